Source: an optimization exercise on an open RTL-to-GDS flow (aim: small area, a short achievable clock period and few clock cycles). Production flows keep margins and buffers that such runs may drop.
In this exercise RTL edits were held to simulation tests only and were not proved equivalent to the original.
Order is by start time. A run may have started before the one above it ended, and the first run may already hold edits.
Some runs may be left out. An edit can pass the tests and still lose a function that they never use.

### flow/config.mk
export PLATFORM = sky130hd
export DESIGN_NAME = ntt_top
export DESIGN_NICKNAME = ntt_top
export VERILOG_FILES = /design/flow/design.v
export SDC_FILE = /design/flow/constraint.sdc
export NUM_CORES = 4
export LEC_CHECK = 0
export CAP_MARGIN = 20
export CORE_MARGIN = 2
export CORE_UTILIZATION = 25
export PLACE_DENSITY = 0.35
export SLEW_MARGIN = 20
### flow/constraint.sdc
create_clock -name core_clock -period 13.5 [get_ports {clk}]
set_input_delay 2.7000 -clock core_clock [delete_from_list [all_inputs] [get_ports {clk}]]
set_output_delay 2.7000 -clock core_clock [all_outputs]
set_load 0.01 [all_outputs]
### flow/design.v
package ntt_pkg;
    localparam int NTT_Q = 3329;
endpackage
`timescale 1ns/1ps
module zeta_rom (
    input  logic [6:0]  i_k,
    output logic [11:0] o_z
);
    function automatic logic [11:0] zeta_mont(input logic [6:0] k);
        case (k)
            7'd0: zeta_mont = 12'd2285;
            7'd1: zeta_mont = 12'd2571;
            7'd2: zeta_mont = 12'd2970;
            7'd3: zeta_mont = 12'd1812;
            7'd4: zeta_mont = 12'd1493;
            7'd5: zeta_mont = 12'd1422;
            7'd6: zeta_mont = 12'd287;
            7'd7: zeta_mont = 12'd202;
            7'd8: zeta_mont = 12'd3158;
            7'd9: zeta_mont = 12'd622;
            7'd10: zeta_mont = 12'd1577;
            7'd11: zeta_mont = 12'd182;
            7'd12: zeta_mont = 12'd962;
            7'd13: zeta_mont = 12'd2127;
            7'd14: zeta_mont = 12'd1855;
            7'd15: zeta_mont = 12'd1468;
            7'd16: zeta_mont = 12'd573;
            7'd17: zeta_mont = 12'd2004;
            7'd18: zeta_mont = 12'd264;
            7'd19: zeta_mont = 12'd383;
            7'd20: zeta_mont = 12'd2500;
            7'd21: zeta_mont = 12'd1458;
            7'd22: zeta_mont = 12'd1727;
            7'd23: zeta_mont = 12'd3199;
            7'd24: zeta_mont = 12'd2648;
            7'd25: zeta_mont = 12'd1017;
            7'd26: zeta_mont = 12'd732;
            7'd27: zeta_mont = 12'd608;
            7'd28: zeta_mont = 12'd1787;
            7'd29: zeta_mont = 12'd411;
            7'd30: zeta_mont = 12'd3124;
            7'd31: zeta_mont = 12'd1758;
            7'd32: zeta_mont = 12'd1223;
            7'd33: zeta_mont = 12'd652;
            7'd34: zeta_mont = 12'd2777;
            7'd35: zeta_mont = 12'd1015;
            7'd36: zeta_mont = 12'd2036;
            7'd37: zeta_mont = 12'd1491;
            7'd38: zeta_mont = 12'd3047;
            7'd39: zeta_mont = 12'd1785;
            7'd40: zeta_mont = 12'd516;
            7'd41: zeta_mont = 12'd3321;
            7'd42: zeta_mont = 12'd3009;
            7'd43: zeta_mont = 12'd2663;
            7'd44: zeta_mont = 12'd1711;
            7'd45: zeta_mont = 12'd2167;
            7'd46: zeta_mont = 12'd126;
            7'd47: zeta_mont = 12'd1469;
            7'd48: zeta_mont = 12'd2476;
            7'd49: zeta_mont = 12'd3239;
            7'd50: zeta_mont = 12'd3058;
            7'd51: zeta_mont = 12'd830;
            7'd52: zeta_mont = 12'd107;
            7'd53: zeta_mont = 12'd1908;
            7'd54: zeta_mont = 12'd3082;
            7'd55: zeta_mont = 12'd2378;
            7'd56: zeta_mont = 12'd2931;
            7'd57: zeta_mont = 12'd961;
            7'd58: zeta_mont = 12'd1821;
            7'd59: zeta_mont = 12'd2604;
            7'd60: zeta_mont = 12'd448;
            7'd61: zeta_mont = 12'd2264;
            7'd62: zeta_mont = 12'd677;
            7'd63: zeta_mont = 12'd2054;
            7'd64: zeta_mont = 12'd2226;
            7'd65: zeta_mont = 12'd430;
            7'd66: zeta_mont = 12'd555;
            7'd67: zeta_mont = 12'd843;
            7'd68: zeta_mont = 12'd2078;
            7'd69: zeta_mont = 12'd871;
            7'd70: zeta_mont = 12'd1550;
            7'd71: zeta_mont = 12'd105;
            7'd72: zeta_mont = 12'd422;
            7'd73: zeta_mont = 12'd587;
            7'd74: zeta_mont = 12'd177;
            7'd75: zeta_mont = 12'd3094;
            7'd76: zeta_mont = 12'd3038;
            7'd77: zeta_mont = 12'd2869;
            7'd78: zeta_mont = 12'd1574;
            7'd79: zeta_mont = 12'd1653;
            7'd80: zeta_mont = 12'd3083;
            7'd81: zeta_mont = 12'd778;
            7'd82: zeta_mont = 12'd1159;
            7'd83: zeta_mont = 12'd3182;
            7'd84: zeta_mont = 12'd2552;
            7'd85: zeta_mont = 12'd1483;
            7'd86: zeta_mont = 12'd2727;
            7'd87: zeta_mont = 12'd1119;
            7'd88: zeta_mont = 12'd1739;
            7'd89: zeta_mont = 12'd644;
            7'd90: zeta_mont = 12'd2457;
            7'd91: zeta_mont = 12'd349;
            7'd92: zeta_mont = 12'd418;
            7'd93: zeta_mont = 12'd329;
            7'd94: zeta_mont = 12'd3173;
            7'd95: zeta_mont = 12'd3254;
            7'd96: zeta_mont = 12'd817;
            7'd97: zeta_mont = 12'd1097;
            7'd98: zeta_mont = 12'd603;
            7'd99: zeta_mont = 12'd610;
            7'd100: zeta_mont = 12'd1322;
            7'd101: zeta_mont = 12'd2044;
            7'd102: zeta_mont = 12'd1864;
            7'd103: zeta_mont = 12'd384;
            7'd104: zeta_mont = 12'd2114;
            7'd105: zeta_mont = 12'd3193;
            7'd106: zeta_mont = 12'd1218;
            7'd107: zeta_mont = 12'd1994;
            7'd108: zeta_mont = 12'd2455;
            7'd109: zeta_mont = 12'd220;
            7'd110: zeta_mont = 12'd2142;
            7'd111: zeta_mont = 12'd1670;
            7'd112: zeta_mont = 12'd2144;
            7'd113: zeta_mont = 12'd1799;
            7'd114: zeta_mont = 12'd2051;
            7'd115: zeta_mont = 12'd794;
            7'd116: zeta_mont = 12'd1819;
            7'd117: zeta_mont = 12'd2475;
            7'd118: zeta_mont = 12'd2459;
            7'd119: zeta_mont = 12'd478;
            7'd120: zeta_mont = 12'd3221;
            7'd121: zeta_mont = 12'd3021;
            7'd122: zeta_mont = 12'd996;
            7'd123: zeta_mont = 12'd991;
            7'd124: zeta_mont = 12'd958;
            7'd125: zeta_mont = 12'd1869;
            7'd126: zeta_mont = 12'd1522;
            7'd127: zeta_mont = 12'd1628;
            default: zeta_mont = 12'd0;
        endcase
    endfunction
    assign o_z = zeta_mont(i_k);
endmodule
`timescale 1ns/1ps
module butterfly_unit (
    input  logic        clk,
    input  logic        i_inv,
    input  logic [11:0] i_u,
    input  logic [11:0] i_v,
    input  logic [11:0] i_z,
    output logic [11:0] o_r0,
    output logic [11:0] o_r1
);
    localparam logic [12:0] Q13 = 13'd3329;
    logic [12:0] s_uv;
    logic [12:0] x_c;
    logic [11:0] w_c;
    assign s_uv = {1'b0, i_u} + {1'b0, i_v};
    assign x_c  = i_inv ? ({1'b0, i_v} + Q13 - {1'b0, i_u}) : {1'b0, i_v};
    assign w_c  = i_inv ? ((s_uv >= Q13) ? 12'(s_uv - Q13) : s_uv[11:0]) : i_u;
    logic [12:0] x1;
    logic [11:0] z1, w1;
    always_ff @(posedge clk) begin
        x1 <= x_c;
        z1 <= i_z;
        w1 <= w_c;
    end
    logic [24:0] p2;
    logic [11:0] w2;
    always_ff @(posedge clk) begin
        p2 <= 25'(z1) * 25'(x1);
        w2 <= w1;
    end
    logic [16:0] t1_c;
    assign t1_c = 17'(p2[24:8]) + 17'd3329 - 17'(13 * 17'(p2[7:0]));
    logic [16:0] t3;
    logic [11:0] w3;
    always_ff @(posedge clk) begin
        t3 <= t1_c;
        w3 <= w2;
    end
    logic [11:0] t2_c;
    assign t2_c = 12'(t3[16:8]) + 12'd3329 - 12'(13 * 12'(t3[7:0]));
    logic [11:0] t4;
    logic [11:0] w4;
    always_ff @(posedge clk) begin
        t4 <= t2_c;
        w4 <= w3;
    end
    logic [11:0] t5, w5;
    always_ff @(posedge clk) begin
        t5 <= (t4 >= 12'd3329) ? 12'(t4 - 12'd3329) : t4;
        w5 <= w4;
    end
    logic [12:0] s6, d6;
    logic [11:0] add_c, sub_c;
    assign s6    = {1'b0, w5} + {1'b0, t5};
    assign add_c = (s6 >= Q13) ? 12'(s6 - Q13) : s6[11:0];
    assign d6    = {1'b0, w5} - {1'b0, t5};
    assign sub_c = d6[12] ? 12'(d6 + Q13) : d6[11:0];
    always_ff @(posedge clk) begin
        o_r0 <= i_inv ? w5 : add_c;
        o_r1 <= i_inv ? t5 : sub_c;
    end
endmodule
`timescale 1ns/1ps
module ntt_top (
    input  logic        clk,
    input  logic        rst,
    input  logic        i_start,
    input  logic        i_mode,
    output logic        o_done,
    output logic        o_bram_a_we,
    output logic [7:0]  o_bram_a_addr,
    output logic [15:0] o_bram_a_wdata,
    output logic        o_bram_b_we,
    output logic [7:0]  o_bram_b_addr,
    output logic [15:0] o_bram_b_wdata,
    input  logic [15:0] i_bram_dout_a,
    input  logic [15:0] i_bram_dout_b
);
    localparam int D        = 6;
    localparam int LAG_L2   = D + 5;        
    localparam int LAG_WR2  = 2 * D + 5;    
    localparam int LAG_WR1  = D + 3;        
    localparam int T_LAST   = 1022 + LAG_WR2;
    logic        busy;
    logic        mode_q;
    logic [10:0] t;
    logic        done_q;
    function automatic logic [23:0] grp_addr(input logic inv, input logic [1:0] p,
                                             input logic [6:0] g);
        logic [7:0] base, fb, sb;
        base = '0; fb = '0; sb = '0;
        if (!inv) begin
            case (p)
                2'd0: begin base = {1'b0, g};             fb = 8'h80; sb = 8'h00; end
                2'd1: begin base = {g[5], 2'b00, g[4:0]}; fb = 8'h40; sb = 8'h20; end
                2'd2: begin base = {g[5:3], 2'b00, g[2:0]}; fb = 8'h10; sb = 8'h08; end
                default: begin base = {g[5:1], 2'b00, g[0]}; fb = 8'h04; sb = 8'h02; end
            endcase
        end else begin
            case (p)
                2'd0: begin base = {g[6:1], 1'b0, g[0]};  fb = 8'h02; sb = 8'h00; end
                2'd1: begin base = {g[5:2], 2'b00, g[1:0]}; fb = 8'h04; sb = 8'h08; end
                2'd2: begin base = {g[5:4], 2'b00, g[3:0]}; fb = 8'h10; sb = 8'h20; end
                default: begin base = {2'b00, g[5:0]};    fb = 8'h40; sb = 8'h80; end
            endcase
        end
        grp_addr = {base, fb, sb};
    endfunction
    logic        start;
    assign start = !busy && i_start;
    always_ff @(posedge clk or posedge rst) begin
        if (rst) begin
            busy   <= 1'b0;
            mode_q <= 1'b0;
            t      <= '0;
            done_q <= 1'b0;
        end else begin
            done_q <= 1'b0;
            if (start) begin
                busy   <= 1'b1;
                mode_q <= i_mode;
                t      <= '0;
            end else if (busy) begin
                t <= t + 11'd1;
                if (t == 11'(T_LAST)) begin
                    busy   <= 1'b0;
                    done_q <= 1'b1;
                end
            end
        end
    end
    assign o_done = done_q;
    logic [10:0] c, cw1, cw2;
    assign c   = t + 11'd1;
    assign cw1 = c - 11'(LAG_WR1);
    assign cw2 = c - 11'(LAG_WR2);
    logic        wr1_n, wr2_n;
    logic [23:0] ra, wa1, wa2;
    logic [7:0]  n_addr_a, n_addr_b;
    always_comb begin
        wr1_n = busy && (cw1[10:8] == 3'd0) && !cw1[0] && (c >= 11'(LAG_WR1));
        wr2_n = busy && (cw2[10:8] != 3'd0) && !cw2[10] && !cw2[0] && (c >= 11'(LAG_WR2));
        ra  = grp_addr(mode_q, c[9:8], (c[9:8] == 2'd0) ? c[7:1] : {1'b0, c[7:2]});
        wa1 = grp_addr(mode_q, 2'd0, cw1[7:1]);
        wa2 = grp_addr(mode_q, cw2[9:8], {1'b0, cw2[7:2]});
        if (!busy) begin
            n_addr_a = 8'd0;
            n_addr_b = i_mode ? 8'd2 : 8'd128;
        end else if (wr1_n) begin
            n_addr_a = wa1[23:16];
            n_addr_b = wa1[23:16] | wa1[15:8];
        end else if (wr2_n) begin
            n_addr_a = wa2[23:16] | (cw2[1] ? wa2[15:8] : 8'h00);
            n_addr_b = wa2[23:16] | wa2[7:0] | (cw2[1] ? wa2[15:8] : 8'h00);
        end else begin
            n_addr_a = ra[23:16] | ((c[1] && c[9:8] != 2'd0) ? ra[7:0] : 8'h00);
            n_addr_b = ra[23:16] | ra[15:8] | ((c[1] && c[9:8] != 2'd0) ? ra[7:0] : 8'h00);
        end
    end
    logic       we_q;
    logic       wsel1_q;
    logic [7:0] addr_a_q, addr_b_q;
    always_ff @(posedge clk or posedge rst) begin
        if (rst) begin
            we_q     <= 1'b0;
            wsel1_q  <= 1'b0;
            addr_a_q <= '0;
            addr_b_q <= '0;
        end else begin
            we_q     <= wr1_n || wr2_n;
            wsel1_q  <= wr1_n;
            addr_a_q <= n_addr_a;
            addr_b_q <= n_addr_b;
        end
    end
    logic [11:0] bf_r0, bf_r1;
    logic [11:0] h1_0, h1_1, h2;
    logic [11:0] op_u, op_v;
    logic [6:0]  zi_q;
    logic [11:0] zrom;
    logic [11:0] op_z;
    logic [10:0] cl2;
    assign cl2 = c - 11'(LAG_L2);
    always_ff @(posedge clk) begin
        if (!c[0]) begin
            op_u <= i_bram_dout_a[11:0];
            op_v <= i_bram_dout_b[11:0];
        end else if (!cl2[1]) begin
            op_u <= h1_0;
            op_v <= bf_r0;
        end else begin
            op_u <= h1_1;
            op_v <= h2;
        end
        op_z <= zrom;
    end
    logic [10:0] th;
    assign th = t - 11'(D + 2);    
    always_ff @(posedge clk) begin
        if (!t[0] && (th[9:8] == 2'd0 || !th[1])) begin
            h1_0 <= bf_r0;
            h1_1 <= bf_r1;
        end
        if (!t[0] && th[9:8] != 2'd0 && th[1]) begin
            h2 <= bf_r1;
        end
    end
    logic [10:0] e, el2;
    logic [6:0]  zi_n;
    logic [5:0]  gg;
    logic        qb;
    assign e   = t + 11'd2;
    assign el2 = e - 11'(LAG_L2);
    always_comb begin
        zi_n = 7'd1;
        if (!e[0]) begin
            gg = t[7:2];
            qb = t[1];
            case ({mode_q, t[9:8]})
                3'b000: zi_n = 7'd1;
                3'b001: zi_n = {5'b00001, gg[5]};
                3'b010: zi_n = {3'b001, gg[5:3]};
                3'b011: zi_n = {1'b1, gg[5:1]};
                3'b100: zi_n = {1'b1, ~gg[5:0]};
                3'b101: zi_n = {2'b01, ~gg[5:2], ~qb};
                3'b110: zi_n = {4'b0001, ~gg[5:4], ~qb};
                default: zi_n = {5'b00001, ~qb};
            endcase
        end else begin
            gg = el2[7:2];
            qb = el2[1];
            case ({mode_q, el2[9:8]})
                3'b001: zi_n = {4'b0001, gg[5], qb};
                3'b010: zi_n = {2'b01, gg[5:3], qb};
                3'b011: zi_n = {gg[5:1], qb} | 7'h40;
                3'b101: zi_n = {3'b001, ~gg[5:2]};
                3'b110: zi_n = {5'b00001, ~gg[5:4]};
                default: zi_n = 7'd1;
            endcase
        end
    end
    always_ff @(posedge clk) begin
        zi_q <= zi_n;
    end
    zeta_rom u_rom (
        .i_k (zi_q),
        .o_z (zrom)
    );
    butterfly_unit u_bf (
        .clk   (clk),
        .i_inv (mode_q),
        .i_u   (op_u),
        .i_v   (op_v),
        .i_z   (op_z),
        .o_r0  (bf_r0),
        .o_r1  (bf_r1)
    );
    assign o_bram_a_we    = we_q;
    assign o_bram_b_we    = we_q;
    assign o_bram_a_addr  = addr_a_q;
    assign o_bram_b_addr  = addr_b_q;
    assign o_bram_a_wdata = {4'b0000, wsel1_q ? h1_0 : bf_r0};
    assign o_bram_b_wdata = {4'b0000, wsel1_q ? h1_1 : bf_r1};
endmodule
### flow/run.sh
#!/bin/bash
# synth_recipe.tcl (not shown) runs the flow's synth.tcl, then flattens the netlist and writes it again
# the make line also repeats each setting of config.mk as NAME=value (left out here)
make -C /OpenROAD-flow-scripts/flow DESIGN_CONFIG=/design/flow/config.mk WORK_HOME=/design/flow/orfs CLKGATE_MAP_FILE= SYNTH_SCRIPT=/design/flow/synth_recipe.tcl finish
==> metrics.cfg, run 1 <==
[status]
status = complete, no violations

[detailed_routing]
drc = 0
drt_pre_antenna_iters = 5
wl_per_cell_um = 17.8
vias = 19664
vias_per_cell = 4.79
drt_iter0_markers = 1377
wl_mm = 73.0
ant_nets = 0

[floorplanning]
die_area_um2 = 98300
start_util_pct = 25.2
die_h_um = 313
die_x_um = 313
rows = 113
io-pin-count = 87
core-area_um2 = 95000

[yosys]
yosys-top-cells-area = dfxtp_1 (18%), ha_1 (12%), fa_1 (11%)
synth-seq-cells = 285
syn_area_um2 = 23900
synthCells = 2831
yosysUniqueCellTypes = 105
syn_avg_cell_area_um2 = 8.46
netlist_top_cells_count = nand2_1 (312), inv_1 (310), ha_1 (222), dfxtp_1 (218), nor2_1 (189)
yosysMostFrequentCell = nand2_1
synth_top_cell_by_area = dfxtp_1
yosys.area.top_type_share_pct = 18.2
synth-edff-count = 36
ys_seq_area_share_pct = 26.0
synthArstFlopShare_pct = 10.9
synthFlopType = dfxtp_1
yosysWarnings = 3

[clock_network]
path_clk_slew_ps = 60
cts_resized = 0
clock_latency_ps = 560
cts_tree = done
clockRootBuffer = clkbuf_16
cts_made_buffers = 39
cts_setup_buffers = 0
cts.sinks = 285
clk_path_buf_depth = 3
h-tree-depth = 2
cts_hold_buf = 0

[worst_setup_path]
cp-end-kind = flip-flop
startpoint_type = flip-flop
path_common_cell = fa_1
max_stage_delay_ps = 740
crit_type = reg2reg
crit_buf_inv = 3
crit_arrival_ps = 6420
crit_fanout = 12
crit_chain = nand2_1, fa_1, fa_1, inv_1, ha_1, fa_1, inv_1, fa_1, inv_1, ha_1, o21ai_0, a21oi_1, o41ai_1, a31oi_1, a41o_1, o211a_1, nor2_1, o21ai_0, xnor2_1
worstPathRequired_ps = 13940
crit_slowest_cell = dfxtp_1
cp_top_family = adder cells

[finish]
nNetsFinal = 3196
layout-drive-gt1-share_pct = 6.14
area_growth_pct = 12.7
n_fill_cell = 10230

[global_route]
grt_util_all_layers_pct = 14.7
grt_max_degree = 85
grt-ovfl-total = 0
grt_pass1_vias = 19933
grt_pass1_wl_mm = 115
antenna_found_initial = 0

[sta]
fmax_mhz = 167
skew_ps = 17.3
slew_viol_final = 0
rsz0062_at_grt = no
holdWs_ps = 313
finalCritPeriodShare_pct = 44.3
timing.final.crit_period_ps = 5980
slew_headroom_pct = 28.6
hold_violations = 0
layout_setup_ws_ps = 7520
tns_ps = 0
setup_viol = 0
tightest_slew_ps = 1070

[flow_run]
max_cap_violations = 0

[place]
dp_hpwl_mm = 54.3
place.gp.congestion = 0.832
pre_cts_slack_ps = 7430
io_buffers = 70

[hold_path]
hold_class = reg2reg

[registers in the layout, indices dropped and copies added (netlist names), 8 cells and up]
register / flops
u_bf.p2: 25
u_bf.t3: 17
u_bf.x1: 13
h1_0: 12
h1_1: 12
h2: 12
op_u: 12
op_v: 12
op_z: 12
u_bf.o_r0: 12
u_bf.o_r1: 12
u_bf.t4: 12
u_bf.t5: 12
u_bf.w1: 12
u_bf.w2: 12
u_bf.w3: 12
u_bf.w4: 12
u_bf.w5: 12
u_bf.z1: 12
t: 11
addr_b_q: 8
[layout make-up]
class                      count  area, um^2  area share (%)
multi-input combinational   2072       15900            58.8
timing repair buffer          92         866            3.21
clock buffer                  54        1110            4.12
tap                         1265        1580            5.87
clock inverter                17         141           0.524
antenna                        2        5.00          0.0186
inverter                     315        1180            4.38
sequential                   285        6230            23.1
[cell families (layout without fill, tap and decap cells)]
logic type	Yosys count	in the layout	share of synthesized area [%]
compound gates	674	674	18.2
xor+xnor	145	145	5.63
fa+ha+maj	355	355	22.7
buf+inv	481	478	7.93
flops	285	285	26.0
mux	76	76	3.66
other cells	1	10	0.0157
simple gates	814	814	15.9
[layout by cell type, fill, tap and decap left out, types with 32 or more instances in the layout]
cell type and count:
a21oi_1 169, ha_1 221, clkdlybuf4s50_1 70, clkbuf_16 39
a31oi_1 40, nand2_1 312, xnor2_1 103, o21ai_0 174
mux2i_1 38, fa_1 133, nand3_1 52, and2_1 72
inv_1 309, dfxtp_1 214, mux2_2 32, edfxtp_1 36
nor3_1 48, xor2_1 33, nor2_1 189
[per-stage QoR]
stage	util, %	area (um^2)	instances
2_1_floorplan	-	24000	2838
3_5_place_dp	27.1	25700	4029
4_1_cts	28.4	27000	4100
5_1_grt	28.4	27000	4100
3_3_place_gp	27.1	25700	4029
6_report	28.4	27000	4102
[final timing paths]
path / start / end / slack, ps / cells after the start
min reg2reg: u_bf.w2[10] / u_bf.w3[10] / 310 / 0
min in group asynchronous: rst / addr_b_q[6] / 2520 / 3
max: u_bf.x1[3] / u_bf.p2[24] / 7520 / 19
min: u_bf.w2[10] / u_bf.w3[10] / 310 / 0
max reg2reg: u_bf.x1[3] / u_bf.p2[24] / 7520 / 19
max in group asynchronous: rst / mode_q / 10620 / 3
[per-layer routing]
| layer | vias up | wire, um | global-route usage [%] |
|---|---|---|---|
| met5 | - | 0 | 0 |
| met4 | 0 | 1570 | 3.69 |
| met3 | 97 | 2790 | 1.77 |
| met2 | 415 | 33900 | 24.2 |
| met1 | 9531 | 34700 | 20.2 |
| li1 | 9621 | - | - |
Testbench counts, summed over its fixed seeds: cycles 66,632.
Power of run 1 is left out: the tool's default activity adds up to more than one toggle a clock period on the data nets, which glitch-free logic cannot reach.
==> run 2, diff against run 1 <==
--- a/flow/design.v
+++ b/flow/design.v
@@ -151,56 +151,809 @@
     output logic [11:0] o_r0,
     output logic [11:0] o_r1
 );
-    localparam logic [12:0] Q13 = 13'd3329;
-    logic [12:0] s_uv;
-    logic [12:0] x_c;
-    logic [11:0] w_c;
-    assign s_uv = {1'b0, i_u} + {1'b0, i_v};
-    assign x_c  = i_inv ? ({1'b0, i_v} + Q13 - {1'b0, i_u}) : {1'b0, i_v};
-    assign w_c  = i_inv ? ((s_uv >= Q13) ? 12'(s_uv - Q13) : s_uv[11:0]) : i_u;
-    logic [12:0] x1;
-    logic [11:0] z1, w1;
+    logic [12:0] x1, w1;
+    logic [11:0] z1;
     always_ff @(posedge clk) begin
-        x1 <= x_c;
+        x1 <= {1'b0, i_v} - {1'b0, i_u & {12{i_inv}}};
+        w1 <= {1'b0, i_u} + {1'b0, i_v & {12{i_inv}}};
         z1 <= i_z;
-        w1 <= w_c;
     end
-    logic [24:0] p2;
-    logic [11:0] w2;
+    logic [24:0] m_r0, m_r1;
+    logic m_1;
+    logic m_2;
+    logic m_3;
+    logic m_4;
+    logic m_5;
+    logic m_6;
+    logic m_7;
+    logic m_8;
+    logic m_9;
+    logic m_10;
+    logic m_11;
+    logic m_12;
+    logic m_13;
+    logic m_14;
+    logic m_15;
+    logic m_16;
+    logic m_17;
+    logic m_18;
+    logic m_19;
+    logic m_20;
+    logic m_21;
+    logic m_22;
+    logic m_23;
+    logic m_24;
+    logic m_25;
+    logic m_26;
+    logic m_27;
+    logic m_28;
+    logic m_29;
+    logic m_30;
+    logic m_31;
+    logic m_32;
+    logic m_33;
+    logic m_34;
+    logic m_35;
+    logic m_36;
+    logic m_37;
+    logic m_38;
+    logic m_39;
+    logic m_40;
+    logic m_41;
+    logic m_42;
+    logic m_43;
+    logic m_44;
+    logic m_45;
+    logic m_46;
+    logic m_47;
+    logic m_48;
+    logic m_49;
+    logic m_50;
+    logic m_51;
+    logic m_52;
+    logic m_53;
+    logic m_54;
+    logic m_55;
+    logic m_56;
+    logic m_57;
+    logic m_58;
+    logic m_59;
+    logic m_60;
+    logic m_61;
+    logic m_62;
+    logic m_63;
+    logic m_64;
+    logic m_65;
+    logic m_66;
+    logic m_67;
+    logic m_68;
+    logic m_69;
+    logic m_70;
+    logic m_71;
+    logic m_72;
+    logic m_73;
+    logic m_74;
+    logic m_75;
+    logic m_76;
+    logic m_77;
+    logic m_78;
+    logic m_79;
+    logic m_80;
+    logic m_81;
+    logic m_82;
+    logic m_83;
+    logic m_84;
+    logic m_85;
+    logic m_86;
+    logic m_87;
+    logic m_88;
+    logic m_89;
+    logic m_90;
+    logic m_91;
+    logic m_92;
+    logic m_93;
+    logic m_94;
+    logic m_95;
+    logic m_96;
+    logic m_97;
+    logic m_98;
+    logic m_99;
+    logic m_100;
+    logic m_101;
+    logic m_102;
+    logic m_103;
+    logic m_104;
+    logic m_105;
+    logic m_106;
+    logic m_107;
+    logic m_108;
+    logic m_109;
+    logic m_110;
+    logic m_111;
+    logic m_112;
+    logic m_113;
+    logic m_114;
+    logic m_115;
+    logic m_116;
+    logic m_117;
+    logic m_118;
+    logic m_119;
+    logic m_120;
+    logic m_121;
+    logic m_122;
+    logic m_123;
+    logic m_124;
+    logic m_125;
+    logic m_126;
+    logic m_127;
+    logic m_128;
+    logic m_129;
+    logic m_130;
+    logic m_131;
+    logic m_132;
+    logic m_133;
+    logic m_134;
+    logic m_135;
+    logic m_136;
+    logic m_137;
+    logic m_138;
+    logic m_139;
+    logic m_140;
+    logic m_141;
+    logic m_142;
+    logic m_143;
+    logic m_144;
+    logic m_145;
+    logic m_146;
+    logic m_147;
+    logic m_148;
+    logic m_149;
+    logic m_150;
+    logic m_151;
+    logic m_152;
+    logic m_153;
+    logic m_154;
+    logic m_155;
+    logic m_156;
+    logic m_157;
+    logic m_158;
+    logic m_159;
+    logic m_160;
+    logic m_161;
+    logic m_162;
+    logic m_163;
+    logic m_164;
+    logic m_165;
+    logic m_166;
+    logic m_167;
+    logic m_168;
+    logic m_169;
+    logic m_170;
+    logic m_171;
+    logic m_172;
+    logic m_173;
+    logic m_174;
+    logic m_175;
+    logic m_176;
+    logic m_177;
+    logic m_178;
+    logic m_179;
+    logic m_180;
+    logic m_181;
+    logic m_182;
+    logic m_183;
+    logic m_184;
+    logic m_185;
+    logic m_186;
+    logic m_187;
+    logic m_188;
+    logic m_189;
+    logic m_190;
+    logic m_191;
+    logic m_192;
+    logic m_193;
+    logic m_194;
+    logic m_195;
+    logic m_196;
+    logic m_197;
+    logic m_198;
+    logic m_199;
+    logic m_200;
+    logic m_201;
+    logic m_202;
+    logic m_203;
+    logic m_204;
+    logic m_205;
+    logic m_206;
+    logic m_207;
+    logic m_208;
+    logic m_209;
+    logic m_210;
+    logic m_211;
+    logic m_212;
+    logic m_213;
+    logic m_214;
+    logic m_215;
+    logic m_216;
+    logic m_217;
+    logic m_218;
+    logic m_219;
+    logic m_220;
+    logic m_221;
+    logic m_222;
+    logic m_223;
+    logic m_224;
+    logic m_225;
+    logic m_226;
+    logic m_227;
+    logic m_228;
+    logic m_229;
+    logic m_230;
+    logic m_231;
+    logic m_232;
+    logic m_233;
+    logic m_234;
+    logic m_235;
+    logic m_236;
+    logic m_237;
+    logic m_238;
+    logic m_239;
+    logic m_240;
+    logic m_241;
+    logic m_242;
+    assign m_1 = (z1[0] & x1[9]) ^ (z1[1] & x1[8]);
+    assign m_2 = (z1[0] & x1[9]) & (z1[1] & x1[8]);
+    assign m_3 = (z1[0] & x1[10]) ^ (z1[1] & x1[9]) ^ (z1[2] & x1[8]);
+    assign m_4 = ((z1[0] & x1[10]) & (z1[1] & x1[9])) | ((z1[0] & x1[10]) & (z1[2] & x1[8])) | ((z1[1] & x1[9]) & (z1[2] & x1[8]));
+    assign m_5 = (z1[3] & x1[7]) ^ (z1[4] & x1[6]);
+    assign m_6 = (z1[3] & x1[7]) & (z1[4] & x1[6]);
+    assign m_7 = (z1[0] & x1[11]) ^ (z1[1] & x1[10]) ^ (z1[2] & x1[9]);
+    assign m_8 = ((z1[0] & x1[11]) & (z1[1] & x1[10])) | ((z1[0] & x1[11]) & (z1[2] & x1[9])) | ((z1[1] & x1[10]) & (z1[2] & x1[9]));
+    assign m_9 = (z1[3] & x1[8]) ^ (z1[4] & x1[7]) ^ (z1[5] & x1[6]);
+    assign m_10 = ((z1[3] & x1[8]) & (z1[4] & x1[7])) | ((z1[3] & x1[8]) & (z1[5] & x1[6])) | ((z1[4] & x1[7]) & (z1[5] & x1[6]));
+    assign m_11 = (z1[6] & x1[5]) ^ (z1[7] & x1[4]);
+    assign m_12 = (z1[6] & x1[5]) & (z1[7] & x1[4]);
+    assign m_13 = ~(z1[0] & x1[12]) ^ (z1[1] & x1[11]) ^ (z1[2] & x1[10]);
+    assign m_14 = (~(z1[0] & x1[12]) & (z1[1] & x1[11])) | (~(z1[0] & x1[12]) & (z1[2] & x1[10])) | ((z1[1] & x1[11]) & (z1[2] & x1[10]));
+    assign m_15 = (z1[3] & x1[9]) ^ (z1[4] & x1[8]) ^ (z1[5] & x1[7]);
+    assign m_16 = ((z1[3] & x1[9]) & (z1[4] & x1[8])) | ((z1[3] & x1[9]) & (z1[5] & x1[7])) | ((z1[4] & x1[8]) & (z1[5] & x1[7]));
+    assign m_17 = (z1[6] & x1[6]) ^ (z1[7] & x1[5]) ^ (z1[8] & x1[4]);
+    assign m_18 = ((z1[6] & x1[6]) & (z1[7] & x1[5])) | ((z1[6] & x1[6]) & (z1[8] & x1[4])) | ((z1[7] & x1[5]) & (z1[8] & x1[4]));
+    assign m_19 = (z1[9] & x1[3]) ^ (z1[10] & x1[2]);
+    assign m_20 = (z1[9] & x1[3]) & (z1[10] & x1[2]);
+    assign m_21 = ~(z1[1] & x1[12]) ^ (z1[2] & x1[11]) ^ (z1[3] & x1[10]);
+    assign m_22 = (~(z1[1] & x1[12]) & (z1[2] & x1[11])) | (~(z1[1] & x1[12]) & (z1[3] & x1[10])) | ((z1[2] & x1[11]) & (z1[3] & x1[10]));
+    assign m_23 = (z1[4] & x1[9]) ^ (z1[5] & x1[8]) ^ (z1[6] & x1[7]);
+    assign m_24 = ((z1[4] & x1[9]) & (z1[5] & x1[8])) | ((z1[4] & x1[9]) & (z1[6] & x1[7])) | ((z1[5] & x1[8]) & (z1[6] & x1[7]));
+    assign m_25 = (z1[7] & x1[6]) ^ (z1[8] & x1[5]) ^ (z1[9] & x1[4]);
+    assign m_26 = ((z1[7] & x1[6]) & (z1[8] & x1[5])) | ((z1[7] & x1[6]) & (z1[9] & x1[4])) | ((z1[8] & x1[5]) & (z1[9] & x1[4]));
+    assign m_27 = ~(z1[2] & x1[12]) ^ (z1[3] & x1[11]) ^ (z1[4] & x1[10]);
+    assign m_28 = (~(z1[2] & x1[12]) & (z1[3] & x1[11])) | (~(z1[2] & x1[12]) & (z1[4] & x1[10])) | ((z1[3] & x1[11]) & (z1[4] & x1[10]));
+    assign m_29 = (z1[5] & x1[9]) ^ (z1[6] & x1[8]) ^ (z1[7] & x1[7]);
+    assign m_30 = ((z1[5] & x1[9]) & (z1[6] & x1[8])) | ((z1[5] & x1[9]) & (z1[7] & x1[7])) | ((z1[6] & x1[8]) & (z1[7] & x1[7]));
+    assign m_31 = ~(z1[3] & x1[12]) ^ (z1[4] & x1[11]) ^ (z1[5] & x1[10]);
+    assign m_32 = (~(z1[3] & x1[12]) & (z1[4] & x1[11])) | (~(z1[3] & x1[12]) & (z1[5] & x1[10])) | ((z1[4] & x1[11]) & (z1[5] & x1[10]));
+    assign m_33 = (z1[0] & x1[6]) ^ (z1[1] & x1[5]);
+    assign m_34 = (z1[0] & x1[6]) & (z1[1] & x1[5]);
+    assign m_35 = (z1[0] & x1[7]) ^ (z1[1] & x1[6]) ^ (z1[2] & x1[5]);
+    assign m_36 = ((z1[0] & x1[7]) & (z1[1] & x1[6])) | ((z1[0] & x1[7]) & (z1[2] & x1[5])) | ((z1[1] & x1[6]) & (z1[2] & x1[5]));
+    assign m_37 = (z1[3] & x1[4]) ^ (z1[4] & x1[3]);
+    assign m_38 = (z1[3] & x1[4]) & (z1[4] & x1[3]);
+    assign m_39 = (z1[0] & x1[8]) ^ (z1[1] & x1[7]) ^ (z1[2] & x1[6]);
+    assign m_40 = ((z1[0] & x1[8]) & (z1[1] & x1[7])) | ((z1[0] & x1[8]) & (z1[2] & x1[6])) | ((z1[1] & x1[7]) & (z1[2] & x1[6]));
+    assign m_41 = (z1[3] & x1[5]) ^ (z1[4] & x1[4]) ^ (z1[5] & x1[3]);
+    assign m_42 = ((z1[3] & x1[5]) & (z1[4] & x1[4])) | ((z1[3] & x1[5]) & (z1[5] & x1[3])) | ((z1[4] & x1[4]) & (z1[5] & x1[3]));
+    assign m_43 = (z1[6] & x1[2]) ^ (z1[7] & x1[1]);
+    assign m_44 = (z1[6] & x1[2]) & (z1[7] & x1[1]);
+    assign m_45 = (z1[2] & x1[7]) ^ (z1[3] & x1[6]) ^ (z1[4] & x1[5]);
+    assign m_46 = ((z1[2] & x1[7]) & (z1[3] & x1[6])) | ((z1[2] & x1[7]) & (z1[4] & x1[5])) | ((z1[3] & x1[6]) & (z1[4] & x1[5]));
+    assign m_47 = (z1[5] & x1[4]) ^ (z1[6] & x1[3]) ^ (z1[7] & x1[2]);
+    assign m_48 = ((z1[5] & x1[4]) & (z1[6] & x1[3])) | ((z1[5] & x1[4]) & (z1[7] & x1[2])) | ((z1[6] & x1[3]) & (z1[7] & x1[2]));
+    assign m_49 = (z1[8] & x1[1]) ^ (z1[9] & x1[0]) ^ m_1;
+    assign m_50 = ((z1[8] & x1[1]) & (z1[9] & x1[0])) | ((z1[8] & x1[1]) & m_1) | ((z1[9] & x1[0]) & m_1);
+    assign m_51 = (z1[5] & x1[5]) ^ (z1[6] & x1[4]) ^ (z1[7] & x1[3]);
+    assign m_52 = ((z1[5] & x1[5]) & (z1[6] & x1[4])) | ((z1[5] & x1[5]) & (z1[7] & x1[3])) | ((z1[6] & x1[4]) & (z1[7] & x1[3]));
+    assign m_53 = (z1[8] & x1[2]) ^ (z1[9] & x1[1]) ^ (z1[10] & x1[0]);
+    assign m_54 = ((z1[8] & x1[2]) & (z1[9] & x1[1])) | ((z1[8] & x1[2]) & (z1[10] & x1[0])) | ((z1[9] & x1[1]) & (z1[10] & x1[0]));
+    assign m_55 = m_3 ^ m_5 ^ m_2;
+    assign m_56 = (m_3 & m_5) | (m_3 & m_2) | (m_5 & m_2);
+    assign m_57 = (z1[8] & x1[3]) ^ (z1[9] & x1[2]) ^ (z1[10] & x1[1]);
+    assign m_58 = ((z1[8] & x1[3]) & (z1[9] & x1[2])) | ((z1[8] & x1[3]) & (z1[10] & x1[1])) | ((z1[9] & x1[2]) & (z1[10] & x1[1]));
+    assign m_59 = (z1[11] & x1[0]) ^ m_7 ^ m_9;
+    assign m_60 = ((z1[11] & x1[0]) & m_7) | ((z1[11] & x1[0]) & m_9) | (m_7 & m_9);
+    assign m_61 = m_11 ^ m_4 ^ m_6;
+    assign m_62 = (m_11 & m_4) | (m_11 & m_6) | (m_4 & m_6);
+    assign m_63 = (z1[11] & x1[1]) ^ 1'b1 ^ m_13;
+    assign m_64 = ((z1[11] & x1[1]) & 1'b1) | ((z1[11] & x1[1]) & m_13) | (1'b1 & m_13);
+    assign m_65 = m_15 ^ m_17 ^ m_19;
+    assign m_66 = (m_15 & m_17) | (m_15 & m_19) | (m_17 & m_19);
+    assign m_67 = m_8 ^ m_10 ^ m_12;
+    assign m_68 = (m_8 & m_10) | (m_8 & m_12) | (m_10 & m_12);
+    assign m_69 = (z1[10] & x1[3]) ^ (z1[11] & x1[2]) ^ m_21;
+    assign m_70 = ((z1[10] & x1[3]) & (z1[11] & x1[2])) | ((z1[10] & x1[3]) & m_21) | ((z1[11] & x1[2]) & m_21);
+    assign m_71 = m_23 ^ m_25 ^ m_14;
+    assign m_72 = (m_23 & m_25) | (m_23 & m_14) | (m_25 & m_14);
+    assign m_73 = m_16 ^ m_18 ^ m_20;
+    assign m_74 = (m_16 & m_18) | (m_16 & m_20) | (m_18 & m_20);
+    assign m_75 = (z1[8] & x1[6]) ^ (z1[9] & x1[5]) ^ (z1[10] & x1[4]);
+    assign m_76 = ((z1[8] & x1[6]) & (z1[9] & x1[5])) | ((z1[8] & x1[6]) & (z1[10] & x1[4])) | ((z1[9] & x1[5]) & (z1[10] & x1[4]));
+    assign m_77 = (z1[11] & x1[3]) ^ m_27 ^ m_29;
+    assign m_78 = ((z1[11] & x1[3]) & m_27) | ((z1[11] & x1[3]) & m_29) | (m_27 & m_29);
+    assign m_79 = m_22 ^ m_24 ^ m_26;
+    assign m_80 = (m_22 & m_24) | (m_22 & m_26) | (m_24 & m_26);
+    assign m_81 = (z1[6] & x1[9]) ^ (z1[7] & x1[8]) ^ (z1[8] & x1[7]);
+    assign m_82 = ((z1[6] & x1[9]) & (z1[7] & x1[8])) | ((z1[6] & x1[9]) & (z1[8] & x1[7])) | ((z1[7] & x1[8]) & (z1[8] & x1[7]));
+    assign m_83 = (z1[9] & x1[6]) ^ (z1[10] & x1[5]) ^ (z1[11] & x1[4]);
+    assign m_84 = ((z1[9] & x1[6]) & (z1[10] & x1[5])) | ((z1[9] & x1[6]) & (z1[11] & x1[4])) | ((z1[10] & x1[5]) & (z1[11] & x1[4]));
+    assign m_85 = m_31 ^ m_28 ^ m_30;
+    assign m_86 = (m_31 & m_28) | (m_31 & m_30) | (m_28 & m_30);
+    assign m_87 = ~(z1[4] & x1[12]) ^ (z1[5] & x1[11]) ^ (z1[6] & x1[10]);
+    assign m_88 = (~(z1[4] & x1[12]) & (z1[5] & x1[11])) | (~(z1[4] & x1[12]) & (z1[6] & x1[10])) | ((z1[5] & x1[11]) & (z1[6] & x1[10]));
+    assign m_89 = (z1[7] & x1[9]) ^ (z1[8] & x1[8]) ^ (z1[9] & x1[7]);
+    assign m_90 = ((z1[7] & x1[9]) & (z1[8] & x1[8])) | ((z1[7] & x1[9]) & (z1[9] & x1[7])) | ((z1[8] & x1[8]) & (z1[9] & x1[7]));
+    assign m_91 = (z1[10] & x1[6]) ^ (z1[11] & x1[5]) ^ m_32;
+    assign m_92 = ((z1[10] & x1[6]) & (z1[11] & x1[5])) | ((z1[10] & x1[6]) & m_32) | ((z1[11] & x1[5]) & m_32);
+    assign m_93 = ~(z1[5] & x1[12]) ^ (z1[6] & x1[11]) ^ (z1[7] & x1[10]);
+    assign m_94 = (~(z1[5] & x1[12]) & (z1[6] & x1[11])) | (~(z1[5] & x1[12]) & (z1[7] & x1[10])) | ((z1[6] & x1[11]) & (z1[7] & x1[10]));
+    assign m_95 = (z1[8] & x1[9]) ^ (z1[9] & x1[8]) ^ (z1[10] & x1[7]);
+    assign m_96 = ((z1[8] & x1[9]) & (z1[9] & x1[8])) | ((z1[8] & x1[9]) & (z1[10] & x1[7])) | ((z1[9] & x1[8]) & (z1[10] & x1[7]));
+    assign m_97 = ~(z1[6] & x1[12]) ^ (z1[7] & x1[11]) ^ (z1[8] & x1[10]);
+    assign m_98 = (~(z1[6] & x1[12]) & (z1[7] & x1[11])) | (~(z1[6] & x1[12]) & (z1[8] & x1[10])) | ((z1[7] & x1[11]) & (z1[8] & x1[10]));
+    assign m_99 = (z1[0] & x1[4]) ^ (z1[1] & x1[3]);
+    assign m_100 = (z1[0] & x1[4]) & (z1[1] & x1[3]);
+    assign m_101 = (z1[0] & x1[5]) ^ (z1[1] & x1[4]) ^ (z1[2] & x1[3]);
+    assign m_102 = ((z1[0] & x1[5]) & (z1[1] & x1[4])) | ((z1[0] & x1[5]) & (z1[2] & x1[3])) | ((z1[1] & x1[4]) & (z1[2] & x1[3]));
+    assign m_103 = (z1[3] & x1[2]) ^ (z1[4] & x1[1]);
+    assign m_104 = (z1[3] & x1[2]) & (z1[4] & x1[1]);
+    assign m_105 = (z1[2] & x1[4]) ^ (z1[3] & x1[3]) ^ (z1[4] & x1[2]);
+    assign m_106 = ((z1[2] & x1[4]) & (z1[3] & x1[3])) | ((z1[2] & x1[4]) & (z1[4] & x1[2])) | ((z1[3] & x1[3]) & (z1[4] & x1[2]));
+    assign m_107 = (z1[5] & x1[1]) ^ (z1[6] & x1[0]) ^ m_33;
+    assign m_108 = ((z1[5] & x1[1]) & (z1[6] & x1[0])) | ((z1[5] & x1[1]) & m_33) | ((z1[6] & x1[0]) & m_33);
+    assign m_109 = (z1[5] & x1[2]) ^ (z1[6] & x1[1]) ^ (z1[7] & x1[0]);
+    assign m_110 = ((z1[5] & x1[2]) & (z1[6] & x1[1])) | ((z1[5] & x1[2]) & (z1[7] & x1[0])) | ((z1[6] & x1[1]) & (z1[7] & x1[0]));
+    assign m_111 = m_35 ^ m_37 ^ m_34;
+    assign m_112 = (m_35 & m_37) | (m_35 & m_34) | (m_37 & m_34);
+    assign m_113 = (z1[8] & x1[0]) ^ m_39 ^ m_41;
+    assign m_114 = ((z1[8] & x1[0]) & m_39) | ((z1[8] & x1[0]) & m_41) | (m_39 & m_41);
+    assign m_115 = m_43 ^ m_36 ^ m_38;
+    assign m_116 = (m_43 & m_36) | (m_43 & m_38) | (m_36 & m_38);
+    assign m_117 = m_45 ^ m_47 ^ m_49;
+    assign m_118 = (m_45 & m_47) | (m_45 & m_49) | (m_47 & m_49);
+    assign m_119 = m_40 ^ m_42 ^ m_44;
+    assign m_120 = (m_40 & m_42) | (m_40 & m_44) | (m_42 & m_44);
+    assign m_121 = m_51 ^ m_53 ^ m_55;
+    assign m_122 = (m_51 & m_53) | (m_51 & m_55) | (m_53 & m_55);
+    assign m_123 = m_46 ^ m_48 ^ m_50;
+    assign m_124 = (m_46 & m_48) | (m_46 & m_50) | (m_48 & m_50);
+    assign m_125 = m_57 ^ m_59 ^ m_61;
+    assign m_126 = (m_57 & m_59) | (m_57 & m_61) | (m_59 & m_61);
+    assign m_127 = m_52 ^ m_54 ^ m_56;
+    assign m_128 = (m_52 & m_54) | (m_52 & m_56) | (m_54 & m_56);
+    assign m_129 = m_63 ^ m_65 ^ m_67;
+    assign m_130 = (m_63 & m_65) | (m_63 & m_67) | (m_65 & m_67);
+    assign m_131 = m_58 ^ m_60 ^ m_62;
+    assign m_132 = (m_58 & m_60) | (m_58 & m_62) | (m_60 & m_62);
+    assign m_133 = m_69 ^ m_71 ^ m_73;
+    assign m_134 = (m_69 & m_71) | (m_69 & m_73) | (m_71 & m_73);
+    assign m_135 = m_64 ^ m_66 ^ m_68;
+    assign m_136 = (m_64 & m_66) | (m_64 & m_68) | (m_66 & m_68);
+    assign m_137 = m_75 ^ m_77 ^ m_79;
+    assign m_138 = (m_75 & m_77) | (m_75 & m_79) | (m_77 & m_79);
+    assign m_139 = m_70 ^ m_72 ^ m_74;
+    assign m_140 = (m_70 & m_72) | (m_70 & m_74) | (m_72 & m_74);
+    assign m_141 = m_81 ^ m_83 ^ m_85;
+    assign m_142 = (m_81 & m_83) | (m_81 & m_85) | (m_83 & m_85);
+    assign m_143 = m_76 ^ m_78 ^ m_80;
+    assign m_144 = (m_76 & m_78) | (m_76 & m_80) | (m_78 & m_80);
+    assign m_145 = m_87 ^ m_89 ^ m_91;
+    assign m_146 = (m_87 & m_89) | (m_87 & m_91) | (m_89 & m_91);
+    assign m_147 = m_82 ^ m_84 ^ m_86;
+    assign m_148 = (m_82 & m_84) | (m_82 & m_86) | (m_84 & m_86);
+    assign m_149 = (z1[11] & x1[6]) ^ m_93 ^ m_95;
+    assign m_150 = ((z1[11] & x1[6]) & m_93) | ((z1[11] & x1[6]) & m_95) | (m_93 & m_95);
+    assign m_151 = m_88 ^ m_90 ^ m_92;
+    assign m_152 = (m_88 & m_90) | (m_88 & m_92) | (m_90 & m_92);
+    assign m_153 = (z1[9] & x1[9]) ^ (z1[10] & x1[8]) ^ (z1[11] & x1[7]);
+    assign m_154 = ((z1[9] & x1[9]) & (z1[10] & x1[8])) | ((z1[9] & x1[9]) & (z1[11] & x1[7])) | ((z1[10] & x1[8]) & (z1[11] & x1[7]));
+    assign m_155 = m_97 ^ m_94 ^ m_96;
+    assign m_156 = (m_97 & m_94) | (m_97 & m_96) | (m_94 & m_96);
+    assign m_157 = ~(z1[7] & x1[12]) ^ (z1[8] & x1[11]) ^ (z1[9] & x1[10]);
+    assign m_158 = (~(z1[7] & x1[12]) & (z1[8] & x1[11])) | (~(z1[7] & x1[12]) & (z1[9] & x1[10])) | ((z1[8] & x1[11]) & (z1[9] & x1[10]));
+    assign m_159 = (z1[10] & x1[9]) ^ (z1[11] & x1[8]) ^ m_98;
+    assign m_160 = ((z1[10] & x1[9]) & (z1[11] & x1[8])) | ((z1[10] & x1[9]) & m_98) | ((z1[11] & x1[8]) & m_98);
+    assign m_161 = ~(z1[8] & x1[12]) ^ (z1[9] & x1[11]) ^ (z1[10] & x1[10]);
+    assign m_162 = (~(z1[8] & x1[12]) & (z1[9] & x1[11])) | (~(z1[8] & x1[12]) & (z1[10] & x1[10])) | ((z1[9] & x1[11]) & (z1[10] & x1[10]));
+    assign m_163 = (z1[0] & x1[3]) ^ (z1[1] & x1[2]);
+    assign m_164 = (z1[0] & x1[3]) & (z1[1] & x1[2]);
+    assign m_165 = (z1[2] & x1[2]) ^ (z1[3] & x1[1]) ^ (z1[4] & x1[0]);
+    assign m_166 = ((z1[2] & x1[2]) & (z1[3] & x1[1])) | ((z1[2] & x1[2]) & (z1[4] & x1[0])) | ((z1[3] & x1[1]) & (z1[4] & x1[0]));
+    assign m_167 = (z1[5] & x1[0]) ^ m_101 ^ m_103;
+    assign m_168 = ((z1[5] & x1[0]) & m_101) | ((z1[5] & x1[0]) & m_103) | (m_101 & m_103);
+    assign m_169 = m_105 ^ m_107 ^ m_102;
+    assign m_170 = (m_105 & m_107) | (m_105 & m_102) | (m_107 & m_102);
+    assign m_171 = m_109 ^ m_111 ^ m_106;
+    assign m_172 = (m_109 & m_111) | (m_109 & m_106) | (m_111 & m_106);
+    assign m_173 = m_113 ^ m_115 ^ m_110;
+    assign m_174 = (m_113 & m_115) | (m_113 & m_110) | (m_115 & m_110);
+    assign m_175 = m_117 ^ m_119 ^ m_114;
+    assign m_176 = (m_117 & m_119) | (m_117 & m_114) | (m_119 & m_114);
+    assign m_177 = m_121 ^ m_123 ^ m_118;
+    assign m_178 = (m_121 & m_123) | (m_121 & m_118) | (m_123 & m_118);
+    assign m_179 = m_125 ^ m_127 ^ m_122;
+    assign m_180 = (m_125 & m_127) | (m_125 & m_122) | (m_127 & m_122);
+    assign m_181 = m_129 ^ m_131 ^ m_126;
+    assign m_182 = (m_129 & m_131) | (m_129 & m_126) | (m_131 & m_126);
+    assign m_183 = m_133 ^ m_135 ^ m_130;
+    assign m_184 = (m_133 & m_135) | (m_133 & m_130) | (m_135 & m_130);
+    assign m_185 = m_137 ^ m_139 ^ m_134;
+    assign m_186 = (m_137 & m_139) | (m_137 & m_134) | (m_139 & m_134);
+    assign m_187 = m_141 ^ m_143 ^ m_138;
+    assign m_188 = (m_141 & m_143) | (m_141 & m_138) | (m_143 & m_138);
+    assign m_189 = m_145 ^ m_147 ^ m_142;
+    assign m_190 = (m_145 & m_147) | (m_145 & m_142) | (m_147 & m_142);
+    assign m_191 = m_149 ^ m_151 ^ m_146;
+    assign m_192 = (m_149 & m_151) | (m_149 & m_146) | (m_151 & m_146);
+    assign m_193 = m_153 ^ m_155 ^ m_150;
+    assign m_194 = (m_153 & m_155) | (m_153 & m_150) | (m_155 & m_150);
+    assign m_195 = m_157 ^ m_159 ^ m_154;
+    assign m_196 = (m_157 & m_159) | (m_157 & m_154) | (m_159 & m_154);
+    assign m_197 = (z1[11] & x1[9]) ^ m_161 ^ m_158;
+    assign m_198 = ((z1[11] & x1[9]) & m_161) | ((z1[11] & x1[9]) & m_158) | (m_161 & m_158);
+    assign m_199 = ~(z1[9] & x1[12]) ^ (z1[10] & x1[11]) ^ (z1[11] & x1[10]);
+    assign m_200 = (~(z1[9] & x1[12]) & (z1[10] & x1[11])) | (~(z1[9] & x1[12]) & (z1[11] & x1[10])) | ((z1[10] & x1[11]) & (z1[11] & x1[10]));
+    assign m_201 = (z1[0] & x1[2]) ^ (z1[1] & x1[1]);
+    assign m_202 = (z1[0] & x1[2]) & (z1[1] & x1[1]);
+    assign m_203 = (z1[2] & x1[1]) ^ (z1[3] & x1[0]) ^ m_163;
+    assign m_204 = ((z1[2] & x1[1]) & (z1[3] & x1[0])) | ((z1[2] & x1[1]) & m_163) | ((z1[3] & x1[0]) & m_163);
+    assign m_205 = m_99 ^ m_165 ^ m_164;
+    assign m_206 = (m_99 & m_165) | (m_99 & m_164) | (m_165 & m_164);
+    assign m_207 = m_100 ^ m_167 ^ m_166;
+    assign m_208 = (m_100 & m_167) | (m_100 & m_166) | (m_167 & m_166);
+    assign m_209 = m_104 ^ m_169 ^ m_168;
+    assign m_210 = (m_104 & m_169) | (m_104 & m_168) | (m_169 & m_168);
+    assign m_211 = m_108 ^ m_171 ^ m_170;
+    assign m_212 = (m_108 & m_171) | (m_108 & m_170) | (m_171 & m_170);
+    assign m_213 = m_112 ^ m_173 ^ m_172;
+    assign m_214 = (m_112 & m_173) | (m_112 & m_172) | (m_173 & m_172);
+    assign m_215 = m_116 ^ m_175 ^ m_174;
+    assign m_216 = (m_116 & m_175) | (m_116 & m_174) | (m_175 & m_174);
+    assign m_217 = m_120 ^ m_177 ^ m_176;
+    assign m_218 = (m_120 & m_177) | (m_120 & m_176) | (m_177 & m_176);
+    assign m_219 = m_124 ^ m_179 ^ m_178;
+    assign m_220 = (m_124 & m_179) | (m_124 & m_178) | (m_179 & m_178);
+    assign m_221 = m_128 ^ m_181 ^ m_180;
+    assign m_222 = (m_128 & m_181) | (m_128 & m_180) | (m_181 & m_180);
+    assign m_223 = m_132 ^ m_183 ^ m_182;
+    assign m_224 = (m_132 & m_183) | (m_132 & m_182) | (m_183 & m_182);
+    assign m_225 = m_136 ^ m_185 ^ m_184;
+    assign m_226 = (m_136 & m_185) | (m_136 & m_184) | (m_185 & m_184);
+    assign m_227 = m_140 ^ m_187 ^ m_186;
+    assign m_228 = (m_140 & m_187) | (m_140 & m_186) | (m_187 & m_186);
+    assign m_229 = m_144 ^ m_189 ^ m_188;
+    assign m_230 = (m_144 & m_189) | (m_144 & m_188) | (m_189 & m_188);
+    assign m_231 = m_148 ^ m_191 ^ m_190;
+    assign m_232 = (m_148 & m_191) | (m_148 & m_190) | (m_191 & m_190);
+    assign m_233 = m_152 ^ m_193 ^ m_192;
+    assign m_234 = (m_152 & m_193) | (m_152 & m_192) | (m_193 & m_192);
+    assign m_235 = m_156 ^ m_195 ^ m_194;
+    assign m_236 = (m_156 & m_195) | (m_156 & m_194) | (m_195 & m_194);
+    assign m_237 = m_160 ^ m_197 ^ m_196;
+    assign m_238 = (m_160 & m_197) | (m_160 & m_196) | (m_197 & m_196);
+    assign m_239 = m_162 ^ m_199 ^ m_198;
+    assign m_240 = (m_162 & m_199) | (m_162 & m_198) | (m_199 & m_198);
+    assign m_241 = ~(z1[10] & x1[12]) ^ (z1[11] & x1[11]) ^ m_200;
+    assign m_242 = (~(z1[10] & x1[12]) & (z1[11] & x1[11])) | (~(z1[10] & x1[12]) & m_200) | ((z1[11] & x1[11]) & m_200);
+    assign m_r0 = {1'b1, ~(z1[11] & x1[12]), m_241, m_239, m_237, m_235, m_233, m_231, m_229, m_227, m_225, m_223, m_221, m_219, m_217, m_215, m_213, m_211, m_209, m_207, m_205, m_203, (z1[2] & x1[0]), (z1[0] & x1[1]), (z1[0] & x1[0])};
+    assign m_r1 = {1'b0, m_242, m_240, m_238, m_236, m_234, m_232, m_230, m_228, m_226, m_224, m_222, m_220, m_218, m_216, m_214, m_212, m_210, m_208, m_206, m_204, m_202, m_201, (z1[1] & x1[0]), 1'b0};
+    logic [8:0]  lo_c;
+    assign lo_c = {1'b0, m_r0[7:0]} + {1'b0, m_r1[7:0]};
+    logic [7:0]  plo2;
+    logic        c82;
+    logic [16:0] sh2, ch2;
+    logic [12:0] w2;
     always_ff @(posedge clk) begin
-        p2 <= 25'(z1) * 25'(x1);
-        w2 <= w1;
-    end
-    logic [16:0] t1_c;
-    assign t1_c = 17'(p2[24:8]) + 17'd3329 - 17'(13 * 17'(p2[7:0]));
-    logic [16:0] t3;
-    logic [11:0] w3;
+        plo2 <= lo_c[7:0];
+        c82  <= lo_c[8];
+        sh2  <= m_r0[24:8];
+        ch2  <= m_r1[24:8];
+        w2   <= w1;
+    end
+    logic [16:0] a_r0, a_r1;
+    logic a_1;
+    logic a_2;
+    logic a_3;
+    logic a_4;
+    logic a_5;
+    logic a_6;
+    logic a_7;
+    logic a_8;
+    logic a_9;
+    logic a_10;
+    logic a_11;
+    logic a_12;
+    logic a_13;
+    logic a_14;
+    logic a_15;
+    logic a_16;
+    logic a_17;
+    logic a_18;
+    logic a_19;
+    logic a_20;
+    logic a_21;
+    logic a_22;
+    logic a_23;
+    logic a_24;
+    logic a_25;
+    logic a_26;
+    logic a_27;
+    logic a_28;
+    logic a_29;
+    logic a_30;
+    logic a_31;
+    logic a_32;
+    logic a_33;
+    logic a_34;
+    logic a_35;
+    logic a_36;
+    logic a_37;
+    logic a_38;
+    logic a_39;
+    logic a_40;
+    logic a_41;
+    logic a_42;
+    logic a_43;
+    logic a_44;
+    logic a_45;
+    logic a_46;
+    logic a_47;
+    logic a_48;
+    logic a_49;
+    logic a_50;
+    logic a_51;
+    logic a_52;
+    logic a_53;
+    logic a_54;
+    logic a_55;
+    logic a_56;
+    logic a_57;
+    logic a_58;
+    logic a_59;
+    logic a_60;
+    logic a_61;
+    logic a_62;
+    logic a_63;
+    logic a_64;
+    logic a_65;
+    logic a_66;
+    logic a_67;
+    logic a_68;
+    logic a_69;
+    logic a_70;
+    logic a_71;
+    logic a_72;
+    logic a_73;
+    logic a_74;
+    logic a_75;
+    logic a_76;
+    logic a_77;
+    logic a_78;
+    logic a_79;
+    logic a_80;
+    logic a_81;
+    logic a_82;
+    logic a_83;
+    logic a_84;
+    logic a_85;
+    logic a_86;
+    logic a_87;
+    logic a_88;
+    logic a_89;
+    logic a_90;
+    assign a_1 = sh2[0] ^ ch2[0];
+    assign a_2 = sh2[0] & ch2[0];
+    assign a_3 = sh2[1] ^ ch2[1];
+    assign a_4 = sh2[1] & ch2[1];
+    assign a_5 = sh2[2] ^ ch2[2];
+    assign a_6 = sh2[2] & ch2[2];
+    assign a_7 = sh2[3] ^ ch2[3] ^ ~plo2[0];
+    assign a_8 = (sh2[3] & ch2[3]) | (sh2[3] & ~plo2[0]) | (ch2[3] & ~plo2[0]);
+    assign a_9 = ~plo2[1] ^ ~plo2[3];
+    assign a_10 = ~plo2[1] & ~plo2[3];
+    assign a_11 = sh2[4] ^ ch2[4] ^ ~plo2[1];
+    assign a_12 = (sh2[4] & ch2[4]) | (sh2[4] & ~plo2[1]) | (ch2[4] & ~plo2[1]);
+    assign a_13 = ~plo2[2] ^ ~plo2[4] ^ 1'b1;
+    assign a_14 = (~plo2[2] & ~plo2[4]) | (~plo2[2] & 1'b1) | (~plo2[4] & 1'b1);
+    assign a_15 = sh2[5] ^ ch2[5] ^ ~plo2[2];
+    assign a_16 = (sh2[5] & ch2[5]) | (sh2[5] & ~plo2[2]) | (ch2[5] & ~plo2[2]);
+    assign a_17 = ~plo2[3] ^ ~plo2[5];
+    assign a_18 = ~plo2[3] & ~plo2[5];
+    assign a_19 = sh2[6] ^ ch2[6] ^ ~plo2[3];
+    assign a_20 = (sh2[6] & ch2[6]) | (sh2[6] & ~plo2[3]) | (ch2[6] & ~plo2[3]);
+    assign a_21 = ~plo2[4] ^ ~plo2[6];
+    assign a_22 = ~plo2[4] & ~plo2[6];
+    assign a_23 = sh2[7] ^ ch2[7] ^ ~plo2[4];
+    assign a_24 = (sh2[7] & ch2[7]) | (sh2[7] & ~plo2[4]) | (ch2[7] & ~plo2[4]);
+    assign a_25 = ~plo2[5] ^ ~plo2[7];
+    assign a_26 = ~plo2[5] & ~plo2[7];
+    assign a_27 = sh2[8] ^ ch2[8] ^ ~plo2[5];
+    assign a_28 = (sh2[8] & ch2[8]) | (sh2[8] & ~plo2[5]) | (ch2[8] & ~plo2[5]);
+    assign a_29 = ~plo2[6] ^ 1'b1;
+    assign a_30 = ~plo2[6] & 1'b1;
+    assign a_31 = sh2[9] ^ ch2[9] ^ ~plo2[6];
+    assign a_32 = (sh2[9] & ch2[9]) | (sh2[9] & ~plo2[6]) | (ch2[9] & ~plo2[6]);
+    assign a_33 = c82 ^ ~plo2[0];
+    assign a_34 = c82 & ~plo2[0];
+    assign a_35 = ~plo2[1] ^ 1'b1 ^ a_3;
+    assign a_36 = (~plo2[1] & 1'b1) | (~plo2[1] & a_3) | (1'b1 & a_3);
+    assign a_37 = ~plo2[0] ^ ~plo2[2] ^ a_5;
+    assign a_38 = (~plo2[0] & ~plo2[2]) | (~plo2[0] & a_5) | (~plo2[2] & a_5);
+    assign a_39 = 1'b1 ^ a_7 ^ a_9;
+    assign a_40 = (1'b1 & a_7) | (1'b1 & a_9) | (a_7 & a_9);
+    assign a_41 = a_11 ^ a_13 ^ a_8;
+    assign a_42 = (a_11 & a_13) | (a_11 & a_8) | (a_13 & a_8);
+    assign a_43 = a_15 ^ a_17 ^ a_12;
+    assign a_44 = (a_15 & a_17) | (a_15 & a_12) | (a_17 & a_12);
+    assign a_45 = a_19 ^ a_21 ^ a_16;
+    assign a_46 = (a_19 & a_21) | (a_19 & a_16) | (a_21 & a_16);
+    assign a_47 = a_23 ^ a_25 ^ a_20;
+    assign a_48 = (a_23 & a_25) | (a_23 & a_20) | (a_25 & a_20);
+    assign a_49 = a_27 ^ a_29 ^ a_24;
+    assign a_50 = (a_27 & a_29) | (a_27 & a_24) | (a_29 & a_24);
+    assign a_51 = ~plo2[7] ^ a_31 ^ a_28;
+    assign a_52 = (~plo2[7] & a_31) | (~plo2[7] & a_28) | (a_31 & a_28);
+    assign a_53 = sh2[10] ^ ch2[10] ^ ~plo2[7];
+    assign a_54 = (sh2[10] & ch2[10]) | (sh2[10] & ~plo2[7]) | (ch2[10] & ~plo2[7]);
+    assign a_55 = sh2[11] ^ ch2[11];
+    assign a_56 = sh2[11] & ch2[11];
+    assign a_57 = 1'b1 ^ a_1;
+    assign a_58 = 1'b1 & a_1;
+    assign a_59 = a_2 ^ a_35 ^ a_34;
+    assign a_60 = (a_2 & a_35) | (a_2 & a_34) | (a_35 & a_34);
+    assign a_61 = a_4 ^ a_37 ^ a_36;
+    assign a_62 = (a_4 & a_37) | (a_4 & a_36) | (a_37 & a_36);
+    assign a_63 = a_6 ^ a_39 ^ a_38;
+    assign a_64 = (a_6 & a_39) | (a_6 & a_38) | (a_39 & a_38);
+    assign a_65 = a_10 ^ a_41 ^ a_40;
+    assign a_66 = (a_10 & a_41) | (a_10 & a_40) | (a_41 & a_40);
+    assign a_67 = a_14 ^ a_43 ^ a_42;
+    assign a_68 = (a_14 & a_43) | (a_14 & a_42) | (a_43 & a_42);
+    assign a_69 = a_18 ^ a_45 ^ a_44;
+    assign a_70 = (a_18 & a_45) | (a_18 & a_44) | (a_45 & a_44);
+    assign a_71 = a_22 ^ a_47 ^ a_46;
+    assign a_72 = (a_22 & a_47) | (a_22 & a_46) | (a_47 & a_46);
+    assign a_73 = a_26 ^ a_49 ^ a_48;
+    assign a_74 = (a_26 & a_49) | (a_26 & a_48) | (a_49 & a_48);
+    assign a_75 = a_30 ^ a_51 ^ a_50;
+    assign a_76 = (a_30 & a_51) | (a_30 & a_50) | (a_51 & a_50);
+    assign a_77 = a_32 ^ a_53 ^ a_52;
+    assign a_78 = (a_32 & a_53) | (a_32 & a_52) | (a_53 & a_52);
+    assign a_79 = 1'b1 ^ a_55 ^ a_54;
+    assign a_80 = (1'b1 & a_55) | (1'b1 & a_54) | (a_55 & a_54);
+    assign a_81 = sh2[12] ^ ch2[12] ^ a_56;
+    assign a_82 = (sh2[12] & ch2[12]) | (sh2[12] & a_56) | (ch2[12] & a_56);
+    assign a_83 = sh2[13] ^ ch2[13] ^ 1'b1;
+    assign a_84 = (sh2[13] & ch2[13]) | (sh2[13] & 1'b1) | (ch2[13] & 1'b1);
+    assign a_85 = sh2[14] ^ ch2[14];
+    assign a_86 = sh2[14] & ch2[14];
+    assign a_87 = sh2[15] ^ ch2[15] ^ 1'b1;
+    assign a_88 = (sh2[15] & ch2[15]) | (sh2[15] & 1'b1) | (ch2[15] & 1'b1);
+    assign a_89 = sh2[16] ^ ch2[16];
+    assign a_90 = sh2[16] & ch2[16];
+    assign a_r0 = {a_89, a_87, a_85, a_83, a_81, a_79, a_77, a_75, a_73, a_71, a_69, a_67, a_65, a_63, a_61, a_59, a_33};
+    assign a_r1 = {a_88, a_86, a_84, a_82, a_80, a_78, a_76, a_74, a_72, a_70, a_68, a_66, a_64, a_62, a_60, a_58, a_57};
+    logic [16:0] t13;
+    logic [12:0] w3;
     always_ff @(posedge clk) begin
-        t3 <= t1_c;
-        w3 <= w2;
+        t13 <= a_r0 + a_r1;
+        w3  <= w2;
     end
-    logic [11:0] t2_c;
-    assign t2_c = 12'(t3[16:8]) + 12'd3329 - 12'(13 * 12'(t3[7:0]));
+    logic [11:0] b_r0, b_r1;
+    logic b_1;
+    logic b_2;
+    logic b_3;
+    logic b_4;
+    logic b_5;
+    logic b_6;
+    logic b_7;
+    logic b_8;
+    logic b_9;
+    logic b_10;
+    logic b_11;
+    logic b_12;
+    logic b_13;
+    logic b_14;
+    logic b_15;
+    logic b_16;
+    logic b_17;
+    logic b_18;
+    logic b_19;
+    logic b_20;
+    logic b_21;
+    logic b_22;
+    logic b_23;
+    logic b_24;
+    logic b_25;
+    logic b_26;
+    logic b_27;
+    logic b_28;
+    logic b_29;
+    logic b_30;
+    logic b_31;
+    logic b_32;
+    logic b_33;
+    logic b_34;
+    logic b_35;
+    logic b_36;
+    logic b_37;
+    logic b_38;
+    logic b_39;
+    logic b_40;
+    logic b_41;
+    logic b_42;
+    assign b_1 = t13[11] ^ ~t13[0];
+    assign b_2 = t13[11] & ~t13[0];
+    assign b_3 = t13[12] ^ ~t13[1];
+    assign b_4 = t13[12] & ~t13[1];
+    assign b_5 = t13[13] ^ ~t13[2];
+    assign b_6 = t13[13] & ~t13[2];
+    assign b_7 = t13[14] ^ ~t13[3];
+    assign b_8 = t13[14] & ~t13[3];
+    assign b_9 = t13[15] ^ ~t13[4];
+    assign b_10 = t13[15] & ~t13[4];
+    assign b_11 = t13[10] ^ ~t13[0];
+    assign b_12 = t13[10] & ~t13[0];
+    assign b_13 = ~t13[1] ^ ~t13[3] ^ 1'b1;
+    assign b_14 = (~t13[1] & ~t13[3]) | (~t13[1] & 1'b1) | (~t13[3] & 1'b1);
+    assign b_15 = ~t13[2] ^ ~t13[4] ^ b_3;
+    assign b_16 = (~t13[2] & ~t13[4]) | (~t13[2] & b_3) | (~t13[4] & b_3);
+    assign b_17 = ~t13[3] ^ ~t13[5] ^ b_5;
+    assign b_18 = (~t13[3] & ~t13[5]) | (~t13[3] & b_5) | (~t13[5] & b_5);
+    assign b_19 = ~t13[4] ^ ~t13[6] ^ b_7;
+    assign b_20 = (~t13[4] & ~t13[6]) | (~t13[4] & b_7) | (~t13[6] & b_7);
+    assign b_21 = ~t13[5] ^ ~t13[7] ^ b_9;
+    assign b_22 = (~t13[5] & ~t13[7]) | (~t13[5] & b_9) | (~t13[7] & b_9);
+    assign b_23 = t13[16] ^ ~t13[5] ^ ~t13[6];
+    assign b_24 = (t13[16] & ~t13[5]) | (t13[16] & ~t13[6]) | (~t13[5] & ~t13[6]);
+    assign b_25 = t13[9] ^ ~t13[1];
+    assign b_26 = t13[9] & ~t13[1];
+    assign b_27 = ~t13[2] ^ 1'b1 ^ b_11;
+    assign b_28 = (~t13[2] & 1'b1) | (~t13[2] & b_11) | (1'b1 & b_11);
+    assign b_29 = b_1 ^ b_13 ^ b_12;
+    assign b_30 = (b_1 & b_13) | (b_1 & b_12) | (b_13 & b_12);
+    assign b_31 = b_2 ^ b_15 ^ b_14;
+    assign b_32 = (b_2 & b_15) | (b_2 & b_14) | (b_15 & b_14);
+    assign b_33 = b_4 ^ b_17 ^ b_16;
+    assign b_34 = (b_4 & b_17) | (b_4 & b_16) | (b_17 & b_16);
+    assign b_35 = b_6 ^ b_19 ^ b_18;
+    assign b_36 = (b_6 & b_19) | (b_6 & b_18) | (b_19 & b_18);
+    assign b_37 = b_8 ^ b_21 ^ b_20;
+    assign b_38 = (b_8 & b_21) | (b_8 & b_20) | (b_21 & b_20);
+    assign b_39 = b_10 ^ b_23 ^ b_22;
+    assign b_40 = (b_10 & b_23) | (b_10 & b_22) | (b_23 & b_22);
+    assign b_41 = ~t13[6] ^ ~t13[7] ^ b_24;
+    assign b_42 = (~t13[6] & ~t13[7]) | (~t13[6] & b_24) | (~t13[7] & b_24);
+    assign b_r0 = {1'b0, ~t13[7], b_41, b_39, b_37, b_35, b_33, b_31, b_29, b_27, 1'b1, t13[8]};
+    assign b_r1 = {1'b0, b_42, b_40, b_38, b_36, b_34, b_32, b_30, b_28, b_26, b_25, ~t13[0]};
     logic [11:0] t4;
-    logic [11:0] w4;
+    logic [12:0] w4;
     always_ff @(posedge clk) begin
-        t4 <= t2_c;
+        t4 <= b_r0 + b_r1;
         w4 <= w3;
     end
-    logic [11:0] t5, w5;
+    logic [13:0] y05, y15;
     always_ff @(posedge clk) begin
-        t5 <= (t4 >= 12'd3329) ? 12'(t4 - 12'd3329) : t4;
-        w5 <= w4;
+        y05 <= {1'b0, w4} + {2'b00, t4 & {12{~i_inv}}};
+        y15 <= i_inv ? {2'b00, t4} : ({1'b0, w4} + 14'd6658 - {2'b00, t4});
     end
-    logic [12:0] s6, d6;
-    logic [11:0] add_c, sub_c;
-    assign s6    = {1'b0, w5} + {1'b0, t5};
-    assign add_c = (s6 >= Q13) ? 12'(s6 - Q13) : s6[11:0];
-    assign d6    = {1'b0, w5} - {1'b0, t5};
-    assign sub_c = d6[12] ? 12'(d6 + Q13) : d6[11:0];
+    function automatic logic [11:0] mod3q(input logic [13:0] y);
+        logic [13:0] a, b;
+        a = y - 14'd3329;
+        b = y - 14'd6658;
+        mod3q = !b[13] ? b[11:0] : (!a[13] ? a[11:0] : y[11:0]);
+    endfunction
     always_ff @(posedge clk) begin
-        o_r0 <= i_inv ? w5 : add_c;
-        o_r1 <= i_inv ? t5 : sub_c;
+        o_r0 <= mod3q(y05);
+        o_r1 <= mod3q(y15);
     end
 endmodule
 `timescale 1ns/1ps
@@ -301,17 +1054,14 @@
         end
     end
     logic       we_q;
-    logic       wsel1_q;
     logic [7:0] addr_a_q, addr_b_q;
     always_ff @(posedge clk or posedge rst) begin
         if (rst) begin
             we_q     <= 1'b0;
-            wsel1_q  <= 1'b0;
             addr_a_q <= '0;
             addr_b_q <= '0;
         end else begin
             we_q     <= wr1_n || wr2_n;
-            wsel1_q  <= wr1_n;
             addr_a_q <= n_addr_a;
             addr_b_q <= n_addr_b;
         end
@@ -324,35 +1074,45 @@
     logic [11:0] op_z;
     logic [10:0] cl2;
     assign cl2 = c - 11'(LAG_L2);
+    logic [10:0] cs;
+    logic        sgl_op, l2b_op;
+    assign cs     = c - 11'd3;
+    assign sgl_op = (cs[10:8] == 3'd0);
+    assign l2b_op = !sgl_op && cl2[1];
     always_ff @(posedge clk) begin
         if (!c[0]) begin
             op_u <= i_bram_dout_a[11:0];
             op_v <= i_bram_dout_b[11:0];
-        end else if (!cl2[1]) begin
-            op_u <= h1_0;
-            op_v <= bf_r0;
         end else begin
-            op_u <= h1_1;
-            op_v <= h2;
+            op_u <= l2b_op ? h1_1 : h1_0;
+            op_v <= (sgl_op || l2b_op) ? h2 : bf_r0;
         end
         op_z <= zrom;
     end
-    logic [10:0] th;
+    logic [10:0] th, tc;
     assign th = t - 11'(D + 2);    
+    assign tc = t - 11'd1;
     always_ff @(posedge clk) begin
-        if (!t[0] && (th[9:8] == 2'd0 || !th[1])) begin
+        if (t[0] && tc[10:8] == 3'd0) begin
+            h1_0 <= i_bram_dout_a[11:0];
+        end else if (!t[0] && th[9:8] != 2'd0 && !th[1]) begin
             h1_0 <= bf_r0;
+        end
+        if (!t[0] && th[9:8] != 2'd0 && !th[1]) begin
             h1_1 <= bf_r1;
         end
-        if (!t[0] && th[9:8] != 2'd0 && th[1]) begin
+        if (t[0] && tc[10:8] == 3'd0) begin
+            h2 <= i_bram_dout_b[11:0];
+        end else if (!t[0] && th[9:8] != 2'd0 && th[1]) begin
             h2 <= bf_r1;
         end
     end
-    logic [10:0] e, el2;
+    logic [10:0] e, el1, el2;
     logic [6:0]  zi_n;
     logic [5:0]  gg;
     logic        qb;
     assign e   = t + 11'd2;
+    assign el1 = e - 11'd3;
     assign el2 = e - 11'(LAG_L2);
     always_comb begin
         zi_n = 7'd1;
@@ -369,6 +1129,10 @@
                 3'b110: zi_n = {4'b0001, ~gg[5:4], ~qb};
                 default: zi_n = {5'b00001, ~qb};
             endcase
+        end else if (el1[10:8] == 3'd0) begin
+            gg = el1[7:2];
+            qb = 1'b0;
+            zi_n = mode_q ? {1'b1, ~gg[5:0]} : 7'd1;
         end else begin
             gg = el2[7:2];
             qb = el2[1];
@@ -402,6 +1166,6 @@
     assign o_bram_b_we    = we_q;
     assign o_bram_a_addr  = addr_a_q;
     assign o_bram_b_addr  = addr_b_q;
-    assign o_bram_a_wdata = {4'b0000, wsel1_q ? h1_0 : bf_r0};
-    assign o_bram_b_wdata = {4'b0000, wsel1_q ? h1_1 : bf_r1};
+    assign o_bram_a_wdata = {4'b0000, bf_r0};
+    assign o_bram_b_wdata = {4'b0000, bf_r1};
 endmodule
==> metrics.cfg, run 2 <==
[status]
status = complete, no violations

[detailed_routing]
drt_pre_antenna_iters = 5  ; unchanged
vias_per_cell = 4.74  ; -1.1%
wl_per_cell_um = 18.5  ; +3.9%
drt_iter0_markers = 1115  ; -19%
drc = 0  ; unchanged
wl_mm = 71.0  ; -2.7%
vias = 18204  ; -7.4%
ant_nets = 0  ; unchanged

[place]
place.gp.congestion = 0.834  ; +0.17%
pre_cts_slack_ps = 9100  ; +1670 ps
dp_hpwl_mm = 51.6  ; -5.1%
io_buffers = 70  ; unchanged
dp_cells = 3764  ; -6.6%

[clock_network]
cts_setup_buffers = 0  ; unchanged
clock_latency_ps = 580  ; +20 ps
cts.sinks = 308  ; +8.1%
cts_tree = done
cts_resized = 0  ; unchanged
cts_made_buffers = 42  ; +7.7%
path_clk_slew_ps = 60  ; about the same
clockRootBuffer = clkbuf_16
h-tree-depth = 2  ; unchanged
clk_path_buf_depth = 3  ; unchanged
cts_hold_buf = 0  ; unchanged

[yosys]
synth_xor_area_share_pct = 5.05  ; -0.58 points
synth_compound_area_share_pct = 15.8  ; -2.4 points
yosys.area.top_type_share_pct = 21.1  ; +2.8 points
yosys-top-cells-area = dfxtp_1 (21%), fa_1 (13%), ha_1 (8.6%)
synthCells = 2625  ; -7.3%
synth_comb_area_leader = adder cells
yosysWarnings = 3  ; unchanged
synth_top_cell_by_area = dfxtp_1
synth-simple-area-share_pct = 17.1  ; +1.2 points
synth-seq-cells = 308  ; +8.1%
synth-edff-count = 36  ; unchanged
synth_fa_ha_area_share_pct = 21.9  ; -0.81 points
netlist_top_cells_count = inv_1 (280), nor2_1 (250), dfxtp_1 (242), nand2_1 (221)
synthMuxAreaShare_pct = 3.63  ; -0.029 points
synthArstFlopShare_pct = 9.74  ; -1.1 points
ys_seq_area_share_pct = 29.0  ; +3.0 points
yosysMostFrequentCell = inv_1
syn_area_um2 = 23000  ; -4.0%
yosysUniqueCellTypes = 93  ; -11%
syn_avg_cell_area_um2 = 8.76  ; +3.6%
synthFlopType = dfxtp_1

[worst_setup_path]
crit_fanout = 3  ; -9
cp_top_family = buffers and inverters
crit_chain = clkdlybuf4s50_1
r2r_start = t[2]
crit_buf_inv = 1  ; -2
crit_type = reg2out
max_stage_delay_ps = 630  ; -110 ps
cp-end-kind = output port
worstPathRequired_ps = 10800  ; -3140 ps
crit_arrival_ps = 1820  ; -4600 ps
startpoint_type = flip-flop
crit_start = u_bf.o_r1[6]
crit_slowest_cell = clkdlybuf4s50_1

[sta]
hold_violations = 0  ; unchanged
rsz0062_at_grt = no
finalCritPeriodShare_pct = 33.5  ; -11 points
tns_ps = 0  ; unchanged
skew_ps = 39.0  ; +21.7 ps
setup_viol = 0  ; unchanged
layout_setup_ws_ps = 8980  ; +1460 ps
slew_headroom_pct = 24.9  ; -3.7 points
fmax_mhz = 221  ; +32%
timing.final.crit_period_ps = 4520  ; -1460 ps
slew_viol_final = 0  ; unchanged
tightest_slew_ps = 1120  ; +52.4 ps

[global_route]
grt_max_degree = 76  ; -11%
grt_pass1_wl_mm = 110  ; -3.9%
grt_util_all_layers_pct = 14.9  ; +0.29 points
grt_pass1_vias = 18618  ; -6.6%
grt-ovfl-total = 0  ; unchanged
antenna_found_initial = 1  ; +1

[hold_path]
worstHoldStart = u_bf.w1[11]
hold_class = reg2reg

[finish]
top_register = u_bf.t13
largest_reg_flops = 17  ; -32%
top_regs = u_bf.t13 (17), u_bf.ch2 (16), u_bf.sh2 (16)
nNetsFinal = 2969  ; -7.1%
fin_cells = 3841  ; -6.4%
layout-drive-gt1-share_pct = 7.54  ; +1.4 points
area_growth_pct = 14.5
mostFrequentLayoutCells = inv_1 (280), nor2_1 (250), dfxtp_1 (239), nand2_1 (221)
mostFrequentLayoutCell = inv_1

[floorplanning]
core-area_um2 = 91400  ; -3.8%
rows = 111  ; -1.8%
die_x_um = 307  ; -2.0%
die_h_um = 307  ; -2.0%
io-pin-count = 87  ; unchanged
start_util_pct = 25.2  ; -0.035 points
die_area_um2 = 94400  ; -3.9%

[flow_run]
max_cap_violations = 0  ; unchanged

-- run 2: final cells by class --
type | instances | area (um^2)
Clock inverter | 23 | 394
Timing Repair Buffer | 98 | 911
Tap cell | 1186 | 1480
Fill cell | 9713 | 65100
Sequential cell | 308 | 6680
Antenna cell | 1 | 2.50
Multi-Input combinational cell | 1887 | 14600
Inverter | 285 | 1070
Clock buffer | 53 | 1150
-- run 2: path summary, 6_finish.rpt --
kind	slack [ps]	to	depth (start not counted)
min	310	u_bf.w2[11]	0
max reg2reg	9050	op_u[4]	11
max in group asynchronous	10640	mode_q	3
max	8980	o_bram_b_wdata[6]	1
min reg2reg	310	u_bf.w2[11]	0
min in group asynchronous	2510	addr_b_q[0]	3
-- run 2: metal layers --
| metal | wire length (um) | up-vias | track usage [%] |
|---|---|---|---|
| li1 | - | 8844 | - |
| met1 | 33600 | 8938 | 20.6 |
| met2 | 33400 | 350 | 24.8 |
| met3 | 2640 | 72 | 1.85 |
| met4 | 1330 | 0 | 3.70 |
| met5 | 0 | - | 0 |
-- run 2: cells by family after synthesis --
logic type / Yosys count
AOI/OAI and AO/OA: 550
xor gates and xnor gates: 130
adders and majority gates: 311
buffers and inverters: 437
DFF: 308
muxes: 63
other: 1
and+or+nand+nor: 825
-- run 2: metrics by stage --
step,hold WS [ps],instance area (um^2),util (%)
4_1_cts,302,26300,28.8
3_3_place_gp,310,24800,27.1
6_report,307,26300,28.8
2_1_floorplan,310,23000,-
3_5_place_dp,312,24800,27.1
5_1_grt,306,26300,28.8
Testbench counts for the RTL of run 2, summed over its fixed seeds: cycles 66,632.
Power of run 2 is left out for the same reason.
==> run 3, diff against run 2 <==
--- a/flow/config.mk
+++ b/flow/config.mk
@@ -7,6 +7,6 @@
 export LEC_CHECK = 0
 export CAP_MARGIN = 20
 export CORE_MARGIN = 2
-export CORE_UTILIZATION = 25
-export PLACE_DENSITY = 0.35
+export CORE_UTILIZATION = 55
+export PLACE_DENSITY = 0.65
 export SLEW_MARGIN = 20
==> metrics.cfg, run 3 <==
[status]
status = complete, no violations

[detailed_routing]
drt_pre_antenna_iters = 5  ; unchanged
vias = 18398  ; +1.1%
wl_per_cell_um = 18.8  ; +1.7%
vias_per_cell = 5.80  ; +22%
drc = 0  ; unchanged
wl_mm = 59.6  ; -16%
ant_nets = 0  ; unchanged
drt_iter0_markers = 1527  ; +37%

[floorplanning]
die_h_um = 208  ; -32%
die_area_um2 = 43500  ; -54%
core-area_um2 = 41000  ; -55%
die_x_um = 208  ; -32%
start_util_pct = 56.1  ; +31 points
rows = 74  ; -33%
io-pin-count = 87  ; unchanged

[finish]
top_regs = u_bf.t13 (17), u_bf.ch2 (16), u_bf.sh2 (16)
layout-drive-gt1-share_pct = 7.12  ; -0.42 points
regArea_um2 = 6680  ; about the same
mostFrequentLayoutCell = inv_1
fin_cells = 3173  ; -17%
multi_input_area_um2 = 14600  ; about the same
top_register = u_bf.t13
area_growth_pct = 9.80
diodes = 0  ; -1
mostFrequentLayoutCells = inv_1 (280), nor2_1 (249), dfxtp_1 (240), nand2_1 (221)
largest_reg_flops = 17  ; unchanged
n_fill_cell = 3589  ; -63%
nNetsFinal = 2959  ; -0.34%

[yosys]
synthArstFlopShare_pct = 9.74  ; unchanged
synthFlopType = dfxtp_1
yosysMostFrequentCell = inv_1
syn_avg_cell_area_um2 = 8.76  ; unchanged
yosysUniqueCellTypes = 93  ; unchanged
netlist_top_cells_count = inv_1 (280), nor2_1 (250), dfxtp_1 (242), nand2_1 (221)
yosys-top-cells-area = dfxtp_1 (21%), fa_1 (13%), ha_1 (8.6%)
syn_area_um2 = 23000  ; unchanged
yosysWarnings = 3  ; unchanged
synth-edff-count = 36  ; unchanged
synth-seq-cells = 308  ; unchanged
yosys.area.top_type_share_pct = 21.1  ; unchanged
synthCells = 2625  ; unchanged
synth_top_cell_by_area = dfxtp_1
ys_seq_area_share_pct = 29.0  ; unchanged

[sta]
setup_viol = 0  ; unchanged
fmax_mhz = 216  ; -2.5%
rsz0062_at_grt = no
hold_violations = 0  ; unchanged
tns_ps = 0  ; unchanged
skew_ps = 38.3  ; -0.697 ps
layout_setup_ws_ps = 8870  ; -116 ps
slew_headroom_pct = 27.0  ; +2.1 points
finalCritPeriodShare_pct = 34.3  ; +0.86 points
slew_viol_final = 0  ; unchanged
tightest_slew_ps = 1090  ; -31.5 ps
timing.final.crit_period_ps = 4630  ; +116 ps

[global_route]
grt_pass1_wl_mm = 95.8  ; -13%
grt_max_degree = 72  ; -5.3%
grt_pass1_vias = 18207  ; -2.2%
grt-ovfl-total = 0  ; unchanged
grt_util_all_layers_pct = 27.4  ; +12 points
antenna_found_initial = 0  ; -1

[hold_path]
hold_class = reg2reg

[place]
dp_hpwl_mm = 42.9  ; -17%
dp_cells = 3105  ; -18%
place.gp.congestion = 0.932  ; +12%
pre_cts_slack_ps = 9000  ; -100 ps
io_buffers = 70  ; unchanged

[worst_setup_path]
startpoint_type = flip-flop
max_stage_delay_ps = 720  ; +90 ps
path_common_cell = buf_4
cp_top_family = buffers and inverters
worstPathRequired_ps = 13900  ; +3100 ps
crit_chain = inv_1, ha_1, buf_4, nand2_1, nor2_1, o21bai_1, a22oi_1, o32ai_4, buf_4, mux2_2, a2111oi_0
crit_arrival_ps = 5040  ; +3220 ps
cp-end-kind = flip-flop
crit_buf_inv = 3  ; +2
crit_type = reg2reg
crit_fanout = 36  ; +33
crit_slowest_cell = nand2_1

[flow_run]
max_cap_violations = 0  ; unchanged

[clock_network]
clk_path_buf_depth = 3  ; unchanged
cts.sinks = 308  ; unchanged
cts_hold_buf = 0  ; unchanged
path_clk_slew_ps = 60  ; about the same
h-tree-depth = 2  ; unchanged
clockRootBuffer = clkbuf_16
cts_tree = done
cts_resized = 0  ; unchanged
cts_setup_buffers = 0  ; unchanged
cts_made_buffers = 37  ; -12%
clock_latency_ps = 570  ; about the same

-- run 3: cell counts after synthesis --
No cell type changed its count.
-- run 3: final cells by class --
cell class | count | area share (%)
clock buffer | 50 | 4.22
sequential | 308 | 26.5
tap | 532 | 2.64
inverter | 285 | 4.24
timing repair buffer | 93 | 3.46
multi-input combinational | 1887 | 58.0
clock inverter | 18 | 1.02
-- run 3: worst paths after layout --
kind	startpoint	to	slack, ps	cells after the start
min reg2reg	u_bf.w3[4]	u_bf.w4[4]	320	0
min	u_bf.w3[4]	u_bf.w4[4]	320	0
min in group asynchronous	rst	addr_b_q[1]	2520	3
max reg2reg	t[1]	op_u[1]	8870	11
max	t[1]	op_u[1]	8870	11
max in group asynchronous	rst	mode_q	10660	3
-- run 3: routing by layer --
metal  share of wire (%)  wire length, um  vias to the layer above  GRT usage, %
met3                 5.9             3520                       96          4.63
met4                 2.2             1290                        0          8.04
met2                  47            28200                      580          45.2
met1                  45            26600                     8905          37.1
li1                    -                -                     8817             -
met5                   0                0                        -             0
-- run 3: logic make-up after synthesis --
family | Yosys count | share of synthesized area, %
AND/OR/NAND/NOR | 825 | 17.1
other | 1 | 0.0163
flip-flops | 308 | 29.0
XOR/XNOR | 130 | 5.05
adder cells (fa/ha/maj) | 311 | 21.9
multiplexers | 63 | 3.63
AO/OA/AOI/OAI | 550 | 15.8
buffers and inverters | 437 | 7.50
-- run 3: stage by stage --
stage | area [um^2] | hold slack, ps | util (%)
floorplan | 23000 | 310 | -
global placement | 23900 | 310 | 58.3
detailed placement | 23900 | 312 | 58.3
CTS | 25200 | 323 | 61.5
global route | 25200 | 325 | 61.6
finish | 25200 | 321 | 61.6
-- run 3: worst register-to-register path, stage by stage, from the launching register on --
cell and delay [ps]:
dfrtp_1 580, inv_1 280, ha_1 470, buf_4 390
nand2_1 730, nor2_1 280, o21bai_1 140, a22oi_1 120
o32ai_4 130, buf_4 440, mux2_2 410, a2111oi_0 520
Power of run 3 is left out for the same reason.
==> run 4, diff against run 3 <==
--- a/flow/design.v
+++ b/flow/design.v
@@ -946,10 +946,9 @@
         y15 <= i_inv ? {2'b00, t4} : ({1'b0, w4} + 14'd6658 - {2'b00, t4});
     end
     function automatic logic [11:0] mod3q(input logic [13:0] y);
-        logic [13:0] a, b;
-        a = y - 14'd3329;
-        b = y - 14'd6658;
-        mod3q = !b[13] ? b[11:0] : (!a[13] ? a[11:0] : y[11:0]);
+        logic [11:0] k;
+        k = (y >= 14'd6658) ? 12'(6658) : ((y >= 14'd3329) ? 12'd3329 : 12'd0);
+        mod3q = y[11:0] - k;
     endfunction
     always_ff @(posedge clk) begin
         o_r0 <= mod3q(y05);
@@ -979,7 +978,7 @@
     localparam int T_LAST   = 1022 + LAG_WR2;
     logic        busy;
     logic        mode_q;
-    logic [10:0] t;
+    logic [10:0] c;        
     logic        done_q;
     function automatic logic [23:0] grp_addr(input logic inv, input logic [1:0] p,
                                              input logic [6:0] g);
@@ -987,17 +986,17 @@
         base = '0; fb = '0; sb = '0;
         if (!inv) begin
             case (p)
-                2'd0: begin base = {1'b0, g};             fb = 8'h80; sb = 8'h00; end
-                2'd1: begin base = {g[5], 2'b00, g[4:0]}; fb = 8'h40; sb = 8'h20; end
+                2'd0: begin base = {1'b0, g};               fb = 8'h80; sb = 8'h80; end
+                2'd1: begin base = {g[5], 2'b00, g[4:0]};   fb = 8'h40; sb = 8'h20; end
                 2'd2: begin base = {g[5:3], 2'b00, g[2:0]}; fb = 8'h10; sb = 8'h08; end
                 default: begin base = {g[5:1], 2'b00, g[0]}; fb = 8'h04; sb = 8'h02; end
             endcase
         end else begin
             case (p)
-                2'd0: begin base = {g[6:1], 1'b0, g[0]};  fb = 8'h02; sb = 8'h00; end
+                2'd0: begin base = {g[6:1], 1'b0, g[0]};    fb = 8'h02; sb = 8'h02; end
                 2'd1: begin base = {g[5:2], 2'b00, g[1:0]}; fb = 8'h04; sb = 8'h08; end
                 2'd2: begin base = {g[5:4], 2'b00, g[3:0]}; fb = 8'h10; sb = 8'h20; end
-                default: begin base = {2'b00, g[5:0]};    fb = 8'h40; sb = 8'h80; end
+                default: begin base = {2'b00, g[5:0]};      fb = 8'h40; sb = 8'h80; end
             endcase
         end
         grp_addr = {base, fb, sb};
@@ -1008,17 +1007,17 @@
         if (rst) begin
             busy   <= 1'b0;
             mode_q <= 1'b0;
-            t      <= '0;
+            c      <= '0;
             done_q <= 1'b0;
         end else begin
             done_q <= 1'b0;
             if (start) begin
                 busy   <= 1'b1;
                 mode_q <= i_mode;
-                t      <= '0;
+                c      <= 11'd1;
             end else if (busy) begin
-                t <= t + 11'd1;
-                if (t == 11'(T_LAST)) begin
+                c <= c + 11'd1;
+                if (c == 11'(T_LAST + 1)) begin
                     busy   <= 1'b0;
                     done_q <= 1'b1;
                 end
@@ -1026,31 +1025,30 @@
         end
     end
     assign o_done = done_q;
-    logic [10:0] c, cw1, cw2;
-    assign c   = t + 11'd1;
-    assign cw1 = c - 11'(LAG_WR1);
-    assign cw2 = c - 11'(LAG_WR2);
-    logic        wr1_n, wr2_n;
-    logic [23:0] ra, wa1, wa2;
-    logic [7:0]  n_addr_a, n_addr_b;
+    logic [10:0] uw1, uw2, ac;
+    logic        wr1_n, wr2_n, rd_n;
+    assign uw1   = c - 11'(LAG_WR1);
+    assign uw2   = c - 11'(LAG_WR2);
+    assign rd_n  = !c[0];
+    assign wr1_n = busy && c[0] && (uw1[10:8] == 3'd0);
+    assign wr2_n = busy && c[0] && (uw2[10:8] != 3'd0) && !uw2[10];
+    assign ac    = rd_n ? c : (uw1[10:8] == 3'd0 ? uw1 : uw2);
+    logic [23:0] ga;
+    logic [7:0]  base, fb, sb, hb, n_addr_a, n_addr_b;
+    logic        sel;
     always_comb begin
-        wr1_n = busy && (cw1[10:8] == 3'd0) && !cw1[0] && (c >= 11'(LAG_WR1));
-        wr2_n = busy && (cw2[10:8] != 3'd0) && !cw2[10] && !cw2[0] && (c >= 11'(LAG_WR2));
-        ra  = grp_addr(mode_q, c[9:8], (c[9:8] == 2'd0) ? c[7:1] : {1'b0, c[7:2]});
-        wa1 = grp_addr(mode_q, 2'd0, cw1[7:1]);
-        wa2 = grp_addr(mode_q, cw2[9:8], {1'b0, cw2[7:2]});
+        ga   = grp_addr(mode_q, ac[9:8], (ac[9:8] == 2'd0) ? ac[7:1] : {1'b0, ac[7:2]});
+        base = ga[23:16];
+        fb   = ga[15:8];
+        sb   = ga[7:0];
+        sel  = (ac[9:8] != 2'd0) && ac[1];
+        hb   = sel ? (rd_n ? sb : fb) : 8'h00;
         if (!busy) begin
             n_addr_a = 8'd0;
             n_addr_b = i_mode ? 8'd2 : 8'd128;
-        end else if (wr1_n) begin
-            n_addr_a = wa1[23:16];
-            n_addr_b = wa1[23:16] | wa1[15:8];
-        end else if (wr2_n) begin
-            n_addr_a = wa2[23:16] | (cw2[1] ? wa2[15:8] : 8'h00);
-            n_addr_b = wa2[23:16] | wa2[7:0] | (cw2[1] ? wa2[15:8] : 8'h00);
         end else begin
-            n_addr_a = ra[23:16] | ((c[1] && c[9:8] != 2'd0) ? ra[7:0] : 8'h00);
-            n_addr_b = ra[23:16] | ra[15:8] | ((c[1] && c[9:8] != 2'd0) ? ra[7:0] : 8'h00);
+            n_addr_a = base | hb;
+            n_addr_b = base | hb | (rd_n ? fb : sb);
         end
     end
     logic       we_q;
@@ -1071,55 +1069,65 @@
     logic [11:0] op_u, op_v;
     logic [6:0]  zi_q;
     logic [11:0] zrom;
-    logic [11:0] op_z;
-    logic [10:0] cl2;
-    assign cl2 = c - 11'(LAG_L2);
-    logic [10:0] cs;
+    logic [10:0] cs, cl2, zc, cs1;
     logic        sgl_op, l2b_op;
     assign cs     = c - 11'd3;
+    assign cl2    = c - 11'(LAG_L2);
     assign sgl_op = (cs[10:8] == 3'd0);
     assign l2b_op = !sgl_op && cl2[1];
+    assign zc     = rd_n ? (c - 11'd2) : (sgl_op ? cs : cl2);
+    assign cs1    = c - 11'd2;      
+    logic sgl_q, l2b_q;
+    logic cap_q, hp_q, hq_q;
+    logic [10:0] uh;
+    assign uh = c - 11'd8;
+    always_ff @(posedge clk or posedge rst) begin
+        if (rst) begin
+            sgl_q <= 1'b0;
+            l2b_q <= 1'b0;
+            cap_q <= 1'b0;
+            hp_q  <= 1'b0;
+            hq_q  <= 1'b0;
+        end else begin
+            sgl_q <= busy && (cs1[10:8] == 3'd0);
+            l2b_q <= busy && (cs1[10:8] != 3'd0) && cs1[1];
+            cap_q <= busy && c[0] && (c < 11'd256);
+            hp_q  <= busy && !c[0] && (uh[9:8] != 2'd0) && !uh[10] && !uh[1];
+            hq_q  <= busy && !c[0] && (uh[9:8] != 2'd0) && !uh[10] && uh[1];
+        end
+    end
     always_ff @(posedge clk) begin
         if (!c[0]) begin
             op_u <= i_bram_dout_a[11:0];
             op_v <= i_bram_dout_b[11:0];
         end else begin
-            op_u <= l2b_op ? h1_1 : h1_0;
-            op_v <= (sgl_op || l2b_op) ? h2 : bf_r0;
+            op_u <= l2b_q ? h1_1 : h1_0;
+            op_v <= (sgl_q || l2b_q) ? h2 : bf_r0;
         end
-        op_z <= zrom;
     end
-    logic [10:0] th, tc;
-    assign th = t - 11'(D + 2);    
-    assign tc = t - 11'd1;
     always_ff @(posedge clk) begin
-        if (t[0] && tc[10:8] == 3'd0) begin
+        if (cap_q) begin
             h1_0 <= i_bram_dout_a[11:0];
-        end else if (!t[0] && th[9:8] != 2'd0 && !th[1]) begin
+        end else if (hp_q) begin
             h1_0 <= bf_r0;
         end
-        if (!t[0] && th[9:8] != 2'd0 && !th[1]) begin
+        if (hp_q) begin
             h1_1 <= bf_r1;
         end
-        if (t[0] && tc[10:8] == 3'd0) begin
+        if (cap_q) begin
             h2 <= i_bram_dout_b[11:0];
-        end else if (!t[0] && th[9:8] != 2'd0 && th[1]) begin
+        end else if (hq_q) begin
             h2 <= bf_r1;
         end
     end
-    logic [10:0] e, el1, el2;
     logic [6:0]  zi_n;
     logic [5:0]  gg;
     logic        qb;
-    assign e   = t + 11'd2;
-    assign el1 = e - 11'd3;
-    assign el2 = e - 11'(LAG_L2);
     always_comb begin
-        zi_n = 7'd1;
-        if (!e[0]) begin
-            gg = t[7:2];
-            qb = t[1];
-            case ({mode_q, t[9:8]})
+        gg = zc[7:2];
+        qb = zc[1];
+        if (rd_n || sgl_op) begin
+            case ({mode_q, zc[9:8]})
                 3'b000: zi_n = 7'd1;
                 3'b001: zi_n = {5'b00001, gg[5]};
                 3'b010: zi_n = {3'b001, gg[5:3]};
@@ -1129,14 +1137,8 @@
                 3'b110: zi_n = {4'b0001, ~gg[5:4], ~qb};
                 default: zi_n = {5'b00001, ~qb};
             endcase
-        end else if (el1[10:8] == 3'd0) begin
-            gg = el1[7:2];
-            qb = 1'b0;
-            zi_n = mode_q ? {1'b1, ~gg[5:0]} : 7'd1;
-        end else begin
-            gg = el2[7:2];
-            qb = el2[1];
-            case ({mode_q, el2[9:8]})
+        end else begin
+            case ({mode_q, zc[9:8]})
                 3'b001: zi_n = {4'b0001, gg[5], qb};
                 3'b010: zi_n = {2'b01, gg[5:3], qb};
                 3'b011: zi_n = {gg[5:1], qb} | 7'h40;
@@ -1158,7 +1160,7 @@
         .i_inv (mode_q),
         .i_u   (op_u),
         .i_v   (op_v),
-        .i_z   (op_z),
+        .i_z   (zrom),
         .o_r0  (bf_r0),
         .o_r1  (bf_r1)
     );
--- a/flow/config.mk
+++ b/flow/config.mk
@@ -7,6 +7,6 @@
 export LEC_CHECK = 0
 export CAP_MARGIN = 20
 export CORE_MARGIN = 2
-export CORE_UTILIZATION = 55
-export PLACE_DENSITY = 0.65
+export CORE_UTILIZATION = 25
+export PLACE_DENSITY = 0.35
 export SLEW_MARGIN = 20
==> metrics.cfg, run 4 <==
[finish]
mostFrequentLayoutCells = inv_1 (292), dfxtp_1 (228), nand2_1 (192), nor2_1 (187), ha_1 (159)
nNetsFinal = 2744  ; -7.3%
fin_cells = 3581  ; +13%
top_register = u_bf.t13
fin_util_pct = 28.7  ; -33 points
area_growth_pct = 14.1
mostFrequentLayoutCell = inv_1
top_regs = u_bf.t13 (17), u_bf.ch2 (16), u_bf.sh2 (16)
largest_reg_flops = 17  ; unchanged
layout-drive-gt1-share_pct = 6.72  ; -0.40 points

[detailed_routing]
vias = 16350  ; -11%
ant_nets = 0  ; unchanged
wl_per_cell_um = 17.8  ; -5.1%
vias_per_cell = 4.57  ; -21%
wl_mm = 63.8  ; +7.1%
drt_pre_antenna_iters = 5  ; unchanged
drt_iter0_markers = 749  ; -51%
drc = 0  ; unchanged

[yosys]
synthCells = 2397  ; -8.7%
synthArstFlopShare_pct = 11.6  ; +1.9 points
yosys.area.top_type_share_pct = 21.2  ; +0.16 points
syn_avg_cell_area_um2 = 9.05  ; +3.3%
synth-seq-cells = 301  ; -2.3%
ys_seq_area_share_pct = 30.2  ; +1.2 points
netlist_top_cells_count = inv_1 (292), dfxtp_1 (230), nand2_1 (192), nor2_1 (187), ha_1 (159)
synthFlopType = dfxtp_1
yosys-top-cells-area = dfxtp_1 (21%), fa_1 (14%), ha_1 (9.2%)
synth_top_cell_by_area = dfxtp_1
yosysUniqueCellTypes = 91  ; -2.2%
yosysWarnings = 3  ; unchanged
yosysMostFrequentCell = inv_1
synth-edff-count = 36  ; unchanged
syn_area_um2 = 21700  ; -5.7%

[worst_setup_path]
max_stage_delay_ps = 740  ; +20 ps
crit_chain = inv_1, ha_1, or3b_4, a2111oi_2, xnor2_1, nand2_1, o22ai_4, mux2i_1, nor2_1, o311a_1, o21bai_1
cp_top_family = compound AO/OA/AOI/OAI gates
cp-end-kind = flip-flop
worstPathRequired_ps = 13930  ; +30 ps
crit_type = reg2reg
crit_arrival_ps = 4930  ; -110 ps
r2r_start = c[0]
rrSetupSlack_ps = 9000  ; +130 ps
startpoint_type = flip-flop
r2r-end = addr_b_q[6]
crit_fanout = 51  ; +42%
crit_slowest_cell = dfrtp_2
crit_buf_inv = 1  ; -2
rr_worst_depth = 11  ; unchanged

[clock_network]
path_clk_slew_ps = 60  ; about the same
h-tree-depth = 2  ; unchanged
clk_path_buf_depth = 3  ; unchanged
cts_made_buffers = 39  ; +5.4%
clockRootBuffer = clkbuf_16
cts.sinks = 301  ; -2.3%
cts_hold_buf = 0  ; unchanged
cts_tree = done
cts_resized = 0  ; unchanged
cts_setup_buffers = 0  ; unchanged
clock_latency_ps = 570  ; about the same

[hold_path]
worstHoldStart = u_bf.w1[5]
hold_class = reg2reg
hold-path-cell-count = 0  ; unchanged
min_to = u_bf.w2[5]

[status]
status = complete, no violations

[floorplanning]
die_area_um2 = 89100  ; +110%
io-pin-count = 87  ; unchanged
die_x_um = 299  ; +43%
die_h_um = 299  ; +43%
rows = 108  ; +46%
core-area_um2 = 86300  ; +110%
start_util_pct = 25.1  ; -31 points

[place]
io_buffers = 70  ; unchanged
place.gp.congestion = 0.864  ; -7.3%
dp_hpwl_mm = 47.3  ; +10%
dp_cells = 3508  ; +13%

[global_route]
antenna_found_initial = 1  ; +1
grt_max_degree = 67  ; -6.9%
grt_pass1_vias = 16973  ; -6.8%
grt_util_all_layers_pct = 14.3  ; -13 points
grt-ovfl-total = 0  ; unchanged
grt_pass1_wl_mm = 101  ; +5.2%

[sta]
fmax_mhz = 222  ; +2.9%
tightest_slew_ps = 950  ; -142 ps
finalCritPeriodShare_pct = 33.4  ; -0.97 points
rsz0062_at_grt = no
setup_viol = 0  ; unchanged
skew_ps = 16.5  ; -21.8 ps
timing.final.crit_period_ps = 4500  ; -131 ps
slew_headroom_pct = 36.4  ; +9.3 points
hold_violations = 0  ; unchanged
slew_viol_final = 0  ; unchanged
tns_ps = 0  ; unchanged

[flow_run]
max_cap_violations = 0  ; unchanged

-- run 4: worst max path at each step --
| stage | cells after the start | slack, ps | to | startpoint |
|---|---|---|---|---|
| 2_1_floorplan | 14 | 9990 | u_bf.t13[15] | u_bf.plo2[2] |
| 3_3_place_gp | 11 | 9010 | addr_b_q[6] | c[0] |
| 3_5_place_dp | 11 | 8990 | addr_b_q[6] | c[0] |
| 4_1_cts | 11 | 8950 | addr_b_q[6] | c[0] |
| 5_1_grt | 15 | 8600 | u_bf.w1[12] | mode_q |
| 6_report | 11 | 9000 | addr_b_q[6] | c[0] |
-- run 4: layer usage --
layer	vias to the layer above	routed length, um	GRT usage (%)
li1	8024	-	-
met1	7921	30300	19.7
met2	325	30000	23.8
met3	80	2080	1.49
met4	0	1420	4.19
met5	-	0	0
-- run 4: stage by stage --
step	setup WS [ps]	instance area (um^2)	hold WS (ps)
finish	9000	24700	321
global placement	9010	23400	311
global route	8600	24700	330
CTS	8950	24700	324
detailed placement	8990	23400	312
floorplan	9990	21700	310
-- run 4: cell type report --
cell class | instances | area [um^2]
Multi-Input combinational cell | 1674 | 13500
Inverter | 296 | 1110
Clock inverter | 24 | 310
Tap cell | 1155 | 1450
Antenna cell | 1 | 2.50
Sequential cell | 301 | 6570
Clock buffer | 48 | 1030
Timing Repair Buffer | 82 | 791
Fill cell | 9126 | 61600
-- run 4: kinds of logic (layout without fill, tap and decap cells) --
| kind of cell | Yosys count | in the layout | share of synthesized area [%] |
|---|---|---|---|
| xor+xnor | 88 | 88 | 3.71 |
| simple gates | 693 | 693 | 15.4 |
| other cells | 1 | 9 | 0.0173 |
| compound gates | 496 | 496 | 15.0 |
| flops | 301 | 301 | 30.2 |
| fa+ha+maj | 314 | 314 | 23.5 |
| buf+inv | 429 | 450 | 7.72 |
| mux | 75 | 75 | 4.43 |
Testbench counts for the RTL of run 4, summed over its fixed seeds: cycles 66,632.
Power of run 4 is left out for the same reason.
==> run 5, diff against run 4 <==
--- a/flow/design.v
+++ b/flow/design.v
@@ -151,11 +151,16 @@
     output logic [11:0] o_r0,
     output logic [11:0] o_r1
 );
+    logic inv0, inv4;
+    always_ff @(posedge clk) begin
+        inv0 <= i_inv;
+        inv4 <= inv0;
+    end
     logic [12:0] x1, w1;
     logic [11:0] z1;
     always_ff @(posedge clk) begin
-        x1 <= {1'b0, i_v} - {1'b0, i_u & {12{i_inv}}};
-        w1 <= {1'b0, i_u} + {1'b0, i_v & {12{i_inv}}};
+        x1 <= {1'b0, i_v} - {1'b0, i_u & {12{inv0}}};
+        w1 <= {1'b0, i_u} + {1'b0, i_v & {12{inv0}}};
         z1 <= i_z;
     end
     logic [24:0] m_r0, m_r1;
@@ -942,8 +947,8 @@
     end
     logic [13:0] y05, y15;
     always_ff @(posedge clk) begin
-        y05 <= {1'b0, w4} + {2'b00, t4 & {12{~i_inv}}};
-        y15 <= i_inv ? {2'b00, t4} : ({1'b0, w4} + 14'd6658 - {2'b00, t4});
+        y05 <= {1'b0, w4} + {2'b00, t4 & {12{~inv4}}};
+        y15 <= inv4 ? {2'b00, t4} : ({1'b0, w4} + 14'd6658 - {2'b00, t4});
     end
     function automatic logic [11:0] mod3q(input logic [13:0] y);
         logic [11:0] k;
@@ -1077,18 +1082,20 @@
     assign l2b_op = !sgl_op && cl2[1];
     assign zc     = rd_n ? (c - 11'd2) : (sgl_op ? cs : cl2);
     assign cs1    = c - 11'd2;      
-    logic sgl_q, l2b_q;
+    logic sgl_q, l2b_q, l1_q;
     logic cap_q, hp_q, hq_q;
     logic [10:0] uh;
     assign uh = c - 11'd8;
     always_ff @(posedge clk or posedge rst) begin
         if (rst) begin
             sgl_q <= 1'b0;
+            l1_q  <= 1'b0;
             l2b_q <= 1'b0;
             cap_q <= 1'b0;
             hp_q  <= 1'b0;
             hq_q  <= 1'b0;
         end else begin
+            l1_q  <= c[0];
             sgl_q <= busy && (cs1[10:8] == 3'd0);
             l2b_q <= busy && (cs1[10:8] != 3'd0) && cs1[1];
             cap_q <= busy && c[0] && (c < 11'd256);
@@ -1097,7 +1104,7 @@
         end
     end
     always_ff @(posedge clk) begin
-        if (!c[0]) begin
+        if (l1_q) begin
             op_u <= i_bram_dout_a[11:0];
             op_v <= i_bram_dout_b[11:0];
         end else begin
==> metrics.cfg, run 5 <==
[status]
status = complete, no violations

[worst_setup_path]
worstSetupEndpoint = addr_b_q[7]
path_depth = 12  ; +1
rr_worst_depth = 12  ; +1
crit_slowest_cell = o31ai_1
rrSetupSlack_ps = 8900  ; -100 ps
crit_buf_inv = 3  ; +2
crit_type = reg2reg
crit_fanout = 45  ; -12%
r2r_start = c[0]
path_common_cell = buf_4
worstPathRequired_ps = 13880  ; -50 ps
max_stage_delay_ps = 830  ; +90 ps
cp_top_family = compound AO/OA/AOI/OAI gates
crit_arrival_ps = 4980  ; +50 ps
startpoint_type = flip-flop
r2r-end = addr_b_q[7]
cp-end-kind = flip-flop
crit_chain = buf_4, inv_1, buf_4, ha_1, nor2b_1, a311oi_1, o31ai_1, o22ai_1, nor2_1, o311ai_0, a2111oi_0, a21oi_1
crit_start = c[0]

[finish]
fin_util_pct = 28.8  ; +0.15 points
mostFrequentLayoutCell = inv_1
largest_reg_flops = 17  ; unchanged
mostFrequentLayoutCells = inv_1 (292), dfxtp_1 (228), nand2_1 (226), nor2_1 (167), ha_1 (159)
top_regs = u_bf.t13 (17), u_bf.ch2 (16), u_bf.sh2 (16)
area_growth_pct = 14.0  ; about the same
layout-drive-gt1-share_pct = 6.21  ; -0.51 points
nNetsFinal = 2817  ; +2.7%
top_register = u_bf.t13

[yosys]
syn_area_um2 = 22000  ; +1.4%
yosysMostFrequentCell = inv_1
syn_avg_cell_area_um2 = 8.90  ; -1.7%
synth-edff-count = 36  ; unchanged
synthCells = 2472  ; +3.1%
yosys.area.top_type_share_pct = 21.1  ; -0.11 points
netlist_top_cells_count = inv_1 (292), dfxtp_1 (232), nand2_1 (226), nor2_1 (168), ha_1 (159)
synth-seq-cells = 304  ; +1.0%
yosysWarnings = 3  ; unchanged
synth_top_cell_by_area = dfxtp_1
synthFlopType = dfxtp_1
yosysUniqueCellTypes = 86  ; -5.5%
yosys-top-cells-area = dfxtp_1 (21%), fa_1 (14%), ha_1 (9.0%)
synthArstFlopShare_pct = 11.8  ; +0.21 points
ys_seq_area_share_pct = 30.1  ; -0.11 points

[place]
place.gp.congestion = 0.848  ; -1.8%
io_buffers = 70  ; unchanged
dp_hpwl_mm = 47.9  ; +1.3%

[sta]
rsz0062_at_grt = no
setup_viol = 0  ; unchanged
slew_headroom_pct = 34.8  ; -1.6 points
fmax_mhz = 217  ; -2.1%
tightest_slew_ps = 978  ; +28.1 ps
tns_ps = 0  ; unchanged
finalCritPeriodShare_pct = 34.1  ; +0.73 points
timing.final.crit_period_ps = 4600  ; +98.6 ps
hold_violations = 0  ; unchanged
slew_viol_final = 0  ; unchanged
skew_ps = 37.9  ; +21.4 ps

[global_route]
grt_max_degree = 83  ; +24%
grt_pass1_wl_mm = 103  ; +1.8%
antenna_found_initial = 0  ; -1
grt_pass1_vias = 17634  ; +3.9%
grt-ovfl-total = 0  ; unchanged
grt_util_all_layers_pct = 14.4  ; +0.072 points

[detailed_routing]
wl_mm = 65.3  ; +2.3%
drt_pre_antenna_iters = 5  ; unchanged
drc = 0  ; unchanged
drt_iter0_markers = 1150  ; +54%
vias_per_cell = 4.71  ; +3.1%
wl_per_cell_um = 17.9  ; +0.27%
ant_nets = 0  ; unchanged
vias = 17195  ; +5.2%

[floorplanning]
core-area_um2 = 87000  ; +0.78%
die_x_um = 301  ; +0.67%
start_util_pct = 25.3  ; +0.15 points
rows = 108  ; unchanged
die_area_um2 = 90300  ; +1.4%
die_h_um = 301  ; +0.67%
io-pin-count = 87  ; unchanged

[flow_run]
max_cap_violations = 0  ; unchanged

[clock_network]
cts_setup_buffers = 0  ; unchanged
cts_resized = 0  ; unchanged
clk_path_buf_depth = 3  ; unchanged
path_clk_slew_ps = 60  ; about the same
cts_tree = done
cts_made_buffers = 39  ; unchanged
clock_latency_ps = 570  ; about the same
clockRootBuffer = clkbuf_16
h-tree-depth = 2  ; unchanged
cts.sinks = 304  ; +1.0%
cts_hold_buf = 0  ; unchanged

[hold_path]
hold-path-cell-count = 0  ; unchanged
hold_class = reg2reg

run 5: changes by cell type after synthesis, moves of 6 or more:
cell	change
clkbuf_1	+16
nor3_1	+13
o21ai_0	+34
nand2_1	+34
a21boi_0	-9
a21oi_1	-13
nor2_1	-19
nand2b_1	+11
a31oi_1	+7
buf_1	-7
o21ai_1	-6
run 5: worst reg2reg max path: stages, from the launching register on:
cell	delay (ps)
dfrtp_1	350
buf_4	270
inv_1	140
buf_4	240
ha_1	320
nor2b_1	320
a311oi_1	130
o31ai_1	830
o22ai_1	570
nor2_1	420
o311ai_0	240
a2111oi_0	520
a21oi_1	90
run 5: worst min path at each step:
stage / start / endpoint
after floorplan: u_bf.w1[0] / u_bf.w2[0]
after global placement: u_bf.w1[8] / u_bf.w2[8]
after detailed placement: u_bf.w1[8] / u_bf.w2[8]
after CTS: u_bf.w2[2] / u_bf.w3[2]
after global routing: u_bf.w2[2] / u_bf.w3[2]
final: u_bf.w2[2] / u_bf.w3[2]
run 5: routing by layer:
metal / vias up / global-route usage (%) / wire length, um
met1: 8406 / 19.1 / 30000
met4: 0 / 3.97 / 1430
met3: 84 / 1.94 / 2650
met5: - / 0 / 0
met2: 382 / 24.5 / 31200
li1: 8323 / - / -
run 5: final cells by class:
| cell class | count | area [um^2] |
|---|---|---|
| multi-input combinational | 1740 | 13700 |
| clock inverter | 21 | 292 |
| clock buffer | 49 | 1070 |
| sequential | 304 | 6640 |
| inverter | 295 | 1110 |
| tap | 1155 | 1450 |
| timing repair buffer | 87 | 828 |
| fill | 9263 | 62000 |
| antenna | 1 | 2.50 |
run 5: kinds of logic after synthesis:
kind of cell,share of synthesized area (%)
AO/OA/AOI/OAI,15.7
XOR/XNOR,3.31
adder cells (fa/ha/maj),23.2
buffers and inverters,7.78
flip-flops,30.1
multiplexers,3.72
other,0.0171
AND/OR/NAND/NOR,16.2
run 5: stage by stage:
stage               setup slack [ps]  hold WS, ps  std cells  area, um^2
finish                          8900          308       3652       25100
global route                    8610          313       3651       25100
CTS                             9000          310       3651       25100
detailed placement              9030          312       3581       23700
global placement                9110          313       3581       23700
floorplan                       9640          310       2479       22000
Testbench counts for the RTL of run 5, summed over its fixed seeds: cycles 66,632.
Power of run 5 is left out for the same reason.
==> run 6, diff against run 5 <==
--- a/flow/config.mk
+++ b/flow/config.mk
@@ -7,6 +7,6 @@
 export LEC_CHECK = 0
 export CAP_MARGIN = 20
 export CORE_MARGIN = 2
-export CORE_UTILIZATION = 25
-export PLACE_DENSITY = 0.35
+export CORE_UTILIZATION = 45
+export PLACE_DENSITY = 0.55
 export SLEW_MARGIN = 20
==> metrics.cfg, run 6 <==
[status]
status = complete, no violations

[floorplanning]
die_area_um2 = 50600  ; -44%
core-area_um2 = 48500  ; -44%
io-pin-count = 87  ; unchanged
die_h_um = 225  ; -25%
start_util_pct = 45.3  ; +20 points
rows = 81  ; -25%
die_x_um = 225  ; -25%

[worst_setup_path]
crit_fanout = 3  ; -93%
rrSetupSlack_ps = 9180  ; +280 ps
crit_type = reg2out
crit_buf_inv = 1  ; -2
crit_slowest_cell = clkdlybuf4s50_1
crit_arrival_ps = 1630  ; -3350 ps
max_stage_delay_ps = 590  ; -240 ps
worstPathRequired_ps = 10800  ; -3080 ps
crit_chain = clkdlybuf4s50_1
cp-end-kind = output port
cp_top_family = buffers and inverters
startpoint_type = flip-flop

[yosys]
syn_area_um2 = 22000  ; unchanged
yosysUniqueCellTypes = 86  ; unchanged
synthMuxAreaShare_pct = 3.72  ; unchanged
synthCells = 2472  ; unchanged
synth_comb_area_leader = adder cells
synth-seq-cells = 304  ; unchanged
synth_compound_area_share_pct = 15.7  ; unchanged
synthArstFlopShare_pct = 11.8  ; unchanged
yosysMostFrequentCell = inv_1
synthFlopType = dfxtp_1
synth_top_cell_by_area = dfxtp_1
syn_avg_cell_area_um2 = 8.90  ; unchanged
ys_seq_area_share_pct = 30.1  ; unchanged
yosys.area.top_type_share_pct = 21.1  ; unchanged
yosys-top-cells-area = dfxtp_1 (21%), fa_1 (14%), ha_1 (9.0%)
synth_fa_ha_area_share_pct = 23.2  ; unchanged
synth-simple-area-share_pct = 16.2  ; unchanged
yosysWarnings = 3  ; unchanged
synth-edff-count = 36  ; unchanged
synth_xor_area_share_pct = 3.31  ; unchanged
netlist_top_cells_count = inv_1 (292), dfxtp_1 (232), nand2_1 (226), nor2_1 (168), ha_1 (159)

[detailed_routing]
drc = 0  ; unchanged
wl_per_cell_um = 18.4  ; +2.7%
drt_pre_antenna_iters = 6  ; +1
vias_per_cell = 5.52  ; +17%
drt_iter0_markers = 1393  ; +21%
vias = 17191  ; -0.023%
ant_nets = 0  ; unchanged
wl_mm = 57.2  ; -12%

[clock_network]
cts_setup_buffers = 0  ; unchanged
cts_hold_buf = 0  ; unchanged
cts_resized = 0  ; unchanged
cts_tree = done
clockRootBuffer = clkbuf_16
path_clk_slew_ps = 60  ; about the same
cts_made_buffers = 37  ; -5.1%
clock_latency_ps = 560  ; about the same
h-tree-depth = 2  ; unchanged
cts.sinks = 304  ; unchanged
clk_path_buf_depth = 3  ; unchanged

[sta]
skew_ps = 20.8  ; -17.1 ps
finalCritPeriodShare_pct = 32.1  ; -2.0 points
tightest_slew_ps = 1030  ; +49.1 ps
setup_viol = 0  ; unchanged
timing.final.crit_period_ps = 4330  ; -274 ps
slew_viol_final = 0  ; unchanged
hold_violations = 0  ; unchanged
fmax_mhz = 231  ; +6.3%
tns_ps = 0  ; unchanged
rsz0062_at_grt = no
slew_headroom_pct = 31.3  ; -3.5 points

[global_route]
grt_pass1_vias = 17092  ; -3.1%
antenna_found_initial = 0  ; unchanged
grt-ovfl-total = 0  ; unchanged
grt_pass1_wl_mm = 92.4  ; -9.9%
grt_max_degree = 65  ; -22%
grt_util_all_layers_pct = 23.0  ; +8.6 points

[finish]
mostFrequentLayoutCell = inv_1
diodes = 0  ; -1
mostFrequentLayoutCells = inv_1 (292), dfxtp_1 (228), nand2_1 (226), nor2_1 (168), ha_1 (159)
layout-drive-gt1-share_pct = 6.13  ; -0.075 points
largest_reg_flops = 17  ; unchanged
area_growth_pct = 10.6
fin_cells = 3116  ; -15%
top_regs = u_bf.t13 (17), u_bf.ch2 (16), u_bf.sh2 (16)
n_fill_cell = 4561  ; -51%
top_register = u_bf.t13
nNetsFinal = 2815  ; -0.071%

[hold_path]
hold_class = reg2reg

[place]
dp_cells = 3048  ; -15%
place.gp.congestion = 0.939  ; +11%
io_buffers = 70  ; unchanged
dp_hpwl_mm = 41.7  ; -13%

[flow_run]
max_cap_violations = 0  ; unchanged

## run 6: cell types whose count changed in the layout (fill, tap and decap cells not counted), moves of 2 or more
cell	before	now
bufinv_16	5	2
clkbuf_16	39	41
clkbuf_8	6	3
clkinv_4	1	4
inv_6	0	2
## run 6: worst paths after layout
kind	startpoint	end	depth (start not counted)
max in group asynchronous	rst	addr_a_q[5]	3
setup reg to reg	c[0]	addr_b_q[6]	12
min in group asynchronous	rst	l1_q	3
setup / recovery	u_bf.o_r0[11]	o_bram_a_wdata[11]	1
hold reg to reg	u_bf.w1[5]	u_bf.w2[5]	0
hold / removal	u_bf.w1[5]	u_bf.w2[5]	0
## run 6: cells by family after synthesis
| family | after synthesis |
|---|---|
| buffers and inverters | 435 |
| adders and majority gates | 314 |
| and+or+nand+nor | 740 |
| DFF | 304 |
| muxes | 67 |
| other | 1 |
| xor gates and xnor gates | 83 |
| AOI/OAI and AO/OA | 528 |
## run 6: area by class of cell
type	count	area (um^2)	area share [%]
Sequential cell	304	6630	27.3
Clock buffer	47	1080	4.44
Clock inverter	21	214	0.880
Multi-Input combinational cell	1740	13700	56.2
Tap cell	622	778	3.20
Timing Repair Buffer	87	828	3.41
Inverter	295	1110	4.55
## run 6: per-stage QoR
| step | area (um^2) | hold slack [ps] | util (%) | setup WS, ps |
|---|---|---|---|---|
| final | 24300 | 321 | 50.1 | 9170 |
| after floorplan | 22000 | 310 | - | 9640 |
| after detailed placement | 23000 | 312 | 47.4 | 9170 |
| after global routing | 24300 | 326 | 50.1 | 8770 |
| after CTS | 24300 | 320 | 50.1 | 9120 |
| after global placement | 23000 | 312 | 47.4 | 9230 |
## run 6: routing by layer
metal | routed length, um | vias to the layer above | GRT usage, %
met3 | 2840 | 102 | 3.23
li1 | - | 8328 | -
met4 | 1500 | 0 | 6.43
met2 | 27300 | 479 | 38.7
met5 | 0 | - | 0
met1 | 25600 | 8282 | 30.8
Power of run 6 is left out for the same reason.
==> run 7, diff against run 6 <==
==> flow/flow/run.sh (new file) <==
#!/bin/bash
# The standard layout, with the port buffers made of sky130_fd_sc_hd__buf_2
# cells instead of the resizer's default choice. Every port is still buffered.
set -euo pipefail
export BUFFER_PORTS_ARGS="-buffer_cell sky130_fd_sc_hd__buf_2"
bash standard.sh > standard.log 2>&1
==> flow/standard.sh (new file) <==
#!/bin/bash
# synth_recipe.tcl (not shown) runs the flow's synth.tcl, then flattens the netlist and writes it again
# the make line also repeats each setting of config.mk as NAME=value (left out here)
make -C /OpenROAD-flow-scripts/flow DESIGN_CONFIG=/design/flow/config.mk WORK_HOME=/design/flow/orfs CLKGATE_MAP_FILE= SYNTH_SCRIPT=/design/flow/synth_recipe.tcl "${@:-finish}"
--- a/flow/config.mk
+++ b/flow/config.mk
@@ -7,6 +7,6 @@
 export LEC_CHECK = 0
 export CAP_MARGIN = 20
 export CORE_MARGIN = 2
-export CORE_UTILIZATION = 45
-export PLACE_DENSITY = 0.55
+export CORE_UTILIZATION = 25
+export PLACE_DENSITY = 0.35
 export SLEW_MARGIN = 20
removed: flow/run.sh
==> metrics.cfg, run 7 <==
[yosys]
synth_fa_ha_area_share_pct = 23.2  ; unchanged
synthFlopType = dfxtp_1
yosys-top-cells-area = dfxtp_1 (21%), fa_1 (14%), ha_1 (9.0%)
syn_avg_cell_area_um2 = 8.90  ; unchanged
syn_area_um2 = 22000  ; unchanged
yosysWarnings = 3  ; unchanged
synth_top_cell_by_area = dfxtp_1
netlist_top_cells_count = inv_1 (292), dfxtp_1 (232), nand2_1 (226), nor2_1 (168), ha_1 (159)
synth_comb_area_leader = adder cells
synth-edff-count = 36  ; unchanged
synth_xor_area_share_pct = 3.31  ; unchanged
yosysUniqueCellTypes = 86  ; unchanged
yosys.area.top_type_share_pct = 21.1  ; unchanged
ys_seq_area_share_pct = 30.1  ; unchanged
synth-simple-area-share_pct = 16.2  ; unchanged
synthArstFlopShare_pct = 11.8  ; unchanged
synth-seq-cells = 304  ; unchanged
synthMuxAreaShare_pct = 3.72  ; unchanged
synth_compound_area_share_pct = 15.7  ; unchanged
synthCells = 2472  ; unchanged
yosysMostFrequentCell = inv_1

[finish]
nNetsFinal = 2819  ; +0.14%
top_regs = u_bf.t13 (17), u_bf.ch2 (16), u_bf.sh2 (16)
multi_input_area_um2 = 13700  ; about the same
top_register = u_bf.t13
mostFrequentLayoutCell = inv_1
largest_reg_flops = 17  ; unchanged
layout-drive-gt1-share_pct = 8.81  ; +2.7 points
diodes = 0  ; unchanged
area_growth_pct = 11.9
n_fill_cell = 9332  ; +100%
regArea_um2 = 6640  ; about the same
mostFrequentLayoutCells = inv_1 (292), dfxtp_1 (228), nand2_1 (226), nor2_1 (167), ha_1 (159)

[sta]
slew_viol_final = 0  ; unchanged
hold_violations = 0  ; unchanged
finalCritPeriodShare_pct = 34.5  ; +2.4 points
tns_ps = 0  ; unchanged
setup_viol = 0  ; unchanged
rsz0062_at_grt = no
holdWs_ps = 322  ; +1.09 ps
fmax_mhz = 215  ; -7.0%
tightest_slew_ps = 976  ; -51.3 ps
timing.final.crit_period_ps = 4650  ; +324 ps
skew_ps = 36.7  ; +15.9 ps
slew_headroom_pct = 34.9  ; +3.7 points

[global_route]
grt_pass1_wl_mm = 102  ; +11%
antenna_found_initial = 0  ; unchanged
grt-ovfl-total = 0  ; unchanged
grt_util_all_layers_pct = 14.4  ; -8.6 points
grt_pass1_vias = 17534  ; +2.6%
grt_max_degree = 76  ; +17%

[hold_path]
worstHoldStart = u_bf.w2[3]
hold-path-cell-count = 0  ; unchanged
min_to = u_bf.w3[3]
hold_class = reg2reg

[clock_network]
cts.sinks = 304  ; unchanged
clock_latency_ps = 570  ; about the same
clockRootBuffer = clkbuf_16
path_clk_slew_ps = 50  ; about the same
clk_path_buf_depth = 3  ; unchanged
cts_resized = 0  ; unchanged
cts_hold_buf = 0  ; unchanged
cts_made_buffers = 39  ; +5.4%
h-tree-depth = 2  ; unchanged
cts_tree = done
cts_setup_buffers = 0  ; unchanged

[detailed_routing]
drt_iter0_markers = 965  ; -31%
vias_per_cell = 4.67  ; -15%
ant_nets = 0  ; unchanged
drt_pre_antenna_iters = 5  ; -1
vias = 17064  ; -0.74%
wl_mm = 64.8  ; +13%
drc = 0  ; unchanged
wl_per_cell_um = 17.8  ; -3.3%

[floorplanning]
die_x_um = 301  ; +34%
io-pin-count = 87  ; unchanged
die_area_um2 = 90300  ; +78%
start_util_pct = 25.3  ; -20 points
rows = 108  ; +33%
core-area_um2 = 87000  ; +79%
die_h_um = 301  ; +34%

[place]
place.gp.congestion = 0.860  ; -8.4%
io_buffers = 70  ; unchanged
dp_hpwl_mm = 47.7  ; +14%

[worst_setup_path]
cp-end-kind = flip-flop
startpoint_type = flip-flop
worstPathRequired_ps = 13870  ; +3070 ps
crit_type = reg2reg
path_common_cell = buf_4
crit_slowest_cell = o31ai_1
crit_chain = buf_4, inv_1, buf_4, ha_1, nor2b_1, a311oi_1, o31ai_1, o22ai_1, nor2_1, o311ai_0, a2111oi_0, a21oi_1
r2r_start = c[0]
crit_fanout = 45  ; +42
max_stage_delay_ps = 840  ; +250 ps
r2r-end = addr_b_q[7]
rrSetupSlack_ps = 8850  ; -330 ps
crit_arrival_ps = 5020  ; +3390 ps
rr_worst_depth = 12  ; unchanged

[status]
status = complete, no violations

[flow_run]
max_cap_violations = 0  ; unchanged

## run 7: cell types whose count changed in the layout (fill, tap and decap cells not counted), moves of 2 or more
cell and change:
buf_2 +70, clkdlybuf4s50_1 -70, clkbuf_1 +8, clkinv_4 -4
clkbuf_8 +3, buf_4 +2, clkbuf_16 -2, inv_6 -2
## run 7: cell type report
cell class,count,share of cell area (%)
Timing Repair Buffer,89,2.00
Sequential cell,304,27.0
Multi-Input combinational cell,1740,55.6
Clock inverter,12,0.580
Tap cell,1155,5.87
Clock buffer,56,4.47
Inverter,295,4.50
## run 7: worst max path at each step
stage,from,cells past startpoint,to
CTS,c[0],12,addr_b_q[7]
global placement,c[0],12,addr_b_q[7]
detailed placement,c[0],12,addr_b_q[7]
floorplan,u_bf.ch2[4],14,u_bf.t13[16]
finish,c[0],12,addr_b_q[7]
global route,c[0],12,addr_b_q[7]
## run 7: kinds of logic after synthesis
group / count (synthesis)
flip-flops: 304
XOR/XNOR: 83
multiplexers: 67
other: 1
buffers and inverters: 435
AND/OR/NAND/NOR: 740
adder cells (fa/ha/maj): 314
AO/OA/AOI/OAI: 528
## run 7: stage by stage
stage               std cells  setup WS, ps  utilization, %  instance area (um^2)
global route             3651          8640            28.3                 24600
finish                   3651          8850            28.3                 24600
floorplan                2479          9640               -                 22000
detailed placement       3583          8970            26.8                 23400
global placement         3583          9070            26.8                 23400
CTS                      3651          8940            28.3                 24600
## run 7: critical path: cells and delay by family, from the launching register on
family	cells	cell delay (ps)
buffers and inverters	3	630
adder cells (fa/ha/maj)	1	330
AO/OA/AOI/OAI	6	2380
flip-flops	1	350
AND/OR/NAND/NOR	2	730
## run 7: routing by layer
layer	track usage, %	vias to the layer above	part of all wire (%)
met5	0	-	0
met4	3.70	0	2.1
met3	1.78	79	3.5
met2	24.2	305	48
met1	19.4	8345	46
li1	-	8335	-
Power of run 7 is left out for the same reason.
==> run 8, diff against run 7 <==
==> flow/run.sh (new file) <==
#!/bin/bash
# synth_recipe.tcl (not shown) runs the flow's synth.tcl, then flattens the netlist and writes it again
# the make line also repeats each setting of config.mk as NAME=value (left out here)
make -C /OpenROAD-flow-scripts/flow DESIGN_CONFIG=/design/flow/config.mk WORK_HOME=/design/flow/orfs CLKGATE_MAP_FILE= SYNTH_SCRIPT=/design/flow/synth_recipe.tcl finish
--- a/flow/config.mk
+++ b/flow/config.mk
@@ -5,8 +5,8 @@
 export SDC_FILE = /design/flow/constraint.sdc
 export NUM_CORES = 4
 export LEC_CHECK = 0
-export CAP_MARGIN = 20
+export CAP_MARGIN = 50
 export CORE_MARGIN = 2
 export CORE_UTILIZATION = 25
 export PLACE_DENSITY = 0.35
-export SLEW_MARGIN = 20
+export SLEW_MARGIN = 80
removed: flow/flow/run.sh
removed: flow/standard.sh
==> metrics.cfg, run 8 <==
[yosys]
synth_top_cell_by_area = dfxtp_1
synthCells = 2472  ; unchanged
yosysUniqueCellTypes = 86  ; unchanged
ys_seq_area_share_pct = 30.1  ; unchanged
yosys.area.top_type_share_pct = 21.1  ; unchanged
yosysWarnings = 3  ; unchanged
syn_area_um2 = 22000  ; unchanged
synth-edff-count = 36  ; unchanged
yosysMostFrequentCell = inv_1
syn_avg_cell_area_um2 = 8.90  ; unchanged
yosys-top-cells-area = dfxtp_1 (21%), fa_1 (14%), ha_1 (9.0%)
synthArstFlopShare_pct = 11.8  ; unchanged
netlist_top_cells_count = inv_1 (292), dfxtp_1 (232), nand2_1 (226), nor2_1 (168), ha_1 (159)
synthFlopType = dfxtp_1
synth-seq-cells = 304  ; unchanged

[floorplanning]
core-area_um2 = 87000  ; unchanged
io-pin-count = 87  ; unchanged
die_area_um2 = 90300  ; unchanged
rows = 108  ; unchanged
die_x_um = 301  ; unchanged
start_util_pct = 25.3  ; unchanged
die_h_um = 301  ; unchanged

[hold_path]
hold_class = reg2reg
hold-path-cell-count = 0  ; unchanged

[worst_setup_path]
rr_worst_depth = 19  ; +7
crit_type = reg2reg
path_common_cell = clkdlybuf4s50_1
max_stage_delay_ps = 550  ; -290 ps
cp_top_family = buffers and inverters
worstPathRequired_ps = 13940  ; +70 ps
crit_buf_inv = 7  ; +4
crit_arrival_ps = 6720  ; +1700 ps
crit_fanout = 4  ; -91%
path_depth = 19  ; +7
crit_chain = inv_1, fa_1, inv_1, fa_1, fa_1, ha_1, o21a_1, o31a_1, o211ai_1, a21oi_2, a2111oi_2, clkdlybuf4s50_1, clkdlybuf4s50_1, clkdlybuf4s50_1, clkdlybuf4s50_1, clkdlybuf4s50_1, o31ai_1, a211oi_1, nor3_1
startpoint_type = flip-flop
cp-end-kind = flip-flop
crit_slowest_cell = fa_1

[finish]
layout-drive-gt1-share_pct = 16.5  ; +7.7 points
regArea_um2 = 6790  ; +2.3%
n_fill_cell = 9078  ; -2.7%
mostFrequentLayoutCell = inv_1
multi_input_area_um2 = 15100  ; +10%
nNetsFinal = 2906  ; +3.1%
mostFrequentLayoutCells = inv_1 (284), nand2_1 (214), dfxtp_1 (192), fa_1 (155), ha_1 (148)
top_regs = u_bf.t13 (17), u_bf.ch2 (16), u_bf.sh2 (16)
area_growth_pct = 25.5
top_register = u_bf.t13
largest_reg_flops = 17  ; unchanged

[sta]
rsz0062_at_grt = no
setup_viol = 0  ; unchanged
finalCritPeriodShare_pct = 46.5  ; +12 points
hold_violations = 0  ; unchanged
slew_viol_final = 0  ; unchanged
fmax_mhz = 159  ; -26%
tns_ps = 0  ; unchanged
skew_ps = 23.9  ; -12.8 ps
timing.final.crit_period_ps = 6270  ; +1620 ps

[clock_network]
clock_latency_ps = 560  ; about the same
clk_path_buf_depth = 3  ; unchanged
clockRootBuffer = clkbuf_16
path_clk_slew_ps = 60  ; about the same
cts_setup_buffers = 0  ; unchanged
cts_hold_buf = 0  ; unchanged
cts.sinks = 304  ; unchanged
cts_made_buffers = 40  ; +2.6%
cts_resized = 0  ; unchanged
cts_tree = done
h-tree-depth = 2  ; unchanged

[flow_run]
max_cap_violations = 0  ; unchanged

[place]
dp_hpwl_mm = 50.3  ; +5.6%
place.gp.congestion = 0.848  ; -1.3%
io_buffers = 70  ; unchanged

[detailed_routing]
drc = 0  ; unchanged
wl_per_cell_um = 17.7  ; about the same
drt_iter0_markers = 926  ; -4.0%
vias_per_cell = 4.69  ; +0.27%
drt_pre_antenna_iters = 6  ; +1
ant_nets = 0  ; unchanged
wl_mm = 66.4  ; +2.4%
vias = 17536  ; +2.8%

[global_route]
grt_util_all_layers_pct = 14.7  ; +0.34 points
antenna_found_initial = 2  ; +2
grt_pass1_vias = 18180  ; +3.7%
grt_pass1_wl_mm = 105  ; +2.1%
grt_max_degree = 49  ; -36%
grt-ovfl-total = 0  ; unchanged

[status]
status = complete, no violations

run 8: cell types whose count changed in the layout (fill, tap and decap cells not counted), sizes merged, moves of 2 or more:
cell	before	now
clkinv	11	16
buf	89	65
bufinv	1	5
clkdlybuf4s25	0	2
clkdlybuf4s50	0	100
run 8: cells by family after synthesis:
family | share of synthesized area, %
xor gates and xnor gates | 3.31
buffers and inverters | 7.78
and+or+nand+nor | 16.2
other | 0.0171
muxes | 3.72
AOI/OAI and AO/OA | 15.7
DFF | 30.1
adders and majority gates | 23.2
run 8: final timing paths:
check | from | endpoint | slack, ps
worst max-delay path | u_bf.ch2[4] | u_bf.t13[14] | 7230
worst min-delay path | u_bf.w3[0] | u_bf.w4[0] | 320
worst max register to register | u_bf.ch2[4] | u_bf.t13[14] | 7230
worst min register to register | u_bf.w3[0] | u_bf.w4[0] | 320
max in group asynchronous | rst | addr_a_q[3] | 10680
min in group asynchronous | rst | l2b_q | 2450
run 8: area by class of cell:
class | count | share of cell area [%]
Tap cell | 1155 | 5.24
Antenna cell | 1 | 0.00907
Clock buffer | 50 | 3.91
Multi-Input combinational cell | 1740 | 54.6
Sequential cell | 304 | 24.6
Clock inverter | 22 | 1.05
Timing Repair Buffer | 175 | 6.49
Inverter | 295 | 4.11
run 8: per-layer routing:
| metal | routed length (um) | global-route usage [%] | vias up |
|---|---|---|---|
| li1 | - | - | 8489 |
| met4 | 1930 | 5.20 | 0 |
| met2 | 31900 | 24.7 | 360 |
| met3 | 2440 | 1.78 | 116 |
| met1 | 30100 | 19.5 | 8571 |
| met5 | 0 | 0 | - |
run 8: per-stage QoR:
step / util (%) / std cells / setup WS, ps / hold WS, ps / cell area, um^2
2_1_floorplan: - / 2479 / 9640 / 310 / 22000
3_3_place_gp: 27.2 / 3581 / 9110 / 313 / 23700
3_5_place_dp: 29.6 / 3659 / 7230 / 312 / 25700
4_1_cts: 31.2 / 3731 / 7210 / 318 / 27100
5_1_grt: 31.7 / 3741 / 6910 / 326 / 27600
6_report: 31.7 / 3742 / 7230 / 317 / 27600
Power of run 8 is left out for the same reason.
==> run 9, diff against run 8 <==
--- a/flow/design.v
+++ b/flow/design.v
@@ -1011,64 +1011,81 @@
     always_ff @(posedge clk or posedge rst) begin
         if (rst) begin
             busy   <= 1'b0;
-            mode_q <= 1'b0;
-            c      <= '0;
             done_q <= 1'b0;
         end else begin
             done_q <= 1'b0;
             if (start) begin
                 busy   <= 1'b1;
-                mode_q <= i_mode;
-                c      <= 11'd1;
-            end else if (busy) begin
-                c <= c + 11'd1;
-                if (c == 11'(T_LAST + 1)) begin
-                    busy   <= 1'b0;
-                    done_q <= 1'b1;
-                end
+            end else if (busy && c == 11'(T_LAST + 1)) begin
+                busy   <= 1'b0;
+                done_q <= 1'b1;
             end
         end
     end
+    always_ff @(posedge clk) begin
+        if (start) begin
+            mode_q <= i_mode;
+            c      <= 11'd1;
+        end else if (busy) begin
+            c      <= c + 11'd1;
+        end
+    end
     assign o_done = done_q;
-    logic [10:0] uw1, uw2, ac;
-    logic        wr1_n, wr2_n, rd_n;
-    assign uw1   = c - 11'(LAG_WR1);
-    assign uw2   = c - 11'(LAG_WR2);
+    logic [10:0] cn, uw1, uw2, acn;
+    logic        wr1_n, wr2_n, rdn_n, rd_n;
+    assign cn    = c + 11'd1;
+    assign uw1   = cn - 11'(LAG_WR1);
+    assign uw2   = cn - 11'(LAG_WR2);
+    assign rdn_n = !cn[0];
     assign rd_n  = !c[0];
-    assign wr1_n = busy && c[0] && (uw1[10:8] == 3'd0);
-    assign wr2_n = busy && c[0] && (uw2[10:8] != 3'd0) && !uw2[10];
-    assign ac    = rd_n ? c : (uw1[10:8] == 3'd0 ? uw1 : uw2);
+    assign wr1_n = cn[0] && (uw1[10:8] == 3'd0);
+    assign wr2_n = cn[0] && (uw2[10:8] != 3'd0) && !uw2[10];
+    assign acn   = rdn_n ? cn : (uw1[10:8] == 3'd0 ? uw1 : uw2);
+    logic       pre_rd, pre_sw, pre_we;
+    logic [8:0] pre_ac;
+    always_ff @(posedge clk or posedge rst) begin
+        if (rst) begin
+            pre_we <= 1'b0;
+        end else begin
+            pre_we <= busy && (wr1_n || wr2_n);
+        end
+    end
+    always_ff @(posedge clk) begin
+        pre_rd <= rdn_n;
+        pre_sw <= wr1_n;
+        pre_ac <= acn[9:1];
+    end
     logic [23:0] ga;
     logic [7:0]  base, fb, sb, hb, n_addr_a, n_addr_b;
     logic        sel;
     always_comb begin
-        ga   = grp_addr(mode_q, ac[9:8], (ac[9:8] == 2'd0) ? ac[7:1] : {1'b0, ac[7:2]});
+        ga   = grp_addr(mode_q, pre_ac[8:7], (pre_ac[8:7] == 2'd0) ? pre_ac[6:0] : {1'b0, pre_ac[6:1]});
         base = ga[23:16];
         fb   = ga[15:8];
         sb   = ga[7:0];
-        sel  = (ac[9:8] != 2'd0) && ac[1];
-        hb   = sel ? (rd_n ? sb : fb) : 8'h00;
+        sel  = (pre_ac[8:7] != 2'd0) && pre_ac[0];
+        hb   = sel ? (pre_rd ? sb : fb) : 8'h00;
         if (!busy) begin
             n_addr_a = 8'd0;
             n_addr_b = i_mode ? 8'd2 : 8'd128;
         end else begin
             n_addr_a = base | hb;
-            n_addr_b = base | hb | (rd_n ? fb : sb);
+            n_addr_b = base | hb | (pre_rd ? fb : sb);
         end
     end
     logic       we_q;
     logic [7:0] addr_a_q, addr_b_q;
     always_ff @(posedge clk or posedge rst) begin
         if (rst) begin
-            we_q     <= 1'b0;
-            addr_a_q <= '0;
-            addr_b_q <= '0;
+            we_q <= 1'b0;
         end else begin
-            we_q     <= wr1_n || wr2_n;
-            addr_a_q <= n_addr_a;
-            addr_b_q <= n_addr_b;
+            we_q <= pre_we && busy;
         end
     end
+    always_ff @(posedge clk) begin
+        addr_a_q <= n_addr_a;
+        addr_b_q <= n_addr_b;
+    end
     logic [11:0] bf_r0, bf_r1;
     logic [11:0] h1_0, h1_1, h2;
     logic [11:0] op_u, op_v;
@@ -1086,15 +1103,8 @@
     logic cap_q, hp_q, hq_q;
     logic [10:0] uh;
     assign uh = c - 11'd8;
-    always_ff @(posedge clk or posedge rst) begin
-        if (rst) begin
-            sgl_q <= 1'b0;
-            l1_q  <= 1'b0;
-            l2b_q <= 1'b0;
-            cap_q <= 1'b0;
-            hp_q  <= 1'b0;
-            hq_q  <= 1'b0;
-        end else begin
+    always_ff @(posedge clk) begin
+        begin
             l1_q  <= c[0];
             sgl_q <= busy && (cs1[10:8] == 3'd0);
             l2b_q <= busy && (cs1[10:8] != 3'd0) && cs1[1];
==> flow/config.mk (replaced) <==
export PLATFORM = sky130hd
export DESIGN_NAME = ntt_top
export DESIGN_NICKNAME = ntt_top
export VERILOG_FILES = /design/flow/design.v
export SDC_FILE = /design/flow/constraint.sdc
export NUM_CORES = 4
export LEC_CHECK = 0
export CAP_MARGIN = 20
export CORE_MARGIN = 2
export CORE_UTILIZATION = 45
export PLACE_DENSITY = 0.55
export SLEW_MARGIN = 20
==> metrics.cfg, run 9 <==
[status]
status = complete, no violations

[global_route]
antenna_found_initial = 0  ; -2
grt_max_degree = 56  ; +14%
grt_pass1_wl_mm = 88.2  ; -16%
grt_util_all_layers_pct = 22.3  ; +7.6 points
grt-ovfl-total = 0  ; unchanged
grt_pass1_vias = 16369  ; -10%

[worst_setup_path]
worstPathRequired_ps = 13950  ; about the same
crit_fanout = 5  ; +1
startpoint_type = flip-flop
crit_type = reg2reg
crit_start = u_bf.ch2[2]
crit_arrival_ps = 5160  ; -1560 ps
r2r_start = u_bf.ch2[2]
rrSetupSlack_ps = 8790  ; +1570 ps
cp-end-kind = flip-flop

[clock_network]
cts.sinks = 314  ; +3.3%
cts_tree = done
cts_resized = 0  ; unchanged
cts_made_buffers = 37  ; -7.5%
cts_hold_buf = 0  ; unchanged
clock_latency_ps = 540  ; -20 ps
clockRootBuffer = clkbuf_16
cts_setup_buffers = 0  ; unchanged
clk_path_buf_depth = 3  ; unchanged
h-tree-depth = 2  ; unchanged
path_clk_slew_ps = 60  ; about the same

[yosys]
synth_compound_area_share_pct = 14.2  ; -1.5 points
synth_comb_area_leader = adder cells
yosysUniqueCellTypes = 81  ; -5.8%
synth-edff-count = 37  ; +2.8%
synthMuxAreaShare_pct = 4.03  ; +0.32 points
netlist_top_cells_count = inv_1 (305), dfxtp_1 (273), nand2_1 (227), ha_1 (158)
yosys-top-cells-area = dfxtp_1 (25%), fa_1 (14%), ha_1 (9.2%)
yosys.area.top_type_share_pct = 25.3  ; +4.2 points
synthFlopType = dfxtp_1
yosysMostFrequentCell = inv_1
syn_area_um2 = 21600  ; -1.9%
synth-seq-cells = 314  ; +3.3%
synth-simple-area-share_pct = 15.6  ; -0.65 points
synth_fa_ha_area_share_pct = 23.6  ; +0.40 points
ys_seq_area_share_pct = 31.0  ; +0.82 points
synth_top_cell_by_area = dfxtp_1
synthArstFlopShare_pct = 1.27  ; -11 points
synth_xor_area_share_pct = 3.69  ; +0.38 points
syn_avg_cell_area_um2 = 8.90  ; about the same
yosysWarnings = 3  ; unchanged
synthCells = 2424  ; -1.9%

[detailed_routing]
vias_per_cell = 5.38  ; +15%
wl_per_cell_um = 17.8  ; +0.50%
drt_pre_antenna_iters = 5  ; -1
vias = 16481  ; -6.0%
wl_mm = 54.6  ; -18%
ant_nets = 0  ; unchanged
drc = 0  ; unchanged
drt_iter0_markers = 1146  ; +24%

[sta]
slew_headroom_pct = 31.3
setup_viol = 0  ; unchanged
timing.final.crit_period_ps = 4710  ; -1570 ps
skew_ps = 20.4  ; -3.42 ps
hold_violations = 0  ; unchanged
tns_ps = 0  ; unchanged
slew_viol_final = 0  ; unchanged
finalCritPeriodShare_pct = 34.9  ; -12 points
layout_setup_ws_ps = 8790  ; +1570 ps
rsz0062_at_grt = no
tightest_slew_ps = 1030
fmax_mhz = 212  ; +33%

[flow_run]
max_cap_violations = 0  ; unchanged

[finish]
largest_reg_flops = 17  ; unchanged
layout-drive-gt1-share_pct = 5.80  ; -11 points
mostFrequentLayoutCell = inv_1
top_register = u_bf.t13
mostFrequentLayoutCells = inv_1 (305), dfxtp_1 (271), nand2_1 (227), ha_1 (158)
top_regs = u_bf.t13 (17), u_bf.ch2 (16), u_bf.sh2 (16)
nNetsFinal = 2768  ; -4.7%
area_growth_pct = 10.6
diodes = 0  ; -1

[hold_path]
worstHoldStart = u_bf.w2[5]
hold_class = reg2reg

[place]
io_buffers = 70  ; unchanged
dp_hpwl_mm = 40.0  ; -21%
place.gp.congestion = 0.919  ; +8.3%
pre_cts_slack_ps = 8750  ; +1520 ps

[floorplanning]
rows = 80  ; -26%
die_x_um = 223  ; -26%
die_h_um = 223  ; -26%
io-pin-count = 87  ; unchanged
start_util_pct = 45.4  ; +20 points
die_area_um2 = 49700  ; -45%
core-area_um2 = 47500  ; -45%

run 9: changes by cell type in the layout (fill, tap and decap cells not counted), sizes merged, moves of 9 or more:
cell,previous run,this run
nor3,60,50
a211oi,23,11
nand2b,31,16
nor2,168,155
dfrtp,36,4
inv,294,310
or2,18,9
xor2,20,29
buf,65,14
nand3,34,43
clkdlybuf4s50,100,70
dfxtp,232,273
run 9: cells by family after synthesis:
| group | Yosys count |
|---|---|
| adders and majority gates | 313 |
| other | 1 |
| muxes | 72 |
| DFF | 314 |
| and+or+nand+nor | 700 |
| buffers and inverters | 446 |
| xor gates and xnor gates | 90 |
| AOI/OAI and AO/OA | 488 |
run 9: per-stage QoR:
stage | hold WS, ps | instances | cell area [um^2] | utilization (%)
after global placement | 312 | 2995 | 22600 | 47.6
after global routing | 327 | 3063 | 23900 | 50.2
after CTS | 324 | 3063 | 23800 | 50.2
after floorplan | 310 | 2431 | 21600 | -
after detailed placement | 312 | 2995 | 22600 | 47.6
final | 320 | 3063 | 23900 | 50.2
run 9: worst max-delay path: stages (launching register included):
cell,delay [ps]
dfxtp_1,300
ha_1,270
inv_1,50
fa_1,520
inv_1,50
fa_1,440
ha_1,320
nor2b_1,140
o21ai_0,190
a21boi_0,140
o21ai_0,220
a21boi_0,150
o21ai_0,230
a21oi_1,130
o41ai_1,720
or4b_2,640
o211ai_1,110
run 9: worst paths after layout:
check,endpoint,cells after the start
max in group asynchronous,we_q,2
min in group asynchronous,done_q,2
min reg2reg,u_bf.w3[5],0
min,u_bf.w3[5],0
max reg2reg,u_bf.t13[14],16
max,u_bf.t13[14],16
run 9: cell type report:
type,count,area (um^2)
fillers,4525,23700
multi-input cells,1671,13200
flip-flops and latches,314,6680
inverters,311,1170
clock buffers,49,1040
repair buffers,84,806
well taps,615,769
clock inverters,19,189
run 9: routing by layer:
layer | GRT usage (%) | share of wire (%) | vias up
met4 | 6.54 | 2.4 | 0
met3 | 2.61 | 4.6 | 100
met5 | 0 | 0 | -
li1 | - | - | 8057
met1 | 30.0 | 45 | 7895
met2 | 37.7 | 48 | 429
Testbench counts for the RTL of run 9, summed over its fixed seeds: cycles 66,632.
Power of run 9 is left out for the same reason.
==> run 10, diff against run 9 <==
==> flow/flow/run.sh (new file) <==
#!/bin/bash
# The standard layout, with the port buffers made of sky130_fd_sc_hd__buf_2
# cells instead of the resizer's default choice. Every port is still buffered.
set -euo pipefail
export BUFFER_PORTS_ARGS="-buffer_cell sky130_fd_sc_hd__buf_2"
bash standard.sh > standard.log 2>&1
==> flow/standard.sh (new file) <==
#!/bin/bash
# synth_recipe.tcl (not shown) runs the flow's synth.tcl, then flattens the netlist and writes it again
# the make line also repeats each setting of config.mk as NAME=value (left out here)
make -C /OpenROAD-flow-scripts/flow DESIGN_CONFIG=/design/flow/config.mk WORK_HOME=/design/flow/orfs CLKGATE_MAP_FILE= SYNTH_SCRIPT=/design/flow/synth_recipe.tcl "${@:-finish}"
removed: flow/run.sh
==> metrics.cfg, run 10 <==
[status]
status = complete, no violations

[flow_run]
max_cap_violations = 0  ; unchanged

[yosys]
syn_area_um2 = 21600  ; unchanged
synthCells = 2424  ; unchanged
synth_top_cell_by_area = dfxtp_1
synthArstFlopShare_pct = 1.27  ; unchanged
synth-seq-cells = 314  ; unchanged
netlist_top_cells_count = inv_1 (305), dfxtp_1 (273), nand2_1 (227), ha_1 (158)
synth-edff-count = 37  ; unchanged
ys_seq_area_share_pct = 31.0  ; unchanged
yosysWarnings = 3  ; unchanged
yosys-top-cells-area = dfxtp_1 (25%), fa_1 (14%), ha_1 (9.2%)
yosys.area.top_type_share_pct = 25.3  ; unchanged
yosysUniqueCellTypes = 81  ; unchanged
syn_avg_cell_area_um2 = 8.90  ; unchanged
yosysMostFrequentCell = inv_1
synthFlopType = dfxtp_1

[worst_setup_path]
r2r_start = u_bf.ch2[2]
crit_buf_inv = 2  ; unchanged
crit_arrival_ps = 5250  ; +90 ps
crit_fanout = 5  ; unchanged
crit_start = u_bf.ch2[2]
worstSetupEndpoint = u_bf.t13[14]
crit_chain = ha_1, inv_1, fa_1, inv_1, fa_1, ha_1, nor2b_1, o21ai_0, a21boi_0, o21ai_0, a21boi_0, o21ai_0, a21oi_1, o41ai_1, or4b_2, o211ai_1
rr_worst_depth = 16  ; unchanged
crit_type = reg2reg
startpoint_type = flip-flop
rrSetupSlack_ps = 8720  ; -80 ps
worstPathRequired_ps = 13960  ; about the same
max_stage_delay_ps = 780  ; +60 ps
path_common_cell = o21ai_0
crit_slowest_cell = o41ai_1
path_depth = 16  ; unchanged
r2r-end = u_bf.t13[14]
cp_top_family = compound AO/OA/AOI/OAI gates
cp-end-kind = flip-flop

[detailed_routing]
drt_pre_antenna_iters = 6  ; +1
wl_mm = 54.0  ; -1.2%
vias = 16574  ; +0.56%
drt_iter0_markers = 1106  ; -3.5%
drc = 0  ; unchanged
vias_per_cell = 5.41  ; +0.50%
wl_per_cell_um = 17.6  ; -1.3%
ant_nets = 0  ; unchanged

[clock_network]
h-tree-depth = 2  ; unchanged
cts.sinks = 314  ; unchanged
cts_setup_buffers = 0  ; unchanged
clockRootBuffer = clkbuf_16
cts_made_buffers = 36  ; -2.7%
clk_path_buf_depth = 3  ; unchanged
cts_tree = done
path_clk_slew_ps = 60  ; about the same
clock_latency_ps = 540  ; about the same
cts_hold_buf = 0  ; unchanged
cts_resized = 0  ; unchanged

[sta]
rsz0062_at_grt = no
finalCritPeriodShare_pct = 35.4  ; +0.57 points
slew_viol_final = 0  ; unchanged
fmax_mhz = 209  ; -1.6%
skew_ps = 25.5  ; +5.04 ps
layout_setup_ws_ps = 8720  ; -76.8 ps
timing.final.crit_period_ps = 4780  ; +76.8 ps
hold_violations = 0  ; unchanged
tns_ps = 0  ; unchanged
tightest_slew_ps = 1010  ; -19.7 ps
setup_viol = 0  ; unchanged
holdWs_ps = 309  ; -11.5 ps
slew_headroom_pct = 32.2  ; +0.93 points

[floorplanning]
die_x_um = 223  ; unchanged
die_h_um = 223  ; unchanged
core-area_um2 = 47500  ; unchanged
start_util_pct = 45.4  ; unchanged
die_area_um2 = 49700  ; unchanged
io-pin-count = 87  ; unchanged
rows = 80  ; unchanged

[finish]
mostFrequentLayoutCell = inv_1
nNetsFinal = 2771  ; +0.11%
largest_reg_flops = 17  ; unchanged
n_fill_cell = 4569  ; +0.97%
mostFrequentLayoutCells = inv_1 (305), dfxtp_1 (272), nand2_1 (227), ha_1 (158)
area_growth_pct = 8.95
top_regs = u_bf.t13 (17), u_bf.ch2 (16), u_bf.sh2 (16)
top_register = u_bf.t13
layout-drive-gt1-share_pct = 8.62  ; +2.8 points
final_area_um2 = 23500  ; -1.5%

[place]
pre_cts_slack_ps = 8710  ; -38.0 ps
place.gp.congestion = 0.917  ; -0.23%
dp_hpwl_mm = 39.9  ; -0.20%
placed_cell_area_um2 = 22300  ; -1.4%
io_buffers = 70  ; unchanged

[global_route]
antenna_found_initial = 0  ; unchanged
grt_max_degree = 56  ; unchanged
grt_util_all_layers_pct = 22.0  ; -0.26 points
grt_pass1_wl_mm = 87.6  ; -0.76%
grt-ovfl-total = 0  ; unchanged
grt_pass1_vias = 16489  ; +0.73%

[hold_path]
hold_class = reg2reg

run 10: cell count changes in the layout (fill, tap and decap cells not counted), moves of 2 or more:
cell | previous run | this run
buf_4 | 14 | 18
clkinv_4 | 4 | 1
buf_2 | 0 | 70
clkdlybuf4s50_1 | 70 | 0
clkbuf_8 | 7 | 5
run 10: how the worst min path moves through the flow:
| stage | startpoint | to | slack (ps) | cells after the start |
|---|---|---|---|---|
| global route | u_bf.w1[1] | u_bf.w2[1] | 330 | 0 |
| detailed placement | u_bf.w1[12] | u_bf.w2[12] | 310 | 0 |
| floorplan | u_bf.w1[0] | u_bf.w2[0] | 310 | 0 |
| global placement | u_bf.w1[7] | u_bf.w2[7] | 310 | 0 |
| CTS | u_bf.w1[1] | u_bf.w2[1] | 310 | 0 |
| finish | u_bf.w1[1] | u_bf.w2[1] | 310 | 0 |
run 10: cell families after synthesis:
logic type | share of synthesized area [%]
XOR/XNOR | 3.69
AO/OA/AOI/OAI | 14.2
adder cells (fa/ha/maj) | 23.6
AND/OR/NAND/NOR | 15.6
buffers and inverters | 7.99
other | 0.0174
flip-flops | 31.0
multiplexers | 4.03
run 10: per-layer routing:
| metal | wire (um) | GRT usage (%) |
|---|---|---|
| met1 | 24400 | 29.6 |
| met2 | 26000 | 37.2 |
| met3 | 2130 | 2.46 |
| met4 | 1490 | 6.99 |
| met5 | 0 | 0 |
run 10: area by class of cell:
cell class                 count  area, um^2  share of cell area (%)
tap                          615         769                    3.27
sequential                   314        6680                    28.4
timing repair buffer          88         485                    2.07
clock inverter                17         183                   0.777
antenna                        1        2.50                  0.0107
inverter                     311        1170                    4.97
clock buffer                  48        1020                    4.33
multi-input combinational   1671       13200                    56.2
run 10: metrics by stage:
| step | instances | utilization, % |
|---|---|---|
| after global placement | 2999 | 46.9 |
| after floorplan | 2431 | - |
| after CTS | 3064 | 49.4 |
| after detailed placement | 2999 | 46.9 |
| after global routing | 3064 | 49.4 |
| final | 3065 | 49.4 |
Power of run 10 is left out for the same reason.
==> run 11, diff against run 10 <==
--- a/flow/design.v
+++ b/flow/design.v
@@ -846,10 +846,16 @@
     assign a_90 = sh2[16] & ch2[16];
     assign a_r0 = {a_89, a_87, a_85, a_83, a_81, a_79, a_77, a_75, a_73, a_71, a_69, a_67, a_65, a_63, a_61, a_59, a_33};
     assign a_r1 = {a_88, a_86, a_84, a_82, a_80, a_78, a_76, a_74, a_72, a_70, a_68, a_66, a_64, a_62, a_60, a_58, a_57};
+    logic [8:0]  t1_lo, t1_h0, t1_h1;
+    logic [9:0]  t1_h1w;
+    assign t1_lo  = {1'b0, a_r0[7:0]} + {1'b0, a_r1[7:0]};
+    assign t1_h0  = a_r0[16:8] + a_r1[16:8];
+    assign t1_h1w = {a_r0[16:8], 1'b1} + {a_r1[16:8], 1'b1};
+    assign t1_h1  = t1_h1w[9:1];
     logic [16:0] t13;
     logic [12:0] w3;
     always_ff @(posedge clk) begin
-        t13 <= a_r0 + a_r1;
+        t13 <= {t1_lo[8] ? t1_h1 : t1_h0, t1_lo[7:0]};
         w3  <= w2;
     end
     logic [11:0] b_r0, b_r1;
==> metrics.cfg, run 11 <==
[yosys]
synth-seq-cells = 314  ; unchanged
synthCells = 2464  ; +1.7%
synthArstFlopShare_pct = 1.27  ; unchanged
yosys.area.top_type_share_pct = 25.0  ; -0.36 points
syn_avg_cell_area_um2 = 8.88  ; -0.21%
yosysWarnings = 3  ; unchanged
netlist_top_cells_count = inv_1 (307), dfxtp_1 (273), nand2_1 (229), ha_1 (159), fa_1 (157)
synth-edff-count = 37  ; unchanged
synth_top_cell_by_area = dfxtp_1
syn_area_um2 = 21900  ; +1.4%
yosysUniqueCellTypes = 84  ; +3.7%
yosys-top-cells-area = dfxtp_1 (25%), fa_1 (14%), ha_1 (9.1%)
synthFlopType = dfxtp_1
ys_seq_area_share_pct = 30.5  ; -0.44 points
yosysMostFrequentCell = inv_1

[worst_setup_path]
startpoint_type = flip-flop
crit_fanout = 19  ; +14
cp-end-kind = flip-flop
crit_type = reg2reg
crit_arrival_ps = 4510  ; -740 ps
worstPathRequired_ps = 13900  ; -60 ps

[finish]
area_growth_pct = 9.31
top_register = u_bf.t13
layout-drive-gt1-share_pct = 8.35  ; -0.27 points
diodes = 0  ; -1
nNetsFinal = 2802  ; +1.1%
largest_reg_flops = 17  ; unchanged
fin_util_pct = 50.0  ; +0.56 points
mostFrequentLayoutCells = inv_1 (307), dfxtp_1 (269), nand2_1 (229), ha_1 (159), fa_1 (157)
final_area_um2 = 23900  ; +1.8%
top_regs = u_bf.t13 (17), u_bf.ch2 (16), u_bf.sh2 (16)
mostFrequentLayoutCell = inv_1

[sta]
slew_viol_final = 0  ; unchanged
timing.final.crit_period_ps = 4110  ; -678 ps
layout_setup_ws_ps = 9390  ; +678 ps
slew_headroom_pct = 41.1  ; +8.8 points
tns_ps = 0  ; unchanged
hold_violations = 0  ; unchanged
tightest_slew_ps = 883  ; -127 ps
finalCritPeriodShare_pct = 30.4  ; -5.0 points
rsz0062_at_grt = no
setup_viol = 0  ; unchanged
skew_ps = 22.2  ; -3.29 ps
fmax_mhz = 244  ; +17%

[floorplanning]
die_h_um = 224  ; +0.70%
core-area_um2 = 47800  ; +0.63%
die_area_um2 = 50400  ; +1.4%
die_x_um = 224  ; +0.70%
start_util_pct = 45.7  ; +0.36 points
io-pin-count = 87  ; unchanged
rows = 80  ; unchanged

[clock_network]
cts.sinks = 314  ; unchanged
cts_hold_buf = 0  ; unchanged
cts_setup_buffers = 0  ; unchanged
cts_tree = done
cts_made_buffers = 38  ; +5.6%
clock_latency_ps = 550  ; about the same
cts_resized = 0  ; unchanged
clk_path_buf_depth = 3  ; unchanged
path_clk_slew_ps = 60  ; about the same
h-tree-depth = 2  ; unchanged
clockRootBuffer = clkbuf_16

[global_route]
grt-ovfl-total = 0  ; unchanged
grt_pass1_vias = 16586  ; +0.59%
grt_util_all_layers_pct = 21.9  ; -0.13 points
antenna_found_initial = 1  ; +1
grt_max_degree = 89  ; +59%
grt_pass1_wl_mm = 88.3  ; +0.88%

[detailed_routing]
ant_nets = 0  ; unchanged
vias_per_cell = 5.39  ; -0.39%
drc = 0  ; unchanged
drt_iter0_markers = 1518  ; +37%
wl_mm = 54.2  ; +0.50%
wl_per_cell_um = 17.5  ; -0.44%
drt_pre_antenna_iters = 5  ; -1
vias = 16665  ; +0.55%

[place]
pre_cts_slack_ps = 9480  ; +767 ps
dp_hpwl_mm = 39.6  ; -0.67%
placed_cell_area_um2 = 22500  ; +1.0%
place.gp.congestion = 0.925  ; +0.96%
io_buffers = 70  ; unchanged

[hold_path]
hold_class = reg2reg

[flow_run]
max_cap_violations = 0  ; unchanged

[status]
status = complete, no violations

run 11: changes by cell type in the layout (fill, tap and decap cells not counted), moves of 7 or more:
cell | before | now
a21oi_1 | 132 | 125
o21ai_1 | 1 | 8
o311ai_0 | 10 | 3
nand3_1 | 43 | 32
a211oi_1 | 11 | 30
a221oi_1 | 2 | 9
a211o_1 | 0 | 7
a21boi_0 | 20 | 13
run 11: cell families after synthesis:
family / Yosys count / share of synthesized area, %
flops: 314 / 30.5
fa+ha+maj: 316 / 23.5
other cells: 1 / 0.0171
simple gates: 697 / 15.3
mux: 69 / 3.67
xor+xnor: 101 / 4.04
compound gates: 510 / 14.8
buf+inv: 456 / 8.13
run 11: critical path: stages, from the launching register on:
cell and delay [ps]:
dfxtp_1 850, clkinv_1 760, ha_1 720, o21ai_0 480, o21ai_0 190, mux4_2 490, o21ai_0 350, o21ai_0 120
run 11: area by class of cell:
| type | count | area (um^2) |
|---|---|---|
| clock buffer | 51 | 1100 |
| sequential | 314 | 6680 |
| inverter | 311 | 1170 |
| fill | 4544 | 23900 |
| tap | 615 | 769 |
| timing repair buffer | 84 | 455 |
| clock inverter | 18 | 283 |
| multi-input combinational | 1701 | 13500 |
run 11: worst paths after layout:
path,end,startpoint,cells after the start,slack [ps]
setup reg to reg,u_bf.z1[5],zi_q[1],7,9390
setup / recovery,u_bf.z1[5],zi_q[1],7,9390
min in group asynchronous,we_q,rst,2,2030
hold / removal,u_bf.w3[2],u_bf.w2[2],0,310
hold reg to reg,u_bf.w3[2],u_bf.w2[2],0,310
max in group asynchronous,done_q,rst,2,11320
run 11: metal layers:
metal / track usage, % / part of all wire (%) / vias to the layer above
met2: 37.3 / 48 / 459
li1: - / - / 8177
met4: 6.34 / 2.2 / 0
met3: 2.85 / 4.7 / 73
met1: 29.2 / 45 / 7956
met5: 0 / 0 / -
run 11: through the flow:
stage	std cells	hold slack (ps)
2_1_floorplan	2471	310
6_report	3094	313
4_1_cts	3094	307
3_5_place_dp	3025	312
3_3_place_gp	3025	312
5_1_grt	3094	319
Testbench counts for the RTL of run 11, summed over its fixed seeds: cycles 66,632.
Power of run 11 is left out for the same reason.
==> run 12, diff against run 11 <==
--- a/flow/design.v
+++ b/flow/design.v
@@ -1037,16 +1037,16 @@
         end
     end
     assign o_done = done_q;
-    logic [10:0] cn, uw1, uw2, acn;
+    logic [8:0]  c9p1, c9m4, c9m8, acn;
     logic        wr1_n, wr2_n, rdn_n, rd_n;
-    assign cn    = c + 11'd1;
-    assign uw1   = cn - 11'(LAG_WR1);
-    assign uw2   = cn - 11'(LAG_WR2);
-    assign rdn_n = !cn[0];
+    assign rdn_n = c[0];
     assign rd_n  = !c[0];
-    assign wr1_n = cn[0] && (uw1[10:8] == 3'd0);
-    assign wr2_n = cn[0] && (uw2[10:8] != 3'd0) && !uw2[10];
-    assign acn   = rdn_n ? cn : (uw1[10:8] == 3'd0 ? uw1 : uw2);
+    assign wr1_n = !c[0] && (c >= 11'(LAG_WR1 - 1)) && (c < 11'(LAG_WR1 - 1 + 256));
+    assign wr2_n = !c[0] && (c >= 11'(LAG_WR2 - 1 + 256)) && (c < 11'(LAG_WR2 - 1 + 1024));
+    assign c9p1  = c[9:1] + 9'd1;
+    assign c9m4  = c[9:1] - 9'((LAG_WR1 - 1) / 2);
+    assign c9m8  = c[9:1] - 9'((LAG_WR2 - 1) / 2);
+    assign acn   = rdn_n ? c9p1 : (wr1_n ? c9m4 : c9m8);
     logic       pre_rd, pre_sw, pre_we;
     logic [8:0] pre_ac;
     always_ff @(posedge clk or posedge rst) begin
@@ -1059,7 +1059,7 @@
     always_ff @(posedge clk) begin
         pre_rd <= rdn_n;
         pre_sw <= wr1_n;
-        pre_ac <= acn[9:1];
+        pre_ac <= acn;
     end
     logic [23:0] ga;
     logic [7:0]  base, fb, sb, hb, n_addr_a, n_addr_b;
@@ -1097,15 +1097,17 @@
     logic [11:0] op_u, op_v;
     logic [6:0]  zi_q;
     logic [11:0] zrom;
-    logic [10:0] cs, cl2, zc, cs1;
-    logic        sgl_op, l2b_op;
-    assign cs     = c - 11'd3;
-    assign cl2    = c - 11'(LAG_L2);
-    assign sgl_op = (cs[10:8] == 3'd0);
-    assign l2b_op = !sgl_op && cl2[1];
-    assign zc     = rd_n ? (c - 11'd2) : (sgl_op ? cs : cl2);
-    assign cs1    = c - 11'd2;      
-    logic sgl_q, l2b_q, l1_q;
+    logic [10:0] cs1;
+    logic        sgl_q, l2b_q, l1_q;
+    logic [8:0]  zc9;
+    logic        sgl_op, l2_op;
+    logic [8:0]  zc9a, zc9b;
+    assign sgl_op = sgl_q;                                
+    assign l2_op  = c[0] && !sgl_q;
+    assign zc9a   = c[9:1] - 9'd1;
+    assign zc9b   = c[9:1] - 9'((LAG_L2 - 1) / 2);
+    assign zc9    = l2_op ? zc9b : zc9a;
+    assign cs1    = c - 11'd2;                             
     logic cap_q, hp_q, hq_q;
     logic [10:0] uh;
     assign uh = c - 11'd8;
@@ -1147,10 +1149,10 @@
     logic [5:0]  gg;
     logic        qb;
     always_comb begin
-        gg = zc[7:2];
-        qb = zc[1];
+        gg = zc9[6:1];
+        qb = zc9[0];
         if (rd_n || sgl_op) begin
-            case ({mode_q, zc[9:8]})
+            case ({mode_q, zc9[8:7]})
                 3'b000: zi_n = 7'd1;
                 3'b001: zi_n = {5'b00001, gg[5]};
                 3'b010: zi_n = {3'b001, gg[5:3]};
@@ -1161,7 +1163,7 @@
                 default: zi_n = {5'b00001, ~qb};
             endcase
         end else begin
-            case ({mode_q, zc[9:8]})
+            case ({mode_q, zc9[8:7]})
                 3'b001: zi_n = {4'b0001, gg[5], qb};
                 3'b010: zi_n = {2'b01, gg[5:3], qb};
                 3'b011: zi_n = {gg[5:1], qb} | 7'h40;
==> metrics.cfg, run 12 <==
[yosys]
synth_compound_area_share_pct = 14.2  ; -0.60 points
synth_fa_ha_area_share_pct = 23.7  ; +0.26 points
synth-seq-cells = 314  ; unchanged
ys_seq_area_share_pct = 30.3  ; -0.24 points
synth_xor_area_share_pct = 3.93  ; -0.11 points
synthArstFlopShare_pct = 1.27  ; unchanged
synth_top_cell_by_area = dfxtp_1
yosysUniqueCellTypes = 84  ; unchanged
synthMuxAreaShare_pct = 4.65  ; +0.98 points
synthFlopType = dfxtp_1
syn_avg_cell_area_um2 = 9.11  ; +2.6%
yosysWarnings = 3  ; unchanged
yosysMostFrequentCell = inv_1
syn_area_um2 = 22000  ; +0.78%
synthCells = 2421  ; -1.7%
synth-simple-area-share_pct = 15.6  ; +0.26 points
synth-edff-count = 37  ; unchanged
netlist_top_cells_count = inv_1 (296), dfxtp_1 (273), nand2_1 (203), ha_1 (166), fa_1 (157)
synth_comb_area_leader = adder cells
yosys-top-cells-area = dfxtp_1 (25%), fa_1 (14%), ha_1 (9.4%)
yosys.area.top_type_share_pct = 24.8  ; -0.19 points

[sta]
slew_headroom_pct = 30.5  ; -11 points
slew_viol_final = 0  ; unchanged
tns_ps = 0  ; unchanged
timing.final.crit_period_ps = 4650  ; +548 ps
holdWs_ps = 323  ; +9.61 ps
layout_setup_ws_ps = 8850  ; -548 ps
finalCritPeriodShare_pct = 34.5  ; +4.1 points
tightest_slew_ps = 1040  ; +159 ps
skew_ps = 11.0  ; -11.2 ps
fmax_mhz = 215  ; -12%
setup_viol = 0  ; unchanged
rsz0062_at_grt = no
hold_violations = 0  ; unchanged

[global_route]
antenna_found_initial = 0  ; -1
grt_pass1_wl_mm = 88.1  ; -0.23%
grt-ovfl-total = 0  ; unchanged
grt_util_all_layers_pct = 21.8  ; -0.089 points
grt_max_degree = 112  ; +26%
grt_pass1_vias = 16365  ; -1.3%

[finish]
mostFrequentLayoutCell = inv_1
layout-drive-gt1-share_pct = 9.00  ; +0.65 points
n_fill_cell = 4643  ; +2.2%
regArea_um2 = 6680  ; about the same
largest_reg_flops = 17  ; unchanged
fin_util_pct = 49.4  ; -0.62 points
mostFrequentLayoutCells = inv_1 (296), dfxtp_1 (269), nand2_1 (203), ha_1 (166), fa_1 (157)
area_growth_pct = 8.90
diodes = 0  ; unchanged
multi_input_area_um2 = 13700  ; +2.0%
nNetsFinal = 2774  ; -1.0%
top_regs = u_bf.t13 (17), u_bf.ch2 (16), u_bf.sh2 (16)
top_register = u_bf.t13

[clock_network]
cts_tree = done
cts_made_buffers = 37  ; -2.6%
cts_setup_buffers = 0  ; unchanged
cts_resized = 0  ; unchanged
clockRootBuffer = clkbuf_16
clock_latency_ps = 550  ; about the same
cts.sinks = 314  ; unchanged
cts_hold_buf = 0  ; unchanged
path_clk_slew_ps = 60  ; about the same
clk_path_buf_depth = 3  ; unchanged
h-tree-depth = 2  ; unchanged

[floorplanning]
rows = 81  ; +1.3%
start_util_pct = 45.3  ; -0.40 points
io-pin-count = 87  ; unchanged
die_h_um = 225  ; +0.38%
die_area_um2 = 50800  ; +0.77%
core-area_um2 = 48600  ; +1.7%
die_x_um = 225  ; +0.38%

[detailed_routing]
ant_nets = 0  ; unchanged
drt_iter0_markers = 1298  ; -14%
wl_per_cell_um = 17.9  ; +2.4%
drc = 0  ; unchanged
drt_pre_antenna_iters = 5  ; unchanged
vias_per_cell = 5.42  ; +0.71%
vias = 16631  ; -0.20%
wl_mm = 55.0  ; +1.4%

[worst_setup_path]
crit_buf_inv = 2  ; +1
crit_arrival_ps = 5080  ; +570 ps
crit_slowest_cell = nor2_1
crit_chain = inv_1, nor2_1, inv_1, ha_1, o21a_1, o31ai_1, nand2_1, nor2_1, a211oi_1, o311ai_1
cp-end-kind = flip-flop
cp_top_family = simple AND/OR/NAND/NOR gates
max_stage_delay_ps = 720  ; -130 ps
worstPathRequired_ps = 13930  ; +30 ps
crit_fanout = 18  ; -1
crit_type = reg2reg
startpoint_type = flip-flop

[status]
status = complete, no violations

[place]
place.gp.congestion = 0.912  ; -1.4%
pre_cts_slack_ps = 8980  ; -497 ps
io_buffers = 70  ; unchanged
dp_hpwl_mm = 40.2  ; +1.4%

[hold_path]
hold_class = reg2reg

[flow_run]
max_cap_violations = 0  ; unchanged

run 12: cell count changes in the layout (fill, tap and decap cells not counted), sizes merged, moves of 10 or more:
| cell | before | now |
|---|---|---|
| nand2 | 229 | 203 |
| a21oi | 127 | 104 |
| nand2b | 21 | 32 |
| nor2 | 155 | 134 |
| o21ai | 150 | 122 |
| a21boi | 13 | 3 |
| o21a | 8 | 23 |
| inv | 311 | 300 |
run 12: kinds of logic after synthesis:
family          Yosys count
buf+inv                 431
flops                   314
mux                      82
other cells               1
fa+ha+maj               324
simple gates            694
compound gates          476
xor+xnor                 99
run 12: per-stage QoR:
stage | instances | area [um^2]
final | 3066 | 24000
after global routing | 3066 | 24000
after floorplan | 2428 | 22100
after detailed placement | 2998 | 22700
after global placement | 2998 | 22700
after CTS | 3066 | 24000
run 12: path summary, 6_finish.rpt:
| check | startpoint | to | slack, ps | cells after the start |
|---|---|---|---|---|
| setup / recovery | c[0] | zi_q[0] | 8850 | 10 |
| hold / removal | u_bf.w2[0] | u_bf.w3[0] | 320 | 0 |
| setup reg to reg | c[0] | zi_q[0] | 8850 | 10 |
| hold reg to reg | u_bf.w2[0] | u_bf.w3[0] | 320 | 0 |
| max in group asynchronous | rst | pre_we | 11330 | 2 |
| min in group asynchronous | rst | we_q | 2020 | 2 |
run 12: metal layers:
metal / global-route usage (%) / vias to the layer above / routed length, um
met5: 0 / - / 0
met2: 37.1 / 404 / 26300
li1: - / 8136 / -
met1: 29.1 / 8028 / 25200
met4: 5.02 / 0 / 915
met3: 3.43 / 63 / 2580
run 12: final cells by class:
type / instances / area share (%)
Tap cell: 622 / 3.24
Clock inverter: 24 / 1.18
Clock buffer: 44 / 4.10
Timing Repair Buffer: 82 / 1.83
Sequential cell: 314 / 27.8
Multi-Input combinational cell: 1683 / 57.2
Inverter: 297 / 4.64
Testbench counts for the RTL of run 12, summed over its fixed seeds: cycles 66,632.
Power of run 12 is left out for the same reason.
==> run 13, diff against run 12 <==
--- a/flow/config.mk
+++ b/flow/config.mk
@@ -8,5 +8,6 @@
 export CAP_MARGIN = 20
 export CORE_MARGIN = 2
 export CORE_UTILIZATION = 45
+export CTS_BUF_LIST = sky130_fd_sc_hd__clkbuf_8
 export PLACE_DENSITY = 0.55
 export SLEW_MARGIN = 20
==> metrics.cfg, run 13 <==
[clock_network]
clk_path_buf_depth = 3  ; unchanged
clockRootBuffer = clkbuf_8
cts_setup_buffers = 0  ; unchanged
path_clk_slew_ps = 60  ; about the same
cts_resized = 0  ; unchanged
h-tree-depth = 2  ; unchanged
cts_made_buffers = 54  ; +46%
cts_hold_buf = 0  ; unchanged
cts.sinks = 314  ; unchanged
cts_tree = done
clock_latency_ps = 640  ; +90 ps

[finish]
mostFrequentLayoutCell = inv_1
area_growth_pct = 8.73
layout-drive-gt1-share_pct = 9.89  ; +0.89 points
top_regs = u_bf.t13 (17), u_bf.ch2 (16), u_bf.sh2 (16)
mostFrequentLayoutCells = inv_1 (309), dfxtp_1 (269), nand2_1 (203), ha_1 (166), fa_1 (157)
largest_reg_flops = 17  ; unchanged
nNetsFinal = 2791  ; +0.61%
top_register = u_bf.t13

[yosys]
yosysUniqueCellTypes = 84  ; unchanged
synth-seq-cells = 314  ; unchanged
synthArstFlopShare_pct = 1.27  ; unchanged
netlist_top_cells_count = inv_1 (296), dfxtp_1 (273), nand2_1 (203), ha_1 (166), fa_1 (157)
ys_seq_area_share_pct = 30.3  ; unchanged
syn_area_um2 = 22000  ; unchanged
yosys.area.top_type_share_pct = 24.8  ; unchanged
yosysWarnings = 3  ; unchanged
yosys-top-cells-area = dfxtp_1 (25%), fa_1 (14%), ha_1 (9.4%)
synthFlopType = dfxtp_1
synthCells = 2421  ; unchanged
yosysMostFrequentCell = inv_1
synth-edff-count = 37  ; unchanged
synth_top_cell_by_area = dfxtp_1
syn_avg_cell_area_um2 = 9.11  ; unchanged

[place]
io_buffers = 70  ; unchanged
place.gp.congestion = 0.912  ; unchanged
dp_hpwl_mm = 40.2  ; unchanged

[sta]
fmax_mhz = 218  ; +1.4%
finalCritPeriodShare_pct = 34.0  ; -0.49 points
rsz0062_at_grt = no
slew_viol_final = 0  ; unchanged
setup_viol = 0  ; unchanged
hold_violations = 0  ; unchanged
skew_ps = 57.7  ; +46.6 ps
tightest_slew_ps = 1040  ; +3.02 ps
slew_headroom_pct = 30.3  ; -0.20 points
timing.final.crit_period_ps = 4590  ; -65.6 ps
tns_ps = 0  ; unchanged

[floorplanning]
die_h_um = 225  ; unchanged
core-area_um2 = 48600  ; unchanged
die_x_um = 225  ; unchanged
start_util_pct = 45.3  ; unchanged
die_area_um2 = 50800  ; unchanged
io-pin-count = 87  ; unchanged
rows = 81  ; unchanged

[global_route]
antenna_found_initial = 0  ; unchanged
grt-ovfl-total = 0  ; unchanged
grt_util_all_layers_pct = 21.8  ; +0.022 points
grt_max_degree = 112  ; unchanged
grt_pass1_vias = 16479  ; +0.70%
grt_pass1_wl_mm = 88.2  ; +0.14%

[detailed_routing]
wl_per_cell_um = 17.8  ; -0.93%
drt_iter0_markers = 1280  ; -1.4%
wl_mm = 55.1  ; +0.17%
drc = 0  ; unchanged
vias_per_cell = 5.39  ; -0.69%
drt_pre_antenna_iters = 7  ; +2
ant_nets = 0  ; unchanged
vias = 16699  ; +0.41%

[worst_setup_path]
crit_type = reg2reg
crit_arrival_ps = 5060  ; -20 ps
crit_fanout = 18  ; unchanged
rrSetupSlack_ps = 8910  ; +70 ps
worstPathRequired_ps = 13970  ; +40 ps
startpoint_type = flip-flop
cp-end-kind = flip-flop

[flow_run]
max_cap_violations = 0  ; unchanged

[status]
status = complete, no violations

[hold_path]
hold_class = reg2reg

-- run 13: cell counts after synthesis --
No cell type changed its count.
-- run 13: final cells by class --
cell class / count / area [um^2]
Antenna cell: 2 / 5.00
Clock buffer: 62 / 853
Clock inverter: 38 / 372
Fill cell: 4671 / 24700
Inverter: 297 / 1110
Multi-Input combinational cell: 1683 / 13700
Sequential cell: 314 / 6680
Tap cell: 622 / 778
Timing Repair Buffer: 82 / 440
-- run 13: cell families (layout without fill, tap and decap cells) --
group | after synthesis | after routing | synth area share (%)
xor gates and xnor gates | 99 | 99 | 3.93
adders and majority gates | 324 | 324 | 23.7
DFF | 314 | 314 | 30.3
other | 1 | 10 | 0.0170
buffers and inverters | 431 | 479 | 7.58
muxes | 82 | 82 | 4.65
AOI/OAI and AO/OA | 476 | 476 | 14.2
and+or+nand+nor | 694 | 694 | 15.6
-- run 13: per-layer routing --
layer	up-vias	GRT usage [%]	wire, um
li1	8182	-	-
met1	8074	29.3	25500
met2	377	37.1	26400
met3	66	2.92	2260
met4	0	5.70	984
met5	-	0	0
-- run 13: critical path, cell delays in order, from the launching register on --
cell and delay, ps:
dfxtp_1 680, inv_1 260, nor2_1 710, inv_1 350
ha_1 380, or2_2 340, nor4_1 600, nor2_1 320
or4_4 580, o2111ai_2 120, o211ai_2 110
-- run 13: path summary, 6_finish.rpt --
check / start / to / depth (start not counted)
min reg2reg: u_bf.w1[12] / u_bf.w2[12] / 0
min: u_bf.w1[12] / u_bf.w2[12] / 0
min in group asynchronous: rst / busy / 2
max reg2reg: c[0] / zi_q[1] / 10
max: c[0] / zi_q[1] / 10
max in group asynchronous: rst / we_q / 2
-- run 13: through the flow --
step | hold WS, ps | setup WS (ps) | cell area [um^2] | utilization, % | instances
final | 294 | 8910 | 24000 | 49.3 | 3100
after global routing | 306 | 8400 | 24000 | 49.3 | 3098
after CTS | 292 | 8920 | 24000 | 49.3 | 3098
after detailed placement | 312 | 8980 | 22700 | 46.7 | 2998
after global placement | 311 | 9110 | 22700 | 46.7 | 2998
after floorplan | 310 | 9960 | 22100 | - | 2428
Power of run 13 is left out for the same reason.
==> run 14, diff against run 13 <==
--- a/flow/design.v
+++ b/flow/design.v
@@ -1037,16 +1037,16 @@
         end
     end
     assign o_done = done_q;
-    logic [8:0]  c9p1, c9m4, c9m8, acn;
+    logic [10:0] cn, uw1, uw2, acn;
     logic        wr1_n, wr2_n, rdn_n, rd_n;
-    assign rdn_n = c[0];
+    assign cn    = c + 11'd1;
+    assign uw1   = cn - 11'(LAG_WR1);
+    assign uw2   = cn - 11'(LAG_WR2);
+    assign rdn_n = !cn[0];
     assign rd_n  = !c[0];
-    assign wr1_n = !c[0] && (c >= 11'(LAG_WR1 - 1)) && (c < 11'(LAG_WR1 - 1 + 256));
-    assign wr2_n = !c[0] && (c >= 11'(LAG_WR2 - 1 + 256)) && (c < 11'(LAG_WR2 - 1 + 1024));
-    assign c9p1  = c[9:1] + 9'd1;
-    assign c9m4  = c[9:1] - 9'((LAG_WR1 - 1) / 2);
-    assign c9m8  = c[9:1] - 9'((LAG_WR2 - 1) / 2);
-    assign acn   = rdn_n ? c9p1 : (wr1_n ? c9m4 : c9m8);
+    assign wr1_n = cn[0] && (uw1[10:8] == 3'd0);
+    assign wr2_n = cn[0] && (uw2[10:8] != 3'd0) && !uw2[10];
+    assign acn   = rdn_n ? cn : (uw1[10:8] == 3'd0 ? uw1 : uw2);
     logic       pre_rd, pre_sw, pre_we;
     logic [8:0] pre_ac;
     always_ff @(posedge clk or posedge rst) begin
@@ -1059,7 +1059,7 @@
     always_ff @(posedge clk) begin
         pre_rd <= rdn_n;
         pre_sw <= wr1_n;
-        pre_ac <= acn;
+        pre_ac <= acn[9:1];
     end
     logic [23:0] ga;
     logic [7:0]  base, fb, sb, hb, n_addr_a, n_addr_b;
@@ -1099,15 +1099,15 @@
     logic [11:0] zrom;
     logic [10:0] cs1;
     logic        sgl_q, l2b_q, l1_q;
-    logic [8:0]  zc9;
-    logic        sgl_op, l2_op;
-    logic [8:0]  zc9a, zc9b;
-    assign sgl_op = sgl_q;                                
-    assign l2_op  = c[0] && !sgl_q;
-    assign zc9a   = c[9:1] - 9'd1;
-    assign zc9b   = c[9:1] - 9'((LAG_L2 - 1) / 2);
-    assign zc9    = l2_op ? zc9b : zc9a;
-    assign cs1    = c - 11'd2;                             
+    assign cs1    = c - 11'd2;      
+    logic [8:0]  zc9_n, zc9_q;
+    logic [8:0]  zc9_m1, zc9_m5;
+    assign zc9_m1 = c[9:1] - 9'd1;
+    assign zc9_m5 = c[9:1] - 9'((LAG_L2 - 1) / 2);
+    assign zc9_n  = c[0] ? c[9:1] : ((cs1[10:8] == 3'd0) ? zc9_m1 : zc9_m5);
+    always_ff @(posedge clk) begin
+        zc9_q <= zc9_n;
+    end
     logic cap_q, hp_q, hq_q;
     logic [10:0] uh;
     assign uh = c - 11'd8;
@@ -1149,10 +1149,10 @@
     logic [5:0]  gg;
     logic        qb;
     always_comb begin
-        gg = zc9[6:1];
-        qb = zc9[0];
-        if (rd_n || sgl_op) begin
-            case ({mode_q, zc9[8:7]})
+        gg = zc9_q[6:1];
+        qb = zc9_q[0];
+        if (l1_q || sgl_q) begin
+            case ({mode_q, zc9_q[8:7]})
                 3'b000: zi_n = 7'd1;
                 3'b001: zi_n = {5'b00001, gg[5]};
                 3'b010: zi_n = {3'b001, gg[5:3]};
@@ -1163,7 +1163,7 @@
                 default: zi_n = {5'b00001, ~qb};
             endcase
         end else begin
-            case ({mode_q, zc9[8:7]})
+            case ({mode_q, zc9_q[8:7]})
                 3'b001: zi_n = {4'b0001, gg[5], qb};
                 3'b010: zi_n = {2'b01, gg[5:3], qb};
                 3'b011: zi_n = {gg[5:1], qb} | 7'h40;
--- a/flow/config.mk
+++ b/flow/config.mk
@@ -8,6 +8,5 @@
 export CAP_MARGIN = 20
 export CORE_MARGIN = 2
 export CORE_UTILIZATION = 45
-export CTS_BUF_LIST = sky130_fd_sc_hd__clkbuf_8
 export PLACE_DENSITY = 0.55
 export SLEW_MARGIN = 20
==> metrics.cfg, run 14 <==
[finish]
diodes = 0  ; -2
layout-drive-gt1-share_pct = 8.37  ; -1.5 points
mostFrequentLayoutCells = inv_1 (306), dfxtp_1 (277), nand2_1 (249), nor2_1 (168), ha_1 (158)
top_regs = u_bf.t13 (17), u_bf.ch2 (16), u_bf.sh2 (16)
top_register = u_bf.t13
n_fill_cell = 4679  ; +0.17%
largest_reg_flops = 17  ; unchanged
area_growth_pct = 8.83  ; about the same
mostFrequentLayoutCell = inv_1
nNetsFinal = 2807  ; +0.57%

[global_route]
antenna_found_initial = 0  ; unchanged
grt_pass1_wl_mm = 88.1  ; -0.13%
grt_pass1_vias = 16658  ; +1.1%
grt_max_degree = 71  ; -37%
grt-ovfl-total = 0  ; unchanged
grt_util_all_layers_pct = 21.9  ; +0.028 points

[yosys]
yosysMostFrequentCell = inv_1
yosysWarnings = 3  ; unchanged
yosys-top-cells-area = dfxtp_1 (26%), fa_1 (14%), ha_1 (9.0%)
yosys.area.top_type_share_pct = 25.6  ; +0.86 points
yosysUniqueCellTypes = 76  ; -9.5%
synthArstFlopShare_pct = 1.24  ; -0.035 points
synth-seq-cells = 323  ; +2.9%
synthCells = 2464  ; +1.8%
synth_top_cell_by_area = dfxtp_1
ys_seq_area_share_pct = 31.1  ; +0.87 points
synthFlopType = dfxtp_1
syn_area_um2 = 22000  ; -0.16%
netlist_top_cells_count = inv_1 (306), dfxtp_1 (282), nand2_1 (249), nor2_1 (168), ha_1 (158)
synth-edff-count = 37  ; unchanged
syn_avg_cell_area_um2 = 8.93  ; -1.9%

[worst_setup_path]
r2r-end = u_bf.t13[13]
worstPathRequired_ps = 13900  ; -70 ps
rr_worst_depth = 14  ; +4
crit_type = reg2reg
crit_fanout = 5  ; -13
crit_arrival_ps = 4630  ; -430 ps
r2r_start = u_bf.plo2[2]
cp-end-kind = flip-flop
startpoint_type = flip-flop
rrSetupSlack_ps = 9280  ; +370 ps

[floorplanning]
die_area_um2 = 50700  ; -0.16%
die_h_um = 225  ; about the same
die_x_um = 225  ; about the same
io-pin-count = 87  ; unchanged
core-area_um2 = 48600  ; unchanged
start_util_pct = 45.2  ; -0.072 points
rows = 81  ; unchanged

[clock_network]
cts.sinks = 323  ; +2.9%
clk_path_buf_depth = 3  ; unchanged
clockRootBuffer = clkbuf_16
cts_hold_buf = 0  ; unchanged
cts_made_buffers = 38  ; -30%
path_clk_slew_ps = 60  ; about the same
cts_setup_buffers = 0  ; unchanged
h-tree-depth = 2  ; unchanged
cts_tree = done
cts_resized = 0  ; unchanged
clock_latency_ps = 560  ; -80 ps

[sta]
slew_headroom_pct = 32.4  ; +2.0 points
skew_ps = 20.8  ; -36.9 ps
hold_violations = 0  ; unchanged
setup_viol = 0  ; unchanged
fmax_mhz = 237  ; +8.7%
timing.final.crit_period_ps = 4220  ; -366 ps
rsz0062_at_grt = no
tightest_slew_ps = 1010  ; -31.6 ps
slew_viol_final = 0  ; unchanged
tns_ps = 0  ; unchanged
layout_setup_ws_ps = 9280  ; +366 ps
finalCritPeriodShare_pct = 31.3  ; -2.7 points

[detailed_routing]
wl_mm = 54.4  ; -1.2%
wl_per_cell_um = 17.5  ; -1.5%
vias_per_cell = 5.37  ; -0.32%
ant_nets = 0  ; unchanged
vias = 16683  ; -0.096%
drt_iter0_markers = 1098  ; -14%
drt_pre_antenna_iters = 5  ; -2
drc = 0  ; unchanged

[hold_path]
hold-path-cell-count = 0  ; unchanged
worstHoldStart = u_bf.w2[5]
hold_class = reg2reg
min_to = u_bf.w3[5]

[place]
io_buffers = 70  ; unchanged
dp_hpwl_mm = 39.9  ; -0.76%
place.gp.congestion = 0.910  ; -0.22%
pre_cts_slack_ps = 9270  ; +283 ps

[flow_run]
max_cap_violations = 0  ; unchanged

[status]
status = complete, no violations

-- run 14: how the worst max path moves through the flow --
stage                       startpoint      endpoint  slack (ps)
after floorplan           u_bf.plo2[2]  u_bf.t13[13]        9610
after global placement    u_bf.plo2[2]  u_bf.t13[13]        9330
after detailed placement  u_bf.plo2[2]  u_bf.t13[13]        9270
after CTS                 u_bf.plo2[2]  u_bf.t13[13]        9250
after global routing      u_bf.plo2[2]  u_bf.t13[13]        8990
final                     u_bf.plo2[2]  u_bf.t13[13]        9280
-- run 14: routing by layer --
layer,vias up,part of all wire [%],global-route usage [%]
met5,-,0,0
met3,84,4.3,2.65
li1,8160,-,-
met2,406,48,36.6
met1,8033,46,29.4
met4,0,2.5,7.33
-- run 14: critical path, cell delays in order, from the launching register on --
cell and delay, ps:
dfxtp_1 390, inv_1 70, fa_1 460, fa_1 540
inv_1 50, fa_1 490, inv_1 40, ha_1 310
o21a_1 190, o21ai_0 160, a31oi_1 140, o311a_1 340
a221oi_1 520, mux2i_1 250, o2111ai_1 130
-- run 14: kinds of logic after synthesis --
logic type	share of synthesized area, %
flops	31.1
simple gates	16.0
xor+xnor	3.65
compound gates	13.2
other cells	0.0170
mux	4.85
fa+ha+maj	23.3
buf+inv	7.89
-- run 14: cell type report --
cell class / instances / area, um^2 / share of cell area [%]
multi-input cells: 1699 / 13400 / 56.1
flip-flops and latches: 323 / 6870 / 28.7
inverters: 311 / 1170 / 4.87
clock buffers: 52 / 1040 / 4.36
well taps: 622 / 778 / 3.25
repair buffers: 83 / 448 / 1.87
clock inverters: 17 / 208 / 0.867
-- run 14: through the flow --
step / hold WS (ps) / instances / instance area, um^2 / util [%]
6_report: 322 / 3107 / 24000 / 49.2
5_1_grt: 328 / 3107 / 24000 / 49.2
4_1_cts: 324 / 3107 / 24000 / 49.2
3_5_place_dp: 312 / 3038 / 22700 / 46.7
3_3_place_gp: 311 / 3038 / 22700 / 46.7
2_1_floorplan: 310 / 2471 / 22000 / -
Testbench counts for the RTL of run 14, summed over its fixed seeds: cycles 66,632.
Power of run 14 is left out for the same reason.
==> run 15, diff against run 14 <==
--- a/flow/config.mk
+++ b/flow/config.mk
@@ -5,6 +5,7 @@
 export SDC_FILE = /design/flow/constraint.sdc
 export NUM_CORES = 4
 export LEC_CHECK = 0
+export ABC_AREA = 1
 export CAP_MARGIN = 20
 export CORE_MARGIN = 2
 export CORE_UTILIZATION = 45
==> metrics.cfg, run 15 <==
[yosys]
yosysMostFrequentCell = nand2_1
netlist_top_cells_count = nand2_1 (575), inv_1 (557), dfxtp_1 (282), nor2_1 (181), ha_1 (158)
yosysUniqueCellTypes = 56  ; -26%
yosys.area.top_type_share_pct = 26.0  ; +0.39 points
yosysWarnings = 3  ; unchanged
syn_area_um2 = 21700  ; -1.5%
synth_top_cell_by_area = dfxtp_1
ys_seq_area_share_pct = 31.6  ; +0.47 points
synthCells = 2756  ; +12%
synthArstFlopShare_pct = 1.24  ; unchanged
synth-seq-cells = 323  ; unchanged
synthFlopType = dfxtp_1
syn_avg_cell_area_um2 = 7.87  ; -12%
synth-edff-count = 37  ; unchanged
yosys-top-cells-area = dfxtp_1 (26%), fa_1 (14%), nand2_1 (10%)

[clock_network]
cts_resized = 0  ; unchanged
cts_tree = done
clock_latency_ps = 550  ; about the same
clockRootBuffer = clkbuf_16
clk_path_buf_depth = 3  ; unchanged
h-tree-depth = 2  ; unchanged
cts_made_buffers = 38  ; unchanged
path_clk_slew_ps = 60  ; about the same
cts.sinks = 323  ; unchanged
cts_hold_buf = 0  ; unchanged
cts_setup_buffers = 0  ; unchanged

[hold_path]
worstHoldStart = u_bf.w3[9]
hold_class = reg2reg

[worst_setup_path]
crit_fanout = 3  ; -2
cp-end-kind = output port
startpoint_type = flip-flop
crit_buf_inv = 1  ; -2
crit_start = u_bf.o_r0[1]
crit_slowest_cell = dfxtp_1
crit_arrival_ps = 1260  ; -3370 ps
crit_type = reg2out
max_stage_delay_ps = 510  ; -30 ps
crit_chain = buf_2
worstPathRequired_ps = 10800  ; -3100 ps
cp_top_family = flip-flops
r2r_start = u_bf.plo2[2]

[global_route]
use_met1_pct = 31.6  ; +2.2 points
grt_util_all_layers_pct = 23.7  ; +1.8 points
grt_max_degree = 52  ; -27%
grt_pass1_vias = 17707  ; +6.3%
grt_pass1_wl_mm = 94.1  ; +6.8%
grt-ovfl-total = 0  ; unchanged
antenna_found_initial = 0  ; unchanged
grt.met3_usage_pct = 3.23  ; +0.58 points
grt-busiest-layer = met2
gr-usage-met2_pct = 39.7  ; +3.2 points

[finish]
mostFrequentLayoutCells = nand2_1 (575), inv_1 (557), dfxtp_1 (280), nor2_1 (181), ha_1 (158)
multi_input_area_um2 = 12300  ; -8.5%
layout-drive-gt1-share_pct = 6.16  ; -2.2 points
top_regs = u_bf.t13 (17), u_bf.ch2 (16), u_bf.sh2 (16)
regArea_um2 = 6860  ; about the same
largest_reg_flops = 17  ; unchanged
mostFrequentLayoutCell = nand2_1
n_fill_cell = 4681  ; +0.043%
area_growth_pct = 9.58
top_register = u_bf.t13
diodes = 0  ; unchanged
nNetsFinal = 3132  ; +12%

[sta]
finalCritPeriodShare_pct = 29.3  ; -1.9 points
slew_headroom_pct = 29.8  ; -2.6 points
skew_ps = 18.9  ; -1.83 ps
timing.final.crit_period_ps = 3960  ; -262 ps
tns_ps = 0  ; unchanged
rsz0062_at_grt = no
hold_violations = 0  ; unchanged
setup_viol = 0  ; unchanged
tightest_slew_ps = 1050  ; +38.3 ps
fmax_mhz = 253  ; +6.6%
slew_viol_final = 0  ; unchanged

[detailed_routing]
drc = 0  ; unchanged
vias = 17620  ; +5.6%
drt_iter0_markers = 1376  ; +25%
wl_mm = 58.2  ; +6.9%
wl_per_cell_um = 17.0  ; -2.9%
drt_pre_antenna_iters = 6  ; +1
ant_nets = 0  ; unchanged
vias_per_cell = 5.15  ; -4.1%

[floorplanning]
start_util_pct = 45.5  ; +0.27 points
io-pin-count = 87  ; unchanged
die_area_um2 = 50000  ; -1.5%
core-area_um2 = 47600  ; -2.1%
die_x_um = 224  ; -0.73%
die_h_um = 224  ; -0.73%
rows = 80  ; -1.2%

[flow_run]
max_cap_violations = 0  ; unchanged

[status]
status = complete, no violations

[place]
io_buffers = 70  ; unchanged
dp_hpwl_mm = 44.1  ; +11%
place.gp.congestion = 0.991  ; +8.9%

==> run 15: metrics by stage <==
step                cell area (um^2)  hold slack, ps  util, %  setup WS [ps]  cells
floorplan                      21700             310        -          10060   2763
global placement               22500             311     47.1           9700   3356
detailed placement             22500             312     47.1           9670   3356
CTS                            23800             324     49.9           9540   3422
global route                   23800             327     49.9           9500   3422
finish                         23800             321     49.9           9540   3422
==> run 15: cell type report <==
type | instances | area share (%)
Tap cell | 615 | 3.24
Clock buffer | 51 | 4.50
Sequential cell | 323 | 28.9
Inverter | 569 | 8.99
Multi-Input combinational cell | 1774 | 51.8
Timing Repair Buffer | 75 | 1.63
Clock inverter | 15 | 0.995
==> run 15: metal layers <==
metal	vias to the layer above	wire, um
li1	8668	-
met1	8383	26100
met2	465	27600
met3	104	2760
met4	0	1710
met5	-	0
==> run 15: worst paths after layout <==
path | to | slack, ps | cells after the start
worst min-delay path | u_bf.w4[9] | 320 | 0
min in group asynchronous | pre_we | 2030 | 2
worst min register to register | u_bf.w4[9] | 320 | 0
max in group asynchronous | busy | 11320 | 2
worst max register to register | u_bf.t13[16] | 9720 | 10
worst max-delay path | o_bram_a_wdata[1] | 9540 | 1
==> run 15: cells by family after synthesis <==
kind of cell	count (synthesis)	synth area share (%)
adder cells (fa/ha/maj)	315	23.6
other	1	0.0173
AO/OA/AOI/OAI	431	11.7
multiplexers	5	0.260
AND/OR/NAND/NOR	924	17.4
flip-flops	323	31.6
buffers and inverters	666	11.8
XOR/XNOR	91	3.68
Power of run 15 is left out for the same reason.
==> run 16, diff against run 15 <==
--- a/flow/config.mk
+++ b/flow/config.mk
@@ -8,6 +8,6 @@
 export ABC_AREA = 1
 export CAP_MARGIN = 20
 export CORE_MARGIN = 2
-export CORE_UTILIZATION = 45
-export PLACE_DENSITY = 0.55
+export CORE_UTILIZATION = 60
+export PLACE_DENSITY = 0.7
 export SLEW_MARGIN = 20
==> metrics.cfg, run 16 <==
[detailed_routing]
vias = 17937  ; +1.8%
ant_nets = 0  ; unchanged
drc = 0  ; unchanged
wl_mm = 54.3  ; -6.7%
vias_per_cell = 5.48  ; +6.5%
wl_per_cell_um = 16.6  ; -2.4%
drt_iter0_markers = 1514  ; +10%
drt_pre_antenna_iters = 6  ; unchanged

[place]
dp_hpwl_mm = 40.9  ; -7.4%
placed_cell_area_um2 = 22300  ; -0.84%
place.gp.congestion = 1.03  ; +3.6%
io_buffers = 70  ; unchanged

[sta]
tns_ps = 0  ; unchanged
slew_viol_final = 0  ; unchanged
finalCritPeriodShare_pct = 29.3  ; -0.074 points
timing.final.crit_period_ps = 3950  ; -9.98 ps
hold_violations = 0  ; unchanged
holdWs_ps = 323  ; +2.54 ps
tightest_slew_ps = 1040  ; -12.2 ps
fmax_mhz = 253  ; +0.25%
slew_headroom_pct = 30.3  ; +0.46 points
setup_viol = 0  ; unchanged
rsz0062_at_grt = no
skew_ps = 17.2  ; -1.73 ps

[floorplanning]
rows = 69  ; -14%
core-area_um2 = 35600  ; -25%
start_util_pct = 61.0  ; +15 points
die_h_um = 194  ; -13%
io-pin-count = 87  ; unchanged
die_area_um2 = 37700  ; -25%
die_x_um = 194  ; -13%

[clock_network]
cts_made_buffers = 37  ; -2.6%
cts_resized = 0  ; unchanged
clockRootBuffer = clkbuf_16
clock_latency_ps = 530  ; -20 ps
cts_hold_buf = 0  ; unchanged
cts.sinks = 323  ; unchanged
path_clk_slew_ps = 60  ; about the same
cts_tree = done
cts_setup_buffers = 0  ; unchanged
h-tree-depth = 2  ; unchanged
clk_path_buf_depth = 3  ; unchanged

[finish]
top_register = u_bf.t13
top_regs = u_bf.t13 (17), u_bf.ch2 (16), u_bf.sh2 (16)
diodes = 0  ; unchanged
final_area_um2 = 23600  ; -0.83%
area_growth_pct = 8.67
nNetsFinal = 3134  ; +0.064%
regArea_um2 = 6860  ; about the same
mostFrequentLayoutCell = nand2_1
largest_reg_flops = 17  ; unchanged
multi_input_area_um2 = 12300  ; unchanged
n_fill_cell = 3071  ; -34%
layout-drive-gt1-share_pct = 6.26  ; +0.098 points
mostFrequentLayoutCells = nand2_1 (575), inv_1 (557), dfxtp_1 (282), nor2_1 (181), ha_1 (158)

[global_route]
grt-ovfl-total = 0  ; unchanged
grt_util_all_layers_pct = 28.9  ; +5.2 points
antenna_found_initial = 1  ; +1
grt_pass1_wl_mm = 88.8  ; -5.7%
grt_max_degree = 52  ; unchanged
grt_pass1_vias = 17778  ; +0.40%

[flow_run]
max_cap_violations = 0  ; unchanged

[worst_setup_path]
max_stage_delay_ps = 510  ; about the same
crit_chain = buf_2
worstPathRequired_ps = 10800  ; about the same
cp_top_family = flip-flops
cp-end-kind = output port
crit_arrival_ps = 1250  ; about the same
crit_slowest_cell = dfxtp_1
crit_type = reg2out
crit_buf_inv = 1  ; unchanged
crit_fanout = 3  ; unchanged
startpoint_type = flip-flop

[yosys]
syn_avg_cell_area_um2 = 7.87  ; unchanged
yosysWarnings = 3  ; unchanged
synthFlopType = dfxtp_1
syn_area_um2 = 21700  ; unchanged
synthCells = 2756  ; unchanged
yosysUniqueCellTypes = 56  ; unchanged
ys_seq_area_share_pct = 31.6  ; unchanged
yosysMostFrequentCell = nand2_1
yosys.area.top_type_share_pct = 26.0  ; unchanged
synth-edff-count = 37  ; unchanged
yosys-top-cells-area = dfxtp_1 (26%), fa_1 (14%), nand2_1 (10%)
netlist_top_cells_count = nand2_1 (575), inv_1 (557), dfxtp_1 (282), nor2_1 (181), ha_1 (158)
synth-seq-cells = 323  ; unchanged
synthArstFlopShare_pct = 1.24  ; unchanged
synth_top_cell_by_area = dfxtp_1

[status]
status = complete, no violations

[hold_path]
hold_class = reg2reg

## run 16: cell counts after synthesis
Identical to the previous run, type by type.
## run 16: through the flow
step | worst slack, ps | util (%) | std cells
2_1_floorplan | 10060 | - | 2763
3_3_place_gp | 9730 | 62.6 | 3203
3_5_place_dp | 9700 | 62.6 | 3203
4_1_cts | 9580 | 66.2 | 3270
5_1_grt | 9530 | 66.3 | 3272
6_report | 9550 | 66.3 | 3272
## run 16: path summary, 6_finish.rpt
path                               start                  to  slack, ps  depth (start not counted)
setup / recovery           u_bf.o_r0[10]  o_bram_a_wdata[10]       9550                          1
hold / removal                u_bf.w2[0]          u_bf.w3[0]        320                          0
setup reg to reg              u_bf.z1[3]         u_bf.sh2[3]       9730                          9
hold reg to reg               u_bf.w2[0]          u_bf.w3[0]        320                          0
max in group asynchronous            rst                we_q      11290                          2
min in group asynchronous            rst              pre_we       2050                          2
## run 16: layout make-up
type / instances / area share, %
clock buffer: 47 / 4.40
clock inverter: 20 / 0.966
inverter: 569 / 9.06
multi-input combinational: 1774 / 52.2
sequential: 323 / 29.1
tap: 461 / 2.45
timing repair buffer: 78 / 1.82
## run 16: worst register-to-register path: stages, from the launching register on
cell     delay [ps]
dfxtp_1         700
nand2_1         170
fa_1            560
inv_1            50
fa_1            480
inv_1            60
fa_1            480
fa_1            560
inv_1            60
fa_1            520
## run 16: per-layer routing
metal | vias up | global-route usage (%) | part of all wire [%] | routed length (um)
li1 | 8690 | - | - | -
met1 | 8397 | 38.0 | 42 | 23000
met2 | 678 | 48.1 | 47 | 25400
met3 | 172 | 4.38 | 6.7 | 3630
met4 | 0 | 11.6 | 4.2 | 2280
met5 | - | 0 | 0 | 0
## run 16: cell families (layout without fill, tap and decap cells)
| kind of cell | Yosys count | count (layout) | share of synthesized area [%] |
|---|---|---|---|
| buffers and inverters | 666 | 714 | 11.8 |
| multiplexers | 5 | 5 | 0.260 |
| AND/OR/NAND/NOR | 924 | 924 | 17.4 |
| AO/OA/AOI/OAI | 431 | 431 | 11.7 |
| adder cells (fa/ha/maj) | 315 | 315 | 23.6 |
| XOR/XNOR | 91 | 91 | 3.68 |
| other | 1 | 8 | 0.0173 |
| flip-flops | 323 | 323 | 31.6 |
Power of run 16 is left out for the same reason.
==> run 17, diff against run 16 <==
--- a/flow/design.v
+++ b/flow/design.v
@@ -652,12 +652,12 @@
     assign m_r1 = {1'b0, m_242, m_240, m_238, m_236, m_234, m_232, m_230, m_228, m_226, m_224, m_222, m_220, m_218, m_216, m_214, m_212, m_210, m_208, m_206, m_204, m_202, m_201, (z1[1] & x1[0]), 1'b0};
     logic [8:0]  lo_c;
     assign lo_c = {1'b0, m_r0[7:0]} + {1'b0, m_r1[7:0]};
-    logic [7:0]  plo2;
+    logic [7:0]  plo2n;      
     logic        c82;
     logic [16:0] sh2, ch2;
     logic [12:0] w2;
     always_ff @(posedge clk) begin
-        plo2 <= lo_c[7:0];
+        plo2n <= ~lo_c[7:0];
         c82  <= lo_c[8];
         sh2  <= m_r0[24:8];
         ch2  <= m_r1[24:8];
@@ -760,38 +760,38 @@
     assign a_4 = sh2[1] & ch2[1];
     assign a_5 = sh2[2] ^ ch2[2];
     assign a_6 = sh2[2] & ch2[2];
-    assign a_7 = sh2[3] ^ ch2[3] ^ ~plo2[0];
-    assign a_8 = (sh2[3] & ch2[3]) | (sh2[3] & ~plo2[0]) | (ch2[3] & ~plo2[0]);
-    assign a_9 = ~plo2[1] ^ ~plo2[3];
-    assign a_10 = ~plo2[1] & ~plo2[3];
-    assign a_11 = sh2[4] ^ ch2[4] ^ ~plo2[1];
-    assign a_12 = (sh2[4] & ch2[4]) | (sh2[4] & ~plo2[1]) | (ch2[4] & ~plo2[1]);
-    assign a_13 = ~plo2[2] ^ ~plo2[4] ^ 1'b1;
-    assign a_14 = (~plo2[2] & ~plo2[4]) | (~plo2[2] & 1'b1) | (~plo2[4] & 1'b1);
-    assign a_15 = sh2[5] ^ ch2[5] ^ ~plo2[2];
-    assign a_16 = (sh2[5] & ch2[5]) | (sh2[5] & ~plo2[2]) | (ch2[5] & ~plo2[2]);
-    assign a_17 = ~plo2[3] ^ ~plo2[5];
-    assign a_18 = ~plo2[3] & ~plo2[5];
-    assign a_19 = sh2[6] ^ ch2[6] ^ ~plo2[3];
-    assign a_20 = (sh2[6] & ch2[6]) | (sh2[6] & ~plo2[3]) | (ch2[6] & ~plo2[3]);
-    assign a_21 = ~plo2[4] ^ ~plo2[6];
-    assign a_22 = ~plo2[4] & ~plo2[6];
-    assign a_23 = sh2[7] ^ ch2[7] ^ ~plo2[4];
-    assign a_24 = (sh2[7] & ch2[7]) | (sh2[7] & ~plo2[4]) | (ch2[7] & ~plo2[4]);
-    assign a_25 = ~plo2[5] ^ ~plo2[7];
-    assign a_26 = ~plo2[5] & ~plo2[7];
-    assign a_27 = sh2[8] ^ ch2[8] ^ ~plo2[5];
-    assign a_28 = (sh2[8] & ch2[8]) | (sh2[8] & ~plo2[5]) | (ch2[8] & ~plo2[5]);
-    assign a_29 = ~plo2[6] ^ 1'b1;
-    assign a_30 = ~plo2[6] & 1'b1;
-    assign a_31 = sh2[9] ^ ch2[9] ^ ~plo2[6];
-    assign a_32 = (sh2[9] & ch2[9]) | (sh2[9] & ~plo2[6]) | (ch2[9] & ~plo2[6]);
-    assign a_33 = c82 ^ ~plo2[0];
-    assign a_34 = c82 & ~plo2[0];
-    assign a_35 = ~plo2[1] ^ 1'b1 ^ a_3;
-    assign a_36 = (~plo2[1] & 1'b1) | (~plo2[1] & a_3) | (1'b1 & a_3);
-    assign a_37 = ~plo2[0] ^ ~plo2[2] ^ a_5;
-    assign a_38 = (~plo2[0] & ~plo2[2]) | (~plo2[0] & a_5) | (~plo2[2] & a_5);
+    assign a_7 = sh2[3] ^ ch2[3] ^ plo2n[0];
+    assign a_8 = (sh2[3] & ch2[3]) | (sh2[3] & plo2n[0]) | (ch2[3] & plo2n[0]);
+    assign a_9 = plo2n[1] ^ plo2n[3];
+    assign a_10 = plo2n[1] & plo2n[3];
+    assign a_11 = sh2[4] ^ ch2[4] ^ plo2n[1];
+    assign a_12 = (sh2[4] & ch2[4]) | (sh2[4] & plo2n[1]) | (ch2[4] & plo2n[1]);
+    assign a_13 = plo2n[2] ^ plo2n[4] ^ 1'b1;
+    assign a_14 = (plo2n[2] & plo2n[4]) | (plo2n[2] & 1'b1) | (plo2n[4] & 1'b1);
+    assign a_15 = sh2[5] ^ ch2[5] ^ plo2n[2];
+    assign a_16 = (sh2[5] & ch2[5]) | (sh2[5] & plo2n[2]) | (ch2[5] & plo2n[2]);
+    assign a_17 = plo2n[3] ^ plo2n[5];
+    assign a_18 = plo2n[3] & plo2n[5];
+    assign a_19 = sh2[6] ^ ch2[6] ^ plo2n[3];
+    assign a_20 = (sh2[6] & ch2[6]) | (sh2[6] & plo2n[3]) | (ch2[6] & plo2n[3]);
+    assign a_21 = plo2n[4] ^ plo2n[6];
+    assign a_22 = plo2n[4] & plo2n[6];
+    assign a_23 = sh2[7] ^ ch2[7] ^ plo2n[4];
+    assign a_24 = (sh2[7] & ch2[7]) | (sh2[7] & plo2n[4]) | (ch2[7] & plo2n[4]);
+    assign a_25 = plo2n[5] ^ plo2n[7];
+    assign a_26 = plo2n[5] & plo2n[7];
+    assign a_27 = sh2[8] ^ ch2[8] ^ plo2n[5];
+    assign a_28 = (sh2[8] & ch2[8]) | (sh2[8] & plo2n[5]) | (ch2[8] & plo2n[5]);
+    assign a_29 = plo2n[6] ^ 1'b1;
+    assign a_30 = plo2n[6] & 1'b1;
+    assign a_31 = sh2[9] ^ ch2[9] ^ plo2n[6];
+    assign a_32 = (sh2[9] & ch2[9]) | (sh2[9] & plo2n[6]) | (ch2[9] & plo2n[6]);
+    assign a_33 = c82 ^ plo2n[0];
+    assign a_34 = c82 & plo2n[0];
+    assign a_35 = plo2n[1] ^ 1'b1 ^ a_3;
+    assign a_36 = (plo2n[1] & 1'b1) | (plo2n[1] & a_3) | (1'b1 & a_3);
+    assign a_37 = plo2n[0] ^ plo2n[2] ^ a_5;
+    assign a_38 = (plo2n[0] & plo2n[2]) | (plo2n[0] & a_5) | (plo2n[2] & a_5);
     assign a_39 = 1'b1 ^ a_7 ^ a_9;
     assign a_40 = (1'b1 & a_7) | (1'b1 & a_9) | (a_7 & a_9);
     assign a_41 = a_11 ^ a_13 ^ a_8;
@@ -804,10 +804,10 @@
     assign a_48 = (a_23 & a_25) | (a_23 & a_20) | (a_25 & a_20);
     assign a_49 = a_27 ^ a_29 ^ a_24;
     assign a_50 = (a_27 & a_29) | (a_27 & a_24) | (a_29 & a_24);
-    assign a_51 = ~plo2[7] ^ a_31 ^ a_28;
-    assign a_52 = (~plo2[7] & a_31) | (~plo2[7] & a_28) | (a_31 & a_28);
-    assign a_53 = sh2[10] ^ ch2[10] ^ ~plo2[7];
-    assign a_54 = (sh2[10] & ch2[10]) | (sh2[10] & ~plo2[7]) | (ch2[10] & ~plo2[7]);
+    assign a_51 = plo2n[7] ^ a_31 ^ a_28;
+    assign a_52 = (plo2n[7] & a_31) | (plo2n[7] & a_28) | (a_31 & a_28);
+    assign a_53 = sh2[10] ^ ch2[10] ^ plo2n[7];
+    assign a_54 = (sh2[10] & ch2[10]) | (sh2[10] & plo2n[7]) | (ch2[10] & plo2n[7]);
     assign a_55 = sh2[11] ^ ch2[11];
     assign a_56 = sh2[11] & ch2[11];
     assign a_57 = 1'b1 ^ a_1;
@@ -852,10 +852,10 @@
     assign t1_h0  = a_r0[16:8] + a_r1[16:8];
     assign t1_h1w = {a_r0[16:8], 1'b1} + {a_r1[16:8], 1'b1};
     assign t1_h1  = t1_h1w[9:1];
-    logic [16:0] t13;
+    logic [16:0] t13;        
     logic [12:0] w3;
     always_ff @(posedge clk) begin
-        t13 <= {t1_lo[8] ? t1_h1 : t1_h0, t1_lo[7:0]};
+        t13 <= {t1_lo[8] ? t1_h1 : t1_h0, ~t1_lo[7:0]};
         w3  <= w2;
     end
     logic [11:0] b_r0, b_r1;
@@ -901,34 +901,34 @@
     logic b_40;
     logic b_41;
     logic b_42;
-    assign b_1 = t13[11] ^ ~t13[0];
-    assign b_2 = t13[11] & ~t13[0];
-    assign b_3 = t13[12] ^ ~t13[1];
-    assign b_4 = t13[12] & ~t13[1];
-    assign b_5 = t13[13] ^ ~t13[2];
-    assign b_6 = t13[13] & ~t13[2];
-    assign b_7 = t13[14] ^ ~t13[3];
-    assign b_8 = t13[14] & ~t13[3];
-    assign b_9 = t13[15] ^ ~t13[4];
-    assign b_10 = t13[15] & ~t13[4];
-    assign b_11 = t13[10] ^ ~t13[0];
-    assign b_12 = t13[10] & ~t13[0];
-    assign b_13 = ~t13[1] ^ ~t13[3] ^ 1'b1;
-    assign b_14 = (~t13[1] & ~t13[3]) | (~t13[1] & 1'b1) | (~t13[3] & 1'b1);
-    assign b_15 = ~t13[2] ^ ~t13[4] ^ b_3;
-    assign b_16 = (~t13[2] & ~t13[4]) | (~t13[2] & b_3) | (~t13[4] & b_3);
-    assign b_17 = ~t13[3] ^ ~t13[5] ^ b_5;
-    assign b_18 = (~t13[3] & ~t13[5]) | (~t13[3] & b_5) | (~t13[5] & b_5);
-    assign b_19 = ~t13[4] ^ ~t13[6] ^ b_7;
-    assign b_20 = (~t13[4] & ~t13[6]) | (~t13[4] & b_7) | (~t13[6] & b_7);
-    assign b_21 = ~t13[5] ^ ~t13[7] ^ b_9;
-    assign b_22 = (~t13[5] & ~t13[7]) | (~t13[5] & b_9) | (~t13[7] & b_9);
-    assign b_23 = t13[16] ^ ~t13[5] ^ ~t13[6];
-    assign b_24 = (t13[16] & ~t13[5]) | (t13[16] & ~t13[6]) | (~t13[5] & ~t13[6]);
-    assign b_25 = t13[9] ^ ~t13[1];
-    assign b_26 = t13[9] & ~t13[1];
-    assign b_27 = ~t13[2] ^ 1'b1 ^ b_11;
-    assign b_28 = (~t13[2] & 1'b1) | (~t13[2] & b_11) | (1'b1 & b_11);
+    assign b_1 = t13[11] ^ t13[0];
+    assign b_2 = t13[11] & t13[0];
+    assign b_3 = t13[12] ^ t13[1];
+    assign b_4 = t13[12] & t13[1];
+    assign b_5 = t13[13] ^ t13[2];
+    assign b_6 = t13[13] & t13[2];
+    assign b_7 = t13[14] ^ t13[3];
+    assign b_8 = t13[14] & t13[3];
+    assign b_9 = t13[15] ^ t13[4];
+    assign b_10 = t13[15] & t13[4];
+    assign b_11 = t13[10] ^ t13[0];
+    assign b_12 = t13[10] & t13[0];
+    assign b_13 = t13[1] ^ t13[3] ^ 1'b1;
+    assign b_14 = (t13[1] & t13[3]) | (t13[1] & 1'b1) | (t13[3] & 1'b1);
+    assign b_15 = t13[2] ^ t13[4] ^ b_3;
+    assign b_16 = (t13[2] & t13[4]) | (t13[2] & b_3) | (t13[4] & b_3);
+    assign b_17 = t13[3] ^ t13[5] ^ b_5;
+    assign b_18 = (t13[3] & t13[5]) | (t13[3] & b_5) | (t13[5] & b_5);
+    assign b_19 = t13[4] ^ t13[6] ^ b_7;
+    assign b_20 = (t13[4] & t13[6]) | (t13[4] & b_7) | (t13[6] & b_7);
+    assign b_21 = t13[5] ^ t13[7] ^ b_9;
+    assign b_22 = (t13[5] & t13[7]) | (t13[5] & b_9) | (t13[7] & b_9);
+    assign b_23 = t13[16] ^ t13[5] ^ t13[6];
+    assign b_24 = (t13[16] & t13[5]) | (t13[16] & t13[6]) | (t13[5] & t13[6]);
+    assign b_25 = t13[9] ^ t13[1];
+    assign b_26 = t13[9] & t13[1];
+    assign b_27 = t13[2] ^ 1'b1 ^ b_11;
+    assign b_28 = (t13[2] & 1'b1) | (t13[2] & b_11) | (1'b1 & b_11);
     assign b_29 = b_1 ^ b_13 ^ b_12;
     assign b_30 = (b_1 & b_13) | (b_1 & b_12) | (b_13 & b_12);
     assign b_31 = b_2 ^ b_15 ^ b_14;
@@ -941,10 +941,10 @@
     assign b_38 = (b_8 & b_21) | (b_8 & b_20) | (b_21 & b_20);
     assign b_39 = b_10 ^ b_23 ^ b_22;
     assign b_40 = (b_10 & b_23) | (b_10 & b_22) | (b_23 & b_22);
-    assign b_41 = ~t13[6] ^ ~t13[7] ^ b_24;
-    assign b_42 = (~t13[6] & ~t13[7]) | (~t13[6] & b_24) | (~t13[7] & b_24);
-    assign b_r0 = {1'b0, ~t13[7], b_41, b_39, b_37, b_35, b_33, b_31, b_29, b_27, 1'b1, t13[8]};
-    assign b_r1 = {1'b0, b_42, b_40, b_38, b_36, b_34, b_32, b_30, b_28, b_26, b_25, ~t13[0]};
+    assign b_41 = t13[6] ^ t13[7] ^ b_24;
+    assign b_42 = (t13[6] & t13[7]) | (t13[6] & b_24) | (t13[7] & b_24);
+    assign b_r0 = {1'b0, t13[7], b_41, b_39, b_37, b_35, b_33, b_31, b_29, b_27, 1'b1, t13[8]};
+    assign b_r1 = {1'b0, b_42, b_40, b_38, b_36, b_34, b_32, b_30, b_28, b_26, b_25, t13[0]};
     logic [11:0] t4;
     logic [12:0] w4;
     always_ff @(posedge clk) begin
--- a/flow/config.mk
+++ b/flow/config.mk
@@ -8,6 +8,6 @@
 export ABC_AREA = 1
 export CAP_MARGIN = 20
 export CORE_MARGIN = 2
-export CORE_UTILIZATION = 60
-export PLACE_DENSITY = 0.7
+export CORE_UTILIZATION = 45
+export PLACE_DENSITY = 0.55
 export SLEW_MARGIN = 20
==> metrics.cfg, run 17 <==
[yosys]
synthCells = 2750  ; -0.22%
synth_xor_area_share_pct = 3.79  ; +0.11 points
synth-seq-cells = 323  ; unchanged
yosysMostFrequentCell = nand2_1
ys_seq_area_share_pct = 31.5  ; -0.076 points
syn_avg_cell_area_um2 = 7.90  ; +0.46%
syn_area_um2 = 21700  ; +0.24%
synthArstFlopShare_pct = 1.24  ; unchanged
synthMuxAreaShare_pct = 0.155  ; -0.10 points
synth_fa_ha_area_share_pct = 23.6  ; -0.057 points
synthFlopType = dfxtp_1
yosysWarnings = 3  ; unchanged
synth_compound_area_share_pct = 11.8  ; +0.14 points
yosys-top-cells-area = dfxtp_1 (26%), fa_1 (14%), nand2_1 (10%)
netlist_top_cells_count = nand2_1 (586), inv_1 (525), dfxtp_1 (282), nor2_1 (178), ha_1 (158)
synth_comb_area_leader = adder cells
yosys.area.top_type_share_pct = 26.0  ; -0.063 points
yosysUniqueCellTypes = 56  ; unchanged
synth_top_cell_by_area = dfxtp_1
synth-edff-count = 37  ; unchanged
synth-simple-area-share_pct = 18.1  ; +0.65 points

[floorplanning]
die_x_um = 224  ; +15%
io-pin-count = 87  ; unchanged
start_util_pct = 45.5  ; -15 points
rows = 80  ; +16%
die_area_um2 = 50100  ; +33%
die_h_um = 224  ; +15%
core-area_um2 = 47700  ; +34%

[sta]
timing.final.crit_period_ps = 3910  ; -37.6 ps
tightest_slew_ps = 960  ; -79.2 ps
skew_ps = 17.1  ; -0.158 ps
fmax_mhz = 256  ; +0.96%
finalCritPeriodShare_pct = 29.0  ; -0.28 points
hold_violations = 0  ; unchanged
slew_headroom_pct = 35.6  ; +5.3 points
tns_ps = 0  ; unchanged
rsz0062_at_grt = no
setup_viol = 0  ; unchanged
slew_viol_final = 0  ; unchanged

[clock_network]
cts_resized = 0  ; unchanged
clock_latency_ps = 560  ; +30 ps
clk_path_buf_depth = 3  ; unchanged
cts_tree = done
h-tree-depth = 2  ; unchanged
cts_hold_buf = 0  ; unchanged
cts_setup_buffers = 0  ; unchanged
path_clk_slew_ps = 60  ; about the same
clockRootBuffer = clkbuf_16
cts.sinks = 323  ; unchanged
cts_made_buffers = 38  ; +2.7%

[worst_setup_path]
crit_type = reg2out
crit_arrival_ps = 1210  ; -40 ps
worstPathRequired_ps = 10800  ; about the same
crit_start = u_bf.o_r0[8]
crit_chain = buf_2
startpoint_type = flip-flop
crit_buf_inv = 1  ; unchanged
r2r_start = u_bf.ch2[5]
cp-end-kind = output port
cp_top_family = flip-flops
crit_slowest_cell = dfxtp_1
crit_fanout = 3  ; unchanged
max_stage_delay_ps = 470  ; -40 ps

[finish]
final_area_um2 = 23800  ; +0.91%
mostFrequentLayoutCells = nand2_1 (586), inv_1 (525), dfxtp_1 (281), nor2_1 (178), ha_1 (158)
mostFrequentLayoutCell = nand2_1
nNetsFinal = 3129  ; -0.16%
top_register = u_bf.t13
largest_reg_flops = 17  ; unchanged
layout-drive-gt1-share_pct = 6.67  ; +0.41 points
n_fill_cell = 4697  ; +53%
diodes = 0  ; unchanged
multi_input_area_um2 = 12500  ; +1.6%
area_growth_pct = 9.40
regArea_um2 = 6860  ; about the same
top_regs = u_bf.t13 (17), u_bf.ch2 (16), u_bf.sh2 (16)

[place]
dp_hpwl_mm = 44.6  ; +9.0%
place.gp.congestion = 0.909  ; -11%
placed_cell_area_um2 = 22500  ; +1.2%
io_buffers = 70  ; unchanged

[global_route]
grt_util_all_layers_pct = 23.6  ; -5.4 points
grt_pass1_vias = 17650  ; -0.72%
antenna_found_initial = 1  ; unchanged
grt-ovfl-total = 0  ; unchanged
grt_pass1_wl_mm = 93.5  ; +5.3%
grt_max_degree = 49  ; -5.8%

[detailed_routing]
drt_pre_antenna_iters = 5  ; -1
ant_nets = 0  ; unchanged
wl_mm = 58.5  ; +7.7%
drc = 0  ; unchanged
vias = 17691  ; -1.4%
vias_per_cell = 5.17  ; -5.6%
drt_iter0_markers = 1155  ; -24%
wl_per_cell_um = 17.1  ; +3.0%

[status]
status = complete, no violations

[hold_path]
hold_class = reg2reg
worstHoldStart = u_bf.w3[10]

[flow_run]
max_cap_violations = 0  ; unchanged

run 17: cell types whose count changed after synthesis, moves of 4 or more:
| cell | before | now |
|---|---|---|
| nand3_1 | 100 | 90 |
| nand2_2 | 5 | 16 |
| o21ai_0 | 121 | 132 |
| a211oi_1 | 9 | 4 |
| nand2_4 | 1 | 5 |
| a311oi_1 | 6 | 1 |
| clkbuf_1 | 69 | 73 |
| xnor2_1 | 23 | 28 |
| nor3_1 | 22 | 27 |
| nand2_1 | 575 | 586 |
| o21bai_1 | 6 | 11 |
| a31oi_1 | 22 | 17 |
| a21oi_1 | 152 | 157 |
| inv_1 | 557 | 525 |
run 17: path summary, 6_finish.rpt:
check	endpoint	slack, ps	cells after the start
setup / recovery	o_bram_a_wdata[8]	9590	1
hold / removal	u_bf.w4[10]	320	0
setup reg to reg	u_bf.t13[14]	9640	16
hold reg to reg	u_bf.w4[10]	320	0
max in group asynchronous	busy	11350	2
min in group asynchronous	we_q	2010	2
run 17: metal layers:
layer  GRT usage (%)  wire, um
met3            3.42      2430
met4            8.19      1900
met5               0         0
met1            30.7     26500
met2            40.0     27700
run 17: metrics by stage:
step | cells | hold slack, ps | worst slack [ps] | util [%]
after floorplan | 2757 | 310 | 10070 | -
after global placement | 3353 | 312 | 9650 | 47.2
after detailed placement | 3353 | 312 | 9630 | 47.2
after CTS | 3420 | 324 | 9560 | 49.8
after global routing | 3420 | 330 | 9340 | 49.8
final | 3420 | 319 | 9590 | 49.8
run 17: final cells by class:
| class | instances | share of cell area, % |
|---|---|---|
| repair buffers | 76 | 1.66 |
| flip-flops and latches | 323 | 28.8 |
| clock buffers | 52 | 4.52 |
| multi-input cells | 1804 | 52.5 |
| well taps | 615 | 3.24 |
| clock inverters | 15 | 0.752 |
| inverters | 535 | 8.44 |
run 17: cell families (layout without fill, tap and decap cells):
logic type	count (synthesis)	count (layout)
simple gates	943	943
buf+inv	630	678
compound gates	441	441
flops	323	323
fa+ha+maj	315	315
xor+xnor	94	94
mux	3	3
other cells	1	8
Testbench counts for the RTL of run 17, summed over its fixed seeds: cycles 66,632.
Power of run 17 is left out for the same reason.
==> run 18, diff against run 17 <==
--- a/flow/design.v
+++ b/flow/design.v
@@ -149,7 +149,9 @@
     input  logic [11:0] i_v,
     input  logic [11:0] i_z,
     output logic [11:0] o_r0,
-    output logic [11:0] o_r1
+    output logic [11:0] o_r1,
+    output logic [11:0] o_n0,      
+    output logic [11:0] o_n1       
 );
     logic inv0, inv4;
     always_ff @(posedge clk) begin
@@ -652,12 +654,12 @@
     assign m_r1 = {1'b0, m_242, m_240, m_238, m_236, m_234, m_232, m_230, m_228, m_226, m_224, m_222, m_220, m_218, m_216, m_214, m_212, m_210, m_208, m_206, m_204, m_202, m_201, (z1[1] & x1[0]), 1'b0};
     logic [8:0]  lo_c;
     assign lo_c = {1'b0, m_r0[7:0]} + {1'b0, m_r1[7:0]};
-    logic [7:0]  plo2n;      
+    logic [7:0]  plo2;
     logic        c82;
     logic [16:0] sh2, ch2;
     logic [12:0] w2;
     always_ff @(posedge clk) begin
-        plo2n <= ~lo_c[7:0];
+        plo2 <= lo_c[7:0];
         c82  <= lo_c[8];
         sh2  <= m_r0[24:8];
         ch2  <= m_r1[24:8];
@@ -760,38 +762,38 @@
     assign a_4 = sh2[1] & ch2[1];
     assign a_5 = sh2[2] ^ ch2[2];
     assign a_6 = sh2[2] & ch2[2];
-    assign a_7 = sh2[3] ^ ch2[3] ^ plo2n[0];
-    assign a_8 = (sh2[3] & ch2[3]) | (sh2[3] & plo2n[0]) | (ch2[3] & plo2n[0]);
-    assign a_9 = plo2n[1] ^ plo2n[3];
-    assign a_10 = plo2n[1] & plo2n[3];
-    assign a_11 = sh2[4] ^ ch2[4] ^ plo2n[1];
-    assign a_12 = (sh2[4] & ch2[4]) | (sh2[4] & plo2n[1]) | (ch2[4] & plo2n[1]);
-    assign a_13 = plo2n[2] ^ plo2n[4] ^ 1'b1;
-    assign a_14 = (plo2n[2] & plo2n[4]) | (plo2n[2] & 1'b1) | (plo2n[4] & 1'b1);
-    assign a_15 = sh2[5] ^ ch2[5] ^ plo2n[2];
-    assign a_16 = (sh2[5] & ch2[5]) | (sh2[5] & plo2n[2]) | (ch2[5] & plo2n[2]);
-    assign a_17 = plo2n[3] ^ plo2n[5];
-    assign a_18 = plo2n[3] & plo2n[5];
-    assign a_19 = sh2[6] ^ ch2[6] ^ plo2n[3];
-    assign a_20 = (sh2[6] & ch2[6]) | (sh2[6] & plo2n[3]) | (ch2[6] & plo2n[3]);
-    assign a_21 = plo2n[4] ^ plo2n[6];
-    assign a_22 = plo2n[4] & plo2n[6];
-    assign a_23 = sh2[7] ^ ch2[7] ^ plo2n[4];
-    assign a_24 = (sh2[7] & ch2[7]) | (sh2[7] & plo2n[4]) | (ch2[7] & plo2n[4]);
-    assign a_25 = plo2n[5] ^ plo2n[7];
-    assign a_26 = plo2n[5] & plo2n[7];
-    assign a_27 = sh2[8] ^ ch2[8] ^ plo2n[5];
-    assign a_28 = (sh2[8] & ch2[8]) | (sh2[8] & plo2n[5]) | (ch2[8] & plo2n[5]);
-    assign a_29 = plo2n[6] ^ 1'b1;
-    assign a_30 = plo2n[6] & 1'b1;
-    assign a_31 = sh2[9] ^ ch2[9] ^ plo2n[6];
-    assign a_32 = (sh2[9] & ch2[9]) | (sh2[9] & plo2n[6]) | (ch2[9] & plo2n[6]);
-    assign a_33 = c82 ^ plo2n[0];
-    assign a_34 = c82 & plo2n[0];
-    assign a_35 = plo2n[1] ^ 1'b1 ^ a_3;
-    assign a_36 = (plo2n[1] & 1'b1) | (plo2n[1] & a_3) | (1'b1 & a_3);
-    assign a_37 = plo2n[0] ^ plo2n[2] ^ a_5;
-    assign a_38 = (plo2n[0] & plo2n[2]) | (plo2n[0] & a_5) | (plo2n[2] & a_5);
+    assign a_7 = sh2[3] ^ ch2[3] ^ ~plo2[0];
+    assign a_8 = (sh2[3] & ch2[3]) | (sh2[3] & ~plo2[0]) | (ch2[3] & ~plo2[0]);
+    assign a_9 = ~plo2[1] ^ ~plo2[3];
+    assign a_10 = ~plo2[1] & ~plo2[3];
+    assign a_11 = sh2[4] ^ ch2[4] ^ ~plo2[1];
+    assign a_12 = (sh2[4] & ch2[4]) | (sh2[4] & ~plo2[1]) | (ch2[4] & ~plo2[1]);
+    assign a_13 = ~plo2[2] ^ ~plo2[4] ^ 1'b1;
+    assign a_14 = (~plo2[2] & ~plo2[4]) | (~plo2[2] & 1'b1) | (~plo2[4] & 1'b1);
+    assign a_15 = sh2[5] ^ ch2[5] ^ ~plo2[2];
+    assign a_16 = (sh2[5] & ch2[5]) | (sh2[5] & ~plo2[2]) | (ch2[5] & ~plo2[2]);
+    assign a_17 = ~plo2[3] ^ ~plo2[5];
+    assign a_18 = ~plo2[3] & ~plo2[5];
+    assign a_19 = sh2[6] ^ ch2[6] ^ ~plo2[3];
+    assign a_20 = (sh2[6] & ch2[6]) | (sh2[6] & ~plo2[3]) | (ch2[6] & ~plo2[3]);
+    assign a_21 = ~plo2[4] ^ ~plo2[6];
+    assign a_22 = ~plo2[4] & ~plo2[6];
+    assign a_23 = sh2[7] ^ ch2[7] ^ ~plo2[4];
+    assign a_24 = (sh2[7] & ch2[7]) | (sh2[7] & ~plo2[4]) | (ch2[7] & ~plo2[4]);
+    assign a_25 = ~plo2[5] ^ ~plo2[7];
+    assign a_26 = ~plo2[5] & ~plo2[7];
+    assign a_27 = sh2[8] ^ ch2[8] ^ ~plo2[5];
+    assign a_28 = (sh2[8] & ch2[8]) | (sh2[8] & ~plo2[5]) | (ch2[8] & ~plo2[5]);
+    assign a_29 = ~plo2[6] ^ 1'b1;
+    assign a_30 = ~plo2[6] & 1'b1;
+    assign a_31 = sh2[9] ^ ch2[9] ^ ~plo2[6];
+    assign a_32 = (sh2[9] & ch2[9]) | (sh2[9] & ~plo2[6]) | (ch2[9] & ~plo2[6]);
+    assign a_33 = c82 ^ ~plo2[0];
+    assign a_34 = c82 & ~plo2[0];
+    assign a_35 = ~plo2[1] ^ 1'b1 ^ a_3;
+    assign a_36 = (~plo2[1] & 1'b1) | (~plo2[1] & a_3) | (1'b1 & a_3);
+    assign a_37 = ~plo2[0] ^ ~plo2[2] ^ a_5;
+    assign a_38 = (~plo2[0] & ~plo2[2]) | (~plo2[0] & a_5) | (~plo2[2] & a_5);
     assign a_39 = 1'b1 ^ a_7 ^ a_9;
     assign a_40 = (1'b1 & a_7) | (1'b1 & a_9) | (a_7 & a_9);
     assign a_41 = a_11 ^ a_13 ^ a_8;
@@ -804,10 +806,10 @@
     assign a_48 = (a_23 & a_25) | (a_23 & a_20) | (a_25 & a_20);
     assign a_49 = a_27 ^ a_29 ^ a_24;
     assign a_50 = (a_27 & a_29) | (a_27 & a_24) | (a_29 & a_24);
-    assign a_51 = plo2n[7] ^ a_31 ^ a_28;
-    assign a_52 = (plo2n[7] & a_31) | (plo2n[7] & a_28) | (a_31 & a_28);
-    assign a_53 = sh2[10] ^ ch2[10] ^ plo2n[7];
-    assign a_54 = (sh2[10] & ch2[10]) | (sh2[10] & plo2n[7]) | (ch2[10] & plo2n[7]);
+    assign a_51 = ~plo2[7] ^ a_31 ^ a_28;
+    assign a_52 = (~plo2[7] & a_31) | (~plo2[7] & a_28) | (a_31 & a_28);
+    assign a_53 = sh2[10] ^ ch2[10] ^ ~plo2[7];
+    assign a_54 = (sh2[10] & ch2[10]) | (sh2[10] & ~plo2[7]) | (ch2[10] & ~plo2[7]);
     assign a_55 = sh2[11] ^ ch2[11];
     assign a_56 = sh2[11] & ch2[11];
     assign a_57 = 1'b1 ^ a_1;
@@ -852,10 +854,10 @@
     assign t1_h0  = a_r0[16:8] + a_r1[16:8];
     assign t1_h1w = {a_r0[16:8], 1'b1} + {a_r1[16:8], 1'b1};
     assign t1_h1  = t1_h1w[9:1];
-    logic [16:0] t13;        
+    logic [16:0] t13;
     logic [12:0] w3;
     always_ff @(posedge clk) begin
-        t13 <= {t1_lo[8] ? t1_h1 : t1_h0, ~t1_lo[7:0]};
+        t13 <= {t1_lo[8] ? t1_h1 : t1_h0, t1_lo[7:0]};
         w3  <= w2;
     end
     logic [11:0] b_r0, b_r1;
@@ -901,34 +903,34 @@
     logic b_40;
     logic b_41;
     logic b_42;
-    assign b_1 = t13[11] ^ t13[0];
-    assign b_2 = t13[11] & t13[0];
-    assign b_3 = t13[12] ^ t13[1];
-    assign b_4 = t13[12] & t13[1];
-    assign b_5 = t13[13] ^ t13[2];
-    assign b_6 = t13[13] & t13[2];
-    assign b_7 = t13[14] ^ t13[3];
-    assign b_8 = t13[14] & t13[3];
-    assign b_9 = t13[15] ^ t13[4];
-    assign b_10 = t13[15] & t13[4];
-    assign b_11 = t13[10] ^ t13[0];
-    assign b_12 = t13[10] & t13[0];
-    assign b_13 = t13[1] ^ t13[3] ^ 1'b1;
-    assign b_14 = (t13[1] & t13[3]) | (t13[1] & 1'b1) | (t13[3] & 1'b1);
-    assign b_15 = t13[2] ^ t13[4] ^ b_3;
-    assign b_16 = (t13[2] & t13[4]) | (t13[2] & b_3) | (t13[4] & b_3);
-    assign b_17 = t13[3] ^ t13[5] ^ b_5;
-    assign b_18 = (t13[3] & t13[5]) | (t13[3] & b_5) | (t13[5] & b_5);
-    assign b_19 = t13[4] ^ t13[6] ^ b_7;
-    assign b_20 = (t13[4] & t13[6]) | (t13[4] & b_7) | (t13[6] & b_7);
-    assign b_21 = t13[5] ^ t13[7] ^ b_9;
-    assign b_22 = (t13[5] & t13[7]) | (t13[5] & b_9) | (t13[7] & b_9);
-    assign b_23 = t13[16] ^ t13[5] ^ t13[6];
-    assign b_24 = (t13[16] & t13[5]) | (t13[16] & t13[6]) | (t13[5] & t13[6]);
-    assign b_25 = t13[9] ^ t13[1];
-    assign b_26 = t13[9] & t13[1];
-    assign b_27 = t13[2] ^ 1'b1 ^ b_11;
-    assign b_28 = (t13[2] & 1'b1) | (t13[2] & b_11) | (1'b1 & b_11);
+    assign b_1 = t13[11] ^ ~t13[0];
+    assign b_2 = t13[11] & ~t13[0];
+    assign b_3 = t13[12] ^ ~t13[1];
+    assign b_4 = t13[12] & ~t13[1];
+    assign b_5 = t13[13] ^ ~t13[2];
+    assign b_6 = t13[13] & ~t13[2];
+    assign b_7 = t13[14] ^ ~t13[3];
+    assign b_8 = t13[14] & ~t13[3];
+    assign b_9 = t13[15] ^ ~t13[4];
+    assign b_10 = t13[15] & ~t13[4];
+    assign b_11 = t13[10] ^ ~t13[0];
+    assign b_12 = t13[10] & ~t13[0];
+    assign b_13 = ~t13[1] ^ ~t13[3] ^ 1'b1;
+    assign b_14 = (~t13[1] & ~t13[3]) | (~t13[1] & 1'b1) | (~t13[3] & 1'b1);
+    assign b_15 = ~t13[2] ^ ~t13[4] ^ b_3;
+    assign b_16 = (~t13[2] & ~t13[4]) | (~t13[2] & b_3) | (~t13[4] & b_3);
+    assign b_17 = ~t13[3] ^ ~t13[5] ^ b_5;
+    assign b_18 = (~t13[3] & ~t13[5]) | (~t13[3] & b_5) | (~t13[5] & b_5);
+    assign b_19 = ~t13[4] ^ ~t13[6] ^ b_7;
+    assign b_20 = (~t13[4] & ~t13[6]) | (~t13[4] & b_7) | (~t13[6] & b_7);
+    assign b_21 = ~t13[5] ^ ~t13[7] ^ b_9;
+    assign b_22 = (~t13[5] & ~t13[7]) | (~t13[5] & b_9) | (~t13[7] & b_9);
+    assign b_23 = t13[16] ^ ~t13[5] ^ ~t13[6];
+    assign b_24 = (t13[16] & ~t13[5]) | (t13[16] & ~t13[6]) | (~t13[5] & ~t13[6]);
+    assign b_25 = t13[9] ^ ~t13[1];
+    assign b_26 = t13[9] & ~t13[1];
+    assign b_27 = ~t13[2] ^ 1'b1 ^ b_11;
+    assign b_28 = (~t13[2] & 1'b1) | (~t13[2] & b_11) | (1'b1 & b_11);
     assign b_29 = b_1 ^ b_13 ^ b_12;
     assign b_30 = (b_1 & b_13) | (b_1 & b_12) | (b_13 & b_12);
     assign b_31 = b_2 ^ b_15 ^ b_14;
@@ -941,10 +943,10 @@
     assign b_38 = (b_8 & b_21) | (b_8 & b_20) | (b_21 & b_20);
     assign b_39 = b_10 ^ b_23 ^ b_22;
     assign b_40 = (b_10 & b_23) | (b_10 & b_22) | (b_23 & b_22);
-    assign b_41 = t13[6] ^ t13[7] ^ b_24;
-    assign b_42 = (t13[6] & t13[7]) | (t13[6] & b_24) | (t13[7] & b_24);
-    assign b_r0 = {1'b0, t13[7], b_41, b_39, b_37, b_35, b_33, b_31, b_29, b_27, 1'b1, t13[8]};
-    assign b_r1 = {1'b0, b_42, b_40, b_38, b_36, b_34, b_32, b_30, b_28, b_26, b_25, t13[0]};
+    assign b_41 = ~t13[6] ^ ~t13[7] ^ b_24;
+    assign b_42 = (~t13[6] & ~t13[7]) | (~t13[6] & b_24) | (~t13[7] & b_24);
+    assign b_r0 = {1'b0, ~t13[7], b_41, b_39, b_37, b_35, b_33, b_31, b_29, b_27, 1'b1, t13[8]};
+    assign b_r1 = {1'b0, b_42, b_40, b_38, b_36, b_34, b_32, b_30, b_28, b_26, b_25, ~t13[0]};
     logic [11:0] t4;
     logic [12:0] w4;
     always_ff @(posedge clk) begin
@@ -961,9 +963,11 @@
         k = (y >= 14'd6658) ? 12'(6658) : ((y >= 14'd3329) ? 12'd3329 : 12'd0);
         mod3q = y[11:0] - k;
     endfunction
+    assign o_n0 = mod3q(y05);
+    assign o_n1 = mod3q(y15);
     always_ff @(posedge clk) begin
-        o_r0 <= mod3q(y05);
-        o_r1 <= mod3q(y15);
+        o_r0 <= o_n0;
+        o_r1 <= o_n1;
     end
 endmodule
 `timescale 1ns/1ps
@@ -1092,7 +1096,7 @@
         addr_a_q <= n_addr_a;
         addr_b_q <= n_addr_b;
     end
-    logic [11:0] bf_r0, bf_r1;
+    logic [11:0] bf_r0, bf_r1, bf_n0, bf_n1;
     logic [11:0] h1_0, h1_1, h2;
     logic [11:0] op_u, op_v;
     logic [6:0]  zi_q;
@@ -1108,9 +1112,10 @@
     always_ff @(posedge clk) begin
         zc9_q <= zc9_n;
     end
-    logic cap_q, hp_q, hq_q;
-    logic [10:0] uh;
-    assign uh = c - 11'd8;
+    logic cap_q, hp_q, hpe_q, hqe_q;
+    logic [10:0] uh, uh7;
+    assign uh  = c - 11'd8;
+    assign uh7 = c - 11'd7;
     always_ff @(posedge clk) begin
         begin
             l1_q  <= c[0];
@@ -1118,7 +1123,8 @@
             l2b_q <= busy && (cs1[10:8] != 3'd0) && cs1[1];
             cap_q <= busy && c[0] && (c < 11'd256);
             hp_q  <= busy && !c[0] && (uh[9:8] != 2'd0) && !uh[10] && !uh[1];
-            hq_q  <= busy && !c[0] && (uh[9:8] != 2'd0) && !uh[10] && uh[1];
+            hpe_q <= busy && c[0] && (uh7[9:8] != 2'd0) && !uh7[10] && !uh7[1];
+            hqe_q <= busy && c[0] && (uh7[9:8] != 2'd0) && !uh7[10] && uh7[1];
         end
     end
     always_ff @(posedge clk) begin
@@ -1127,22 +1133,26 @@
             op_v <= i_bram_dout_b[11:0];
         end else begin
             op_u <= l2b_q ? h1_1 : h1_0;
-            op_v <= (sgl_q || l2b_q) ? h2 : bf_r0;
+            op_v <= (sgl_q || l2b_q) ? h2 : h3;
         end
     end
+    logic [11:0] h3;
     always_ff @(posedge clk) begin
         if (cap_q) begin
             h1_0 <= i_bram_dout_a[11:0];
-        end else if (hp_q) begin
-            h1_0 <= bf_r0;
+        end else if (hpe_q) begin
+            h1_0 <= bf_n0;
         end
         if (hp_q) begin
             h1_1 <= bf_r1;
         end
         if (cap_q) begin
             h2 <= i_bram_dout_b[11:0];
-        end else if (hq_q) begin
-            h2 <= bf_r1;
+        end else if (hqe_q) begin
+            h2 <= bf_n1;
+        end
+        if (hqe_q) begin
+            h3 <= bf_n0;
         end
     end
     logic [6:0]  zi_n;
@@ -1187,7 +1197,9 @@
         .i_v   (op_v),
         .i_z   (zrom),
         .o_r0  (bf_r0),
-        .o_r1  (bf_r1)
+        .o_r1  (bf_r1),
+        .o_n0  (bf_n0),
+        .o_n1  (bf_n1)
     );
     assign o_bram_a_we    = we_q;
     assign o_bram_b_we    = we_q;
==> metrics.cfg, run 18 <==
[detailed_routing]
vias_per_cell = 5.11  ; -1.2%
drc = 0  ; unchanged
wl_per_cell_um = 16.6  ; -2.8%
vias = 18077  ; +2.2%
drt_iter0_markers = 1336  ; +16%
drt_pre_antenna_iters = 6  ; +1
wl_mm = 58.8  ; +0.57%
ant_nets = 0  ; unchanged

[floorplanning]
die_area_um2 = 51500  ; +2.7%
io-pin-count = 87  ; unchanged
die_x_um = 227  ; +1.4%
rows = 81  ; +1.3%
start_util_pct = 45.6  ; +0.12 points
die_h_um = 227  ; +1.4%
core-area_um2 = 49000  ; +2.5%

[finish]
mostFrequentLayoutCells = nand2_1 (587), inv_1 (552), dfxtp_1 (281), nor2_1 (186), a21oi_1 (167)
diodes = 0  ; unchanged
top_register = u_bf.t13
largest_reg_flops = 17  ; unchanged
mostFrequentLayoutCell = nand2_1
layout-drive-gt1-share_pct = 6.68  ; +0.016 points
area_growth_pct = 9.95
top_regs = u_bf.t13 (17), u_bf.ch2 (16), u_bf.sh2 (16)
nNetsFinal = 3194  ; +2.1%

[place]
place.gp.congestion = 0.932  ; +2.5%
io_buffers = 70  ; unchanged
dp_hpwl_mm = 44.8  ; +0.52%

[yosys]
yosys-top-cells-area = dfxtp_1 (25%), fa_1 (14%), nand2_1 (9.9%)
synthCells = 2815  ; +2.4%
yosysMostFrequentCell = nand2_1
yosysWarnings = 3  ; unchanged
synth_xor_area_share_pct = 3.88  ; +0.093 points
synth_compound_area_share_pct = 11.9  ; +0.10 points
synthFlopType = dfxtp_1
netlist_top_cells_count = nand2_1 (587), inv_1 (552), dfxtp_1 (283), nor2_1 (186), a21oi_1 (167)
synth_top_cell_by_area = dfxtp_1
ys_seq_area_share_pct = 32.4  ; +0.85 points
syn_area_um2 = 22300  ; +2.8%
synth-simple-area-share_pct = 17.2  ; -0.83 points
synth-seq-cells = 336  ; +4.0%
synthArstFlopShare_pct = 1.19  ; -0.048 points
synthMuxAreaShare_pct = 0.252  ; +0.097 points
yosysUniqueCellTypes = 60  ; +7.1%
synth_comb_area_leader = adder cells
synth-edff-count = 49  ; +32%
synth_fa_ha_area_share_pct = 22.9  ; -0.64 points
syn_avg_cell_area_um2 = 7.94  ; +0.42%
yosys.area.top_type_share_pct = 25.4  ; -0.62 points

[sta]
slew_viol_final = 0  ; unchanged
tns_ps = 0  ; unchanged
finalCritPeriodShare_pct = 28.6  ; -0.40 points
holdWs_ps = 321  ; +1.64 ps
setup_viol = 0  ; unchanged
skew_ps = 19.4  ; +2.32 ps
hold_violations = 0  ; unchanged
rsz0062_at_grt = no
tightest_slew_ps = 1110  ; +150 ps
slew_headroom_pct = 25.2  ; -10 points
timing.final.crit_period_ps = 3860  ; -54.6 ps
fmax_mhz = 259  ; +1.4%

[clock_network]
cts_tree = done
path_clk_slew_ps = 60  ; about the same
clock_latency_ps = 560  ; about the same
cts_hold_buf = 0  ; unchanged
cts_resized = 0  ; unchanged
cts_made_buffers = 39  ; +2.6%
cts_setup_buffers = 0  ; unchanged
clk_path_buf_depth = 3  ; unchanged
clockRootBuffer = clkbuf_16
h-tree-depth = 2  ; unchanged
cts.sinks = 336  ; +4.0%

[worst_setup_path]
worstPathRequired_ps = 10800  ; about the same
crit_fanout = 2  ; -1
cp_top_family = flip-flops
crit_arrival_ps = 1160  ; -50 ps
path_depth = 1  ; unchanged
startpoint_type = flip-flop
rr_worst_depth = 10  ; -6
max_stage_delay_ps = 420  ; -50 ps
crit_chain = buf_2
crit_buf_inv = 1  ; unchanged
cp-end-kind = output port
crit_slowest_cell = dfxtp_1
crit_type = reg2out

[global_route]
gr-usage-met2_pct = 38.4  ; -1.6 points
grt_max_degree = 47  ; -4.1%
grt.met3_usage_pct = 3.90  ; +0.48 points
grt_util_all_layers_pct = 23.4  ; -0.19 points
grt_pass1_vias = 17921  ; +1.5%
grt-busiest-layer = met2
grt-ovfl-total = 0  ; unchanged
grt_pass1_wl_mm = 94.1  ; +0.65%
antenna_found_initial = 0  ; -1
use_met1_pct = 31.0  ; +0.29 points

[hold_path]
hold_class = reg2reg
hold-path-cell-count = 0  ; unchanged

[status]
status = complete, no violations

[flow_run]
max_cap_violations = 0  ; unchanged

run 18: changes by cell type after synthesis, moves of 5 or more:
cell / previous run / this run
edfxtp_1: 37 / 49
a211oi_1: 4 / 9
nand3_1: 90 / 80
nor2_1: 178 / 186
a21oi_1: 157 / 167
nor3_1: 27 / 22
o21ai_0: 132 / 151
and2_1: 1 / 6
xor2_1: 66 / 71
inv_1: 525 / 552
clkbuf_1: 73 / 68
run 18: worst paths after layout:
| kind | start | to | slack (ps) |
|---|---|---|---|
| setup / recovery | addr_a_q[0] | o_bram_b_addr[0] | 9640 |
| hold / removal | u_bf.w3[10] | u_bf.w4[10] | 320 |
| setup reg to reg | u_bf.plo2[2] | u_bf.t13[14] | 9720 |
| hold reg to reg | u_bf.w3[10] | u_bf.w4[10] | 320 |
| max in group asynchronous | rst | busy | 11340 |
| min in group asynchronous | rst | done_q | 2010 |
run 18: layout make-up:
cell class	count	area, um^2
Fill cell	4791	24400
Multi-Input combinational cell	1824	12600
Sequential cell	336	7240
Inverter	562	2110
Clock buffer	58	1190
Tap cell	664	831
Timing Repair Buffer	80	425
Clock inverter	13	193
run 18: cell families (layout without fill, tap and decap cells):
logic type               count (synthesis)  count (layout)
other                                    1               8
AO/OA/AOI/OAI                          463             463
AND/OR/NAND/NOR                        934             934
adder cells (fa/ha/maj)                315             315
buffers and inverters                  662             713
XOR/XNOR                                99              99
flip-flops                             336             336
multiplexers                             5               5
run 18: per-layer routing:
layer	share of wire, %	vias up
met2	47	514
met3	5.3	123
met5	0	-
met1	45	8555
li1	-	8885
met4	3.2	0
run 18: through the flow:
stage	cell area [um^2]	std cells	util [%]	setup slack [ps]
final	24600	3537	50.2	9640
after global placement	23200	3466	47.4	9670
after CTS	24600	3537	50.2	9570
after detailed placement	23200	3466	47.4	9690
after floorplan	22400	2822	-	10060
after global routing	24600	3537	50.2	9390
Testbench counts for the RTL of run 18, summed over its fixed seeds: cycles 66,632.
Power of run 18 is left out for the same reason.
==> run 19, diff against run 18 <==
--- a/flow/design.v
+++ b/flow/design.v
@@ -654,12 +654,12 @@
     assign m_r1 = {1'b0, m_242, m_240, m_238, m_236, m_234, m_232, m_230, m_228, m_226, m_224, m_222, m_220, m_218, m_216, m_214, m_212, m_210, m_208, m_206, m_204, m_202, m_201, (z1[1] & x1[0]), 1'b0};
     logic [8:0]  lo_c;
     assign lo_c = {1'b0, m_r0[7:0]} + {1'b0, m_r1[7:0]};
-    logic [7:0]  plo2;
+    logic [7:0]  plo2n;      
     logic        c82;
     logic [16:0] sh2, ch2;
     logic [12:0] w2;
     always_ff @(posedge clk) begin
-        plo2 <= lo_c[7:0];
+        plo2n <= ~lo_c[7:0];
         c82  <= lo_c[8];
         sh2  <= m_r0[24:8];
         ch2  <= m_r1[24:8];
@@ -762,38 +762,38 @@
     assign a_4 = sh2[1] & ch2[1];
     assign a_5 = sh2[2] ^ ch2[2];
     assign a_6 = sh2[2] & ch2[2];
-    assign a_7 = sh2[3] ^ ch2[3] ^ ~plo2[0];
-    assign a_8 = (sh2[3] & ch2[3]) | (sh2[3] & ~plo2[0]) | (ch2[3] & ~plo2[0]);
-    assign a_9 = ~plo2[1] ^ ~plo2[3];
-    assign a_10 = ~plo2[1] & ~plo2[3];
-    assign a_11 = sh2[4] ^ ch2[4] ^ ~plo2[1];
-    assign a_12 = (sh2[4] & ch2[4]) | (sh2[4] & ~plo2[1]) | (ch2[4] & ~plo2[1]);
-    assign a_13 = ~plo2[2] ^ ~plo2[4] ^ 1'b1;
-    assign a_14 = (~plo2[2] & ~plo2[4]) | (~plo2[2] & 1'b1) | (~plo2[4] & 1'b1);
-    assign a_15 = sh2[5] ^ ch2[5] ^ ~plo2[2];
-    assign a_16 = (sh2[5] & ch2[5]) | (sh2[5] & ~plo2[2]) | (ch2[5] & ~plo2[2]);
-    assign a_17 = ~plo2[3] ^ ~plo2[5];
-    assign a_18 = ~plo2[3] & ~plo2[5];
-    assign a_19 = sh2[6] ^ ch2[6] ^ ~plo2[3];
-    assign a_20 = (sh2[6] & ch2[6]) | (sh2[6] & ~plo2[3]) | (ch2[6] & ~plo2[3]);
-    assign a_21 = ~plo2[4] ^ ~plo2[6];
-    assign a_22 = ~plo2[4] & ~plo2[6];
-    assign a_23 = sh2[7] ^ ch2[7] ^ ~plo2[4];
-    assign a_24 = (sh2[7] & ch2[7]) | (sh2[7] & ~plo2[4]) | (ch2[7] & ~plo2[4]);
-    assign a_25 = ~plo2[5] ^ ~plo2[7];
-    assign a_26 = ~plo2[5] & ~plo2[7];
-    assign a_27 = sh2[8] ^ ch2[8] ^ ~plo2[5];
-    assign a_28 = (sh2[8] & ch2[8]) | (sh2[8] & ~plo2[5]) | (ch2[8] & ~plo2[5]);
-    assign a_29 = ~plo2[6] ^ 1'b1;
-    assign a_30 = ~plo2[6] & 1'b1;
-    assign a_31 = sh2[9] ^ ch2[9] ^ ~plo2[6];
-    assign a_32 = (sh2[9] & ch2[9]) | (sh2[9] & ~plo2[6]) | (ch2[9] & ~plo2[6]);
-    assign a_33 = c82 ^ ~plo2[0];
-    assign a_34 = c82 & ~plo2[0];
-    assign a_35 = ~plo2[1] ^ 1'b1 ^ a_3;
-    assign a_36 = (~plo2[1] & 1'b1) | (~plo2[1] & a_3) | (1'b1 & a_3);
-    assign a_37 = ~plo2[0] ^ ~plo2[2] ^ a_5;
-    assign a_38 = (~plo2[0] & ~plo2[2]) | (~plo2[0] & a_5) | (~plo2[2] & a_5);
+    assign a_7 = sh2[3] ^ ch2[3] ^ plo2n[0];
+    assign a_8 = (sh2[3] & ch2[3]) | (sh2[3] & plo2n[0]) | (ch2[3] & plo2n[0]);
+    assign a_9 = plo2n[1] ^ plo2n[3];
+    assign a_10 = plo2n[1] & plo2n[3];
+    assign a_11 = sh2[4] ^ ch2[4] ^ plo2n[1];
+    assign a_12 = (sh2[4] & ch2[4]) | (sh2[4] & plo2n[1]) | (ch2[4] & plo2n[1]);
+    assign a_13 = plo2n[2] ^ plo2n[4] ^ 1'b1;
+    assign a_14 = (plo2n[2] & plo2n[4]) | (plo2n[2] & 1'b1) | (plo2n[4] & 1'b1);
+    assign a_15 = sh2[5] ^ ch2[5] ^ plo2n[2];
+    assign a_16 = (sh2[5] & ch2[5]) | (sh2[5] & plo2n[2]) | (ch2[5] & plo2n[2]);
+    assign a_17 = plo2n[3] ^ plo2n[5];
+    assign a_18 = plo2n[3] & plo2n[5];
+    assign a_19 = sh2[6] ^ ch2[6] ^ plo2n[3];
+    assign a_20 = (sh2[6] & ch2[6]) | (sh2[6] & plo2n[3]) | (ch2[6] & plo2n[3]);
+    assign a_21 = plo2n[4] ^ plo2n[6];
+    assign a_22 = plo2n[4] & plo2n[6];
+    assign a_23 = sh2[7] ^ ch2[7] ^ plo2n[4];
+    assign a_24 = (sh2[7] & ch2[7]) | (sh2[7] & plo2n[4]) | (ch2[7] & plo2n[4]);
+    assign a_25 = plo2n[5] ^ plo2n[7];
+    assign a_26 = plo2n[5] & plo2n[7];
+    assign a_27 = sh2[8] ^ ch2[8] ^ plo2n[5];
+    assign a_28 = (sh2[8] & ch2[8]) | (sh2[8] & plo2n[5]) | (ch2[8] & plo2n[5]);
+    assign a_29 = plo2n[6] ^ 1'b1;
+    assign a_30 = plo2n[6] & 1'b1;
+    assign a_31 = sh2[9] ^ ch2[9] ^ plo2n[6];
+    assign a_32 = (sh2[9] & ch2[9]) | (sh2[9] & plo2n[6]) | (ch2[9] & plo2n[6]);
+    assign a_33 = c82 ^ plo2n[0];
+    assign a_34 = c82 & plo2n[0];
+    assign a_35 = plo2n[1] ^ 1'b1 ^ a_3;
+    assign a_36 = (plo2n[1] & 1'b1) | (plo2n[1] & a_3) | (1'b1 & a_3);
+    assign a_37 = plo2n[0] ^ plo2n[2] ^ a_5;
+    assign a_38 = (plo2n[0] & plo2n[2]) | (plo2n[0] & a_5) | (plo2n[2] & a_5);
     assign a_39 = 1'b1 ^ a_7 ^ a_9;
     assign a_40 = (1'b1 & a_7) | (1'b1 & a_9) | (a_7 & a_9);
     assign a_41 = a_11 ^ a_13 ^ a_8;
@@ -806,10 +806,10 @@
     assign a_48 = (a_23 & a_25) | (a_23 & a_20) | (a_25 & a_20);
     assign a_49 = a_27 ^ a_29 ^ a_24;
     assign a_50 = (a_27 & a_29) | (a_27 & a_24) | (a_29 & a_24);
-    assign a_51 = ~plo2[7] ^ a_31 ^ a_28;
-    assign a_52 = (~plo2[7] & a_31) | (~plo2[7] & a_28) | (a_31 & a_28);
-    assign a_53 = sh2[10] ^ ch2[10] ^ ~plo2[7];
-    assign a_54 = (sh2[10] & ch2[10]) | (sh2[10] & ~plo2[7]) | (ch2[10] & ~plo2[7]);
+    assign a_51 = plo2n[7] ^ a_31 ^ a_28;
+    assign a_52 = (plo2n[7] & a_31) | (plo2n[7] & a_28) | (a_31 & a_28);
+    assign a_53 = sh2[10] ^ ch2[10] ^ plo2n[7];
+    assign a_54 = (sh2[10] & ch2[10]) | (sh2[10] & plo2n[7]) | (ch2[10] & plo2n[7]);
     assign a_55 = sh2[11] ^ ch2[11];
     assign a_56 = sh2[11] & ch2[11];
     assign a_57 = 1'b1 ^ a_1;
@@ -854,10 +854,10 @@
     assign t1_h0  = a_r0[16:8] + a_r1[16:8];
     assign t1_h1w = {a_r0[16:8], 1'b1} + {a_r1[16:8], 1'b1};
     assign t1_h1  = t1_h1w[9:1];
-    logic [16:0] t13;
+    logic [16:0] t13;        
     logic [12:0] w3;
     always_ff @(posedge clk) begin
-        t13 <= {t1_lo[8] ? t1_h1 : t1_h0, t1_lo[7:0]};
+        t13 <= {t1_lo[8] ? t1_h1 : t1_h0, ~t1_lo[7:0]};
         w3  <= w2;
     end
     logic [11:0] b_r0, b_r1;
@@ -903,34 +903,34 @@
     logic b_40;
     logic b_41;
     logic b_42;
-    assign b_1 = t13[11] ^ ~t13[0];
-    assign b_2 = t13[11] & ~t13[0];
-    assign b_3 = t13[12] ^ ~t13[1];
-    assign b_4 = t13[12] & ~t13[1];
-    assign b_5 = t13[13] ^ ~t13[2];
-    assign b_6 = t13[13] & ~t13[2];
-    assign b_7 = t13[14] ^ ~t13[3];
-    assign b_8 = t13[14] & ~t13[3];
-    assign b_9 = t13[15] ^ ~t13[4];
-    assign b_10 = t13[15] & ~t13[4];
-    assign b_11 = t13[10] ^ ~t13[0];
-    assign b_12 = t13[10] & ~t13[0];
-    assign b_13 = ~t13[1] ^ ~t13[3] ^ 1'b1;
-    assign b_14 = (~t13[1] & ~t13[3]) | (~t13[1] & 1'b1) | (~t13[3] & 1'b1);
-    assign b_15 = ~t13[2] ^ ~t13[4] ^ b_3;
-    assign b_16 = (~t13[2] & ~t13[4]) | (~t13[2] & b_3) | (~t13[4] & b_3);
-    assign b_17 = ~t13[3] ^ ~t13[5] ^ b_5;
-    assign b_18 = (~t13[3] & ~t13[5]) | (~t13[3] & b_5) | (~t13[5] & b_5);
-    assign b_19 = ~t13[4] ^ ~t13[6] ^ b_7;
-    assign b_20 = (~t13[4] & ~t13[6]) | (~t13[4] & b_7) | (~t13[6] & b_7);
-    assign b_21 = ~t13[5] ^ ~t13[7] ^ b_9;
-    assign b_22 = (~t13[5] & ~t13[7]) | (~t13[5] & b_9) | (~t13[7] & b_9);
-    assign b_23 = t13[16] ^ ~t13[5] ^ ~t13[6];
-    assign b_24 = (t13[16] & ~t13[5]) | (t13[16] & ~t13[6]) | (~t13[5] & ~t13[6]);
-    assign b_25 = t13[9] ^ ~t13[1];
-    assign b_26 = t13[9] & ~t13[1];
-    assign b_27 = ~t13[2] ^ 1'b1 ^ b_11;
-    assign b_28 = (~t13[2] & 1'b1) | (~t13[2] & b_11) | (1'b1 & b_11);
+    assign b_1 = t13[11] ^ t13[0];
+    assign b_2 = t13[11] & t13[0];
+    assign b_3 = t13[12] ^ t13[1];
+    assign b_4 = t13[12] & t13[1];
+    assign b_5 = t13[13] ^ t13[2];
+    assign b_6 = t13[13] & t13[2];
+    assign b_7 = t13[14] ^ t13[3];
+    assign b_8 = t13[14] & t13[3];
+    assign b_9 = t13[15] ^ t13[4];
+    assign b_10 = t13[15] & t13[4];
+    assign b_11 = t13[10] ^ t13[0];
+    assign b_12 = t13[10] & t13[0];
+    assign b_13 = t13[1] ^ t13[3] ^ 1'b1;
+    assign b_14 = (t13[1] & t13[3]) | (t13[1] & 1'b1) | (t13[3] & 1'b1);
+    assign b_15 = t13[2] ^ t13[4] ^ b_3;
+    assign b_16 = (t13[2] & t13[4]) | (t13[2] & b_3) | (t13[4] & b_3);
+    assign b_17 = t13[3] ^ t13[5] ^ b_5;
+    assign b_18 = (t13[3] & t13[5]) | (t13[3] & b_5) | (t13[5] & b_5);
+    assign b_19 = t13[4] ^ t13[6] ^ b_7;
+    assign b_20 = (t13[4] & t13[6]) | (t13[4] & b_7) | (t13[6] & b_7);
+    assign b_21 = t13[5] ^ t13[7] ^ b_9;
+    assign b_22 = (t13[5] & t13[7]) | (t13[5] & b_9) | (t13[7] & b_9);
+    assign b_23 = t13[16] ^ t13[5] ^ t13[6];
+    assign b_24 = (t13[16] & t13[5]) | (t13[16] & t13[6]) | (t13[5] & t13[6]);
+    assign b_25 = t13[9] ^ t13[1];
+    assign b_26 = t13[9] & t13[1];
+    assign b_27 = t13[2] ^ 1'b1 ^ b_11;
+    assign b_28 = (t13[2] & 1'b1) | (t13[2] & b_11) | (1'b1 & b_11);
     assign b_29 = b_1 ^ b_13 ^ b_12;
     assign b_30 = (b_1 & b_13) | (b_1 & b_12) | (b_13 & b_12);
     assign b_31 = b_2 ^ b_15 ^ b_14;
@@ -943,10 +943,10 @@
     assign b_38 = (b_8 & b_21) | (b_8 & b_20) | (b_21 & b_20);
     assign b_39 = b_10 ^ b_23 ^ b_22;
     assign b_40 = (b_10 & b_23) | (b_10 & b_22) | (b_23 & b_22);
-    assign b_41 = ~t13[6] ^ ~t13[7] ^ b_24;
-    assign b_42 = (~t13[6] & ~t13[7]) | (~t13[6] & b_24) | (~t13[7] & b_24);
-    assign b_r0 = {1'b0, ~t13[7], b_41, b_39, b_37, b_35, b_33, b_31, b_29, b_27, 1'b1, t13[8]};
-    assign b_r1 = {1'b0, b_42, b_40, b_38, b_36, b_34, b_32, b_30, b_28, b_26, b_25, ~t13[0]};
+    assign b_41 = t13[6] ^ t13[7] ^ b_24;
+    assign b_42 = (t13[6] & t13[7]) | (t13[6] & b_24) | (t13[7] & b_24);
+    assign b_r0 = {1'b0, t13[7], b_41, b_39, b_37, b_35, b_33, b_31, b_29, b_27, 1'b1, t13[8]};
+    assign b_r1 = {1'b0, b_42, b_40, b_38, b_36, b_34, b_32, b_30, b_28, b_26, b_25, t13[0]};
     logic [11:0] t4;
     logic [12:0] w4;
     always_ff @(posedge clk) begin
==> metrics.cfg, run 19 <==
[clock_network]
path_clk_slew_ps = 60  ; about the same
cts_resized = 0  ; unchanged
cts.sinks = 336  ; unchanged
clock_latency_ps = 560  ; about the same
cts_tree = done
clockRootBuffer = clkbuf_16
cts_setup_buffers = 0  ; unchanged
h-tree-depth = 2  ; unchanged
cts_hold_buf = 0  ; unchanged
cts_made_buffers = 39  ; unchanged
clk_path_buf_depth = 3  ; unchanged

[finish]
largest_reg_flops = 17  ; unchanged
top_register = u_bf.t13
layout-drive-gt1-share_pct = 6.55  ; -0.14 points
area_growth_pct = 9.93  ; about the same
mostFrequentLayoutCell = nand2_1
mostFrequentLayoutCells = nand2_1 (581), inv_1 (544), dfxtp_1 (283), nor2_1 (171), a21oi_1 (164)
top_regs = u_bf.t13 (17), u_bf.ch2 (16), u_bf.sh2 (16)
diodes = 0  ; unchanged
n_fill_cell = 4823  ; +0.67%
nNetsFinal = 3176  ; -0.56%

[worst_setup_path]
max_stage_delay_ps = 380  ; -40 ps
crit_chain = buf_2
worstPathRequired_ps = 10800  ; about the same
path_depth = 1  ; unchanged
cp_top_family = flip-flops
cp-end-kind = output port
rr_worst_depth = 20  ; +10
r2r_start = u_bf.y05[4]
crit_slowest_cell = dfxtp_1
crit_buf_inv = 1  ; unchanged
startpoint_type = flip-flop
crit_fanout = 2  ; unchanged
crit_arrival_ps = 1100  ; -60 ps
worstSetupEndpoint = o_bram_b_wdata[3]
rrSetupSlack_ps = 9740  ; +20 ps
r2r-end = h1_0[10]
crit_type = reg2out
crit_start = u_bf.o_r1[3]

[global_route]
grt_pass1_wl_mm = 98.4  ; +4.6%
grt-ovfl-total = 0  ; unchanged
grt_util_all_layers_pct = 24.7  ; +1.3 points
antenna_found_initial = 1  ; +1
grt_pass1_vias = 18112  ; +1.1%
grt_max_degree = 51  ; +8.5%

[yosys]
yosys.area.top_type_share_pct = 25.5  ; +0.18 points
synthArstFlopShare_pct = 1.19  ; unchanged
synth-edff-count = 49  ; unchanged
ys_seq_area_share_pct = 32.6  ; +0.23 points
synth-seq-cells = 336  ; unchanged
yosys-top-cells-area = dfxtp_1 (26%), fa_1 (14%), nand2_1 (9.8%)
syn_area_um2 = 22200  ; -0.71%
netlist_top_cells_count = nand2_1 (581), inv_1 (544), dfxtp_1 (283), nor2_1 (171), a21oi_1 (164)
yosysUniqueCellTypes = 54  ; -10%
synthFlopType = dfxtp_1
synth_top_cell_by_area = dfxtp_1
yosysWarnings = 3  ; unchanged
yosysMostFrequentCell = nand2_1
synthCells = 2796  ; -0.67%
syn_avg_cell_area_um2 = 7.94  ; about the same

[detailed_routing]
wl_per_cell_um = 17.4  ; +4.8%
ant_nets = 0  ; unchanged
wl_mm = 61.3  ; +4.3%
drc = 0  ; unchanged
vias_per_cell = 5.16  ; +0.97%
drt_pre_antenna_iters = 5  ; -1
drt_iter0_markers = 1439  ; +7.7%
vias = 18164  ; +0.48%

[place]
place.gp.congestion = 0.911  ; -2.2%
dp_hpwl_mm = 46.8  ; +4.5%
io_buffers = 70  ; unchanged

[sta]
rsz0062_at_grt = no
hold_violations = 0  ; unchanged
timing.final.crit_period_ps = 3800  ; -59.2 ps
skew_ps = 24.0  ; +4.58 ps
tns_ps = 0  ; unchanged
finalCritPeriodShare_pct = 28.1  ; -0.44 points
tightest_slew_ps = 1070  ; -45.1 ps
fmax_mhz = 263  ; +1.6%
setup_viol = 0  ; unchanged
slew_headroom_pct = 28.7  ; +3.5 points
slew_viol_final = 0  ; unchanged

[floorplanning]
die_x_um = 226  ; -0.35%
io-pin-count = 87  ; unchanged
core-area_um2 = 48800  ; -0.21%
die_area_um2 = 51100  ; -0.70%
rows = 81  ; unchanged
die_h_um = 226  ; -0.35%
start_util_pct = 45.4  ; -0.23 points

[flow_run]
max_cap_violations = 0  ; unchanged

[hold_path]
hold-path-cell-count = 0  ; unchanged
hold_class = reg2reg

[status]
status = complete, no violations

## run 19: how the worst min path moves through the flow
stage | end | from | slack, ps
after global placement | u_bf.w3[0] | u_bf.w2[0] | 310
after floorplan | u_bf.w2[0] | u_bf.w1[0] | 310
after detailed placement | u_bf.w2[3] | u_bf.w1[3] | 310
after global routing | u_bf.w2[4] | u_bf.w1[4] | 320
final | u_bf.w2[4] | u_bf.w1[4] | 310
after CTS | u_bf.w2[4] | u_bf.w1[4] | 310
## run 19: cell type report
class                   instances  area [um^2]  share of cell area (%)
flip-flops and latches        336         7240                    29.7
repair buffers                 81          433                    1.77
multi-input cells            1814        12500                    51.2
clock inverters                18          203                   0.831
well taps                     664          831                    3.41
inverters                     553         2080                    8.51
clock buffers                  54         1130                    4.65
## run 19: cell families (layout without fill, tap and decap cells)
group / after synthesis / in the layout / share of synthesized area [%]
AND/OR/NAND/NOR: 936 / 936 / 17.3
buffers and inverters: 653 / 706 / 11.3
AO/OA/AOI/OAI: 463 / 463 / 12.1
flip-flops: 336 / 336 / 32.6
adder cells (fa/ha/maj): 315 / 315 / 23.1
XOR/XNOR: 91 / 91 / 3.59
other: 1 / 8 / 0.0169
multiplexers: 1 / 1 / 0.0508
## run 19: through the flow
stage | hold slack, ps | cells | utilization, % | worst slack, ps | cell area (um^2)
after floorplan | 310 | 2803 | - | 10070 | 22200
after global placement | 312 | 3448 | 47.2 | 9680 | 23100
after detailed placement | 312 | 3448 | 47.2 | 9630 | 23100
after CTS | 310 | 3520 | 49.9 | 9680 | 24400
after global routing | 322 | 3520 | 49.9 | 9370 | 24400
final | 307 | 3520 | 49.9 | 9700 | 24400
## run 19: metal layers
metal	GRT usage, %	vias to the layer above	share of wire (%)
li1	-	8870	-
met1	33.7	8629	45
met2	40.8	553	47
met3	3.34	110	5.4
met4	7.26	2	2.8
met5	0	-	0.021
Testbench counts for the RTL of run 19, summed over its fixed seeds: cycles 66,632.
Power of run 19 is left out for the same reason.
==> run 20, diff against run 19 <==
--- a/flow/config.mk
+++ b/flow/config.mk
@@ -9,5 +9,7 @@
 export CAP_MARGIN = 20
 export CORE_MARGIN = 2
 export CORE_UTILIZATION = 45
+export CTS_CLUSTER_DIAMETER = 100
+export CTS_CLUSTER_SIZE = 30
 export PLACE_DENSITY = 0.55
 export SLEW_MARGIN = 20
==> metrics.cfg, run 20 <==
[status]
status = complete, no violations

[yosys]
synth-seq-cells = 336  ; unchanged
synthArstFlopShare_pct = 1.19  ; unchanged
yosys-top-cells-area = dfxtp_1 (26%), fa_1 (14%), nand2_1 (9.8%)
syn_area_um2 = 22200  ; unchanged
synth-simple-area-share_pct = 17.3  ; unchanged
synthFlopType = dfxtp_1
yosysMostFrequentCell = nand2_1
synth_top_cell_by_area = dfxtp_1
yosysWarnings = 3  ; unchanged
netlist_top_cells_count = nand2_1 (581), inv_1 (544), dfxtp_1 (283), nor2_1 (171), a21oi_1 (164)
yosysUniqueCellTypes = 54  ; unchanged
synth_xor_area_share_pct = 3.59  ; unchanged
yosys.area.top_type_share_pct = 25.5  ; unchanged
synth_compound_area_share_pct = 12.1  ; unchanged
syn_avg_cell_area_um2 = 7.94  ; unchanged
synth_fa_ha_area_share_pct = 23.1  ; unchanged
synth_comb_area_leader = adder cells
synth-edff-count = 49  ; unchanged
synthCells = 2796  ; unchanged
ys_seq_area_share_pct = 32.6  ; unchanged
synthMuxAreaShare_pct = 0.0508  ; unchanged

[finish]
nNetsFinal = 3154  ; -0.69%
final_area_um2 = 23700  ; -3.0%
area_growth_pct = 6.60
layout-drive-gt1-share_pct = 5.22  ; -1.3 points
top_regs = u_bf.t13 (17), u_bf.ch2 (16), u_bf.sh2 (16)
top_register = u_bf.t13
mostFrequentLayoutCells = nand2_1 (581), inv_1 (544), dfxtp_1 (283), nor2_1 (171), a21oi_1 (164)
fin_util_pct = 48.4  ; -1.5 points
largest_reg_flops = 17  ; unchanged
mostFrequentLayoutCell = nand2_1
diodes = 0  ; unchanged

[floorplanning]
io-pin-count = 87  ; unchanged
rows = 81  ; unchanged
die_x_um = 226  ; unchanged
core-area_um2 = 48800  ; unchanged
die_area_um2 = 51100  ; unchanged
start_util_pct = 45.4  ; unchanged
die_h_um = 226  ; unchanged

[sta]
skew_ps = 34.4  ; +10.4 ps
hold_violations = 0  ; unchanged
finalCritPeriodShare_pct = 28.2  ; about the same
rsz0062_at_grt = no
slew_viol_final = 0  ; unchanged
tightest_slew_ps = 1050  ; -16.4 ps
slew_headroom_pct = 29.8  ; +1.1 points
fmax_mhz = 263  ; about the same
tns_ps = 0  ; unchanged
timing.final.crit_period_ps = 3800  ; +3.43 ps
setup_viol = 0  ; unchanged

[detailed_routing]
drc = 0  ; unchanged
wl_per_cell_um = 17.5  ; +0.54%
wl_mm = 60.9  ; -0.66%
vias_per_cell = 5.18  ; +0.44%
vias = 18027  ; -0.75%
drt_pre_antenna_iters = 5  ; unchanged
drt_iter0_markers = 1386  ; -3.7%
ant_nets = 0  ; unchanged

[worst_setup_path]
r2r_start = u_bf.y05[4]
max_stage_delay_ps = 400  ; +20 ps
crit_arrival_ps = 1100  ; about the same
rrSetupSlack_ps = 9710  ; -30 ps
crit_type = reg2out
crit_fanout = 2  ; unchanged
crit_chain = buf_2
rr_worst_depth = 20  ; unchanged
r2r-end = h1_0[10]
worstPathRequired_ps = 10800  ; about the same
crit_buf_inv = 1  ; unchanged
cp_top_family = flip-flops
crit_slowest_cell = dfxtp_1
startpoint_type = flip-flop
cp-end-kind = output port

[global_route]
grt_util_all_layers_pct = 24.3  ; -0.32 points
grt_max_degree = 51  ; unchanged
grt_pass1_wl_mm = 97.4  ; -0.96%
antenna_found_initial = 0  ; -1
grt_pass1_vias = 17866  ; -1.4%
grt-ovfl-total = 0  ; unchanged

[flow_run]
max_cap_violations = 0  ; unchanged

[clock_network]
cts_made_buffers = 17  ; -56%
clock_latency_ps = 540  ; -20 ps
cts_resized = 0  ; unchanged
clk_path_buf_depth = 3  ; unchanged
cts_hold_buf = 0  ; unchanged
cts_setup_buffers = 0  ; unchanged
clockRootBuffer = clkbuf_16
cts_tree = done
cts.sinks = 336  ; unchanged
h-tree-depth = 1  ; -1
path_clk_slew_ps = 120  ; +60 ps

[hold_path]
min_to = u_bf.w2[4]
hold_class = reg2reg
worstHoldStart = u_bf.w1[4]
hold-path-cell-count = 0  ; unchanged

[place]
place.gp.congestion = 0.911  ; unchanged
dp_hpwl_mm = 46.8  ; unchanged
placed_cell_area_um2 = 23100  ; unchanged
io_buffers = 70  ; unchanged

run 20: cell count changes in the layout (fill, tap and decap cells not counted), sizes merged:
cell    delta
inv        -1
clkbuf    -31
bufinv     -2
clkinv     -8
run 20: layer usage:
layer  track usage, %  part of all wire [%]
met5                0                     0
met4             6.39                   2.6
met3             2.41                   5.0
met2             40.8                    47
met1             33.6                    45
run 20: cell families after synthesis:
| group | after synthesis |
|---|---|
| AND/OR/NAND/NOR | 936 |
| buffers and inverters | 653 |
| AO/OA/AOI/OAI | 463 |
| flip-flops | 336 |
| adder cells (fa/ha/maj) | 315 |
| XOR/XNOR | 91 |
| other | 1 |
| multiplexers | 1 |
run 20: how the worst max path moves through the flow:
stage | slack [ps] | endpoint | start | depth (start not counted)
2_1_floorplan | 10070 | u_bf.plo2n[7] | u_bf.z1[0] | 11
3_3_place_gp | 9680 | c[8] | i_start | 4
3_5_place_dp | 9630 | c[8] | i_start | 4
4_1_cts | 9670 | o_bram_a_wdata[2] | u_bf.o_r0[2] | 1
5_1_grt | 9380 | h1_0[10] | u_bf.y05[4] | 20
6_report | 9700 | o_bram_b_wdata[3] | u_bf.o_r1[3] | 1
run 20: final cells by class:
type / instances / area, um^2
Clock buffer: 23 / 489
Clock inverter: 7 / 109
Fill cell: 4880 / 25200
Inverter: 553 / 2080
Multi-Input combinational cell: 1814 / 12500
Sequential cell: 336 / 7240
Tap cell: 664 / 831
Timing Repair Buffer: 81 / 433
run 20: per-stage QoR:
step	hold slack (ps)	setup slack, ps	cells
5_1_grt	341	9380	3478
2_1_floorplan	310	10070	2803
4_1_cts	323	9670	3478
3_3_place_gp	312	9680	3448
3_5_place_dp	312	9630	3448
6_report	327	9700	3478
Power of run 20 is left out for the same reason.
==> run 21, diff against run 20 <==
==> flow/design.v: back to that of run 17 <==
--- a/flow/config.mk
+++ b/flow/config.mk
@@ -9,7 +9,7 @@
 export CAP_MARGIN = 20
 export CORE_MARGIN = 2
 export CORE_UTILIZATION = 45
-export CTS_CLUSTER_DIAMETER = 100
-export CTS_CLUSTER_SIZE = 30
+export CTS_CLUSTER_DIAMETER = 80
+export CTS_CLUSTER_SIZE = 20
 export PLACE_DENSITY = 0.55
 export SLEW_MARGIN = 20
==> metrics.cfg, run 21 <==
[yosys]
yosysWarnings = 3  ; unchanged
yosysMostFrequentCell = nand2_1
synth-simple-area-share_pct = 18.1  ; +0.78 points
synthMuxAreaShare_pct = 0.155  ; +0.10 points
synthCells = 2750  ; -1.6%
synthFlopType = dfxtp_1
syn_avg_cell_area_um2 = 7.90  ; -0.38%
synth-edff-count = 37  ; -24%
ys_seq_area_share_pct = 31.5  ; -1.1 points
netlist_top_cells_count = nand2_1 (586), inv_1 (525), dfxtp_1 (282), nor2_1 (178), ha_1 (158)
synth_fa_ha_area_share_pct = 23.6  ; +0.48 points
yosysUniqueCellTypes = 56  ; +3.7%
synth_compound_area_share_pct = 11.8  ; -0.30 points
yosys.area.top_type_share_pct = 26.0  ; +0.43 points
synthArstFlopShare_pct = 1.24  ; +0.048 points
syn_area_um2 = 21700  ; -2.0%
synth_comb_area_leader = adder cells
yosys-top-cells-area = dfxtp_1 (26%), fa_1 (14%), nand2_1 (10%)
synth-seq-cells = 323  ; -3.9%
synth_top_cell_by_area = dfxtp_1
synth_xor_area_share_pct = 3.79  ; +0.19 points

[worst_setup_path]
worstSetupEndpoint = o_bram_a_wdata[5]
crit_fanout = 3  ; +1
startpoint_type = flip-flop
rr_worst_depth = 16  ; -20%
crit_start = u_bf.o_r0[5]
r2r_start = u_bf.ch2[5]
worstPathRequired_ps = 10800  ; about the same
crit_slowest_cell = dfxtp_1
rrSetupSlack_ps = 9620  ; -90 ps
path_depth = 1  ; unchanged
crit_arrival_ps = 1230  ; +130 ps
r2r-end = u_bf.t13[14]
crit_type = reg2out
cp-end-kind = output port
cp_top_family = flip-flops
max_stage_delay_ps = 490  ; +90 ps
crit_chain = buf_2
crit_buf_inv = 1  ; unchanged

[place]
io_buffers = 70  ; unchanged
pre_cts_slack_ps = 9630  ; +3.87 ps
dp_hpwl_mm = 44.6  ; -4.8%
place.gp.congestion = 0.909  ; -0.26%
placed_cell_area_um2 = 22500  ; -2.3%

[sta]
timing.final.crit_period_ps = 3930  ; +133 ps
fmax_mhz = 254  ; -3.4%
rsz0062_at_grt = no
tns_ps = 0  ; unchanged
finalCritPeriodShare_pct = 29.1  ; +0.98 points
hold_violations = 0  ; unchanged
slew_viol_final = 0  ; unchanged
layout_setup_ws_ps = 9570  ; -133 ps
skew_ps = 21.3  ; -13.0 ps
tightest_slew_ps = 958  ; -91.0 ps
setup_viol = 0  ; unchanged
slew_headroom_pct = 35.7  ; +5.9 points

[flow_run]
max_cap_violations = 0  ; unchanged

[finish]
top_register = u_bf.t13
mostFrequentLayoutCells = nand2_1 (586), inv_1 (525), dfxtp_1 (281), nor2_1 (178), ha_1 (158)
multi_input_area_um2 = 12500  ; +0.16%
n_fill_cell = 4730  ; -3.1%
largest_reg_flops = 17  ; unchanged
final_area_um2 = 23300  ; -1.5%
diodes = 0  ; unchanged
mostFrequentLayoutCell = nand2_1
nNetsFinal = 3115  ; -1.2%
top_regs = u_bf.t13 (17), u_bf.ch2 (16), u_bf.sh2 (16)
regArea_um2 = 6860  ; -5.2%
area_growth_pct = 7.14
layout-drive-gt1-share_pct = 5.90  ; +0.68 points

[floorplanning]
die_area_um2 = 50100  ; -2.0%
io-pin-count = 87  ; unchanged
rows = 80  ; -1.2%
start_util_pct = 45.5  ; +0.11 points
die_h_um = 224  ; -1.0%
core-area_um2 = 47700  ; -2.3%
die_x_um = 224  ; -1.0%

[global_route]
grt_pass1_wl_mm = 93.0  ; -4.6%
grt_max_degree = 49  ; -3.9%
grt_util_all_layers_pct = 23.3  ; -1.0 points
grt-ovfl-total = 0  ; unchanged
antenna_found_initial = 2  ; +2
grt_pass1_vias = 17461  ; -2.3%

[detailed_routing]
vias = 17640  ; -2.1%
ant_nets = 0  ; unchanged
drt_pre_antenna_iters = 5  ; unchanged
wl_per_cell_um = 17.1  ; -2.4%
vias_per_cell = 5.20  ; +0.28%
drt_iter0_markers = 1257  ; -9.3%
wl_mm = 58.0  ; -4.8%
drc = 0  ; unchanged

[clock_network]
h-tree-depth = 1  ; unchanged
cts_hold_buf = 0  ; unchanged
path_clk_slew_ps = 80  ; -40 ps
cts.sinks = 323  ; -3.9%
cts_made_buffers = 24  ; +7
cts_setup_buffers = 0  ; unchanged
clock_latency_ps = 550  ; about the same
clk_path_buf_depth = 3  ; unchanged
clockRootBuffer = clkbuf_16
cts_resized = 0  ; unchanged
cts_tree = done

[hold_path]
hold_class = reg2reg

[status]
status = complete, no violations

## run 21: metal layers
layer  wire [um]  GRT usage [%]  up-vias
li1            -              -     8656
met1       26300           31.1     8449
met2       27600           39.8      431
met3        2320           2.51      104
met4        1790           7.16        0
met5           0              0        -
## run 21: area by class of cell
cell class | count | share of cell area [%]
multi-input cells | 1804 | 53.7
inverters | 535 | 8.62
repair buffers | 76 | 1.70
well taps | 615 | 3.30
clock buffers | 29 | 2.66
clock inverters | 12 | 0.612
flip-flops and latches | 323 | 29.4
## run 21: cells by family (layout without fill, tap and decap cells)
logic type / after synthesis / in the layout
other cells: 1 / 8
flops: 323 / 323
simple gates: 943 / 943
buf+inv: 630 / 652
mux: 3 / 3
xor+xnor: 94 / 94
compound gates: 441 / 441
fa+ha+maj: 315 / 315
## run 21: metrics by stage
| step | hold slack (ps) | util [%] | instances |
|---|---|---|---|
| 2_1_floorplan | 310 | - | 2757 |
| 3_3_place_gp | 312 | 47.2 | 3353 |
| 3_5_place_dp | 312 | 47.2 | 3353 |
| 5_1_grt | 328 | 48.8 | 3394 |
| 4_1_cts | 323 | 48.8 | 3394 |
| 6_report | 320 | 48.8 | 3394 |
## run 21: how the worst min path moves through the flow
stage,start,end,depth (start not counted)
6_report,u_bf.w3[10],u_bf.w4[10],0
5_1_grt,u_bf.w3[10],u_bf.w4[10],0
4_1_cts,u_bf.w3[10],u_bf.w4[10],0
3_5_place_dp,u_bf.w1[11],u_bf.w2[11],0
3_3_place_gp,u_bf.w2[7],u_bf.w3[7],0
2_1_floorplan,u_bf.w1[0],u_bf.w2[0],0
Testbench counts for the RTL of run 21, summed over its fixed seeds: cycles 66,632.
Power of run 21 is left out for the same reason.
==> run 22, diff against run 21 <==
--- a/flow/config.mk
+++ b/flow/config.mk
@@ -9,7 +9,7 @@
 export CAP_MARGIN = 20
 export CORE_MARGIN = 2
 export CORE_UTILIZATION = 45
-export CTS_CLUSTER_DIAMETER = 80
-export CTS_CLUSTER_SIZE = 20
+export CTS_CLUSTER_DIAMETER = 100
+export CTS_CLUSTER_SIZE = 30
 export PLACE_DENSITY = 0.55
 export SLEW_MARGIN = 20
==> metrics.cfg, run 22 <==
[finish]
nNetsFinal = 3108  ; -0.22%
mostFrequentLayoutCell = nand2_1
top_register = u_bf.t13
top_regs = u_bf.t13 (17), u_bf.ch2 (16), u_bf.sh2 (16)
fin_util_pct = 48.4  ; -0.41 points
final_area_um2 = 23100  ; -0.84%
layout-drive-gt1-share_pct = 5.53  ; -0.37 points
mostFrequentLayoutCells = nand2_1 (586), inv_1 (525), dfxtp_1 (281), nor2_1 (178), ha_1 (158)
multi_input_area_um2 = 12500  ; unchanged
largest_reg_flops = 17  ; unchanged
diodes = 0  ; unchanged
area_growth_pct = 6.24
n_fill_cell = 4742  ; +0.25%
regArea_um2 = 6860  ; unchanged

[sta]
slew_viol_final = 0  ; unchanged
timing.final.crit_period_ps = 3930  ; -6.94 ps
fmax_mhz = 255  ; +0.18%
rsz0062_at_grt = no
slew_headroom_pct = 36.4  ; +0.68 points
holdWs_ps = 329  ; +8.89 ps
hold_violations = 0  ; unchanged
tightest_slew_ps = 948  ; -10.1 ps
setup_viol = 0  ; unchanged
skew_ps = 29.4  ; +8.05 ps
tns_ps = 0  ; unchanged
finalCritPeriodShare_pct = 29.1  ; -0.051 points

[clock_network]
cts_setup_buffers = 0  ; unchanged
cts_tree = done
path_clk_slew_ps = 120  ; +40 ps
clockRootBuffer = clkbuf_16
cts_made_buffers = 17  ; -29%
cts.sinks = 323  ; unchanged
cts_resized = 0  ; unchanged
cts_hold_buf = 0  ; unchanged
clock_latency_ps = 520  ; -30 ps
h-tree-depth = 1  ; unchanged
clk_path_buf_depth = 3  ; unchanged

[flow_run]
max_cap_violations = 0  ; unchanged

[detailed_routing]
drt_pre_antenna_iters = 5  ; unchanged
vias_per_cell = 5.20  ; about the same
vias = 17570  ; -0.40%
drc = 0  ; unchanged
wl_per_cell_um = 17.1  ; +0.19%
drt_iter0_markers = 1221  ; -2.9%
wl_mm = 57.9  ; -0.16%
ant_nets = 0  ; unchanged

[worst_setup_path]
max_stage_delay_ps = 490  ; about the same
crit_arrival_ps = 1230  ; about the same
cp-end-kind = output port
crit_type = reg2out
r2r-end = u_bf.t13[14]
rrSetupSlack_ps = 9610  ; about the same
crit_start = u_bf.o_r0[8]
rr_worst_depth = 16  ; unchanged
r2r_start = u_bf.ch2[5]
worstPathRequired_ps = 10800  ; about the same
crit_fanout = 3  ; unchanged
startpoint_type = flip-flop
crit_buf_inv = 1  ; unchanged
crit_slowest_cell = dfxtp_1
crit_chain = buf_2
path_depth = 1  ; unchanged
cp_top_family = flip-flops
worstSetupEndpoint = o_bram_a_wdata[8]

[yosys]
synthCells = 2750  ; unchanged
yosys-top-cells-area = dfxtp_1 (26%), fa_1 (14%), nand2_1 (10%)
synth-seq-cells = 323  ; unchanged
netlist_top_cells_count = nand2_1 (586), inv_1 (525), dfxtp_1 (282), nor2_1 (178), ha_1 (158)
synthArstFlopShare_pct = 1.24  ; unchanged
yosysMostFrequentCell = nand2_1
ys_seq_area_share_pct = 31.5  ; unchanged
synthFlopType = dfxtp_1
synth-edff-count = 37  ; unchanged
synth_top_cell_by_area = dfxtp_1
syn_area_um2 = 21700  ; unchanged
yosysUniqueCellTypes = 56  ; unchanged
yosys.area.top_type_share_pct = 26.0  ; unchanged
syn_avg_cell_area_um2 = 7.90  ; unchanged
yosysWarnings = 3  ; unchanged

[place]
place.gp.congestion = 0.909  ; unchanged
placed_cell_area_um2 = 22500  ; unchanged
io_buffers = 70  ; unchanged
dp_hpwl_mm = 44.6  ; unchanged

[global_route]
grt-ovfl-total = 0  ; unchanged
grt_pass1_vias = 17390  ; -0.41%
grt_pass1_wl_mm = 92.5  ; -0.52%
antenna_found_initial = 2  ; unchanged
grt_util_all_layers_pct = 23.2  ; -0.13 points
grt_max_degree = 49  ; unchanged

[floorplanning]
die_area_um2 = 50100  ; unchanged
core-area_um2 = 47700  ; unchanged
die_h_um = 224  ; unchanged
rows = 80  ; unchanged
die_x_um = 224  ; unchanged
io-pin-count = 87  ; unchanged
start_util_pct = 45.5  ; unchanged

[hold_path]
hold_class = reg2reg

[status]
status = complete, no violations

run 22: worst min path at each step:
stage | from | end | cells after the start
after global routing | u_bf.w1[3] | u_bf.w2[3] | 0
after global placement | u_bf.w2[7] | u_bf.w3[7] | 0
after detailed placement | u_bf.w1[11] | u_bf.w2[11] | 0
final | u_bf.w1[3] | u_bf.w2[3] | 0
after floorplan | u_bf.w1[0] | u_bf.w2[0] | 0
after CTS | u_bf.w1[3] | u_bf.w2[3] | 0
run 22: cells by family (layout without fill, tap and decap cells):
group / after synthesis / in the layout / share of synthesized area (%)
AO/OA/AOI/OAI: 441 / 441 / 11.8
flip-flops: 323 / 323 / 31.5
other: 1 / 8 / 0.0173
multiplexers: 3 / 3 / 0.155
adder cells (fa/ha/maj): 315 / 315 / 23.6
XOR/XNOR: 94 / 94 / 3.79
buffers and inverters: 630 / 640 / 11.1
AND/OR/NAND/NOR: 943 / 943 / 18.1
run 22: through the flow:
stage / instances / worst slack, ps
2_1_floorplan: 2757 / 10070
3_3_place_gp: 3353 / 9650
3_5_place_dp: 3353 / 9630
4_1_cts: 3382 / 9550
5_1_grt: 3382 / 9320
6_report: 3382 / 9570
run 22: routing by layer:
layer | wire length (um) | up-vias | share of wire (%) | GRT usage [%]
met5 | 0 | - | 0 | 0
met4 | 1740 | 0 | 3.0 | 7.03
met3 | 2380 | 107 | 4.1 | 2.41
met2 | 27600 | 467 | 48 | 39.8
met1 | 26200 | 8371 | 45 | 30.8
li1 | - | 8625 | - | -
run 22: final cells by class:
type | instances | share of cell area [%]
Tap cell | 615 | 3.33
Clock inverter | 8 | 0.547
Sequential cell | 323 | 29.7
Inverter | 535 | 8.70
Multi-Input combinational cell | 1804 | 54.1
Clock buffer | 21 | 1.91
Timing Repair Buffer | 76 | 1.71
Power of run 22 is left out for the same reason.
==> run 23, diff against run 22 <==
--- a/flow/config.mk
+++ b/flow/config.mk
@@ -8,8 +8,8 @@
 export ABC_AREA = 1
 export CAP_MARGIN = 20
 export CORE_MARGIN = 2
-export CORE_UTILIZATION = 45
-export CTS_CLUSTER_DIAMETER = 100
-export CTS_CLUSTER_SIZE = 30
-export PLACE_DENSITY = 0.55
+export CORE_UTILIZATION = 50
+export CTS_CLUSTER_DIAMETER = 90
+export CTS_CLUSTER_SIZE = 24
+export PLACE_DENSITY = 0.6
 export SLEW_MARGIN = 20
==> metrics.cfg, run 23 <==
[floorplanning]
io-pin-count = 87  ; unchanged
core-area_um2 = 43000  ; -10%
start_util_pct = 50.6  ; +5.0 points
die_x_um = 213  ; -5.0%
die_h_um = 213  ; -5.0%
die_area_um2 = 45200  ; -9.8%
rows = 76  ; -5.0%

[clock_network]
cts_tree = done
cts_resized = 0  ; unchanged
cts_setup_buffers = 0  ; unchanged
clockRootBuffer = clkbuf_16
cts_hold_buf = 0  ; unchanged
h-tree-depth = 1  ; unchanged
clock_latency_ps = 530  ; about the same
cts.sinks = 323  ; unchanged
cts_made_buffers = 20  ; +3
path_clk_slew_ps = 100  ; -20 ps
clk_path_buf_depth = 3  ; unchanged

[worst_setup_path]
crit_buf_inv = 1  ; unchanged
crit_arrival_ps = 1180  ; -50 ps
startpoint_type = flip-flop
path_depth = 1  ; unchanged
crit_chain = buf_2
max_stage_delay_ps = 470  ; -20 ps
worstPathRequired_ps = 10800  ; about the same
r2r_start = u_bf.ch2[5]
worstSetupEndpoint = o_bram_b_wdata[9]
crit_fanout = 3  ; unchanged
rrSetupSlack_ps = 9630  ; +20 ps
rr_worst_depth = 16  ; unchanged
r2r-end = u_bf.t13[14]
crit_type = reg2out
crit_start = u_bf.o_r1[9]
cp-end-kind = output port
cp_top_family = flip-flops
crit_slowest_cell = dfxtp_1

[finish]
mostFrequentLayoutCells = nand2_1 (586), inv_1 (525), dfxtp_1 (281), nor2_1 (178), ha_1 (158)
fin_cells = 3357  ; -0.74%
layout-drive-gt1-share_pct = 5.66  ; +0.13 points
top_regs = u_bf.t13 (17), u_bf.ch2 (16), u_bf.sh2 (16)
mostFrequentLayoutCell = nand2_1
final_area_um2 = 23100  ; +0.24%
top_register = u_bf.t13
largest_reg_flops = 17  ; unchanged
diodes = 0  ; unchanged
nNetsFinal = 3112  ; +0.13%
area_growth_pct = 6.49

[hold_path]
worstHoldStart = u_bf.w2[2]
hold_class = reg2reg

[flow_run]
max_cap_violations = 0  ; unchanged

[yosys]
yosysWarnings = 3  ; unchanged
synthCells = 2750  ; unchanged
synthFlopType = dfxtp_1
synth-edff-count = 37  ; unchanged
synth-seq-cells = 323  ; unchanged
netlist_top_cells_count = nand2_1 (586), inv_1 (525), dfxtp_1 (282), nor2_1 (178), ha_1 (158)
syn_avg_cell_area_um2 = 7.90  ; unchanged
ys_seq_area_share_pct = 31.5  ; unchanged
yosys.area.top_type_share_pct = 26.0  ; unchanged
yosys-top-cells-area = dfxtp_1 (26%), fa_1 (14%), nand2_1 (10%)
synthArstFlopShare_pct = 1.24  ; unchanged
yosysUniqueCellTypes = 56  ; unchanged
syn_area_um2 = 21700  ; unchanged
yosysMostFrequentCell = nand2_1
synth_top_cell_by_area = dfxtp_1

[detailed_routing]
vias = 17732  ; +0.92%
ant_nets = 0  ; unchanged
wl_mm = 56.2  ; -3.1%
wl_per_cell_um = 16.7  ; -2.3%
drt_pre_antenna_iters = 6  ; +1
drc = 0  ; unchanged
vias_per_cell = 5.28  ; +1.7%
drt_iter0_markers = 1400  ; +15%

[sta]
rsz0062_at_grt = no
slew_headroom_pct = 34.3  ; -2.1 points
timing.final.crit_period_ps = 3880  ; -43.4 ps
finalCritPeriodShare_pct = 28.8  ; -0.32 points
tightest_slew_ps = 981  ; +32.8 ps
tns_ps = 0  ; unchanged
skew_ps = 23.2  ; -6.18 ps
slew_viol_final = 0  ; unchanged
setup_viol = 0  ; unchanged
fmax_mhz = 257  ; +1.1%
hold_violations = 0  ; unchanged

[global_route]
grt_util_all_layers_pct = 25.2  ; +2.1 points
grt_pass1_vias = 17472  ; +0.47%
antenna_found_initial = 0  ; -2
grt-ovfl-total = 0  ; unchanged
grt_max_degree = 49  ; unchanged
grt_pass1_wl_mm = 90.3  ; -2.4%

[status]
status = complete, no violations

[place]
placed_cell_area_um2 = 22500  ; -0.13%
place.gp.congestion = 0.979  ; +7.7%
io_buffers = 70  ; unchanged
dp_hpwl_mm = 43.2  ; -3.0%
dp_cells = 3324  ; -0.86%

-- run 23: metrics by stage --
step	util (%)	hold WS [ps]	worst slack (ps)
after CTS	53.9	330	9590
after floorplan	-	310	10070
after detailed placement	52.3	312	9640
after global placement	52.3	312	9690
after global routing	53.9	336	9400
final	53.9	323	9620
-- run 23: layout make-up --
cell class                 count  area, um^2
sequential                   323        6860
clock inverter                 7         108
inverter                     535        2010
timing repair buffer          77         403
fill                        4168       19800
multi-input combinational   1804       12500
clock buffer                  26         544
tap                          585         732
-- run 23: layer usage --
layer / track usage (%) / vias up / routed length, um
met5: 0 / - / 0
met4: 8.34 / 0 / 1900
met3: 2.27 / 130 / 2300
met2: 42.8 / 496 / 26600
met1: 34.0 / 8463 / 25400
li1: - / 8643 / -
-- run 23: cells by family after synthesis --
logic type	synth area share (%)
other	0.0173
and+or+nand+nor	18.1
muxes	0.155
xor gates and xnor gates	3.79
adders and majority gates	23.6
buffers and inverters	11.1
DFF	31.5
AOI/OAI and AO/OA	11.8
-- run 23: how the worst min path moves through the flow --
stage | endpoint | slack (ps) | depth (start not counted)
after global routing | u_bf.w3[9] | 340 | 0
after CTS | u_bf.w2[7] | 330 | 0
final | u_bf.w3[2] | 320 | 0
after global placement | u_bf.w3[6] | 310 | 0
after detailed placement | u_bf.w2[6] | 310 | 0
after floorplan | u_bf.w2[0] | 310 | 0
Power of run 23 is left out for the same reason.
==> run 24, diff against run 23 <==
--- a/flow/config.mk
+++ b/flow/config.mk
@@ -8,8 +8,9 @@
 export ABC_AREA = 1
 export CAP_MARGIN = 20
 export CORE_MARGIN = 2
-export CORE_UTILIZATION = 50
-export CTS_CLUSTER_DIAMETER = 90
-export CTS_CLUSTER_SIZE = 24
-export PLACE_DENSITY = 0.6
+export CORE_UTILIZATION = 45
+export CTS_CLUSTER_DIAMETER = 80
+export CTS_CLUSTER_SIZE = 20
+export GPL_TIMING_DRIVEN = 0
+export PLACE_DENSITY = 0.55
 export SLEW_MARGIN = 20
==> metrics.cfg, run 24 <==
[detailed_routing]
vias_per_cell = 5.24  ; -0.77%
drt_pre_antenna_iters = 6  ; unchanged
wl_mm = 64.2  ; +14%
vias = 18287  ; +3.1%
drt_iter0_markers = 1338  ; -4.4%
drc = 0  ; unchanged
wl_per_cell_um = 18.4  ; +10%
ant_nets = 0  ; unchanged

[clock_network]
cts_setup_buffers = 0  ; unchanged
cts_made_buffers = 26  ; +30%
path_clk_slew_ps = 80  ; -20 ps
cts.sinks = 323  ; unchanged
h-tree-depth = 1  ; unchanged
cts_resized = 0  ; unchanged
clk_path_buf_depth = 3  ; unchanged
clockRootBuffer = clkbuf_16
cts_tree = done
clock_latency_ps = 570  ; +40 ps
cts_hold_buf = 0  ; unchanged

[sta]
slew_headroom_pct = 22.1  ; -12 points
tns_ps = 0  ; unchanged
tightest_slew_ps = 1160  ; +176 ps
rsz0062_at_grt = no
timing.final.crit_period_ps = 4040  ; +158 ps
setup_viol = 0  ; unchanged
skew_ps = 29.0  ; +5.78 ps
fmax_mhz = 247  ; -3.9%
slew_viol_final = 0  ; unchanged
finalCritPeriodShare_pct = 29.9  ; +1.2 points
hold_violations = 0  ; unchanged

[yosys]
syn_area_um2 = 21700  ; unchanged
synth_fa_ha_area_share_pct = 23.6  ; unchanged
synth_top_cell_by_area = dfxtp_1
yosys.area.top_type_share_pct = 26.0  ; unchanged
synth-seq-cells = 323  ; unchanged
syn_avg_cell_area_um2 = 7.90  ; unchanged
yosysWarnings = 3  ; unchanged
synth-simple-area-share_pct = 18.1  ; unchanged
ys_seq_area_share_pct = 31.5  ; unchanged
yosys-top-cells-area = dfxtp_1 (26%), fa_1 (14%), nand2_1 (10%)
yosysUniqueCellTypes = 56  ; unchanged
synth_xor_area_share_pct = 3.79  ; unchanged
synthCells = 2750  ; unchanged
synthArstFlopShare_pct = 1.24  ; unchanged
yosysMostFrequentCell = nand2_1
synthMuxAreaShare_pct = 0.155  ; unchanged
synth-edff-count = 37  ; unchanged
synthFlopType = dfxtp_1
synth_compound_area_share_pct = 11.8  ; unchanged
synth_comb_area_leader = adder cells
netlist_top_cells_count = nand2_1 (586), inv_1 (525), dfxtp_1 (282), nor2_1 (178), ha_1 (158)

[finish]
top_register = u_bf.t13
final_area_um2 = 23800  ; +2.8%
layout-drive-gt1-share_pct = 6.44  ; +0.77 points
diodes = 0  ; unchanged
fin_cells = 3489  ; +3.9%
largest_reg_flops = 17  ; unchanged
area_growth_pct = 9.50
nNetsFinal = 3206  ; +3.0%
mostFrequentLayoutCells = nand2_1 (586), inv_1 (525), dfxtp_1 (282), nor2_1 (178), ha_1 (158)
fin_util_pct = 49.9  ; -4.0 points
top_regs = u_bf.t13 (17), u_bf.ch2 (16), u_bf.sh2 (16)
mostFrequentLayoutCell = nand2_1

[global_route]
grt_util_all_layers_pct = 25.6  ; +0.35 points
antenna_found_initial = 1  ; +1
grt-ovfl-total = 0  ; unchanged
grt_pass1_wl_mm = 100  ; +11%
grt_pass1_vias = 18366  ; +5.1%
grt_max_degree = 21  ; -57%

[worst_setup_path]
crit_type = reg2reg
worstPathRequired_ps = 13930  ; +3130 ps
r2r_start = u_bf.z1[5]
crit_arrival_ps = 4470  ; +3290 ps
startpoint_type = flip-flop
crit_fanout = 10  ; +7
crit_start = u_bf.z1[5]
cp-end-kind = flip-flop

[flow_run]
max_cap_violations = 0  ; unchanged

[floorplanning]
die_h_um = 224  ; +5.3%
die_area_um2 = 50100  ; +11%
core-area_um2 = 47700  ; +11%
rows = 80  ; +5.3%
start_util_pct = 45.5  ; -5.0 points
io-pin-count = 87  ; unchanged
die_x_um = 224  ; +5.3%

[hold_path]
hold_class = reg2reg
worstHoldStart = u_bf.w1[11]

[place]
dp_cells = 3442  ; +3.5%
io_buffers = 70  ; unchanged
place.gp.congestion = 0.984  ; +0.52%
placed_cell_area_um2 = 22900  ; +1.7%
dp_hpwl_mm = 50.7  ; +17%

[status]
status = complete, no violations

run 24: cell counts after synthesis:
Identical to the previous run, type by type.
run 24: final cells by class:
cell class,instances,area [um^2]
fill,4746,23900
sequential,323,6860
multi-input combinational,1804,12500
clock inverter,16,200
inverter,535,2010
buffer,95,403
tap,615,769
clock buffer,31,719
timing repair buffer,70,350
run 24: through the flow:
| stage | hold WS [ps] | setup slack (ps) |
|---|---|---|
| floorplan | 310 | 10070 |
| global placement | 310 | 9540 |
| detailed placement | 312 | 9530 |
| CTS | 322 | 9490 |
| global route | 323 | 9310 |
| finish | 323 | 9460 |
run 24: path summary, 6_finish.rpt:
path	slack, ps	end	depth (start not counted)
hold / removal	320	u_bf.w2[11]	0
max in group asynchronous	11330	pre_we	2
setup reg to reg	9460	u_bf.sh2[6]	10
hold reg to reg	320	u_bf.w2[11]	0
min in group asynchronous	2010	we_q	2
setup / recovery	9460	u_bf.sh2[6]	10
run 24: per-layer routing:
layer	vias up	global-route usage [%]	part of all wire [%]
met2	580	43.4	47
met5	-	0	0
met4	0	10.7	4.4
met3	170	3.29	5.6
li1	8847	-	-
met1	8690	33.0	43
run 24: worst max-delay path, cell delays in order, from the launching register on:
cell      delay (ps)
dfxtp_1          460
clkbuf_1         570
nand2_1          170
fa_1             560
inv_1             50
fa_1             480
inv_1             50
fa_1             480
fa_1             550
inv_1             50
fa_1             500
run 24: cell families after synthesis:
group / after synthesis
muxes: 3
DFF: 323
xor gates and xnor gates: 94
adders and majority gates: 315
other: 1
AOI/OAI and AO/OA: 441
buffers and inverters: 630
and+or+nand+nor: 943
Power of run 24 is left out for the same reason.

## port drivers added, routing unchanged
The flow's constraints put no driver on any port. The routed layouts listed below were extracted and timed again, unchanged, in two steps. Step 1 sets driving cells, clkbuf_16 on the clock port and buf_2 on the other inputs (assumed; they add their load-dependent delay and slew). Step 2, shift: input delay + t, output delay - t, t = (earliest + latest rising clock arrival at the registers) / 2. This alone moves slack from input paths to output paths. Three values: ideal ports, drivers, drivers and shift; two values: the first two.
| run | t (ns) | setup WS [ns] | worst setup path after step 2 | latest minus earliest clock arrival (ns) |
|---|---|---|---|---|
| run 1 | 0.617 | 7.521 / 7.521 / 7.521 | register to register | 0.022 / 0.022 |
| run 2 | 0.627 | 8.982 / 8.921 / 9.046 | register to register | 0.042 / 0.042 |
| run 3 | 0.601 | 8.866 / 8.866 / 8.866 | register to register | 0.042 / 0.042 |
| run 4 | 0.625 | 8.997 / 8.997 / 8.997 | register to register | 0.017 / 0.017 |
| run 5 | 0.614 | 8.899 / 8.899 / 8.899 | register to register | 0.044 / 0.044 |
| run 6 | 0.603 | 9.173 / 9.116 / 9.175 | register to register | 0.025 / 0.025 |
| run 7 | 0.608 | 8.849 / 8.849 / 8.849 | register to register | 0.043 / 0.044 |
| run 8 | 0.613 | 7.227 / 7.227 / 7.227 | register to register | 0.031 / 0.031 |
| run 9 | 0.591 | 8.794 / 8.794 / 8.794 | register to register | 0.023 / 0.023 |
| run 10 | 0.588 | 8.717 / 8.717 / 8.717 | register to register | 0.028 / 0.028 |
| run 11 | 0.591 | 9.395 / 9.395 / 9.395 | register to register | 0.027 / 0.028 |
| run 12 | 0.600 | 8.846 / 8.846 / 8.846 | register to register | 0.012 / 0.012 |
| run 13 | 0.664 | 8.912 / 8.912 / 8.912 | register to register | 0.057 / 0.057 |
| run 14 | 0.605 | 9.278 / 9.278 / 9.278 | register to register | 0.020 / 0.021 |
| run 15 | 0.601 | 9.540 / 9.483 / 9.718 | register to register | 0.021 / 0.022 |
| run 16 | 0.583 | 9.550 / 9.495 / 9.728 | register to register | 0.020 / 0.019 |
| run 17 | 0.611 | 9.587 / 9.529 / 9.639 | register to register | 0.018 / 0.019 |
| run 18 | 0.616 | 9.642 / 9.583 / 9.719 | register to register | 0.024 / 0.024 |
| run 19 | 0.615 | 9.701 / 9.642 / 9.625 | input to register | 0.029 / 0.029 |
| run 20 | 0.587 | 9.698 / 9.641 / 9.643 | input to register | 0.044 / 0.045 |
| run 21 | 0.594 | 9.565 / 9.512 / 9.622 | register to register | 0.030 / 0.030 |
| run 22 | 0.577 | 9.572 / 9.515 / 9.612 | register to register | 0.051 / 0.051 |
| run 23 | 0.577 | 9.616 / 9.561 / 9.632 | register to register | 0.033 / 0.033 |
| run 24 | 0.613 | 9.457 / 9.449 / 9.457 | register to register | 0.029 / 0.029 |
After both steps setup and hold are still met in every run listed. The setup slack of run 19, which loses most, moves by -0.059 ns with the drivers and by -0.076 ns with both steps.
